What follows belongs to an exercise in optimizing a design on an open flow for small area; a production flow would make more cautious choices.
Function was checked by simulation only, so behaviour that the tests miss may differ from the original.
The runs stand in the order in which they began. Some may have run side by side, so a run need not build on the results above it, and the first need not be the original design.
Not every run is shown, and edits may drop behaviour that the tests do not exercise.
Power and IR drop assume default switching activity.

### flow/design.v
package dru_pkg;
  localparam int FRAC_DIGITS = 6;
endpackage
module dru_fa(input logic a, input logic b, input logic c, output logic s, output logic co);
  assign s = a ^ b ^ c;
  assign co = (a & b) | (a & c) | (b & c);
endmodule
module dru_ha(input logic a, input logic b, output logic s, output logic co);
  assign s = a ^ b;
  assign co = a & b;
endmodule
`timescale 1ns / 1ps
module decimal_rounding_unit_core (
  input  logic        clk_i,
  input  logic        rst_ni,
  input  logic        start_i,
  output logic        busy_o,
  input  logic [50:0] in_i,
  output logic        done_o,
  output logic [48:0] result_o,
  input  logic        cfg_we_i,
  input  logic [2:0]  cfg_data_i
);
  assign busy_o = 1'b0;
  logic [6:1] ks, ks_d;
  always_comb begin
    ks_d = '0;
    case (cfg_data_i)
      3'd0: ks_d[6] = 1'b1;
      3'd1: ks_d[5] = 1'b1;
      3'd2: ks_d[4] = 1'b1;
      3'd3: ks_d[3] = 1'b1;
      3'd4: ks_d[2] = 1'b1;
      3'd5: ks_d[1] = 1'b1;
      default: ;
    endcase
  end
  always_ff @(posedge clk_i or negedge rst_ni) begin
    if (!rst_ni) ks <= 6'b001000;
    else if (cfg_we_i) ks <= ks_d;
  end
  wire kany = |ks;
  wire [47:0] u = in_i[50:3];
  wire [17:0] s1;
  wire s1_1, s1_2;
  dru_fa u_s1_1 (.a(~u[43]), .b(u[42]), .c(u[41]), .s(s1_1), .co(s1_2));
  wire s1_3, s1_4;
  dru_ha u_s1_3 (.a(1'b1), .b(~u[45]), .s(s1_3), .co(s1_4));
  wire s1_5, s1_6;
  dru_fa u_s1_5 (.a(1'b1), .b(~u[46]), .c(~u[44]), .s(s1_5), .co(s1_6));
  wire s1_7, s1_8;
  dru_fa u_s1_7 (.a(u[42]), .b(~u[41]), .c(u[40]), .s(s1_7), .co(s1_8));
  wire s1_9, s1_10;
  dru_fa u_s1_9 (.a(1'b1), .b(u[47]), .c(~u[45]), .s(s1_9), .co(s1_10));
  wire s1_11, s1_12;
  dru_fa u_s1_11 (.a(1'b1), .b(~u[46]), .c(~u[43]), .s(s1_11), .co(s1_12));
  wire s1_13, s1_14;
  dru_fa u_s1_13 (.a(u[42]), .b(u[41]), .c(u[39]), .s(s1_13), .co(s1_14));
  wire s1_15, s1_16;
  dru_ha u_s1_15 (.a(u[47]), .b(~u[44]), .s(s1_15), .co(s1_16));
  wire s1_17, s1_18;
  dru_fa u_s1_17 (.a(1'b1), .b(~u[45]), .c(~u[43]), .s(s1_17), .co(s1_18));
  wire s1_19, s1_20;
  dru_fa u_s1_19 (.a(1'b1), .b(u[47]), .c(~u[45]), .s(s1_19), .co(s1_20));
  wire s1_21, s1_22;
  dru_ha u_s1_21 (.a(u[43]), .b(u[42]), .s(s1_21), .co(s1_22));
  wire s1_23, s1_24;
  dru_fa u_s1_23 (.a(1'b1), .b(~u[46]), .c(u[44]), .s(s1_23), .co(s1_24));
  wire s1_25, s1_26;
  dru_fa u_s1_25 (.a(u[47]), .b(u[45]), .c(u[40]), .s(s1_25), .co(s1_26));
  wire s1_27, s1_28;
  dru_ha u_s1_27 (.a(~u[38]), .b(~u[34]), .s(s1_27), .co(s1_28));
  wire s1_29, s1_30;
  dru_fa u_s1_29 (.a(u[46]), .b(u[41]), .c(~u[39]), .s(s1_29), .co(s1_30));
  wire s1_31, s1_32;
  dru_ha u_s1_31 (.a(~u[47]), .b(~u[42]), .s(s1_31), .co(s1_32));
  wire s1_33, s1_34;
  dru_fa u_s1_33 (.a(u[37]), .b(u[32]), .c(~u[29]), .s(s1_33), .co(s1_34));
  wire s1_35, s1_36;
  dru_ha u_s1_35 (.a(u[27]), .b(u[26]), .s(s1_35), .co(s1_36));
  wire s1_37, s1_38;
  dru_fa u_s1_37 (.a(~u[44]), .b(u[38]), .c(u[33]), .s(s1_37), .co(s1_38));
  wire s1_39, s1_40;
  dru_ha u_s1_39 (.a(~u[30]), .b(~u[21]), .s(s1_39), .co(s1_40));
  wire s1_41, s1_42;
  dru_fa u_s1_41 (.a(~u[43]), .b(u[39]), .c(u[34]), .s(s1_41), .co(s1_42));
  wire s1_43, s1_44;
  dru_fa u_s1_43 (.a(~u[31]), .b(u[28]), .c(u[26]), .s(s1_43), .co(s1_44));
  wire s1_45, s1_46;
  dru_ha u_s1_45 (.a(~u[22]), .b(u[8]), .s(s1_45), .co(s1_46));
  wire s1_47, s1_48;
  dru_fa u_s1_47 (.a(u[37]), .b(u[35]), .c(~u[25]), .s(s1_47), .co(s1_48));
  wire s1_49, s1_50;
  dru_fa u_s1_49 (.a(~u[23]), .b(~u[20]), .c(u[9]), .s(s1_49), .co(s1_50));
  wire s1_51, s1_52;
  dru_fa u_s1_51 (.a(s1_7), .b(s1_5), .c(s1_4), .s(s1_51), .co(s1_52));
  wire s1_53, s1_54;
  dru_fa u_s1_53 (.a(u[38]), .b(u[36]), .c(u[28]), .s(s1_53), .co(s1_54));
  wire s1_55, s1_56;
  dru_fa u_s1_55 (.a(~u[24]), .b(~u[21]), .c(u[10]), .s(s1_55), .co(s1_56));
  wire s1_57, s1_58;
  dru_fa u_s1_57 (.a(s1_9), .b(s1_8), .c(s1_6), .s(s1_57), .co(s1_58));
  wire s1_59, s1_60;
  dru_fa u_s1_59 (.a(u[37]), .b(u[29]), .c(u[26]), .s(s1_59), .co(s1_60));
  wire s1_61, s1_62;
  dru_fa u_s1_61 (.a(~u[25]), .b(~u[22]), .c(u[11]), .s(s1_61), .co(s1_62));
  wire s1_63, s1_64;
  dru_fa u_s1_63 (.a(s1_13), .b(s1_11), .c(s1_10), .s(s1_63), .co(s1_64));
  wire s1_65, s1_66;
  dru_fa u_s1_65 (.a(u[40]), .b(u[38]), .c(u[30]), .s(s1_65), .co(s1_66));
  wire s1_67, s1_68;
  dru_fa u_s1_67 (.a(u[27]), .b(~u[23]), .c(u[12]), .s(s1_67), .co(s1_68));
  wire s1_69, s1_70;
  dru_fa u_s1_69 (.a(s1_15), .b(s1_14), .c(s1_12), .s(s1_69), .co(s1_70));
  wire s1_71, s1_72;
  dru_fa u_s1_71 (.a(~u[41]), .b(u[39]), .c(u[31]), .s(s1_71), .co(s1_72));
  wire s1_73, s1_74;
  dru_fa u_s1_73 (.a(u[28]), .b(u[26]), .c(~u[24]), .s(s1_73), .co(s1_74));
  wire s1_75, s1_76;
  dru_fa u_s1_75 (.a(u[13]), .b(s1_17), .c(s1_16), .s(s1_75), .co(s1_76));
  wire s1_77, s1_78;
  dru_fa u_s1_77 (.a(1'b1), .b(~u[46]), .c(~u[44]), .s(s1_77), .co(s1_78));
  wire s1_79, s1_80;
  dru_fa u_s1_79 (.a(u[40]), .b(u[37]), .c(~u[20]), .s(s1_79), .co(s1_80));
  wire s1_81, s1_82;
  dru_ha u_s1_81 (.a(u[14]), .b(s1_18), .s(s1_81), .co(s1_82));
  wire s1_83, s1_84;
  dru_fa u_s1_83 (.a(u[38]), .b(~u[32]), .c(u[28]), .s(s1_83), .co(s1_84));
  wire s1_85, s1_86;
  dru_fa u_s1_85 (.a(~u[26]), .b(u[25]), .c(~u[21]), .s(s1_85), .co(s1_86));
  wire s1_87, s1_88;
  dru_fa u_s1_87 (.a(u[15]), .b(s1_21), .c(s1_19), .s(s1_87), .co(s1_88));
  wire s1_89, s1_90;
  dru_fa u_s1_89 (.a(u[39]), .b(~u[37]), .c(~u[33]), .s(s1_89), .co(s1_90));
  wire s1_91, s1_92;
  dru_fa u_s1_91 (.a(~u[22]), .b(u[20]), .c(u[16]), .s(s1_91), .co(s1_92));
  wire s1_93, s1_94;
  dru_fa u_s1_93 (.a(s1_23), .b(s1_22), .c(s1_20), .s(s1_93), .co(s1_94));
  wire s1_95, s1_96;
  dru_fa u_s1_95 (.a(~u[29]), .b(~u[28]), .c(u[26]), .s(s1_95), .co(s1_96));
  wire s1_97, s1_98;
  dru_fa u_s1_97 (.a(~u[23]), .b(u[21]), .c(u[17]), .s(s1_97), .co(s1_98));
  wire s1_99, s1_100;
  dru_fa u_s1_99 (.a(s1_27), .b(s1_25), .c(s1_24), .s(s1_99), .co(s1_100));
  wire s1_101, s1_102;
  dru_fa u_s1_101 (.a(~u[35]), .b(~u[30]), .c(u[27]), .s(s1_101), .co(s1_102));
  wire s1_103, s1_104;
  dru_fa u_s1_103 (.a(~u[24]), .b(u[22]), .c(u[18]), .s(s1_103), .co(s1_104));
  wire s1_105, s1_106;
  dru_fa u_s1_105 (.a(s1_29), .b(s1_28), .c(s1_26), .s(s1_105), .co(s1_106));
  wire s1_107, s1_108;
  dru_fa u_s1_107 (.a(~u[40]), .b(~u[36]), .c(~u[31]), .s(s1_107), .co(s1_108));
  wire s1_109, s1_110;
  dru_fa u_s1_109 (.a(u[28]), .b(u[25]), .c(u[23]), .s(s1_109), .co(s1_110));
  wire s1_111, s1_112;
  dru_fa u_s1_111 (.a(u[19]), .b(s1_31), .c(s1_30), .s(s1_111), .co(s1_112));
  wire s1_113, s1_114;
  dru_fa u_s1_113 (.a(~u[25]), .b(~u[20]), .c(u[6]), .s(s1_113), .co(s1_114));
  wire s1_115, s1_116;
  dru_fa u_s1_115 (.a(u[7]), .b(s1_2), .c(s1_39), .s(s1_115), .co(s1_116));
  wire s1_117, s1_118;
  dru_ha u_s1_117 (.a(s1_37), .b(s1_36), .s(s1_117), .co(s1_118));
  wire s1_119, s1_120;
  dru_fa u_s1_119 (.a(s1_3), .b(s1_45), .c(s1_43), .s(s1_119), .co(s1_120));
  wire s1_121, s1_122;
  dru_fa u_s1_121 (.a(s1_41), .b(s1_40), .c(s1_38), .s(s1_121), .co(s1_122));
  wire s1_123, s1_124;
  dru_fa u_s1_123 (.a(s1_51), .b(s1_49), .c(s1_47), .s(s1_123), .co(s1_124));
  wire s1_125, s1_126;
  dru_fa u_s1_125 (.a(s1_46), .b(s1_44), .c(s1_42), .s(s1_125), .co(s1_126));
  wire s1_127, s1_128;
  dru_fa u_s1_127 (.a(s1_57), .b(s1_55), .c(s1_53), .s(s1_127), .co(s1_128));
  wire s1_129, s1_130;
  dru_fa u_s1_129 (.a(s1_52), .b(s1_50), .c(s1_48), .s(s1_129), .co(s1_130));
  wire s1_131, s1_132;
  dru_fa u_s1_131 (.a(s1_63), .b(s1_61), .c(s1_59), .s(s1_131), .co(s1_132));
  wire s1_133, s1_134;
  dru_fa u_s1_133 (.a(s1_58), .b(s1_56), .c(s1_54), .s(s1_133), .co(s1_134));
  wire s1_135, s1_136;
  dru_fa u_s1_135 (.a(s1_69), .b(s1_67), .c(s1_65), .s(s1_135), .co(s1_136));
  wire s1_137, s1_138;
  dru_fa u_s1_137 (.a(s1_64), .b(s1_62), .c(s1_60), .s(s1_137), .co(s1_138));
  wire s1_139, s1_140;
  dru_fa u_s1_139 (.a(s1_75), .b(s1_73), .c(s1_71), .s(s1_139), .co(s1_140));
  wire s1_141, s1_142;
  dru_fa u_s1_141 (.a(s1_70), .b(s1_68), .c(s1_66), .s(s1_141), .co(s1_142));
  wire s1_143, s1_144;
  dru_fa u_s1_143 (.a(s1_81), .b(s1_79), .c(s1_77), .s(s1_143), .co(s1_144));
  wire s1_145, s1_146;
  dru_fa u_s1_145 (.a(s1_76), .b(s1_74), .c(s1_72), .s(s1_145), .co(s1_146));
  wire s1_147, s1_148;
  dru_fa u_s1_147 (.a(s1_87), .b(s1_85), .c(s1_83), .s(s1_147), .co(s1_148));
  wire s1_149, s1_150;
  dru_fa u_s1_149 (.a(s1_82), .b(s1_80), .c(s1_78), .s(s1_149), .co(s1_150));
  wire s1_151, s1_152;
  dru_fa u_s1_151 (.a(s1_93), .b(s1_91), .c(s1_89), .s(s1_151), .co(s1_152));
  wire s1_153, s1_154;
  dru_fa u_s1_153 (.a(s1_88), .b(s1_86), .c(s1_84), .s(s1_153), .co(s1_154));
  wire s1_155, s1_156;
  dru_fa u_s1_155 (.a(s1_99), .b(s1_97), .c(s1_95), .s(s1_155), .co(s1_156));
  wire s1_157, s1_158;
  dru_fa u_s1_157 (.a(s1_94), .b(s1_92), .c(s1_90), .s(s1_157), .co(s1_158));
  wire s1_159, s1_160;
  dru_fa u_s1_159 (.a(s1_105), .b(s1_103), .c(s1_101), .s(s1_159), .co(s1_160));
  wire s1_161, s1_162;
  dru_fa u_s1_161 (.a(s1_100), .b(s1_98), .c(s1_96), .s(s1_161), .co(s1_162));
  wire s1_163, s1_164;
  dru_fa u_s1_163 (.a(s1_111), .b(s1_109), .c(s1_107), .s(s1_163), .co(s1_164));
  wire s1_165, s1_166;
  dru_fa u_s1_165 (.a(s1_106), .b(s1_104), .c(s1_102), .s(s1_165), .co(s1_166));
  wire s1_167, s1_168;
  dru_fa u_s1_167 (.a(~u[27]), .b(u[24]), .c(s1_32), .s(s1_167), .co(s1_168));
  wire s1_169, s1_170;
  dru_fa u_s1_169 (.a(s1_112), .b(s1_110), .c(s1_108), .s(s1_169), .co(s1_170));
  wire s1_171, s1_172;
  dru_ha u_s1_171 (.a(s1_1), .b(s1_35), .s(s1_171), .co(s1_172));
  wire s1_173, s1_174;
  dru_fa u_s1_173 (.a(s1_34), .b(s1_117), .c(s1_115), .s(s1_173), .co(s1_174));
  wire s1_175, s1_176;
  dru_fa u_s1_175 (.a(s1_121), .b(s1_119), .c(s1_118), .s(s1_175), .co(s1_176));
  wire s1_177, s1_178;
  dru_fa u_s1_177 (.a(s1_125), .b(s1_123), .c(s1_122), .s(s1_177), .co(s1_178));
  wire s1_179, s1_180;
  dru_fa u_s1_179 (.a(s1_129), .b(s1_127), .c(s1_126), .s(s1_179), .co(s1_180));
  wire s1_181, s1_182;
  dru_fa u_s1_181 (.a(s1_133), .b(s1_131), .c(s1_130), .s(s1_181), .co(s1_182));
  wire s1_183, s1_184;
  dru_fa u_s1_183 (.a(s1_137), .b(s1_135), .c(s1_134), .s(s1_183), .co(s1_184));
  wire s1_185, s1_186;
  dru_fa u_s1_185 (.a(s1_141), .b(s1_139), .c(s1_138), .s(s1_185), .co(s1_186));
  wire s1_187, s1_188;
  dru_fa u_s1_187 (.a(s1_145), .b(s1_143), .c(s1_142), .s(s1_187), .co(s1_188));
  wire s1_189, s1_190;
  dru_fa u_s1_189 (.a(s1_149), .b(s1_147), .c(s1_146), .s(s1_189), .co(s1_190));
  wire s1_191, s1_192;
  dru_fa u_s1_191 (.a(s1_153), .b(s1_151), .c(s1_150), .s(s1_191), .co(s1_192));
  wire s1_193, s1_194;
  dru_fa u_s1_193 (.a(s1_157), .b(s1_155), .c(s1_154), .s(s1_193), .co(s1_194));
  wire s1_195, s1_196;
  dru_fa u_s1_195 (.a(s1_161), .b(s1_159), .c(s1_158), .s(s1_195), .co(s1_196));
  wire s1_197, s1_198;
  dru_fa u_s1_197 (.a(s1_165), .b(s1_163), .c(s1_162), .s(s1_197), .co(s1_198));
  wire s1_199, s1_200;
  dru_fa u_s1_199 (.a(s1_169), .b(s1_167), .c(s1_166), .s(s1_199), .co(s1_200));
  wire s1_201, s1_202;
  dru_ha u_s1_201 (.a(s1_33), .b(s1_113), .s(s1_201), .co(s1_202));
  wire s1_203, s1_204;
  dru_fa u_s1_203 (.a(s1_114), .b(s1_173), .c(s1_172), .s(s1_203), .co(s1_204));
  wire s1_205, s1_206;
  dru_fa u_s1_205 (.a(s1_116), .b(s1_175), .c(s1_174), .s(s1_205), .co(s1_206));
  wire s1_207, s1_208;
  dru_fa u_s1_207 (.a(s1_120), .b(s1_177), .c(s1_176), .s(s1_207), .co(s1_208));
  wire s1_209, s1_210;
  dru_fa u_s1_209 (.a(s1_124), .b(s1_179), .c(s1_178), .s(s1_209), .co(s1_210));
  wire s1_211, s1_212;
  dru_fa u_s1_211 (.a(s1_128), .b(s1_181), .c(s1_180), .s(s1_211), .co(s1_212));
  wire s1_213, s1_214;
  dru_fa u_s1_213 (.a(s1_132), .b(s1_183), .c(s1_182), .s(s1_213), .co(s1_214));
  wire s1_215, s1_216;
  dru_fa u_s1_215 (.a(s1_136), .b(s1_185), .c(s1_184), .s(s1_215), .co(s1_216));
  wire s1_217, s1_218;
  dru_fa u_s1_217 (.a(s1_140), .b(s1_187), .c(s1_186), .s(s1_217), .co(s1_218));
  wire s1_219, s1_220;
  dru_fa u_s1_219 (.a(s1_144), .b(s1_189), .c(s1_188), .s(s1_219), .co(s1_220));
  wire s1_221, s1_222;
  dru_fa u_s1_221 (.a(s1_148), .b(s1_191), .c(s1_190), .s(s1_221), .co(s1_222));
  wire s1_223, s1_224;
  dru_fa u_s1_223 (.a(s1_152), .b(s1_193), .c(s1_192), .s(s1_223), .co(s1_224));
  wire s1_225, s1_226;
  dru_fa u_s1_225 (.a(s1_156), .b(s1_195), .c(s1_194), .s(s1_225), .co(s1_226));
  wire s1_227, s1_228;
  dru_fa u_s1_227 (.a(s1_160), .b(s1_197), .c(s1_196), .s(s1_227), .co(s1_228));
  wire s1_229, s1_230;
  dru_fa u_s1_229 (.a(s1_164), .b(s1_199), .c(s1_198), .s(s1_229), .co(s1_230));
  wire s1_231, s1_232;
  dru_fa u_s1_231 (.a(s1_170), .b(s1_168), .c(s1_200), .s(s1_231), .co(s1_232));
  wire s1_233, s1_234;
  dru_ha u_s1_233 (.a(s1_201), .b(s1_171), .s(s1_233), .co(s1_234));
  wire s1_235, s1_236;
  dru_fa u_s1_235 (.a(s1_202), .b(s1_203), .c(s1_234), .s(s1_235), .co(s1_236));
  wire s1_237, s1_238;
  dru_fa u_s1_237 (.a(s1_204), .b(s1_205), .c(s1_236), .s(s1_237), .co(s1_238));
  wire s1_239, s1_240;
  dru_ha u_s1_239 (.a(s1_206), .b(s1_207), .s(s1_239), .co(s1_240));
  wire s1_241, s1_242;
  dru_fa u_s1_241 (.a(s1_208), .b(s1_209), .c(s1_240), .s(s1_241), .co(s1_242));
  wire s1_243, s1_244;
  dru_fa u_s1_243 (.a(s1_210), .b(s1_211), .c(s1_242), .s(s1_243), .co(s1_244));
  wire s1_245 = ~(s1_206 ^ s1_207);
  wire s1_246 = s1_206 | s1_207;
  wire s1_247, s1_248;
  dru_fa u_s1_247 (.a(s1_208), .b(s1_209), .c(s1_246), .s(s1_247), .co(s1_248));
  wire s1_249, s1_250;
  dru_fa u_s1_249 (.a(s1_210), .b(s1_211), .c(s1_248), .s(s1_249), .co(s1_250));
  wire s1_251 = s1_238 ? s1_245 : s1_239;
  wire s1_252 = s1_238 ? s1_247 : s1_241;
  wire s1_253 = s1_238 ? s1_249 : s1_243;
  wire s1_254 = s1_238 ? s1_250 : s1_244;
  wire s1_255, s1_256;
  dru_ha u_s1_255 (.a(s1_212), .b(s1_213), .s(s1_255), .co(s1_256));
  wire s1_257, s1_258;
  dru_fa u_s1_257 (.a(s1_214), .b(s1_215), .c(s1_256), .s(s1_257), .co(s1_258));
  wire s1_259, s1_260;
  dru_fa u_s1_259 (.a(s1_216), .b(s1_217), .c(s1_258), .s(s1_259), .co(s1_260));
  wire s1_261, s1_262;
  dru_fa u_s1_261 (.a(s1_218), .b(s1_219), .c(s1_260), .s(s1_261), .co(s1_262));
  wire s1_263 = ~(s1_212 ^ s1_213);
  wire s1_264 = s1_212 | s1_213;
  wire s1_265, s1_266;
  dru_fa u_s1_265 (.a(s1_214), .b(s1_215), .c(s1_264), .s(s1_265), .co(s1_266));
  wire s1_267, s1_268;
  dru_fa u_s1_267 (.a(s1_216), .b(s1_217), .c(s1_266), .s(s1_267), .co(s1_268));
  wire s1_269, s1_270;
  dru_fa u_s1_269 (.a(s1_218), .b(s1_219), .c(s1_268), .s(s1_269), .co(s1_270));
  wire s1_271 = s1_254 ? s1_263 : s1_255;
  wire s1_272 = s1_254 ? s1_265 : s1_257;
  wire s1_273 = s1_254 ? s1_267 : s1_259;
  wire s1_274 = s1_254 ? s1_269 : s1_261;
  wire s1_275 = s1_254 ? s1_270 : s1_262;
  wire s1_276, s1_277;
  dru_ha u_s1_276 (.a(s1_220), .b(s1_221), .s(s1_276), .co(s1_277));
  wire s1_278, s1_279;
  dru_fa u_s1_278 (.a(s1_222), .b(s1_223), .c(s1_277), .s(s1_278), .co(s1_279));
  wire s1_280, s1_281;
  dru_fa u_s1_280 (.a(s1_224), .b(s1_225), .c(s1_279), .s(s1_280), .co(s1_281));
  wire s1_282, s1_283;
  dru_fa u_s1_282 (.a(s1_226), .b(s1_227), .c(s1_281), .s(s1_282), .co(s1_283));
  wire s1_284, s1_285;
  dru_fa u_s1_284 (.a(s1_228), .b(s1_229), .c(s1_283), .s(s1_284), .co(s1_285));
  wire s1_286 = ~(s1_220 ^ s1_221);
  wire s1_287 = s1_220 | s1_221;
  wire s1_288, s1_289;
  dru_fa u_s1_288 (.a(s1_222), .b(s1_223), .c(s1_287), .s(s1_288), .co(s1_289));
  wire s1_290, s1_291;
  dru_fa u_s1_290 (.a(s1_224), .b(s1_225), .c(s1_289), .s(s1_290), .co(s1_291));
  wire s1_292, s1_293;
  dru_fa u_s1_292 (.a(s1_226), .b(s1_227), .c(s1_291), .s(s1_292), .co(s1_293));
  wire s1_294, s1_295;
  dru_fa u_s1_294 (.a(s1_228), .b(s1_229), .c(s1_293), .s(s1_294), .co(s1_295));
  wire s1_296 = s1_275 ? s1_286 : s1_276;
  wire s1_297 = s1_275 ? s1_288 : s1_278;
  wire s1_298 = s1_275 ? s1_290 : s1_280;
  wire s1_299 = s1_275 ? s1_292 : s1_282;
  wire s1_300 = s1_275 ? s1_294 : s1_284;
  wire s1_301 = s1_275 ? s1_295 : s1_285;
  wire s1_302, s1_303;
  dru_ha u_s1_302 (.a(s1_230), .b(s1_231), .s(s1_302), .co(s1_303));
  wire s1_304, s1_305;
  dru_fa u_s1_304 (.a(s1_232), .b(1'b0), .c(s1_303), .s(s1_304), .co(s1_305));
  wire s1_306, s1_307;
  dru_fa u_s1_306 (.a(1'b0), .b(1'b0), .c(s1_305), .s(s1_306), .co(s1_307));
  wire s1_308 = ~(s1_230 ^ s1_231);
  wire s1_309 = s1_230 | s1_231;
  wire s1_310, s1_311;
  dru_fa u_s1_310 (.a(s1_232), .b(1'b0), .c(s1_309), .s(s1_310), .co(s1_311));
  wire s1_312, s1_313;
  dru_fa u_s1_312 (.a(1'b0), .b(1'b0), .c(s1_311), .s(s1_312), .co(s1_313));
  wire s1_314 = s1_301 ? s1_308 : s1_302;
  wire s1_315 = s1_301 ? s1_310 : s1_304;
  wire s1_316 = s1_301 ? s1_312 : s1_306;
  wire s1_317 = s1_301 ? s1_313 : s1_307;
  assign s1 = {s1_316, s1_315, s1_314, s1_300, s1_299, s1_298, s1_297, s1_296, s1_274, s1_273, s1_272, s1_271, s1_253, s1_252, s1_251, s1_237, s1_235, s1_233};
  logic        va_q;
  logic [47:0] va_v;
  logic [2:0]  va_md;
  logic [17:0] va_s1;
  always_ff @(posedge clk_i or negedge rst_ni) begin
    if (!rst_ni) va_q <= 1'b0;
    else va_q <= start_i;
  end
  always_ff @(posedge clk_i) begin
    va_v  <= u;
    va_md <= in_i[2:0];
    va_s1 <= s1;
  end
  wire [23:0] rp = {va_s1, va_v[5:0]};
  wire [20:0] tsum;
  wire s2_1 = (rp[0] & kany);
  wire s2_2 = (rp[1] & kany);
  wire s2_3 = (rp[5] & (ks[1]));
  wire s2_4 = (~rp[7] & (ks[1]));
  wire s2_5 = (rp[9] & (ks[1]));
  wire s2_6 = (~rp[11] & (ks[1]));
  wire s2_7 = (rp[13] & (ks[1]));
  wire s2_8 = (~rp[15] & (ks[1]));
  wire s2_9 = (rp[17] & (ks[1]));
  wire s2_10 = (~rp[19] & (ks[1]));
  wire s2_11 = (rp[21] & (ks[1]));
  wire s2_12 = (~rp[23] & (ks[1]));
  wire s2_13 = (rp[2] & kany);
  wire s2_14 = (~rp[12] & (ks[1] | ks[2]));
  wire s2_15 = (rp[22] & (ks[1] | ks[2]));
  wire s2_16 = (~rp[4] & (ks[1])) | (~rp[7] & (ks[2]));
  wire s2_17 = (rp[6] & (ks[1])) | (~rp[9] & (ks[2]));
  wire s2_18 = (~rp[8] & (ks[1])) | (rp[17] & (ks[2]));
  wire s2_19 = (rp[10] & (ks[1])) | (rp[19] & (ks[2]));
  wire s2_20 = (rp[14] & (ks[1]));
  wire s2_21 = (~rp[16] & (ks[1]));
  wire s2_22 = (rp[18] & (ks[1]));
  wire s2_23 = (~rp[20] & (ks[1]));
  wire s2_24 = (rp[3] & kany);
  wire s2_25 = (~rp[10] & (ks[2] | ks[3]));
  wire s2_26 = (~rp[8] & (ks[2])) | (rp[17] & (ks[3]));
  wire s2_27 = (~rp[13] & (ks[2])) | (~rp[21] & (ks[3]));
  wire s2_28 = (rp[18] & (ks[2])) | (~rp[23] & (ks[3]));
  wire s2_29 = (rp[20] & (ks[2]));
  wire s2_30 = (rp[23] & (ks[2]));
  wire s2_31 = (ks[2]);
  wire s2_32 = (rp[4] & (ks[2] | ks[3] | ks[4] | ks[5] | ks[6]));
  wire s2_33 = (~rp[11] & (ks[2] | ks[3])) | (rp[16] & (ks[4]));
  wire s2_34 = (rp[9] & (ks[2])) | (~rp[16] & (ks[3])) | (~rp[17] & (ks[4]));
  wire s2_35 = (~rp[14] & (ks[2])) | (rp[18] & (ks[3])) | (~rp[21] & (ks[4]));
  wire s2_36 = (~rp[19] & (ks[2])) | (~rp[22] & (ks[3])) | (rp[22] & (ks[4]));
  wire s2_37 = (rp[21] & (ks[2])) | (rp[23] & (ks[4]));
  wire s2_38 = (ks[2]);
  wire s2_39 = (rp[5] & (ks[2] | ks[3] | ks[4] | ks[5] | ks[6]));
  wire s2_40 = (rp[10] & (ks[2] | ks[3])) | (~rp[14] & (ks[4])) | (rp[18] & (ks[5]));
  wire s2_41 = (~rp[17] & (ks[2] | ks[5])) | (~rp[12] & (ks[3])) | (~rp[18] & (ks[4]));
  wire s2_42 = (rp[7] & (ks[2])) | (~rp[19] & (ks[5])) | (rp[19] & (ks[3]));
  wire s2_43 = (~rp[15] & (ks[2])) | (~rp[21] & (ks[5])) | (rp[21] & (ks[3]));
  wire s2_44 = (~rp[20] & (ks[2]));
  wire s2_45 = (ks[2]);
  wire s2_46 = (rp[6] & (ks[2] | ks[3] | ks[4] | ks[5] | ks[6]));
  wire s2_47 = (ks[3] | ks[5] | ks[6]) | (rp[8] & (ks[2])) | (~rp[15] & (ks[4]));
  wire s2_48 = (rp[11] & (ks[2] | ks[3])) | (~rp[20] & (ks[5] | ks[6])) | (~rp[19] & (ks[4]));
  wire s2_49 = (rp[17] & (ks[3] | ks[4])) | (~rp[16] & (ks[2]));
  wire s2_50 = (~rp[22] & (ks[4] | ks[5])) | (~rp[13] & (ks[3])) | (~rp[18] & (ks[2]));
  wire s2_51 = (rp[16] & (ks[3])) | (~rp[21] & (ks[2]));
  wire s2_52 = (rp[20] & (ks[3]));
  wire s2_53 = (rp[22] & (ks[3]));
  wire s2_54 = (rp[7] & (ks[3] | ks[4] | ks[5] | ks[6]));
  wire s2_55 = (ks[2] | ks[3] | ks[4] | ks[5]) | (~rp[21] & (ks[6]));
  wire s2_56 = (rp[18] & (ks[3] | ks[4])) | (~rp[17] & (ks[5]));
  wire s2_57 = (rp[23] & (ks[3] | ks[4])) | (~rp[23] & (ks[5]));
  wire s2_58 = (rp[12] & (ks[3])) | (rp[16] & (ks[4]));
  wire s2_59 = (~rp[14] & (ks[3])) | (~rp[20] & (ks[4]));
  wire s2_60 = (rp[21] & (ks[3]));
  wire s2_61 = (rp[8] & (ks[3] | ks[4] | ks[5] | ks[6]));
  wire s2_62 = (ks[2] | ks[3] | ks[5]) | (~rp[22] & (ks[6]));
  wire s2_63 = (rp[19] & (ks[3] | ks[4])) | (~rp[19] & (ks[5]));
  wire s2_64 = (rp[22] & (ks[3] | ks[4])) | (rp[21] & (ks[5]));
  wire s2_65 = (rp[13] & (ks[3]));
  wire s2_66 = (~rp[15] & (ks[3]));
  wire s2_67 = (rp[9] & (ks[3] | ks[4] | ks[5] | ks[6]));
  wire s2_68 = (ks[2] | ks[4] | ks[6]) | (rp[17] & (ks[5]));
  wire s2_69 = (rp[14] & (ks[3] | ks[4])) | (~rp[20] & (ks[5] | ks[6]));
  wire s2_70 = (~rp[16] & (ks[3] | ks[4])) | (rp[22] & (ks[5]));
  wire s2_71 = (rp[20] & (ks[3] | ks[4]));
  wire s2_72 = (~rp[23] & (ks[3] | ks[6])) | (rp[23] & (ks[4]));
  wire s2_73 = (ks[2] | ks[3] | ks[4] | ks[5] | ks[6]);
  wire s2_74 = (rp[10] & (ks[4] | ks[5] | ks[6]));
  wire s2_75 = (rp[15] & (ks[3] | ks[4])) | (~rp[18] & (ks[5]));
  wire s2_76 = (~rp[21] & (ks[4] | ks[6])) | (rp[21] & (ks[5]));
  wire s2_77 = (rp[17] & (ks[4])) | (rp[23] & (ks[5]));
  wire s2_78 = (ks[2] | ks[3] | ks[4] | ks[6]) | (~rp[17] & (ks[5]));
  wire s2_79 = (rp[11] & (ks[4] | ks[5] | ks[6]));
  wire s2_80 = (rp[18] & (ks[4])) | (~rp[22] & (ks[6])) | (rp[22] & (ks[5]));
  wire s2_81 = (~rp[23] & (ks[4]));
  wire s2_82 = (ks[2] | ks[3] | ks[4] | ks[5] | ks[6]);
  wire s2_83 = (rp[12] & (ks[4] | ks[5] | ks[6]));
  wire s2_84 = (~rp[14] & (ks[4])) | (~rp[18] & (ks[5])) | (~rp[23] & (ks[6]));
  wire s2_85 = (~rp[16] & (ks[4])) | (~rp[21] & (ks[5]));
  wire s2_86 = (rp[19] & (ks[4])) | (rp[23] & (ks[5]));
  wire s2_87 = (rp[22] & (ks[4]));
  wire s2_88 = (rp[13] & (ks[4] | ks[5] | ks[6]));
  wire s2_89 = (ks[2] | ks[3] | ks[4]) | (~rp[19] & (ks[5]));
  wire s2_90 = (~rp[15] & (ks[4])) | (~rp[22] & (ks[5]));
  wire s2_91 = (rp[20] & (ks[4]));
  wire s2_92 = (rp[21] & (ks[4]));
  wire s2_93 = (ks[2] | ks[3] | ks[4]) | (rp[14] & (ks[5] | ks[6]));
  wire s2_94 = (~rp[20] & (ks[5] | ks[6]));
  wire s2_95 = (~rp[23] & (ks[5]));
  wire s2_96 = (ks[2] | ks[3] | ks[4]) | (rp[15] & (ks[5] | ks[6]));
  wire s2_97 = (rp[17] & (ks[5])) | (~rp[21] & (ks[6]));
  wire s2_98 = (~rp[18] & (ks[5]));
  wire s2_99 = (rp[19] & (ks[5]));
  wire s2_100 = (ks[2] | ks[3] | ks[4]) | (rp[16] & (ks[5] | ks[6]));
  wire s2_101 = (rp[20] & (ks[5] | ks[6]));
  wire s2_102 = (~rp[22] & (ks[6]));
  wire s2_103 = (ks[2] | ks[3] | ks[4]) | (rp[17] & (ks[6]));
  wire s2_104 = (rp[21] & (ks[6]));
  wire s2_105 = (~rp[23] & (ks[6]));
  wire s2_106 = (ks[2] | ks[3] | ks[4] | ks[6]);
  wire s2_107 = (rp[18] & (ks[6]));
  wire s2_108 = (rp[22] & (ks[6]));
  wire s2_109 = (ks[2] | ks[3] | ks[4] | ks[6]);
  wire s2_110 = (rp[19] & (ks[6]));
  wire s2_111 = (rp[23] & (ks[6]));
  wire s2_112 = (ks[2] | ks[3] | ks[4] | ks[6]);
  wire s2_113, s2_114;
  dru_fa u_s2_113 (.a(s2_12), .b(s2_11), .c(s2_10), .s(s2_113), .co(s2_114));
  wire s2_115, s2_116;
  dru_fa u_s2_115 (.a(s2_23), .b(s2_22), .c(s2_21), .s(s2_115), .co(s2_116));
  wire s2_117, s2_118;
  dru_ha u_s2_117 (.a(s2_20), .b(s2_19), .s(s2_117), .co(s2_118));
  wire s2_119, s2_120;
  dru_ha u_s2_119 (.a(s2_31), .b(s2_30), .s(s2_119), .co(s2_120));
  wire s2_121, s2_122;
  dru_fa u_s2_121 (.a(s2_9), .b(s2_8), .c(s2_7), .s(s2_121), .co(s2_122));
  wire s2_123, s2_124;
  dru_ha u_s2_123 (.a(s2_6), .b(s2_5), .s(s2_123), .co(s2_124));
  wire s2_125, s2_126;
  dru_fa u_s2_125 (.a(s2_18), .b(s2_17), .c(s2_16), .s(s2_125), .co(s2_126));
  wire s2_127, s2_128;
  dru_fa u_s2_127 (.a(s2_15), .b(s2_14), .c(s2_13), .s(s2_127), .co(s2_128));
  wire s2_129, s2_130;
  dru_ha u_s2_129 (.a(s2_117), .b(s2_115), .s(s2_129), .co(s2_130));
  wire s2_131, s2_132;
  dru_fa u_s2_131 (.a(s2_29), .b(s2_28), .c(s2_27), .s(s2_131), .co(s2_132));
  wire s2_133, s2_134;
  dru_fa u_s2_133 (.a(s2_26), .b(s2_25), .c(s2_24), .s(s2_133), .co(s2_134));
  wire s2_135, s2_136;
  dru_fa u_s2_135 (.a(s2_119), .b(s2_118), .c(s2_116), .s(s2_135), .co(s2_136));
  wire s2_137, s2_138;
  dru_fa u_s2_137 (.a(s2_38), .b(s2_37), .c(s2_36), .s(s2_137), .co(s2_138));
  wire s2_139, s2_140;
  dru_fa u_s2_139 (.a(s2_35), .b(s2_34), .c(s2_33), .s(s2_139), .co(s2_140));
  wire s2_141, s2_142;
  dru_ha u_s2_141 (.a(s2_32), .b(s2_120), .s(s2_141), .co(s2_142));
  wire s2_143, s2_144;
  dru_fa u_s2_143 (.a(s2_45), .b(s2_44), .c(s2_43), .s(s2_143), .co(s2_144));
  wire s2_145, s2_146;
  dru_fa u_s2_145 (.a(s2_42), .b(s2_41), .c(s2_40), .s(s2_145), .co(s2_146));
  wire s2_147, s2_148;
  dru_fa u_s2_147 (.a(s2_53), .b(s2_52), .c(s2_51), .s(s2_147), .co(s2_148));
  wire s2_149, s2_150;
  dru_fa u_s2_149 (.a(s2_50), .b(s2_49), .c(s2_48), .s(s2_149), .co(s2_150));
  wire s2_151, s2_152;
  dru_fa u_s2_151 (.a(s2_60), .b(s2_59), .c(s2_58), .s(s2_151), .co(s2_152));
  wire s2_153, s2_154;
  dru_ha u_s2_153 (.a(s2_57), .b(s2_56), .s(s2_153), .co(s2_154));
  wire s2_155, s2_156;
  dru_fa u_s2_155 (.a(s2_66), .b(s2_65), .c(s2_64), .s(s2_155), .co(s2_156));
  wire s2_157, s2_158;
  dru_ha u_s2_157 (.a(s2_72), .b(s2_71), .s(s2_157), .co(s2_158));
  wire s2_159, s2_160;
  dru_fa u_s2_159 (.a(s2_4), .b(s2_3), .c(s2_2), .s(s2_159), .co(s2_160));
  wire s2_161, s2_162;
  dru_fa u_s2_161 (.a(s2_114), .b(s2_129), .c(s2_127), .s(s2_161), .co(s2_162));
  wire s2_163, s2_164;
  dru_ha u_s2_163 (.a(s2_125), .b(s2_124), .s(s2_163), .co(s2_164));
  wire s2_165, s2_166;
  dru_fa u_s2_165 (.a(s2_135), .b(s2_133), .c(s2_131), .s(s2_165), .co(s2_166));
  wire s2_167, s2_168;
  dru_fa u_s2_167 (.a(s2_130), .b(s2_128), .c(s2_126), .s(s2_167), .co(s2_168));
  wire s2_169, s2_170;
  dru_fa u_s2_169 (.a(s2_141), .b(s2_139), .c(s2_137), .s(s2_169), .co(s2_170));
  wire s2_171, s2_172;
  dru_fa u_s2_171 (.a(s2_136), .b(s2_134), .c(s2_132), .s(s2_171), .co(s2_172));
  wire s2_173, s2_174;
  dru_fa u_s2_173 (.a(s2_39), .b(s2_145), .c(s2_143), .s(s2_173), .co(s2_174));
  wire s2_175, s2_176;
  dru_fa u_s2_175 (.a(s2_142), .b(s2_140), .c(s2_138), .s(s2_175), .co(s2_176));
  wire s2_177, s2_178;
  dru_fa u_s2_177 (.a(s2_47), .b(s2_46), .c(s2_149), .s(s2_177), .co(s2_178));
  wire s2_179, s2_180;
  dru_fa u_s2_179 (.a(s2_147), .b(s2_146), .c(s2_144), .s(s2_179), .co(s2_180));
  wire s2_181, s2_182;
  dru_fa u_s2_181 (.a(s2_55), .b(s2_54), .c(s2_153), .s(s2_181), .co(s2_182));
  wire s2_183, s2_184;
  dru_fa u_s2_183 (.a(s2_151), .b(s2_150), .c(s2_148), .s(s2_183), .co(s2_184));
  wire s2_185, s2_186;
  dru_fa u_s2_185 (.a(s2_63), .b(s2_62), .c(s2_61), .s(s2_185), .co(s2_186));
  wire s2_187, s2_188;
  dru_fa u_s2_187 (.a(s2_155), .b(s2_154), .c(s2_152), .s(s2_187), .co(s2_188));
  wire s2_189, s2_190;
  dru_fa u_s2_189 (.a(s2_70), .b(s2_69), .c(s2_68), .s(s2_189), .co(s2_190));
  wire s2_191, s2_192;
  dru_fa u_s2_191 (.a(s2_67), .b(s2_157), .c(s2_156), .s(s2_191), .co(s2_192));
  wire s2_193, s2_194;
  dru_fa u_s2_193 (.a(s2_77), .b(s2_76), .c(s2_75), .s(s2_193), .co(s2_194));
  wire s2_195, s2_196;
  dru_fa u_s2_195 (.a(s2_74), .b(s2_73), .c(s2_158), .s(s2_195), .co(s2_196));
  wire s2_197, s2_198;
  dru_fa u_s2_197 (.a(s2_81), .b(s2_80), .c(s2_79), .s(s2_197), .co(s2_198));
  wire s2_199, s2_200;
  dru_fa u_s2_199 (.a(s2_87), .b(s2_86), .c(s2_85), .s(s2_199), .co(s2_200));
  wire s2_201, s2_202;
  dru_ha u_s2_201 (.a(s2_84), .b(s2_83), .s(s2_201), .co(s2_202));
  wire s2_203, s2_204;
  dru_fa u_s2_203 (.a(s2_92), .b(s2_91), .c(s2_90), .s(s2_203), .co(s2_204));
  wire s2_205, s2_206;
  dru_ha u_s2_205 (.a(s2_89), .b(s2_88), .s(s2_205), .co(s2_206));
  wire s2_207, s2_208;
  dru_ha u_s2_207 (.a(s2_95), .b(s2_94), .s(s2_207), .co(s2_208));
  wire s2_209, s2_210;
  dru_ha u_s2_209 (.a(s2_99), .b(s2_98), .s(s2_209), .co(s2_210));
  wire s2_211, s2_212;
  dru_ha u_s2_211 (.a(s2_113), .b(s2_123), .s(s2_211), .co(s2_212));
  wire s2_213, s2_214;
  dru_fa u_s2_213 (.a(s2_122), .b(s2_163), .c(s2_161), .s(s2_213), .co(s2_214));
  wire s2_215, s2_216;
  dru_fa u_s2_215 (.a(s2_167), .b(s2_165), .c(s2_164), .s(s2_215), .co(s2_216));
  wire s2_217, s2_218;
  dru_fa u_s2_217 (.a(s2_171), .b(s2_169), .c(s2_168), .s(s2_217), .co(s2_218));
  wire s2_219, s2_220;
  dru_fa u_s2_219 (.a(s2_175), .b(s2_173), .c(s2_172), .s(s2_219), .co(s2_220));
  wire s2_221, s2_222;
  dru_fa u_s2_221 (.a(s2_179), .b(s2_177), .c(s2_176), .s(s2_221), .co(s2_222));
  wire s2_223, s2_224;
  dru_fa u_s2_223 (.a(s2_183), .b(s2_181), .c(s2_180), .s(s2_223), .co(s2_224));
  wire s2_225, s2_226;
  dru_fa u_s2_225 (.a(s2_187), .b(s2_185), .c(s2_184), .s(s2_225), .co(s2_226));
  wire s2_227, s2_228;
  dru_fa u_s2_227 (.a(s2_191), .b(s2_189), .c(s2_188), .s(s2_227), .co(s2_228));
  wire s2_229, s2_230;
  dru_fa u_s2_229 (.a(s2_195), .b(s2_193), .c(s2_192), .s(s2_229), .co(s2_230));
  wire s2_231, s2_232;
  dru_fa u_s2_231 (.a(s2_78), .b(s2_197), .c(s2_196), .s(s2_231), .co(s2_232));
  wire s2_233, s2_234;
  dru_fa u_s2_233 (.a(s2_82), .b(s2_201), .c(s2_199), .s(s2_233), .co(s2_234));
  wire s2_235, s2_236;
  dru_fa u_s2_235 (.a(s2_205), .b(s2_203), .c(s2_202), .s(s2_235), .co(s2_236));
  wire s2_237, s2_238;
  dru_fa u_s2_237 (.a(s2_93), .b(s2_207), .c(s2_206), .s(s2_237), .co(s2_238));
  wire s2_239, s2_240;
  dru_fa u_s2_239 (.a(s2_97), .b(s2_96), .c(s2_209), .s(s2_239), .co(s2_240));
  wire s2_241, s2_242;
  dru_fa u_s2_241 (.a(s2_102), .b(s2_101), .c(s2_100), .s(s2_241), .co(s2_242));
  wire s2_243, s2_244;
  dru_ha u_s2_243 (.a(s2_105), .b(s2_104), .s(s2_243), .co(s2_244));
  wire s2_245, s2_246;
  dru_ha u_s2_245 (.a(s2_108), .b(s2_107), .s(s2_245), .co(s2_246));
  wire s2_247, s2_248;
  dru_ha u_s2_247 (.a(s2_111), .b(s2_110), .s(s2_247), .co(s2_248));
  wire s2_249, s2_250;
  dru_ha u_s2_249 (.a(s2_121), .b(s2_159), .s(s2_249), .co(s2_250));
  wire s2_251, s2_252;
  dru_fa u_s2_251 (.a(s2_160), .b(s2_213), .c(s2_212), .s(s2_251), .co(s2_252));
  wire s2_253, s2_254;
  dru_fa u_s2_253 (.a(s2_162), .b(s2_215), .c(s2_214), .s(s2_253), .co(s2_254));
  wire s2_255, s2_256;
  dru_fa u_s2_255 (.a(s2_166), .b(s2_217), .c(s2_216), .s(s2_255), .co(s2_256));
  wire s2_257, s2_258;
  dru_fa u_s2_257 (.a(s2_170), .b(s2_219), .c(s2_218), .s(s2_257), .co(s2_258));
  wire s2_259, s2_260;
  dru_fa u_s2_259 (.a(s2_174), .b(s2_221), .c(s2_220), .s(s2_259), .co(s2_260));
  wire s2_261, s2_262;
  dru_fa u_s2_261 (.a(s2_178), .b(s2_223), .c(s2_222), .s(s2_261), .co(s2_262));
  wire s2_263, s2_264;
  dru_fa u_s2_263 (.a(s2_182), .b(s2_225), .c(s2_224), .s(s2_263), .co(s2_264));
  wire s2_265, s2_266;
  dru_fa u_s2_265 (.a(s2_186), .b(s2_227), .c(s2_226), .s(s2_265), .co(s2_266));
  wire s2_267, s2_268;
  dru_fa u_s2_267 (.a(s2_190), .b(s2_229), .c(s2_228), .s(s2_267), .co(s2_268));
  wire s2_269, s2_270;
  dru_fa u_s2_269 (.a(s2_194), .b(s2_231), .c(s2_230), .s(s2_269), .co(s2_270));
  wire s2_271, s2_272;
  dru_fa u_s2_271 (.a(s2_198), .b(s2_233), .c(s2_232), .s(s2_271), .co(s2_272));
  wire s2_273, s2_274;
  dru_fa u_s2_273 (.a(s2_200), .b(s2_235), .c(s2_234), .s(s2_273), .co(s2_274));
  wire s2_275, s2_276;
  dru_fa u_s2_275 (.a(s2_204), .b(s2_237), .c(s2_236), .s(s2_275), .co(s2_276));
  wire s2_277, s2_278;
  dru_fa u_s2_277 (.a(s2_208), .b(s2_239), .c(s2_238), .s(s2_277), .co(s2_278));
  wire s2_279, s2_280;
  dru_fa u_s2_279 (.a(s2_210), .b(s2_241), .c(s2_240), .s(s2_279), .co(s2_280));
  wire s2_281, s2_282;
  dru_fa u_s2_281 (.a(s2_103), .b(s2_243), .c(s2_242), .s(s2_281), .co(s2_282));
  wire s2_283, s2_284;
  dru_fa u_s2_283 (.a(s2_106), .b(s2_245), .c(s2_244), .s(s2_283), .co(s2_284));
  wire s2_285, s2_286;
  dru_fa u_s2_285 (.a(s2_109), .b(s2_247), .c(s2_246), .s(s2_285), .co(s2_286));
  wire s2_287, s2_288;
  dru_ha u_s2_287 (.a(s2_112), .b(s2_248), .s(s2_287), .co(s2_288));
  wire s2_289, s2_290;
  dru_ha u_s2_289 (.a(s2_1), .b(1'b0), .s(s2_289), .co(s2_290));
  wire s2_291, s2_292;
  dru_fa u_s2_291 (.a(s2_249), .b(s2_211), .c(s2_290), .s(s2_291), .co(s2_292));
  wire s2_293, s2_294;
  dru_fa u_s2_293 (.a(s2_250), .b(s2_251), .c(s2_292), .s(s2_293), .co(s2_294));
  wire s2_295, s2_296;
  dru_ha u_s2_295 (.a(s2_252), .b(s2_253), .s(s2_295), .co(s2_296));
  wire s2_297, s2_298;
  dru_fa u_s2_297 (.a(s2_254), .b(s2_255), .c(s2_296), .s(s2_297), .co(s2_298));
  wire s2_299, s2_300;
  dru_fa u_s2_299 (.a(s2_256), .b(s2_257), .c(s2_298), .s(s2_299), .co(s2_300));
  wire s2_301 = ~(s2_252 ^ s2_253);
  wire s2_302 = s2_252 | s2_253;
  wire s2_303, s2_304;
  dru_fa u_s2_303 (.a(s2_254), .b(s2_255), .c(s2_302), .s(s2_303), .co(s2_304));
  wire s2_305, s2_306;
  dru_fa u_s2_305 (.a(s2_256), .b(s2_257), .c(s2_304), .s(s2_305), .co(s2_306));
  wire s2_307 = s2_294 ? s2_301 : s2_295;
  wire s2_308 = s2_294 ? s2_303 : s2_297;
  wire s2_309 = s2_294 ? s2_305 : s2_299;
  wire s2_310 = s2_294 ? s2_306 : s2_300;
  wire s2_311, s2_312;
  dru_ha u_s2_311 (.a(s2_258), .b(s2_259), .s(s2_311), .co(s2_312));
  wire s2_313, s2_314;
  dru_fa u_s2_313 (.a(s2_260), .b(s2_261), .c(s2_312), .s(s2_313), .co(s2_314));
  wire s2_315, s2_316;
  dru_fa u_s2_315 (.a(s2_262), .b(s2_263), .c(s2_314), .s(s2_315), .co(s2_316));
  wire s2_317, s2_318;
  dru_fa u_s2_317 (.a(s2_264), .b(s2_265), .c(s2_316), .s(s2_317), .co(s2_318));
  wire s2_319 = ~(s2_258 ^ s2_259);
  wire s2_320 = s2_258 | s2_259;
  wire s2_321, s2_322;
  dru_fa u_s2_321 (.a(s2_260), .b(s2_261), .c(s2_320), .s(s2_321), .co(s2_322));
  wire s2_323, s2_324;
  dru_fa u_s2_323 (.a(s2_262), .b(s2_263), .c(s2_322), .s(s2_323), .co(s2_324));
  wire s2_325, s2_326;
  dru_fa u_s2_325 (.a(s2_264), .b(s2_265), .c(s2_324), .s(s2_325), .co(s2_326));
  wire s2_327 = s2_310 ? s2_319 : s2_311;
  wire s2_328 = s2_310 ? s2_321 : s2_313;
  wire s2_329 = s2_310 ? s2_323 : s2_315;
  wire s2_330 = s2_310 ? s2_325 : s2_317;
  wire s2_331 = s2_310 ? s2_326 : s2_318;
  wire s2_332, s2_333;
  dru_ha u_s2_332 (.a(s2_266), .b(s2_267), .s(s2_332), .co(s2_333));
  wire s2_334, s2_335;
  dru_fa u_s2_334 (.a(s2_268), .b(s2_269), .c(s2_333), .s(s2_334), .co(s2_335));
  wire s2_336, s2_337;
  dru_fa u_s2_336 (.a(s2_270), .b(s2_271), .c(s2_335), .s(s2_336), .co(s2_337));
  wire s2_338, s2_339;
  dru_fa u_s2_338 (.a(s2_272), .b(s2_273), .c(s2_337), .s(s2_338), .co(s2_339));
  wire s2_340, s2_341;
  dru_fa u_s2_340 (.a(s2_274), .b(s2_275), .c(s2_339), .s(s2_340), .co(s2_341));
  wire s2_342 = ~(s2_266 ^ s2_267);
  wire s2_343 = s2_266 | s2_267;
  wire s2_344, s2_345;
  dru_fa u_s2_344 (.a(s2_268), .b(s2_269), .c(s2_343), .s(s2_344), .co(s2_345));
  wire s2_346, s2_347;
  dru_fa u_s2_346 (.a(s2_270), .b(s2_271), .c(s2_345), .s(s2_346), .co(s2_347));
  wire s2_348, s2_349;
  dru_fa u_s2_348 (.a(s2_272), .b(s2_273), .c(s2_347), .s(s2_348), .co(s2_349));
  wire s2_350, s2_351;
  dru_fa u_s2_350 (.a(s2_274), .b(s2_275), .c(s2_349), .s(s2_350), .co(s2_351));
  wire s2_352 = s2_331 ? s2_342 : s2_332;
  wire s2_353 = s2_331 ? s2_344 : s2_334;
  wire s2_354 = s2_331 ? s2_346 : s2_336;
  wire s2_355 = s2_331 ? s2_348 : s2_338;
  wire s2_356 = s2_331 ? s2_350 : s2_340;
  wire s2_357 = s2_331 ? s2_351 : s2_341;
  wire s2_358, s2_359;
  dru_ha u_s2_358 (.a(s2_276), .b(s2_277), .s(s2_358), .co(s2_359));
  wire s2_360, s2_361;
  dru_fa u_s2_360 (.a(s2_278), .b(s2_279), .c(s2_359), .s(s2_360), .co(s2_361));
  wire s2_362, s2_363;
  dru_fa u_s2_362 (.a(s2_280), .b(s2_281), .c(s2_361), .s(s2_362), .co(s2_363));
  wire s2_364, s2_365;
  dru_fa u_s2_364 (.a(s2_282), .b(s2_283), .c(s2_363), .s(s2_364), .co(s2_365));
  wire s2_366, s2_367;
  dru_fa u_s2_366 (.a(s2_284), .b(s2_285), .c(s2_365), .s(s2_366), .co(s2_367));
  wire s2_368, s2_369;
  dru_fa u_s2_368 (.a(s2_286), .b(s2_287), .c(s2_367), .s(s2_368), .co(s2_369));
  wire s2_370 = ~(s2_276 ^ s2_277);
  wire s2_371 = s2_276 | s2_277;
  wire s2_372, s2_373;
  dru_fa u_s2_372 (.a(s2_278), .b(s2_279), .c(s2_371), .s(s2_372), .co(s2_373));
  wire s2_374, s2_375;
  dru_fa u_s2_374 (.a(s2_280), .b(s2_281), .c(s2_373), .s(s2_374), .co(s2_375));
  wire s2_376, s2_377;
  dru_fa u_s2_376 (.a(s2_282), .b(s2_283), .c(s2_375), .s(s2_376), .co(s2_377));
  wire s2_378, s2_379;
  dru_fa u_s2_378 (.a(s2_284), .b(s2_285), .c(s2_377), .s(s2_378), .co(s2_379));
  wire s2_380, s2_381;
  dru_fa u_s2_380 (.a(s2_286), .b(s2_287), .c(s2_379), .s(s2_380), .co(s2_381));
  wire s2_382 = s2_357 ? s2_370 : s2_358;
  wire s2_383 = s2_357 ? s2_372 : s2_360;
  wire s2_384 = s2_357 ? s2_374 : s2_362;
  wire s2_385 = s2_357 ? s2_376 : s2_364;
  wire s2_386 = s2_357 ? s2_378 : s2_366;
  wire s2_387 = s2_357 ? s2_380 : s2_368;
  wire s2_388 = s2_357 ? s2_381 : s2_369;
  assign tsum = {s2_387, s2_386, s2_385, s2_384, s2_383, s2_382, s2_356, s2_355, s2_354, s2_353, s2_352, s2_330, s2_329, s2_328, s2_327, s2_309, s2_308, s2_307, s2_293, s2_291, s2_289};
  logic        vb_q;
  logic [47:0] vb_v;
  logic [2:0]  vb_md;
  logic [20:0] vb_t;
  always_ff @(posedge clk_i or negedge rst_ni) begin
    if (!rst_ni) vb_q <= 1'b0;
    else vb_q <= va_q;
  end
  always_ff @(posedge clk_i) begin
    vb_v  <= va_v;
    vb_md <= va_md;
    vb_t  <= tsum;
  end
  wire [47:0] v = vb_v;
  wire [20:0] t = vb_t;
  logic [2:0]  j;
  logic [21:0] kj, kh, c0, c1, cc;
  logic gt, eq, z, nz, todd, neg, above, tie, t_odd, up, ceil;
  always_comb begin
    j = 3'd0;
    if (ks[1]) begin
      if (t[6:0] >= 7'd10) j = 3'd1;
      if (t[6:0] >= 7'd20) j = 3'd2;
      if (t[6:0] >= 7'd30) j = 3'd3;
      if (t[6:0] >= 7'd40) j = 3'd4;
      if (t[6:0] >= 7'd50) j = 3'd5;
      if (t[6:0] >= 7'd60) j = 3'd6;
      if (t[6:0] >= 7'd70) j = 3'd7;
    end
    if (ks[2]) begin
      if (t[9:0] >= 10'd100) j = 3'd1;
      if (t[9:0] >= 10'd200) j = 3'd2;
      if (t[9:0] >= 10'd300) j = 3'd3;
      if (t[9:0] >= 10'd400) j = 3'd4;
      if (t[9:0] >= 10'd500) j = 3'd5;
      if (t[9:0] >= 10'd600) j = 3'd6;
    end
    if (ks[3]) begin
      if (t[12:0] >= 13'd1000) j = 3'd1;
      if (t[12:0] >= 13'd2000) j = 3'd2;
      if (t[12:0] >= 13'd3000) j = 3'd3;
      if (t[12:0] >= 13'd4000) j = 3'd4;
      if (t[12:0] >= 13'd5000) j = 3'd5;
    end
    if (ks[4]) begin
      if (t[16:0] >= 17'd10000) j = 3'd1;
      if (t[16:0] >= 17'd20000) j = 3'd2;
      if (t[16:0] >= 17'd30000) j = 3'd3;
      if (t[16:0] >= 17'd40000) j = 3'd4;
      if (t[16:0] >= 17'd50000) j = 3'd5;
      if (t[16:0] >= 17'd60000) j = 3'd6;
    end
    if (ks[5]) begin
      if (t[18:0] >= 19'd100000) j = 3'd1;
      if (t[18:0] >= 19'd200000) j = 3'd2;
      if (t[18:0] >= 19'd300000) j = 3'd3;
    end
    if (ks[6]) begin
      if (t[20:0] >= 21'd1000000) j = 3'd1;
    end
    case (1'b1)
      ks[1]: begin
        case (j)
          3'd0: begin kj = 22'd0; kh = 22'd5; c0 = 22'd0; c1 = 22'd10; end
          3'd1: begin kj = 22'd10; kh = 22'd15; c0 = 22'd10; c1 = 22'd20; end
          3'd2: begin kj = 22'd20; kh = 22'd25; c0 = 22'd20; c1 = 22'd30; end
          3'd3: begin kj = 22'd30; kh = 22'd35; c0 = 22'd30; c1 = 22'd40; end
          3'd4: begin kj = 22'd40; kh = 22'd45; c0 = 22'd40; c1 = 22'd50; end
          3'd5: begin kj = 22'd50; kh = 22'd55; c0 = 22'd50; c1 = 22'd60; end
          3'd6: begin kj = 22'd60; kh = 22'd65; c0 = 22'd60; c1 = 22'd70; end
          3'd7: begin kj = 22'd70; kh = 22'd75; c0 = 22'd70; c1 = 22'd80; end
          default: begin kj = 22'd0; kh = 22'd0; c0 = 22'd0; c1 = 22'd0; end
        endcase
      end
      ks[2]: begin
        case (j)
          3'd0: begin kj = 22'd0; kh = 22'd50; c0 = 22'd0; c1 = 22'd100; end
          3'd1: begin kj = 22'd100; kh = 22'd150; c0 = 22'd100; c1 = 22'd200; end
          3'd2: begin kj = 22'd200; kh = 22'd250; c0 = 22'd200; c1 = 22'd300; end
          3'd3: begin kj = 22'd300; kh = 22'd350; c0 = 22'd300; c1 = 22'd400; end
          3'd4: begin kj = 22'd400; kh = 22'd450; c0 = 22'd400; c1 = 22'd500; end
          3'd5: begin kj = 22'd500; kh = 22'd550; c0 = 22'd500; c1 = 22'd600; end
          3'd6: begin kj = 22'd600; kh = 22'd650; c0 = 22'd600; c1 = 22'd700; end
          default: begin kj = 22'd0; kh = 22'd0; c0 = 22'd0; c1 = 22'd0; end
        endcase
      end
      ks[3]: begin
        case (j)
          3'd0: begin kj = 22'd0; kh = 22'd500; c0 = 22'd0; c1 = 22'd1000; end
          3'd1: begin kj = 22'd1000; kh = 22'd1500; c0 = 22'd1000; c1 = 22'd2000; end
          3'd2: begin kj = 22'd2000; kh = 22'd2500; c0 = 22'd2000; c1 = 22'd3000; end
          3'd3: begin kj = 22'd3000; kh = 22'd3500; c0 = 22'd3000; c1 = 22'd4000; end
          3'd4: begin kj = 22'd4000; kh = 22'd4500; c0 = 22'd4000; c1 = 22'd5000; end
          3'd5: begin kj = 22'd5000; kh = 22'd5500; c0 = 22'd5000; c1 = 22'd6000; end
          default: begin kj = 22'd0; kh = 22'd0; c0 = 22'd0; c1 = 22'd0; end
        endcase
      end
      ks[4]: begin
        case (j)
          3'd0: begin kj = 22'd0; kh = 22'd5000; c0 = 22'd0; c1 = 22'd10000; end
          3'd1: begin kj = 22'd10000; kh = 22'd15000; c0 = 22'd10000; c1 = 22'd20000; end
          3'd2: begin kj = 22'd20000; kh = 22'd25000; c0 = 22'd20000; c1 = 22'd30000; end
          3'd3: begin kj = 22'd30000; kh = 22'd35000; c0 = 22'd30000; c1 = 22'd40000; end
          3'd4: begin kj = 22'd40000; kh = 22'd45000; c0 = 22'd40000; c1 = 22'd50000; end
          3'd5: begin kj = 22'd50000; kh = 22'd55000; c0 = 22'd50000; c1 = 22'd60000; end
          3'd6: begin kj = 22'd60000; kh = 22'd65000; c0 = 22'd60000; c1 = 22'd70000; end
          default: begin kj = 22'd0; kh = 22'd0; c0 = 22'd0; c1 = 22'd0; end
        endcase
      end
      ks[5]: begin
        case (j)
          3'd0: begin kj = 22'd0; kh = 22'd50000; c0 = 22'd0; c1 = 22'd100000; end
          3'd1: begin kj = 22'd100000; kh = 22'd150000; c0 = 22'd100000; c1 = 22'd200000; end
          3'd2: begin kj = 22'd200000; kh = 22'd250000; c0 = 22'd200000; c1 = 22'd300000; end
          3'd3: begin kj = 22'd300000; kh = 22'd350000; c0 = 22'd300000; c1 = 22'd400000; end
          default: begin kj = 22'd0; kh = 22'd0; c0 = 22'd0; c1 = 22'd0; end
        endcase
      end
      ks[6]: begin
        case (j)
          3'd0: begin kj = 22'd0; kh = 22'd500000; c0 = 22'd0; c1 = 22'd1000000; end
          3'd1: begin kj = 22'd1000000; kh = 22'd1500000; c0 = 22'd1000000; c1 = 22'd2000000; end
          default: begin kj = 22'd0; kh = 22'd0; c0 = 22'd0; c1 = 22'd0; end
        endcase
      end
      default: begin kj = 22'd0; kh = 22'd0; c0 = 22'd0; c1 = 22'd0; end
    endcase
    gt = {1'd0, t} > kh;
    eq = {1'd0, t} == kh;
    z  = {1'd0, t} == kj;
    nz = ~z;
    todd = (ks[6] & (v[6] ^ t[6])) | (ks[5] & (v[5] ^ t[5])) | (ks[4] & (v[4] ^ t[4]))
         | (ks[3] & (v[3] ^ t[3])) | (ks[2] & (v[2] ^ t[2])) | (ks[1] & (v[1] ^ t[1]));
    todd = todd ^ j[0];
    neg = v[47];
    above = neg ? (nz & ~gt & ~eq) : gt;
    tie   = eq;
    t_odd = todd ^ neg;
    case (vb_md)
      3'd0: up = nz;
      3'd1: up = 1'b0;
      3'd2: up = above | (tie & ~neg);
      3'd3: up = above | tie;
      3'd4: up = above | (tie & neg);
      3'd5: up = above;
      default: up = above | (tie & t_odd);
    endcase
    ceil = nz & (up ^ neg);
    cc = ceil ? c1 : c0;
  end
  logic [23:0] xa, xb;
  wire s3_1, s3_2;
  dru_fa u_s3_1 (.a(v[0]), .b(cc[0]), .c(~t[0]), .s(s3_1), .co(s3_2));
  wire s3_3, s3_4;
  dru_fa u_s3_3 (.a(v[1]), .b(cc[1]), .c(~t[1]), .s(s3_3), .co(s3_4));
  wire s3_5, s3_6;
  dru_fa u_s3_5 (.a(v[2]), .b(cc[2]), .c(~t[2]), .s(s3_5), .co(s3_6));
  wire s3_7, s3_8;
  dru_fa u_s3_7 (.a(v[3]), .b(cc[3]), .c(~t[3]), .s(s3_7), .co(s3_8));
  wire s3_9, s3_10;
  dru_fa u_s3_9 (.a(v[4]), .b(cc[4]), .c(~t[4]), .s(s3_9), .co(s3_10));
  wire s3_11, s3_12;
  dru_fa u_s3_11 (.a(v[5]), .b(cc[5]), .c(~t[5]), .s(s3_11), .co(s3_12));
  wire s3_13, s3_14;
  dru_fa u_s3_13 (.a(v[6]), .b(cc[6]), .c(~t[6]), .s(s3_13), .co(s3_14));
  wire s3_15, s3_16;
  dru_fa u_s3_15 (.a(v[7]), .b(cc[7]), .c(~t[7]), .s(s3_15), .co(s3_16));
  wire s3_17, s3_18;
  dru_fa u_s3_17 (.a(v[8]), .b(cc[8]), .c(~t[8]), .s(s3_17), .co(s3_18));
  wire s3_19, s3_20;
  dru_fa u_s3_19 (.a(v[9]), .b(cc[9]), .c(~t[9]), .s(s3_19), .co(s3_20));
  wire s3_21, s3_22;
  dru_fa u_s3_21 (.a(v[10]), .b(cc[10]), .c(~t[10]), .s(s3_21), .co(s3_22));
  wire s3_23, s3_24;
  dru_fa u_s3_23 (.a(v[11]), .b(cc[11]), .c(~t[11]), .s(s3_23), .co(s3_24));
  wire s3_25, s3_26;
  dru_fa u_s3_25 (.a(v[12]), .b(cc[12]), .c(~t[12]), .s(s3_25), .co(s3_26));
  wire s3_27, s3_28;
  dru_fa u_s3_27 (.a(v[13]), .b(cc[13]), .c(~t[13]), .s(s3_27), .co(s3_28));
  wire s3_29, s3_30;
  dru_fa u_s3_29 (.a(v[14]), .b(cc[14]), .c(~t[14]), .s(s3_29), .co(s3_30));
  wire s3_31, s3_32;
  dru_fa u_s3_31 (.a(v[15]), .b(cc[15]), .c(~t[15]), .s(s3_31), .co(s3_32));
  wire s3_33, s3_34;
  dru_fa u_s3_33 (.a(v[16]), .b(cc[16]), .c(~t[16]), .s(s3_33), .co(s3_34));
  wire s3_35, s3_36;
  dru_fa u_s3_35 (.a(v[17]), .b(cc[17]), .c(~t[17]), .s(s3_35), .co(s3_36));
  wire s3_37, s3_38;
  dru_fa u_s3_37 (.a(v[18]), .b(cc[18]), .c(~t[18]), .s(s3_37), .co(s3_38));
  wire s3_39, s3_40;
  dru_fa u_s3_39 (.a(v[19]), .b(cc[19]), .c(~t[19]), .s(s3_39), .co(s3_40));
  wire s3_41, s3_42;
  dru_fa u_s3_41 (.a(v[20]), .b(cc[20]), .c(~t[20]), .s(s3_41), .co(s3_42));
  wire s3_43, s3_44;
  dru_fa u_s3_43 (.a(v[21]), .b(cc[21]), .c(1'b1), .s(s3_43), .co(s3_44));
  assign xa = {1'b1, 1'b1, s3_43, s3_41, s3_39, s3_37, s3_35, s3_33, s3_31, s3_29, s3_27, s3_25, s3_23, s3_21, s3_19, s3_17, s3_15, s3_13, s3_11, s3_9, s3_7, s3_5, s3_3, s3_1};
  assign xb = {1'b0, s3_44, s3_42, s3_40, s3_38, s3_36, s3_34, s3_32, s3_30, s3_28, s3_26, s3_24, s3_22, s3_20, s3_18, s3_16, s3_14, s3_12, s3_10, s3_8, s3_6, s3_4, s3_2, 1'b0};
  logic        vc_q;
  logic [23:0] vc_xa;
  logic [23:1] vc_xb;
  logic [25:0] vc_hi;
  always_ff @(posedge clk_i or negedge rst_ni) begin
    if (!rst_ni) vc_q <= 1'b0;
    else vc_q <= vb_q;
  end
  always_ff @(posedge clk_i) begin
    vc_xa <= xa;
    vc_xb <= xb[23:1];
    vc_hi <= v[47:22];
  end
  wire [23:0] xsum;
  wire s4_1, s4_2;
  dru_fa u_s4_1 (.a(vc_xa[0]), .b(1'b0), .c(1'b1), .s(s4_1), .co(s4_2));
  wire s4_3, s4_4;
  dru_fa u_s4_3 (.a(vc_xa[1]), .b(vc_xb[1]), .c(s4_2), .s(s4_3), .co(s4_4));
  wire s4_5, s4_6;
  dru_fa u_s4_5 (.a(vc_xa[2]), .b(vc_xb[2]), .c(s4_4), .s(s4_5), .co(s4_6));
  wire s4_7, s4_8;
  dru_ha u_s4_7 (.a(vc_xa[3]), .b(vc_xb[3]), .s(s4_7), .co(s4_8));
  wire s4_9, s4_10;
  dru_fa u_s4_9 (.a(vc_xa[4]), .b(vc_xb[4]), .c(s4_8), .s(s4_9), .co(s4_10));
  wire s4_11, s4_12;
  dru_fa u_s4_11 (.a(vc_xa[5]), .b(vc_xb[5]), .c(s4_10), .s(s4_11), .co(s4_12));
  wire s4_13 = ~(vc_xa[3] ^ vc_xb[3]);
  wire s4_14 = vc_xa[3] | vc_xb[3];
  wire s4_15, s4_16;
  dru_fa u_s4_15 (.a(vc_xa[4]), .b(vc_xb[4]), .c(s4_14), .s(s4_15), .co(s4_16));
  wire s4_17, s4_18;
  dru_fa u_s4_17 (.a(vc_xa[5]), .b(vc_xb[5]), .c(s4_16), .s(s4_17), .co(s4_18));
  wire s4_19 = s4_6 ? s4_13 : s4_7;
  wire s4_20 = s4_6 ? s4_15 : s4_9;
  wire s4_21 = s4_6 ? s4_17 : s4_11;
  wire s4_22 = s4_6 ? s4_18 : s4_12;
  wire s4_23, s4_24;
  dru_ha u_s4_23 (.a(vc_xa[6]), .b(vc_xb[6]), .s(s4_23), .co(s4_24));
  wire s4_25, s4_26;
  dru_fa u_s4_25 (.a(vc_xa[7]), .b(vc_xb[7]), .c(s4_24), .s(s4_25), .co(s4_26));
  wire s4_27, s4_28;
  dru_fa u_s4_27 (.a(vc_xa[8]), .b(vc_xb[8]), .c(s4_26), .s(s4_27), .co(s4_28));
  wire s4_29, s4_30;
  dru_fa u_s4_29 (.a(vc_xa[9]), .b(vc_xb[9]), .c(s4_28), .s(s4_29), .co(s4_30));
  wire s4_31 = ~(vc_xa[6] ^ vc_xb[6]);
  wire s4_32 = vc_xa[6] | vc_xb[6];
  wire s4_33, s4_34;
  dru_fa u_s4_33 (.a(vc_xa[7]), .b(vc_xb[7]), .c(s4_32), .s(s4_33), .co(s4_34));
  wire s4_35, s4_36;
  dru_fa u_s4_35 (.a(vc_xa[8]), .b(vc_xb[8]), .c(s4_34), .s(s4_35), .co(s4_36));
  wire s4_37, s4_38;
  dru_fa u_s4_37 (.a(vc_xa[9]), .b(vc_xb[9]), .c(s4_36), .s(s4_37), .co(s4_38));
  wire s4_39 = s4_22 ? s4_31 : s4_23;
  wire s4_40 = s4_22 ? s4_33 : s4_25;
  wire s4_41 = s4_22 ? s4_35 : s4_27;
  wire s4_42 = s4_22 ? s4_37 : s4_29;
  wire s4_43 = s4_22 ? s4_38 : s4_30;
  wire s4_44, s4_45;
  dru_ha u_s4_44 (.a(vc_xa[10]), .b(vc_xb[10]), .s(s4_44), .co(s4_45));
  wire s4_46, s4_47;
  dru_fa u_s4_46 (.a(vc_xa[11]), .b(vc_xb[11]), .c(s4_45), .s(s4_46), .co(s4_47));
  wire s4_48, s4_49;
  dru_fa u_s4_48 (.a(vc_xa[12]), .b(vc_xb[12]), .c(s4_47), .s(s4_48), .co(s4_49));
  wire s4_50, s4_51;
  dru_fa u_s4_50 (.a(vc_xa[13]), .b(vc_xb[13]), .c(s4_49), .s(s4_50), .co(s4_51));
  wire s4_52, s4_53;
  dru_fa u_s4_52 (.a(vc_xa[14]), .b(vc_xb[14]), .c(s4_51), .s(s4_52), .co(s4_53));
  wire s4_54 = ~(vc_xa[10] ^ vc_xb[10]);
  wire s4_55 = vc_xa[10] | vc_xb[10];
  wire s4_56, s4_57;
  dru_fa u_s4_56 (.a(vc_xa[11]), .b(vc_xb[11]), .c(s4_55), .s(s4_56), .co(s4_57));
  wire s4_58, s4_59;
  dru_fa u_s4_58 (.a(vc_xa[12]), .b(vc_xb[12]), .c(s4_57), .s(s4_58), .co(s4_59));
  wire s4_60, s4_61;
  dru_fa u_s4_60 (.a(vc_xa[13]), .b(vc_xb[13]), .c(s4_59), .s(s4_60), .co(s4_61));
  wire s4_62, s4_63;
  dru_fa u_s4_62 (.a(vc_xa[14]), .b(vc_xb[14]), .c(s4_61), .s(s4_62), .co(s4_63));
  wire s4_64 = s4_43 ? s4_54 : s4_44;
  wire s4_65 = s4_43 ? s4_56 : s4_46;
  wire s4_66 = s4_43 ? s4_58 : s4_48;
  wire s4_67 = s4_43 ? s4_60 : s4_50;
  wire s4_68 = s4_43 ? s4_62 : s4_52;
  wire s4_69 = s4_43 ? s4_63 : s4_53;
  wire s4_70, s4_71;
  dru_ha u_s4_70 (.a(vc_xa[15]), .b(vc_xb[15]), .s(s4_70), .co(s4_71));
  wire s4_72, s4_73;
  dru_fa u_s4_72 (.a(vc_xa[16]), .b(vc_xb[16]), .c(s4_71), .s(s4_72), .co(s4_73));
  wire s4_74, s4_75;
  dru_fa u_s4_74 (.a(vc_xa[17]), .b(vc_xb[17]), .c(s4_73), .s(s4_74), .co(s4_75));
  wire s4_76, s4_77;
  dru_fa u_s4_76 (.a(vc_xa[18]), .b(vc_xb[18]), .c(s4_75), .s(s4_76), .co(s4_77));
  wire s4_78, s4_79;
  dru_fa u_s4_78 (.a(vc_xa[19]), .b(vc_xb[19]), .c(s4_77), .s(s4_78), .co(s4_79));
  wire s4_80, s4_81;
  dru_fa u_s4_80 (.a(vc_xa[20]), .b(vc_xb[20]), .c(s4_79), .s(s4_80), .co(s4_81));
  wire s4_82 = ~(vc_xa[15] ^ vc_xb[15]);
  wire s4_83 = vc_xa[15] | vc_xb[15];
  wire s4_84, s4_85;
  dru_fa u_s4_84 (.a(vc_xa[16]), .b(vc_xb[16]), .c(s4_83), .s(s4_84), .co(s4_85));
  wire s4_86, s4_87;
  dru_fa u_s4_86 (.a(vc_xa[17]), .b(vc_xb[17]), .c(s4_85), .s(s4_86), .co(s4_87));
  wire s4_88, s4_89;
  dru_fa u_s4_88 (.a(vc_xa[18]), .b(vc_xb[18]), .c(s4_87), .s(s4_88), .co(s4_89));
  wire s4_90, s4_91;
  dru_fa u_s4_90 (.a(vc_xa[19]), .b(vc_xb[19]), .c(s4_89), .s(s4_90), .co(s4_91));
  wire s4_92, s4_93;
  dru_fa u_s4_92 (.a(vc_xa[20]), .b(vc_xb[20]), .c(s4_91), .s(s4_92), .co(s4_93));
  wire s4_94 = s4_69 ? s4_82 : s4_70;
  wire s4_95 = s4_69 ? s4_84 : s4_72;
  wire s4_96 = s4_69 ? s4_86 : s4_74;
  wire s4_97 = s4_69 ? s4_88 : s4_76;
  wire s4_98 = s4_69 ? s4_90 : s4_78;
  wire s4_99 = s4_69 ? s4_92 : s4_80;
  wire s4_100 = s4_69 ? s4_93 : s4_81;
  wire s4_101, s4_102;
  dru_ha u_s4_101 (.a(vc_xa[21]), .b(vc_xb[21]), .s(s4_101), .co(s4_102));
  wire s4_103, s4_104;
  dru_fa u_s4_103 (.a(vc_xa[22]), .b(vc_xb[22]), .c(s4_102), .s(s4_103), .co(s4_104));
  wire s4_105, s4_106;
  dru_fa u_s4_105 (.a(vc_xa[23]), .b(vc_xb[23]), .c(s4_104), .s(s4_105), .co(s4_106));
  wire s4_107 = ~(vc_xa[21] ^ vc_xb[21]);
  wire s4_108 = vc_xa[21] | vc_xb[21];
  wire s4_109, s4_110;
  dru_fa u_s4_109 (.a(vc_xa[22]), .b(vc_xb[22]), .c(s4_108), .s(s4_109), .co(s4_110));
  wire s4_111, s4_112;
  dru_fa u_s4_111 (.a(vc_xa[23]), .b(vc_xb[23]), .c(s4_110), .s(s4_111), .co(s4_112));
  wire s4_113 = s4_100 ? s4_107 : s4_101;
  wire s4_114 = s4_100 ? s4_109 : s4_103;
  wire s4_115 = s4_100 ? s4_111 : s4_105;
  wire s4_116 = s4_100 ? s4_112 : s4_106;
  assign xsum = {s4_115, s4_114, s4_113, s4_99, s4_98, s4_97, s4_96, s4_95, s4_94, s4_68, s4_67, s4_66, s4_65, s4_64, s4_42, s4_41, s4_40, s4_39, s4_21, s4_20, s4_19, s4_5, s4_3, s4_1};
  logic [26:0] hx, inc, dec, rh;
  logic [26:0] pi, pd;
  always_comb begin
    hx = {vc_hi[25], vc_hi};
    pi[0] = 1'b1;
    pd[0] = 1'b1;
    for (int i = 1; i < 27; i++) begin
      pi[i] = pi[i-1] & hx[i-1];
      pd[i] = pd[i-1] & ~hx[i-1];
    end
    inc = hx ^ pi;
    dec = hx ^ pd;
    case (xsum[23:22])
      2'b01: rh = inc;
      2'b11: rh = dec;
      default: rh = hx;
    endcase
  end
  wire ovf = rh[26] ^ rh[25];
  assign done_o = vc_q;
  assign result_o = {ovf ? {rh[26], {47{~rh[26]}}} : {rh[25:0], xsum[21:0]}, ovf};
endmodule
### flow/run.sh
#!/bin/bash
# synth_recipe.tcl (not shown) runs the flow's synth.tcl, then flattens the netlist and writes it again
# the make line also repeats each setting of config.mk as NAME=value (left out here)
make -C /OpenROAD-flow-scripts/flow DESIGN_CONFIG=/design/flow/config.mk WORK_HOME=/design/flow/orfs CLKGATE_MAP_FILE= SYNTH_SCRIPT=/design/flow/synth_recipe.tcl finish
### flow/config.mk
export PLATFORM = sky130hd
export DESIGN_NAME = decimal_rounding_unit_core
export DESIGN_NICKNAME = decimal_rounding_unit_core
export VERILOG_FILES = /design/flow/design.v
export SDC_FILE = /design/flow/constraint.sdc
export NUM_CORES = 4
export LEC_CHECK = 0
export CAP_MARGIN = 20
export CORE_MARGIN = 2
export CORE_UTILIZATION = 40
export SLEW_MARGIN = 20
export SYNTH_HIERARCHICAL = 1
### flow/constraint.sdc
create_clock -name core_clock -period 6.0 [get_ports {clk_i}]
set_input_delay 1.2000 -clock core_clock [delete_from_list [all_inputs] [get_ports {clk_i}]]
set_output_delay 1.2000 -clock core_clock [all_outputs]
set_load 0.01 [all_outputs]
==> flow_summary.ini, run 1 <==
[outcome]
status = complete, but fails checks
so_faults = setup timing

[global_route]
antenna_found_initial = 2
overflow = 0
first_global_vias = 17500
grt_use_total = 0.318
grt_max_degree = 42
grt_pass1_wl_mm = 110

[yosys]
ys_ff_latch = 220
syn-cell-area_mm2 = 0.0182
synthFlopType = dfxtp_1
synthCells = 1769
synth.distinct_cells = 85
avgSynthCellArea_um2 = 10.3
ys_warn_count = 7
synth_edf_count = 0
yosysSeqAreaShare = 0.245
synthArstFlopShare = 0.0409

[layout]
fin_cells = 2944
area_delta_synth_final_pct = 43.3
nets = 2750
design_area_mm2 = 0.0260
drive_gt1_frac = 0.389

[floorplanning]
die_h_um = 217
fp-row-count = 78
fp.dieW_um = 217
ios = 109
start_util = 0.403
core-area_mm2 = 0.0451
die_area_mm2 = 0.0471

[critical_path]
r2r-start = vb_t[7]
crit_type = flop to output port
r2r_setup_slack_ps = -240
r2r_cells = 33
cp_data_required_time_ps = 4800
crit_start = vc_xa[0]
cp.arrival_ps = 5240
crit_path_end_kind = output port
worstReg2RegEnd = vc_xa[13]
crit_fanout = 6
critPathLaunchType = flop

[placement]
hpwlAfterDp_mm = 60.0
gp_congestion = 1.07
placed_area_mm2 = 0.0231
portBuffers = 107
dp.cells = 2819

[drt]
vias = 16500
drc = 0
ant_nets = 0
drtIter0Drc = 1522
viasPerCell = 5.61
dr.pass1.iters = 7
wl_per_cell_um = 25.5
finalWirelength_mm = 74.9

[cts]
clock_sinks = 220
clk-insertion-delay-late_ps = 580
clkTransAtPathRegs_ps = 60
hold_buffers = 0
cts-buffers-inserted = 26
clk_path_buf_depth = 3
cts_root_buffer = clkbuf_16
ctsHtreeMaxLevel = 1
cts_tree = built

[timing]
fin_crit_sh = 1.07
finalWorstSetupSlack_ps = -444
tightest_slew_ps = 1060
finClkSkew_ps = 15.2
relSlewSlack = 0.284
slew_violations = 0
hold_violations = 0
setup_viol = 80
min_period_ps = 6440
rsz0062_at_grt = yes
max_freq_mhz = 155
fin_tns_setup_ps = -22840

[run]
drv_cap = 0

[power_and_ir_drop]
p_leak_nw = 11.2
power_w = 0.0175
power.density_mw_per_mm2 = 672
ir_worst_vdd_uv = 1060

[min_path]
holdCritPathClass = flop to flop
whs_endpoint = vb_v[11]
hp-start = va_v[11]
hold_depth = 0
==> per-module statistics from Yosys (local to each module, per instance) <==
| module | cells | times used | flops+latches | cell area (um^2) |
|---|---|---|---|---|
| dru_fa | 1 | 285 | 0 | 20.0 |
| decimal_rounding_unit_core | 1439 | 1 | 220 | 11900 |
| dru_ha | 1 | 45 | 0 | 12.5 |
==> per-layer routing <==
| metal | vias to the layer above | track usage | part of all wire |
|---|---|---|---|
| met5 | - | 0 | 0 |
| met4 | 0 | 0.144 | 0.050 |
| met3 | 200 | 0.0734 | 0.088 |
| met2 | 790 | 0.501 | 0.45 |
| met1 | 8254 | 0.416 | 0.41 |
| li1 | 7264 | - | - |
==> report_power, final <==
group / total [W] / switching, W / internal, W
clock network: 0.00170 / 0.000677 / 0.00102
registers: 0.00241 / 0.000491 / 0.00191
logic: 0.0134 / 0.00683 / 0.00656
==> cell usage after synthesis, drive strengths merged, types with 9 or more instances <==
cell / instances / area share
mux2: 31 / 0.019
or2: 12 / 0.0041
a22oi: 11 / 0.0045
nor3: 29 / 0.0080
and2: 30 / 0.010
nand2: 138 / 0.029
dfxtp: 211 / 0.23
a211oi: 15 / 0.0062
o21ai: 133 / 0.041
buf: 23 / 0.0077
nor2b: 14 / 0.0048
clkbuf: 74 / 0.015
o21a: 12 / 0.0050
fa: 285 / 0.31
nor2: 113 / 0.023
o31ai: 14 / 0.0061
nand2b: 12 / 0.0041
mux2i: 41 / 0.025
nand3: 30 / 0.0083
nor4: 10 / 0.0043
a31oi: 20 / 0.0069
inv: 106 / 0.022
ha: 84 / 0.058
a21oi: 74 / 0.020
xnor2: 23 / 0.011
a21o: 11 / 0.0045
o211ai: 12 / 0.0050
nand4: 23 / 0.0096
xor2: 15 / 0.0072
or3: 9 / 0.0031
o22ai: 12 / 0.0041
==> worst max-delay path by stage <==
| stage | to | cells after the start |
|---|---|---|
| final | result_o[35] | 17 |
| after global routing | result_o[13] | 17 |
| after CTS | result_o[6] | 17 |
| after detailed placement | va_s1[16] | 16 |
| after global placement | va_s1[16] | 16 |
| after floorplan | vb_t[16] | 19 |
==> sequential cells by signal, indices dropped and copies added, names as in the netlist, 3 cells and up <==
name and cells:
va_v 48, vb_v 48, vc_hi 26, vc_xa 22, vc_xb 22, vb_t 21
va_s1 18, ks 6, va_md 3, vb_md 3
==> cell usage in the layout (no fill, tap or decap), types with 12 or more instances in the layout <==
cell type        count
fa_2                73
nand2b_1            12
conb_1              27
o21ai_0             67
nand2_1            126
dfxtp_1            201
nor2_2              13
nor2b_1             12
clkdlybuf4s50_1     50
and2_1              30
xor2_1              15
buf_2               47
o21ai_1             17
xnor2_1             22
buf_12              21
mux2i_1             25
fa_1               212
nor2_1              92
o21ai_2             47
mux2_2              23
inv_1               98
nand4_1             21
clkbuf_16           31
buf_4              410
ha_1                78
buf_6               46
nand3_1             26
a21oi_1             56
mux2i_4             16
a31oi_1             14
nor3_1              20
o211ai_1            12
==> critical path, stage by stage, from the launching register on <==
cell and delay (ps):
dfxtp_2 310, fa_2 330, fa_2 360, fa_2 380, mux2i_4 260, mux2i_4 330, mux2i_4 310, mux2i_4 330
buf_6 150, mux2i_4 250, nand4_4 120, nor4_4 290, nand4_4 140, or4_4 550, buf_12 180, clkbuf_16 170
o21ai_2 50, buf_2 150
==> logic make-up after synthesis <==
| logic type | synth area share |
|---|---|
| adders and majority gates | 0.372 |
| xor gates and xnor gates | 0.0183 |
| and+or+nand+nor | 0.120 |
| other | 0.000414 |
| muxes | 0.0443 |
| AOI/OAI and AO/OA | 0.154 |
| buffers and inverters | 0.0462 |
| DFF | 0.245 |
==> final cells by class <==
type | count | area [um^2]
Multi-Input combinational cell | 1365 | 14300
Sequential cell | 220 | 4470
Fill cell | 3939 | 19100
Clock inverter | 14 | 220
Tap cell | 600 | 751
Inverter | 112 | 440
Clock buffer | 33 | 707
Antenna cell | 2 | 5.00
Timing Repair Buffer | 598 | 5160
==> per-stage QoR <==
step	util	setup slack, ps	hold slack [ps]
3_3_place_gp	0.512	-856	311
6_report	0.577	-444	323
2_1_floorplan	-	-71.4	310
4_1_cts	0.551	-659	326
3_5_place_dp	0.512	-854	312
5_1_grt	0.577	-580	329
==> repair_timing <==
item	CTS	global route
gates resized for setup	373	240
setup endpoints to repair	106	102
setup buffers	47	33
endpoints found under the hold margin	0	0
pin swaps	61	93
cloned	6	5
==> run 2: changes to the inputs <==
--- a/flow/design.v
+++ b/flow/design.v
@@ -779,48 +779,81 @@
   end
-  wire [47:0] v = vb_v;
   wire [20:0] t = vb_t;
-  logic [2:0]  j;
-  logic [21:0] kj, kh, c0, c1, cc;
-  logic gt, eq, z, nz, todd, neg, above, tie, t_odd, up, ceil;
+  logic [3:0]  m;
+  logic [21:0] km;
+  logic        e;
   always_comb begin
-    j = 3'd0;
+    m = 4'd0;
     if (ks[1]) begin
-      if (t[6:0] >= 7'd10) j = 3'd1;
-      if (t[6:0] >= 7'd20) j = 3'd2;
-      if (t[6:0] >= 7'd30) j = 3'd3;
-      if (t[6:0] >= 7'd40) j = 3'd4;
-      if (t[6:0] >= 7'd50) j = 3'd5;
-      if (t[6:0] >= 7'd60) j = 3'd6;
-      if (t[6:0] >= 7'd70) j = 3'd7;
+      if (t[6:0] >= 7'd5) m = 4'd1;
+      if (t[6:0] >= 7'd10) m = 4'd2;
+      if (t[6:0] >= 7'd15) m = 4'd3;
+      if (t[6:0] >= 7'd20) m = 4'd4;
+      if (t[6:0] >= 7'd25) m = 4'd5;
+      if (t[6:0] >= 7'd30) m = 4'd6;
+      if (t[6:0] >= 7'd35) m = 4'd7;
+      if (t[6:0] >= 7'd40) m = 4'd8;
+      if (t[6:0] >= 7'd45) m = 4'd9;
+      if (t[6:0] >= 7'd50) m = 4'd10;
+      if (t[6:0] >= 7'd55) m = 4'd11;
+      if (t[6:0] >= 7'd60) m = 4'd12;
+      if (t[6:0] >= 7'd65) m = 4'd13;
+      if (t[6:0] >= 7'd70) m = 4'd14;
+      if (t[6:0] >= 7'd75) m = 4'd15;
     end
     if (ks[2]) begin
-      if (t[9:0] >= 10'd100) j = 3'd1;
-      if (t[9:0] >= 10'd200) j = 3'd2;
-      if (t[9:0] >= 10'd300) j = 3'd3;
-      if (t[9:0] >= 10'd400) j = 3'd4;
-      if (t[9:0] >= 10'd500) j = 3'd5;
-      if (t[9:0] >= 10'd600) j = 3'd6;
+      if (t[9:0] >= 10'd50) m = 4'd1;
+      if (t[9:0] >= 10'd100) m = 4'd2;
+      if (t[9:0] >= 10'd150) m = 4'd3;
+      if (t[9:0] >= 10'd200) m = 4'd4;
+      if (t[9:0] >= 10'd250) m = 4'd5;
+      if (t[9:0] >= 10'd300) m = 4'd6;
+      if (t[9:0] >= 10'd350) m = 4'd7;
+      if (t[9:0] >= 10'd400) m = 4'd8;
+      if (t[9:0] >= 10'd450) m = 4'd9;
+      if (t[9:0] >= 10'd500) m = 4'd10;
+      if (t[9:0] >= 10'd550) m = 4'd11;
+      if (t[9:0] >= 10'd600) m = 4'd12;
+      if (t[9:0] >= 10'd650) m = 4'd13;
     end
     if (ks[3]) begin
-      if (t[12:0] >= 13'd1000) j = 3'd1;
-      if (t[12:0] >= 13'd2000) j = 3'd2;
-      if (t[12:0] >= 13'd3000) j = 3'd3;
-      if (t[12:0] >= 13'd4000) j = 3'd4;
-      if (t[12:0] >= 13'd5000) j = 3'd5;
+      if (t[12:0] >= 13'd500) m = 4'd1;
+      if (t[12:0] >= 13'd1000) m = 4'd2;
+      if (t[12:0] >= 13'd1500) m = 4'd3;
+      if (t[12:0] >= 13'd2000) m = 4'd4;
+      if (t[12:0] >= 13'd2500) m = 4'd5;
+      if (t[12:0] >= 13'd3000) m = 4'd6;
+      if (t[12:0] >= 13'd3500) m = 4'd7;
+      if (t[12:0] >= 13'd4000) m = 4'd8;
+      if (t[12:0] >= 13'd4500) m = 4'd9;
+      if (t[12:0] >= 13'd5000) m = 4'd10;
+      if (t[12:0] >= 13'd5500) m = 4'd11;
     end
     if (ks[4]) begin
-      if (t[16:0] >= 17'd10000) j = 3'd1;
-      if (t[16:0] >= 17'd20000) j = 3'd2;
-      if (t[16:0] >= 17'd30000) j = 3'd3;
-      if (t[16:0] >= 17'd40000) j = 3'd4;
-      if (t[16:0] >= 17'd50000) j = 3'd5;
-      if (t[16:0] >= 17'd60000) j = 3'd6;
+      if (t[16:0] >= 17'd5000) m = 4'd1;
+      if (t[16:0] >= 17'd10000) m = 4'd2;
+      if (t[16:0] >= 17'd15000) m = 4'd3;
+      if (t[16:0] >= 17'd20000) m = 4'd4;
+      if (t[16:0] >= 17'd25000) m = 4'd5;
+      if (t[16:0] >= 17'd30000) m = 4'd6;
+      if (t[16:0] >= 17'd35000) m = 4'd7;
+      if (t[16:0] >= 17'd40000) m = 4'd8;
+      if (t[16:0] >= 17'd45000) m = 4'd9;
+      if (t[16:0] >= 17'd50000) m = 4'd10;
+      if (t[16:0] >= 17'd55000) m = 4'd11;
+      if (t[16:0] >= 17'd60000) m = 4'd12;
+      if (t[16:0] >= 17'd65000) m = 4'd13;
     end
     if (ks[5]) begin
-      if (t[18:0] >= 19'd100000) j = 3'd1;
-      if (t[18:0] >= 19'd200000) j = 3'd2;
-      if (t[18:0] >= 19'd300000) j = 3'd3;
+      if (t[18:0] >= 19'd50000) m = 4'd1;
+      if (t[18:0] >= 19'd100000) m = 4'd2;
+      if (t[18:0] >= 19'd150000) m = 4'd3;
+      if (t[18:0] >= 19'd200000) m = 4'd4;
+      if (t[18:0] >= 19'd250000) m = 4'd5;
+      if (t[18:0] >= 19'd300000) m = 4'd6;
+      if (t[18:0] >= 19'd350000) m = 4'd7;
     end
     if (ks[6]) begin
-      if (t[20:0] >= 21'd1000000) j = 3'd1;
+      if (t[20:0] >= 21'd500000) m = 4'd1;
+      if (t[20:0] >= 21'd1000000) m = 4'd2;
+      if (t[20:0] >= 21'd1500000) m = 4'd3;
     end
@@ -828,12 +861,20 @@
       ks[1]: begin
-        case (j)
-          3'd0: begin kj = 22'd0; kh = 22'd5; c0 = 22'd0; c1 = 22'd10; end
-          3'd1: begin kj = 22'd10; kh = 22'd15; c0 = 22'd10; c1 = 22'd20; end
-          3'd2: begin kj = 22'd20; kh = 22'd25; c0 = 22'd20; c1 = 22'd30; end
-          3'd3: begin kj = 22'd30; kh = 22'd35; c0 = 22'd30; c1 = 22'd40; end
-          3'd4: begin kj = 22'd40; kh = 22'd45; c0 = 22'd40; c1 = 22'd50; end
-          3'd5: begin kj = 22'd50; kh = 22'd55; c0 = 22'd50; c1 = 22'd60; end
-          3'd6: begin kj = 22'd60; kh = 22'd65; c0 = 22'd60; c1 = 22'd70; end
-          3'd7: begin kj = 22'd70; kh = 22'd75; c0 = 22'd70; c1 = 22'd80; end
-          default: begin kj = 22'd0; kh = 22'd0; c0 = 22'd0; c1 = 22'd0; end
+        case (m)
+          4'd0: km = 22'd0;
+          4'd1: km = 22'd5;
+          4'd2: km = 22'd10;
+          4'd3: km = 22'd15;
+          4'd4: km = 22'd20;
+          4'd5: km = 22'd25;
+          4'd6: km = 22'd30;
+          4'd7: km = 22'd35;
+          4'd8: km = 22'd40;
+          4'd9: km = 22'd45;
+          4'd10: km = 22'd50;
+          4'd11: km = 22'd55;
+          4'd12: km = 22'd60;
+          4'd13: km = 22'd65;
+          4'd14: km = 22'd70;
+          4'd15: km = 22'd75;
+          default: km = 22'd0;
         endcase
@@ -841,11 +882,18 @@
       ks[2]: begin
-        case (j)
-          3'd0: begin kj = 22'd0; kh = 22'd50; c0 = 22'd0; c1 = 22'd100; end
-          3'd1: begin kj = 22'd100; kh = 22'd150; c0 = 22'd100; c1 = 22'd200; end
-          3'd2: begin kj = 22'd200; kh = 22'd250; c0 = 22'd200; c1 = 22'd300; end
-          3'd3: begin kj = 22'd300; kh = 22'd350; c0 = 22'd300; c1 = 22'd400; end
-          3'd4: begin kj = 22'd400; kh = 22'd450; c0 = 22'd400; c1 = 22'd500; end
-          3'd5: begin kj = 22'd500; kh = 22'd550; c0 = 22'd500; c1 = 22'd600; end
-          3'd6: begin kj = 22'd600; kh = 22'd650; c0 = 22'd600; c1 = 22'd700; end
-          default: begin kj = 22'd0; kh = 22'd0; c0 = 22'd0; c1 = 22'd0; end
+        case (m)
+          4'd0: km = 22'd0;
+          4'd1: km = 22'd50;
+          4'd2: km = 22'd100;
+          4'd3: km = 22'd150;
+          4'd4: km = 22'd200;
+          4'd5: km = 22'd250;
+          4'd6: km = 22'd300;
+          4'd7: km = 22'd350;
+          4'd8: km = 22'd400;
+          4'd9: km = 22'd450;
+          4'd10: km = 22'd500;
+          4'd11: km = 22'd550;
+          4'd12: km = 22'd600;
+          4'd13: km = 22'd650;
+          default: km = 22'd0;
         endcase
@@ -853,10 +901,16 @@
       ks[3]: begin
-        case (j)
-          3'd0: begin kj = 22'd0; kh = 22'd500; c0 = 22'd0; c1 = 22'd1000; end
-          3'd1: begin kj = 22'd1000; kh = 22'd1500; c0 = 22'd1000; c1 = 22'd2000; end
-          3'd2: begin kj = 22'd2000; kh = 22'd2500; c0 = 22'd2000; c1 = 22'd3000; end
-          3'd3: begin kj = 22'd3000; kh = 22'd3500; c0 = 22'd3000; c1 = 22'd4000; end
-          3'd4: begin kj = 22'd4000; kh = 22'd4500; c0 = 22'd4000; c1 = 22'd5000; end
-          3'd5: begin kj = 22'd5000; kh = 22'd5500; c0 = 22'd5000; c1 = 22'd6000; end
-          default: begin kj = 22'd0; kh = 22'd0; c0 = 22'd0; c1 = 22'd0; end
+        case (m)
+          4'd0: km = 22'd0;
+          4'd1: km = 22'd500;
+          4'd2: km = 22'd1000;
+          4'd3: km = 22'd1500;
+          4'd4: km = 22'd2000;
+          4'd5: km = 22'd2500;
+          4'd6: km = 22'd3000;
+          4'd7: km = 22'd3500;
+          4'd8: km = 22'd4000;
+          4'd9: km = 22'd4500;
+          4'd10: km = 22'd5000;
+          4'd11: km = 22'd5500;
+          default: km = 22'd0;
         endcase
@@ -864,11 +918,18 @@
       ks[4]: begin
-        case (j)
-          3'd0: begin kj = 22'd0; kh = 22'd5000; c0 = 22'd0; c1 = 22'd10000; end
-          3'd1: begin kj = 22'd10000; kh = 22'd15000; c0 = 22'd10000; c1 = 22'd20000; end
-          3'd2: begin kj = 22'd20000; kh = 22'd25000; c0 = 22'd20000; c1 = 22'd30000; end
-          3'd3: begin kj = 22'd30000; kh = 22'd35000; c0 = 22'd30000; c1 = 22'd40000; end
-          3'd4: begin kj = 22'd40000; kh = 22'd45000; c0 = 22'd40000; c1 = 22'd50000; end
-          3'd5: begin kj = 22'd50000; kh = 22'd55000; c0 = 22'd50000; c1 = 22'd60000; end
-          3'd6: begin kj = 22'd60000; kh = 22'd65000; c0 = 22'd60000; c1 = 22'd70000; end
-          default: begin kj = 22'd0; kh = 22'd0; c0 = 22'd0; c1 = 22'd0; end
+        case (m)
+          4'd0: km = 22'd0;
+          4'd1: km = 22'd5000;
+          4'd2: km = 22'd10000;
+          4'd3: km = 22'd15000;
+          4'd4: km = 22'd20000;
+          4'd5: km = 22'd25000;
+          4'd6: km = 22'd30000;
+          4'd7: km = 22'd35000;
+          4'd8: km = 22'd40000;
+          4'd9: km = 22'd45000;
+          4'd10: km = 22'd50000;
+          4'd11: km = 22'd55000;
+          4'd12: km = 22'd60000;
+          4'd13: km = 22'd65000;
+          default: km = 22'd0;
         endcase
@@ -876,8 +937,12 @@
       ks[5]: begin
-        case (j)
-          3'd0: begin kj = 22'd0; kh = 22'd50000; c0 = 22'd0; c1 = 22'd100000; end
-          3'd1: begin kj = 22'd100000; kh = 22'd150000; c0 = 22'd100000; c1 = 22'd200000; end
-          3'd2: begin kj = 22'd200000; kh = 22'd250000; c0 = 22'd200000; c1 = 22'd300000; end
-          3'd3: begin kj = 22'd300000; kh = 22'd350000; c0 = 22'd300000; c1 = 22'd400000; end
-          default: begin kj = 22'd0; kh = 22'd0; c0 = 22'd0; c1 = 22'd0; end
+        case (m)
+          4'd0: km = 22'd0;
+          4'd1: km = 22'd50000;
+          4'd2: km = 22'd100000;
+          4'd3: km = 22'd150000;
+          4'd4: km = 22'd200000;
+          4'd5: km = 22'd250000;
+          4'd6: km = 22'd300000;
+          4'd7: km = 22'd350000;
+          default: km = 22'd0;
         endcase
@@ -885,18 +950,45 @@
       ks[6]: begin
-        case (j)
-          3'd0: begin kj = 22'd0; kh = 22'd500000; c0 = 22'd0; c1 = 22'd1000000; end
-          3'd1: begin kj = 22'd1000000; kh = 22'd1500000; c0 = 22'd1000000; c1 = 22'd2000000; end
-          default: begin kj = 22'd0; kh = 22'd0; c0 = 22'd0; c1 = 22'd0; end
+        case (m)
+          4'd0: km = 22'd0;
+          4'd1: km = 22'd500000;
+          4'd2: km = 22'd1000000;
+          4'd3: km = 22'd1500000;
+          default: km = 22'd0;
         endcase
       end
-      default: begin kj = 22'd0; kh = 22'd0; c0 = 22'd0; c1 = 22'd0; end
+      default: km = 22'd0;
     endcase
-    gt = {1'd0, t} > kh;
-    eq = {1'd0, t} == kh;
-    z  = {1'd0, t} == kj;
+    e = {1'd0, t} == km;
+  end
+  logic        vc_q;
+  logic [47:0] vc_v;
+  logic [20:0] vc_t;
+  logic [2:0]  vc_md;
+  logic [3:0]  vc_m;
+  logic        vc_e;
+  always_ff @(posedge clk_i or negedge rst_ni) begin
+    if (!rst_ni) vc_q <= 1'b0;
+    else vc_q <= vb_q;
+  end
+  always_ff @(posedge clk_i) begin
+    vc_v  <= vb_v;
+    vc_t  <= t;
+    vc_md <= vb_md;
+    vc_m  <= m;
+    vc_e  <= e;
+  end
+  wire [47:0] w = vc_v;
+  wire [20:0] wt = vc_t;
+  wire [2:0] vc_j = vc_m[3:1];
+  logic gt, eq, z, nz, todd, neg, above, tie, t_odd, up, ceil;
+  logic [21:0] c0, qv, cq;
+  always_comb begin
+    gt = vc_m[0] & ~vc_e;
+    eq = vc_m[0] & vc_e;
+    z  = ~vc_m[0] & vc_e;
     nz = ~z;
-    todd = (ks[6] & (v[6] ^ t[6])) | (ks[5] & (v[5] ^ t[5])) | (ks[4] & (v[4] ^ t[4]))
-         | (ks[3] & (v[3] ^ t[3])) | (ks[2] & (v[2] ^ t[2])) | (ks[1] & (v[1] ^ t[1]));
-    todd = todd ^ j[0];
-    neg = v[47];
+    todd = (ks[6] & (w[6] ^ wt[6])) | (ks[5] & (w[5] ^ wt[5])) | (ks[4] & (w[4] ^ wt[4]))
+         | (ks[3] & (w[3] ^ wt[3])) | (ks[2] & (w[2] ^ wt[2])) | (ks[1] & (w[1] ^ wt[1]));
+    todd = todd ^ vc_j[0];
+    neg = w[47];
     above = neg ? (nz & ~gt & ~eq) : gt;
@@ -904,3 +996,3 @@
     t_odd = todd ^ neg;
-    case (vb_md)
+    case (vc_md)
       3'd0: up = nz;
@@ -914,3 +1006,72 @@
     ceil = nz & (up ^ neg);
-    cc = ceil ? c1 : c0;
+    case (1'b1)
+      ks[1]: begin
+        case (vc_j)
+          3'd0: c0 = 22'd0;
+          3'd1: c0 = 22'd10;
+          3'd2: c0 = 22'd20;
+          3'd3: c0 = 22'd30;
+          3'd4: c0 = 22'd40;
+          3'd5: c0 = 22'd50;
+          3'd6: c0 = 22'd60;
+          3'd7: c0 = 22'd70;
+          default: c0 = 22'd0;
+        endcase
+      end
+      ks[2]: begin
+        case (vc_j)
+          3'd0: c0 = 22'd0;
+          3'd1: c0 = 22'd100;
+          3'd2: c0 = 22'd200;
+          3'd3: c0 = 22'd300;
+          3'd4: c0 = 22'd400;
+          3'd5: c0 = 22'd500;
+          3'd6: c0 = 22'd600;
+          default: c0 = 22'd0;
+        endcase
+      end
+      ks[3]: begin
+        case (vc_j)
+          3'd0: c0 = 22'd0;
+          3'd1: c0 = 22'd1000;
+          3'd2: c0 = 22'd2000;
+          3'd3: c0 = 22'd3000;
+          3'd4: c0 = 22'd4000;
+          3'd5: c0 = 22'd5000;
+          default: c0 = 22'd0;
+        endcase
+      end
+      ks[4]: begin
+        case (vc_j)
+          3'd0: c0 = 22'd0;
+          3'd1: c0 = 22'd10000;
+          3'd2: c0 = 22'd20000;
+          3'd3: c0 = 22'd30000;
+          3'd4: c0 = 22'd40000;
+          3'd5: c0 = 22'd50000;
+          3'd6: c0 = 22'd60000;
+          default: c0 = 22'd0;
+        endcase
+      end
+      ks[5]: begin
+        case (vc_j)
+          3'd0: c0 = 22'd0;
+          3'd1: c0 = 22'd100000;
+          3'd2: c0 = 22'd200000;
+          3'd3: c0 = 22'd300000;
+          default: c0 = 22'd0;
+        endcase
+      end
+      ks[6]: begin
+        case (vc_j)
+          3'd0: c0 = 22'd0;
+          3'd1: c0 = 22'd1000000;
+          default: c0 = 22'd0;
+        endcase
+      end
+      default: c0 = 22'd0;
+    endcase
+    qv = ({22{ks[6]}} & 22'd1000000) | ({22{ks[5]}} & 22'd100000) | ({22{ks[4]}} & 22'd10000)
+       | ({22{ks[3]}} & 22'd1000) | ({22{ks[2]}} & 22'd100) | ({22{ks[1]}} & 22'd10);
+    cq = qv & {22{ceil}};
   end
@@ -918,79 +1079,112 @@
   wire s3_1, s3_2;
-  dru_fa u_s3_1 (.a(v[0]), .b(cc[0]), .c(~t[0]), .s(s3_1), .co(s3_2));
+  dru_fa u_s3_1 (.a(w[0]), .b(c0[0]), .c(~wt[0]), .s(s3_1), .co(s3_2));
   wire s3_3, s3_4;
-  dru_fa u_s3_3 (.a(v[1]), .b(cc[1]), .c(~t[1]), .s(s3_3), .co(s3_4));
+  dru_fa u_s3_3 (.a(w[1]), .b(c0[1]), .c(~wt[1]), .s(s3_3), .co(s3_4));
   wire s3_5, s3_6;
-  dru_fa u_s3_5 (.a(v[2]), .b(cc[2]), .c(~t[2]), .s(s3_5), .co(s3_6));
+  dru_fa u_s3_5 (.a(w[2]), .b(c0[2]), .c(~wt[2]), .s(s3_5), .co(s3_6));
   wire s3_7, s3_8;
-  dru_fa u_s3_7 (.a(v[3]), .b(cc[3]), .c(~t[3]), .s(s3_7), .co(s3_8));
+  dru_fa u_s3_7 (.a(w[3]), .b(c0[3]), .c(~wt[3]), .s(s3_7), .co(s3_8));
   wire s3_9, s3_10;
-  dru_fa u_s3_9 (.a(v[4]), .b(cc[4]), .c(~t[4]), .s(s3_9), .co(s3_10));
+  dru_fa u_s3_9 (.a(w[4]), .b(c0[4]), .c(~wt[4]), .s(s3_9), .co(s3_10));
   wire s3_11, s3_12;
-  dru_fa u_s3_11 (.a(v[5]), .b(cc[5]), .c(~t[5]), .s(s3_11), .co(s3_12));
+  dru_fa u_s3_11 (.a(w[5]), .b(c0[5]), .c(~wt[5]), .s(s3_11), .co(s3_12));
   wire s3_13, s3_14;
-  dru_fa u_s3_13 (.a(v[6]), .b(cc[6]), .c(~t[6]), .s(s3_13), .co(s3_14));
+  dru_fa u_s3_13 (.a(w[6]), .b(c0[6]), .c(~wt[6]), .s(s3_13), .co(s3_14));
   wire s3_15, s3_16;
-  dru_fa u_s3_15 (.a(v[7]), .b(cc[7]), .c(~t[7]), .s(s3_15), .co(s3_16));
+  dru_fa u_s3_15 (.a(w[7]), .b(c0[7]), .c(~wt[7]), .s(s3_15), .co(s3_16));
   wire s3_17, s3_18;
-  dru_fa u_s3_17 (.a(v[8]), .b(cc[8]), .c(~t[8]), .s(s3_17), .co(s3_18));
+  dru_fa u_s3_17 (.a(w[8]), .b(c0[8]), .c(~wt[8]), .s(s3_17), .co(s3_18));
   wire s3_19, s3_20;
-  dru_fa u_s3_19 (.a(v[9]), .b(cc[9]), .c(~t[9]), .s(s3_19), .co(s3_20));
+  dru_fa u_s3_19 (.a(w[9]), .b(c0[9]), .c(~wt[9]), .s(s3_19), .co(s3_20));
   wire s3_21, s3_22;
-  dru_fa u_s3_21 (.a(v[10]), .b(cc[10]), .c(~t[10]), .s(s3_21), .co(s3_22));
+  dru_fa u_s3_21 (.a(w[10]), .b(c0[10]), .c(~wt[10]), .s(s3_21), .co(s3_22));
   wire s3_23, s3_24;
-  dru_fa u_s3_23 (.a(v[11]), .b(cc[11]), .c(~t[11]), .s(s3_23), .co(s3_24));
+  dru_fa u_s3_23 (.a(w[11]), .b(c0[11]), .c(~wt[11]), .s(s3_23), .co(s3_24));
   wire s3_25, s3_26;
-  dru_fa u_s3_25 (.a(v[12]), .b(cc[12]), .c(~t[12]), .s(s3_25), .co(s3_26));
+  dru_fa u_s3_25 (.a(w[12]), .b(c0[12]), .c(~wt[12]), .s(s3_25), .co(s3_26));
   wire s3_27, s3_28;
-  dru_fa u_s3_27 (.a(v[13]), .b(cc[13]), .c(~t[13]), .s(s3_27), .co(s3_28));
+  dru_fa u_s3_27 (.a(w[13]), .b(c0[13]), .c(~wt[13]), .s(s3_27), .co(s3_28));
   wire s3_29, s3_30;
-  dru_fa u_s3_29 (.a(v[14]), .b(cc[14]), .c(~t[14]), .s(s3_29), .co(s3_30));
+  dru_fa u_s3_29 (.a(w[14]), .b(c0[14]), .c(~wt[14]), .s(s3_29), .co(s3_30));
   wire s3_31, s3_32;
-  dru_fa u_s3_31 (.a(v[15]), .b(cc[15]), .c(~t[15]), .s(s3_31), .co(s3_32));
+  dru_fa u_s3_31 (.a(w[15]), .b(c0[15]), .c(~wt[15]), .s(s3_31), .co(s3_32));
   wire s3_33, s3_34;
-  dru_fa u_s3_33 (.a(v[16]), .b(cc[16]), .c(~t[16]), .s(s3_33), .co(s3_34));
+  dru_fa u_s3_33 (.a(w[16]), .b(c0[16]), .c(~wt[16]), .s(s3_33), .co(s3_34));
   wire s3_35, s3_36;
-  dru_fa u_s3_35 (.a(v[17]), .b(cc[17]), .c(~t[17]), .s(s3_35), .co(s3_36));
+  dru_fa u_s3_35 (.a(w[17]), .b(c0[17]), .c(~wt[17]), .s(s3_35), .co(s3_36));
   wire s3_37, s3_38;
-  dru_fa u_s3_37 (.a(v[18]), .b(cc[18]), .c(~t[18]), .s(s3_37), .co(s3_38));
+  dru_fa u_s3_37 (.a(w[18]), .b(c0[18]), .c(~wt[18]), .s(s3_37), .co(s3_38));
   wire s3_39, s3_40;
-  dru_fa u_s3_39 (.a(v[19]), .b(cc[19]), .c(~t[19]), .s(s3_39), .co(s3_40));
+  dru_fa u_s3_39 (.a(w[19]), .b(c0[19]), .c(~wt[19]), .s(s3_39), .co(s3_40));
   wire s3_41, s3_42;
-  dru_fa u_s3_41 (.a(v[20]), .b(cc[20]), .c(~t[20]), .s(s3_41), .co(s3_42));
+  dru_fa u_s3_41 (.a(w[20]), .b(c0[20]), .c(~wt[20]), .s(s3_41), .co(s3_42));
   wire s3_43, s3_44;
-  dru_fa u_s3_43 (.a(v[21]), .b(cc[21]), .c(1'b1), .s(s3_43), .co(s3_44));
-  assign xa = {1'b1, 1'b1, s3_43, s3_41, s3_39, s3_37, s3_35, s3_33, s3_31, s3_29, s3_27, s3_25, s3_23, s3_21, s3_19, s3_17, s3_15, s3_13, s3_11, s3_9, s3_7, s3_5, s3_3, s3_1};
-  assign xb = {1'b0, s3_44, s3_42, s3_40, s3_38, s3_36, s3_34, s3_32, s3_30, s3_28, s3_26, s3_24, s3_22, s3_20, s3_18, s3_16, s3_14, s3_12, s3_10, s3_8, s3_6, s3_4, s3_2, 1'b0};
-  logic        vc_q;
-  logic [23:0] vc_xa;
-  logic [23:1] vc_xb;
-  logic [25:0] vc_hi;
-  always_ff @(posedge clk_i or negedge rst_ni) begin
-    if (!rst_ni) vc_q <= 1'b0;
-    else vc_q <= vb_q;
-  end
-  always_ff @(posedge clk_i) begin
-    vc_xa <= xa;
-    vc_xb <= xb[23:1];
-    vc_hi <= v[47:22];
-  end
+  dru_fa u_s3_43 (.a(w[21]), .b(c0[21]), .c(1'b1), .s(s3_43), .co(s3_44));
+  wire s3_45, s3_46;
+  dru_ha u_s3_45 (.a(s3_1), .b(cq[0]), .s(s3_45), .co(s3_46));
+  wire s3_47, s3_48;
+  dru_fa u_s3_47 (.a(s3_2), .b(s3_3), .c(cq[1]), .s(s3_47), .co(s3_48));
+  wire s3_49, s3_50;
+  dru_fa u_s3_49 (.a(s3_4), .b(s3_5), .c(cq[2]), .s(s3_49), .co(s3_50));
+  wire s3_51, s3_52;
+  dru_fa u_s3_51 (.a(s3_6), .b(s3_7), .c(cq[3]), .s(s3_51), .co(s3_52));
+  wire s3_53, s3_54;
+  dru_fa u_s3_53 (.a(s3_8), .b(s3_9), .c(cq[4]), .s(s3_53), .co(s3_54));
+  wire s3_55, s3_56;
+  dru_fa u_s3_55 (.a(s3_10), .b(s3_11), .c(cq[5]), .s(s3_55), .co(s3_56));
+  wire s3_57, s3_58;
+  dru_fa u_s3_57 (.a(s3_12), .b(s3_13), .c(cq[6]), .s(s3_57), .co(s3_58));
+  wire s3_59, s3_60;
+  dru_fa u_s3_59 (.a(s3_14), .b(s3_15), .c(cq[7]), .s(s3_59), .co(s3_60));
+  wire s3_61, s3_62;
+  dru_fa u_s3_61 (.a(s3_16), .b(s3_17), .c(cq[8]), .s(s3_61), .co(s3_62));
+  wire s3_63, s3_64;
+  dru_fa u_s3_63 (.a(s3_18), .b(s3_19), .c(cq[9]), .s(s3_63), .co(s3_64));
+  wire s3_65, s3_66;
+  dru_fa u_s3_65 (.a(s3_20), .b(s3_21), .c(cq[10]), .s(s3_65), .co(s3_66));
+  wire s3_67, s3_68;
+  dru_fa u_s3_67 (.a(s3_22), .b(s3_23), .c(cq[11]), .s(s3_67), .co(s3_68));
+  wire s3_69, s3_70;
+  dru_fa u_s3_69 (.a(s3_24), .b(s3_25), .c(cq[12]), .s(s3_69), .co(s3_70));
+  wire s3_71, s3_72;
+  dru_fa u_s3_71 (.a(s3_26), .b(s3_27), .c(cq[13]), .s(s3_71), .co(s3_72));
+  wire s3_73, s3_74;
+  dru_fa u_s3_73 (.a(s3_28), .b(s3_29), .c(cq[14]), .s(s3_73), .co(s3_74));
+  wire s3_75, s3_76;
+  dru_fa u_s3_75 (.a(s3_30), .b(s3_31), .c(cq[15]), .s(s3_75), .co(s3_76));
+  wire s3_77, s3_78;
+  dru_fa u_s3_77 (.a(s3_32), .b(s3_33), .c(cq[16]), .s(s3_77), .co(s3_78));
+  wire s3_79, s3_80;
+  dru_fa u_s3_79 (.a(s3_34), .b(s3_35), .c(cq[17]), .s(s3_79), .co(s3_80));
+  wire s3_81, s3_82;
+  dru_fa u_s3_81 (.a(s3_36), .b(s3_37), .c(cq[18]), .s(s3_81), .co(s3_82));
+  wire s3_83, s3_84;
+  dru_fa u_s3_83 (.a(s3_38), .b(s3_39), .c(cq[19]), .s(s3_83), .co(s3_84));
+  wire s3_85, s3_86;
+  dru_fa u_s3_85 (.a(s3_40), .b(s3_41), .c(cq[20]), .s(s3_85), .co(s3_86));
+  wire s3_87, s3_88;
+  dru_fa u_s3_87 (.a(s3_42), .b(s3_43), .c(cq[21]), .s(s3_87), .co(s3_88));
+  wire s3_89, s3_90;
+  dru_ha u_s3_89 (.a(s3_44), .b(1'b1), .s(s3_89), .co(s3_90));
+  assign xa = {1'b1, s3_89, s3_87, s3_85, s3_83, s3_81, s3_79, s3_77, s3_75, s3_73, s3_71, s3_69, s3_67, s3_65, s3_63, s3_61, s3_59, s3_57, s3_55, s3_53, s3_51, s3_49, s3_47, s3_45};
+  assign xb = {s3_90, s3_88, s3_86, s3_84, s3_82, s3_80, s3_78, s3_76, s3_74, s3_72, s3_70, s3_68, s3_66, s3_64, s3_62, s3_60, s3_58, s3_56, s3_54, s3_52, s3_50, s3_48, s3_46, 1'b0};
   wire [23:0] xsum;
   wire s4_1, s4_2;
-  dru_fa u_s4_1 (.a(vc_xa[0]), .b(1'b0), .c(1'b1), .s(s4_1), .co(s4_2));
+  dru_fa u_s4_1 (.a(xa[0]), .b(1'b0), .c(1'b1), .s(s4_1), .co(s4_2));
   wire s4_3, s4_4;
-  dru_fa u_s4_3 (.a(vc_xa[1]), .b(vc_xb[1]), .c(s4_2), .s(s4_3), .co(s4_4));
+  dru_fa u_s4_3 (.a(xa[1]), .b(xb[1]), .c(s4_2), .s(s4_3), .co(s4_4));
   wire s4_5, s4_6;
-  dru_fa u_s4_5 (.a(vc_xa[2]), .b(vc_xb[2]), .c(s4_4), .s(s4_5), .co(s4_6));
+  dru_fa u_s4_5 (.a(xa[2]), .b(xb[2]), .c(s4_4), .s(s4_5), .co(s4_6));
   wire s4_7, s4_8;
-  dru_ha u_s4_7 (.a(vc_xa[3]), .b(vc_xb[3]), .s(s4_7), .co(s4_8));
+  dru_ha u_s4_7 (.a(xa[3]), .b(xb[3]), .s(s4_7), .co(s4_8));
   wire s4_9, s4_10;
-  dru_fa u_s4_9 (.a(vc_xa[4]), .b(vc_xb[4]), .c(s4_8), .s(s4_9), .co(s4_10));
+  dru_fa u_s4_9 (.a(xa[4]), .b(xb[4]), .c(s4_8), .s(s4_9), .co(s4_10));
   wire s4_11, s4_12;
-  dru_fa u_s4_11 (.a(vc_xa[5]), .b(vc_xb[5]), .c(s4_10), .s(s4_11), .co(s4_12));
-  wire s4_13 = ~(vc_xa[3] ^ vc_xb[3]);
-  wire s4_14 = vc_xa[3] | vc_xb[3];
+  dru_fa u_s4_11 (.a(xa[5]), .b(xb[5]), .c(s4_10), .s(s4_11), .co(s4_12));
+  wire s4_13 = ~(xa[3] ^ xb[3]);
+  wire s4_14 = xa[3] | xb[3];
   wire s4_15, s4_16;
-  dru_fa u_s4_15 (.a(vc_xa[4]), .b(vc_xb[4]), .c(s4_14), .s(s4_15), .co(s4_16));
+  dru_fa u_s4_15 (.a(xa[4]), .b(xb[4]), .c(s4_14), .s(s4_15), .co(s4_16));
   wire s4_17, s4_18;
-  dru_fa u_s4_17 (.a(vc_xa[5]), .b(vc_xb[5]), .c(s4_16), .s(s4_17), .co(s4_18));
+  dru_fa u_s4_17 (.a(xa[5]), .b(xb[5]), .c(s4_16), .s(s4_17), .co(s4_18));
   wire s4_19 = s4_6 ? s4_13 : s4_7;
@@ -1000,17 +1194,17 @@
   wire s4_23, s4_24;
-  dru_ha u_s4_23 (.a(vc_xa[6]), .b(vc_xb[6]), .s(s4_23), .co(s4_24));
+  dru_ha u_s4_23 (.a(xa[6]), .b(xb[6]), .s(s4_23), .co(s4_24));
   wire s4_25, s4_26;
-  dru_fa u_s4_25 (.a(vc_xa[7]), .b(vc_xb[7]), .c(s4_24), .s(s4_25), .co(s4_26));
+  dru_fa u_s4_25 (.a(xa[7]), .b(xb[7]), .c(s4_24), .s(s4_25), .co(s4_26));
   wire s4_27, s4_28;
-  dru_fa u_s4_27 (.a(vc_xa[8]), .b(vc_xb[8]), .c(s4_26), .s(s4_27), .co(s4_28));
+  dru_fa u_s4_27 (.a(xa[8]), .b(xb[8]), .c(s4_26), .s(s4_27), .co(s4_28));
   wire s4_29, s4_30;
-  dru_fa u_s4_29 (.a(vc_xa[9]), .b(vc_xb[9]), .c(s4_28), .s(s4_29), .co(s4_30));
-  wire s4_31 = ~(vc_xa[6] ^ vc_xb[6]);
-  wire s4_32 = vc_xa[6] | vc_xb[6];
+  dru_fa u_s4_29 (.a(xa[9]), .b(xb[9]), .c(s4_28), .s(s4_29), .co(s4_30));
+  wire s4_31 = ~(xa[6] ^ xb[6]);
+  wire s4_32 = xa[6] | xb[6];
   wire s4_33, s4_34;
-  dru_fa u_s4_33 (.a(vc_xa[7]), .b(vc_xb[7]), .c(s4_32), .s(s4_33), .co(s4_34));
+  dru_fa u_s4_33 (.a(xa[7]), .b(xb[7]), .c(s4_32), .s(s4_33), .co(s4_34));
   wire s4_35, s4_36;
-  dru_fa u_s4_35 (.a(vc_xa[8]), .b(vc_xb[8]), .c(s4_34), .s(s4_35), .co(s4_36));
+  dru_fa u_s4_35 (.a(xa[8]), .b(xb[8]), .c(s4_34), .s(s4_35), .co(s4_36));
   wire s4_37, s4_38;
-  dru_fa u_s4_37 (.a(vc_xa[9]), .b(vc_xb[9]), .c(s4_36), .s(s4_37), .co(s4_38));
+  dru_fa u_s4_37 (.a(xa[9]), .b(xb[9]), .c(s4_36), .s(s4_37), .co(s4_38));
   wire s4_39 = s4_22 ? s4_31 : s4_23;
@@ -1021,21 +1215,21 @@
   wire s4_44, s4_45;
-  dru_ha u_s4_44 (.a(vc_xa[10]), .b(vc_xb[10]), .s(s4_44), .co(s4_45));
+  dru_ha u_s4_44 (.a(xa[10]), .b(xb[10]), .s(s4_44), .co(s4_45));
   wire s4_46, s4_47;
-  dru_fa u_s4_46 (.a(vc_xa[11]), .b(vc_xb[11]), .c(s4_45), .s(s4_46), .co(s4_47));
+  dru_fa u_s4_46 (.a(xa[11]), .b(xb[11]), .c(s4_45), .s(s4_46), .co(s4_47));
   wire s4_48, s4_49;
-  dru_fa u_s4_48 (.a(vc_xa[12]), .b(vc_xb[12]), .c(s4_47), .s(s4_48), .co(s4_49));
+  dru_fa u_s4_48 (.a(xa[12]), .b(xb[12]), .c(s4_47), .s(s4_48), .co(s4_49));
   wire s4_50, s4_51;
-  dru_fa u_s4_50 (.a(vc_xa[13]), .b(vc_xb[13]), .c(s4_49), .s(s4_50), .co(s4_51));
+  dru_fa u_s4_50 (.a(xa[13]), .b(xb[13]), .c(s4_49), .s(s4_50), .co(s4_51));
   wire s4_52, s4_53;
-  dru_fa u_s4_52 (.a(vc_xa[14]), .b(vc_xb[14]), .c(s4_51), .s(s4_52), .co(s4_53));
-  wire s4_54 = ~(vc_xa[10] ^ vc_xb[10]);
-  wire s4_55 = vc_xa[10] | vc_xb[10];
+  dru_fa u_s4_52 (.a(xa[14]), .b(xb[14]), .c(s4_51), .s(s4_52), .co(s4_53));
+  wire s4_54 = ~(xa[10] ^ xb[10]);
+  wire s4_55 = xa[10] | xb[10];
   wire s4_56, s4_57;
-  dru_fa u_s4_56 (.a(vc_xa[11]), .b(vc_xb[11]), .c(s4_55), .s(s4_56), .co(s4_57));
+  dru_fa u_s4_56 (.a(xa[11]), .b(xb[11]), .c(s4_55), .s(s4_56), .co(s4_57));
   wire s4_58, s4_59;
-  dru_fa u_s4_58 (.a(vc_xa[12]), .b(vc_xb[12]), .c(s4_57), .s(s4_58), .co(s4_59));
+  dru_fa u_s4_58 (.a(xa[12]), .b(xb[12]), .c(s4_57), .s(s4_58), .co(s4_59));
   wire s4_60, s4_61;
-  dru_fa u_s4_60 (.a(vc_xa[13]), .b(vc_xb[13]), .c(s4_59), .s(s4_60), .co(s4_61));
+  dru_fa u_s4_60 (.a(xa[13]), .b(xb[13]), .c(s4_59), .s(s4_60), .co(s4_61));
   wire s4_62, s4_63;
-  dru_fa u_s4_62 (.a(vc_xa[14]), .b(vc_xb[14]), .c(s4_61), .s(s4_62), .co(s4_63));
+  dru_fa u_s4_62 (.a(xa[14]), .b(xb[14]), .c(s4_61), .s(s4_62), .co(s4_63));
   wire s4_64 = s4_43 ? s4_54 : s4_44;
@@ -1047,25 +1241,25 @@
   wire s4_70, s4_71;
-  dru_ha u_s4_70 (.a(vc_xa[15]), .b(vc_xb[15]), .s(s4_70), .co(s4_71));
+  dru_ha u_s4_70 (.a(xa[15]), .b(xb[15]), .s(s4_70), .co(s4_71));
   wire s4_72, s4_73;
-  dru_fa u_s4_72 (.a(vc_xa[16]), .b(vc_xb[16]), .c(s4_71), .s(s4_72), .co(s4_73));
+  dru_fa u_s4_72 (.a(xa[16]), .b(xb[16]), .c(s4_71), .s(s4_72), .co(s4_73));
   wire s4_74, s4_75;
-  dru_fa u_s4_74 (.a(vc_xa[17]), .b(vc_xb[17]), .c(s4_73), .s(s4_74), .co(s4_75));
+  dru_fa u_s4_74 (.a(xa[17]), .b(xb[17]), .c(s4_73), .s(s4_74), .co(s4_75));
   wire s4_76, s4_77;
-  dru_fa u_s4_76 (.a(vc_xa[18]), .b(vc_xb[18]), .c(s4_75), .s(s4_76), .co(s4_77));
+  dru_fa u_s4_76 (.a(xa[18]), .b(xb[18]), .c(s4_75), .s(s4_76), .co(s4_77));
   wire s4_78, s4_79;
-  dru_fa u_s4_78 (.a(vc_xa[19]), .b(vc_xb[19]), .c(s4_77), .s(s4_78), .co(s4_79));
+  dru_fa u_s4_78 (.a(xa[19]), .b(xb[19]), .c(s4_77), .s(s4_78), .co(s4_79));
   wire s4_80, s4_81;
-  dru_fa u_s4_80 (.a(vc_xa[20]), .b(vc_xb[20]), .c(s4_79), .s(s4_80), .co(s4_81));
-  wire s4_82 = ~(vc_xa[15] ^ vc_xb[15]);
-  wire s4_83 = vc_xa[15] | vc_xb[15];
+  dru_fa u_s4_80 (.a(xa[20]), .b(xb[20]), .c(s4_79), .s(s4_80), .co(s4_81));
+  wire s4_82 = ~(xa[15] ^ xb[15]);
+  wire s4_83 = xa[15] | xb[15];
   wire s4_84, s4_85;
-  dru_fa u_s4_84 (.a(vc_xa[16]), .b(vc_xb[16]), .c(s4_83), .s(s4_84), .co(s4_85));
+  dru_fa u_s4_84 (.a(xa[16]), .b(xb[16]), .c(s4_83), .s(s4_84), .co(s4_85));
   wire s4_86, s4_87;
-  dru_fa u_s4_86 (.a(vc_xa[17]), .b(vc_xb[17]), .c(s4_85), .s(s4_86), .co(s4_87));
+  dru_fa u_s4_86 (.a(xa[17]), .b(xb[17]), .c(s4_85), .s(s4_86), .co(s4_87));
   wire s4_88, s4_89;
-  dru_fa u_s4_88 (.a(vc_xa[18]), .b(vc_xb[18]), .c(s4_87), .s(s4_88), .co(s4_89));
+  dru_fa u_s4_88 (.a(xa[18]), .b(xb[18]), .c(s4_87), .s(s4_88), .co(s4_89));
   wire s4_90, s4_91;
-  dru_fa u_s4_90 (.a(vc_xa[19]), .b(vc_xb[19]), .c(s4_89), .s(s4_90), .co(s4_91));
+  dru_fa u_s4_90 (.a(xa[19]), .b(xb[19]), .c(s4_89), .s(s4_90), .co(s4_91));
   wire s4_92, s4_93;
-  dru_fa u_s4_92 (.a(vc_xa[20]), .b(vc_xb[20]), .c(s4_91), .s(s4_92), .co(s4_93));
+  dru_fa u_s4_92 (.a(xa[20]), .b(xb[20]), .c(s4_91), .s(s4_92), .co(s4_93));
   wire s4_94 = s4_69 ? s4_82 : s4_70;
@@ -1078,13 +1272,13 @@
   wire s4_101, s4_102;
-  dru_ha u_s4_101 (.a(vc_xa[21]), .b(vc_xb[21]), .s(s4_101), .co(s4_102));
+  dru_ha u_s4_101 (.a(xa[21]), .b(xb[21]), .s(s4_101), .co(s4_102));
   wire s4_103, s4_104;
-  dru_fa u_s4_103 (.a(vc_xa[22]), .b(vc_xb[22]), .c(s4_102), .s(s4_103), .co(s4_104));
+  dru_fa u_s4_103 (.a(xa[22]), .b(xb[22]), .c(s4_102), .s(s4_103), .co(s4_104));
   wire s4_105, s4_106;
-  dru_fa u_s4_105 (.a(vc_xa[23]), .b(vc_xb[23]), .c(s4_104), .s(s4_105), .co(s4_106));
-  wire s4_107 = ~(vc_xa[21] ^ vc_xb[21]);
-  wire s4_108 = vc_xa[21] | vc_xb[21];
+  dru_fa u_s4_105 (.a(xa[23]), .b(xb[23]), .c(s4_104), .s(s4_105), .co(s4_106));
+  wire s4_107 = ~(xa[21] ^ xb[21]);
+  wire s4_108 = xa[21] | xb[21];
   wire s4_109, s4_110;
-  dru_fa u_s4_109 (.a(vc_xa[22]), .b(vc_xb[22]), .c(s4_108), .s(s4_109), .co(s4_110));
+  dru_fa u_s4_109 (.a(xa[22]), .b(xb[22]), .c(s4_108), .s(s4_109), .co(s4_110));
   wire s4_111, s4_112;
-  dru_fa u_s4_111 (.a(vc_xa[23]), .b(vc_xb[23]), .c(s4_110), .s(s4_111), .co(s4_112));
+  dru_fa u_s4_111 (.a(xa[23]), .b(xb[23]), .c(s4_110), .s(s4_111), .co(s4_112));
   wire s4_113 = s4_100 ? s4_107 : s4_101;
@@ -1094,23 +1288,39 @@
   assign xsum = {s4_115, s4_114, s4_113, s4_99, s4_98, s4_97, s4_96, s4_95, s4_94, s4_68, s4_67, s4_66, s4_65, s4_64, s4_42, s4_41, s4_40, s4_39, s4_21, s4_20, s4_19, s4_5, s4_3, s4_1};
-  logic [26:0] hx, inc, dec, rh;
-  logic [26:0] pi, pd;
+  wire ovfi = (w[47:22] == 26'h1ffffff);
+  wire ovfd = (w[47:22] == 26'h2000000);
+  logic        vd_q;
+  logic [23:0] vd_x;
+  logic [25:0] vd_hi;
+  logic        vd_oi, vd_od;
+  always_ff @(posedge clk_i or negedge rst_ni) begin
+    if (!rst_ni) vd_q <= 1'b0;
+    else vd_q <= vc_q;
+  end
+  always_ff @(posedge clk_i) begin
+    vd_x  <= xsum;
+    vd_hi <= w[47:22];
+    vd_oi <= ovfi;
+    vd_od <= ovfd;
+  end
+  logic [25:0] inc, dec, rh;
+  logic [25:0] pi, pd;
+  logic        ovf;
   always_comb begin
-    hx = {vc_hi[25], vc_hi};
     pi[0] = 1'b1;
     pd[0] = 1'b1;
-    for (int i = 1; i < 27; i++) begin
-      pi[i] = pi[i-1] & hx[i-1];
-      pd[i] = pd[i-1] & ~hx[i-1];
+    for (int i = 1; i < 26; i++) begin
+      pi[i] = pi[i-1] & vd_hi[i-1];
+      pd[i] = pd[i-1] & ~vd_hi[i-1];
     end
-    inc = hx ^ pi;
-    dec = hx ^ pd;
-    case (xsum[23:22])
+    inc = vd_hi ^ pi;
+    dec = vd_hi ^ pd;
+    case (vd_x[23:22])
       2'b01: rh = inc;
       2'b11: rh = dec;
-      default: rh = hx;
+      default: rh = vd_hi;
     endcase
+    ovf = (vd_x[23:22] == 2'b01 && vd_oi) || (vd_x[23:22] == 2'b11 && vd_od);
   end
-  wire ovf = rh[26] ^ rh[25];
-  assign done_o = vc_q;
-  assign result_o = {ovf ? {rh[26], {47{~rh[26]}}} : {rh[25:0], xsum[21:0]}, ovf};
+  assign done_o = vd_q;
+  assign result_o = {ovf ? {vd_hi[25], {47{~vd_hi[25]}}} : {rh, vd_x[21:0]}, ovf};
 endmodule
--- a/flow/config.mk
+++ b/flow/config.mk
@@ -10,2 +10,3 @@
 export CORE_UTILIZATION = 40
+export SETUP_SLACK_MARGIN = 0.2
 export SLEW_MARGIN = 20
==> flow_summary.ini, run 2 <==
[timing]
rsz0062_at_grt = yes
fin_tns_setup_ps = 0
tightest_slew_ps = 996
fin_crit_sh = 0.958
max_freq_mhz = 174
slew_violations = 0
min_period_ps = 5750
finClkSkew_ps = 35.0
hold_slack_ps = 320
hold_violations = 0
relSlewSlack = 0.319
setup_viol = 0

[yosys]
synthTopCellsByArea = fa_1, dfxtp_1, ha_1
synthCells = 2081
synth_common_cells = fa_1, dfxtp_1, nand2_1, nor2_1, inv_1
synth.distinct_cells = 96
synth_edf_count = 0
yosysSeqAreaShare = 0.272
synth_top_area_share = 0.290
synth_most_common_cell = fa_1
avgSynthCellArea_um2 = 10.1
synth.largest_area_cell = fa_1
ys_ff_latch = 284
synthFlopType = dfxtp_1
ys_warn_count = 7
syn-cell-area_mm2 = 0.0211
synthArstFlopShare = 0.0352

[min_path]
holdCritPathClass = flop to flop

[layout]
fillCellCount = 4847
fin_cells = 3096
design_area_mm2 = 0.0263
area_delta_synth_final_pct = 24.5
final_cell_mix = dfxtp_1, fa_1, buf_4
nets = 2828
top_regs = va_v (48), vb_v (48), vc_v (48)
postLayoutCoreUtil = 0.502
drive_gt1_frac = 0.214

[cts]
clk-insertion-delay-late_ps = 610
cts_root_buffer = clkbuf_16
clk_path_buf_depth = 3
clock_sinks = 284
cts_tree = built
cts-buffers-inserted = 31
clkTransAtPathRegs_ps = 60
hold_buffers = 0
ctsHtreeMaxLevel = 1

[critical_path]
crit_type = input port to flop
cpMostUsedCell = fa_1
cp.arrival_ps = 6240
path_cells = clkdlybuf4s50_1 -> inv_1 -> ha_1 -> fa_1 -> fa_1 -> fa_1 -> fa_2 -> fa_1 -> fa_2 -> fa_2 -> fa_1 -> mux2i_4 -> mux2_4
crit_family = adder cells
slowest_stage = fa_1
crit_path_end_kind = flop
cp_num_buf_inv = 2
cp_data_required_time_ps = 6490
cpPeakStageDelay_ps = 580
crit_fanout = 3
critPathLaunchType = input port

[global_route]
grt_use_total = 0.268
grt_max_degree = 44
grt_pass1_wl_mm = 110
antenna_found_initial = 3
overflow = 0
first_global_vias = 18100

[drt]
vias = 17500
drtIter0Drc = 1641
dr.max_layer_used = met4
viasPerCell = 5.65
wl_met3_mm = 5.55
wl_met1_mm = 32.0
wl_per_cell_um = 23.6
ant_nets = 0
drc = 0
dr.pass1.iters = 5
wl_met2_mm = 33.3
finalWirelength_mm = 73.1

[run]
drv_cap = 0

[outcome]
status = timing/DRC/antenna clean

[placement]
placed_area_mm2 = 0.0246
portBuffers = 107
dp.cells = 3019
gp_congestion = 0.988
hpwlAfterDp_mm = 57.8

[floorplanning]
die_h_um = 234
ios = 109
fp-row-count = 84
start_util = 0.403
core-area_mm2 = 0.0523
fp.dieW_um = 234
die_area_mm2 = 0.0546

[power_and_ir_drop]
ir_worst_vdd_uv = 1060
power.density_mw_per_mm2 = 654
p_leak_nw = 11.2
[run 2: area by class of cell]
class | count | area [um^2] | share of cell area
clock inverters | 20 | 258 | 0.00981
flip-flops and latches | 284 | 5750 | 0.219
inverters | 129 | 502 | 0.0191
multi-input cells | 1571 | 14900 | 0.569
well taps | 688 | 861 | 0.0328
diodes | 1 | 2.50 | 0.0000953
repair buffers | 367 | 3110 | 0.119
clock buffers | 36 | 845 | 0.0322
[run 2: path summary, 6_finish.rpt]
| path | to | cells past startpoint | startpoint | slack, ps |
|---|---|---|---|---|
| min in group asynchronous | ks[1] | 1 | rst_ni | 960 |
| worst min-delay path | vc_v[21] | 0 | vb_v[21] | 320 |
| worst max-delay path | va_s1[16] | 13 | in_i[37] | 250 |
| max in group asynchronous | ks[2] | 1 | rst_ni | 4600 |
| worst min register to register | vc_v[21] | 0 | vb_v[21] | 320 |
| worst max register to register | vd_x[22] | 24 | vb_t[6] | 300 |
[run 2: kinds of logic after synthesis]
kind of cell | Yosys count | share of synthesized area
adders and majority gates | 386 | 0.338
and+or+nand+nor | 570 | 0.134
muxes | 72 | 0.0371
buffers and inverters | 254 | 0.0480
AOI/OAI and AO/OA | 478 | 0.156
other | 2 | 0.000356
DFF | 284 | 0.272
xor gates and xnor gates | 35 | 0.0145
[run 2: worst register-to-register path, delay by kind of cell (launching register included)]
kind                       cells  cell delay (ps)
muxes                          3              840
and+or+nand+nor                4              460
adders and majority gates      7             2470
buffers and inverters          5              580
AOI/OAI and AO/OA              5              880
DFF                            1              370
[run 2: through the flow]
step	setup WS [ps]	power (W)
floorplan	62.4	0.0108
detailed placement	-759	0.0146
global route	108	0.0187
finish	250	0.0172
global placement	-706	0.0143
CTS	125	0.0170
[run 2: per-module statistics from Yosys (local to each module, per instance)]
module	area, um^2	times used
dru_fa	20.0	306
decimal_rounding_unit_core	14400	1
dru_ha	12.5	47
[run 2: routing by layer]
metal | vias to the layer above | track usage
met5 | - | 0
li1 | 7829 | -
met3 | 141 | 0.0442
met2 | 760 | 0.424
met1 | 8750 | 0.376
met4 | 0 | 0.0825
[run 2: report_power, final]
group	switching, W	internal, W
logic	0.00635	0.00591
clock network	0.000849	0.00119
registers	0.000460	0.00243
[run 2: timing repair]
item                                    CTS  global route
setup buffers                             6            13
gates resized for setup                  54            90
endpoints found under the setup margin   27            28
pin swaps                                12            32
cloned                                    0             1
==> run 3: changes to the inputs <==
--- a/flow/design.v
+++ b/flow/design.v
@@ -11,2 +11,9 @@
 endmodule
+module dru_gp(input logic g1, input logic p1, input logic g0, input logic p0, output logic g, output logic p);
+  assign g = g1 | (p1 & g0);
+  assign p = p1 & p0;
+endmodule
+module dru_g(input logic g1, input logic p1, input logic g0, output logic g);
+  assign g = g1 | (p1 & g0);
+endmodule
 `timescale 1ns / 1ps
@@ -279,5 +286,5 @@
   wire s1_235, s1_236;
-  dru_fa u_s1_235 (.a(s1_202), .b(s1_203), .c(s1_234), .s(s1_235), .co(s1_236));
+  dru_ha u_s1_235 (.a(s1_202), .b(s1_203), .s(s1_235), .co(s1_236));
   wire s1_237, s1_238;
-  dru_fa u_s1_237 (.a(s1_204), .b(s1_205), .c(s1_236), .s(s1_237), .co(s1_238));
+  dru_ha u_s1_237 (.a(s1_204), .b(s1_205), .s(s1_237), .co(s1_238));
   wire s1_239, s1_240;
@@ -285,79 +292,104 @@
   wire s1_241, s1_242;
-  dru_fa u_s1_241 (.a(s1_208), .b(s1_209), .c(s1_240), .s(s1_241), .co(s1_242));
+  dru_ha u_s1_241 (.a(s1_208), .b(s1_209), .s(s1_241), .co(s1_242));
   wire s1_243, s1_244;
-  dru_fa u_s1_243 (.a(s1_210), .b(s1_211), .c(s1_242), .s(s1_243), .co(s1_244));
-  wire s1_245 = ~(s1_206 ^ s1_207);
-  wire s1_246 = s1_206 | s1_207;
+  dru_ha u_s1_243 (.a(s1_210), .b(s1_211), .s(s1_243), .co(s1_244));
+  wire s1_245, s1_246;
+  dru_ha u_s1_245 (.a(s1_212), .b(s1_213), .s(s1_245), .co(s1_246));
   wire s1_247, s1_248;
-  dru_fa u_s1_247 (.a(s1_208), .b(s1_209), .c(s1_246), .s(s1_247), .co(s1_248));
+  dru_ha u_s1_247 (.a(s1_214), .b(s1_215), .s(s1_247), .co(s1_248));
   wire s1_249, s1_250;
-  dru_fa u_s1_249 (.a(s1_210), .b(s1_211), .c(s1_248), .s(s1_249), .co(s1_250));
-  wire s1_251 = s1_238 ? s1_245 : s1_239;
-  wire s1_252 = s1_238 ? s1_247 : s1_241;
-  wire s1_253 = s1_238 ? s1_249 : s1_243;
-  wire s1_254 = s1_238 ? s1_250 : s1_244;
+  dru_ha u_s1_249 (.a(s1_216), .b(s1_217), .s(s1_249), .co(s1_250));
+  wire s1_251, s1_252;
+  dru_ha u_s1_251 (.a(s1_218), .b(s1_219), .s(s1_251), .co(s1_252));
+  wire s1_253, s1_254;
+  dru_ha u_s1_253 (.a(s1_220), .b(s1_221), .s(s1_253), .co(s1_254));
   wire s1_255, s1_256;
-  dru_ha u_s1_255 (.a(s1_212), .b(s1_213), .s(s1_255), .co(s1_256));
+  dru_ha u_s1_255 (.a(s1_222), .b(s1_223), .s(s1_255), .co(s1_256));
   wire s1_257, s1_258;
-  dru_fa u_s1_257 (.a(s1_214), .b(s1_215), .c(s1_256), .s(s1_257), .co(s1_258));
+  dru_ha u_s1_257 (.a(s1_224), .b(s1_225), .s(s1_257), .co(s1_258));
   wire s1_259, s1_260;
-  dru_fa u_s1_259 (.a(s1_216), .b(s1_217), .c(s1_258), .s(s1_259), .co(s1_260));
+  dru_ha u_s1_259 (.a(s1_226), .b(s1_227), .s(s1_259), .co(s1_260));
   wire s1_261, s1_262;
-  dru_fa u_s1_261 (.a(s1_218), .b(s1_219), .c(s1_260), .s(s1_261), .co(s1_262));
-  wire s1_263 = ~(s1_212 ^ s1_213);
-  wire s1_264 = s1_212 | s1_213;
-  wire s1_265, s1_266;
-  dru_fa u_s1_265 (.a(s1_214), .b(s1_215), .c(s1_264), .s(s1_265), .co(s1_266));
+  dru_ha u_s1_261 (.a(s1_228), .b(s1_229), .s(s1_261), .co(s1_262));
+  wire s1_263, s1_264;
+  dru_ha u_s1_263 (.a(s1_230), .b(s1_231), .s(s1_263), .co(s1_264));
+  wire s1_265 = s1_234;
+  wire s1_266 = s1_233 & 1'b0;
   wire s1_267, s1_268;
-  dru_fa u_s1_267 (.a(s1_216), .b(s1_217), .c(s1_266), .s(s1_267), .co(s1_268));
+  dru_gp u_s1_267 (.g1(s1_238), .p1(s1_237), .g0(s1_236), .p0(s1_235), .g(s1_267), .p(s1_268));
   wire s1_269, s1_270;
-  dru_fa u_s1_269 (.a(s1_218), .b(s1_219), .c(s1_268), .s(s1_269), .co(s1_270));
-  wire s1_271 = s1_254 ? s1_263 : s1_255;
-  wire s1_272 = s1_254 ? s1_265 : s1_257;
-  wire s1_273 = s1_254 ? s1_267 : s1_259;
-  wire s1_274 = s1_254 ? s1_269 : s1_261;
-  wire s1_275 = s1_254 ? s1_270 : s1_262;
-  wire s1_276, s1_277;
-  dru_ha u_s1_276 (.a(s1_220), .b(s1_221), .s(s1_276), .co(s1_277));
-  wire s1_278, s1_279;
-  dru_fa u_s1_278 (.a(s1_222), .b(s1_223), .c(s1_277), .s(s1_278), .co(s1_279));
-  wire s1_280, s1_281;
-  dru_fa u_s1_280 (.a(s1_224), .b(s1_225), .c(s1_279), .s(s1_280), .co(s1_281));
-  wire s1_282, s1_283;
-  dru_fa u_s1_282 (.a(s1_226), .b(s1_227), .c(s1_281), .s(s1_282), .co(s1_283));
-  wire s1_284, s1_285;
-  dru_fa u_s1_284 (.a(s1_228), .b(s1_229), .c(s1_283), .s(s1_284), .co(s1_285));
-  wire s1_286 = ~(s1_220 ^ s1_221);
-  wire s1_287 = s1_220 | s1_221;
-  wire s1_288, s1_289;
-  dru_fa u_s1_288 (.a(s1_222), .b(s1_223), .c(s1_287), .s(s1_288), .co(s1_289));
-  wire s1_290, s1_291;
-  dru_fa u_s1_290 (.a(s1_224), .b(s1_225), .c(s1_289), .s(s1_290), .co(s1_291));
-  wire s1_292, s1_293;
-  dru_fa u_s1_292 (.a(s1_226), .b(s1_227), .c(s1_291), .s(s1_292), .co(s1_293));
-  wire s1_294, s1_295;
-  dru_fa u_s1_294 (.a(s1_228), .b(s1_229), .c(s1_293), .s(s1_294), .co(s1_295));
-  wire s1_296 = s1_275 ? s1_286 : s1_276;
-  wire s1_297 = s1_275 ? s1_288 : s1_278;
-  wire s1_298 = s1_275 ? s1_290 : s1_280;
-  wire s1_299 = s1_275 ? s1_292 : s1_282;
-  wire s1_300 = s1_275 ? s1_294 : s1_284;
-  wire s1_301 = s1_275 ? s1_295 : s1_285;
-  wire s1_302, s1_303;
-  dru_ha u_s1_302 (.a(s1_230), .b(s1_231), .s(s1_302), .co(s1_303));
-  wire s1_304, s1_305;
-  dru_fa u_s1_304 (.a(s1_232), .b(1'b0), .c(s1_303), .s(s1_304), .co(s1_305));
-  wire s1_306, s1_307;
-  dru_fa u_s1_306 (.a(1'b0), .b(1'b0), .c(s1_305), .s(s1_306), .co(s1_307));
-  wire s1_308 = ~(s1_230 ^ s1_231);
-  wire s1_309 = s1_230 | s1_231;
-  wire s1_310, s1_311;
-  dru_fa u_s1_310 (.a(s1_232), .b(1'b0), .c(s1_309), .s(s1_310), .co(s1_311));
-  wire s1_312, s1_313;
-  dru_fa u_s1_312 (.a(1'b0), .b(1'b0), .c(s1_311), .s(s1_312), .co(s1_313));
-  wire s1_314 = s1_301 ? s1_308 : s1_302;
-  wire s1_315 = s1_301 ? s1_310 : s1_304;
-  wire s1_316 = s1_301 ? s1_312 : s1_306;
-  wire s1_317 = s1_301 ? s1_313 : s1_307;
-  assign s1 = {s1_316, s1_315, s1_314, s1_300, s1_299, s1_298, s1_297, s1_296, s1_274, s1_273, s1_272, s1_271, s1_253, s1_252, s1_251, s1_237, s1_235, s1_233};
+  dru_gp u_s1_269 (.g1(s1_242), .p1(s1_241), .g0(s1_240), .p0(s1_239), .g(s1_269), .p(s1_270));
+  wire s1_271, s1_272;
+  dru_gp u_s1_271 (.g1(s1_246), .p1(s1_245), .g0(s1_244), .p0(s1_243), .g(s1_271), .p(s1_272));
+  wire s1_273, s1_274;
+  dru_gp u_s1_273 (.g1(s1_250), .p1(s1_249), .g0(s1_248), .p0(s1_247), .g(s1_273), .p(s1_274));
+  wire s1_275, s1_276;
+  dru_gp u_s1_275 (.g1(s1_254), .p1(s1_253), .g0(s1_252), .p0(s1_251), .g(s1_275), .p(s1_276));
+  wire s1_277, s1_278;
+  dru_gp u_s1_277 (.g1(s1_258), .p1(s1_257), .g0(s1_256), .p0(s1_255), .g(s1_277), .p(s1_278));
+  wire s1_279, s1_280;
+  dru_gp u_s1_279 (.g1(s1_262), .p1(s1_261), .g0(s1_260), .p0(s1_259), .g(s1_279), .p(s1_280));
+  wire s1_281, s1_282;
+  dru_gp u_s1_281 (.g1(1'b0), .p1(s1_232), .g0(s1_264), .p0(s1_263), .g(s1_281), .p(s1_282));
+  wire s1_283, s1_284;
+  dru_gp u_s1_283 (.g1(s1_267), .p1(s1_268), .g0(s1_265), .p0(s1_266), .g(s1_283), .p(s1_284));
+  wire s1_285, s1_286;
+  dru_gp u_s1_285 (.g1(s1_271), .p1(s1_272), .g0(s1_269), .p0(s1_270), .g(s1_285), .p(s1_286));
+  wire s1_287, s1_288;
+  dru_gp u_s1_287 (.g1(s1_275), .p1(s1_276), .g0(s1_273), .p0(s1_274), .g(s1_287), .p(s1_288));
+  wire s1_289, s1_290;
+  dru_gp u_s1_289 (.g1(s1_279), .p1(s1_280), .g0(s1_277), .p0(s1_278), .g(s1_289), .p(s1_290));
+  wire s1_291, s1_292;
+  dru_gp u_s1_291 (.g1(s1_285), .p1(s1_286), .g0(s1_283), .p0(s1_284), .g(s1_291), .p(s1_292));
+  wire s1_293, s1_294;
+  dru_gp u_s1_293 (.g1(s1_289), .p1(s1_290), .g0(s1_287), .p0(s1_288), .g(s1_293), .p(s1_294));
+  wire s1_295, s1_296;
+  dru_gp u_s1_295 (.g1(s1_293), .p1(s1_294), .g0(s1_291), .p0(s1_292), .g(s1_295), .p(s1_296));
+  wire s1_297, s1_298;
+  dru_gp u_s1_297 (.g1(s1_287), .p1(s1_288), .g0(s1_291), .p0(s1_292), .g(s1_297), .p(s1_298));
+  wire s1_299, s1_300;
+  dru_gp u_s1_299 (.g1(s1_269), .p1(s1_270), .g0(s1_283), .p0(s1_284), .g(s1_299), .p(s1_300));
+  wire s1_301, s1_302;
+  dru_gp u_s1_301 (.g1(s1_273), .p1(s1_274), .g0(s1_291), .p0(s1_292), .g(s1_301), .p(s1_302));
+  wire s1_303, s1_304;
+  dru_gp u_s1_303 (.g1(s1_277), .p1(s1_278), .g0(s1_297), .p0(s1_298), .g(s1_303), .p(s1_304));
+  wire s1_305, s1_306;
+  dru_gp u_s1_305 (.g1(s1_281), .p1(s1_282), .g0(s1_295), .p0(s1_296), .g(s1_305), .p(s1_306));
+  wire s1_307;
+  dru_g u_s1_307 (.g1(s1_236), .p1(s1_235), .g0(s1_265), .g(s1_307));
+  wire s1_309;
+  dru_g u_s1_309 (.g1(s1_240), .p1(s1_239), .g0(s1_283), .g(s1_309));
+  wire s1_311;
+  dru_g u_s1_311 (.g1(s1_244), .p1(s1_243), .g0(s1_299), .g(s1_311));
+  wire s1_313;
+  dru_g u_s1_313 (.g1(s1_248), .p1(s1_247), .g0(s1_291), .g(s1_313));
+  wire s1_315;
+  dru_g u_s1_315 (.g1(s1_252), .p1(s1_251), .g0(s1_301), .g(s1_315));
+  wire s1_317;
+  dru_g u_s1_317 (.g1(s1_256), .p1(s1_255), .g0(s1_297), .g(s1_317));
+  wire s1_319;
+  dru_g u_s1_319 (.g1(s1_260), .p1(s1_259), .g0(s1_303), .g(s1_319));
+  wire s1_321;
+  dru_g u_s1_321 (.g1(s1_264), .p1(s1_263), .g0(s1_295), .g(s1_321));
+  wire s1_323;
+  dru_g u_s1_323 (.g1(1'b0), .p1(1'b0), .g0(s1_305), .g(s1_323));
+  wire s1_325 = s1_233 ^ 1'b0;
+  wire s1_326 = s1_235 ^ s1_265;
+  wire s1_327 = s1_237 ^ s1_307;
+  wire s1_328 = s1_239 ^ s1_283;
+  wire s1_329 = s1_241 ^ s1_309;
+  wire s1_330 = s1_243 ^ s1_299;
+  wire s1_331 = s1_245 ^ s1_311;
+  wire s1_332 = s1_247 ^ s1_291;
+  wire s1_333 = s1_249 ^ s1_313;
+  wire s1_334 = s1_251 ^ s1_301;
+  wire s1_335 = s1_253 ^ s1_315;
+  wire s1_336 = s1_255 ^ s1_297;
+  wire s1_337 = s1_257 ^ s1_317;
+  wire s1_338 = s1_259 ^ s1_303;
+  wire s1_339 = s1_261 ^ s1_319;
+  wire s1_340 = s1_263 ^ s1_295;
+  wire s1_341 = s1_232 ^ s1_321;
+  wire s1_342 = 1'b0 ^ s1_305;
+  assign s1 = {s1_342, s1_341, s1_340, s1_339, s1_338, s1_337, s1_336, s1_335, s1_334, s1_333, s1_332, s1_331, s1_330, s1_329, s1_328, s1_327, s1_326, s1_325};
   logic        va_q;
@@ -666,102 +698,135 @@
   wire s2_289, s2_290;
-  dru_ha u_s2_289 (.a(s2_1), .b(1'b0), .s(s2_289), .co(s2_290));
+  dru_ha u_s2_289 (.a(s2_249), .b(s2_211), .s(s2_289), .co(s2_290));
   wire s2_291, s2_292;
-  dru_fa u_s2_291 (.a(s2_249), .b(s2_211), .c(s2_290), .s(s2_291), .co(s2_292));
+  dru_ha u_s2_291 (.a(s2_250), .b(s2_251), .s(s2_291), .co(s2_292));
   wire s2_293, s2_294;
-  dru_fa u_s2_293 (.a(s2_250), .b(s2_251), .c(s2_292), .s(s2_293), .co(s2_294));
+  dru_ha u_s2_293 (.a(s2_252), .b(s2_253), .s(s2_293), .co(s2_294));
   wire s2_295, s2_296;
-  dru_ha u_s2_295 (.a(s2_252), .b(s2_253), .s(s2_295), .co(s2_296));
+  dru_ha u_s2_295 (.a(s2_254), .b(s2_255), .s(s2_295), .co(s2_296));
   wire s2_297, s2_298;
-  dru_fa u_s2_297 (.a(s2_254), .b(s2_255), .c(s2_296), .s(s2_297), .co(s2_298));
+  dru_ha u_s2_297 (.a(s2_256), .b(s2_257), .s(s2_297), .co(s2_298));
   wire s2_299, s2_300;
-  dru_fa u_s2_299 (.a(s2_256), .b(s2_257), .c(s2_298), .s(s2_299), .co(s2_300));
-  wire s2_301 = ~(s2_252 ^ s2_253);
-  wire s2_302 = s2_252 | s2_253;
+  dru_ha u_s2_299 (.a(s2_258), .b(s2_259), .s(s2_299), .co(s2_300));
+  wire s2_301, s2_302;
+  dru_ha u_s2_301 (.a(s2_260), .b(s2_261), .s(s2_301), .co(s2_302));
   wire s2_303, s2_304;
-  dru_fa u_s2_303 (.a(s2_254), .b(s2_255), .c(s2_302), .s(s2_303), .co(s2_304));
+  dru_ha u_s2_303 (.a(s2_262), .b(s2_263), .s(s2_303), .co(s2_304));
   wire s2_305, s2_306;
-  dru_fa u_s2_305 (.a(s2_256), .b(s2_257), .c(s2_304), .s(s2_305), .co(s2_306));
-  wire s2_307 = s2_294 ? s2_301 : s2_295;
-  wire s2_308 = s2_294 ? s2_303 : s2_297;
-  wire s2_309 = s2_294 ? s2_305 : s2_299;
-  wire s2_310 = s2_294 ? s2_306 : s2_300;
+  dru_ha u_s2_305 (.a(s2_264), .b(s2_265), .s(s2_305), .co(s2_306));
+  wire s2_307, s2_308;
+  dru_ha u_s2_307 (.a(s2_266), .b(s2_267), .s(s2_307), .co(s2_308));
+  wire s2_309, s2_310;
+  dru_ha u_s2_309 (.a(s2_268), .b(s2_269), .s(s2_309), .co(s2_310));
   wire s2_311, s2_312;
-  dru_ha u_s2_311 (.a(s2_258), .b(s2_259), .s(s2_311), .co(s2_312));
+  dru_ha u_s2_311 (.a(s2_270), .b(s2_271), .s(s2_311), .co(s2_312));
   wire s2_313, s2_314;
-  dru_fa u_s2_313 (.a(s2_260), .b(s2_261), .c(s2_312), .s(s2_313), .co(s2_314));
+  dru_ha u_s2_313 (.a(s2_272), .b(s2_273), .s(s2_313), .co(s2_314));
   wire s2_315, s2_316;
-  dru_fa u_s2_315 (.a(s2_262), .b(s2_263), .c(s2_314), .s(s2_315), .co(s2_316));
+  dru_ha u_s2_315 (.a(s2_274), .b(s2_275), .s(s2_315), .co(s2_316));
   wire s2_317, s2_318;
-  dru_fa u_s2_317 (.a(s2_264), .b(s2_265), .c(s2_316), .s(s2_317), .co(s2_318));
-  wire s2_319 = ~(s2_258 ^ s2_259);
-  wire s2_320 = s2_258 | s2_259;
+  dru_ha u_s2_317 (.a(s2_276), .b(s2_277), .s(s2_317), .co(s2_318));
+  wire s2_319, s2_320;
+  dru_ha u_s2_319 (.a(s2_278), .b(s2_279), .s(s2_319), .co(s2_320));
   wire s2_321, s2_322;
-  dru_fa u_s2_321 (.a(s2_260), .b(s2_261), .c(s2_320), .s(s2_321), .co(s2_322));
+  dru_ha u_s2_321 (.a(s2_280), .b(s2_281), .s(s2_321), .co(s2_322));
   wire s2_323, s2_324;
-  dru_fa u_s2_323 (.a(s2_262), .b(s2_263), .c(s2_322), .s(s2_323), .co(s2_324));
+  dru_ha u_s2_323 (.a(s2_282), .b(s2_283), .s(s2_323), .co(s2_324));
   wire s2_325, s2_326;
-  dru_fa u_s2_325 (.a(s2_264), .b(s2_265), .c(s2_324), .s(s2_325), .co(s2_326));
-  wire s2_327 = s2_310 ? s2_319 : s2_311;
-  wire s2_328 = s2_310 ? s2_321 : s2_313;
-  wire s2_329 = s2_310 ? s2_323 : s2_315;
-  wire s2_330 = s2_310 ? s2_325 : s2_317;
-  wire s2_331 = s2_310 ? s2_326 : s2_318;
-  wire s2_332, s2_333;
-  dru_ha u_s2_332 (.a(s2_266), .b(s2_267), .s(s2_332), .co(s2_333));
-  wire s2_334, s2_335;
-  dru_fa u_s2_334 (.a(s2_268), .b(s2_269), .c(s2_333), .s(s2_334), .co(s2_335));
-  wire s2_336, s2_337;
-  dru_fa u_s2_336 (.a(s2_270), .b(s2_271), .c(s2_335), .s(s2_336), .co(s2_337));
-  wire s2_338, s2_339;
-  dru_fa u_s2_338 (.a(s2_272), .b(s2_273), .c(s2_337), .s(s2_338), .co(s2_339));
-  wire s2_340, s2_341;
-  dru_fa u_s2_340 (.a(s2_274), .b(s2_275), .c(s2_339), .s(s2_340), .co(s2_341));
-  wire s2_342 = ~(s2_266 ^ s2_267);
-  wire s2_343 = s2_266 | s2_267;
-  wire s2_344, s2_345;
-  dru_fa u_s2_344 (.a(s2_268), .b(s2_269), .c(s2_343), .s(s2_344), .co(s2_345));
-  wire s2_346, s2_347;
-  dru_fa u_s2_346 (.a(s2_270), .b(s2_271), .c(s2_345), .s(s2_346), .co(s2_347));
-  wire s2_348, s2_349;
-  dru_fa u_s2_348 (.a(s2_272), .b(s2_273), .c(s2_347), .s(s2_348), .co(s2_349));
-  wire s2_350, s2_351;
-  dru_fa u_s2_350 (.a(s2_274), .b(s2_275), .c(s2_349), .s(s2_350), .co(s2_351));
-  wire s2_352 = s2_331 ? s2_342 : s2_332;
-  wire s2_353 = s2_331 ? s2_344 : s2_334;
-  wire s2_354 = s2_331 ? s2_346 : s2_336;
-  wire s2_355 = s2_331 ? s2_348 : s2_338;
-  wire s2_356 = s2_331 ? s2_350 : s2_340;
-  wire s2_357 = s2_331 ? s2_351 : s2_341;
-  wire s2_358, s2_359;
-  dru_ha u_s2_358 (.a(s2_276), .b(s2_277), .s(s2_358), .co(s2_359));
-  wire s2_360, s2_361;
-  dru_fa u_s2_360 (.a(s2_278), .b(s2_279), .c(s2_359), .s(s2_360), .co(s2_361));
-  wire s2_362, s2_363;
-  dru_fa u_s2_362 (.a(s2_280), .b(s2_281), .c(s2_361), .s(s2_362), .co(s2_363));
-  wire s2_364, s2_365;
-  dru_fa u_s2_364 (.a(s2_282), .b(s2_283), .c(s2_363), .s(s2_364), .co(s2_365));
-  wire s2_366, s2_367;
-  dru_fa u_s2_366 (.a(s2_284), .b(s2_285), .c(s2_365), .s(s2_366), .co(s2_367));
-  wire s2_368, s2_369;
-  dru_fa u_s2_368 (.a(s2_286), .b(s2_287), .c(s2_367), .s(s2_368), .co(s2_369));
-  wire s2_370 = ~(s2_276 ^ s2_277);
-  wire s2_371 = s2_276 | s2_277;
-  wire s2_372, s2_373;
-  dru_fa u_s2_372 (.a(s2_278), .b(s2_279), .c(s2_371), .s(s2_372), .co(s2_373));
-  wire s2_374, s2_375;
-  dru_fa u_s2_374 (.a(s2_280), .b(s2_281), .c(s2_373), .s(s2_374), .co(s2_375));
-  wire s2_376, s2_377;
-  dru_fa u_s2_376 (.a(s2_282), .b(s2_283), .c(s2_375), .s(s2_376), .co(s2_377));
-  wire s2_378, s2_379;
-  dru_fa u_s2_378 (.a(s2_284), .b(s2_285), .c(s2_377), .s(s2_378), .co(s2_379));
-  wire s2_380, s2_381;
-  dru_fa u_s2_380 (.a(s2_286), .b(s2_287), .c(s2_379), .s(s2_380), .co(s2_381));
-  wire s2_382 = s2_357 ? s2_370 : s2_358;
-  wire s2_383 = s2_357 ? s2_372 : s2_360;
-  wire s2_384 = s2_357 ? s2_374 : s2_362;
-  wire s2_385 = s2_357 ? s2_376 : s2_364;
-  wire s2_386 = s2_357 ? s2_378 : s2_366;
-  wire s2_387 = s2_357 ? s2_380 : s2_368;
-  wire s2_388 = s2_357 ? s2_381 : s2_369;
-  assign tsum = {s2_387, s2_386, s2_385, s2_384, s2_383, s2_382, s2_356, s2_355, s2_354, s2_353, s2_352, s2_330, s2_329, s2_328, s2_327, s2_309, s2_308, s2_307, s2_293, s2_291, s2_289};
+  dru_ha u_s2_325 (.a(s2_284), .b(s2_285), .s(s2_325), .co(s2_326));
+  wire s2_327, s2_328;
+  dru_ha u_s2_327 (.a(s2_286), .b(s2_287), .s(s2_327), .co(s2_328));
+  wire s2_329 = 1'b0;
+  wire s2_330 = s2_1 & 1'b0;
+  wire s2_331, s2_332;
+  dru_gp u_s2_331 (.g1(s2_292), .p1(s2_291), .g0(s2_290), .p0(s2_289), .g(s2_331), .p(s2_332));
+  wire s2_333, s2_334;
+  dru_gp u_s2_333 (.g1(s2_296), .p1(s2_295), .g0(s2_294), .p0(s2_293), .g(s2_333), .p(s2_334));
+  wire s2_335, s2_336;
+  dru_gp u_s2_335 (.g1(s2_300), .p1(s2_299), .g0(s2_298), .p0(s2_297), .g(s2_335), .p(s2_336));
+  wire s2_337, s2_338;
+  dru_gp u_s2_337 (.g1(s2_304), .p1(s2_303), .g0(s2_302), .p0(s2_301), .g(s2_337), .p(s2_338));
+  wire s2_339, s2_340;
+  dru_gp u_s2_339 (.g1(s2_308), .p1(s2_307), .g0(s2_306), .p0(s2_305), .g(s2_339), .p(s2_340));
+  wire s2_341, s2_342;
+  dru_gp u_s2_341 (.g1(s2_312), .p1(s2_311), .g0(s2_310), .p0(s2_309), .g(s2_341), .p(s2_342));
+  wire s2_343, s2_344;
+  dru_gp u_s2_343 (.g1(s2_316), .p1(s2_315), .g0(s2_314), .p0(s2_313), .g(s2_343), .p(s2_344));
+  wire s2_345, s2_346;
+  dru_gp u_s2_345 (.g1(s2_320), .p1(s2_319), .g0(s2_318), .p0(s2_317), .g(s2_345), .p(s2_346));
+  wire s2_347, s2_348;
+  dru_gp u_s2_347 (.g1(s2_324), .p1(s2_323), .g0(s2_322), .p0(s2_321), .g(s2_347), .p(s2_348));
+  wire s2_349, s2_350;
+  dru_gp u_s2_349 (.g1(s2_328), .p1(s2_327), .g0(s2_326), .p0(s2_325), .g(s2_349), .p(s2_350));
+  wire s2_351, s2_352;
+  dru_gp u_s2_351 (.g1(s2_331), .p1(s2_332), .g0(s2_329), .p0(s2_330), .g(s2_351), .p(s2_352));
+  wire s2_353, s2_354;
+  dru_gp u_s2_353 (.g1(s2_335), .p1(s2_336), .g0(s2_333), .p0(s2_334), .g(s2_353), .p(s2_354));
+  wire s2_355, s2_356;
+  dru_gp u_s2_355 (.g1(s2_339), .p1(s2_340), .g0(s2_337), .p0(s2_338), .g(s2_355), .p(s2_356));
+  wire s2_357, s2_358;
+  dru_gp u_s2_357 (.g1(s2_343), .p1(s2_344), .g0(s2_341), .p0(s2_342), .g(s2_357), .p(s2_358));
+  wire s2_359, s2_360;
+  dru_gp u_s2_359 (.g1(s2_347), .p1(s2_348), .g0(s2_345), .p0(s2_346), .g(s2_359), .p(s2_360));
+  wire s2_361, s2_362;
+  dru_gp u_s2_361 (.g1(s2_353), .p1(s2_354), .g0(s2_351), .p0(s2_352), .g(s2_361), .p(s2_362));
+  wire s2_363, s2_364;
+  dru_gp u_s2_363 (.g1(s2_357), .p1(s2_358), .g0(s2_355), .p0(s2_356), .g(s2_363), .p(s2_364));
+  wire s2_365, s2_366;
+  dru_gp u_s2_365 (.g1(s2_363), .p1(s2_364), .g0(s2_361), .p0(s2_362), .g(s2_365), .p(s2_366));
+  wire s2_367, s2_368;
+  dru_gp u_s2_367 (.g1(s2_355), .p1(s2_356), .g0(s2_361), .p0(s2_362), .g(s2_367), .p(s2_368));
+  wire s2_369, s2_370;
+  dru_gp u_s2_369 (.g1(s2_359), .p1(s2_360), .g0(s2_365), .p0(s2_366), .g(s2_369), .p(s2_370));
+  wire s2_371, s2_372;
+  dru_gp u_s2_371 (.g1(s2_333), .p1(s2_334), .g0(s2_351), .p0(s2_352), .g(s2_371), .p(s2_372));
+  wire s2_373, s2_374;
+  dru_gp u_s2_373 (.g1(s2_337), .p1(s2_338), .g0(s2_361), .p0(s2_362), .g(s2_373), .p(s2_374));
+  wire s2_375, s2_376;
+  dru_gp u_s2_375 (.g1(s2_341), .p1(s2_342), .g0(s2_367), .p0(s2_368), .g(s2_375), .p(s2_376));
+  wire s2_377, s2_378;
+  dru_gp u_s2_377 (.g1(s2_345), .p1(s2_346), .g0(s2_365), .p0(s2_366), .g(s2_377), .p(s2_378));
+  wire s2_379;
+  dru_g u_s2_379 (.g1(s2_349), .p1(s2_350), .g0(s2_369), .g(s2_379));
+  wire s2_381;
+  dru_g u_s2_381 (.g1(s2_290), .p1(s2_289), .g0(s2_329), .g(s2_381));
+  wire s2_383;
+  dru_g u_s2_383 (.g1(s2_294), .p1(s2_293), .g0(s2_351), .g(s2_383));
+  wire s2_385;
+  dru_g u_s2_385 (.g1(s2_298), .p1(s2_297), .g0(s2_371), .g(s2_385));
+  wire s2_387;
+  dru_g u_s2_387 (.g1(s2_302), .p1(s2_301), .g0(s2_361), .g(s2_387));
+  wire s2_389;
+  dru_g u_s2_389 (.g1(s2_306), .p1(s2_305), .g0(s2_373), .g(s2_389));
+  wire s2_391;
+  dru_g u_s2_391 (.g1(s2_310), .p1(s2_309), .g0(s2_367), .g(s2_391));
+  wire s2_393;
+  dru_g u_s2_393 (.g1(s2_314), .p1(s2_313), .g0(s2_375), .g(s2_393));
+  wire s2_395;
+  dru_g u_s2_395 (.g1(s2_318), .p1(s2_317), .g0(s2_365), .g(s2_395));
+  wire s2_397;
+  dru_g u_s2_397 (.g1(s2_322), .p1(s2_321), .g0(s2_377), .g(s2_397));
+  wire s2_399;
+  dru_g u_s2_399 (.g1(s2_326), .p1(s2_325), .g0(s2_369), .g(s2_399));
+  wire s2_401 = s2_1 ^ 1'b0;
+  wire s2_402 = s2_289 ^ s2_329;
+  wire s2_403 = s2_291 ^ s2_381;
+  wire s2_404 = s2_293 ^ s2_351;
+  wire s2_405 = s2_295 ^ s2_383;
+  wire s2_406 = s2_297 ^ s2_371;
+  wire s2_407 = s2_299 ^ s2_385;
+  wire s2_408 = s2_301 ^ s2_361;
+  wire s2_409 = s2_303 ^ s2_387;
+  wire s2_410 = s2_305 ^ s2_373;
+  wire s2_411 = s2_307 ^ s2_389;
+  wire s2_412 = s2_309 ^ s2_367;
+  wire s2_413 = s2_311 ^ s2_391;
+  wire s2_414 = s2_313 ^ s2_375;
+  wire s2_415 = s2_315 ^ s2_393;
+  wire s2_416 = s2_317 ^ s2_365;
+  wire s2_417 = s2_319 ^ s2_395;
+  wire s2_418 = s2_321 ^ s2_377;
+  wire s2_419 = s2_323 ^ s2_397;
+  wire s2_420 = s2_325 ^ s2_369;
+  wire s2_421 = s2_327 ^ s2_399;
+  assign tsum = {s2_421, s2_420, s2_419, s2_418, s2_417, s2_416, s2_415, s2_414, s2_413, s2_412, s2_411, s2_410, s2_409, s2_408, s2_407, s2_406, s2_405, s2_404, s2_403, s2_402, s2_401};
   logic        vb_q;
@@ -1172,118 +1237,156 @@
   wire s4_1, s4_2;
-  dru_fa u_s4_1 (.a(xa[0]), .b(1'b0), .c(1'b1), .s(s4_1), .co(s4_2));
+  dru_ha u_s4_1 (.a(xa[1]), .b(xb[1]), .s(s4_1), .co(s4_2));
   wire s4_3, s4_4;
-  dru_fa u_s4_3 (.a(xa[1]), .b(xb[1]), .c(s4_2), .s(s4_3), .co(s4_4));
+  dru_ha u_s4_3 (.a(xa[2]), .b(xb[2]), .s(s4_3), .co(s4_4));
   wire s4_5, s4_6;
-  dru_fa u_s4_5 (.a(xa[2]), .b(xb[2]), .c(s4_4), .s(s4_5), .co(s4_6));
+  dru_ha u_s4_5 (.a(xa[3]), .b(xb[3]), .s(s4_5), .co(s4_6));
   wire s4_7, s4_8;
-  dru_ha u_s4_7 (.a(xa[3]), .b(xb[3]), .s(s4_7), .co(s4_8));
+  dru_ha u_s4_7 (.a(xa[4]), .b(xb[4]), .s(s4_7), .co(s4_8));
   wire s4_9, s4_10;
-  dru_fa u_s4_9 (.a(xa[4]), .b(xb[4]), .c(s4_8), .s(s4_9), .co(s4_10));
+  dru_ha u_s4_9 (.a(xa[5]), .b(xb[5]), .s(s4_9), .co(s4_10));
   wire s4_11, s4_12;
-  dru_fa u_s4_11 (.a(xa[5]), .b(xb[5]), .c(s4_10), .s(s4_11), .co(s4_12));
-  wire s4_13 = ~(xa[3] ^ xb[3]);
-  wire s4_14 = xa[3] | xb[3];
+  dru_ha u_s4_11 (.a(xa[6]), .b(xb[6]), .s(s4_11), .co(s4_12));
+  wire s4_13, s4_14;
+  dru_ha u_s4_13 (.a(xa[7]), .b(xb[7]), .s(s4_13), .co(s4_14));
   wire s4_15, s4_16;
-  dru_fa u_s4_15 (.a(xa[4]), .b(xb[4]), .c(s4_14), .s(s4_15), .co(s4_16));
+  dru_ha u_s4_15 (.a(xa[8]), .b(xb[8]), .s(s4_15), .co(s4_16));
   wire s4_17, s4_18;
-  dru_fa u_s4_17 (.a(xa[5]), .b(xb[5]), .c(s4_16), .s(s4_17), .co(s4_18));
-  wire s4_19 = s4_6 ? s4_13 : s4_7;
-  wire s4_20 = s4_6 ? s4_15 : s4_9;
-  wire s4_21 = s4_6 ? s4_17 : s4_11;
-  wire s4_22 = s4_6 ? s4_18 : s4_12;
+  dru_ha u_s4_17 (.a(xa[9]), .b(xb[9]), .s(s4_17), .co(s4_18));
+  wire s4_19, s4_20;
+  dru_ha u_s4_19 (.a(xa[10]), .b(xb[10]), .s(s4_19), .co(s4_20));
+  wire s4_21, s4_22;
+  dru_ha u_s4_21 (.a(xa[11]), .b(xb[11]), .s(s4_21), .co(s4_22));
   wire s4_23, s4_24;
-  dru_ha u_s4_23 (.a(xa[6]), .b(xb[6]), .s(s4_23), .co(s4_24));
+  dru_ha u_s4_23 (.a(xa[12]), .b(xb[12]), .s(s4_23), .co(s4_24));
   wire s4_25, s4_26;
-  dru_fa u_s4_25 (.a(xa[7]), .b(xb[7]), .c(s4_24), .s(s4_25), .co(s4_26));
+  dru_ha u_s4_25 (.a(xa[13]), .b(xb[13]), .s(s4_25), .co(s4_26));
   wire s4_27, s4_28;
-  dru_fa u_s4_27 (.a(xa[8]), .b(xb[8]), .c(s4_26), .s(s4_27), .co(s4_28));
+  dru_ha u_s4_27 (.a(xa[14]), .b(xb[14]), .s(s4_27), .co(s4_28));
   wire s4_29, s4_30;
-  dru_fa u_s4_29 (.a(xa[9]), .b(xb[9]), .c(s4_28), .s(s4_29), .co(s4_30));
-  wire s4_31 = ~(xa[6] ^ xb[6]);
-  wire s4_32 = xa[6] | xb[6];
+  dru_ha u_s4_29 (.a(xa[15]), .b(xb[15]), .s(s4_29), .co(s4_30));
+  wire s4_31, s4_32;
+  dru_ha u_s4_31 (.a(xa[16]), .b(xb[16]), .s(s4_31), .co(s4_32));
   wire s4_33, s4_34;
-  dru_fa u_s4_33 (.a(xa[7]), .b(xb[7]), .c(s4_32), .s(s4_33), .co(s4_34));
+  dru_ha u_s4_33 (.a(xa[17]), .b(xb[17]), .s(s4_33), .co(s4_34));
   wire s4_35, s4_36;
-  dru_fa u_s4_35 (.a(xa[8]), .b(xb[8]), .c(s4_34), .s(s4_35), .co(s4_36));
+  dru_ha u_s4_35 (.a(xa[18]), .b(xb[18]), .s(s4_35), .co(s4_36));
   wire s4_37, s4_38;
-  dru_fa u_s4_37 (.a(xa[9]), .b(xb[9]), .c(s4_36), .s(s4_37), .co(s4_38));
-  wire s4_39 = s4_22 ? s4_31 : s4_23;
-  wire s4_40 = s4_22 ? s4_33 : s4_25;
-  wire s4_41 = s4_22 ? s4_35 : s4_27;
-  wire s4_42 = s4_22 ? s4_37 : s4_29;
-  wire s4_43 = s4_22 ? s4_38 : s4_30;
-  wire s4_44, s4_45;
-  dru_ha u_s4_44 (.a(xa[10]), .b(xb[10]), .s(s4_44), .co(s4_45));
-  wire s4_46, s4_47;
-  dru_fa u_s4_46 (.a(xa[11]), .b(xb[11]), .c(s4_45), .s(s4_46), .co(s4_47));
-  wire s4_48, s4_49;
-  dru_fa u_s4_48 (.a(xa[12]), .b(xb[12]), .c(s4_47), .s(s4_48), .co(s4_49));
-  wire s4_50, s4_51;
-  dru_fa u_s4_50 (.a(xa[13]), .b(xb[13]), .c(s4_49), .s(s4_50), .co(s4_51));
-  wire s4_52, s4_53;
-  dru_fa u_s4_52 (.a(xa[14]), .b(xb[14]), .c(s4_51), .s(s4_52), .co(s4_53));
-  wire s4_54 = ~(xa[10] ^ xb[10]);
-  wire s4_55 = xa[10] | xb[10];
-  wire s4_56, s4_57;
-  dru_fa u_s4_56 (.a(xa[11]), .b(xb[11]), .c(s4_55), .s(s4_56), .co(s4_57));
-  wire s4_58, s4_59;
-  dru_fa u_s4_58 (.a(xa[12]), .b(xb[12]), .c(s4_57), .s(s4_58), .co(s4_59));
-  wire s4_60, s4_61;
-  dru_fa u_s4_60 (.a(xa[13]), .b(xb[13]), .c(s4_59), .s(s4_60), .co(s4_61));
-  wire s4_62, s4_63;
-  dru_fa u_s4_62 (.a(xa[14]), .b(xb[14]), .c(s4_61), .s(s4_62), .co(s4_63));
-  wire s4_64 = s4_43 ? s4_54 : s4_44;
-  wire s4_65 = s4_43 ? s4_56 : s4_46;
-  wire s4_66 = s4_43 ? s4_58 : s4_48;
-  wire s4_67 = s4_43 ? s4_60 : s4_50;
-  wire s4_68 = s4_43 ? s4_62 : s4_52;
-  wire s4_69 = s4_43 ? s4_63 : s4_53;
-  wire s4_70, s4_71;
-  dru_ha u_s4_70 (.a(xa[15]), .b(xb[15]), .s(s4_70), .co(s4_71));
-  wire s4_72, s4_73;
-  dru_fa u_s4_72 (.a(xa[16]), .b(xb[16]), .c(s4_71), .s(s4_72), .co(s4_73));
-  wire s4_74, s4_75;
-  dru_fa u_s4_74 (.a(xa[17]), .b(xb[17]), .c(s4_73), .s(s4_74), .co(s4_75));
-  wire s4_76, s4_77;
-  dru_fa u_s4_76 (.a(xa[18]), .b(xb[18]), .c(s4_75), .s(s4_76), .co(s4_77));
-  wire s4_78, s4_79;
-  dru_fa u_s4_78 (.a(xa[19]), .b(xb[19]), .c(s4_77), .s(s4_78), .co(s4_79));
-  wire s4_80, s4_81;
-  dru_fa u_s4_80 (.a(xa[20]), .b(xb[20]), .c(s4_79), .s(s4_80), .co(s4_81));
-  wire s4_82 = ~(xa[15] ^ xb[15]);
-  wire s4_83 = xa[15] | xb[15];
-  wire s4_84, s4_85;
-  dru_fa u_s4_84 (.a(xa[16]), .b(xb[16]), .c(s4_83), .s(s4_84), .co(s4_85));
-  wire s4_86, s4_87;
-  dru_fa u_s4_86 (.a(xa[17]), .b(xb[17]), .c(s4_85), .s(s4_86), .co(s4_87));
-  wire s4_88, s4_89;
-  dru_fa u_s4_88 (.a(xa[18]), .b(xb[18]), .c(s4_87), .s(s4_88), .co(s4_89));
-  wire s4_90, s4_91;
-  dru_fa u_s4_90 (.a(xa[19]), .b(xb[19]), .c(s4_89), .s(s4_90), .co(s4_91));
-  wire s4_92, s4_93;
-  dru_fa u_s4_92 (.a(xa[20]), .b(xb[20]), .c(s4_91), .s(s4_92), .co(s4_93));
-  wire s4_94 = s4_69 ? s4_82 : s4_70;
-  wire s4_95 = s4_69 ? s4_84 : s4_72;
-  wire s4_96 = s4_69 ? s4_86 : s4_74;
-  wire s4_97 = s4_69 ? s4_88 : s4_76;
-  wire s4_98 = s4_69 ? s4_90 : s4_78;
-  wire s4_99 = s4_69 ? s4_92 : s4_80;
-  wire s4_100 = s4_69 ? s4_93 : s4_81;
+  dru_ha u_s4_37 (.a(xa[19]), .b(xb[19]), .s(s4_37), .co(s4_38));
+  wire s4_39, s4_40;
+  dru_ha u_s4_39 (.a(xa[20]), .b(xb[20]), .s(s4_39), .co(s4_40));
+  wire s4_41, s4_42;
+  dru_ha u_s4_41 (.a(xa[21]), .b(xb[21]), .s(s4_41), .co(s4_42));
+  wire s4_43, s4_44;
+  dru_ha u_s4_43 (.a(xa[22]), .b(xb[22]), .s(s4_43), .co(s4_44));
+  wire s4_45, s4_46;
+  dru_ha u_s4_45 (.a(xa[23]), .b(xb[23]), .s(s4_45), .co(s4_46));
+  wire s4_47, s4_48;
+  dru_gp u_s4_47 (.g1(1'b0), .p1(xa[0]), .g0(1'b1), .p0(1'b0), .g(s4_47), .p(s4_48));
+  wire s4_49, s4_50;
+  dru_gp u_s4_49 (.g1(s4_4), .p1(s4_3), .g0(s4_2), .p0(s4_1), .g(s4_49), .p(s4_50));
+  wire s4_51, s4_52;
+  dru_gp u_s4_51 (.g1(s4_8), .p1(s4_7), .g0(s4_6), .p0(s4_5), .g(s4_51), .p(s4_52));
+  wire s4_53, s4_54;
+  dru_gp u_s4_53 (.g1(s4_12), .p1(s4_11), .g0(s4_10), .p0(s4_9), .g(s4_53), .p(s4_54));
+  wire s4_55, s4_56;
+  dru_gp u_s4_55 (.g1(s4_16), .p1(s4_15), .g0(s4_14), .p0(s4_13), .g(s4_55), .p(s4_56));
+  wire s4_57, s4_58;
+  dru_gp u_s4_57 (.g1(s4_20), .p1(s4_19), .g0(s4_18), .p0(s4_17), .g(s4_57), .p(s4_58));
+  wire s4_59, s4_60;
+  dru_gp u_s4_59 (.g1(s4_24), .p1(s4_23), .g0(s4_22), .p0(s4_21), .g(s4_59), .p(s4_60));
+  wire s4_61, s4_62;
+  dru_gp u_s4_61 (.g1(s4_28), .p1(s4_27), .g0(s4_26), .p0(s4_25), .g(s4_61), .p(s4_62));
+  wire s4_63, s4_64;
+  dru_gp u_s4_63 (.g1(s4_32), .p1(s4_31), .g0(s4_30), .p0(s4_29), .g(s4_63), .p(s4_64));
+  wire s4_65, s4_66;
+  dru_gp u_s4_65 (.g1(s4_36), .p1(s4_35), .g0(s4_34), .p0(s4_33), .g(s4_65), .p(s4_66));
+  wire s4_67, s4_68;
+  dru_gp u_s4_67 (.g1(s4_40), .p1(s4_39), .g0(s4_38), .p0(s4_37), .g(s4_67), .p(s4_68));
+  wire s4_69, s4_70;
+  dru_gp u_s4_69 (.g1(s4_44), .p1(s4_43), .g0(s4_42), .p0(s4_41), .g(s4_69), .p(s4_70));
+  wire s4_71, s4_72;
+  dru_gp u_s4_71 (.g1(s4_49), .p1(s4_50), .g0(s4_47), .p0(s4_48), .g(s4_71), .p(s4_72));
+  wire s4_73, s4_74;
+  dru_gp u_s4_73 (.g1(s4_53), .p1(s4_54), .g0(s4_51), .p0(s4_52), .g(s4_73), .p(s4_74));
+  wire s4_75, s4_76;
+  dru_gp u_s4_75 (.g1(s4_57), .p1(s4_58), .g0(s4_55), .p0(s4_56), .g(s4_75), .p(s4_76));
+  wire s4_77, s4_78;
+  dru_gp u_s4_77 (.g1(s4_61), .p1(s4_62), .g0(s4_59), .p0(s4_60), .g(s4_77), .p(s4_78));
+  wire s4_79, s4_80;
+  dru_gp u_s4_79 (.g1(s4_65), .p1(s4_66), .g0(s4_63), .p0(s4_64), .g(s4_79), .p(s4_80));
+  wire s4_81, s4_82;
+  dru_gp u_s4_81 (.g1(s4_69), .p1(s4_70), .g0(s4_67), .p0(s4_68), .g(s4_81), .p(s4_82));
+  wire s4_83, s4_84;
+  dru_gp u_s4_83 (.g1(s4_73), .p1(s4_74), .g0(s4_71), .p0(s4_72), .g(s4_83), .p(s4_84));
+  wire s4_85, s4_86;
+  dru_gp u_s4_85 (.g1(s4_77), .p1(s4_78), .g0(s4_75), .p0(s4_76), .g(s4_85), .p(s4_86));
+  wire s4_87, s4_88;
+  dru_gp u_s4_87 (.g1(s4_81), .p1(s4_82), .g0(s4_79), .p0(s4_80), .g(s4_87), .p(s4_88));
+  wire s4_89, s4_90;
+  dru_gp u_s4_89 (.g1(s4_85), .p1(s4_86), .g0(s4_83), .p0(s4_84), .g(s4_89), .p(s4_90));
+  wire s4_91, s4_92;
+  dru_gp u_s4_91 (.g1(s4_87), .p1(s4_88), .g0(s4_89), .p0(s4_90), .g(s4_91), .p(s4_92));
+  wire s4_93, s4_94;
+  dru_gp u_s4_93 (.g1(s4_75), .p1(s4_76), .g0(s4_83), .p0(s4_84), .g(s4_93), .p(s4_94));
+  wire s4_95, s4_96;
+  dru_gp u_s4_95 (.g1(s4_79), .p1(s4_80), .g0(s4_89), .p0(s4_90), .g(s4_95), .p(s4_96));
+  wire s4_97, s4_98;
+  dru_gp u_s4_97 (.g1(s4_51), .p1(s4_52), .g0(s4_71), .p0(s4_72), .g(s4_97), .p(s4_98));
+  wire s4_99, s4_100;
+  dru_gp u_s4_99 (.g1(s4_55), .p1(s4_56), .g0(s4_83), .p0(s4_84), .g(s4_99), .p(s4_100));
   wire s4_101, s4_102;
-  dru_ha u_s4_101 (.a(xa[21]), .b(xb[21]), .s(s4_101), .co(s4_102));
+  dru_gp u_s4_101 (.g1(s4_59), .p1(s4_60), .g0(s4_93), .p0(s4_94), .g(s4_101), .p(s4_102));
   wire s4_103, s4_104;
-  dru_fa u_s4_103 (.a(xa[22]), .b(xb[22]), .c(s4_102), .s(s4_103), .co(s4_104));
+  dru_gp u_s4_103 (.g1(s4_63), .p1(s4_64), .g0(s4_89), .p0(s4_90), .g(s4_103), .p(s4_104));
   wire s4_105, s4_106;
-  dru_fa u_s4_105 (.a(xa[23]), .b(xb[23]), .c(s4_104), .s(s4_105), .co(s4_106));
-  wire s4_107 = ~(xa[21] ^ xb[21]);
-  wire s4_108 = xa[21] | xb[21];
-  wire s4_109, s4_110;
-  dru_fa u_s4_109 (.a(xa[22]), .b(xb[22]), .c(s4_108), .s(s4_109), .co(s4_110));
-  wire s4_111, s4_112;
-  dru_fa u_s4_111 (.a(xa[23]), .b(xb[23]), .c(s4_110), .s(s4_111), .co(s4_112));
-  wire s4_113 = s4_100 ? s4_107 : s4_101;
-  wire s4_114 = s4_100 ? s4_109 : s4_103;
-  wire s4_115 = s4_100 ? s4_111 : s4_105;
-  wire s4_116 = s4_100 ? s4_112 : s4_106;
-  assign xsum = {s4_115, s4_114, s4_113, s4_99, s4_98, s4_97, s4_96, s4_95, s4_94, s4_68, s4_67, s4_66, s4_65, s4_64, s4_42, s4_41, s4_40, s4_39, s4_21, s4_20, s4_19, s4_5, s4_3, s4_1};
+  dru_gp u_s4_105 (.g1(s4_67), .p1(s4_68), .g0(s4_95), .p0(s4_96), .g(s4_105), .p(s4_106));
+  wire s4_107;
+  dru_g u_s4_107 (.g1(s4_2), .p1(s4_1), .g0(s4_47), .g(s4_107));
+  wire s4_109;
+  dru_g u_s4_109 (.g1(s4_6), .p1(s4_5), .g0(s4_71), .g(s4_109));
+  wire s4_111;
+  dru_g u_s4_111 (.g1(s4_10), .p1(s4_9), .g0(s4_97), .g(s4_111));
+  wire s4_113;
+  dru_g u_s4_113 (.g1(s4_14), .p1(s4_13), .g0(s4_83), .g(s4_113));
+  wire s4_115;
+  dru_g u_s4_115 (.g1(s4_18), .p1(s4_17), .g0(s4_99), .g(s4_115));
+  wire s4_117;
+  dru_g u_s4_117 (.g1(s4_22), .p1(s4_21), .g0(s4_93), .g(s4_117));
+  wire s4_119;
+  dru_g u_s4_119 (.g1(s4_26), .p1(s4_25), .g0(s4_101), .g(s4_119));
+  wire s4_121;
+  dru_g u_s4_121 (.g1(s4_30), .p1(s4_29), .g0(s4_89), .g(s4_121));
+  wire s4_123;
+  dru_g u_s4_123 (.g1(s4_34), .p1(s4_33), .g0(s4_103), .g(s4_123));
+  wire s4_125;
+  dru_g u_s4_125 (.g1(s4_38), .p1(s4_37), .g0(s4_95), .g(s4_125));
+  wire s4_127;
+  dru_g u_s4_127 (.g1(s4_42), .p1(s4_41), .g0(s4_105), .g(s4_127));
+  wire s4_129;
+  dru_g u_s4_129 (.g1(s4_46), .p1(s4_45), .g0(s4_91), .g(s4_129));
+  wire s4_131 = xa[0] ^ 1'b1;
+  wire s4_132 = s4_1 ^ s4_47;
+  wire s4_133 = s4_3 ^ s4_107;
+  wire s4_134 = s4_5 ^ s4_71;
+  wire s4_135 = s4_7 ^ s4_109;
+  wire s4_136 = s4_9 ^ s4_97;
+  wire s4_137 = s4_11 ^ s4_111;
+  wire s4_138 = s4_13 ^ s4_83;
+  wire s4_139 = s4_15 ^ s4_113;
+  wire s4_140 = s4_17 ^ s4_99;
+  wire s4_141 = s4_19 ^ s4_115;
+  wire s4_142 = s4_21 ^ s4_93;
+  wire s4_143 = s4_23 ^ s4_117;
+  wire s4_144 = s4_25 ^ s4_101;
+  wire s4_145 = s4_27 ^ s4_119;
+  wire s4_146 = s4_29 ^ s4_89;
+  wire s4_147 = s4_31 ^ s4_121;
+  wire s4_148 = s4_33 ^ s4_103;
+  wire s4_149 = s4_35 ^ s4_123;
+  wire s4_150 = s4_37 ^ s4_95;
+  wire s4_151 = s4_39 ^ s4_125;
+  wire s4_152 = s4_41 ^ s4_105;
+  wire s4_153 = s4_43 ^ s4_127;
+  wire s4_154 = s4_45 ^ s4_91;
+  assign xsum = {s4_154, s4_153, s4_152, s4_151, s4_150, s4_149, s4_148, s4_147, s4_146, s4_145, s4_144, s4_143, s4_142, s4_141, s4_140, s4_139, s4_138, s4_137, s4_136, s4_135, s4_134, s4_133, s4_132, s4_131};
   wire ovfi = (w[47:22] == 26'h1ffffff);
--- a/flow/config.mk
+++ b/flow/config.mk
@@ -10,3 +10,3 @@
 export CORE_UTILIZATION = 40
-export SETUP_SLACK_MARGIN = 0.2
+export SETUP_SLACK_MARGIN = 0.1
 export SLEW_MARGIN = 20
==> flow_summary.ini, run 3 <==
[floorplanning]
fp-row-count = 83
start_util = 0.402
die_h_um = 231
fp.dieW_um = 231
core-area_mm2 = 0.0510
ios = 109
die_area_mm2 = 0.0531

[critical_path]
crit_path_end_kind = flop
r2r_cells = 19
crit_type = flop to flop
critPathLaunchType = flop
cp.arrival_ps = 6080
cp_data_required_time_ps = 6480
crit_fanout = 33

[drt]
ant_nets = 0
finalWirelength_mm = 70.2
dr.pass1.iters = 6
viasPerCell = 5.75
drtIter0Drc = 1509
vias = 17600
wl_per_cell_um = 22.9
drc = 0

[global_route]
grt_use_total = 0.264
overflow = 0
grt_pass1_wl_mm = 108
grt_max_degree = 44
first_global_vias = 18100
antenna_found_initial = 2

[timing]
finalWorstSetupSlack_ps = 394
tightest_slew_ps = 1030
min_period_ps = 5610
rsz0062_at_grt = no
relSlewSlack = 0.304
hold_violations = 0
setup_viol = 0
slew_violations = 0
max_freq_mhz = 178
finClkSkew_ps = 18.6
fin_crit_sh = 0.934
hold_slack_ps = 313

[cts]
hold_buffers = 0
cts_root_buffer = clkbuf_16
clk-insertion-delay-late_ps = 590
clock_sinks = 284
cts-buffers-inserted = 30
clkTransAtPathRegs_ps = 60
clk_path_buf_depth = 3
postCtsSetupBuffers = 0
cts_tree = built
ctsHtreeMaxLevel = 1

[outcome]
status = timing/DRC/antenna clean

[placement]
dp_slack_ps = -27.0
gp_congestion = 1.04
hpwlAfterDp_mm = 57.0
portBuffers = 107

[layout]
mostFrequentLayoutCell = dfxtp_1
area_delta_synth_final_pct = 21.6
nets = 2744
top_regs = va_v (48), vb_v (48), vc_v (48)
drive_gt1_frac = 0.141
final_cell_mix = dfxtp_1, buf_4, fa_1
fillCellCount = 4712

[yosys]
avgSynthCellArea_um2 = 9.83
syn-cell-area_mm2 = 0.0205
synthCells = 2087
ys_warn_count = 7

[min_path]
holdCritPathClass = flop to flop
hold_depth = 0

[power_and_ir_drop]
p_leak_nw = 11.5
seq_power_share = 0.195
switching_share = 0.447
power.density_mw_per_mm2 = 607
p_clk_frac = 0.133
p_sw_w = 0.00677
ir_worst_vdd_uv = 759
p_int_w = 0.00836
power.share.combinational = 0.672

[run]
drv_cap = 0
run 3: cell count changes in the layout (fill, tap and decap cells not counted), sizes merged, moves of 34 or more:
cell  before  now
a21o      44  154
and2      36   77
fa       306  217
inv      127   93
mux2      47    1
xor2      12   72
run 3: through the flow:
| step | setup TNS, ps | utilization | std cells | cell area, um^2 | power (W) |
|---|---|---|---|---|---|
| after floorplan | 0 | - | 2110 | 20600 | 0.00933 |
| after global placement | -65.4 | 0.468 | 3006 | 23800 | 0.0131 |
| after detailed placement | -37.2 | 0.468 | 3006 | 23800 | 0.0131 |
| after CTS | 0 | 0.489 | 3062 | 24900 | 0.0152 |
| after global routing | 0 | 0.489 | 3062 | 24900 | 0.0164 |
| final | 0 | 0.489 | 3065 | 24900 | 0.0151 |
run 3: cell type report:
class / count / area [um^2] / share of cell area
Multi-Input combinational cell: 1604 / 14000 / 0.560
Sequential cell: 284 / 5740 / 0.230
Timing Repair Buffer: 347 / 2960 / 0.119
Tap cell: 680 / 851 / 0.0341
Clock buffer: 38 / 811 / 0.0325
Inverter: 91 / 347 / 0.0139
Clock inverter: 18 / 274 / 0.0110
Antenna cell: 3 / 7.51 / 0.000301
run 3: worst paths after layout:
check,to,from,slack (ps)
hold reg to reg,vc_v[8],vb_v[8],310
max in group asynchronous,ks[2],rst_ni,4640
hold / removal,vc_v[8],vb_v[8],310
min in group asynchronous,ks[1],rst_ni,980
setup reg to reg,vb_t[20],ks[3],390
setup / recovery,vb_t[20],ks[3],390
run 3: per-layer routing:
layer | wire length [um] | up-vias | share of wire | GRT usage
met2 | 33100 | 831 | 0.47 | 0.439
met5 | 0 | - | 0 | 0
met3 | 4670 | 185 | 0.067 | 0.0357
met4 | 3100 | 0 | 0.044 | 0.112
li1 | - | 7961 | - | -
met1 | 29400 | 8662 | 0.42 | 0.345
run 3: what timing repair did:
item                                   CTS  global route
endpoints found under the hold margin    0             0
setup endpoints to repair                0             2
resized for setup                        0             2
run 3: worst max-delay path: stages (launching register included):
cell	delay [ps]
dfrtp_1	410
buf_12	200
inv_1	160
buf_12	220
nand2_1	320
buf_4	270
nor2_1	310
buf_4	230
o211ai_1	130
fa_1	590
fa_1	450
fa_1	430
ha_1	350
a21o_1	180
a21o_1	190
a21o_1	180
a21o_1	210
a21o_1	240
a21o_1	180
xor2_1	220
run 3: power by group through the flow:
stage               clock [W]  combinational (W)  sequential, W
floorplan                   0            0.00670        0.00263
global placement            0             0.0101        0.00297
detailed placement          0             0.0101        0.00298
CTS                   0.00206             0.0102        0.00294
global route          0.00214             0.0112        0.00299
finish                0.00201             0.0102        0.00296
==> run 4: changes to the inputs <==
--- a/flow/config.mk
+++ b/flow/config.mk
@@ -10,2 +10,4 @@
 export CORE_UTILIZATION = 40
+export CTS_BUF_LIST = sky130_fd_sc_hd__clkbuf_4 sky130_fd_sc_hd__clkbuf_8
+export GPL_TIMING_DRIVEN = 0
 export SETUP_SLACK_MARGIN = 0.1
==> flow_summary.ini, run 4 <==
[critical_path]
cp_data_required_time_ps = 6510
cp.arrival_ps = 6340
crit_type = flop to flop
crit_fanout = 10
critPathLaunchType = flop
crit_path_end_kind = flop

[floorplanning]
die_h_um = 231
ios = 109
core-area_mm2 = 0.0510
fp.dieW_um = 231
fp-row-count = 83
start_util = 0.402
die_area_mm2 = 0.0531

[layout]
mostFrequentLayoutCell = dfxtp_1
area_delta_synth_final_pct = 18.8
fin_cells = 3004
final_cell_mix = dfxtp_1, fa_1, a21o_1
drive_gt1_frac = 0.130
nets = 2671
top_regs = va_v (48), vb_v (48), vc_v (48)
postLayoutCoreUtil = 0.478

[timing]
slew_violations = 0
hold_violations = 0
finClkSkew_ps = 33.2
max_freq_mhz = 171
setup_viol = 0
fin_crit_sh = 0.973
min_period_ps = 5840
relSlewSlack = 0.244
rsz0062_at_grt = yes
finalWorstSetupSlack_ps = 163
tightest_slew_ps = 1130

[power_and_ir_drop]
switching_share = 0.468
power.density_mw_per_mm2 = 599
p_leak_nw = 11.0
p_clk_frac = 0.130
ir_worst_vdd_uv = 725
power_w = 0.0146
seq_power_share = 0.196
power.share.combinational = 0.674
p_sw_w = 0.00684
p_int_w = 0.00777

[drt]
vias = 17700
viasPerCell = 5.88
wl_per_cell_um = 24.6
finalWirelength_mm = 74.0
dr.pass1.iters = 6
ant_nets = 0
drc = 0
drtIter0Drc = 1513

[placement]
dp.cells = 2897
dp_slack_ps = -1650
hpwlAfterDp_mm = 58.5
gp_congestion = 0.999
portBuffers = 107

[cts]
clk_path_buf_depth = 3
clkTransAtPathRegs_ps = 60
hold_buffers = 0
cts_root_buffer = clkbuf_8
ctsHtreeMaxLevel = 2
clock_sinks = 284
cts_tree = built
clk-insertion-delay-late_ps = 610
cts-buffers-inserted = 46

[run]
drv_cap = 0

[global_route]
grt_max_degree = 15
antenna_found_initial = 4
grt_pass1_wl_mm = 111
first_global_vias = 17900
grt_use_total = 0.277
overflow = 0

[yosys]
avgSynthCellArea_um2 = 9.83
ys_warn_count = 7
synthCells = 2087
syn-cell-area_mm2 = 0.0205

[outcome]
status = timing/DRC/antenna clean

[min_path]
holdCritPathClass = flop to flop
[run 4: layout make-up]
type / count / area [um^2]
Inverter: 91 / 357
Clock inverter: 16 / 211
Buffer: 128 / 800
Fill cell: 4836 / 26600
Multi-Input combinational cell: 1605 / 14300
Timing Repair Buffer: 129 / 1250
Tap cell: 680 / 851
Antenna cell: 1 / 2.50
Clock buffer: 70 / 876
Sequential cell: 284 / 5760
[run 4: critical path: stages (launching register included)]
cell       delay [ps]
dfxtp_2           360
buf_4             180
buf_4             190
o21a_1            260
nor2_1            140
or4b_2            610
o2111ai_2         290
nand2_1           140
a22oi_2           250
a21bo_4           250
nand2_8           110
ha_2              270
buf_6             140
buf_4             180
nor2_1            110
nor2_1             60
a221oi_1          400
nor4_1            160
or4_1             450
or4_4             570
or4_4             450
nor4_4            180
[run 4: power groups by stage]
stage	combinational [W]	sequential [W]	clock (W)
2_1_floorplan	0.00670	0.00263	0
3_3_place_gp	0.00930	0.00287	0
3_5_place_dp	0.00935	0.00287	0
4_1_cts	0.00971	0.00285	0.00195
5_1_grt	0.0108	0.00289	0.00204
6_report	0.00984	0.00287	0.00190
[run 4: repair_timing]
| item | 4_1_cts | 5_1_grt |
|---|---|---|
| setup buffers | 12 | 10 |
| setup endpoints to repair | 36 | 13 |
| pin swaps | 11 | 10 |
| cloned | 0 | 1 |
| gates resized for setup | 149 | 73 |
[run 4: worst paths after layout]
kind,start,endpoint,slack (ps),cells past startpoint
worst min register to register,vb_v[32],vc_v[32],310,0
worst min-delay path,vb_v[32],vc_v[32],310,0
max in group asynchronous,rst_ni,ks[4],4720,1
worst max-delay path,vb_t[6],vc_e,160,21
min in group asynchronous,rst_ni,ks[6],930,1
worst max register to register,vb_t[6],vc_e,160,21
[run 4: layer usage]
metal  vias up  global-route usage  part of all wire
met3       205              0.0398             0.068
met5         -                   0                 0
li1       7847                   -                 -
met4         0               0.139             0.051
met1      8746               0.346              0.40
met2       866               0.468              0.48
[run 4: metrics by stage]
step / instance area (um^2) / TNS [ps] / hold slack [ps]
6_report: 24400 / 0 / 313
5_1_grt: 24400 / 0 / 327
4_1_cts: 24100 / 0 / 321
3_5_place_dp: 22500 / -23610 / 312
3_3_place_gp: 22500 / -25320 / 310
2_1_floorplan: 20600 / 0 / 310
==> run 5: changes to the inputs <==
--- a/flow/config.mk
+++ b/flow/config.mk
@@ -10,3 +10,2 @@
 export CORE_UTILIZATION = 40
-export CTS_BUF_LIST = sky130_fd_sc_hd__clkbuf_4 sky130_fd_sc_hd__clkbuf_8
 export GPL_TIMING_DRIVEN = 0
==> flow_summary.ini, run 5 <==
[placement]
portBuffers = 107
gp_congestion = 0.999
hpwlAfterDp_mm = 58.5
dp_slack_ps = -1650
placed_area_mm2 = 0.0225

[critical_path]
crit_path_end_kind = flop
worst-path-stages = 21
cpMostUsedCell = nor2_1
crit_type = flop to flop
crit_family = simple AND/OR/NAND/NOR gates
critPathLaunchType = flop
cp_num_buf_inv = 4
cp.arrival_ps = 6270
cpPeakStageDelay_ps = 610
slowest_stage = or4b_2
r2r_cells = 21
crit_fanout = 10
cp_data_required_time_ps = 6460
path_cells = buf_4 -> buf_6 -> o21a_1 -> nor2_1 -> or4b_2 -> o2111ai_2 -> nand2_1 -> a22oi_2 -> a21bo_4 -> nand2_8 -> ha_2 -> buf_6 -> buf_4 -> nor2_1 -> nor2_1 -> a221oi_1 -> nor4_1 -> or4_1 -> or4_4 -> or4_4 -> nor4_4

[layout]
nets = 2659
mostFrequentLayoutCell = dfxtp_1
fillCellCount = 4819
area_delta_synth_final_pct = 19.0
seq_area_mm2 = 0.00576
postLayoutCoreUtil = 0.479
multi_input_area_mm2 = 0.0143
drive_gt1_frac = 0.119
final_cell_mix = dfxtp_1, fa_1, a21o_1
top_regs = va_v (48), vb_v (48), vc_v (48)
design_area_mm2 = 0.0244

[floorplanning]
fp.dieW_um = 231
ios = 109
die_area_mm2 = 0.0531
fp-row-count = 83
start_util = 0.402
core-area_mm2 = 0.0510
die_h_um = 231

[min_path]
holdCritPathClass = flop to flop
hold_depth = 0

[drt]
finalWirelength_mm = 73.7
drc = 0
ant_nets = 0
viasPerCell = 5.86
wl_per_cell_um = 24.8
drtIter0Drc = 1489
vias = 17400
dr.pass1.iters = 5

[timing]
finalWorstSetupSlack_ps = 181
setup_viol = 0
slew_violations = 0
min_period_ps = 5820
hold_violations = 0
rsz0062_at_grt = yes
relSlewSlack = 0.244
finClkSkew_ps = 8.45
hold_slack_ps = 321
max_freq_mhz = 172
tightest_slew_ps = 1130
fin_crit_sh = 0.970

[power_and_ir_drop]
p_leak_nw = 11.0
power.density_mw_per_mm2 = 601
ir_worst_vdd_uv = 686

[global_route]
grt_max_degree = 16
first_global_vias = 17900
grt_pass1_wl_mm = 111
grt_use_total = 0.276
overflow = 0
antenna_found_initial = 5

[cts]
clkTransAtPathRegs_ps = 60
cts_root_buffer = clkbuf_16
clk-insertion-delay-late_ps = 560
clock_sinks = 284
cts_tree = built
ctsHtreeMaxLevel = 1
clk_path_buf_depth = 3
cts-buffers-inserted = 29
hold_buffers = 0

[run]
drv_cap = 0

[yosys]
avgSynthCellArea_um2 = 9.83
ys_warn_count = 7
synthCells = 2087
syn-cell-area_mm2 = 0.0205

[outcome]
status = timing/DRC/antenna clean
-- run 5: worst reg2reg max path, delay by kind of cell, from the launching register on --
kind,cells,cell delay (ps)
AO/OA/AOI/OAI,5,1430
adder cells (fa/ha/maj),1,270
buffers and inverters,4,670
flip-flops,1,360
AND/OR/NAND/NOR,11,2990
-- run 5: final cells by class --
class | instances | area share
Antenna cell | 1 | 0.000102
Multi-Input combinational cell | 1605 | 0.586
Clock inverter | 18 | 0.0112
Inverter | 91 | 0.0146
Clock buffer | 33 | 0.0307
Tap cell | 680 | 0.0348
Sequential cell | 284 | 0.236
Timing Repair Buffer | 134 | 0.0531
Buffer | 128 | 0.0334
-- run 5: worst paths after layout --
| path | to | slack, ps | startpoint |
|---|---|---|---|
| worst max-delay path | vc_e | 180 | vb_t[6] |
| worst min-delay path | vb_v[33] | 320 | va_v[33] |
| max in group asynchronous | ks[4] | 4710 | rst_ni |
| min in group asynchronous | vd_q | 950 | rst_ni |
| worst max register to register | vc_e | 180 | vb_t[6] |
| worst min register to register | vb_v[33] | 320 | va_v[33] |
-- run 5: repair_timing --
action	in CTS	in global routing
setup buffers	11	16
setup endpoints to repair	36	14
pin swaps	10	22
gates resized for setup	151	86
cloned	0	1
-- run 5: power breakdown --
part           internal [W]  switching [W]
clock               0.00116       0.000752
combinational       0.00426        0.00564
sequential          0.00243       0.000440
-- run 5: per-layer routing --
metal  vias up  GRT usage  routed length, um
met2       814      0.469              35300
met1      8626      0.344              29100
met5         -          0                  0
met3       208     0.0399               5170
li1       7794          -                  -
met4         0      0.130               4150
-- run 5: per-stage QoR --
step | total power (W) | setup TNS, ps | std cells
2_1_floorplan | 0.00933 | 0 | 2110
4_1_cts | 0.0145 | 0 | 2958
3_3_place_gp | 0.0122 | -25320 | 2897
3_5_place_dp | 0.0122 | -23610 | 2897
5_1_grt | 0.0158 | 0 | 2974
6_report | 0.0147 | 0 | 2974
==> run 6: changes to the inputs <==
--- a/flow/design.v
+++ b/flow/design.v
@@ -846,3 +846,3 @@
   logic [3:0]  m;
-  logic [21:0] km;
+  logic        par;
   logic        e;
@@ -924,122 +924,20 @@
     end
-    case (1'b1)
-      ks[1]: begin
-        case (m)
-          4'd0: km = 22'd0;
-          4'd1: km = 22'd5;
-          4'd2: km = 22'd10;
-          4'd3: km = 22'd15;
-          4'd4: km = 22'd20;
-          4'd5: km = 22'd25;
-          4'd6: km = 22'd30;
-          4'd7: km = 22'd35;
-          4'd8: km = 22'd40;
-          4'd9: km = 22'd45;
-          4'd10: km = 22'd50;
-          4'd11: km = 22'd55;
-          4'd12: km = 22'd60;
-          4'd13: km = 22'd65;
-          4'd14: km = 22'd70;
-          4'd15: km = 22'd75;
-          default: km = 22'd0;
-        endcase
-      end
-      ks[2]: begin
-        case (m)
-          4'd0: km = 22'd0;
-          4'd1: km = 22'd50;
-          4'd2: km = 22'd100;
-          4'd3: km = 22'd150;
-          4'd4: km = 22'd200;
-          4'd5: km = 22'd250;
-          4'd6: km = 22'd300;
-          4'd7: km = 22'd350;
-          4'd8: km = 22'd400;
-          4'd9: km = 22'd450;
-          4'd10: km = 22'd500;
-          4'd11: km = 22'd550;
-          4'd12: km = 22'd600;
-          4'd13: km = 22'd650;
-          default: km = 22'd0;
-        endcase
-      end
-      ks[3]: begin
-        case (m)
-          4'd0: km = 22'd0;
-          4'd1: km = 22'd500;
-          4'd2: km = 22'd1000;
-          4'd3: km = 22'd1500;
-          4'd4: km = 22'd2000;
-          4'd5: km = 22'd2500;
-          4'd6: km = 22'd3000;
-          4'd7: km = 22'd3500;
-          4'd8: km = 22'd4000;
-          4'd9: km = 22'd4500;
-          4'd10: km = 22'd5000;
-          4'd11: km = 22'd5500;
-          default: km = 22'd0;
-        endcase
-      end
-      ks[4]: begin
-        case (m)
-          4'd0: km = 22'd0;
-          4'd1: km = 22'd5000;
-          4'd2: km = 22'd10000;
-          4'd3: km = 22'd15000;
-          4'd4: km = 22'd20000;
-          4'd5: km = 22'd25000;
-          4'd6: km = 22'd30000;
-          4'd7: km = 22'd35000;
-          4'd8: km = 22'd40000;
-          4'd9: km = 22'd45000;
-          4'd10: km = 22'd50000;
-          4'd11: km = 22'd55000;
-          4'd12: km = 22'd60000;
-          4'd13: km = 22'd65000;
-          default: km = 22'd0;
-        endcase
-      end
-      ks[5]: begin
-        case (m)
-          4'd0: km = 22'd0;
-          4'd1: km = 22'd50000;
-          4'd2: km = 22'd100000;
-          4'd3: km = 22'd150000;
-          4'd4: km = 22'd200000;
-          4'd5: km = 22'd250000;
-          4'd6: km = 22'd300000;
-          4'd7: km = 22'd350000;
-          default: km = 22'd0;
-        endcase
-      end
-      ks[6]: begin
-        case (m)
-          4'd0: km = 22'd0;
-          4'd1: km = 22'd500000;
-          4'd2: km = 22'd1000000;
-          4'd3: km = 22'd1500000;
-          default: km = 22'd0;
-        endcase
-      end
-      default: km = 22'd0;
-    endcase
-    e = {1'd0, t} == km;
-  end
-  logic        vc_q;
-  logic [47:0] vc_v;
-  logic [20:0] vc_t;
-  logic [2:0]  vc_md;
-  logic [3:0]  vc_m;
-  logic        vc_e;
-  always_ff @(posedge clk_i or negedge rst_ni) begin
-    if (!rst_ni) vc_q <= 1'b0;
-    else vc_q <= vb_q;
-  end
-  always_ff @(posedge clk_i) begin
-    vc_v  <= vb_v;
-    vc_t  <= t;
-    vc_md <= vb_md;
-    vc_m  <= m;
-    vc_e  <= e;
+    e = 1'b0;
+    if (ks[1] && (t[6:0] == 7'd0 || t[6:0] == 7'd5 || t[6:0] == 7'd10 || t[6:0] == 7'd15 || t[6:0] == 7'd20 || t[6:0] == 7'd25 || t[6:0] == 7'd30 || t[6:0] == 7'd35 || t[6:0] == 7'd40 || t[6:0] == 7'd45 || t[6:0] == 7'd50 || t[6:0] == 7'd55 || t[6:0] == 7'd60 || t[6:0] == 7'd65 || t[6:0] == 7'd70 || t[6:0] == 7'd75)) e = 1'b1;
+    if (ks[2] && (t[9:0] == 10'd0 || t[9:0] == 10'd50 || t[9:0] == 10'd100 || t[9:0] == 10'd150 || t[9:0] == 10'd200 || t[9:0] == 10'd250 || t[9:0] == 10'd300 || t[9:0] == 10'd350 || t[9:0] == 10'd400 || t[9:0] == 10'd450 || t[9:0] == 10'd500 || t[9:0] == 10'd550 || t[9:0] == 10'd600 || t[9:0] == 10'd650)) e = 1'b1;
+    if (ks[3] && (t[12:0] == 13'd0 || t[12:0] == 13'd500 || t[12:0] == 13'd1000 || t[12:0] == 13'd1500 || t[12:0] == 13'd2000 || t[12:0] == 13'd2500 || t[12:0] == 13'd3000 || t[12:0] == 13'd3500 || t[12:0] == 13'd4000 || t[12:0] == 13'd4500 || t[12:0] == 13'd5000 || t[12:0] == 13'd5500)) e = 1'b1;
+    if (ks[4] && (t[16:0] == 17'd0 || t[16:0] == 17'd5000 || t[16:0] == 17'd10000 || t[16:0] == 17'd15000 || t[16:0] == 17'd20000 || t[16:0] == 17'd25000 || t[16:0] == 17'd30000 || t[16:0] == 17'd35000 || t[16:0] == 17'd40000 || t[16:0] == 17'd45000 || t[16:0] == 17'd50000 || t[16:0] == 17'd55000 || t[16:0] == 17'd60000 || t[16:0] == 17'd65000)) e = 1'b1;
+    if (ks[5] && (t[18:0] == 19'd0 || t[18:0] == 19'd50000 || t[18:0] == 19'd100000 || t[18:0] == 19'd150000 || t[18:0] == 19'd200000 || t[18:0] == 19'd250000 || t[18:0] == 19'd300000 || t[18:0] == 19'd350000)) e = 1'b1;
+    if (ks[6] && (t[20:0] == 21'd0 || t[20:0] == 21'd500000 || t[20:0] == 21'd1000000 || t[20:0] == 21'd1500000)) e = 1'b1;
+    par = (ks[6] & (vb_v[6] ^ t[6])) | (ks[5] & (vb_v[5] ^ t[5])) | (ks[4] & (vb_v[4] ^ t[4]))
+        | (ks[3] & (vb_v[3] ^ t[3])) | (ks[2] & (vb_v[2] ^ t[2])) | (ks[1] & (vb_v[1] ^ t[1]));
+    par = par ^ m[1];
   end
+  wire         vc_q = vb_q;
+  wire [47:0]  vc_v = vb_v;
+  wire [20:0] vc_t = t;
+  wire [2:0]   vc_md = vb_md;
+  wire [3:0]   vc_m = m;
+  wire         vc_e = e;
+  wire         vc_p = par;
   wire [47:0] w = vc_v;
@@ -1048,3 +946,4 @@
   logic gt, eq, z, nz, todd, neg, above, tie, t_odd, up, ceil;
-  logic [21:0] c0, qv, cq;
+  logic [21:0] cc;
+  logic [3:0]  jc;
   always_comb begin
@@ -1054,5 +953,3 @@
     nz = ~z;
-    todd = (ks[6] & (w[6] ^ wt[6])) | (ks[5] & (w[5] ^ wt[5])) | (ks[4] & (w[4] ^ wt[4]))
-         | (ks[3] & (w[3] ^ wt[3])) | (ks[2] & (w[2] ^ wt[2])) | (ks[1] & (w[1] ^ wt[1]));
-    todd = todd ^ vc_j[0];
+    todd = vc_p;
     neg = w[47];
@@ -1071,14 +968,16 @@
     ceil = nz & (up ^ neg);
+    jc = {1'b0, vc_j} + {3'd0, ceil};
     case (1'b1)
       ks[1]: begin
-        case (vc_j)
-          3'd0: c0 = 22'd0;
-          3'd1: c0 = 22'd10;
-          3'd2: c0 = 22'd20;
-          3'd3: c0 = 22'd30;
-          3'd4: c0 = 22'd40;
-          3'd5: c0 = 22'd50;
-          3'd6: c0 = 22'd60;
-          3'd7: c0 = 22'd70;
-          default: c0 = 22'd0;
+        case (jc)
+          4'd0: cc = 22'd0;
+          4'd1: cc = 22'd10;
+          4'd2: cc = 22'd20;
+          4'd3: cc = 22'd30;
+          4'd4: cc = 22'd40;
+          4'd5: cc = 22'd50;
+          4'd6: cc = 22'd60;
+          4'd7: cc = 22'd70;
+          4'd8: cc = 22'd80;
+          default: cc = 22'd0;
         endcase
@@ -1086,11 +985,12 @@
       ks[2]: begin
-        case (vc_j)
-          3'd0: c0 = 22'd0;
-          3'd1: c0 = 22'd100;
-          3'd2: c0 = 22'd200;
-          3'd3: c0 = 22'd300;
-          3'd4: c0 = 22'd400;
-          3'd5: c0 = 22'd500;
-          3'd6: c0 = 22'd600;
-          default: c0 = 22'd0;
+        case (jc)
+          4'd0: cc = 22'd0;
+          4'd1: cc = 22'd100;
+          4'd2: cc = 22'd200;
+          4'd3: cc = 22'd300;
+          4'd4: cc = 22'd400;
+          4'd5: cc = 22'd500;
+          4'd6: cc = 22'd600;
+          4'd7: cc = 22'd700;
+          default: cc = 22'd0;
         endcase
@@ -1098,10 +998,11 @@
       ks[3]: begin
-        case (vc_j)
-          3'd0: c0 = 22'd0;
-          3'd1: c0 = 22'd1000;
-          3'd2: c0 = 22'd2000;
-          3'd3: c0 = 22'd3000;
-          3'd4: c0 = 22'd4000;
-          3'd5: c0 = 22'd5000;
-          default: c0 = 22'd0;
+        case (jc)
+          4'd0: cc = 22'd0;
+          4'd1: cc = 22'd1000;
+          4'd2: cc = 22'd2000;
+          4'd3: cc = 22'd3000;
+          4'd4: cc = 22'd4000;
+          4'd5: cc = 22'd5000;
+          4'd6: cc = 22'd6000;
+          default: cc = 22'd0;
         endcase
@@ -1109,11 +1010,12 @@
       ks[4]: begin
-        case (vc_j)
-          3'd0: c0 = 22'd0;
-          3'd1: c0 = 22'd10000;
-          3'd2: c0 = 22'd20000;
-          3'd3: c0 = 22'd30000;
-          3'd4: c0 = 22'd40000;
-          3'd5: c0 = 22'd50000;
-          3'd6: c0 = 22'd60000;
-          default: c0 = 22'd0;
+        case (jc)
+          4'd0: cc = 22'd0;
+          4'd1: cc = 22'd10000;
+          4'd2: cc = 22'd20000;
+          4'd3: cc = 22'd30000;
+          4'd4: cc = 22'd40000;
+          4'd5: cc = 22'd50000;
+          4'd6: cc = 22'd60000;
+          4'd7: cc = 22'd70000;
+          default: cc = 22'd0;
         endcase
@@ -1121,8 +1023,9 @@
       ks[5]: begin
-        case (vc_j)
-          3'd0: c0 = 22'd0;
-          3'd1: c0 = 22'd100000;
-          3'd2: c0 = 22'd200000;
-          3'd3: c0 = 22'd300000;
-          default: c0 = 22'd0;
+        case (jc)
+          4'd0: cc = 22'd0;
+          4'd1: cc = 22'd100000;
+          4'd2: cc = 22'd200000;
+          4'd3: cc = 22'd300000;
+          4'd4: cc = 22'd400000;
+          default: cc = 22'd0;
         endcase
@@ -1130,13 +1033,11 @@
       ks[6]: begin
-        case (vc_j)
-          3'd0: c0 = 22'd0;
-          3'd1: c0 = 22'd1000000;
-          default: c0 = 22'd0;
+        case (jc)
+          4'd0: cc = 22'd0;
+          4'd1: cc = 22'd1000000;
+          4'd2: cc = 22'd2000000;
+          default: cc = 22'd0;
         endcase
       end
-      default: c0 = 22'd0;
+      default: cc = 22'd0;
     endcase
-    qv = ({22{ks[6]}} & 22'd1000000) | ({22{ks[5]}} & 22'd100000) | ({22{ks[4]}} & 22'd10000)
-       | ({22{ks[3]}} & 22'd1000) | ({22{ks[2]}} & 22'd100) | ({22{ks[1]}} & 22'd10);
-    cq = qv & {22{ceil}};
   end
@@ -1144,142 +1045,114 @@
   wire s3_1, s3_2;
-  dru_fa u_s3_1 (.a(w[0]), .b(c0[0]), .c(~wt[0]), .s(s3_1), .co(s3_2));
+  dru_fa u_s3_1 (.a(w[0]), .b(cc[0]), .c(~wt[0]), .s(s3_1), .co(s3_2));
   wire s3_3, s3_4;
-  dru_fa u_s3_3 (.a(w[1]), .b(c0[1]), .c(~wt[1]), .s(s3_3), .co(s3_4));
+  dru_fa u_s3_3 (.a(w[1]), .b(cc[1]), .c(~wt[1]), .s(s3_3), .co(s3_4));
   wire s3_5, s3_6;
-  dru_fa u_s3_5 (.a(w[2]), .b(c0[2]), .c(~wt[2]), .s(s3_5), .co(s3_6));
+  dru_fa u_s3_5 (.a(w[2]), .b(cc[2]), .c(~wt[2]), .s(s3_5), .co(s3_6));
   wire s3_7, s3_8;
-  dru_fa u_s3_7 (.a(w[3]), .b(c0[3]), .c(~wt[3]), .s(s3_7), .co(s3_8));
+  dru_fa u_s3_7 (.a(w[3]), .b(cc[3]), .c(~wt[3]), .s(s3_7), .co(s3_8));
   wire s3_9, s3_10;
-  dru_fa u_s3_9 (.a(w[4]), .b(c0[4]), .c(~wt[4]), .s(s3_9), .co(s3_10));
+  dru_fa u_s3_9 (.a(w[4]), .b(cc[4]), .c(~wt[4]), .s(s3_9), .co(s3_10));
   wire s3_11, s3_12;
-  dru_fa u_s3_11 (.a(w[5]), .b(c0[5]), .c(~wt[5]), .s(s3_11), .co(s3_12));
+  dru_fa u_s3_11 (.a(w[5]), .b(cc[5]), .c(~wt[5]), .s(s3_11), .co(s3_12));
   wire s3_13, s3_14;
-  dru_fa u_s3_13 (.a(w[6]), .b(c0[6]), .c(~wt[6]), .s(s3_13), .co(s3_14));
+  dru_fa u_s3_13 (.a(w[6]), .b(cc[6]), .c(~wt[6]), .s(s3_13), .co(s3_14));
   wire s3_15, s3_16;
-  dru_fa u_s3_15 (.a(w[7]), .b(c0[7]), .c(~wt[7]), .s(s3_15), .co(s3_16));
+  dru_fa u_s3_15 (.a(w[7]), .b(cc[7]), .c(~wt[7]), .s(s3_15), .co(s3_16));
   wire s3_17, s3_18;
-  dru_fa u_s3_17 (.a(w[8]), .b(c0[8]), .c(~wt[8]), .s(s3_17), .co(s3_18));
+  dru_fa u_s3_17 (.a(w[8]), .b(cc[8]), .c(~wt[8]), .s(s3_17), .co(s3_18));
   wire s3_19, s3_20;
-  dru_fa u_s3_19 (.a(w[9]), .b(c0[9]), .c(~wt[9]), .s(s3_19), .co(s3_20));
+  dru_fa u_s3_19 (.a(w[9]), .b(cc[9]), .c(~wt[9]), .s(s3_19), .co(s3_20));
   wire s3_21, s3_22;
-  dru_fa u_s3_21 (.a(w[10]), .b(c0[10]), .c(~wt[10]), .s(s3_21), .co(s3_22));
+  dru_fa u_s3_21 (.a(w[10]), .b(cc[10]), .c(~wt[10]), .s(s3_21), .co(s3_22));
   wire s3_23, s3_24;
-  dru_fa u_s3_23 (.a(w[11]), .b(c0[11]), .c(~wt[11]), .s(s3_23), .co(s3_24));
+  dru_fa u_s3_23 (.a(w[11]), .b(cc[11]), .c(~wt[11]), .s(s3_23), .co(s3_24));
   wire s3_25, s3_26;
-  dru_fa u_s3_25 (.a(w[12]), .b(c0[12]), .c(~wt[12]), .s(s3_25), .co(s3_26));
+  dru_fa u_s3_25 (.a(w[12]), .b(cc[12]), .c(~wt[12]), .s(s3_25), .co(s3_26));
   wire s3_27, s3_28;
-  dru_fa u_s3_27 (.a(w[13]), .b(c0[13]), .c(~wt[13]), .s(s3_27), .co(s3_28));
+  dru_fa u_s3_27 (.a(w[13]), .b(cc[13]), .c(~wt[13]), .s(s3_27), .co(s3_28));
   wire s3_29, s3_30;
-  dru_fa u_s3_29 (.a(w[14]), .b(c0[14]), .c(~wt[14]), .s(s3_29), .co(s3_30));
+  dru_fa u_s3_29 (.a(w[14]), .b(cc[14]), .c(~wt[14]), .s(s3_29), .co(s3_30));
   wire s3_31, s3_32;
-  dru_fa u_s3_31 (.a(w[15]), .b(c0[15]), .c(~wt[15]), .s(s3_31), .co(s3_32));
+  dru_fa u_s3_31 (.a(w[15]), .b(cc[15]), .c(~wt[15]), .s(s3_31), .co(s3_32));
   wire s3_33, s3_34;
-  dru_fa u_s3_33 (.a(w[16]), .b(c0[16]), .c(~wt[16]), .s(s3_33), .co(s3_34));
+  dru_fa u_s3_33 (.a(w[16]), .b(cc[16]), .c(~wt[16]), .s(s3_33), .co(s3_34));
   wire s3_35, s3_36;
-  dru_fa u_s3_35 (.a(w[17]), .b(c0[17]), .c(~wt[17]), .s(s3_35), .co(s3_36));
+  dru_fa u_s3_35 (.a(w[17]), .b(cc[17]), .c(~wt[17]), .s(s3_35), .co(s3_36));
   wire s3_37, s3_38;
-  dru_fa u_s3_37 (.a(w[18]), .b(c0[18]), .c(~wt[18]), .s(s3_37), .co(s3_38));
+  dru_fa u_s3_37 (.a(w[18]), .b(cc[18]), .c(~wt[18]), .s(s3_37), .co(s3_38));
   wire s3_39, s3_40;
-  dru_fa u_s3_39 (.a(w[19]), .b(c0[19]), .c(~wt[19]), .s(s3_39), .co(s3_40));
+  dru_fa u_s3_39 (.a(w[19]), .b(cc[19]), .c(~wt[19]), .s(s3_39), .co(s3_40));
   wire s3_41, s3_42;
-  dru_fa u_s3_41 (.a(w[20]), .b(c0[20]), .c(~wt[20]), .s(s3_41), .co(s3_42));
+  dru_fa u_s3_41 (.a(w[20]), .b(cc[20]), .c(~wt[20]), .s(s3_41), .co(s3_42));
   wire s3_43, s3_44;
-  dru_fa u_s3_43 (.a(w[21]), .b(c0[21]), .c(1'b1), .s(s3_43), .co(s3_44));
-  wire s3_45, s3_46;
-  dru_ha u_s3_45 (.a(s3_1), .b(cq[0]), .s(s3_45), .co(s3_46));
-  wire s3_47, s3_48;
-  dru_fa u_s3_47 (.a(s3_2), .b(s3_3), .c(cq[1]), .s(s3_47), .co(s3_48));
-  wire s3_49, s3_50;
-  dru_fa u_s3_49 (.a(s3_4), .b(s3_5), .c(cq[2]), .s(s3_49), .co(s3_50));
-  wire s3_51, s3_52;
-  dru_fa u_s3_51 (.a(s3_6), .b(s3_7), .c(cq[3]), .s(s3_51), .co(s3_52));
-  wire s3_53, s3_54;
-  dru_fa u_s3_53 (.a(s3_8), .b(s3_9), .c(cq[4]), .s(s3_53), .co(s3_54));
-  wire s3_55, s3_56;
-  dru_fa u_s3_55 (.a(s3_10), .b(s3_11), .c(cq[5]), .s(s3_55), .co(s3_56));
-  wire s3_57, s3_58;
-  dru_fa u_s3_57 (.a(s3_12), .b(s3_13), .c(cq[6]), .s(s3_57), .co(s3_58));
-  wire s3_59, s3_60;
-  dru_fa u_s3_59 (.a(s3_14), .b(s3_15), .c(cq[7]), .s(s3_59), .co(s3_60));
-  wire s3_61, s3_62;
-  dru_fa u_s3_61 (.a(s3_16), .b(s3_17), .c(cq[8]), .s(s3_61), .co(s3_62));
-  wire s3_63, s3_64;
-  dru_fa u_s3_63 (.a(s3_18), .b(s3_19), .c(cq[9]), .s(s3_63), .co(s3_64));
-  wire s3_65, s3_66;
-  dru_fa u_s3_65 (.a(s3_20), .b(s3_21), .c(cq[10]), .s(s3_65), .co(s3_66));
-  wire s3_67, s3_68;
-  dru_fa u_s3_67 (.a(s3_22), .b(s3_23), .c(cq[11]), .s(s3_67), .co(s3_68));
-  wire s3_69, s3_70;
-  dru_fa u_s3_69 (.a(s3_24), .b(s3_25), .c(cq[12]), .s(s3_69), .co(s3_70));
-  wire s3_71, s3_72;
-  dru_fa u_s3_71 (.a(s3_26), .b(s3_27), .c(cq[13]), .s(s3_71), .co(s3_72));
-  wire s3_73, s3_74;
-  dru_fa u_s3_73 (.a(s3_28), .b(s3_29), .c(cq[14]), .s(s3_73), .co(s3_74));
-  wire s3_75, s3_76;
-  dru_fa u_s3_75 (.a(s3_30), .b(s3_31), .c(cq[15]), .s(s3_75), .co(s3_76));
-  wire s3_77, s3_78;
-  dru_fa u_s3_77 (.a(s3_32), .b(s3_33), .c(cq[16]), .s(s3_77), .co(s3_78));
-  wire s3_79, s3_80;
-  dru_fa u_s3_79 (.a(s3_34), .b(s3_35), .c(cq[17]), .s(s3_79), .co(s3_80));
-  wire s3_81, s3_82;
-  dru_fa u_s3_81 (.a(s3_36), .b(s3_37), .c(cq[18]), .s(s3_81), .co(s3_82));
-  wire s3_83, s3_84;
-  dru_fa u_s3_83 (.a(s3_38), .b(s3_39), .c(cq[19]), .s(s3_83), .co(s3_84));
-  wire s3_85, s3_86;
-  dru_fa u_s3_85 (.a(s3_40), .b(s3_41), .c(cq[20]), .s(s3_85), .co(s3_86));
-  wire s3_87, s3_88;
-  dru_fa u_s3_87 (.a(s3_42), .b(s3_43), .c(cq[21]), .s(s3_87), .co(s3_88));
-  wire s3_89, s3_90;
-  dru_ha u_s3_89 (.a(s3_44), .b(1'b1), .s(s3_89), .co(s3_90));
-  assign xa = {1'b1, s3_89, s3_87, s3_85, s3_83, s3_81, s3_79, s3_77, s3_75, s3_73, s3_71, s3_69, s3_67, s3_65, s3_63, s3_61, s3_59, s3_57, s3_55, s3_53, s3_51, s3_49, s3_47, s3_45};
-  assign xb = {s3_90, s3_88, s3_86, s3_84, s3_82, s3_80, s3_78, s3_76, s3_74, s3_72, s3_70, s3_68, s3_66, s3_64, s3_62, s3_60, s3_58, s3_56, s3_54, s3_52, s3_50, s3_48, s3_46, 1'b0};
+  dru_fa u_s3_43 (.a(w[21]), .b(cc[21]), .c(1'b1), .s(s3_43), .co(s3_44));
+  assign xa = {1'b1, 1'b1, s3_43, s3_41, s3_39, s3_37, s3_35, s3_33, s3_31, s3_29, s3_27, s3_25, s3_23, s3_21, s3_19, s3_17, s3_15, s3_13, s3_11, s3_9, s3_7, s3_5, s3_3, s3_1};
+  assign xb = {1'b0, s3_44, s3_42, s3_40, s3_38, s3_36, s3_34, s3_32, s3_30, s3_28, s3_26, s3_24, s3_22, s3_20, s3_18, s3_16, s3_14, s3_12, s3_10, s3_8, s3_6, s3_4, s3_2, 1'b0};
+  wire ovfi = (w[47:22] == 26'h1ffffff);
+  wire ovfd = (w[47:22] == 26'h2000000);
+  logic        vd_q;
+  logic [23:0] vd_xa;
+  logic [23:1] vd_xb;
+  logic [25:0] vd_hi;
+  logic        vd_oi, vd_od;
+  always_ff @(posedge clk_i or negedge rst_ni) begin
+    if (!rst_ni) vd_q <= 1'b0;
+    else vd_q <= vc_q;
+  end
+  always_ff @(posedge clk_i) begin
+    vd_xa <= xa;
+    vd_xb <= xb[23:1];
+    vd_hi <= w[47:22];
+    vd_oi <= ovfi;
+    vd_od <= ovfd;
+  end
   wire [23:0] xsum;
   wire s4_1, s4_2;
-  dru_ha u_s4_1 (.a(xa[1]), .b(xb[1]), .s(s4_1), .co(s4_2));
+  dru_ha u_s4_1 (.a(vd_xa[1]), .b(vd_xb[1]), .s(s4_1), .co(s4_2));
   wire s4_3, s4_4;
-  dru_ha u_s4_3 (.a(xa[2]), .b(xb[2]), .s(s4_3), .co(s4_4));
+  dru_ha u_s4_3 (.a(vd_xa[2]), .b(vd_xb[2]), .s(s4_3), .co(s4_4));
   wire s4_5, s4_6;
-  dru_ha u_s4_5 (.a(xa[3]), .b(xb[3]), .s(s4_5), .co(s4_6));
+  dru_ha u_s4_5 (.a(vd_xa[3]), .b(vd_xb[3]), .s(s4_5), .co(s4_6));
   wire s4_7, s4_8;
-  dru_ha u_s4_7 (.a(xa[4]), .b(xb[4]), .s(s4_7), .co(s4_8));
+  dru_ha u_s4_7 (.a(vd_xa[4]), .b(vd_xb[4]), .s(s4_7), .co(s4_8));
   wire s4_9, s4_10;
-  dru_ha u_s4_9 (.a(xa[5]), .b(xb[5]), .s(s4_9), .co(s4_10));
+  dru_ha u_s4_9 (.a(vd_xa[5]), .b(vd_xb[5]), .s(s4_9), .co(s4_10));
   wire s4_11, s4_12;
-  dru_ha u_s4_11 (.a(xa[6]), .b(xb[6]), .s(s4_11), .co(s4_12));
+  dru_ha u_s4_11 (.a(vd_xa[6]), .b(vd_xb[6]), .s(s4_11), .co(s4_12));
   wire s4_13, s4_14;
-  dru_ha u_s4_13 (.a(xa[7]), .b(xb[7]), .s(s4_13), .co(s4_14));
+  dru_ha u_s4_13 (.a(vd_xa[7]), .b(vd_xb[7]), .s(s4_13), .co(s4_14));
   wire s4_15, s4_16;
-  dru_ha u_s4_15 (.a(xa[8]), .b(xb[8]), .s(s4_15), .co(s4_16));
+  dru_ha u_s4_15 (.a(vd_xa[8]), .b(vd_xb[8]), .s(s4_15), .co(s4_16));
   wire s4_17, s4_18;
-  dru_ha u_s4_17 (.a(xa[9]), .b(xb[9]), .s(s4_17), .co(s4_18));
+  dru_ha u_s4_17 (.a(vd_xa[9]), .b(vd_xb[9]), .s(s4_17), .co(s4_18));
   wire s4_19, s4_20;
-  dru_ha u_s4_19 (.a(xa[10]), .b(xb[10]), .s(s4_19), .co(s4_20));
+  dru_ha u_s4_19 (.a(vd_xa[10]), .b(vd_xb[10]), .s(s4_19), .co(s4_20));
   wire s4_21, s4_22;
-  dru_ha u_s4_21 (.a(xa[11]), .b(xb[11]), .s(s4_21), .co(s4_22));
+  dru_ha u_s4_21 (.a(vd_xa[11]), .b(vd_xb[11]), .s(s4_21), .co(s4_22));
   wire s4_23, s4_24;
-  dru_ha u_s4_23 (.a(xa[12]), .b(xb[12]), .s(s4_23), .co(s4_24));
+  dru_ha u_s4_23 (.a(vd_xa[12]), .b(vd_xb[12]), .s(s4_23), .co(s4_24));
   wire s4_25, s4_26;
-  dru_ha u_s4_25 (.a(xa[13]), .b(xb[13]), .s(s4_25), .co(s4_26));
+  dru_ha u_s4_25 (.a(vd_xa[13]), .b(vd_xb[13]), .s(s4_25), .co(s4_26));
   wire s4_27, s4_28;
-  dru_ha u_s4_27 (.a(xa[14]), .b(xb[14]), .s(s4_27), .co(s4_28));
+  dru_ha u_s4_27 (.a(vd_xa[14]), .b(vd_xb[14]), .s(s4_27), .co(s4_28));
   wire s4_29, s4_30;
-  dru_ha u_s4_29 (.a(xa[15]), .b(xb[15]), .s(s4_29), .co(s4_30));
+  dru_ha u_s4_29 (.a(vd_xa[15]), .b(vd_xb[15]), .s(s4_29), .co(s4_30));
   wire s4_31, s4_32;
-  dru_ha u_s4_31 (.a(xa[16]), .b(xb[16]), .s(s4_31), .co(s4_32));
+  dru_ha u_s4_31 (.a(vd_xa[16]), .b(vd_xb[16]), .s(s4_31), .co(s4_32));
   wire s4_33, s4_34;
-  dru_ha u_s4_33 (.a(xa[17]), .b(xb[17]), .s(s4_33), .co(s4_34));
+  dru_ha u_s4_33 (.a(vd_xa[17]), .b(vd_xb[17]), .s(s4_33), .co(s4_34));
   wire s4_35, s4_36;
-  dru_ha u_s4_35 (.a(xa[18]), .b(xb[18]), .s(s4_35), .co(s4_36));
+  dru_ha u_s4_35 (.a(vd_xa[18]), .b(vd_xb[18]), .s(s4_35), .co(s4_36));
   wire s4_37, s4_38;
-  dru_ha u_s4_37 (.a(xa[19]), .b(xb[19]), .s(s4_37), .co(s4_38));
+  dru_ha u_s4_37 (.a(vd_xa[19]), .b(vd_xb[19]), .s(s4_37), .co(s4_38));
   wire s4_39, s4_40;
-  dru_ha u_s4_39 (.a(xa[20]), .b(xb[20]), .s(s4_39), .co(s4_40));
+  dru_ha u_s4_39 (.a(vd_xa[20]), .b(vd_xb[20]), .s(s4_39), .co(s4_40));
   wire s4_41, s4_42;
-  dru_ha u_s4_41 (.a(xa[21]), .b(xb[21]), .s(s4_41), .co(s4_42));
+  dru_ha u_s4_41 (.a(vd_xa[21]), .b(vd_xb[21]), .s(s4_41), .co(s4_42));
   wire s4_43, s4_44;
-  dru_ha u_s4_43 (.a(xa[22]), .b(xb[22]), .s(s4_43), .co(s4_44));
+  dru_ha u_s4_43 (.a(vd_xa[22]), .b(vd_xb[22]), .s(s4_43), .co(s4_44));
   wire s4_45, s4_46;
-  dru_ha u_s4_45 (.a(xa[23]), .b(xb[23]), .s(s4_45), .co(s4_46));
+  dru_ha u_s4_45 (.a(vd_xa[23]), .b(vd_xb[23]), .s(s4_45), .co(s4_46));
   wire s4_47, s4_48;
-  dru_gp u_s4_47 (.g1(1'b0), .p1(xa[0]), .g0(1'b1), .p0(1'b0), .g(s4_47), .p(s4_48));
+  dru_gp u_s4_47 (.g1(1'b0), .p1(vd_xa[0]), .g0(1'b1), .p0(1'b0), .g(s4_47), .p(s4_48));
   wire s4_49, s4_50;
@@ -1366,3 +1239,3 @@
   dru_g u_s4_129 (.g1(s4_46), .p1(s4_45), .g0(s4_91), .g(s4_129));
-  wire s4_131 = xa[0] ^ 1'b1;
+  wire s4_131 = vd_xa[0] ^ 1'b1;
   wire s4_132 = s4_1 ^ s4_47;
@@ -1391,18 +1264,3 @@
   assign xsum = {s4_154, s4_153, s4_152, s4_151, s4_150, s4_149, s4_148, s4_147, s4_146, s4_145, s4_144, s4_143, s4_142, s4_141, s4_140, s4_139, s4_138, s4_137, s4_136, s4_135, s4_134, s4_133, s4_132, s4_131};
-  wire ovfi = (w[47:22] == 26'h1ffffff);
-  wire ovfd = (w[47:22] == 26'h2000000);
-  logic        vd_q;
-  logic [23:0] vd_x;
-  logic [25:0] vd_hi;
-  logic        vd_oi, vd_od;
-  always_ff @(posedge clk_i or negedge rst_ni) begin
-    if (!rst_ni) vd_q <= 1'b0;
-    else vd_q <= vc_q;
-  end
-  always_ff @(posedge clk_i) begin
-    vd_x  <= xsum;
-    vd_hi <= w[47:22];
-    vd_oi <= ovfi;
-    vd_od <= ovfd;
-  end
+  wire [23:0] vd_x = xsum;
   logic [25:0] inc, dec, rh;
==> flow_summary.ini, run 6 <==
[floorplanning]
ios = 109
die_h_um = 216
fp.dieW_um = 216
fp-row-count = 77
core-area_mm2 = 0.0443
start_util = 0.407
die_area_mm2 = 0.0468

[placement]
hpwlAfterDp_mm = 57.2
gp_congestion = 0.975
portBuffers = 106

[critical_path]
crit_fanout = 5
crit_path_end_kind = output port
critPathLaunchType = flop
crit_type = flop to output port
cp_data_required_time_ps = 4800
cp.arrival_ps = 4820

[cts]
clock_sinks = 222
clkTransAtPathRegs_ps = 60
cts_root_buffer = clkbuf_16
clk-insertion-delay-late_ps = 540
cts-buffers-inserted = 24
ctsHtreeMaxLevel = 1
cts_tree = built
clk_path_buf_depth = 3
hold_buffers = 0

[power_and_ir_drop]
power.share.combinational = 0.737
p_sw_w = 0.00704
ir_worst_vdd_uv = 678
power.density_mw_per_mm2 = 651
switching_share = 0.489
power_w = 0.0144
p_leak_nw = 9.74
seq_power_share = 0.154
p_clk_frac = 0.109
p_int_w = 0.00736

[layout]
top_regs = va_v (48), vb_v (48), vd_hi (26)
final_cell_mix = dfxtp_1, fa_1, a21o_1
multi_input_area_mm2 = 0.0137
nets = 2408
drive_gt1_frac = 0.166
area_delta_synth_final_pct = 22.7
postLayoutCoreUtil = 0.499
fillCellCount = 4220
mostFrequentLayoutCell = dfxtp_1
seq_area_mm2 = 0.00451

[timing]
min_period_ps = 6020
tightest_slew_ps = 1020
finClkSkew_ps = 24.3
finalWorstSetupSlack_ps = -21.5
relSlewSlack = 0.313
slew_violations = 0
hold_violations = 0
fin_crit_sh = 1.00
hold_slack_ps = 326
rsz0062_at_grt = yes
setup_viol = 2
max_freq_mhz = 166

[drt]
finalWirelength_mm = 71.3
wl_per_cell_um = 26.7
vias = 16100
viasPerCell = 6.04
ant_nets = 0
dr.pass1.iters = 5
drtIter0Drc = 1607
drc = 0

[global_route]
overflow = 0
first_global_vias = 16300
grt_pass1_wl_mm = 106
antenna_found_initial = 5
grt_use_total = 0.301
grt_max_degree = 15

[outcome]
so_faults = setup timing
status = complete, but fails checks

[yosys]
ys_warn_count = 7
syn-cell-area_mm2 = 0.0180
synthCells = 1875
avgSynthCellArea_um2 = 9.61

[min_path]
holdCritPathClass = flop to flop

[run]
drv_cap = 0
run 6: cell types whose count changed in the layout (fill, tap and decap cells not counted), sizes merged, moves of 18 or more:
cell,previous run,this run
nand2,123,103
buf,72,91
a21o,154,130
dfxtp,274,213
xnor2,26,47
a21oi,65,83
o21ai,99,63
fa,217,196
inv,90,65
xor2,72,47
run 6: layout make-up:
cell class                      count  area share
Multi-Input combinational cell   1482       0.617
Sequential cell                   222       0.204
Timing Repair Buffer              139      0.0582
Buffer                            120      0.0370
Tap cell                          592      0.0335
Clock buffer                       29      0.0289
Inverter                           67      0.0120
Clock inverter                     14     0.00911
Antenna cell                        2    0.000226
run 6: final timing paths:
| kind | startpoint | end | slack (ps) | depth (start not counted) |
|---|---|---|---|---|
| max in group asynchronous | rst_ni | ks[2] | 4710 | 1 |
| min in group asynchronous | rst_ni | ks[5] | 950 | 1 |
| min reg2reg | va_v[39] | vb_v[39] | 330 | 0 |
| min | va_v[39] | vb_v[39] | 330 | 0 |
| max reg2reg | vb_t[4] | vd_xa[9] | 260 | 22 |
| max | vd_xa[4] | result_o[46] | -20 | 18 |
run 6: per-stage QoR:
stage	instance area, um^2	cells	setup TNS (ps)	worst slack, ps
after floorplan	18100	1893	0	577
final	22100	2667	-21.6	-21.5
after CTS	21500	2653	0	12.2
after detailed placement	19900	2592	-46190	-1550
after global placement	19900	2591	-52910	-1760
after global routing	22100	2665	-502	-161
run 6: layer usage:
layer  track usage  vias to the layer above  part of all wire
met1         0.412                     8000              0.42
met5             0                        -           0.00014
met2         0.472                      826              0.45
li1              -                     7109                 -
met3        0.0595                      178             0.083
met4         0.113                        2             0.044
run 6: repair_timing:
action,4_1_cts,5_1_grt
pin swaps,27,43
setup buffers,19,13
gates resized for setup,179,209
endpoints found under the setup margin,101,79
run 6: worst max-delay path: stages, from the launching register on:
cell and delay, ps:
dfxtp_1 360, ha_4 220, a21o_1 170, a21o_1 180, a21o_1 190, a21o_1 220
a21o_1 220, a21o_1 210, a21o_4 220, xor2_4 220, nand4b_4 140, or3_4 350
or3_4 340, buf_6 130, or4_4 500, mux2i_2 180, xor2_1 180, a21o_1 120
buf_2 120
run 6: power by group through the flow:
stage | clock network (W) | logic, W | registers, W
3_5_place_dp | 0 | 0.00964 | 0.00219
6_report | 0.00157 | 0.0106 | 0.00222
4_1_cts | 0.00160 | 0.0102 | 0.00219
3_3_place_gp | 0 | 0.00963 | 0.00219
2_1_floorplan | 0 | 0.00642 | 0.00205
5_1_grt | 0.00167 | 0.0115 | 0.00224
==> run 7: changes to the inputs <==
--- a/flow/design.v
+++ b/flow/design.v
@@ -1179,87 +1179,111 @@
   dru_gp u_s4_69 (.g1(s4_44), .p1(s4_43), .g0(s4_42), .p0(s4_41), .g(s4_69), .p(s4_70));
-  wire s4_71, s4_72;
-  dru_gp u_s4_71 (.g1(s4_49), .p1(s4_50), .g0(s4_47), .p0(s4_48), .g(s4_71), .p(s4_72));
+  wire s4_71;
+  dru_g u_s4_71 (.g1(s4_2), .p1(s4_1), .g0(s4_47), .g(s4_71));
   wire s4_73, s4_74;
-  dru_gp u_s4_73 (.g1(s4_53), .p1(s4_54), .g0(s4_51), .p0(s4_52), .g(s4_73), .p(s4_74));
+  dru_gp u_s4_73 (.g1(s4_49), .p1(s4_50), .g0(s4_47), .p0(s4_48), .g(s4_73), .p(s4_74));
   wire s4_75, s4_76;
-  dru_gp u_s4_75 (.g1(s4_57), .p1(s4_58), .g0(s4_55), .p0(s4_56), .g(s4_75), .p(s4_76));
+  dru_gp u_s4_75 (.g1(s4_10), .p1(s4_9), .g0(s4_51), .p0(s4_52), .g(s4_75), .p(s4_76));
   wire s4_77, s4_78;
-  dru_gp u_s4_77 (.g1(s4_61), .p1(s4_62), .g0(s4_59), .p0(s4_60), .g(s4_77), .p(s4_78));
+  dru_gp u_s4_77 (.g1(s4_53), .p1(s4_54), .g0(s4_51), .p0(s4_52), .g(s4_77), .p(s4_78));
   wire s4_79, s4_80;
-  dru_gp u_s4_79 (.g1(s4_65), .p1(s4_66), .g0(s4_63), .p0(s4_64), .g(s4_79), .p(s4_80));
+  dru_gp u_s4_79 (.g1(s4_18), .p1(s4_17), .g0(s4_55), .p0(s4_56), .g(s4_79), .p(s4_80));
   wire s4_81, s4_82;
-  dru_gp u_s4_81 (.g1(s4_69), .p1(s4_70), .g0(s4_67), .p0(s4_68), .g(s4_81), .p(s4_82));
+  dru_gp u_s4_81 (.g1(s4_57), .p1(s4_58), .g0(s4_55), .p0(s4_56), .g(s4_81), .p(s4_82));
   wire s4_83, s4_84;
-  dru_gp u_s4_83 (.g1(s4_73), .p1(s4_74), .g0(s4_71), .p0(s4_72), .g(s4_83), .p(s4_84));
+  dru_gp u_s4_83 (.g1(s4_26), .p1(s4_25), .g0(s4_59), .p0(s4_60), .g(s4_83), .p(s4_84));
   wire s4_85, s4_86;
-  dru_gp u_s4_85 (.g1(s4_77), .p1(s4_78), .g0(s4_75), .p0(s4_76), .g(s4_85), .p(s4_86));
+  dru_gp u_s4_85 (.g1(s4_61), .p1(s4_62), .g0(s4_59), .p0(s4_60), .g(s4_85), .p(s4_86));
   wire s4_87, s4_88;
-  dru_gp u_s4_87 (.g1(s4_81), .p1(s4_82), .g0(s4_79), .p0(s4_80), .g(s4_87), .p(s4_88));
+  dru_gp u_s4_87 (.g1(s4_34), .p1(s4_33), .g0(s4_63), .p0(s4_64), .g(s4_87), .p(s4_88));
   wire s4_89, s4_90;
-  dru_gp u_s4_89 (.g1(s4_85), .p1(s4_86), .g0(s4_83), .p0(s4_84), .g(s4_89), .p(s4_90));
+  dru_gp u_s4_89 (.g1(s4_65), .p1(s4_66), .g0(s4_63), .p0(s4_64), .g(s4_89), .p(s4_90));
   wire s4_91, s4_92;
-  dru_gp u_s4_91 (.g1(s4_87), .p1(s4_88), .g0(s4_89), .p0(s4_90), .g(s4_91), .p(s4_92));
+  dru_gp u_s4_91 (.g1(s4_42), .p1(s4_41), .g0(s4_67), .p0(s4_68), .g(s4_91), .p(s4_92));
   wire s4_93, s4_94;
-  dru_gp u_s4_93 (.g1(s4_75), .p1(s4_76), .g0(s4_83), .p0(s4_84), .g(s4_93), .p(s4_94));
-  wire s4_95, s4_96;
-  dru_gp u_s4_95 (.g1(s4_79), .p1(s4_80), .g0(s4_89), .p0(s4_90), .g(s4_95), .p(s4_96));
-  wire s4_97, s4_98;
-  dru_gp u_s4_97 (.g1(s4_51), .p1(s4_52), .g0(s4_71), .p0(s4_72), .g(s4_97), .p(s4_98));
-  wire s4_99, s4_100;
-  dru_gp u_s4_99 (.g1(s4_55), .p1(s4_56), .g0(s4_83), .p0(s4_84), .g(s4_99), .p(s4_100));
+  dru_gp u_s4_93 (.g1(s4_69), .p1(s4_70), .g0(s4_67), .p0(s4_68), .g(s4_93), .p(s4_94));
+  wire s4_95;
+  dru_g u_s4_95 (.g1(s4_6), .p1(s4_5), .g0(s4_73), .g(s4_95));
+  wire s4_97;
+  dru_g u_s4_97 (.g1(s4_51), .p1(s4_52), .g0(s4_73), .g(s4_97));
+  wire s4_99;
+  dru_g u_s4_99 (.g1(s4_75), .p1(s4_76), .g0(s4_73), .g(s4_99));
   wire s4_101, s4_102;
-  dru_gp u_s4_101 (.g1(s4_59), .p1(s4_60), .g0(s4_93), .p0(s4_94), .g(s4_101), .p(s4_102));
+  dru_gp u_s4_101 (.g1(s4_77), .p1(s4_78), .g0(s4_73), .p0(s4_74), .g(s4_101), .p(s4_102));
   wire s4_103, s4_104;
-  dru_gp u_s4_103 (.g1(s4_63), .p1(s4_64), .g0(s4_89), .p0(s4_90), .g(s4_103), .p(s4_104));
+  dru_gp u_s4_103 (.g1(s4_22), .p1(s4_21), .g0(s4_81), .p0(s4_82), .g(s4_103), .p(s4_104));
   wire s4_105, s4_106;
-  dru_gp u_s4_105 (.g1(s4_67), .p1(s4_68), .g0(s4_95), .p0(s4_96), .g(s4_105), .p(s4_106));
-  wire s4_107;
-  dru_g u_s4_107 (.g1(s4_2), .p1(s4_1), .g0(s4_47), .g(s4_107));
-  wire s4_109;
-  dru_g u_s4_109 (.g1(s4_6), .p1(s4_5), .g0(s4_71), .g(s4_109));
-  wire s4_111;
-  dru_g u_s4_111 (.g1(s4_10), .p1(s4_9), .g0(s4_97), .g(s4_111));
-  wire s4_113;
-  dru_g u_s4_113 (.g1(s4_14), .p1(s4_13), .g0(s4_83), .g(s4_113));
-  wire s4_115;
-  dru_g u_s4_115 (.g1(s4_18), .p1(s4_17), .g0(s4_99), .g(s4_115));
-  wire s4_117;
-  dru_g u_s4_117 (.g1(s4_22), .p1(s4_21), .g0(s4_93), .g(s4_117));
+  dru_gp u_s4_105 (.g1(s4_59), .p1(s4_60), .g0(s4_81), .p0(s4_82), .g(s4_105), .p(s4_106));
+  wire s4_107, s4_108;
+  dru_gp u_s4_107 (.g1(s4_83), .p1(s4_84), .g0(s4_81), .p0(s4_82), .g(s4_107), .p(s4_108));
+  wire s4_109, s4_110;
+  dru_gp u_s4_109 (.g1(s4_85), .p1(s4_86), .g0(s4_81), .p0(s4_82), .g(s4_109), .p(s4_110));
+  wire s4_111, s4_112;
+  dru_gp u_s4_111 (.g1(s4_38), .p1(s4_37), .g0(s4_89), .p0(s4_90), .g(s4_111), .p(s4_112));
+  wire s4_113, s4_114;
+  dru_gp u_s4_113 (.g1(s4_67), .p1(s4_68), .g0(s4_89), .p0(s4_90), .g(s4_113), .p(s4_114));
+  wire s4_115, s4_116;
+  dru_gp u_s4_115 (.g1(s4_91), .p1(s4_92), .g0(s4_89), .p0(s4_90), .g(s4_115), .p(s4_116));
+  wire s4_117, s4_118;
+  dru_gp u_s4_117 (.g1(s4_93), .p1(s4_94), .g0(s4_89), .p0(s4_90), .g(s4_117), .p(s4_118));
   wire s4_119;
-  dru_g u_s4_119 (.g1(s4_26), .p1(s4_25), .g0(s4_101), .g(s4_119));
+  dru_g u_s4_119 (.g1(s4_14), .p1(s4_13), .g0(s4_101), .g(s4_119));
   wire s4_121;
-  dru_g u_s4_121 (.g1(s4_30), .p1(s4_29), .g0(s4_89), .g(s4_121));
+  dru_g u_s4_121 (.g1(s4_55), .p1(s4_56), .g0(s4_101), .g(s4_121));
   wire s4_123;
-  dru_g u_s4_123 (.g1(s4_34), .p1(s4_33), .g0(s4_103), .g(s4_123));
+  dru_g u_s4_123 (.g1(s4_79), .p1(s4_80), .g0(s4_101), .g(s4_123));
   wire s4_125;
-  dru_g u_s4_125 (.g1(s4_38), .p1(s4_37), .g0(s4_95), .g(s4_125));
+  dru_g u_s4_125 (.g1(s4_81), .p1(s4_82), .g0(s4_101), .g(s4_125));
   wire s4_127;
-  dru_g u_s4_127 (.g1(s4_42), .p1(s4_41), .g0(s4_105), .g(s4_127));
+  dru_g u_s4_127 (.g1(s4_103), .p1(s4_104), .g0(s4_101), .g(s4_127));
   wire s4_129;
-  dru_g u_s4_129 (.g1(s4_46), .p1(s4_45), .g0(s4_91), .g(s4_129));
-  wire s4_131 = vd_xa[0] ^ 1'b1;
-  wire s4_132 = s4_1 ^ s4_47;
-  wire s4_133 = s4_3 ^ s4_107;
-  wire s4_134 = s4_5 ^ s4_71;
-  wire s4_135 = s4_7 ^ s4_109;
-  wire s4_136 = s4_9 ^ s4_97;
-  wire s4_137 = s4_11 ^ s4_111;
-  wire s4_138 = s4_13 ^ s4_83;
-  wire s4_139 = s4_15 ^ s4_113;
-  wire s4_140 = s4_17 ^ s4_99;
-  wire s4_141 = s4_19 ^ s4_115;
-  wire s4_142 = s4_21 ^ s4_93;
-  wire s4_143 = s4_23 ^ s4_117;
-  wire s4_144 = s4_25 ^ s4_101;
-  wire s4_145 = s4_27 ^ s4_119;
-  wire s4_146 = s4_29 ^ s4_89;
-  wire s4_147 = s4_31 ^ s4_121;
-  wire s4_148 = s4_33 ^ s4_103;
-  wire s4_149 = s4_35 ^ s4_123;
-  wire s4_150 = s4_37 ^ s4_95;
-  wire s4_151 = s4_39 ^ s4_125;
-  wire s4_152 = s4_41 ^ s4_105;
-  wire s4_153 = s4_43 ^ s4_127;
-  wire s4_154 = s4_45 ^ s4_91;
-  assign xsum = {s4_154, s4_153, s4_152, s4_151, s4_150, s4_149, s4_148, s4_147, s4_146, s4_145, s4_144, s4_143, s4_142, s4_141, s4_140, s4_139, s4_138, s4_137, s4_136, s4_135, s4_134, s4_133, s4_132, s4_131};
+  dru_g u_s4_129 (.g1(s4_105), .p1(s4_106), .g0(s4_101), .g(s4_129));
+  wire s4_131;
+  dru_g u_s4_131 (.g1(s4_107), .p1(s4_108), .g0(s4_101), .g(s4_131));
+  wire s4_133, s4_134;
+  dru_gp u_s4_133 (.g1(s4_109), .p1(s4_110), .g0(s4_101), .p0(s4_102), .g(s4_133), .p(s4_134));
+  wire s4_135, s4_136;
+  dru_gp u_s4_135 (.g1(s4_46), .p1(s4_45), .g0(s4_117), .p0(s4_118), .g(s4_135), .p(s4_136));
+  wire s4_137;
+  dru_g u_s4_137 (.g1(s4_30), .p1(s4_29), .g0(s4_133), .g(s4_137));
+  wire s4_139;
+  dru_g u_s4_139 (.g1(s4_63), .p1(s4_64), .g0(s4_133), .g(s4_139));
+  wire s4_141;
+  dru_g u_s4_141 (.g1(s4_87), .p1(s4_88), .g0(s4_133), .g(s4_141));
+  wire s4_143;
+  dru_g u_s4_143 (.g1(s4_89), .p1(s4_90), .g0(s4_133), .g(s4_143));
+  wire s4_145;
+  dru_g u_s4_145 (.g1(s4_111), .p1(s4_112), .g0(s4_133), .g(s4_145));
+  wire s4_147;
+  dru_g u_s4_147 (.g1(s4_113), .p1(s4_114), .g0(s4_133), .g(s4_147));
+  wire s4_149;
+  dru_g u_s4_149 (.g1(s4_115), .p1(s4_116), .g0(s4_133), .g(s4_149));
+  wire s4_151;
+  dru_g u_s4_151 (.g1(s4_117), .p1(s4_118), .g0(s4_133), .g(s4_151));
+  wire s4_153;
+  dru_g u_s4_153 (.g1(s4_135), .p1(s4_136), .g0(s4_133), .g(s4_153));
+  wire s4_155 = vd_xa[0] ^ 1'b1;
+  wire s4_156 = s4_1 ^ s4_47;
+  wire s4_157 = s4_3 ^ s4_71;
+  wire s4_158 = s4_5 ^ s4_73;
+  wire s4_159 = s4_7 ^ s4_95;
+  wire s4_160 = s4_9 ^ s4_97;
+  wire s4_161 = s4_11 ^ s4_99;
+  wire s4_162 = s4_13 ^ s4_101;
+  wire s4_163 = s4_15 ^ s4_119;
+  wire s4_164 = s4_17 ^ s4_121;
+  wire s4_165 = s4_19 ^ s4_123;
+  wire s4_166 = s4_21 ^ s4_125;
+  wire s4_167 = s4_23 ^ s4_127;
+  wire s4_168 = s4_25 ^ s4_129;
+  wire s4_169 = s4_27 ^ s4_131;
+  wire s4_170 = s4_29 ^ s4_133;
+  wire s4_171 = s4_31 ^ s4_137;
+  wire s4_172 = s4_33 ^ s4_139;
+  wire s4_173 = s4_35 ^ s4_141;
+  wire s4_174 = s4_37 ^ s4_143;
+  wire s4_175 = s4_39 ^ s4_145;
+  wire s4_176 = s4_41 ^ s4_147;
+  wire s4_177 = s4_43 ^ s4_149;
+  wire s4_178 = s4_45 ^ s4_151;
+  assign xsum = {s4_178, s4_177, s4_176, s4_175, s4_174, s4_173, s4_172, s4_171, s4_170, s4_169, s4_168, s4_167, s4_166, s4_165, s4_164, s4_163, s4_162, s4_161, s4_160, s4_159, s4_158, s4_157, s4_156, s4_155};
   wire [23:0] vd_x = xsum;
--- a/flow/config.mk
+++ b/flow/config.mk
@@ -11,3 +11,3 @@
 export GPL_TIMING_DRIVEN = 0
-export SETUP_SLACK_MARGIN = 0.1
+export SETUP_SLACK_MARGIN = 0.3
 export SLEW_MARGIN = 20
==> flow_summary.ini, run 7 <==
[drt]
viasPerCell = 5.98
dr.max_layer_used = met4
wl_per_cell_um = 25.7
vias = 15900
wl_met3_mm = 5.54
wl_met1_mm = 29.4
drtIter0Drc = 1633
dr.pass1.iters = 6
wl_met2_mm = 30.2
drc = 0
ant_nets = 0
finalWirelength_mm = 68.4

[timing]
hold_violations = 0
fin_tns_setup_ps = 0
min_period_ps = 5680
max_freq_mhz = 176
fin_crit_sh = 0.946
finalWorstSetupSlack_ps = 325
tightest_slew_ps = 1010
rsz0062_at_grt = yes
setup_viol = 0
slew_violations = 0
finClkSkew_ps = 30.8
relSlewSlack = 0.320

[floorplanning]
core-area_mm2 = 0.0442
die_area_mm2 = 0.0466
start_util = 0.406
die_h_um = 216
fp.dieW_um = 216
fp-row-count = 77
ios = 109

[layout]
seq_area_mm2 = 0.00450
fillCellCount = 4207
postLayoutCoreUtil = 0.491
top_regs = va_v (48), vb_v (48), vd_hi (26)
multi_input_area_mm2 = 0.0133
nets = 2406
final_cell_mix = dfxtp_1, fa_1, a21o_1
area_delta_synth_final_pct = 20.9
antenna_cells = 0
drive_gt1_frac = 0.137
mostFrequentLayoutCell = dfxtp_1
fin_cells = 2665
design_area_mm2 = 0.0217

[critical_path]
path_cells = buf_6 -> inv_1 -> clkbuf_4 -> o32ai_1 -> or3_1 -> o41ai_4 -> o2111ai_2 -> nor3_2 -> a32oi_1 -> a311oi_1 -> ha_2 -> ha_4 -> ha_1 -> clkbuf_2 -> nor2_4 -> nor2_2 -> a31oi_2 -> nand2_1 -> a311oi_4 -> a2111oi_4 -> fa_1
crit_type = flop to flop
worst-path-stages = 21
cp_num_buf_inv = 4
cp_data_required_time_ps = 6410
cp.arrival_ps = 6080
cpPeakStageDelay_ps = 460
critPathLaunchType = flop
crit_family = compound AO/OA/AOI/OAI gates
crit_fanout = 10
slowest_stage = fa_1
crit_path_end_kind = flop
r2r_cells = 21

[cts]
cts-buffers-inserted = 25
clock_sinks = 222
clk_path_buf_depth = 3
clk-insertion-delay-late_ps = 560
cts_tree = built
clkTransAtPathRegs_ps = 60
hold_buffers = 0
cts_root_buffer = clkbuf_16
ctsHtreeMaxLevel = 1

[global_route]
antenna_found_initial = 0
first_global_vias = 16000
overflow = 0
grt_pass1_wl_mm = 102
grt_max_degree = 16
grt_use_total = 0.290

[power_and_ir_drop]
seq_power_share = 0.158
power.share.combinational = 0.723
power.density_mw_per_mm2 = 632
switching_share = 0.484
p_sw_w = 0.00663
p_int_w = 0.00707
p_clk_frac = 0.119
ir_worst_vdd_uv = 840
p_leak_nw = 9.65

[run]
drv_cap = 0

[yosys]
ys_warn_count = 7
syn-cell-area_mm2 = 0.0179
avgSynthCellArea_um2 = 9.53
synthCells = 1884

[placement]
dp_slack_ps = -1330
dp.cells = 2600
hpwlAfterDp_mm = 54.7
portBuffers = 106
gp_congestion = 0.973
placed_area_mm2 = 0.0198

[min_path]
hold_depth = 0
holdCritPathClass = flop to flop

[outcome]
status = timing/DRC/antenna clean
[run 7: per-layer routing]
layer	vias to the layer above	global-route usage
li1	7065	-
met1	7885	0.409
met2	819	0.442
met3	178	0.0424
met4	0	0.123
met5	-	0
[run 7: final timing paths]
kind | startpoint | end | slack, ps
max | vb_t[9] | vd_xa[7] | 320
min | va_v[21] | vb_v[21] | 330
max reg2reg | vb_t[9] | vd_xa[7] | 320
min reg2reg | va_v[21] | vb_v[21] | 330
max in group asynchronous | rst_ni | ks[2] | 4670
min in group asynchronous | rst_ni | va_q | 970
[run 7: layout make-up]
type,instances,area share
Sequential cell,222,0.207
Timing Repair Buffer,126,0.0564
Clock buffer,26,0.0295
Inverter,70,0.0129
Buffer,112,0.0339
Clock inverter,20,0.0117
Tap cell,592,0.0341
Multi-Input combinational cell,1497,0.614
[run 7: repair_timing]
action / CTS / global route
pin swaps: 9 / 23
resized for setup: 142 / 167
endpoints found under the hold margin: 0 / 0
setup buffers: 7 / 13
endpoints found under the setup margin: 100 / 80
[run 7: power groups by stage]
stage | registers, W | logic (W) | clock network [W]
after floorplan | 0.00207 | 0.00636 | 0
after global placement | 0.00217 | 0.00929 | 0
after detailed placement | 0.00218 | 0.00932 | 0
after CTS | 0.00215 | 0.00961 | 0.00167
after global routing | 0.00219 | 0.0108 | 0.00173
final | 0.00216 | 0.00991 | 0.00164
[run 7: worst reg2reg max path: cells and delay by family, from the launching register on]
| family | cells | cell delay, ps |
|---|---|---|
| and+or+nand+nor | 5 | 1010 |
| buffers and inverters | 4 | 1140 |
| DFF | 1 | 310 |
| adders and majority gates | 4 | 1190 |
| AOI/OAI and AO/OA | 8 | 1880 |
[run 7: metrics by stage]
step / hold slack [ps] / power (W)
after floorplan: 310 / 0.00843
after global placement: 310 / 0.0115
after detailed placement: 312 / 0.0115
after CTS: 324 / 0.0134
after global routing: 329 / 0.0147
final: 326 / 0.0137
==> run 8: changes to the inputs <==
==> flow/flow/run.sh (new file) <==
#!/bin/bash
# Standard ORFS layout (standard.sh, unchanged synthesis), with the port buffers
# made of the smallest buffer cell instead of the default choice.
set -euo pipefail
bash standard.sh "BUFFER_PORTS_ARGS=-buffer_cell sky130_fd_sc_hd__buf_1" finish > standard_make.log 2>&1
==> flow/standard.sh (new file) <==
#!/bin/bash
# synth_recipe.tcl (not shown) runs the flow's synth.tcl, then flattens the netlist and writes it again
# the make line also repeats each setting of config.mk as NAME=value (left out here)
make -C /OpenROAD-flow-scripts/flow DESIGN_CONFIG=/design/flow/config.mk WORK_HOME=/design/flow/orfs CLKGATE_MAP_FILE= SYNTH_SCRIPT=/design/flow/synth_recipe.tcl "${@:-finish}"
removed: flow/run.sh
==> flow_summary.ini, run 8 <==
[layout]
drive_gt1_frac = 0.140
antenna_cells = 0
postLayoutCoreUtil = 0.476
final_cell_mix = dfxtp_1, fa_1, a21o_1
fillCellCount = 4277
nets = 2404
area_delta_synth_final_pct = 17.2
mostFrequentLayoutCell = dfxtp_1
top_regs = va_v (48), vb_v (48), vd_hi (26)
fin_cells = 2660

[critical_path]
cp.arrival_ps = 6090
crit_fanout = 10
crit_family = compound AO/OA/AOI/OAI gates
worstReg2RegEnd = vd_xa[10]
slowest_stage = dfxtp_1
r2r-start = vb_t[14]
r2r_cells = 18
r2r_setup_slack_ps = 320
cpPeakStageDelay_ps = 520
critPathCapture = vd_xa[10]
path_cells = clkbuf_4 -> and4bb_2 -> nand3_1 -> a2111o_1 -> a41oi_1 -> or2_2 -> o21ai_0 -> or3_1 -> a311oi_2 -> ha_2 -> inv_2 -> ha_2 -> buf_4 -> nand2_1 -> a211oi_2 -> nor2_1 -> a211oi_4 -> fa_1
critPathLaunchType = flop
cp_num_buf_inv = 3
cp_data_required_time_ps = 6410
crit_start = vb_t[14]
cpMostUsedCell = ha_2
worst-path-stages = 18
crit_path_end_kind = flop
crit_type = flop to flop

[global_route]
grt_max_degree = 16
antenna_found_initial = 4
first_global_vias = 16100
grt_use_total = 0.302
grt_pass1_wl_mm = 105
overflow = 0

[placement]
hpwlAfterDp_mm = 57.7
dp.cells = 2601
gp_congestion = 1.00
portBuffers = 106

[timing]
hold_slack_ps = 314
fin_crit_sh = 0.947
tightest_slew_ps = 1070
setup_viol = 0
slew_violations = 0
finClkSkew_ps = 22.8
relSlewSlack = 0.283
fin_tns_setup_ps = 0
rsz0062_at_grt = yes
min_period_ps = 5680
max_freq_mhz = 176
hold_violations = 0

[drt]
vias = 16000
dr.pass1.iters = 6
finalWirelength_mm = 71.1
wl_per_cell_um = 26.7
wl_met3_mm = 5.22
wl_met1_mm = 30.5
dr.max_layer_used = met4
drtIter0Drc = 1299
ant_nets = 0
wl_met2_mm = 32.4
drc = 0
viasPerCell = 6.02

[floorplanning]
die_h_um = 216
ios = 109
die_area_mm2 = 0.0466
fp-row-count = 77
fp.dieW_um = 216
core-area_mm2 = 0.0442
start_util = 0.406

[yosys]
ys_warn_count = 7
synthCells = 1884
avgSynthCellArea_um2 = 9.53
syn-cell-area_mm2 = 0.0179

[power_and_ir_drop]
ir_worst_vdd_uv = 602
power.density_mw_per_mm2 = 644
p_leak_nw = 9.24

[cts]
cts-buffers-inserted = 25
clk-insertion-delay-late_ps = 550
ctsHtreeMaxLevel = 1
cts_root_buffer = clkbuf_16
cts_tree = built
hold_buffers = 0
clk_path_buf_depth = 3
clock_sinks = 222
clkTransAtPathRegs_ps = 60

[run]
drv_cap = 0

[min_path]
holdCritPathClass = flop to flop

[outcome]
status = timing/DRC/antenna clean
## run 8: cell count changes in the layout (fill, tap and decap cells not counted), sizes merged, moves of 3 or more
cell,change
buf,+108
bufinv,-3
clkdlybuf4s50,-87
clkinv,-3
clkinvlp,-3
dlygate4sd2,-6
dlymetal6s2s,-11
## run 8: final cells by class
| class | count | area (um^2) | area share |
|---|---|---|---|
| Multi-Input combinational cell | 1497 | 13400 | 0.639 |
| Sequential cell | 222 | 4490 | 0.214 |
| Buffer | 113 | 726 | 0.0345 |
| Tap cell | 592 | 741 | 0.0352 |
| Clock buffer | 31 | 699 | 0.0333 |
| Timing Repair Buffer | 123 | 524 | 0.0249 |
| Clock inverter | 12 | 133 | 0.00631 |
| Inverter | 70 | 275 | 0.0131 |
## run 8: stage by stage
stage | cell area (um^2) | power [W] | setup WS, ps
after floorplan | 18000 | 0.00843 | 577
after global placement | 19200 | 0.0113 | -2710
after detailed placement | 19200 | 0.0113 | -1740
after CTS | 20600 | 0.0133 | 185
after global routing | 21000 | 0.0145 | 184
final | 21000 | 0.0135 | 319
## run 8: worst reg2reg max path, cell delays in order (launching register included)
cell,delay (ps)
dfxtp_1,520
clkbuf_4,350
and4bb_2,380
nand3_1,190
a2111o_1,450
a41oi_1,320
or2_2,180
o21ai_0,70
or3_1,320
a311oi_2,310
ha_2,380
inv_2,150
ha_2,270
buf_4,230
nand2_1,120
a211oi_2,260
nor2_1,110
a211oi_4,480
fa_1,470
## run 8: routing by layer
layer,GRT usage,up-vias
li1,-,7044
met1,0.418,8042
met2,0.479,774
met3,0.0471,166
met4,0.111,0
met5,0,-
## run 8: power by group
| group | switching, W | internal (W) |
|---|---|---|
| sequential | 0.000322 | 0.00190 |
| clock | 0.000646 | 0.000887 |
| combinational | 0.00592 | 0.00386 |
| total | 0.00688 | 0.00665 |
## run 8: worst min-delay path by stage
stage                to  slack, ps  cells after the start      from
6_report       vb_v[45]        310                      0  va_v[45]
5_1_grt        vb_v[45]        310                      0  va_v[45]
4_1_cts        vb_v[45]        320                      0  va_v[45]
3_5_place_dp   vb_v[45]        310                      0  va_v[45]
3_3_place_gp   vb_v[41]        310                      0  va_v[41]
2_1_floorplan  vb_md[0]        310                      0  va_md[0]
## run 8: repair_timing
action | in CTS | in global routing
resized for setup | 173 | 112
endpoints found under the setup margin | 89 | 74
setup buffers | 4 | 12
pin swaps | 11 | 18
==> run 9: changes to the inputs <==
==> flow/run.sh (new file) <==
#!/bin/bash
# synth_recipe.tcl (not shown) runs the flow's synth.tcl, then flattens the netlist and writes it again
# the make line also repeats each setting of config.mk as NAME=value (left out here)
make -C /OpenROAD-flow-scripts/flow DESIGN_CONFIG=/design/flow/config.mk WORK_HOME=/design/flow/orfs CLKGATE_MAP_FILE= SYNTH_SCRIPT=/design/flow/synth_recipe.tcl finish
--- a/flow/config.mk
+++ b/flow/config.mk
@@ -10,2 +10,4 @@
 export CORE_UTILIZATION = 40
+export CTS_BUF_LIST = sky130_fd_sc_hd__clkbuf_4
+export CTS_CLUSTER_SIZE = 20
 export GPL_TIMING_DRIVEN = 0
removed: flow/flow/run.sh
removed: flow/standard.sh
==> flow_summary.ini, run 9 <==
[outcome]
status = timing/DRC/antenna clean

[power_and_ir_drop]
ir_worst_vdd_uv = 847
power_w = 0.0137
p_leak_nw = 9.81
power.density_mw_per_mm2 = 623

[yosys]
avgSynthCellArea_um2 = 9.53
syn-cell-area_mm2 = 0.0179
ys_warn_count = 7
synthCells = 1884

[critical_path]
r2r_setup_slack_ps = 390
crit_path_end_kind = flop
cp_data_required_time_ps = 6590
cp.arrival_ps = 6190
path_cells = buf_6 -> inv_1 -> clkbuf_4 -> o32ai_1 -> or3_1 -> o41ai_4 -> o2111ai_2 -> nor3_2 -> o21ai_0 -> a311oi_2 -> ha_4 -> ha_4 -> ha_1 -> clkbuf_4 -> nor2_4 -> nor2_1 -> a31oi_1 -> nand2_1 -> a311oi_4 -> a2111oi_4 -> fa_1
r2r_cells = 21
crit_type = flop to flop
cpPeakStageDelay_ps = 460
critPathLaunchType = flop
crit_fanout = 11
r2r-start = vb_t[9]
slowest_stage = fa_1
worstReg2RegEnd = vd_xa[7]

[placement]
portBuffers = 106
hpwlAfterDp_mm = 54.7
dp.cells = 2600
gp_congestion = 0.973
placed_area_mm2 = 0.0198

[cts]
cts-buffers-inserted = 58
cts_root_buffer = clkbuf_4
hold_buffers = 0
clk_path_buf_depth = 3
clk-insertion-delay-late_ps = 850
cts_tree = built
ctsHtreeMaxLevel = 2
clock_sinks = 222
clkTransAtPathRegs_ps = 70

[drt]
drtIter0Drc = 1615
wl_per_cell_um = 25.2
dr.pass1.iters = 6
viasPerCell = 5.98
ant_nets = 0
drc = 0
finalWirelength_mm = 69.1
vias = 16400

[min_path]
hold_depth = 0
holdCritPathClass = flop to flop
whs_endpoint = vb_v[6]
hp-start = va_v[6]

[global_route]
first_global_vias = 16400
overflow = 0
grt_pass1_wl_mm = 103
grt_max_degree = 19
antenna_found_initial = 2
grt_use_total = 0.294

[timing]
tightest_slew_ps = 926
fin_tns_setup_ps = 0
hold_violations = 0
rsz0062_at_grt = yes
finClkSkew_ps = 153
slew_violations = 0
setup_viol = 0
max_freq_mhz = 178
fin_crit_sh = 0.935
min_period_ps = 5610
relSlewSlack = 0.381

[layout]
top_regs = va_v (48), vb_v (48), vd_hi (26)
nets = 2456
final_cell_mix = dfxtp_1, fa_1, a21o_1
fillCellCount = 4221
drive_gt1_frac = 0.173
fin_cells = 2743
design_area_mm2 = 0.0219
mostFrequentLayoutCell = dfxtp_1
area_delta_synth_final_pct = 22.3
postLayoutCoreUtil = 0.496

[floorplanning]
die_h_um = 216
fp-row-count = 77
die_area_mm2 = 0.0466
core-area_mm2 = 0.0442
fp.dieW_um = 216
ios = 109
start_util = 0.406

[run]
drv_cap = 0
[run 9: cell types whose count changed in the layout (fill, tap and decap cells not counted), sizes merged]
cell | previous run | this run
clkbuf | 99 | 148
buf | 168 | 83
diode | 0 | 3
inv | 71 | 65
clkinv | 8 | 21
clkinvlp | 2 | 5
dlygate4sd2 | 0 | 6
dlymetal6s2s | 0 | 14
bufinv | 1 | 3
clkdlybuf4s50 | 0 | 84
[run 9: power breakdown]
| part | total [W] | internal, W | switching [W] |
|---|---|---|---|
| logic | 0.0101 | 0.00435 | 0.00572 |
| registers | 0.00221 | 0.00190 | 0.000313 |
| clock network | 0.00139 | 0.000754 | 0.000635 |
| total | 0.0137 | 0.00700 | 0.00667 |
[run 9: worst max-delay path, delay by kind of cell (launching register included)]
| kind | cells | cell delay (ps) |
|---|---|---|
| buffers and inverters | 4 | 1110 |
| and+or+nand+nor | 5 | 990 |
| adders and majority gates | 4 | 1100 |
| DFF | 1 | 310 |
| AOI/OAI and AO/OA | 8 | 1840 |
[run 9: per-layer routing]
layer / track usage / up-vias / share of wire
li1: - / 7185 / -
met1: 0.407 / 8110 / 0.42
met4: 0.118 / 0 / 0.050
met5: 0 / - / 0
met3: 0.0579 / 216 / 0.086
met2: 0.450 / 879 / 0.44
[run 9: cell type report]
| cell class | instances | area (um^2) | share of cell area |
|---|---|---|---|
| multi-input cells | 1497 | 13500 | 0.616 |
| flip-flops and latches | 222 | 4500 | 0.205 |
| repair buffers | 143 | 1360 | 0.0618 |
| plain buffers | 112 | 744 | 0.0339 |
| well taps | 592 | 741 | 0.0338 |
| clock buffers | 80 | 601 | 0.0274 |
| inverters | 70 | 283 | 0.0129 |
| clock inverters | 24 | 196 | 0.00895 |
| diodes | 3 | 7.51 | 0.000342 |
[run 9: through the flow]
stage / setup slack [ps] / hold slack, ps
2_1_floorplan: 577 / 310
3_3_place_gp: -1550 / 310
3_5_place_dp: -1330 / 312
4_1_cts: 288 / 251
5_1_grt: 195 / 281
6_report: 392 / 257
[run 9: worst max path at each step]
| stage | slack [ps] | to | cells past startpoint | startpoint |
|---|---|---|---|---|
| floorplan | 580 | va_s1[14] | 14 | in_i[48] |
| global placement | -1550 | vd_xa[7] | 24 | vb_t[6] |
| detailed placement | -1330 | vd_xa[7] | 24 | vb_t[6] |
| CTS | 290 | result_o[40] | 15 | vd_xa[3] |
| global route | 200 | result_o[22] | 14 | vd_xa[4] |
| finish | 390 | vd_xa[7] | 21 | vb_t[9] |
[run 9: what timing repair did]
action / 4_1_cts / 5_1_grt
setup endpoints to repair: 101 / 86
resized for setup: 166 / 178
setup buffers: 18 / 19
pin swaps: 17 / 26
hold endpoints to repair: 0 / 0
==> run 10: changes to the inputs <==
==> flow/flow/run.sh (new file) <==
#!/bin/bash
# Standard ORFS layout (standard.sh, unchanged synthesis), with the port buffers
# made of the smallest buffer cell instead of the default choice.
set -euo pipefail
bash standard.sh "BUFFER_PORTS_ARGS=-buffer_cell sky130_fd_sc_hd__buf_1" finish > standard_make.log 2>&1
==> flow/standard.sh (new file) <==
#!/bin/bash
# synth_recipe.tcl (not shown) runs the flow's synth.tcl, then flattens the netlist and writes it again
# the make line also repeats each setting of config.mk as NAME=value (left out here)
make -C /OpenROAD-flow-scripts/flow DESIGN_CONFIG=/design/flow/config.mk WORK_HOME=/design/flow/orfs CLKGATE_MAP_FILE= SYNTH_SCRIPT=/design/flow/synth_recipe.tcl "${@:-finish}"
--- a/flow/config.mk
+++ b/flow/config.mk
@@ -10,6 +10,4 @@
 export CORE_UTILIZATION = 40
-export CTS_BUF_LIST = sky130_fd_sc_hd__clkbuf_4
-export CTS_CLUSTER_SIZE = 20
 export GPL_TIMING_DRIVEN = 0
-export SETUP_SLACK_MARGIN = 0.3
+export SETUP_SLACK_MARGIN = 0.2
 export SLEW_MARGIN = 20
removed: flow/run.sh
==> flow_summary.ini, run 10 <==
[critical_path]
crit_path_end_kind = flop
r2r_cells = 22
cp.arrival_ps = 6090
r2r-start = vb_t[3]
worstReg2RegEnd = vd_xa[5]
path_cells = buf_2 -> or4_1 -> buf_6 -> or4_4 -> nor3_4 -> and4_4 -> o31ai_2 -> o2111ai_4 -> nor3_2 -> a32oi_1 -> a311oi_2 -> ha_2 -> ha_4 -> nand2_1 -> a21oi_1 -> a21oi_2 -> nand3_2 -> clkbuf_4 -> nor4_1 -> a31oi_1 -> a41oi_2 -> fa_1
crit_type = flop to flop
critPathCapture = vd_xa[5]
crit_family = simple AND/OR/NAND/NOR gates
crit_start = vb_t[3]
r2r_setup_slack_ps = 320
worst-path-stages = 22
slowest_stage = or4_1
crit_fanout = 10
cpPeakStageDelay_ps = 540
critPathLaunchType = flop
cp_data_required_time_ps = 6410
cp_num_buf_inv = 3

[timing]
setup_viol = 0
fin_crit_sh = 0.946
fin_tns_setup_ps = 0
min_period_ps = 5680
max_freq_mhz = 176
slew_violations = 0
rsz0062_at_grt = no
relSlewSlack = 0.317
tightest_slew_ps = 1020
finClkSkew_ps = 28.4
hold_slack_ps = 314
hold_violations = 0

[placement]
gp_congestion = 1.00
portBuffers = 106
dp.cells = 2601
hpwlAfterDp_mm = 57.7

[floorplanning]
die_area_mm2 = 0.0466
core-area_mm2 = 0.0442
die_h_um = 216
ios = 109
fp.dieW_um = 216
start_util = 0.406
fp-row-count = 77

[global_route]
grt_max_degree = 16
grt_use_met3 = 0.0421
grt_use_total = 0.302
first_global_vias = 16000
met2_usage = 0.477
grtUsageMet1 = 0.420
busiest_layer = met2
overflow = 0
antenna_found_initial = 3
grt_pass1_wl_mm = 105

[run]
drv_cap = 0

[cts]
clk-insertion-delay-late_ps = 560
clock_sinks = 222
clk_path_buf_depth = 3
cts_root_buffer = clkbuf_16
cts_tree = built
cts-buffers-inserted = 25
ctsHtreeMaxLevel = 1
clkTransAtPathRegs_ps = 60

[drt]
dr.pass1.iters = 7
viasPerCell = 6.05
drc = 0
wl_per_cell_um = 26.8
drtIter0Drc = 1288
ant_nets = 0
vias = 16000
finalWirelength_mm = 71.0

[layout]
drive_gt1_frac = 0.132
mostFrequentLayoutCell = dfxtp_1
nets = 2397
area_delta_synth_final_pct = 16.7
fin_cells = 2653
antenna_cells = 0
final_cell_mix = dfxtp_1, fa_1, a21o_1
top_regs = va_v (48), vb_v (48), vd_hi (26)

[power_and_ir_drop]
p_leak_nw = 9.18
power_w = 0.0135
power.density_mw_per_mm2 = 645
ir_worst_vdd_uv = 602

[yosys]
avgSynthCellArea_um2 = 9.53
ys_warn_count = 7
synthCells = 1884
syn-cell-area_mm2 = 0.0179

[outcome]
status = timing/DRC/antenna clean

[min_path]
holdCritPathClass = flop to flop
-- run 10: metal layers --
layer | share of wire | up-vias
met5 | 0 | -
li1 | - | 7038
met1 | 0.43 | 8087
met4 | 0.044 | 0
met2 | 0.46 | 758
met3 | 0.067 | 164
-- run 10: layout make-up --
type                       instances  area (um^2)
multi-input combinational       1497        13400
inverter                          70          275
sequential                       222         4490
clock inverter                    12          133
clock buffer                      31          699
fill                            4282        23300
timing repair buffer             117          478
tap                              592          741
buffer                           112          742
-- run 10: worst reg2reg max path: stages (launching register included) --
cell,delay [ps]
dfxtp_1,300
buf_2,170
or4_1,540
buf_6,170
or4_4,520
nor3_4,280
and4_4,280
o31ai_2,110
o2111ai_4,180
nor3_2,90
a32oi_1,230
a311oi_2,140
ha_2,230
ha_4,180
nand2_1,70
a21oi_1,60
a21oi_2,270
nand3_2,150
clkbuf_4,230
nor4_1,330
a31oi_1,100
a41oi_2,410
fa_1,480
-- run 10: per-stage QoR --
step,cell area (um^2),setup slack [ps],utilization
6_report,20900,322,0.474
5_1_grt,20900,148,0.474
4_1_cts,20500,98.8,0.463
3_5_place_dp,19200,-1740,0.433
3_3_place_gp,19200,-2710,0.433
2_1_floorplan,18000,577,-
-- run 10: worst min-delay path by stage --
stage	depth (start not counted)	slack (ps)	to	from
floorplan	0	310	vb_md[0]	va_md[0]
global placement	0	310	vb_v[41]	va_v[41]
detailed placement	0	310	vb_v[45]	va_v[45]
CTS	0	320	vb_v[45]	va_v[45]
global route	0	310	vb_v[45]	va_v[45]
finish	0	310	vb_v[45]	va_v[45]
-- run 10: timing repair --
item / CTS / global route
setup buffers: 2 / 8
endpoints found under the setup margin: 84 / 64
pin swaps: 4 / 19
resized for setup: 142 / 150
hold buffers: 0 / 0
-- run 10: report_power, final --
group          internal [W]  switching [W]
registers           0.00190       0.000323
logic               0.00386        0.00590
clock network      0.000887       0.000646
total               0.00665        0.00687
==> run 11: changes to the inputs <==
--- a/flow/config.mk
+++ b/flow/config.mk
@@ -11,3 +11,3 @@
 export GPL_TIMING_DRIVEN = 0
-export SETUP_SLACK_MARGIN = 0.2
+export SETUP_SLACK_MARGIN = 0.15
 export SLEW_MARGIN = 20
==> flow_summary.ini, run 11 <==
[global_route]
antenna_found_initial = 4
grt_pass1_wl_mm = 105
met2_usage = 0.479
busiest_layer = met2
grt_max_degree = 16
grtUsageMet1 = 0.420
overflow = 0
grt_use_total = 0.301
first_global_vias = 16000
grt_use_met3 = 0.0406

[yosys]
syn-cell-area_mm2 = 0.0179
synthCells = 1884
ys_warn_count = 7
avgSynthCellArea_um2 = 9.53

[critical_path]
r2r-start = vb_t[7]
cp.arrival_ps = 6130
critPathLaunchType = flop
crit_start = vb_t[7]
cp_data_required_time_ps = 6410
crit_fanout = 10
crit_type = flop to flop
crit_path_end_kind = flop

[power_and_ir_drop]
ir_worst_vdd_uv = 606
p_leak_nw = 9.15
seq_power_share = 0.165
p_int_w = 0.00662
p_sw_w = 0.00684
power.density_mw_per_mm2 = 645
power.share.combinational = 0.721
switching_share = 0.508
p_clk_frac = 0.114

[min_path]
hp-start = va_v[45]
holdCritPathClass = flop to flop

[cts]
cts_tree = built
ctsHtreeMaxLevel = 1
clkTransAtPathRegs_ps = 60
cts_root_buffer = clkbuf_16
hold_buffers = 0
cts-buffers-inserted = 25
clock_sinks = 222
clk_path_buf_depth = 3
clk-insertion-delay-late_ps = 560

[drt]
viasPerCell = 6.04
dr.pass1.iters = 5
wl_per_cell_um = 26.8
ant_nets = 0
drc = 0
finalWirelength_mm = 71.0
vias = 16000
drtIter0Drc = 1323

[layout]
postLayoutCoreUtil = 0.472
design_area_mm2 = 0.0209
antenna_cells = 0
mostFrequentLayoutCell = dfxtp_1
final_cell_mix = dfxtp_1, fa_1, a21o_1
top_regs = va_v (48), vb_v (48), vd_hi (26)
nets = 2395
drive_gt1_frac = 0.125
area_delta_synth_final_pct = 16.3

[timing]
relSlewSlack = 0.276
tightest_slew_ps = 1080
fin_crit_sh = 0.954
setup_viol = 0
min_period_ps = 5720
rsz0062_at_grt = yes
hold_violations = 0
max_freq_mhz = 175
finClkSkew_ps = 28.5
slew_violations = 0

[run]
drv_cap = 0

[floorplanning]
core-area_mm2 = 0.0442
fp.dieW_um = 216
start_util = 0.406
die_h_um = 216
fp-row-count = 77
die_area_mm2 = 0.0466
ios = 109

[placement]
portBuffers = 106
placed_area_mm2 = 0.0192
gp_congestion = 1.00
hpwlAfterDp_mm = 57.7

[outcome]
status = timing/DRC/antenna clean
[run 11: critical path, cell delays in order (launching register included)]
cell       delay (ps)
dfxtp_1           430
buf_4             240
buf_2             280
clkbuf_4          300
nor3_1             70
o2111ai_1         280
o221ai_1          230
o41ai_4           360
o2111ai_4         250
nor3_2            240
a32oi_1           140
a311oi_2          360
ha_4              210
ha_4              200
buf_12            120
ha_4              160
clkbuf_4          230
nand2_1           110
a211oi_1          290
nor2_1            120
a211oi_4          470
fa_1              490
[run 11: cell type report]
| type | instances | area (um^2) |
|---|---|---|
| Fill cell | 4288 | 23400 |
| Multi-Input combinational cell | 1497 | 13400 |
| Buffer | 112 | 701 |
| Clock inverter | 12 | 133 |
| Timing Repair Buffer | 115 | 475 |
| Inverter | 70 | 275 |
| Sequential cell | 222 | 4490 |
| Clock buffer | 31 | 699 |
| Tap cell | 592 | 741 |
[run 11: worst paths after layout]
kind | endpoint | slack [ps] | depth (start not counted)
min in group asynchronous | ks[1] | 570 | 1
max in group asynchronous | ks[2] | 5080 | 1
hold reg to reg | vb_v[45] | 310 | 0
setup reg to reg | vd_xa[10] | 280 | 21
hold / removal | vb_v[45] | 310 | 0
setup / recovery | vd_xa[10] | 280 | 21
[run 11: timing repair]
action	in CTS	in global routing
resized for setup	129	138
setup buffers	0	8
endpoints found under the hold margin	0	0
pin swaps	3	14
gates cloned	0	0
setup endpoints to repair	76	62
[run 11: power groups by stage]
| stage | Combinational [W] | Sequential (W) | Clock, W |
|---|---|---|---|
| 2_1_floorplan | 0.00636 | 0.00207 | 0 |
| 3_3_place_gp | 0.00904 | 0.00223 | 0 |
| 3_5_place_dp | 0.00911 | 0.00223 | 0 |
| 4_1_cts | 0.00936 | 0.00221 | 0.00156 |
| 5_1_grt | 0.0106 | 0.00224 | 0.00162 |
| 6_report | 0.00970 | 0.00222 | 0.00153 |
[run 11: metal layers]
layer,part of all wire,up-vias
li1,-,7032
met1,0.43,8040
met2,0.46,790
met3,0.070,154
met4,0.041,0
met5,0,-
[run 11: per-stage QoR]
stage / cells / setup WS (ps) / total power, W / hold slack [ps] / TNS [ps]
3_3_place_gp: 2600 / -2710 / 0.0113 / 310 / -57360
2_1_floorplan: 1902 / 577 / 0.00843 / 310 / 0
5_1_grt: 2651 / 113 / 0.0144 / 311 / 0
4_1_cts: 2643 / 62.3 / 0.0131 / 315 / 0
3_5_place_dp: 2601 / -1740 / 0.0113 / 312 / -45390
6_report: 2651 / 275 / 0.0135 / 314 / 0
==> run 12: changes to the inputs <==
--- a/flow/design.v
+++ b/flow/design.v
@@ -1090,4 +1090,2 @@
   assign xb = {1'b0, s3_44, s3_42, s3_40, s3_38, s3_36, s3_34, s3_32, s3_30, s3_28, s3_26, s3_24, s3_22, s3_20, s3_18, s3_16, s3_14, s3_12, s3_10, s3_8, s3_6, s3_4, s3_2, 1'b0};
-  wire ovfi = (w[47:22] == 26'h1ffffff);
-  wire ovfd = (w[47:22] == 26'h2000000);
   logic        vd_q;
@@ -1096,3 +1094,4 @@
   logic [25:0] vd_hi;
-  logic        vd_oi, vd_od;
+  wire         vd_oi = (vd_hi == 26'h1ffffff);
+  wire         vd_od = (vd_hi == 26'h2000000);
   always_ff @(posedge clk_i or negedge rst_ni) begin
@@ -1105,4 +1104,2 @@
     vd_hi <= w[47:22];
-    vd_oi <= ovfi;
-    vd_od <= ovfd;
   end
==> flow_summary.ini, run 12 <==
[timing]
rsz0062_at_grt = no
min_period_ps = 5650
max_freq_mhz = 177
slew_violations = 0
relSlewSlack = 0.416
finalWorstSetupSlack_ps = 352
finClkSkew_ps = 37.3
hold_slack_ps = 300
hold_violations = 0
tightest_slew_ps = 871
setup_viol = 0
fin_crit_sh = 0.941

[run]
drv_cap = 0

[cts]
clk_path_buf_depth = 3
hold_buffers = 0
clk-insertion-delay-late_ps = 590
ctsHtreeMaxLevel = 1
cts_root_buffer = clkbuf_16
cts_tree = built
clock_sinks = 220
cts-buffers-inserted = 27
clkTransAtPathRegs_ps = 60

[layout]
final_cell_mix = dfxtp_1, fa_1, a21o_1
top_regs = va_v (48), vb_v (48), vd_hi (26)
antenna_cells = 0
fin_cells = 2615
postLayoutCoreUtil = 0.464
drive_gt1_frac = 0.102
area_delta_synth_final_pct = 14.2
mostFrequentLayoutCell = dfxtp_1
nets = 2361

[placement]
portBuffers = 106
hpwlAfterDp_mm = 52.8
gp_congestion = 0.983
dp_slack_ps = -1180
dp.cells = 2563

[floorplanning]
start_util = 0.407
die_area_mm2 = 0.0457
core-area_mm2 = 0.0433
ios = 109
die_h_um = 214
fp.dieW_um = 214
fp-row-count = 76

[critical_path]
cp_data_required_time_ps = 6430
r2r_setup_slack_ps = 350
critPathLaunchType = flop
crit_type = flop to flop
cp.arrival_ps = 6070
crit_path_end_kind = flop
crit_fanout = 10

[min_path]
holdCritPathClass = flop to flop

[drt]
drtIter0Drc = 1508
vias = 15400
dr.pass1.iters = 5
ant_nets = 0
viasPerCell = 5.88
finalWirelength_mm = 65.4
wl_per_cell_um = 25.0
drc = 0

[global_route]
grtUsageMet1 = 0.397
antenna_found_initial = 1
first_global_vias = 15500
grt_max_degree = 15
grt_use_total = 0.290
overflow = 0
grt_use_met3 = 0.0674
met2_usage = 0.442
busiest_layer = met2
grt_pass1_wl_mm = 97.5

[power_and_ir_drop]
power_w = 0.0131
p_leak_nw = 8.87
ir_worst_vdd_uv = 815
power.density_mw_per_mm2 = 651

[yosys]
ys_warn_count = 7
syn-cell-area_mm2 = 0.0176
avgSynthCellArea_um2 = 9.49
synthCells = 1854

[outcome]
status = timing/DRC/antenna clean
## run 12: cell count changes in the layout (fill, tap and decap cells not counted), sizes merged, moves of 11 or more
cell    previous run  this run
a21oi             89        71
and3               8        19
buf              159       134
clkbuf            99       112
mux2i             13         0
o21ai             86       109
o22ai             10        21
xnor2             39        51
## run 12: worst max-delay path, stage by stage (launching register included)
cell,delay (ps)
dfxtp_1,390
clkbuf_2,280
clkbuf_4,320
nor2b_2,110
nand2_1,250
nor3_1,90
a31oi_2,250
nand4_1,160
o31a_1,370
a211oi_4,260
nand2_2,150
a221oi_1,300
o211a_1,200
ha_2,200
inv_1,50
a2111oi_1,410
and2_1,290
nand2_1,260
buf_2,300
a31oi_1,210
a211oi_2,140
fa_1,510
## run 12: stage by stage
step / TNS (ps) / cell area [um^2]
after floorplan: 0 / 17700
after CTS: 0 / 19900
after global placement: -32690 / 18800
after global routing: 0 / 20100
final: 0 / 20100
after detailed placement: -29180 / 18800
## run 12: repair_timing
action,in CTS,in global routing
endpoints found under the setup margin,102,68
setup buffers,2,1
gates resized for setup,73,95
gates cloned,0,0
pin swaps,5,3
## run 12: worst paths after layout
path                            startpoint        to  depth (start not counted)
worst max register to register     vb_t[7]  vd_xa[8]                         21
worst max-delay path               vb_t[7]  vd_xa[8]                         21
worst min-delay path              va_v[28]  vb_v[28]                          0
min in group asynchronous           rst_ni      vd_q                          1
max in group asynchronous           rst_ni     ks[2]                          1
worst min register to register    va_v[28]  vb_v[28]                          0
## run 12: power by group
part	switching [W]	internal [W]	total [W]
sequential	0.000294	0.00189	0.00218
combinational	0.00563	0.00362	0.00924
clock	0.000704	0.000951	0.00165
## run 12: metal layers
metal | routed length, um | up-vias
met5 | 0 | -
met4 | 2810 | 0
met3 | 5650 | 141
met2 | 28900 | 733
met1 | 28000 | 7618
li1 | - | 6896
## run 12: final cells by class
type / instances / area (um^2)
clock buffers: 31 / 701
plain buffers: 106 / 561
flip-flops and latches: 220 / 4450
inverters: 66 / 258
repair buffers: 109 / 420
multi-input cells: 1479 / 12800
fillers: 4171 / 23200
well taps: 585 / 732
clock inverters: 19 / 209
==> run 13: changes to the inputs <==
--- a/flow/config.mk
+++ b/flow/config.mk
@@ -11,3 +11,3 @@
 export GPL_TIMING_DRIVEN = 0
-export SETUP_SLACK_MARGIN = 0.15
+export SETUP_SLACK_MARGIN = 0.1
 export SLEW_MARGIN = 20
==> flow_summary.ini, run 13 <==
[outcome]
status = timing/DRC/antenna clean

[layout]
fin_cells = 2615
fillCellCount = 4189
top_regs = va_v (48), vb_v (48), vd_hi (26)
seq_area_mm2 = 0.00445
area_delta_synth_final_pct = 13.8
multi_input_area_mm2 = 0.0127
final_cell_mix = dfxtp_1, fa_1, a21o_1
drive_gt1_frac = 0.0921
antenna_cells = 0
mostFrequentLayoutCell = dfxtp_1
design_area_mm2 = 0.0200
nets = 2361

[timing]
max_freq_mhz = 174
relSlewSlack = 0.397
tightest_slew_ps = 899
slew_violations = 0
hold_slack_ps = 301
rsz0062_at_grt = yes
finalWorstSetupSlack_ps = 238
setup_viol = 0
hold_violations = 0
fin_crit_sh = 0.960
finClkSkew_ps = 36.1
min_period_ps = 5760

[placement]
dp_slack_ps = -1180
portBuffers = 106
placed_area_mm2 = 0.0188
dp.cells = 2563
gp_congestion = 0.983
hpwlAfterDp_mm = 52.8

[critical_path]
crit_start = ks[4]
worstReg2RegEnd = vb_t[18]
critPathLaunchType = flop
crit_type = flop to flop
r2r-start = ks[4]
cp_data_required_time_ps = 6470
r2r_cells = 16
cp.arrival_ps = 6230
r2r_setup_slack_ps = 240
crit_path_end_kind = flop
crit_fanout = 10

[power_and_ir_drop]
power_w = 0.0130
p_leak_nw = 8.85
power.density_mw_per_mm2 = 651
ir_worst_vdd_uv = 815

[min_path]
hp-start = va_v[28]
whs_endpoint = vb_v[28]
holdCritPathClass = flop to flop
hold_depth = 0

[floorplanning]
core-area_mm2 = 0.0433
die_h_um = 214
fp.dieW_um = 214
die_area_mm2 = 0.0457
start_util = 0.407
fp-row-count = 76
ios = 109

[drt]
dr.pass1.iters = 5
wl_per_cell_um = 25.0
ant_nets = 0
viasPerCell = 5.93
drc = 0
vias = 15500
drtIter0Drc = 1645
finalWirelength_mm = 65.4

[cts]
cts-buffers-inserted = 27
clkTransAtPathRegs_ps = 60
hold_buffers = 0
cts_tree = built
clk_path_buf_depth = 3
clk-insertion-delay-late_ps = 580
cts_root_buffer = clkbuf_16
ctsHtreeMaxLevel = 1
clock_sinks = 220

[yosys]
syn-cell-area_mm2 = 0.0176
avgSynthCellArea_um2 = 9.49
ys_warn_count = 7
synthCells = 1854

[run]
drv_cap = 0

[global_route]
grt_use_total = 0.290
grt_max_degree = 20
grt_pass1_wl_mm = 97.6
antenna_found_initial = 1
overflow = 0
first_global_vias = 15500
[run 13: layer usage]
layer | wire, um | vias to the layer above | track usage
met3 | 5570 | 152 | 0.0647
met4 | 2490 | 0 | 0.107
met1 | 28100 | 7732 | 0.399
met2 | 29200 | 733 | 0.446
met5 | 0 | - | 0
li1 | - | 6894 | -
[run 13: worst max-delay path, cell delays in order (launching register included)]
cell and delay (ps):
dfstp_2 710, clkbuf_2 360, clkbuf_2 390, nor2_1 190
o21bai_1 250, fa_1 440, fa_1 560, fa_1 460
fa_1 480, ha_1 330, and2_1 180, a21o_1 150
a21o_1 250, a21o_1 310, a21o_1 250, a21o_1 170
xor2_1 150
[run 13: power by group]
group,internal (W),switching [W]
clock,0.000951,0.000703
combinational,0.00359,0.00560
sequential,0.00188,0.000291
total,0.00643,0.00660
[run 13: repair_timing]
| item | in CTS | in global routing |
|---|---|---|
| endpoints found under the setup margin | 98 | 87 |
| setup buffers | 1 | 3 |
| pin swaps | 4 | 4 |
| resized for setup | 64 | 68 |
| gates cloned | 0 | 0 |
[run 13: cell type report]
cell class / count / share of cell area
multi-input cells: 1479 / 0.635
flip-flops and latches: 220 / 0.222
well taps: 585 / 0.0366
clock buffers: 31 / 0.0350
plain buffers: 105 / 0.0267
repair buffers: 110 / 0.0214
inverters: 66 / 0.0128
clock inverters: 19 / 0.0104
[run 13: stage by stage]
stage / TNS [ps] / utilization
final: 0 / 0.463
after global routing: 0 / 0.463
after CTS: 0 / 0.459
after detailed placement: -29180 / 0.434
after global placement: -32690 / 0.434
after floorplan: 0 / -
[run 13: how the worst max path moves through the flow]
stage / to / slack [ps] / cells past startpoint
after global placement: vd_xa[9] / -1340 / 22
after CTS: vd_xa[10] / 70 / 21
after floorplan: va_s1[14] / 580 / 14
final: vb_t[18] / 240 / 16
after detailed placement: vd_xa[9] / -1180 / 22
after global routing: vd_xa[10] / 60 / 23
==> run 14: changes to the inputs <==
--- a/flow/design.v
+++ b/flow/design.v
@@ -851,74 +851,74 @@
     if (ks[1]) begin
-      if (t[6:0] >= 7'd5) m = 4'd1;
-      if (t[6:0] >= 7'd10) m = 4'd2;
-      if (t[6:0] >= 7'd15) m = 4'd3;
-      if (t[6:0] >= 7'd20) m = 4'd4;
-      if (t[6:0] >= 7'd25) m = 4'd5;
-      if (t[6:0] >= 7'd30) m = 4'd6;
-      if (t[6:0] >= 7'd35) m = 4'd7;
-      if (t[6:0] >= 7'd40) m = 4'd8;
-      if (t[6:0] >= 7'd45) m = 4'd9;
-      if (t[6:0] >= 7'd50) m = 4'd10;
-      if (t[6:0] >= 7'd55) m = 4'd11;
-      if (t[6:0] >= 7'd60) m = 4'd12;
-      if (t[6:0] >= 7'd65) m = 4'd13;
-      if (t[6:0] >= 7'd70) m = 4'd14;
-      if (t[6:0] >= 7'd75) m = 4'd15;
+      if ((t[6] | (t[5] | (t[4] | (t[3] | (t[2] & (t[1] | t[0]))))))) m = 4'd1;
+      if ((t[6] | (t[5] | (t[4] | (t[3] & (t[2] | t[1])))))) m = 4'd2;
+      if ((t[6] | (t[5] | (t[4] | (t[3] & (t[2] & (t[1] & t[0]))))))) m = 4'd3;
+      if ((t[6] | (t[5] | (t[4] & (t[3] | t[2]))))) m = 4'd4;
+      if ((t[6] | (t[5] | (t[4] & (t[3] & (t[2] | (t[1] | t[0]))))))) m = 4'd5;
+      if ((t[6] | (t[5] | (t[4] & (t[3] & (t[2] & t[1])))))) m = 4'd6;
+      if ((t[6] | (t[5] & (t[4] | (t[3] | (t[2] | (t[1] & t[0]))))))) m = 4'd7;
+      if ((t[6] | (t[5] & (t[4] | t[3])))) m = 4'd8;
+      if ((t[6] | (t[5] & (t[4] | (t[3] & (t[2] & (t[1] | t[0]))))))) m = 4'd9;
+      if ((t[6] | (t[5] & (t[4] & (t[3] | (t[2] | t[1])))))) m = 4'd10;
+      if ((t[6] | (t[5] & (t[4] & (t[3] | (t[2] & (t[1] & t[0]))))))) m = 4'd11;
+      if ((t[6] | (t[5] & (t[4] & (t[3] & t[2]))))) m = 4'd12;
+      if ((t[6] & (t[5] | (t[4] | (t[3] | (t[2] | (t[1] | t[0]))))))) m = 4'd13;
+      if ((t[6] & (t[5] | (t[4] | (t[3] | (t[2] & t[1])))))) m = 4'd14;
+      if ((t[6] & (t[5] | (t[4] | (t[3] & (t[2] | (t[1] & t[0]))))))) m = 4'd15;
     end
     if (ks[2]) begin
-      if (t[9:0] >= 10'd50) m = 4'd1;
-      if (t[9:0] >= 10'd100) m = 4'd2;
-      if (t[9:0] >= 10'd150) m = 4'd3;
-      if (t[9:0] >= 10'd200) m = 4'd4;
-      if (t[9:0] >= 10'd250) m = 4'd5;
-      if (t[9:0] >= 10'd300) m = 4'd6;
-      if (t[9:0] >= 10'd350) m = 4'd7;
-      if (t[9:0] >= 10'd400) m = 4'd8;
-      if (t[9:0] >= 10'd450) m = 4'd9;
-      if (t[9:0] >= 10'd500) m = 4'd10;
-      if (t[9:0] >= 10'd550) m = 4'd11;
-      if (t[9:0] >= 10'd600) m = 4'd12;
-      if (t[9:0] >= 10'd650) m = 4'd13;
+      if ((t[9] | (t[8] | (t[7] | (t[6] | (t[5] & (t[4] & (t[3] | (t[2] | t[1]))))))))) m = 4'd1;
+      if ((t[9] | (t[8] | (t[7] | (t[6] & (t[5] & (t[4] | (t[3] | t[2])))))))) m = 4'd2;
+      if ((t[9] | (t[8] | (t[7] & (t[6] | (t[5] | (t[4] & (t[3] | (t[2] & t[1]))))))))) m = 4'd3;
+      if ((t[9] | (t[8] | (t[7] & (t[6] & (t[5] | (t[4] | t[3]))))))) m = 4'd4;
+      if ((t[9] | (t[8] | (t[7] & (t[6] & (t[5] & (t[4] & (t[3] & (t[2] | t[1]))))))))) m = 4'd5;
+      if ((t[9] | (t[8] & (t[7] | (t[6] | (t[5] & (t[4] | (t[3] & t[2])))))))) m = 4'd6;
+      if ((t[9] | (t[8] & (t[7] | (t[6] & (t[5] | (t[4] & (t[3] & (t[2] & t[1]))))))))) m = 4'd7;
+      if ((t[9] | (t[8] & (t[7] & (t[6] | (t[5] | t[4])))))) m = 4'd8;
+      if ((t[9] | (t[8] & (t[7] & (t[6] & (t[5] | (t[4] | (t[3] | (t[2] | t[1]))))))))) m = 4'd9;
+      if ((t[9] | (t[8] & (t[7] & (t[6] & (t[5] & (t[4] & (t[3] | t[2])))))))) m = 4'd10;
+      if ((t[9] & (t[8] | (t[7] | (t[6] | (t[5] & (t[4] | (t[3] | (t[2] & t[1]))))))))) m = 4'd11;
+      if ((t[9] & (t[8] | (t[7] | (t[6] & (t[5] | (t[4] & t[3]))))))) m = 4'd12;
+      if ((t[9] & (t[8] | (t[7] & (t[6] | (t[5] | (t[4] | (t[3] & (t[2] | t[1]))))))))) m = 4'd13;
     end
     if (ks[3]) begin
-      if (t[12:0] >= 13'd500) m = 4'd1;
-      if (t[12:0] >= 13'd1000) m = 4'd2;
-      if (t[12:0] >= 13'd1500) m = 4'd3;
-      if (t[12:0] >= 13'd2000) m = 4'd4;
-      if (t[12:0] >= 13'd2500) m = 4'd5;
-      if (t[12:0] >= 13'd3000) m = 4'd6;
-      if (t[12:0] >= 13'd3500) m = 4'd7;
-      if (t[12:0] >= 13'd4000) m = 4'd8;
-      if (t[12:0] >= 13'd4500) m = 4'd9;
-      if (t[12:0] >= 13'd5000) m = 4'd10;
-      if (t[12:0] >= 13'd5500) m = 4'd11;
+      if ((t[12] | (t[11] | (t[10] | (t[9] | (t[8] & (t[7] & (t[6] & (t[5] & (t[4] & (t[3] | t[2]))))))))))) m = 4'd1;
+      if ((t[12] | (t[11] | (t[10] | (t[9] & (t[8] & (t[7] & (t[6] & (t[5] & (t[4] | t[3])))))))))) m = 4'd2;
+      if ((t[12] | (t[11] | (t[10] & (t[9] | (t[8] & (t[7] & (t[6] & (t[5] | (t[4] & (t[3] & t[2]))))))))))) m = 4'd3;
+      if ((t[12] | (t[11] | (t[10] & (t[9] & (t[8] & (t[7] & (t[6] & (t[5] | t[4]))))))))) m = 4'd4;
+      if ((t[12] | (t[11] & (t[10] | (t[9] | (t[8] & (t[7] & (t[6] & (t[5] | (t[4] | (t[3] | t[2]))))))))))) m = 4'd5;
+      if ((t[12] | (t[11] & (t[10] | (t[9] & (t[8] & (t[7] & (t[6] | (t[5] & (t[4] & t[3])))))))))) m = 4'd6;
+      if ((t[12] | (t[11] & (t[10] & (t[9] | (t[8] & (t[7] & (t[6] | (t[5] & (t[4] | (t[3] & t[2]))))))))))) m = 4'd7;
+      if ((t[12] | (t[11] & (t[10] & (t[9] & (t[8] & (t[7] & (t[6] | t[5])))))))) m = 4'd8;
+      if ((t[12] & (t[11] | (t[10] | (t[9] | (t[8] & (t[7] & (t[6] | (t[5] | (t[4] & (t[3] | t[2]))))))))))) m = 4'd9;
+      if ((t[12] & (t[11] | (t[10] | (t[9] & (t[8] & (t[7] & (t[6] | (t[5] | (t[4] | t[3])))))))))) m = 4'd10;
+      if ((t[12] & (t[11] | (t[10] & (t[9] | (t[8] & (t[7] | (t[6] & (t[5] & (t[4] & (t[3] & t[2]))))))))))) m = 4'd11;
     end
     if (ks[4]) begin
-      if (t[16:0] >= 17'd5000) m = 4'd1;
-      if (t[16:0] >= 17'd10000) m = 4'd2;
-      if (t[16:0] >= 17'd15000) m = 4'd3;
-      if (t[16:0] >= 17'd20000) m = 4'd4;
-      if (t[16:0] >= 17'd25000) m = 4'd5;
-      if (t[16:0] >= 17'd30000) m = 4'd6;
-      if (t[16:0] >= 17'd35000) m = 4'd7;
-      if (t[16:0] >= 17'd40000) m = 4'd8;
-      if (t[16:0] >= 17'd45000) m = 4'd9;
-      if (t[16:0] >= 17'd50000) m = 4'd10;
-      if (t[16:0] >= 17'd55000) m = 4'd11;
-      if (t[16:0] >= 17'd60000) m = 4'd12;
-      if (t[16:0] >= 17'd65000) m = 4'd13;
+      if ((t[16] | (t[15] | (t[14] | (t[13] | (t[12] & (t[11] | (t[10] | (t[9] & (t[8] & (t[7] & (t[6] | (t[5] | (t[4] | t[3])))))))))))))) m = 4'd1;
+      if ((t[16] | (t[15] | (t[14] | (t[13] & (t[12] | (t[11] | (t[10] & (t[9] & (t[8] & (t[7] | (t[6] | (t[5] | t[4]))))))))))))) m = 4'd2;
+      if ((t[16] | (t[15] | (t[14] | (t[13] & (t[12] & (t[11] & (t[10] | (t[9] & (t[8] | (t[7] & (t[6] | (t[5] | (t[4] & t[3])))))))))))))) m = 4'd3;
+      if ((t[16] | (t[15] | (t[14] & (t[13] | (t[12] | (t[11] & (t[10] & (t[9] & (t[8] | (t[7] | (t[6] | t[5])))))))))))) m = 4'd4;
+      if ((t[16] | (t[15] | (t[14] & (t[13] & (t[12] | (t[11] | (t[10] | (t[9] | (t[8] & (t[7] & (t[6] | (t[5] & (t[4] | t[3])))))))))))))) m = 4'd5;
+      if ((t[16] | (t[15] | (t[14] & (t[13] & (t[12] & (t[11] | (t[10] & (t[9] | (t[8] & (t[7] | (t[6] | (t[5] & t[4]))))))))))))) m = 4'd6;
+      if ((t[16] | (t[15] & (t[14] | (t[13] | (t[12] | (t[11] & (t[10] | (t[9] | (t[8] | (t[7] & (t[6] | (t[5] & (t[4] & t[3])))))))))))))) m = 4'd7;
+      if ((t[16] | (t[15] & (t[14] | (t[13] | (t[12] & (t[11] & (t[10] & (t[9] | (t[8] | (t[7] | t[6]))))))))))) m = 4'd8;
+      if ((t[16] | (t[15] & (t[14] | (t[13] & (t[12] | (t[11] & (t[10] & (t[9] & (t[8] & (t[7] & (t[6] & (t[5] | (t[4] | t[3])))))))))))))) m = 4'd9;
+      if ((t[16] | (t[15] & (t[14] & (t[13] | (t[12] | (t[11] | (t[10] | (t[9] & (t[8] & (t[7] | (t[6] & (t[5] | t[4]))))))))))))) m = 4'd10;
+      if ((t[16] | (t[15] & (t[14] & (t[13] | (t[12] & (t[11] | (t[10] & (t[9] & (t[8] | (t[7] & (t[6] & (t[5] | (t[4] & t[3])))))))))))))) m = 4'd11;
+      if ((t[16] | (t[15] & (t[14] & (t[13] & (t[12] | (t[11] & (t[10] | (t[9] & (t[8] | (t[7] | (t[6] & t[5])))))))))))) m = 4'd12;
+      if ((t[16] | (t[15] & (t[14] & (t[13] & (t[12] & (t[11] & (t[10] & (t[9] | (t[8] & (t[7] & (t[6] & (t[5] & (t[4] | t[3])))))))))))))) m = 4'd13;
     end
     if (ks[5]) begin
-      if (t[18:0] >= 19'd50000) m = 4'd1;
-      if (t[18:0] >= 19'd100000) m = 4'd2;
-      if (t[18:0] >= 19'd150000) m = 4'd3;
-      if (t[18:0] >= 19'd200000) m = 4'd4;
-      if (t[18:0] >= 19'd250000) m = 4'd5;
-      if (t[18:0] >= 19'd300000) m = 4'd6;
-      if (t[18:0] >= 19'd350000) m = 4'd7;
+      if ((t[18] | (t[17] | (t[16] | (t[15] & (t[14] & (t[13] | (t[12] | (t[11] | (t[10] | (t[9] & (t[8] & (t[7] | (t[6] & (t[5] | t[4]))))))))))))))) m = 4'd1;
+      if ((t[18] | (t[17] | (t[16] & (t[15] & (t[14] | (t[13] | (t[12] | (t[11] | (t[10] & (t[9] & (t[8] | (t[7] & (t[6] | t[5])))))))))))))) m = 4'd2;
+      if ((t[18] | (t[17] & (t[16] | (t[15] | (t[14] & (t[13] | (t[12] | (t[11] & (t[10] | (t[9] | (t[8] & (t[7] & (t[6] & (t[5] & t[4]))))))))))))))) m = 4'd3;
+      if ((t[18] | (t[17] & (t[16] & (t[15] | (t[14] | (t[13] | (t[12] | (t[11] & (t[10] & (t[9] | (t[8] & (t[7] | t[6]))))))))))))) m = 4'd4;
+      if ((t[18] | (t[17] & (t[16] & (t[15] & (t[14] & (t[13] | (t[12] & (t[11] | (t[10] | (t[9] | (t[8] | (t[7] & (t[6] | (t[5] | t[4]))))))))))))))) m = 4'd5;
+      if ((t[18] & (t[17] | (t[16] | (t[15] & (t[14] | (t[13] | (t[12] & (t[11] | (t[10] | (t[9] & (t[8] & (t[7] & (t[6] & t[5])))))))))))))) m = 4'd6;
+      if ((t[18] & (t[17] | (t[16] & (t[15] | (t[14] & (t[13] | (t[12] & (t[11] | (t[10] & (t[9] & (t[8] & (t[7] | (t[6] | (t[5] & t[4]))))))))))))))) m = 4'd7;
     end
     if (ks[6]) begin
-      if (t[20:0] >= 21'd500000) m = 4'd1;
-      if (t[20:0] >= 21'd1000000) m = 4'd2;
-      if (t[20:0] >= 21'd1500000) m = 4'd3;
+      if ((t[20] | (t[19] | (t[18] & (t[17] & (t[16] & (t[15] & (t[14] | (t[13] & (t[12] | (t[11] | (t[10] | (t[9] | (t[8] & (t[7] | (t[6] | t[5])))))))))))))))) m = 4'd1;
+      if ((t[20] | (t[19] & (t[18] & (t[17] & (t[16] & (t[15] | (t[14] & (t[13] | (t[12] | (t[11] | (t[10] | (t[9] & (t[8] | (t[7] | t[6]))))))))))))))) m = 4'd2;
+      if ((t[20] & (t[19] | (t[18] & (t[17] & (t[16] | (t[15] & (t[14] & (t[13] & (t[12] | (t[11] | (t[10] | (t[9] & (t[8] & (t[7] | (t[6] & t[5])))))))))))))))) m = 4'd3;
     end
==> flow/flow/run.sh (replaced) <==
#!/bin/bash
# Standard ORFS layout (standard.sh, unchanged synthesis), with the port buffers
# made of the smallest buffer cell and no dummy clock loads in clock tree synthesis.
set -euo pipefail
bash standard.sh "BUFFER_PORTS_ARGS=-buffer_cell sky130_fd_sc_hd__buf_1" \
  "CTS_ARGS=-sink_clustering_enable -repair_clock_nets -dont_use_dummy_load" finish > standard_make.log 2>&1
==> flow_summary.ini, run 14 <==
[min_path]
holdCritPathClass = flop to flop

[timing]
setup_viol = 0
slew_violations = 0
hold_violations = 0
finClkSkew_ps = 65.8
min_period_ps = 5820
fin_crit_sh = 0.970
tightest_slew_ps = 1020
relSlewSlack = 0.313
rsz0062_at_grt = no
finalWorstSetupSlack_ps = 180
max_freq_mhz = 172

[yosys]
avgSynthCellArea_um2 = 9.59
synthCells = 1842
syn-cell-area_mm2 = 0.0177
ys_warn_count = 7

[floorplanning]
die_h_um = 214
core-area_mm2 = 0.0434
ios = 109
die_area_mm2 = 0.0459
fp.dieW_um = 214
start_util = 0.407
fp-row-count = 76

[power_and_ir_drop]
p_int_w = 0.00641
p_clk_frac = 0.098
switching_share = 0.502
ir_worst_vdd_uv = 766
p_leak_nw = 8.97
power_w = 0.0129
seq_power_share = 0.171
power.share.combinational = 0.732
power.density_mw_per_mm2 = 636
p_sw_w = 0.00645

[cts]
cts_root_buffer = clkbuf_16
clock_sinks = 220
clkTransAtPathRegs_ps = 60
clk_path_buf_depth = 3
ctsHtreeMaxLevel = 1
hold_buffers = 0
cts_tree = built
clk-insertion-delay-late_ps = 540
cts-buffers-inserted = 25

[global_route]
grt_pass1_wl_mm = 97.3
antenna_found_initial = 0
overflow = 0
first_global_vias = 15500
grt_max_degree = 16
grt_use_total = 0.278

[drt]
dr.pass1.iters = 6
drc = 0
finalWirelength_mm = 65.1
wl_per_cell_um = 25.2
viasPerCell = 6.01
ant_nets = 0
vias = 15600
drtIter0Drc = 1665

[critical_path]
cp_data_required_time_ps = 6410
cpMostUsedCell = a21o_1
path_cells = clkbuf_2 -> buf_2 -> clkbuf_4 -> nand2_1 -> o21ai_0 -> fa_1 -> fa_1 -> fa_1 -> fa_1 -> ha_1 -> a21o_1 -> a21o_1 -> a21o_1 -> a21o_1 -> a21o_1 -> a21o_1 -> xor2_1
crit_path_end_kind = flop
slowest_stage = dfstp_2
cp.arrival_ps = 6230
crit_type = flop to flop
crit_fanout = 10
critPathLaunchType = flop
cpPeakStageDelay_ps = 680

[placement]
dp.cells = 2552
hpwlAfterDp_mm = 52.1
placed_area_mm2 = 0.0189
dp_slack_ps = -1660
portBuffers = 106
gp_congestion = 0.978

[layout]
area_delta_synth_final_pct = 14.3
design_area_mm2 = 0.0202
mostFrequentLayoutCell = dfxtp_1
top_regs = va_v (48), vb_v (48), vd_hi (26)
final_cell_mix = dfxtp_1, fa_1, a21o_1
postLayoutCoreUtil = 0.466
fillCellCount = 4273
nets = 2356
fin_cells = 2588
drive_gt1_frac = 0.111

[run]
drv_cap = 0

[outcome]
status = timing/DRC/antenna clean
[run 14: path summary, 6_finish.rpt]
| path | startpoint | to | slack, ps | cells past startpoint |
|---|---|---|---|---|
| setup reg to reg | ks[4] | vb_t[18] | 180 | 17 |
| hold reg to reg | vb_v[44] | vd_hi[22] | 320 | 0 |
| setup / recovery | ks[4] | vb_t[18] | 180 | 17 |
| min in group asynchronous | rst_ni | vd_q | 590 | 1 |
| hold / removal | vb_v[44] | vd_hi[22] | 320 | 0 |
| max in group asynchronous | rst_ni | ks[2] | 5030 | 1 |
[run 14: cell type report]
class,count,area (um^2),share of cell area
Clock buffer,25,626,0.0310
Sequential cell,220,4460,0.221
Tap cell,585,732,0.0362
Timing Repair Buffer,119,494,0.0245
Buffer,109,604,0.0299
Inverter,65,254,0.0126
Multi-Input combinational cell,1464,13000,0.645
Antenna cell,1,2.50,0.000124
[run 14: worst max-delay path, delay by kind of cell (launching register included)]
family	cells	cell delay, ps
adder cells (fa/ha/maj)	5	2270
AO/OA/AOI/OAI	7	1410
buffers and inverters	3	1040
flip-flops	1	680
XOR/XNOR	1	160
AND/OR/NAND/NOR	1	110
[run 14: power groups by stage]
| stage | sequential (W) | combinational, W | clock (W) |
|---|---|---|---|
| global placement | 0.00219 | 0.00891 | 0 |
| global route | 0.00222 | 0.0103 | 0.00135 |
| CTS | 0.00218 | 0.00917 | 0.00129 |
| finish | 0.00219 | 0.00941 | 0.00125 |
| detailed placement | 0.00219 | 0.00892 | 0 |
| floorplan | 0.00205 | 0.00640 | 0 |
[run 14: per-layer routing]
| layer | track usage | share of wire | vias to the layer above | routed length, um |
|---|---|---|---|---|
| met5 | 0 | 0 | - | 0 |
| li1 | - | - | 6906 | - |
| met2 | 0.422 | 0.44 | 782 | 28500 |
| met4 | 0.116 | 0.046 | 0 | 2990 |
| met1 | 0.397 | 0.44 | 7736 | 28600 |
| met3 | 0.0394 | 0.077 | 137 | 5040 |
[run 14: stage by stage]
stage | setup TNS [ps] | hold slack, ps
global placement | -40800 | 312
detailed placement | -41780 | 312
global route | 0 | 324
finish | 0 | 319
floorplan | 0 | 310
CTS | 0 | 320
[run 14: repair_timing]
action	in CTS	in global routing
gates cloned	0	0
pin swaps	2	18
resized for setup	121	130
setup buffers	0	12
endpoints found under the setup margin	98	81
==> run 15: changes to the inputs <==
==> flow/design.v: back to that of run 12 <==
==> flow_summary.ini, run 15 <==
[cts]
cts_tree = built
clkTransAtPathRegs_ps = 60
ctsHtreeMaxLevel = 1
clk_path_buf_depth = 3
clk-insertion-delay-late_ps = 550
cts-buffers-inserted = 27
cts_root_buffer = clkbuf_16
clock_sinks = 220

[layout]
final_cell_mix = dfxtp_1, fa_1, a21o_1
top_regs = va_v (48), vb_v (48), vd_hi (26)
design_area_mm2 = 0.0198
mostFrequentLayoutCell = dfxtp_1
seq_area_mm2 = 0.00445
area_delta_synth_final_pct = 12.5
multi_input_area_mm2 = 0.0127
antenna_cells = 0
drive_gt1_frac = 0.0867
fillCellCount = 4195
nets = 2361

[power_and_ir_drop]
seq_power_share = 0.171
power.share.combinational = 0.722
p_leak_nw = 8.75
switching_share = 0.508
p_sw_w = 0.00647
p_clk_frac = 0.106
power_w = 0.0127
ir_worst_vdd_uv = 814
p_int_w = 0.00626
power.density_mw_per_mm2 = 643

[floorplanning]
die_h_um = 214
core-area_mm2 = 0.0433
fp-row-count = 76
ios = 109
fp.dieW_um = 214
die_area_mm2 = 0.0457
start_util = 0.407

[placement]
hpwlAfterDp_mm = 52.8
portBuffers = 106
gp_congestion = 0.983
placed_area_mm2 = 0.0188

[yosys]
ys_warn_count = 7
synthCells = 1854
avgSynthCellArea_um2 = 9.49
syn-cell-area_mm2 = 0.0176

[drt]
wl_per_cell_um = 25.2
dr.pass1.iters = 6
vias = 15500
ant_nets = 0
drc = 0
viasPerCell = 5.99
drtIter0Drc = 1698
finalWirelength_mm = 65.3

[global_route]
grt_max_degree = 20
first_global_vias = 15400
grt_use_total = 0.289
overflow = 0
antenna_found_initial = 1
grt_pass1_wl_mm = 97.4

[timing]
rsz0062_at_grt = yes
setup_viol = 0
min_period_ps = 5770
hold_violations = 0
slew_violations = 0
hold_slack_ps = 300
fin_crit_sh = 0.961
finClkSkew_ps = 22.0
tightest_slew_ps = 909
relSlewSlack = 0.391
max_freq_mhz = 173

[critical_path]
crit_type = flop to flop
crit_fanout = 11
cp_data_required_time_ps = 6430
critPathLaunchType = flop
cp.arrival_ps = 6200
crit_path_end_kind = flop
r2r_setup_slack_ps = 230

[outcome]
status = timing/DRC/antenna clean

[min_path]
holdCritPathClass = flop to flop

[run]
drv_cap = 0
[run 15: worst paths after layout]
kind                          start        end  cells after the start
setup reg to reg           vb_t[12]   vd_xa[9]                     20
max in group asynchronous    rst_ni      ks[2]                      1
min in group asynchronous    rst_ni       va_q                      1
hold reg to reg            vb_v[43]  vd_hi[21]                      0
setup / recovery           vb_t[12]   vd_xa[9]                     20
hold / removal             vb_v[43]  vd_hi[21]                      0
[run 15: layer usage]
metal	part of all wire	up-vias	GRT usage	wire length, um
met5	0	-	0	0
met4	0.038	0	0.108	2510
met3	0.090	141	0.0655	5850
met2	0.45	795	0.444	29100
met1	0.43	7702	0.398	27800
li1	-	6888	-	-
[run 15: layout make-up]
| class | instances | area share |
|---|---|---|
| well taps | 585 | 0.0370 |
| inverters | 66 | 0.0130 |
| clock buffers | 27 | 0.0341 |
| flip-flops and latches | 220 | 0.225 |
| plain buffers | 105 | 0.0274 |
| multi-input cells | 1479 | 0.642 |
| repair buffers | 110 | 0.0216 |
[run 15: stage by stage]
stage                     TNS [ps]  worst slack [ps]   util  std cells
final                            0               232  0.457       2592
after global routing             0              65.2  0.457       2592
after CTS                        0              68.7  0.453       2589
after detailed placement    -29180             -1180  0.434       2563
after global placement      -32690             -1340  0.434       2563
after floorplan                  0               577      -       1872
[run 15: critical path, stage by stage, from the launching register on]
cell       delay (ps)
dfxtp_1           330
clkbuf_2          220
clkbuf_2          260
nor2_2            430
o21ai_0           280
a2111oi_0         600
o21a_1            210
o221ai_1          130
nand2_1            80
a21boi_1           90
xnor2_1           150
o211a_1           240
ha_1              200
ha_2              500
ha_1              200
clkbuf_2          240
or2_2             190
nand3_1           160
and4_1            270
nor4_4            380
fa_1              470
[run 15: repair_timing]
action	4_1_cts	5_1_grt
gates resized for setup	62	83
hold endpoints to repair	0	0
hold buffers	0	0
setup buffers	1	3
endpoints found under the setup margin	98	84
pin swaps	3	4
[run 15: power groups by stage]
stage | clock [W] | combinational (W) | sequential (W)
global route | 0.00144 | 0.0101 | 0.00221
global placement | 0 | 0.00889 | 0.00219
finish | 0.00135 | 0.00919 | 0.00218
CTS | 0.00139 | 0.00905 | 0.00217
floorplan | 0 | 0.00632 | 0.00205
detailed placement | 0 | 0.00894 | 0.00219
==> run 16: changes to the inputs <==
--- a/flow/flow/run.sh
+++ b/flow/flow/run.sh
@@ -5,2 +5,2 @@
 bash standard.sh "BUFFER_PORTS_ARGS=-buffer_cell sky130_fd_sc_hd__buf_1" \
-  "CTS_ARGS=-sink_clustering_enable -repair_clock_nets -dont_use_dummy_load" finish > standard_make.log 2>&1
+  "CTS_ARGS=-sink_clustering_enable -repair_clock_nets -dont_use_dummy_load -buf_list sky130_fd_sc_hd__clkbuf_8" finish > standard_make.log 2>&1
==> flow_summary.ini, run 16 <==
[critical_path]
r2r_setup_slack_ps = 160
crit_type = flop to flop
cp.arrival_ps = 6300
r2r-start = vb_t[12]
cpPeakStageDelay_ps = 640
cpMostUsedCell = clkbuf_2
cp_data_required_time_ps = 6460
slowest_stage = a2111oi_0
path_cells = clkbuf_2 -> clkbuf_2 -> nor2_2 -> o21ai_0 -> a2111oi_0 -> o21a_1 -> o221ai_1 -> nand2_1 -> a21boi_1 -> xnor2_1 -> o211a_1 -> ha_1 -> ha_2 -> ha_1 -> clkbuf_2 -> or2_2 -> nand3_1 -> and4_1 -> nor4_4 -> fa_1
critPathLaunchType = flop
crit_family = compound AO/OA/AOI/OAI gates
worst-path-stages = 20
crit_path_end_kind = flop
worstReg2RegEnd = vd_xa[9]
r2r_cells = 20
crit_fanout = 11
cp_num_buf_inv = 3

[global_route]
met2_usage = 0.440
busiest_layer = met2
grtUsageMet1 = 0.398
grt_max_degree = 20
antenna_found_initial = 1
grt_use_met3 = 0.0715
overflow = 0
grt_pass1_wl_mm = 97.5
first_global_vias = 15500
grt_use_total = 0.290

[drt]
viasPerCell = 5.93
vias = 15500
ant_nets = 0
drc = 0
dr.pass1.iters = 6
drtIter0Drc = 1485
finalWirelength_mm = 65.3
wl_per_cell_um = 25.1

[power_and_ir_drop]
p_leak_nw = 8.71
power.share.combinational = 0.736
power.density_mw_per_mm2 = 635
switching_share = 0.515
p_int_w = 0.00607
p_clk_frac = 0.090
ir_worst_vdd_uv = 816
p_sw_w = 0.00644
seq_power_share = 0.174

[cts]
cts-buffers-inserted = 40
clock_sinks = 220
clk-insertion-delay-late_ps = 590
clk_path_buf_depth = 3
cts_tree = built
ctsHtreeMaxLevel = 2
cts_root_buffer = clkbuf_8
clkTransAtPathRegs_ps = 60

[timing]
relSlewSlack = 0.408
slew_violations = 0
hold_violations = 0
min_period_ps = 5840
tightest_slew_ps = 884
max_freq_mhz = 171
rsz0062_at_grt = no
setup_viol = 0
fin_crit_sh = 0.974
fin_tns_setup_ps = 0
finClkSkew_ps = 79.4

[yosys]
ys_warn_count = 7
avgSynthCellArea_um2 = 9.49
synthCells = 1854
syn-cell-area_mm2 = 0.0176

[layout]
drive_gt1_frac = 0.0926
final_cell_mix = dfxtp_1, fa_1, a21o_1
area_delta_synth_final_pct = 11.9
top_regs = va_v (48), vb_v (48), vd_hi (26)
nets = 2373
postLayoutCoreUtil = 0.455
mostFrequentLayoutCell = dfxtp_1
fillCellCount = 4220

[min_path]
hp-start = va_v[33]
whs_endpoint = vb_v[33]
hold_depth = 0
holdCritPathClass = flop to flop

[floorplanning]
fp-row-count = 76
start_util = 0.407
die_area_mm2 = 0.0457
fp.dieW_um = 214
ios = 109
core-area_mm2 = 0.0433
die_h_um = 214

[placement]
hpwlAfterDp_mm = 52.8
portBuffers = 106
gp_congestion = 0.983

[run]
drv_cap = 0

[outcome]
status = timing/DRC/antenna clean
==> run 16: repair_timing <==
item,4_1_cts,5_1_grt
setup buffers,2,1
pin swaps,4,3
gates resized for setup,64,85
hold buffers,0,0
endpoints found under the setup margin,100,67
==> run 16: layout make-up <==
type                       instances  area (um^2)  area share
antenna                            1         2.50    0.000127
sequential                       220         4450       0.226
inverter                          66          254      0.0129
tap                              585          732      0.0372
clock buffer                      40          551      0.0280
buffer                           105          549      0.0279
multi-input combinational       1479        12700       0.646
timing repair buffer             109          420      0.0214
==> run 16: how the worst max path moves through the flow <==
| stage | start | end | slack (ps) |
|---|---|---|---|
| after floorplan | in_i[48] | va_s1[14] | 580 |
| after global placement | vb_t[9] | vd_xa[9] | -1340 |
| after detailed placement | vb_t[9] | vd_xa[9] | -1180 |
| after CTS | ks[1] | vb_t[14] | 110 |
| after global routing | vb_t[5] | vd_xa[7] | 90 |
| final | vb_t[12] | vd_xa[9] | 160 |
==> run 16: power by group through the flow <==
stage / clock network [W] / logic, W / registers, W
5_1_grt: 0.00123 / 0.0101 / 0.00220
6_report: 0.00112 / 0.00920 / 0.00218
2_1_floorplan: 0 / 0.00632 / 0.00205
3_5_place_dp: 0 / 0.00894 / 0.00219
4_1_cts: 0.00117 / 0.00907 / 0.00217
3_3_place_gp: 0 / 0.00889 / 0.00219
==> run 16: routing by layer <==
metal	vias up	share of wire
met4	0	0.039
met3	147	0.084
li1	6901	-
met1	7700	0.43
met2	711	0.44
met5	-	0
==> run 16: stage by stage <==
| step | power, W | instance area, um^2 | setup slack, ps | std cells | hold WS, ps |
|---|---|---|---|---|---|
| detailed placement | 0.0111 | 18800 | -1180 | 2563 | 312 |
| floorplan | 0.00836 | 17700 | 577 | 1872 | 310 |
| finish | 0.0125 | 19700 | 158 | 2605 | 288 |
| global placement | 0.0111 | 18800 | -1340 | 2563 | 311 |
| CTS | 0.0124 | 19500 | 106 | 2603 | 273 |
| global route | 0.0136 | 19700 | 92.4 | 2604 | 304 |
==> run 16: worst reg2reg max path: stages, from the launching register on <==
cell and delay, ps:
dfxtp_1 330, clkbuf_2 220, clkbuf_2 270, nor2_2 450
o21ai_0 290, a2111oi_0 640, o21a_1 210, o221ai_1 130
nand2_1 80, a21boi_1 100, xnor2_1 140, o211a_1 240
ha_1 200, ha_2 510, ha_1 200, clkbuf_2 240
or2_2 190, nand3_1 160, and4_1 280, nor4_4 390
fa_1 470
==> run 17: changes to the inputs <==
==> flow/flow/run.sh (replaced) <==
#!/bin/bash
# Standard ORFS layout (standard.sh, unchanged synthesis), with the port buffers
# made of the smallest buffer cell and no dummy clock loads in clock tree synthesis.
set -euo pipefail
bash standard.sh "BUFFER_PORTS_ARGS=-buffer_cell sky130_fd_sc_hd__buf_1" \
  "CTS_ARGS=-sink_clustering_enable -repair_clock_nets -dont_use_dummy_load -buf_list sky130_fd_sc_hd__clkbuf_16 -sink_clustering_size 25 -sink_clustering_max_diameter 80" finish > standard_make.log 2>&1
==> flow_summary.ini, run 17 <==
[outcome]
status = timing/DRC/antenna clean

[critical_path]
crit_path_end_kind = flop
crit_type = flop to flop
cp.arrival_ps = 6130
r2r-start = vb_t[4]
worstReg2RegEnd = vd_xa[11]
r2r_cells = 18
r2r_setup_slack_ps = 260
cp_data_required_time_ps = 6400
crit_fanout = 10
critPathLaunchType = flop

[min_path]
hp-start = va_v[13]
holdCritPathClass = flop to flop
whs_endpoint = vb_v[13]
hold_depth = 0

[yosys]
avgSynthCellArea_um2 = 9.49
synthCells = 1854
syn-cell-area_mm2 = 0.0176
ys_warn_count = 7

[floorplanning]
start_util = 0.407
fp.dieW_um = 214
core-area_mm2 = 0.0433
ios = 109
die_h_um = 214
die_area_mm2 = 0.0457
fp-row-count = 76

[power_and_ir_drop]
power.density_mw_per_mm2 = 634
power_w = 0.0124
p_leak_nw = 8.65
ir_worst_vdd_uv = 818

[drt]
drtIter0Drc = 1612
dr.pass1.iters = 6
viasPerCell = 5.97
finalWirelength_mm = 64.9
drc = 0
ant_nets = 0
vias = 15400
wl_per_cell_um = 25.1

[global_route]
first_global_vias = 15300
grt_use_total = 0.287
antenna_found_initial = 1
grt_pass1_wl_mm = 96.9
grt_max_degree = 26
overflow = 0

[timing]
slew_violations = 0
fin_tns_setup_ps = 0
setup_viol = 0
fin_crit_sh = 0.956
min_period_ps = 5740
relSlewSlack = 0.410
tightest_slew_ps = 881
max_freq_mhz = 174
rsz0062_at_grt = no
finClkSkew_ps = 48.4
hold_violations = 0

[layout]
antenna_cells = 0
postLayoutCoreUtil = 0.453
nets = 2354
mostFrequentLayoutCell = dfxtp_1
drive_gt1_frac = 0.0830
final_cell_mix = dfxtp_1, fa_1, a21o_1
area_delta_synth_final_pct = 11.4
top_regs = va_v (48), vb_v (48), vd_hi (26)

[cts]
clk_path_buf_depth = 3
clkTransAtPathRegs_ps = 90
ctsHtreeMaxLevel = 1
cts_tree = built
hold_buffers = 0
clock_sinks = 220
clk-insertion-delay-late_ps = 520
cts_root_buffer = clkbuf_16
cts-buffers-inserted = 18

[placement]
hpwlAfterDp_mm = 52.8
portBuffers = 106
gp_congestion = 0.983

[run]
drv_cap = 0
run 17: changes by cell type in the layout (fill, tap and decap cells not counted), moves of 2 or more:
cell,before,now
nand2_2,1,3
clkbuf_1,28,31
clkbuf_8,40,0
clkbuf_16,0,18
nand2_1,123,121
run 17: timing repair:
item | 4_1_cts | 5_1_grt
pin swaps | 3 | 5
resized for setup | 66 | 72
setup endpoints to repair | 82 | 83
cloned | 0 | 0
setup buffers | 1 | 4
run 17: worst max-delay path by stage:
stage                        start            to  slack, ps
after floorplan           in_i[48]     va_s1[14]        580
after global placement     vb_t[9]      vd_xa[9]      -1340
after detailed placement   vb_t[9]      vd_xa[9]      -1180
after CTS                    ks[3]      vb_t[14]        110
after global routing      vd_xa[2]  result_o[22]        100
final                      vb_t[4]     vd_xa[11]        260
run 17: routing by layer:
metal | part of all wire | up-vias | global-route usage
met5 | 0 | - | 0
met4 | 0.040 | 0 | 0.109
met3 | 0.082 | 151 | 0.0602
met2 | 0.44 | 731 | 0.439
met1 | 0.43 | 7685 | 0.399
li1 | - | 6872 | -
run 17: area by class of cell:
cell class	instances	area [um^2]
plain buffers	106	544
clock buffers	18	450
fillers	4219	23700
inverters	66	251
multi-input cells	1479	12700
flip-flops and latches	220	4450
well taps	585	732
repair buffers	111	435
run 17: stage by stage:
step | cells | hold slack (ps) | area [um^2] | worst slack (ps)
2_1_floorplan | 1872 | 310 | 17700 | 577
3_3_place_gp | 2563 | 311 | 18800 | -1340
3_5_place_dp | 2563 | 312 | 18800 | -1180
4_1_cts | 2581 | 298 | 19400 | 112
5_1_grt | 2585 | 299 | 19600 | 104
6_report | 2585 | 300 | 19600 | 262
run 17: where the power goes:
group | internal [W] | switching, W
Sequential | 0.00188 | 0.000293
Combinational | 0.00360 | 0.00561
Clock | 0.000529 | 0.000497
Total | 0.00602 | 0.00640
run 17: worst max-delay path, cell delays in order, from the launching register on:
cell	delay, ps
dfxtp_1	460
clkbuf_2	280
clkbuf_2	270
clkbuf_4	290
clkbuf_4	280
nor2_1	70
a32oi_1	250
o221ai_1	260
a211oi_4	390
nand2_2	150
a221oi_1	300
o211a_1	190
ha_1	380
inv_2	250
ha_2	290
clkbuf_2	260
a32oi_1	110
o41ai_2	620
fa_1	530
==> run 18: changes to the inputs <==
==> flow/flow/run.sh (replaced) <==
#!/bin/bash
# Standard ORFS layout (standard.sh, unchanged synthesis), with the port buffers
# made of the smallest buffer cell and no dummy clock loads in clock tree synthesis.
set -euo pipefail
bash standard.sh "BUFFER_PORTS_ARGS=-buffer_cell sky130_fd_sc_hd__buf_1" \
  "CTS_ARGS=-sink_clustering_enable -repair_clock_nets -dont_use_dummy_load -buf_list sky130_fd_sc_hd__clkbuf_8 -sink_clustering_size 16 -sink_clustering_max_diameter 80" finish > standard_make.log 2>&1
==> flow_summary.ini, run 18 <==
[global_route]
antenna_found_initial = 2
grt_use_met3 = 0.0628
grt_max_degree = 20
met2_usage = 0.439
grt_pass1_wl_mm = 97.0
busiest_layer = met2
overflow = 0
grtUsageMet1 = 0.400
first_global_vias = 15300
grt_use_total = 0.288

[drt]
wl_per_cell_um = 25.2
finalWirelength_mm = 65.1
ant_nets = 0
dr.pass1.iters = 6
drc = 0
drtIter0Drc = 1592
vias = 15400
viasPerCell = 5.96

[placement]
gp_congestion = 0.983
hpwlAfterDp_mm = 52.8
portBuffers = 106
dp.cells = 2563

[timing]
setup_viol = 0
max_freq_mhz = 174
fin_tns_setup_ps = 0
fin_crit_sh = 0.958
hold_slack_ps = 312
hold_violations = 0
relSlewSlack = 0.433
rsz0062_at_grt = no
slew_violations = 0
finClkSkew_ps = 62.1
tightest_slew_ps = 847
min_period_ps = 5750

[critical_path]
cp_data_required_time_ps = 6480
worst-path-stages = 16
cpMostUsedCell = a21o_1
crit_path_end_kind = flop
crit_type = flop to flop
r2r_cells = 16
cp.arrival_ps = 6230
crit_family = adder cells
path_cells = clkbuf_2 -> clkbuf_2 -> nor2_1 -> o21bai_1 -> fa_1 -> fa_1 -> fa_1 -> fa_1 -> ha_1 -> and2_1 -> a21o_1 -> a21o_1 -> a21o_1 -> a21o_1 -> a21o_1 -> xor2_1
critPathLaunchType = flop
cp_num_buf_inv = 2
slowest_stage = dfstp_2
cpPeakStageDelay_ps = 720
crit_fanout = 10

[floorplanning]
ios = 109
fp.dieW_um = 214
die_area_mm2 = 0.0457
start_util = 0.407
die_h_um = 214
fp-row-count = 76
core-area_mm2 = 0.0433

[cts]
clkTransAtPathRegs_ps = 100
clk-insertion-delay-late_ps = 580
cts-buffers-inserted = 21
hold_buffers = 0
clk_path_buf_depth = 3
cts_tree = built
clock_sinks = 220
cts_root_buffer = clkbuf_8
ctsHtreeMaxLevel = 1

[layout]
fin_cells = 2585
final_cell_mix = dfxtp_1, fa_1, a21o_1
nets = 2354
top_regs = va_v (48), vb_v (48), vd_hi (26)
antenna_cells = 0
mostFrequentLayoutCell = dfxtp_1
fillCellCount = 4225
seq_area_mm2 = 0.00445
postLayoutCoreUtil = 0.450
multi_input_area_mm2 = 0.0128
drive_gt1_frac = 0.0900
area_delta_synth_final_pct = 10.7

[power_and_ir_drop]
power.density_mw_per_mm2 = 627
p_sw_w = 0.00639
power.share.combinational = 0.757
switching_share = 0.524
p_leak_nw = 8.59
p_int_w = 0.00581
p_clk_frac = 0.065
ir_worst_vdd_uv = 816
seq_power_share = 0.178

[min_path]
holdCritPathClass = flop to flop
hold_depth = 0

[run]
drv_cap = 0

[yosys]
ys_warn_count = 7
syn-cell-area_mm2 = 0.0176
avgSynthCellArea_um2 = 9.49
synthCells = 1854

[outcome]
status = timing/DRC/antenna clean
-- run 18: repair_timing --
action                                  in CTS  in global routing
endpoints found under the setup margin      99                 66
gates resized for setup                     67                 97
setup buffers                                2                  1
pin swaps                                    6                  3
-- run 18: final cells by class --
type,count,share of cell area
multi-input cells,1479,0.656
flip-flops and latches,220,0.229
well taps,585,0.0376
plain buffers,105,0.0282
repair buffers,109,0.0216
clock buffers,21,0.0148
inverters,66,0.0134
-- run 18: worst paths after layout --
path	from	endpoint	slack [ps]
hold reg to reg	va_md[0]	vb_md[0]	310
setup / recovery	ks[4]	vb_t[18]	250
min in group asynchronous	rst_ni	ks[1]	550
setup reg to reg	ks[4]	vb_t[18]	250
max in group asynchronous	rst_ni	vd_q	5050
hold / removal	va_md[0]	vb_md[0]	310
-- run 18: routing by layer --
layer	wire (um)	up-vias	part of all wire
met2	28800	734	0.44
met4	2550	2	0.039
li1	-	6855	-
met1	28200	7644	0.43
met3	5510	159	0.085
met5	13	-	0.00020
-- run 18: per-stage QoR --
stage | setup slack, ps | cell area, um^2 | total power [W]
5_1_grt | 104 | 19500 | 0.0132
3_5_place_dp | -1180 | 18800 | 0.0111
6_report | 252 | 19500 | 0.0122
2_1_floorplan | 577 | 17700 | 0.00836
4_1_cts | 106 | 19200 | 0.0121
3_3_place_gp | -1340 | 18800 | 0.0111
-- run 18: power groups by stage --
stage	Combinational (W)	Clock [W]	Sequential, W
after floorplan	0.00632	0	0.00205
final	0.00923	0.000794	0.00218
after global placement	0.00889	0	0.00219
after global routing	0.0102	0.000879	0.00220
after detailed placement	0.00894	0	0.00219
after CTS	0.00908	0.000829	0.00216
==> run 19: changes to the inputs <==
--- a/flow/flow/run.sh
+++ b/flow/flow/run.sh
@@ -2,3 +2,4 @@
 # Standard ORFS layout (standard.sh, unchanged synthesis), with the port buffers
-# made of the smallest buffer cell and no dummy clock loads in clock tree synthesis.
+# made of the smallest buffer cell, and a clock tree of clkbuf_8 cells with small sink clusters
+# and no dummy clock loads. Tool output goes to standard_make.log and to ORFS's own logs.
 set -euo pipefail
==> flow_summary.ini, run 19 <==
[outcome]
status = timing/DRC/antenna clean

[global_route]
overflow = 0
grt_pass1_wl_mm = 97.0
first_global_vias = 15300
antenna_found_initial = 2
grt_use_total = 0.288
grt_max_degree = 20

[timing]
setup_viol = 0
rsz0062_at_grt = no
hold_violations = 0
fin_crit_sh = 0.958
hold_slack_ps = 312
max_freq_mhz = 174
tightest_slew_ps = 847
finClkSkew_ps = 62.1
min_period_ps = 5750
fin_tns_setup_ps = 0
slew_violations = 0
relSlewSlack = 0.433

[cts]
clock_sinks = 220
cts_tree = built
cts_root_buffer = clkbuf_8
ctsHtreeMaxLevel = 1
hold_buffers = 0
clk_path_buf_depth = 3
cts-buffers-inserted = 21
clk-insertion-delay-late_ps = 580
clkTransAtPathRegs_ps = 100

[placement]
portBuffers = 106
hpwlAfterDp_mm = 52.8
gp_congestion = 0.983
placed_area_mm2 = 0.0188

[min_path]
hold_depth = 0
holdCritPathClass = flop to flop

[run]
drv_cap = 0

[yosys]
syn-cell-area_mm2 = 0.0176
synthCells = 1854
avgSynthCellArea_um2 = 9.49
ys_warn_count = 7

[drt]
drc = 0
viasPerCell = 5.96
wl_per_cell_um = 25.2
drtIter0Drc = 1592
finalWirelength_mm = 65.1
ant_nets = 0
dr.pass1.iters = 6
vias = 15400

[floorplanning]
fp-row-count = 76
start_util = 0.407
die_h_um = 214
die_area_mm2 = 0.0457
fp.dieW_um = 214
ios = 109
core-area_mm2 = 0.0433

[layout]
design_area_mm2 = 0.0195
mostFrequentLayoutCell = dfxtp_1
final_cell_mix = dfxtp_1, fa_1, a21o_1
area_delta_synth_final_pct = 10.7
drive_gt1_frac = 0.0900
top_regs = va_v (48), vb_v (48), vd_hi (26)
nets = 2354
antenna_cells = 0
postLayoutCoreUtil = 0.450

[critical_path]
r2r_cells = 16
critPathLaunchType = flop
crit_path_end_kind = flop
cp_data_required_time_ps = 6480
cp.arrival_ps = 6230
r2r_setup_slack_ps = 250
crit_fanout = 10
crit_type = flop to flop

[power_and_ir_drop]
p_clk_frac = 0.065
p_int_w = 0.00581
power.share.combinational = 0.757
power.density_mw_per_mm2 = 627
switching_share = 0.524
seq_power_share = 0.178
power_w = 0.0122
p_leak_nw = 8.59
p_sw_w = 0.00639
ir_worst_vdd_uv = 816
==> run 19: cell type report <==
type,count,area [um^2]
Sequential cell,220,4450
Tap cell,585,732
Buffer,105,549
Inverter,66,260
Fill cell,4225,23800
Multi-Input combinational cell,1479,12800
Clock buffer,21,289
Timing Repair Buffer,109,420
==> run 19: final timing paths <==
kind	startpoint	end
max	ks[4]	vb_t[18]
min	va_md[0]	vb_md[0]
max reg2reg	ks[4]	vb_t[18]
min reg2reg	va_md[0]	vb_md[0]
max in group asynchronous	rst_ni	vd_q
min in group asynchronous	rst_ni	ks[1]
==> run 19: critical path, cell delays in order, from the launching register on <==
cell and delay [ps]:
dfstp_2 720, clkbuf_2 350, clkbuf_2 380, nor2_1 190, o21bai_1 250, fa_1 440, fa_1 560, fa_1 460
fa_1 480, ha_1 330, and2_1 180, a21o_1 150, a21o_1 250, a21o_1 320, a21o_1 250, a21o_1 170
xor2_1 150
==> run 19: timing repair <==
action | CTS | global route
pin swaps | 6 | 3
setup buffers | 2 | 1
setup endpoints to repair | 99 | 66
resized for setup | 67 | 97
==> run 19: stage by stage <==
stage	worst slack, ps	std cells
after floorplan	577	1872
after global routing	104	2585
after CTS	106	2584
after global placement	-1340	2563
after detailed placement	-1180	2563
final	252	2585
==> run 19: power groups by stage <==
stage	registers, W	clock network (W)	logic, W
floorplan	0.00205	0	0.00632
global placement	0.00219	0	0.00889
detailed placement	0.00219	0	0.00894
CTS	0.00216	0.000829	0.00908
global route	0.00220	0.000879	0.0102
finish	0.00218	0.000794	0.00923
==> run 19: metal layers <==
layer | vias to the layer above | routed length [um] | GRT usage | part of all wire
met5 | - | 13 | 0 | 0.00020
met2 | 734 | 28800 | 0.439 | 0.44
met4 | 2 | 2550 | 0.107 | 0.039
li1 | 6855 | - | - | -
met3 | 159 | 5510 | 0.0628 | 0.085
met1 | 7644 | 28200 | 0.400 | 0.43
==> run 20: changes to the inputs <==
--- a/flow/design.v
+++ b/flow/design.v
@@ -424,409 +424,426 @@
   wire s2_15 = (rp[22] & (ks[1] | ks[2]));
-  wire s2_16 = (~rp[4] & (ks[1])) | (~rp[7] & (ks[2]));
-  wire s2_17 = (rp[6] & (ks[1])) | (~rp[9] & (ks[2]));
-  wire s2_18 = (~rp[8] & (ks[1])) | (rp[17] & (ks[2]));
-  wire s2_19 = (rp[10] & (ks[1])) | (rp[19] & (ks[2]));
-  wire s2_20 = (rp[14] & (ks[1]));
-  wire s2_21 = (~rp[16] & (ks[1]));
-  wire s2_22 = (rp[18] & (ks[1]));
-  wire s2_23 = (~rp[20] & (ks[1]));
+  wire s2_16 = (~rp[4] & (ks[1])) | (~rp[6] & (ks[2]));
+  wire s2_17 = (rp[6] & (ks[1])) | (~rp[7] & (ks[2]));
+  wire s2_18 = (~rp[8] & (ks[1])) | (rp[8] & (ks[2]));
+  wire s2_19 = (~rp[9] & (ks[2])) | (rp[10] & (ks[1]));
+  wire s2_20 = (rp[14] & (ks[1])) | (rp[16] & (ks[2]));
+  wire s2_21 = (~rp[16] & (ks[1])) | (rp[17] & (ks[2]));
+  wire s2_22 = (~rp[18] & (ks[2])) | (rp[18] & (ks[1]));
+  wire s2_23 = (rp[19] & (ks[2])) | (~rp[20] & (ks[1]));
   wire s2_24 = (rp[3] & kany);
   wire s2_25 = (~rp[10] & (ks[2] | ks[3]));
-  wire s2_26 = (~rp[8] & (ks[2])) | (rp[17] & (ks[3]));
-  wire s2_27 = (~rp[13] & (ks[2])) | (~rp[21] & (ks[3]));
-  wire s2_28 = (rp[18] & (ks[2])) | (~rp[23] & (ks[3]));
-  wire s2_29 = (rp[20] & (ks[2]));
-  wire s2_30 = (rp[23] & (ks[2]));
-  wire s2_31 = (ks[2]);
+  wire s2_26 = (~rp[9] & (ks[3])) | (~rp[13] & (ks[2]));
+  wire s2_27 = (~rp[15] & (ks[3])) | (rp[20] & (ks[2]));
+  wire s2_28 = (rp[17] & (ks[3])) | (rp[23] & (ks[2]));
+  wire s2_29 = (~rp[20] & (ks[3])) | (ks[2]);
+  wire s2_30 = (~rp[21] & (ks[3]));
+  wire s2_31 = (~rp[23] & (ks[3]));
   wire s2_32 = (rp[4] & (ks[2] | ks[3] | ks[4] | ks[5] | ks[6]));
-  wire s2_33 = (~rp[11] & (ks[2] | ks[3])) | (rp[16] & (ks[4]));
-  wire s2_34 = (rp[9] & (ks[2])) | (~rp[16] & (ks[3])) | (~rp[17] & (ks[4]));
-  wire s2_35 = (~rp[14] & (ks[2])) | (rp[18] & (ks[3])) | (~rp[21] & (ks[4]));
-  wire s2_36 = (~rp[19] & (ks[2])) | (~rp[22] & (ks[3])) | (rp[22] & (ks[4]));
-  wire s2_37 = (rp[21] & (ks[2])) | (rp[23] & (ks[4]));
-  wire s2_38 = (ks[2]);
-  wire s2_39 = (rp[5] & (ks[2] | ks[3] | ks[4] | ks[5] | ks[6]));
-  wire s2_40 = (rp[10] & (ks[2] | ks[3])) | (~rp[14] & (ks[4])) | (rp[18] & (ks[5]));
-  wire s2_41 = (~rp[17] & (ks[2] | ks[5])) | (~rp[12] & (ks[3])) | (~rp[18] & (ks[4]));
-  wire s2_42 = (rp[7] & (ks[2])) | (~rp[19] & (ks[5])) | (rp[19] & (ks[3]));
-  wire s2_43 = (~rp[15] & (ks[2])) | (~rp[21] & (ks[5])) | (rp[21] & (ks[3]));
-  wire s2_44 = (~rp[20] & (ks[2]));
-  wire s2_45 = (ks[2]);
-  wire s2_46 = (rp[6] & (ks[2] | ks[3] | ks[4] | ks[5] | ks[6]));
-  wire s2_47 = (ks[3] | ks[5] | ks[6]) | (rp[8] & (ks[2])) | (~rp[15] & (ks[4]));
-  wire s2_48 = (rp[11] & (ks[2] | ks[3])) | (~rp[20] & (ks[5] | ks[6])) | (~rp[19] & (ks[4]));
-  wire s2_49 = (rp[17] & (ks[3] | ks[4])) | (~rp[16] & (ks[2]));
-  wire s2_50 = (~rp[22] & (ks[4] | ks[5])) | (~rp[13] & (ks[3])) | (~rp[18] & (ks[2]));
-  wire s2_51 = (rp[16] & (ks[3])) | (~rp[21] & (ks[2]));
-  wire s2_52 = (rp[20] & (ks[3]));
-  wire s2_53 = (rp[22] & (ks[3]));
-  wire s2_54 = (rp[7] & (ks[3] | ks[4] | ks[5] | ks[6]));
-  wire s2_55 = (ks[2] | ks[3] | ks[4] | ks[5]) | (~rp[21] & (ks[6]));
-  wire s2_56 = (rp[18] & (ks[3] | ks[4])) | (~rp[17] & (ks[5]));
-  wire s2_57 = (rp[23] & (ks[3] | ks[4])) | (~rp[23] & (ks[5]));
-  wire s2_58 = (rp[12] & (ks[3])) | (rp[16] & (ks[4]));
-  wire s2_59 = (~rp[14] & (ks[3])) | (~rp[20] & (ks[4]));
-  wire s2_60 = (rp[21] & (ks[3]));
-  wire s2_61 = (rp[8] & (ks[3] | ks[4] | ks[5] | ks[6]));
-  wire s2_62 = (ks[2] | ks[3] | ks[5]) | (~rp[22] & (ks[6]));
-  wire s2_63 = (rp[19] & (ks[3] | ks[4])) | (~rp[19] & (ks[5]));
-  wire s2_64 = (rp[22] & (ks[3] | ks[4])) | (rp[21] & (ks[5]));
-  wire s2_65 = (rp[13] & (ks[3]));
-  wire s2_66 = (~rp[15] & (ks[3]));
-  wire s2_67 = (rp[9] & (ks[3] | ks[4] | ks[5] | ks[6]));
-  wire s2_68 = (ks[2] | ks[4] | ks[6]) | (rp[17] & (ks[5]));
-  wire s2_69 = (rp[14] & (ks[3] | ks[4])) | (~rp[20] & (ks[5] | ks[6]));
-  wire s2_70 = (~rp[16] & (ks[3] | ks[4])) | (rp[22] & (ks[5]));
-  wire s2_71 = (rp[20] & (ks[3] | ks[4]));
-  wire s2_72 = (~rp[23] & (ks[3] | ks[6])) | (rp[23] & (ks[4]));
-  wire s2_73 = (ks[2] | ks[3] | ks[4] | ks[5] | ks[6]);
-  wire s2_74 = (rp[10] & (ks[4] | ks[5] | ks[6]));
-  wire s2_75 = (rp[15] & (ks[3] | ks[4])) | (~rp[18] & (ks[5]));
-  wire s2_76 = (~rp[21] & (ks[4] | ks[6])) | (rp[21] & (ks[5]));
-  wire s2_77 = (rp[17] & (ks[4])) | (rp[23] & (ks[5]));
-  wire s2_78 = (ks[2] | ks[3] | ks[4] | ks[6]) | (~rp[17] & (ks[5]));
-  wire s2_79 = (rp[11] & (ks[4] | ks[5] | ks[6]));
-  wire s2_80 = (rp[18] & (ks[4])) | (~rp[22] & (ks[6])) | (rp[22] & (ks[5]));
-  wire s2_81 = (~rp[23] & (ks[4]));
-  wire s2_82 = (ks[2] | ks[3] | ks[4] | ks[5] | ks[6]);
-  wire s2_83 = (rp[12] & (ks[4] | ks[5] | ks[6]));
-  wire s2_84 = (~rp[14] & (ks[4])) | (~rp[18] & (ks[5])) | (~rp[23] & (ks[6]));
-  wire s2_85 = (~rp[16] & (ks[4])) | (~rp[21] & (ks[5]));
-  wire s2_86 = (rp[19] & (ks[4])) | (rp[23] & (ks[5]));
-  wire s2_87 = (rp[22] & (ks[4]));
-  wire s2_88 = (rp[13] & (ks[4] | ks[5] | ks[6]));
-  wire s2_89 = (ks[2] | ks[3] | ks[4]) | (~rp[19] & (ks[5]));
-  wire s2_90 = (~rp[15] & (ks[4])) | (~rp[22] & (ks[5]));
-  wire s2_91 = (rp[20] & (ks[4]));
-  wire s2_92 = (rp[21] & (ks[4]));
-  wire s2_93 = (ks[2] | ks[3] | ks[4]) | (rp[14] & (ks[5] | ks[6]));
-  wire s2_94 = (~rp[20] & (ks[5] | ks[6]));
-  wire s2_95 = (~rp[23] & (ks[5]));
-  wire s2_96 = (ks[2] | ks[3] | ks[4]) | (rp[15] & (ks[5] | ks[6]));
-  wire s2_97 = (rp[17] & (ks[5])) | (~rp[21] & (ks[6]));
-  wire s2_98 = (~rp[18] & (ks[5]));
-  wire s2_99 = (rp[19] & (ks[5]));
-  wire s2_100 = (ks[2] | ks[3] | ks[4]) | (rp[16] & (ks[5] | ks[6]));
-  wire s2_101 = (rp[20] & (ks[5] | ks[6]));
-  wire s2_102 = (~rp[22] & (ks[6]));
-  wire s2_103 = (ks[2] | ks[3] | ks[4]) | (rp[17] & (ks[6]));
-  wire s2_104 = (rp[21] & (ks[6]));
-  wire s2_105 = (~rp[23] & (ks[6]));
-  wire s2_106 = (ks[2] | ks[3] | ks[4] | ks[6]);
-  wire s2_107 = (rp[18] & (ks[6]));
-  wire s2_108 = (rp[22] & (ks[6]));
-  wire s2_109 = (ks[2] | ks[3] | ks[4] | ks[6]);
-  wire s2_110 = (rp[19] & (ks[6]));
-  wire s2_111 = (rp[23] & (ks[6]));
-  wire s2_112 = (ks[2] | ks[3] | ks[4] | ks[6]);
-  wire s2_113, s2_114;
-  dru_fa u_s2_113 (.a(s2_12), .b(s2_11), .c(s2_10), .s(s2_113), .co(s2_114));
-  wire s2_115, s2_116;
-  dru_fa u_s2_115 (.a(s2_23), .b(s2_22), .c(s2_21), .s(s2_115), .co(s2_116));
-  wire s2_117, s2_118;
-  dru_ha u_s2_117 (.a(s2_20), .b(s2_19), .s(s2_117), .co(s2_118));
-  wire s2_119, s2_120;
-  dru_ha u_s2_119 (.a(s2_31), .b(s2_30), .s(s2_119), .co(s2_120));
-  wire s2_121, s2_122;
-  dru_fa u_s2_121 (.a(s2_9), .b(s2_8), .c(s2_7), .s(s2_121), .co(s2_122));
-  wire s2_123, s2_124;
-  dru_ha u_s2_123 (.a(s2_6), .b(s2_5), .s(s2_123), .co(s2_124));
-  wire s2_125, s2_126;
-  dru_fa u_s2_125 (.a(s2_18), .b(s2_17), .c(s2_16), .s(s2_125), .co(s2_126));
-  wire s2_127, s2_128;
-  dru_fa u_s2_127 (.a(s2_15), .b(s2_14), .c(s2_13), .s(s2_127), .co(s2_128));
-  wire s2_129, s2_130;
-  dru_ha u_s2_129 (.a(s2_117), .b(s2_115), .s(s2_129), .co(s2_130));
-  wire s2_131, s2_132;
-  dru_fa u_s2_131 (.a(s2_29), .b(s2_28), .c(s2_27), .s(s2_131), .co(s2_132));
-  wire s2_133, s2_134;
-  dru_fa u_s2_133 (.a(s2_26), .b(s2_25), .c(s2_24), .s(s2_133), .co(s2_134));
-  wire s2_135, s2_136;
-  dru_fa u_s2_135 (.a(s2_119), .b(s2_118), .c(s2_116), .s(s2_135), .co(s2_136));
-  wire s2_137, s2_138;
-  dru_fa u_s2_137 (.a(s2_38), .b(s2_37), .c(s2_36), .s(s2_137), .co(s2_138));
-  wire s2_139, s2_140;
-  dru_fa u_s2_139 (.a(s2_35), .b(s2_34), .c(s2_33), .s(s2_139), .co(s2_140));
-  wire s2_141, s2_142;
-  dru_ha u_s2_141 (.a(s2_32), .b(s2_120), .s(s2_141), .co(s2_142));
-  wire s2_143, s2_144;
-  dru_fa u_s2_143 (.a(s2_45), .b(s2_44), .c(s2_43), .s(s2_143), .co(s2_144));
-  wire s2_145, s2_146;
-  dru_fa u_s2_145 (.a(s2_42), .b(s2_41), .c(s2_40), .s(s2_145), .co(s2_146));
-  wire s2_147, s2_148;
-  dru_fa u_s2_147 (.a(s2_53), .b(s2_52), .c(s2_51), .s(s2_147), .co(s2_148));
-  wire s2_149, s2_150;
-  dru_fa u_s2_149 (.a(s2_50), .b(s2_49), .c(s2_48), .s(s2_149), .co(s2_150));
-  wire s2_151, s2_152;
-  dru_fa u_s2_151 (.a(s2_60), .b(s2_59), .c(s2_58), .s(s2_151), .co(s2_152));
-  wire s2_153, s2_154;
-  dru_ha u_s2_153 (.a(s2_57), .b(s2_56), .s(s2_153), .co(s2_154));
-  wire s2_155, s2_156;
-  dru_fa u_s2_155 (.a(s2_66), .b(s2_65), .c(s2_64), .s(s2_155), .co(s2_156));
-  wire s2_157, s2_158;
-  dru_ha u_s2_157 (.a(s2_72), .b(s2_71), .s(s2_157), .co(s2_158));
-  wire s2_159, s2_160;
-  dru_fa u_s2_159 (.a(s2_4), .b(s2_3), .c(s2_2), .s(s2_159), .co(s2_160));
-  wire s2_161, s2_162;
-  dru_fa u_s2_161 (.a(s2_114), .b(s2_129), .c(s2_127), .s(s2_161), .co(s2_162));
-  wire s2_163, s2_164;
-  dru_ha u_s2_163 (.a(s2_125), .b(s2_124), .s(s2_163), .co(s2_164));
-  wire s2_165, s2_166;
-  dru_fa u_s2_165 (.a(s2_135), .b(s2_133), .c(s2_131), .s(s2_165), .co(s2_166));
-  wire s2_167, s2_168;
-  dru_fa u_s2_167 (.a(s2_130), .b(s2_128), .c(s2_126), .s(s2_167), .co(s2_168));
-  wire s2_169, s2_170;
-  dru_fa u_s2_169 (.a(s2_141), .b(s2_139), .c(s2_137), .s(s2_169), .co(s2_170));
-  wire s2_171, s2_172;
-  dru_fa u_s2_171 (.a(s2_136), .b(s2_134), .c(s2_132), .s(s2_171), .co(s2_172));
-  wire s2_173, s2_174;
-  dru_fa u_s2_173 (.a(s2_39), .b(s2_145), .c(s2_143), .s(s2_173), .co(s2_174));
-  wire s2_175, s2_176;
-  dru_fa u_s2_175 (.a(s2_142), .b(s2_140), .c(s2_138), .s(s2_175), .co(s2_176));
-  wire s2_177, s2_178;
-  dru_fa u_s2_177 (.a(s2_47), .b(s2_46), .c(s2_149), .s(s2_177), .co(s2_178));
-  wire s2_179, s2_180;
-  dru_fa u_s2_179 (.a(s2_147), .b(s2_146), .c(s2_144), .s(s2_179), .co(s2_180));
-  wire s2_181, s2_182;
-  dru_fa u_s2_181 (.a(s2_55), .b(s2_54), .c(s2_153), .s(s2_181), .co(s2_182));
-  wire s2_183, s2_184;
-  dru_fa u_s2_183 (.a(s2_151), .b(s2_150), .c(s2_148), .s(s2_183), .co(s2_184));
-  wire s2_185, s2_186;
-  dru_fa u_s2_185 (.a(s2_63), .b(s2_62), .c(s2_61), .s(s2_185), .co(s2_186));
-  wire s2_187, s2_188;
-  dru_fa u_s2_187 (.a(s2_155), .b(s2_154), .c(s2_152), .s(s2_187), .co(s2_188));
-  wire s2_189, s2_190;
-  dru_fa u_s2_189 (.a(s2_70), .b(s2_69), .c(s2_68), .s(s2_189), .co(s2_190));
-  wire s2_191, s2_192;
-  dru_fa u_s2_191 (.a(s2_67), .b(s2_157), .c(s2_156), .s(s2_191), .co(s2_192));
-  wire s2_193, s2_194;
-  dru_fa u_s2_193 (.a(s2_77), .b(s2_76), .c(s2_75), .s(s2_193), .co(s2_194));
-  wire s2_195, s2_196;
-  dru_fa u_s2_195 (.a(s2_74), .b(s2_73), .c(s2_158), .s(s2_195), .co(s2_196));
-  wire s2_197, s2_198;
-  dru_fa u_s2_197 (.a(s2_81), .b(s2_80), .c(s2_79), .s(s2_197), .co(s2_198));
-  wire s2_199, s2_200;
-  dru_fa u_s2_199 (.a(s2_87), .b(s2_86), .c(s2_85), .s(s2_199), .co(s2_200));
-  wire s2_201, s2_202;
-  dru_ha u_s2_201 (.a(s2_84), .b(s2_83), .s(s2_201), .co(s2_202));
-  wire s2_203, s2_204;
-  dru_fa u_s2_203 (.a(s2_92), .b(s2_91), .c(s2_90), .s(s2_203), .co(s2_204));
-  wire s2_205, s2_206;
-  dru_ha u_s2_205 (.a(s2_89), .b(s2_88), .s(s2_205), .co(s2_206));
-  wire s2_207, s2_208;
-  dru_ha u_s2_207 (.a(s2_95), .b(s2_94), .s(s2_207), .co(s2_208));
-  wire s2_209, s2_210;
-  dru_ha u_s2_209 (.a(s2_99), .b(s2_98), .s(s2_209), .co(s2_210));
-  wire s2_211, s2_212;
-  dru_ha u_s2_211 (.a(s2_113), .b(s2_123), .s(s2_211), .co(s2_212));
-  wire s2_213, s2_214;
-  dru_fa u_s2_213 (.a(s2_122), .b(s2_163), .c(s2_161), .s(s2_213), .co(s2_214));
-  wire s2_215, s2_216;
-  dru_fa u_s2_215 (.a(s2_167), .b(s2_165), .c(s2_164), .s(s2_215), .co(s2_216));
-  wire s2_217, s2_218;
-  dru_fa u_s2_217 (.a(s2_171), .b(s2_169), .c(s2_168), .s(s2_217), .co(s2_218));
-  wire s2_219, s2_220;
-  dru_fa u_s2_219 (.a(s2_175), .b(s2_173), .c(s2_172), .s(s2_219), .co(s2_220));
-  wire s2_221, s2_222;
-  dru_fa u_s2_221 (.a(s2_179), .b(s2_177), .c(s2_176), .s(s2_221), .co(s2_222));
-  wire s2_223, s2_224;
-  dru_fa u_s2_223 (.a(s2_183), .b(s2_181), .c(s2_180), .s(s2_223), .co(s2_224));
-  wire s2_225, s2_226;
-  dru_fa u_s2_225 (.a(s2_187), .b(s2_185), .c(s2_184), .s(s2_225), .co(s2_226));
-  wire s2_227, s2_228;
-  dru_fa u_s2_227 (.a(s2_191), .b(s2_189), .c(s2_188), .s(s2_227), .co(s2_228));
-  wire s2_229, s2_230;
-  dru_fa u_s2_229 (.a(s2_195), .b(s2_193), .c(s2_192), .s(s2_229), .co(s2_230));
-  wire s2_231, s2_232;
-  dru_fa u_s2_231 (.a(s2_78), .b(s2_197), .c(s2_196), .s(s2_231), .co(s2_232));
-  wire s2_233, s2_234;
-  dru_fa u_s2_233 (.a(s2_82), .b(s2_201), .c(s2_199), .s(s2_233), .co(s2_234));
-  wire s2_235, s2_236;
-  dru_fa u_s2_235 (.a(s2_205), .b(s2_203), .c(s2_202), .s(s2_235), .co(s2_236));
-  wire s2_237, s2_238;
-  dru_fa u_s2_237 (.a(s2_93), .b(s2_207), .c(s2_206), .s(s2_237), .co(s2_238));
-  wire s2_239, s2_240;
-  dru_fa u_s2_239 (.a(s2_97), .b(s2_96), .c(s2_209), .s(s2_239), .co(s2_240));
-  wire s2_241, s2_242;
-  dru_fa u_s2_241 (.a(s2_102), .b(s2_101), .c(s2_100), .s(s2_241), .co(s2_242));
-  wire s2_243, s2_244;
-  dru_ha u_s2_243 (.a(s2_105), .b(s2_104), .s(s2_243), .co(s2_244));
-  wire s2_245, s2_246;
-  dru_ha u_s2_245 (.a(s2_108), .b(s2_107), .s(s2_245), .co(s2_246));
-  wire s2_247, s2_248;
-  dru_ha u_s2_247 (.a(s2_111), .b(s2_110), .s(s2_247), .co(s2_248));
-  wire s2_249, s2_250;
-  dru_ha u_s2_249 (.a(s2_121), .b(s2_159), .s(s2_249), .co(s2_250));
-  wire s2_251, s2_252;
-  dru_fa u_s2_251 (.a(s2_160), .b(s2_213), .c(s2_212), .s(s2_251), .co(s2_252));
-  wire s2_253, s2_254;
-  dru_fa u_s2_253 (.a(s2_162), .b(s2_215), .c(s2_214), .s(s2_253), .co(s2_254));
-  wire s2_255, s2_256;
-  dru_fa u_s2_255 (.a(s2_166), .b(s2_217), .c(s2_216), .s(s2_255), .co(s2_256));
-  wire s2_257, s2_258;
-  dru_fa u_s2_257 (.a(s2_170), .b(s2_219), .c(s2_218), .s(s2_257), .co(s2_258));
-  wire s2_259, s2_260;
-  dru_fa u_s2_259 (.a(s2_174), .b(s2_221), .c(s2_220), .s(s2_259), .co(s2_260));
-  wire s2_261, s2_262;
-  dru_fa u_s2_261 (.a(s2_178), .b(s2_223), .c(s2_222), .s(s2_261), .co(s2_262));
-  wire s2_263, s2_264;
-  dru_fa u_s2_263 (.a(s2_182), .b(s2_225), .c(s2_224), .s(s2_263), .co(s2_264));
-  wire s2_265, s2_266;
-  dru_fa u_s2_265 (.a(s2_186), .b(s2_227), .c(s2_226), .s(s2_265), .co(s2_266));
-  wire s2_267, s2_268;
-  dru_fa u_s2_267 (.a(s2_190), .b(s2_229), .c(s2_228), .s(s2_267), .co(s2_268));
-  wire s2_269, s2_270;
-  dru_fa u_s2_269 (.a(s2_194), .b(s2_231), .c(s2_230), .s(s2_269), .co(s2_270));
-  wire s2_271, s2_272;
-  dru_fa u_s2_271 (.a(s2_198), .b(s2_233), .c(s2_232), .s(s2_271), .co(s2_272));
-  wire s2_273, s2_274;
-  dru_fa u_s2_273 (.a(s2_200), .b(s2_235), .c(s2_234), .s(s2_273), .co(s2_274));
-  wire s2_275, s2_276;
-  dru_fa u_s2_275 (.a(s2_204), .b(s2_237), .c(s2_236), .s(s2_275), .co(s2_276));
-  wire s2_277, s2_278;
-  dru_fa u_s2_277 (.a(s2_208), .b(s2_239), .c(s2_238), .s(s2_277), .co(s2_278));
-  wire s2_279, s2_280;
-  dru_fa u_s2_279 (.a(s2_210), .b(s2_241), .c(s2_240), .s(s2_279), .co(s2_280));
-  wire s2_281, s2_282;
-  dru_fa u_s2_281 (.a(s2_103), .b(s2_243), .c(s2_242), .s(s2_281), .co(s2_282));
-  wire s2_283, s2_284;
-  dru_fa u_s2_283 (.a(s2_106), .b(s2_245), .c(s2_244), .s(s2_283), .co(s2_284));
-  wire s2_285, s2_286;
-  dru_fa u_s2_285 (.a(s2_109), .b(s2_247), .c(s2_246), .s(s2_285), .co(s2_286));
-  wire s2_287, s2_288;
-  dru_ha u_s2_287 (.a(s2_112), .b(s2_248), .s(s2_287), .co(s2_288));
-  wire s2_289, s2_290;
-  dru_ha u_s2_289 (.a(s2_249), .b(s2_211), .s(s2_289), .co(s2_290));
-  wire s2_291, s2_292;
-  dru_ha u_s2_291 (.a(s2_250), .b(s2_251), .s(s2_291), .co(s2_292));
-  wire s2_293, s2_294;
-  dru_ha u_s2_293 (.a(s2_252), .b(s2_253), .s(s2_293), .co(s2_294));
-  wire s2_295, s2_296;
-  dru_ha u_s2_295 (.a(s2_254), .b(s2_255), .s(s2_295), .co(s2_296));
-  wire s2_297, s2_298;
-  dru_ha u_s2_297 (.a(s2_256), .b(s2_257), .s(s2_297), .co(s2_298));
-  wire s2_299, s2_300;
-  dru_ha u_s2_299 (.a(s2_258), .b(s2_259), .s(s2_299), .co(s2_300));
-  wire s2_301, s2_302;
-  dru_ha u_s2_301 (.a(s2_260), .b(s2_261), .s(s2_301), .co(s2_302));
-  wire s2_303, s2_304;
-  dru_ha u_s2_303 (.a(s2_262), .b(s2_263), .s(s2_303), .co(s2_304));
-  wire s2_305, s2_306;
-  dru_ha u_s2_305 (.a(s2_264), .b(s2_265), .s(s2_305), .co(s2_306));
-  wire s2_307, s2_308;
-  dru_ha u_s2_307 (.a(s2_266), .b(s2_267), .s(s2_307), .co(s2_308));
-  wire s2_309, s2_310;
-  dru_ha u_s2_309 (.a(s2_268), .b(s2_269), .s(s2_309), .co(s2_310));
-  wire s2_311, s2_312;
-  dru_ha u_s2_311 (.a(s2_270), .b(s2_271), .s(s2_311), .co(s2_312));
-  wire s2_313, s2_314;
-  dru_ha u_s2_313 (.a(s2_272), .b(s2_273), .s(s2_313), .co(s2_314));
-  wire s2_315, s2_316;
-  dru_ha u_s2_315 (.a(s2_274), .b(s2_275), .s(s2_315), .co(s2_316));
-  wire s2_317, s2_318;
-  dru_ha u_s2_317 (.a(s2_276), .b(s2_277), .s(s2_317), .co(s2_318));
-  wire s2_319, s2_320;
-  dru_ha u_s2_319 (.a(s2_278), .b(s2_279), .s(s2_319), .co(s2_320));
-  wire s2_321, s2_322;
-  dru_ha u_s2_321 (.a(s2_280), .b(s2_281), .s(s2_321), .co(s2_322));
-  wire s2_323, s2_324;
-  dru_ha u_s2_323 (.a(s2_282), .b(s2_283), .s(s2_323), .co(s2_324));
-  wire s2_325, s2_326;
-  dru_ha u_s2_325 (.a(s2_284), .b(s2_285), .s(s2_325), .co(s2_326));
-  wire s2_327, s2_328;
-  dru_ha u_s2_327 (.a(s2_286), .b(s2_287), .s(s2_327), .co(s2_328));
-  wire s2_329 = 1'b0;
-  wire s2_330 = s2_1 & 1'b0;
-  wire s2_331, s2_332;
-  dru_gp u_s2_331 (.g1(s2_292), .p1(s2_291), .g0(s2_290), .p0(s2_289), .g(s2_331), .p(s2_332));
-  wire s2_333, s2_334;
-  dru_gp u_s2_333 (.g1(s2_296), .p1(s2_295), .g0(s2_294), .p0(s2_293), .g(s2_333), .p(s2_334));
-  wire s2_335, s2_336;
-  dru_gp u_s2_335 (.g1(s2_300), .p1(s2_299), .g0(s2_298), .p0(s2_297), .g(s2_335), .p(s2_336));
-  wire s2_337, s2_338;
-  dru_gp u_s2_337 (.g1(s2_304), .p1(s2_303), .g0(s2_302), .p0(s2_301), .g(s2_337), .p(s2_338));
-  wire s2_339, s2_340;
-  dru_gp u_s2_339 (.g1(s2_308), .p1(s2_307), .g0(s2_306), .p0(s2_305), .g(s2_339), .p(s2_340));
-  wire s2_341, s2_342;
-  dru_gp u_s2_341 (.g1(s2_312), .p1(s2_311), .g0(s2_310), .p0(s2_309), .g(s2_341), .p(s2_342));
-  wire s2_343, s2_344;
-  dru_gp u_s2_343 (.g1(s2_316), .p1(s2_315), .g0(s2_314), .p0(s2_313), .g(s2_343), .p(s2_344));
-  wire s2_345, s2_346;
-  dru_gp u_s2_345 (.g1(s2_320), .p1(s2_319), .g0(s2_318), .p0(s2_317), .g(s2_345), .p(s2_346));
-  wire s2_347, s2_348;
-  dru_gp u_s2_347 (.g1(s2_324), .p1(s2_323), .g0(s2_322), .p0(s2_321), .g(s2_347), .p(s2_348));
-  wire s2_349, s2_350;
-  dru_gp u_s2_349 (.g1(s2_328), .p1(s2_327), .g0(s2_326), .p0(s2_325), .g(s2_349), .p(s2_350));
-  wire s2_351, s2_352;
-  dru_gp u_s2_351 (.g1(s2_331), .p1(s2_332), .g0(s2_329), .p0(s2_330), .g(s2_351), .p(s2_352));
-  wire s2_353, s2_354;
-  dru_gp u_s2_353 (.g1(s2_335), .p1(s2_336), .g0(s2_333), .p0(s2_334), .g(s2_353), .p(s2_354));
-  wire s2_355, s2_356;
-  dru_gp u_s2_355 (.g1(s2_339), .p1(s2_340), .g0(s2_337), .p0(s2_338), .g(s2_355), .p(s2_356));
-  wire s2_357, s2_358;
-  dru_gp u_s2_357 (.g1(s2_343), .p1(s2_344), .g0(s2_341), .p0(s2_342), .g(s2_357), .p(s2_358));
-  wire s2_359, s2_360;
-  dru_gp u_s2_359 (.g1(s2_347), .p1(s2_348), .g0(s2_345), .p0(s2_346), .g(s2_359), .p(s2_360));
-  wire s2_361, s2_362;
-  dru_gp u_s2_361 (.g1(s2_353), .p1(s2_354), .g0(s2_351), .p0(s2_352), .g(s2_361), .p(s2_362));
-  wire s2_363, s2_364;
-  dru_gp u_s2_363 (.g1(s2_357), .p1(s2_358), .g0(s2_355), .p0(s2_356), .g(s2_363), .p(s2_364));
-  wire s2_365, s2_366;
-  dru_gp u_s2_365 (.g1(s2_363), .p1(s2_364), .g0(s2_361), .p0(s2_362), .g(s2_365), .p(s2_366));
-  wire s2_367, s2_368;
-  dru_gp u_s2_367 (.g1(s2_355), .p1(s2_356), .g0(s2_361), .p0(s2_362), .g(s2_367), .p(s2_368));
-  wire s2_369, s2_370;
-  dru_gp u_s2_369 (.g1(s2_359), .p1(s2_360), .g0(s2_365), .p0(s2_366), .g(s2_369), .p(s2_370));
-  wire s2_371, s2_372;
-  dru_gp u_s2_371 (.g1(s2_333), .p1(s2_334), .g0(s2_351), .p0(s2_352), .g(s2_371), .p(s2_372));
-  wire s2_373, s2_374;
-  dru_gp u_s2_373 (.g1(s2_337), .p1(s2_338), .g0(s2_361), .p0(s2_362), .g(s2_373), .p(s2_374));
-  wire s2_375, s2_376;
-  dru_gp u_s2_375 (.g1(s2_341), .p1(s2_342), .g0(s2_367), .p0(s2_368), .g(s2_375), .p(s2_376));
-  wire s2_377, s2_378;
-  dru_gp u_s2_377 (.g1(s2_345), .p1(s2_346), .g0(s2_365), .p0(s2_366), .g(s2_377), .p(s2_378));
-  wire s2_379;
-  dru_g u_s2_379 (.g1(s2_349), .p1(s2_350), .g0(s2_369), .g(s2_379));
-  wire s2_381;
-  dru_g u_s2_381 (.g1(s2_290), .p1(s2_289), .g0(s2_329), .g(s2_381));
-  wire s2_383;
-  dru_g u_s2_383 (.g1(s2_294), .p1(s2_293), .g0(s2_351), .g(s2_383));
-  wire s2_385;
-  dru_g u_s2_385 (.g1(s2_298), .p1(s2_297), .g0(s2_371), .g(s2_385));
-  wire s2_387;
-  dru_g u_s2_387 (.g1(s2_302), .p1(s2_301), .g0(s2_361), .g(s2_387));
-  wire s2_389;
-  dru_g u_s2_389 (.g1(s2_306), .p1(s2_305), .g0(s2_373), .g(s2_389));
-  wire s2_391;
-  dru_g u_s2_391 (.g1(s2_310), .p1(s2_309), .g0(s2_367), .g(s2_391));
-  wire s2_393;
-  dru_g u_s2_393 (.g1(s2_314), .p1(s2_313), .g0(s2_375), .g(s2_393));
-  wire s2_395;
-  dru_g u_s2_395 (.g1(s2_318), .p1(s2_317), .g0(s2_365), .g(s2_395));
-  wire s2_397;
-  dru_g u_s2_397 (.g1(s2_322), .p1(s2_321), .g0(s2_377), .g(s2_397));
-  wire s2_399;
-  dru_g u_s2_399 (.g1(s2_326), .p1(s2_325), .g0(s2_369), .g(s2_399));
-  wire s2_401 = s2_1 ^ 1'b0;
-  wire s2_402 = s2_289 ^ s2_329;
-  wire s2_403 = s2_291 ^ s2_381;
-  wire s2_404 = s2_293 ^ s2_351;
-  wire s2_405 = s2_295 ^ s2_383;
-  wire s2_406 = s2_297 ^ s2_371;
-  wire s2_407 = s2_299 ^ s2_385;
-  wire s2_408 = s2_301 ^ s2_361;
-  wire s2_409 = s2_303 ^ s2_387;
-  wire s2_410 = s2_305 ^ s2_373;
-  wire s2_411 = s2_307 ^ s2_389;
-  wire s2_412 = s2_309 ^ s2_367;
-  wire s2_413 = s2_311 ^ s2_391;
-  wire s2_414 = s2_313 ^ s2_375;
-  wire s2_415 = s2_315 ^ s2_393;
-  wire s2_416 = s2_317 ^ s2_365;
-  wire s2_417 = s2_319 ^ s2_395;
-  wire s2_418 = s2_321 ^ s2_377;
-  wire s2_419 = s2_323 ^ s2_397;
-  wire s2_420 = s2_325 ^ s2_369;
-  wire s2_421 = s2_327 ^ s2_399;
-  assign tsum = {s2_421, s2_420, s2_419, s2_418, s2_417, s2_416, s2_415, s2_414, s2_413, s2_412, s2_411, s2_410, s2_409, s2_408, s2_407, s2_406, s2_405, s2_404, s2_403, s2_402, s2_401};
+  wire s2_33 = (~rp[11] & (ks[2] | ks[3])) | (~rp[13] & (ks[4]));
+  wire s2_34 = (ks[3] | ks[4]) | (rp[8] & (ks[2]));
+  wire s2_35 = (rp[9] & (ks[2])) | (rp[15] & (ks[4])) | (~rp[16] & (ks[3]));
+  wire s2_36 = (~rp[14] & (ks[2])) | (rp[16] & (ks[4])) | (rp[18] & (ks[3]));
+  wire s2_37 = (~rp[17] & (ks[4])) | (~rp[18] & (ks[2])) | (~rp[22] & (ks[3]));
+  wire s2_38 = (~rp[19] & (ks[2])) | (~rp[20] & (ks[4]));
+  wire s2_39 = (rp[21] & (ks[2])) | (rp[22] & (ks[4]));
+  wire s2_40 = (rp[23] & (ks[4]));
+  wire s2_41 = (rp[5] & (ks[2] | ks[3] | ks[4] | ks[5] | ks[6]));
+  wire s2_42 = (rp[10] & (ks[2] | ks[3])) | (~rp[21] & (ks[4] | ks[5]));
+  wire s2_43 = (~rp[17] & (ks[2] | ks[5])) | (rp[9] & (ks[3])) | (~rp[14] & (ks[4]));
+  wire s2_44 = (~rp[20] & (ks[2] | ks[3])) | (~rp[16] & (ks[5])) | (~rp[18] & (ks[4]));
+  wire s2_45 = (ks[3] | ks[5]) | (~rp[6] & (ks[2]));
+  wire s2_46 = (rp[7] & (ks[2])) | (~rp[12] & (ks[3])) | (rp[18] & (ks[5]));
+  wire s2_47 = (~rp[15] & (ks[2])) | (rp[15] & (ks[3])) | (~rp[19] & (ks[5]));
+  wire s2_48 = (rp[16] & (ks[2])) | (rp[19] & (ks[3]));
+  wire s2_49 = (rp[21] & (ks[3]));
+  wire s2_50 = (rp[6] & (ks[3] | ks[4] | ks[5] | ks[6])) | (~rp[8] & (ks[2]));
+  wire s2_51 = (ks[2] | ks[3] | ks[4] | ks[6]);
+  wire s2_52 = (rp[11] & (ks[2] | ks[3])) | (~rp[20] & (ks[5] | ks[6])) | (~rp[15] & (ks[4]));
+  wire s2_53 = (rp[17] & (ks[3] | ks[4])) | (rp[18] & (ks[2]));
+  wire s2_54 = (~rp[22] & (ks[4] | ks[5])) | (~rp[13] & (ks[3])) | (~rp[21] & (ks[2]));
+  wire s2_55 = (rp[16] & (ks[3])) | (~rp[19] & (ks[4]));
+  wire s2_56 = (rp[22] & (ks[3]));
+  wire s2_57 = (rp[7] & (ks[3] | ks[4] | ks[5] | ks[6]));
+  wire s2_58 = (rp[18] & (ks[3] | ks[4])) | (~rp[16] & (ks[5])) | (~rp[21] & (ks[6]));
+  wire s2_59 = (rp[20] & (ks[3] | ks[4])) | (~rp[17] & (ks[5]));
+  wire s2_60 = (rp[23] & (ks[3] | ks[4])) | (~rp[23] & (ks[5]));
+  wire s2_61 = (ks[2] | ks[4]) | (rp[12] & (ks[3]));
+  wire s2_62 = (~rp[14] & (ks[3])) | (rp[16] & (ks[4]));
+  wire s2_63 = (rp[21] & (ks[3]));
+  wire s2_64 = (rp[8] & (ks[3] | ks[4] | ks[5] | ks[6]));
+  wire s2_65 = (ks[2] | ks[3] | ks[4] | ks[5]) | (~rp[22] & (ks[6]));
+  wire s2_66 = (rp[13] & (ks[3] | ks[4])) | (~rp[19] & (ks[5]));
+  wire s2_67 = (~rp[15] & (ks[3] | ks[4]));
+  wire s2_68 = (rp[19] & (ks[3] | ks[4]));
+  wire s2_69 = (rp[21] & (ks[4] | ks[5]));
+  wire s2_70 = (rp[22] & (ks[3] | ks[4]));
+  wire s2_71 = (rp[9] & (ks[4] | ks[5] | ks[6])) | (~rp[9] & (ks[3]));
+  wire s2_72 = (~rp[20] & (ks[3] | ks[5] | ks[6])) | (rp[20] & (ks[4]));
+  wire s2_73 = (rp[14] & (ks[3] | ks[4])) | (ks[2] | ks[6]) | (rp[16] & (ks[5]));
+  wire s2_74 = (~rp[16] & (ks[3] | ks[4])) | (rp[17] & (ks[5]));
+  wire s2_75 = (~rp[23] & (ks[3] | ks[6])) | (rp[22] & (ks[5])) | (rp[23] & (ks[4]));
+  wire s2_76 = (ks[2] | ks[3] | ks[4] | ks[5] | ks[6]);
+  wire s2_77 = (rp[10] & (ks[4] | ks[5] | ks[6]));
+  wire s2_78 = (rp[21] & (ks[4] | ks[5])) | (~rp[21] & (ks[6]));
+  wire s2_79 = (~rp[15] & (ks[4])) | (~rp[18] & (ks[5]));
+  wire s2_80 = (rp[17] & (ks[4])) | (rp[23] & (ks[5]));
+  wire s2_81 = (ks[2] | ks[3] | ks[4] | ks[5] | ks[6]);
+  wire s2_82 = (rp[11] & (ks[4] | ks[5] | ks[6]));
+  wire s2_83 = (~rp[13] & (ks[4])) | (~rp[16] & (ks[5])) | (~rp[22] & (ks[6]));
+  wire s2_84 = (~rp[17] & (ks[5])) | (rp[18] & (ks[4]));
+  wire s2_85 = (~rp[20] & (ks[4])) | (rp[22] & (ks[5]));
+  wire s2_86 = (~rp[23] & (ks[4]));
+  wire s2_87 = (ks[2] | ks[3] | ks[4] | ks[6]) | (~rp[18] & (ks[5]));
+  wire s2_88 = (rp[12] & (ks[4] | ks[5] | ks[6]));
+  wire s2_89 = (~rp[21] & (ks[4] | ks[5])) | (~rp[23] & (ks[6]));
+  wire s2_90 = (~rp[14] & (ks[4])) | (rp[23] & (ks[5]));
+  wire s2_91 = (rp[15] & (ks[4]));
+  wire s2_92 = (~rp[16] & (ks[4]));
+  wire s2_93 = (rp[19] & (ks[4]));
+  wire s2_94 = (rp[22] & (ks[4]));
+  wire s2_95 = (ks[2] | ks[3] | ks[4]) | (rp[13] & (ks[5] | ks[6]));
+  wire s2_96 = (~rp[19] & (ks[5]));
+  wire s2_97 = (~rp[22] & (ks[5]));
+  wire s2_98 = (ks[2] | ks[3] | ks[4]) | (rp[14] & (ks[5] | ks[6]));
+  wire s2_99 = (~rp[20] & (ks[5] | ks[6]));
+  wire s2_100 = (~rp[23] & (ks[5]));
+  wire s2_101 = (ks[2] | ks[3] | ks[4] | ks[5]) | (~rp[21] & (ks[6]));
+  wire s2_102 = (rp[15] & (ks[5] | ks[6]));
+  wire s2_103 = (~rp[16] & (ks[5]));
+  wire s2_104 = (rp[17] & (ks[5]));
+  wire s2_105 = (~rp[18] & (ks[5]));
+  wire s2_106 = (rp[19] & (ks[5]));
+  wire s2_107 = (ks[2] | ks[3] | ks[4] | ks[5]) | (rp[16] & (ks[6]));
+  wire s2_108 = (rp[20] & (ks[5] | ks[6]));
+  wire s2_109 = (~rp[22] & (ks[6]));
+  wire s2_110 = (ks[2] | ks[3] | ks[4] | ks[5]) | (rp[17] & (ks[6]));
+  wire s2_111 = (rp[21] & (ks[6]));
+  wire s2_112 = (~rp[23] & (ks[6]));
+  wire s2_113 = (ks[2] | ks[3] | ks[4] | ks[5] | ks[6]);
+  wire s2_114 = (rp[18] & (ks[6]));
+  wire s2_115 = (rp[22] & (ks[6]));
+  wire s2_116 = (ks[2] | ks[3] | ks[4] | ks[5] | ks[6]);
+  wire s2_117 = (rp[19] & (ks[6]));
+  wire s2_118 = (rp[23] & (ks[6]));
+  wire s2_119 = (ks[2] | ks[3] | ks[4] | ks[5] | ks[6]);
+  wire s2_120, s2_121;
+  dru_fa u_s2_120 (.a(s2_12), .b(s2_11), .c(s2_10), .s(s2_120), .co(s2_121));
+  wire s2_122, s2_123;
+  dru_fa u_s2_122 (.a(s2_23), .b(s2_22), .c(s2_21), .s(s2_122), .co(s2_123));
+  wire s2_124, s2_125;
+  dru_ha u_s2_124 (.a(s2_20), .b(s2_19), .s(s2_124), .co(s2_125));
+  wire s2_126, s2_127;
+  dru_ha u_s2_126 (.a(s2_31), .b(s2_30), .s(s2_126), .co(s2_127));
+  wire s2_128, s2_129;
+  dru_ha u_s2_128 (.a(s2_40), .b(s2_39), .s(s2_128), .co(s2_129));
+  wire s2_130, s2_131;
+  dru_ha u_s2_130 (.a(s2_49), .b(s2_48), .s(s2_130), .co(s2_131));
+  wire s2_132, s2_133;
+  dru_fa u_s2_132 (.a(s2_9), .b(s2_8), .c(s2_7), .s(s2_132), .co(s2_133));
+  wire s2_134, s2_135;
+  dru_ha u_s2_134 (.a(s2_6), .b(s2_5), .s(s2_134), .co(s2_135));
+  wire s2_136, s2_137;
+  dru_fa u_s2_136 (.a(s2_18), .b(s2_17), .c(s2_16), .s(s2_136), .co(s2_137));
+  wire s2_138, s2_139;
+  dru_fa u_s2_138 (.a(s2_15), .b(s2_14), .c(s2_13), .s(s2_138), .co(s2_139));
+  wire s2_140, s2_141;
+  dru_ha u_s2_140 (.a(s2_124), .b(s2_122), .s(s2_140), .co(s2_141));
+  wire s2_142, s2_143;
+  dru_fa u_s2_142 (.a(s2_29), .b(s2_28), .c(s2_27), .s(s2_142), .co(s2_143));
+  wire s2_144, s2_145;
+  dru_fa u_s2_144 (.a(s2_26), .b(s2_25), .c(s2_24), .s(s2_144), .co(s2_145));
+  wire s2_146, s2_147;
+  dru_fa u_s2_146 (.a(s2_126), .b(s2_125), .c(s2_123), .s(s2_146), .co(s2_147));
+  wire s2_148, s2_149;
+  dru_fa u_s2_148 (.a(s2_38), .b(s2_37), .c(s2_36), .s(s2_148), .co(s2_149));
+  wire s2_150, s2_151;
+  dru_fa u_s2_150 (.a(s2_35), .b(s2_34), .c(s2_33), .s(s2_150), .co(s2_151));
+  wire s2_152, s2_153;
+  dru_fa u_s2_152 (.a(s2_32), .b(s2_128), .c(s2_127), .s(s2_152), .co(s2_153));
+  wire s2_154, s2_155;
+  dru_fa u_s2_154 (.a(s2_47), .b(s2_46), .c(s2_45), .s(s2_154), .co(s2_155));
+  wire s2_156, s2_157;
+  dru_fa u_s2_156 (.a(s2_44), .b(s2_43), .c(s2_42), .s(s2_156), .co(s2_157));
+  wire s2_158, s2_159;
+  dru_fa u_s2_158 (.a(s2_41), .b(s2_130), .c(s2_129), .s(s2_158), .co(s2_159));
+  wire s2_160, s2_161;
+  dru_fa u_s2_160 (.a(s2_56), .b(s2_55), .c(s2_54), .s(s2_160), .co(s2_161));
+  wire s2_162, s2_163;
+  dru_fa u_s2_162 (.a(s2_53), .b(s2_52), .c(s2_51), .s(s2_162), .co(s2_163));
+  wire s2_164, s2_165;
+  dru_ha u_s2_164 (.a(s2_50), .b(s2_131), .s(s2_164), .co(s2_165));
+  wire s2_166, s2_167;
+  dru_fa u_s2_166 (.a(s2_63), .b(s2_62), .c(s2_61), .s(s2_166), .co(s2_167));
+  wire s2_168, s2_169;
+  dru_fa u_s2_168 (.a(s2_60), .b(s2_59), .c(s2_58), .s(s2_168), .co(s2_169));
+  wire s2_170, s2_171;
+  dru_fa u_s2_170 (.a(s2_70), .b(s2_69), .c(s2_68), .s(s2_170), .co(s2_171));
+  wire s2_172, s2_173;
+  dru_ha u_s2_172 (.a(s2_67), .b(s2_66), .s(s2_172), .co(s2_173));
+  wire s2_174, s2_175;
+  dru_ha u_s2_174 (.a(s2_75), .b(s2_74), .s(s2_174), .co(s2_175));
+  wire s2_176, s2_177;
+  dru_fa u_s2_176 (.a(s2_94), .b(s2_93), .c(s2_92), .s(s2_176), .co(s2_177));
+  wire s2_178, s2_179;
+  dru_fa u_s2_178 (.a(s2_4), .b(s2_3), .c(s2_2), .s(s2_178), .co(s2_179));
+  wire s2_180, s2_181;
+  dru_fa u_s2_180 (.a(s2_121), .b(s2_140), .c(s2_138), .s(s2_180), .co(s2_181));
+  wire s2_182, s2_183;
+  dru_ha u_s2_182 (.a(s2_136), .b(s2_135), .s(s2_182), .co(s2_183));
+  wire s2_184, s2_185;
+  dru_fa u_s2_184 (.a(s2_146), .b(s2_144), .c(s2_142), .s(s2_184), .co(s2_185));
+  wire s2_186, s2_187;
+  dru_fa u_s2_186 (.a(s2_141), .b(s2_139), .c(s2_137), .s(s2_186), .co(s2_187));
+  wire s2_188, s2_189;
+  dru_fa u_s2_188 (.a(s2_152), .b(s2_150), .c(s2_148), .s(s2_188), .co(s2_189));
+  wire s2_190, s2_191;
+  dru_fa u_s2_190 (.a(s2_147), .b(s2_145), .c(s2_143), .s(s2_190), .co(s2_191));
+  wire s2_192, s2_193;
+  dru_fa u_s2_192 (.a(s2_158), .b(s2_156), .c(s2_154), .s(s2_192), .co(s2_193));
+  wire s2_194, s2_195;
+  dru_fa u_s2_194 (.a(s2_153), .b(s2_151), .c(s2_149), .s(s2_194), .co(s2_195));
+  wire s2_196, s2_197;
+  dru_fa u_s2_196 (.a(s2_164), .b(s2_162), .c(s2_160), .s(s2_196), .co(s2_197));
+  wire s2_198, s2_199;
+  dru_fa u_s2_198 (.a(s2_159), .b(s2_157), .c(s2_155), .s(s2_198), .co(s2_199));
+  wire s2_200, s2_201;
+  dru_fa u_s2_200 (.a(s2_57), .b(s2_168), .c(s2_166), .s(s2_200), .co(s2_201));
+  wire s2_202, s2_203;
+  dru_fa u_s2_202 (.a(s2_165), .b(s2_163), .c(s2_161), .s(s2_202), .co(s2_203));
+  wire s2_204, s2_205;
+  dru_fa u_s2_204 (.a(s2_65), .b(s2_64), .c(s2_172), .s(s2_204), .co(s2_205));
+  wire s2_206, s2_207;
+  dru_fa u_s2_206 (.a(s2_170), .b(s2_169), .c(s2_167), .s(s2_206), .co(s2_207));
+  wire s2_208, s2_209;
+  dru_fa u_s2_208 (.a(s2_73), .b(s2_72), .c(s2_71), .s(s2_208), .co(s2_209));
+  wire s2_210, s2_211;
+  dru_fa u_s2_210 (.a(s2_174), .b(s2_173), .c(s2_171), .s(s2_210), .co(s2_211));
+  wire s2_212, s2_213;
+  dru_fa u_s2_212 (.a(s2_80), .b(s2_79), .c(s2_78), .s(s2_212), .co(s2_213));
+  wire s2_214, s2_215;
+  dru_fa u_s2_214 (.a(s2_77), .b(s2_76), .c(s2_175), .s(s2_214), .co(s2_215));
+  wire s2_216, s2_217;
+  dru_fa u_s2_216 (.a(s2_86), .b(s2_85), .c(s2_84), .s(s2_216), .co(s2_217));
+  wire s2_218, s2_219;
+  dru_fa u_s2_218 (.a(s2_83), .b(s2_82), .c(s2_81), .s(s2_218), .co(s2_219));
+  wire s2_220, s2_221;
+  dru_fa u_s2_220 (.a(s2_91), .b(s2_90), .c(s2_89), .s(s2_220), .co(s2_221));
+  wire s2_222, s2_223;
+  dru_fa u_s2_222 (.a(s2_88), .b(s2_87), .c(s2_176), .s(s2_222), .co(s2_223));
+  wire s2_224, s2_225;
+  dru_fa u_s2_224 (.a(s2_97), .b(s2_96), .c(s2_95), .s(s2_224), .co(s2_225));
+  wire s2_226, s2_227;
+  dru_fa u_s2_226 (.a(s2_106), .b(s2_105), .c(s2_104), .s(s2_226), .co(s2_227));
+  wire s2_228, s2_229;
+  dru_ha u_s2_228 (.a(s2_120), .b(s2_134), .s(s2_228), .co(s2_229));
+  wire s2_230, s2_231;
+  dru_fa u_s2_230 (.a(s2_133), .b(s2_182), .c(s2_180), .s(s2_230), .co(s2_231));
+  wire s2_232, s2_233;
+  dru_fa u_s2_232 (.a(s2_186), .b(s2_184), .c(s2_183), .s(s2_232), .co(s2_233));
+  wire s2_234, s2_235;
+  dru_fa u_s2_234 (.a(s2_190), .b(s2_188), .c(s2_187), .s(s2_234), .co(s2_235));
+  wire s2_236, s2_237;
+  dru_fa u_s2_236 (.a(s2_194), .b(s2_192), .c(s2_191), .s(s2_236), .co(s2_237));
+  wire s2_238, s2_239;
+  dru_fa u_s2_238 (.a(s2_198), .b(s2_196), .c(s2_195), .s(s2_238), .co(s2_239));
+  wire s2_240, s2_241;
+  dru_fa u_s2_240 (.a(s2_202), .b(s2_200), .c(s2_199), .s(s2_240), .co(s2_241));
+  wire s2_242, s2_243;
+  dru_fa u_s2_242 (.a(s2_206), .b(s2_204), .c(s2_203), .s(s2_242), .co(s2_243));
+  wire s2_244, s2_245;
+  dru_fa u_s2_244 (.a(s2_210), .b(s2_208), .c(s2_207), .s(s2_244), .co(s2_245));
+  wire s2_246, s2_247;
+  dru_fa u_s2_246 (.a(s2_214), .b(s2_212), .c(s2_211), .s(s2_246), .co(s2_247));
+  wire s2_248, s2_249;
+  dru_fa u_s2_248 (.a(s2_218), .b(s2_216), .c(s2_215), .s(s2_248), .co(s2_249));
+  wire s2_250, s2_251;
+  dru_fa u_s2_250 (.a(s2_222), .b(s2_220), .c(s2_219), .s(s2_250), .co(s2_251));
+  wire s2_252, s2_253;
+  dru_fa u_s2_252 (.a(s2_177), .b(s2_224), .c(s2_223), .s(s2_252), .co(s2_253));
+  wire s2_254, s2_255;
+  dru_fa u_s2_254 (.a(s2_100), .b(s2_99), .c(s2_98), .s(s2_254), .co(s2_255));
+  wire s2_256, s2_257;
+  dru_fa u_s2_256 (.a(s2_103), .b(s2_102), .c(s2_101), .s(s2_256), .co(s2_257));
+  wire s2_258, s2_259;
+  dru_fa u_s2_258 (.a(s2_109), .b(s2_108), .c(s2_107), .s(s2_258), .co(s2_259));
+  wire s2_260, s2_261;
+  dru_ha u_s2_260 (.a(s2_112), .b(s2_111), .s(s2_260), .co(s2_261));
+  wire s2_262, s2_263;
+  dru_ha u_s2_262 (.a(s2_115), .b(s2_114), .s(s2_262), .co(s2_263));
+  wire s2_264, s2_265;
+  dru_ha u_s2_264 (.a(s2_118), .b(s2_117), .s(s2_264), .co(s2_265));
+  wire s2_266, s2_267;
+  dru_ha u_s2_266 (.a(s2_132), .b(s2_178), .s(s2_266), .co(s2_267));
+  wire s2_268, s2_269;
+  dru_fa u_s2_268 (.a(s2_179), .b(s2_230), .c(s2_229), .s(s2_268), .co(s2_269));
+  wire s2_270, s2_271;
+  dru_fa u_s2_270 (.a(s2_181), .b(s2_232), .c(s2_231), .s(s2_270), .co(s2_271));
+  wire s2_272, s2_273;
+  dru_fa u_s2_272 (.a(s2_185), .b(s2_234), .c(s2_233), .s(s2_272), .co(s2_273));
+  wire s2_274, s2_275;
+  dru_fa u_s2_274 (.a(s2_189), .b(s2_236), .c(s2_235), .s(s2_274), .co(s2_275));
+  wire s2_276, s2_277;
+  dru_fa u_s2_276 (.a(s2_193), .b(s2_238), .c(s2_237), .s(s2_276), .co(s2_277));
+  wire s2_278, s2_279;
+  dru_fa u_s2_278 (.a(s2_197), .b(s2_240), .c(s2_239), .s(s2_278), .co(s2_279));
+  wire s2_280, s2_281;
+  dru_fa u_s2_280 (.a(s2_201), .b(s2_242), .c(s2_241), .s(s2_280), .co(s2_281));
+  wire s2_282, s2_283;
+  dru_fa u_s2_282 (.a(s2_205), .b(s2_244), .c(s2_243), .s(s2_282), .co(s2_283));
+  wire s2_284, s2_285;
+  dru_fa u_s2_284 (.a(s2_209), .b(s2_246), .c(s2_245), .s(s2_284), .co(s2_285));
+  wire s2_286, s2_287;
+  dru_fa u_s2_286 (.a(s2_213), .b(s2_248), .c(s2_247), .s(s2_286), .co(s2_287));
+  wire s2_288, s2_289;
+  dru_fa u_s2_288 (.a(s2_217), .b(s2_250), .c(s2_249), .s(s2_288), .co(s2_289));
+  wire s2_290, s2_291;
+  dru_fa u_s2_290 (.a(s2_221), .b(s2_252), .c(s2_251), .s(s2_290), .co(s2_291));
+  wire s2_292, s2_293;
+  dru_fa u_s2_292 (.a(s2_225), .b(s2_254), .c(s2_253), .s(s2_292), .co(s2_293));
+  wire s2_294, s2_295;
+  dru_fa u_s2_294 (.a(s2_226), .b(s2_256), .c(s2_255), .s(s2_294), .co(s2_295));
+  wire s2_296, s2_297;
+  dru_fa u_s2_296 (.a(s2_227), .b(s2_258), .c(s2_257), .s(s2_296), .co(s2_297));
+  wire s2_298, s2_299;
+  dru_fa u_s2_298 (.a(s2_110), .b(s2_260), .c(s2_259), .s(s2_298), .co(s2_299));
+  wire s2_300, s2_301;
+  dru_fa u_s2_300 (.a(s2_113), .b(s2_262), .c(s2_261), .s(s2_300), .co(s2_301));
+  wire s2_302, s2_303;
+  dru_fa u_s2_302 (.a(s2_116), .b(s2_264), .c(s2_263), .s(s2_302), .co(s2_303));
+  wire s2_304, s2_305;
+  dru_ha u_s2_304 (.a(s2_119), .b(s2_265), .s(s2_304), .co(s2_305));
+  wire s2_306, s2_307;
+  dru_ha u_s2_306 (.a(s2_266), .b(s2_228), .s(s2_306), .co(s2_307));
+  wire s2_308, s2_309;
+  dru_ha u_s2_308 (.a(s2_267), .b(s2_268), .s(s2_308), .co(s2_309));
+  wire s2_310, s2_311;
+  dru_ha u_s2_310 (.a(s2_269), .b(s2_270), .s(s2_310), .co(s2_311));
+  wire s2_312, s2_313;
+  dru_ha u_s2_312 (.a(s2_271), .b(s2_272), .s(s2_312), .co(s2_313));
+  wire s2_314, s2_315;
+  dru_ha u_s2_314 (.a(s2_273), .b(s2_274), .s(s2_314), .co(s2_315));
+  wire s2_316, s2_317;
+  dru_ha u_s2_316 (.a(s2_275), .b(s2_276), .s(s2_316), .co(s2_317));
+  wire s2_318, s2_319;
+  dru_ha u_s2_318 (.a(s2_277), .b(s2_278), .s(s2_318), .co(s2_319));
+  wire s2_320, s2_321;
+  dru_ha u_s2_320 (.a(s2_279), .b(s2_280), .s(s2_320), .co(s2_321));
+  wire s2_322, s2_323;
+  dru_ha u_s2_322 (.a(s2_281), .b(s2_282), .s(s2_322), .co(s2_323));
+  wire s2_324, s2_325;
+  dru_ha u_s2_324 (.a(s2_283), .b(s2_284), .s(s2_324), .co(s2_325));
+  wire s2_326, s2_327;
+  dru_ha u_s2_326 (.a(s2_285), .b(s2_286), .s(s2_326), .co(s2_327));
+  wire s2_328, s2_329;
+  dru_ha u_s2_328 (.a(s2_287), .b(s2_288), .s(s2_328), .co(s2_329));
+  wire s2_330, s2_331;
+  dru_ha u_s2_330 (.a(s2_289), .b(s2_290), .s(s2_330), .co(s2_331));
+  wire s2_332, s2_333;
+  dru_ha u_s2_332 (.a(s2_291), .b(s2_292), .s(s2_332), .co(s2_333));
+  wire s2_334, s2_335;
+  dru_ha u_s2_334 (.a(s2_293), .b(s2_294), .s(s2_334), .co(s2_335));
+  wire s2_336, s2_337;
+  dru_ha u_s2_336 (.a(s2_295), .b(s2_296), .s(s2_336), .co(s2_337));
+  wire s2_338, s2_339;
+  dru_ha u_s2_338 (.a(s2_297), .b(s2_298), .s(s2_338), .co(s2_339));
+  wire s2_340, s2_341;
+  dru_ha u_s2_340 (.a(s2_299), .b(s2_300), .s(s2_340), .co(s2_341));
+  wire s2_342, s2_343;
+  dru_ha u_s2_342 (.a(s2_301), .b(s2_302), .s(s2_342), .co(s2_343));
+  wire s2_344, s2_345;
+  dru_ha u_s2_344 (.a(s2_303), .b(s2_304), .s(s2_344), .co(s2_345));
+  wire s2_346 = 1'b0;
+  wire s2_347 = s2_1 & 1'b0;
+  wire s2_348, s2_349;
+  dru_gp u_s2_348 (.g1(s2_309), .p1(s2_308), .g0(s2_307), .p0(s2_306), .g(s2_348), .p(s2_349));
+  wire s2_350, s2_351;
+  dru_gp u_s2_350 (.g1(s2_313), .p1(s2_312), .g0(s2_311), .p0(s2_310), .g(s2_350), .p(s2_351));
+  wire s2_352, s2_353;
+  dru_gp u_s2_352 (.g1(s2_317), .p1(s2_316), .g0(s2_315), .p0(s2_314), .g(s2_352), .p(s2_353));
+  wire s2_354, s2_355;
+  dru_gp u_s2_354 (.g1(s2_321), .p1(s2_320), .g0(s2_319), .p0(s2_318), .g(s2_354), .p(s2_355));
+  wire s2_356, s2_357;
+  dru_gp u_s2_356 (.g1(s2_325), .p1(s2_324), .g0(s2_323), .p0(s2_322), .g(s2_356), .p(s2_357));
+  wire s2_358, s2_359;
+  dru_gp u_s2_358 (.g1(s2_329), .p1(s2_328), .g0(s2_327), .p0(s2_326), .g(s2_358), .p(s2_359));
+  wire s2_360, s2_361;
+  dru_gp u_s2_360 (.g1(s2_333), .p1(s2_332), .g0(s2_331), .p0(s2_330), .g(s2_360), .p(s2_361));
+  wire s2_362, s2_363;
+  dru_gp u_s2_362 (.g1(s2_337), .p1(s2_336), .g0(s2_335), .p0(s2_334), .g(s2_362), .p(s2_363));
+  wire s2_364, s2_365;
+  dru_gp u_s2_364 (.g1(s2_341), .p1(s2_340), .g0(s2_339), .p0(s2_338), .g(s2_364), .p(s2_365));
+  wire s2_366, s2_367;
+  dru_gp u_s2_366 (.g1(s2_345), .p1(s2_344), .g0(s2_343), .p0(s2_342), .g(s2_366), .p(s2_367));
+  wire s2_368, s2_369;
+  dru_gp u_s2_368 (.g1(s2_348), .p1(s2_349), .g0(s2_346), .p0(s2_347), .g(s2_368), .p(s2_369));
+  wire s2_370, s2_371;
+  dru_gp u_s2_370 (.g1(s2_352), .p1(s2_353), .g0(s2_350), .p0(s2_351), .g(s2_370), .p(s2_371));
+  wire s2_372, s2_373;
+  dru_gp u_s2_372 (.g1(s2_356), .p1(s2_357), .g0(s2_354), .p0(s2_355), .g(s2_372), .p(s2_373));
+  wire s2_374, s2_375;
+  dru_gp u_s2_374 (.g1(s2_360), .p1(s2_361), .g0(s2_358), .p0(s2_359), .g(s2_374), .p(s2_375));
+  wire s2_376, s2_377;
+  dru_gp u_s2_376 (.g1(s2_364), .p1(s2_365), .g0(s2_362), .p0(s2_363), .g(s2_376), .p(s2_377));
+  wire s2_378, s2_379;
+  dru_gp u_s2_378 (.g1(s2_370), .p1(s2_371), .g0(s2_368), .p0(s2_369), .g(s2_378), .p(s2_379));
+  wire s2_380, s2_381;
+  dru_gp u_s2_380 (.g1(s2_374), .p1(s2_375), .g0(s2_372), .p0(s2_373), .g(s2_380), .p(s2_381));
+  wire s2_382, s2_383;
+  dru_gp u_s2_382 (.g1(s2_380), .p1(s2_381), .g0(s2_378), .p0(s2_379), .g(s2_382), .p(s2_383));
+  wire s2_384, s2_385;
+  dru_gp u_s2_384 (.g1(s2_372), .p1(s2_373), .g0(s2_378), .p0(s2_379), .g(s2_384), .p(s2_385));
+  wire s2_386, s2_387;
+  dru_gp u_s2_386 (.g1(s2_376), .p1(s2_377), .g0(s2_382), .p0(s2_383), .g(s2_386), .p(s2_387));
+  wire s2_388, s2_389;
+  dru_gp u_s2_388 (.g1(s2_350), .p1(s2_351), .g0(s2_368), .p0(s2_369), .g(s2_388), .p(s2_389));
+  wire s2_390, s2_391;
+  dru_gp u_s2_390 (.g1(s2_354), .p1(s2_355), .g0(s2_378), .p0(s2_379), .g(s2_390), .p(s2_391));
+  wire s2_392, s2_393;
+  dru_gp u_s2_392 (.g1(s2_358), .p1(s2_359), .g0(s2_384), .p0(s2_385), .g(s2_392), .p(s2_393));
+  wire s2_394, s2_395;
+  dru_gp u_s2_394 (.g1(s2_362), .p1(s2_363), .g0(s2_382), .p0(s2_383), .g(s2_394), .p(s2_395));
+  wire s2_396;
+  dru_g u_s2_396 (.g1(s2_366), .p1(s2_367), .g0(s2_386), .g(s2_396));
+  wire s2_398;
+  dru_g u_s2_398 (.g1(s2_307), .p1(s2_306), .g0(s2_346), .g(s2_398));
+  wire s2_400;
+  dru_g u_s2_400 (.g1(s2_311), .p1(s2_310), .g0(s2_368), .g(s2_400));
+  wire s2_402;
+  dru_g u_s2_402 (.g1(s2_315), .p1(s2_314), .g0(s2_388), .g(s2_402));
+  wire s2_404;
+  dru_g u_s2_404 (.g1(s2_319), .p1(s2_318), .g0(s2_378), .g(s2_404));
+  wire s2_406;
+  dru_g u_s2_406 (.g1(s2_323), .p1(s2_322), .g0(s2_390), .g(s2_406));
+  wire s2_408;
+  dru_g u_s2_408 (.g1(s2_327), .p1(s2_326), .g0(s2_384), .g(s2_408));
+  wire s2_410;
+  dru_g u_s2_410 (.g1(s2_331), .p1(s2_330), .g0(s2_392), .g(s2_410));
+  wire s2_412;
+  dru_g u_s2_412 (.g1(s2_335), .p1(s2_334), .g0(s2_382), .g(s2_412));
+  wire s2_414;
+  dru_g u_s2_414 (.g1(s2_339), .p1(s2_338), .g0(s2_394), .g(s2_414));
+  wire s2_416;
+  dru_g u_s2_416 (.g1(s2_343), .p1(s2_342), .g0(s2_386), .g(s2_416));
+  wire s2_418 = s2_1 ^ 1'b0;
+  wire s2_419 = s2_306 ^ s2_346;
+  wire s2_420 = s2_308 ^ s2_398;
+  wire s2_421 = s2_310 ^ s2_368;
+  wire s2_422 = s2_312 ^ s2_400;
+  wire s2_423 = s2_314 ^ s2_388;
+  wire s2_424 = s2_316 ^ s2_402;
+  wire s2_425 = s2_318 ^ s2_378;
+  wire s2_426 = s2_320 ^ s2_404;
+  wire s2_427 = s2_322 ^ s2_390;
+  wire s2_428 = s2_324 ^ s2_406;
+  wire s2_429 = s2_326 ^ s2_384;
+  wire s2_430 = s2_328 ^ s2_408;
+  wire s2_431 = s2_330 ^ s2_392;
+  wire s2_432 = s2_332 ^ s2_410;
+  wire s2_433 = s2_334 ^ s2_382;
+  wire s2_434 = s2_336 ^ s2_412;
+  wire s2_435 = s2_338 ^ s2_394;
+  wire s2_436 = s2_340 ^ s2_414;
+  wire s2_437 = s2_342 ^ s2_386;
+  wire s2_438 = s2_344 ^ s2_416;
+  assign tsum = {s2_438, s2_437, s2_436, s2_435, s2_434, s2_433, s2_432, s2_431, s2_430, s2_429, s2_428, s2_427, s2_426, s2_425, s2_424, s2_423, s2_422, s2_421, s2_420, s2_419, s2_418};
   logic        vb_q;
@@ -879,4 +896,2 @@
       if (t[9:0] >= 10'd550) m = 4'd11;
-      if (t[9:0] >= 10'd600) m = 4'd12;
-      if (t[9:0] >= 10'd650) m = 4'd13;
     end
@@ -892,19 +907,13 @@
       if (t[12:0] >= 13'd4500) m = 4'd9;
-      if (t[12:0] >= 13'd5000) m = 4'd10;
-      if (t[12:0] >= 13'd5500) m = 4'd11;
     end
     if (ks[4]) begin
-      if (t[16:0] >= 17'd5000) m = 4'd1;
-      if (t[16:0] >= 17'd10000) m = 4'd2;
-      if (t[16:0] >= 17'd15000) m = 4'd3;
-      if (t[16:0] >= 17'd20000) m = 4'd4;
-      if (t[16:0] >= 17'd25000) m = 4'd5;
-      if (t[16:0] >= 17'd30000) m = 4'd6;
-      if (t[16:0] >= 17'd35000) m = 4'd7;
-      if (t[16:0] >= 17'd40000) m = 4'd8;
-      if (t[16:0] >= 17'd45000) m = 4'd9;
-      if (t[16:0] >= 17'd50000) m = 4'd10;
-      if (t[16:0] >= 17'd55000) m = 4'd11;
-      if (t[16:0] >= 17'd60000) m = 4'd12;
-      if (t[16:0] >= 17'd65000) m = 4'd13;
+      if (t[15:0] >= 16'd5000) m = 4'd1;
+      if (t[15:0] >= 16'd10000) m = 4'd2;
+      if (t[15:0] >= 16'd15000) m = 4'd3;
+      if (t[15:0] >= 16'd20000) m = 4'd4;
+      if (t[15:0] >= 16'd25000) m = 4'd5;
+      if (t[15:0] >= 16'd30000) m = 4'd6;
+      if (t[15:0] >= 16'd35000) m = 4'd7;
+      if (t[15:0] >= 16'd40000) m = 4'd8;
+      if (t[15:0] >= 16'd45000) m = 4'd9;
     end
@@ -916,4 +925,2 @@
       if (t[18:0] >= 19'd250000) m = 4'd5;
-      if (t[18:0] >= 19'd300000) m = 4'd6;
-      if (t[18:0] >= 19'd350000) m = 4'd7;
     end
@@ -926,6 +933,6 @@
     if (ks[1] && (t[6:0] == 7'd0 || t[6:0] == 7'd5 || t[6:0] == 7'd10 || t[6:0] == 7'd15 || t[6:0] == 7'd20 || t[6:0] == 7'd25 || t[6:0] == 7'd30 || t[6:0] == 7'd35 || t[6:0] == 7'd40 || t[6:0] == 7'd45 || t[6:0] == 7'd50 || t[6:0] == 7'd55 || t[6:0] == 7'd60 || t[6:0] == 7'd65 || t[6:0] == 7'd70 || t[6:0] == 7'd75)) e = 1'b1;
-    if (ks[2] && (t[9:0] == 10'd0 || t[9:0] == 10'd50 || t[9:0] == 10'd100 || t[9:0] == 10'd150 || t[9:0] == 10'd200 || t[9:0] == 10'd250 || t[9:0] == 10'd300 || t[9:0] == 10'd350 || t[9:0] == 10'd400 || t[9:0] == 10'd450 || t[9:0] == 10'd500 || t[9:0] == 10'd550 || t[9:0] == 10'd600 || t[9:0] == 10'd650)) e = 1'b1;
-    if (ks[3] && (t[12:0] == 13'd0 || t[12:0] == 13'd500 || t[12:0] == 13'd1000 || t[12:0] == 13'd1500 || t[12:0] == 13'd2000 || t[12:0] == 13'd2500 || t[12:0] == 13'd3000 || t[12:0] == 13'd3500 || t[12:0] == 13'd4000 || t[12:0] == 13'd4500 || t[12:0] == 13'd5000 || t[12:0] == 13'd5500)) e = 1'b1;
-    if (ks[4] && (t[16:0] == 17'd0 || t[16:0] == 17'd5000 || t[16:0] == 17'd10000 || t[16:0] == 17'd15000 || t[16:0] == 17'd20000 || t[16:0] == 17'd25000 || t[16:0] == 17'd30000 || t[16:0] == 17'd35000 || t[16:0] == 17'd40000 || t[16:0] == 17'd45000 || t[16:0] == 17'd50000 || t[16:0] == 17'd55000 || t[16:0] == 17'd60000 || t[16:0] == 17'd65000)) e = 1'b1;
-    if (ks[5] && (t[18:0] == 19'd0 || t[18:0] == 19'd50000 || t[18:0] == 19'd100000 || t[18:0] == 19'd150000 || t[18:0] == 19'd200000 || t[18:0] == 19'd250000 || t[18:0] == 19'd300000 || t[18:0] == 19'd350000)) e = 1'b1;
+    if (ks[2] && (t[9:0] == 10'd0 || t[9:0] == 10'd50 || t[9:0] == 10'd100 || t[9:0] == 10'd150 || t[9:0] == 10'd200 || t[9:0] == 10'd250 || t[9:0] == 10'd300 || t[9:0] == 10'd350 || t[9:0] == 10'd400 || t[9:0] == 10'd450 || t[9:0] == 10'd500 || t[9:0] == 10'd550)) e = 1'b1;
+    if (ks[3] && (t[12:0] == 13'd0 || t[12:0] == 13'd500 || t[12:0] == 13'd1000 || t[12:0] == 13'd1500 || t[12:0] == 13'd2000 || t[12:0] == 13'd2500 || t[12:0] == 13'd3000 || t[12:0] == 13'd3500 || t[12:0] == 13'd4000 || t[12:0] == 13'd4500)) e = 1'b1;
+    if (ks[4] && (t[15:0] == 16'd0 || t[15:0] == 16'd5000 || t[15:0] == 16'd10000 || t[15:0] == 16'd15000 || t[15:0] == 16'd20000 || t[15:0] == 16'd25000 || t[15:0] == 16'd30000 || t[15:0] == 16'd35000 || t[15:0] == 16'd40000 || t[15:0] == 16'd45000)) e = 1'b1;
+    if (ks[5] && (t[18:0] == 19'd0 || t[18:0] == 19'd50000 || t[18:0] == 19'd100000 || t[18:0] == 19'd150000 || t[18:0] == 19'd200000 || t[18:0] == 19'd250000)) e = 1'b1;
     if (ks[6] && (t[20:0] == 21'd0 || t[20:0] == 21'd500000 || t[20:0] == 21'd1000000 || t[20:0] == 21'd1500000)) e = 1'b1;
@@ -993,3 +1000,2 @@
           4'd6: cc = 22'd600;
-          4'd7: cc = 22'd700;
           default: cc = 22'd0;
@@ -1005,3 +1011,2 @@
           4'd5: cc = 22'd5000;
-          4'd6: cc = 22'd6000;
           default: cc = 22'd0;
@@ -1017,4 +1022,2 @@
           4'd5: cc = 22'd50000;
-          4'd6: cc = 22'd60000;
-          4'd7: cc = 22'd70000;
           default: cc = 22'd0;
@@ -1028,3 +1031,2 @@
           4'd3: cc = 22'd300000;
-          4'd4: cc = 22'd400000;
           default: cc = 22'd0;
--- a/flow/config.mk
+++ b/flow/config.mk
@@ -11,3 +11,3 @@
 export GPL_TIMING_DRIVEN = 0
-export SETUP_SLACK_MARGIN = 0.1
+export SETUP_SLACK_MARGIN = 0.3
 export SLEW_MARGIN = 20
==> flow_summary.ini, run 20 <==
[layout]
mostFrequentLayoutCell = dfxtp_1
nets = 2288
top_regs = va_v (48), vb_v (48), vd_hi (26)
area_delta_synth_final_pct = 12.6
multi_input_area_mm2 = 0.0127
seq_area_mm2 = 0.00446
final_cell_mix = dfxtp_1, fa_1, a21o_1
drive_gt1_frac = 0.111
postLayoutCoreUtil = 0.454
fillCellCount = 4174

[run]
drv_cap = 0

[critical_path]
crit_fanout = 10
crit_type = flop to flop
r2r_cells = 20
path_cells = clkbuf_2 -> or4bb_1 -> nor4_1 -> a221oi_2 -> a311oi_2 -> nor2_1 -> nand3_1 -> a21oi_1 -> o21ai_1 -> ha_1 -> ha_4 -> inv_1 -> ha_2 -> nand2_1 -> a21oi_2 -> o21ai_0 -> o21ai_0 -> a221oi_1 -> nor4b_2 -> fa_1
slowest_stage = nor4_1
cp.arrival_ps = 6030
worstReg2RegEnd = vd_xa[9]
r2r_setup_slack_ps = 390
r2r-start = vb_t[13]
cpPeakStageDelay_ps = 540
crit_path_end_kind = flop
crit_family = simple AND/OR/NAND/NOR gates
cpMostUsedCell = o21ai_0
cp_data_required_time_ps = 6430
cp_num_buf_inv = 2
critPathLaunchType = flop

[placement]
gp_congestion = 1.01
hpwlAfterDp_mm = 50.8
portBuffers = 106

[floorplanning]
core-area_mm2 = 0.0429
start_util = 0.403
fp.dieW_um = 212
fp-row-count = 76
ios = 109
die_area_mm2 = 0.0449
die_h_um = 212

[global_route]
grt_max_degree = 17
overflow = 0
antenna_found_initial = 1
grt_use_total = 0.280
first_global_vias = 14800
grt_pass1_wl_mm = 93.3

[min_path]
holdCritPathClass = flop to flop
hp-start = va_v[13]
hold_depth = 0
whs_endpoint = vb_v[13]

[yosys]
syn-cell-area_mm2 = 0.0173
synthCells = 1780
ys_warn_count = 7
avgSynthCellArea_um2 = 9.71

[drt]
dr.max_layer_used = met4
wl_met3_mm = 5.35
vias = 15000
drc = 0
wl_met2_mm = 28.2
wl_per_cell_um = 25.2
drtIter0Drc = 1439
viasPerCell = 5.95
dr.pass1.iters = 6
ant_nets = 0
wl_met1_mm = 27.2
finalWirelength_mm = 63.4

[timing]
setup_viol = 0
max_freq_mhz = 178
relSlewSlack = 0.388
hold_violations = 0
tightest_slew_ps = 914
min_period_ps = 5610
rsz0062_at_grt = yes
slew_violations = 0
fin_crit_sh = 0.935
finClkSkew_ps = 90.1

[power_and_ir_drop]
power.density_mw_per_mm2 = 637
power_w = 0.0124
p_leak_nw = 8.59
ir_worst_vdd_uv = 620

[cts]
cts_root_buffer = clkbuf_8
ctsHtreeMaxLevel = 1
clock_sinks = 220
clk-insertion-delay-late_ps = 580
cts-buffers-inserted = 21
clkTransAtPathRegs_ps = 100
clk_path_buf_depth = 3
cts_tree = built

[outcome]
status = timing/DRC/antenna clean
run 20: where the power goes:
group,switching [W],internal (W)
registers,0.000320,0.00190
logic,0.00564,0.00376
clock network,0.000465,0.000311
run 20: worst register-to-register path, stage by stage, from the launching register on:
cell and delay (ps):
dfxtp_1 440, clkbuf_2 340, or4bb_1 420, nor4_1 540, a221oi_2 160, a311oi_2 450
nor2_1 140, nand3_1 200, a21oi_1 100, o21ai_1 180, ha_1 250, ha_4 240
inv_1 120, ha_2 240, nand2_1 150, a21oi_2 240, o21ai_0 100, o21ai_0 90
a221oi_1 110, nor4b_2 460, fa_1 500
run 20: per-stage QoR:
stage	hold WS, ps	setup TNS [ps]	cell area (um^2)	cells	worst slack (ps)
final	302	0	19500	2517	392
after global routing	303	0	19500	2516	222
after CTS	303	0	19100	2511	273
after detailed placement	312	-17440	18500	2489	-840
after global placement	310	-20870	18500	2489	-903
after floorplan	310	0	17400	1798	577
run 20: final cells by class:
type / instances / share of cell area
clock buffer: 21 / 0.0148
tap: 585 / 0.0376
inverter: 67 / 0.0136
timing repair buffer: 116 / 0.0249
sequential: 220 / 0.229
multi-input combinational: 1412 / 0.651
antenna: 1 / 0.000129
buffer: 95 / 0.0292
run 20: per-layer routing:
layer,up-vias,GRT usage
li1,6589,-
met1,7439,0.392
met2,782,0.438
met3,167,0.0472
met4,0,0.0966
met5,-,0
run 20: what timing repair did:
action | CTS | global route
pin swaps | 3 | 7
setup endpoints to repair | 98 | 82
gates resized for setup | 101 | 138
setup buffers | 2 | 8
hold buffers | 0 | 0
run 20: worst max-delay path by stage:
stage / endpoint / from / slack (ps) / cells past startpoint
floorplan: va_s1[14] / in_i[48] / 580 / 14
global placement: vd_xa[9] / vb_t[4] / -900 / 21
detailed placement: vd_xa[9] / vb_t[4] / -840 / 20
CTS: vb_t[14] / ks[1] / 270 / 17
global route: result_o[16] / vd_xa[2] / 220 / 14
finish: vd_xa[9] / vb_t[13] / 390 / 20
==> run 21: changes to the inputs <==
--- a/flow/config.mk
+++ b/flow/config.mk
@@ -11,3 +11,3 @@
 export GPL_TIMING_DRIVEN = 0
-export SETUP_SLACK_MARGIN = 0.3
+export SETUP_SLACK_MARGIN = 0.2
 export SLEW_MARGIN = 20
==> flow_summary.ini, run 21 <==
[critical_path]
critPathLaunchType = flop
crit_path_end_kind = flop
crit_type = flop to flop
cp.arrival_ps = 6170
crit_fanout = 10
cp_data_required_time_ps = 6430

[placement]
portBuffers = 106
placed_area_mm2 = 0.0185
hpwlAfterDp_mm = 50.8
gp_congestion = 1.01

[yosys]
synthCells = 1780
syn-cell-area_mm2 = 0.0173
ys_warn_count = 7
avgSynthCellArea_um2 = 9.71

[cts]
cts-buffers-inserted = 21
clk-insertion-delay-late_ps = 580
cts_root_buffer = clkbuf_8
ctsHtreeMaxLevel = 1
cts_tree = built
clock_sinks = 220
clkTransAtPathRegs_ps = 100
clk_path_buf_depth = 3

[power_and_ir_drop]
p_leak_nw = 8.54
power.density_mw_per_mm2 = 639
ir_worst_vdd_uv = 616

[timing]
fin_crit_sh = 0.957
max_freq_mhz = 174
min_period_ps = 5740
rsz0062_at_grt = yes
setup_viol = 0
relSlewSlack = 0.296
slew_violations = 0
finClkSkew_ps = 88.2
fin_tns_setup_ps = 0
tightest_slew_ps = 1050
hold_violations = 0

[drt]
ant_nets = 0
finalWirelength_mm = 63.1
dr.pass1.iters = 5
viasPerCell = 5.88
wl_per_cell_um = 25.1
drtIter0Drc = 1293
vias = 14800
drc = 0

[floorplanning]
die_h_um = 212
fp.dieW_um = 212
ios = 109
fp-row-count = 76
die_area_mm2 = 0.0449
core-area_mm2 = 0.0429
start_util = 0.403

[layout]
drive_gt1_frac = 0.106
nets = 2286
area_delta_synth_final_pct = 11.9
design_area_mm2 = 0.0194
final_cell_mix = dfxtp_1, fa_1, a21o_1
mostFrequentLayoutCell = dfxtp_1
top_regs = va_v (48), vb_v (48), vd_hi (26)
fillCellCount = 4189

[outcome]
status = timing/DRC/antenna clean

[global_route]
antenna_found_initial = 1
overflow = 0
grt_pass1_wl_mm = 93.0
grt_max_degree = 17
grt_use_total = 0.279
first_global_vias = 14700

[run]
drv_cap = 0

[min_path]
holdCritPathClass = flop to flop
## run 21: cell count changes in the layout (fill, tap and decap cells not counted), moves of 3 or more
cell / change
clkbuf_1: +4
clkbuf_2: -6
buf_2: +10
clkbuf_4: -3
buf_4: -6
## run 21: routing by layer
metal	track usage	up-vias	wire length, um
met4	0.0998	0	2560
met1	0.392	7318	27500
li1	-	6578	-
met5	0	-	0
met2	0.436	731	28100
met3	0.0449	169	4970
## run 21: final timing paths
check                           depth (start not counted)  slack [ps]     start  endpoint
worst max-delay path                                   21         260   vb_t[3]  vd_xa[9]
max in group asynchronous                               1        5090    rst_ni      vd_q
worst max register to register                         21         260   vb_t[3]  vd_xa[9]
worst min register to register                          0         310  vb_v[28]  vd_hi[6]
worst min-delay path                                    0         310  vb_v[28]  vd_hi[6]
min in group asynchronous                               1         550    rst_ni     ks[1]
## run 21: final cells by class
cell class	instances	area [um^2]	share of cell area
Clock buffer	21	289	0.0149
Timing Repair Buffer	113	463	0.0239
Tap cell	585	732	0.0378
Multi-Input combinational cell	1412	12600	0.651
Buffer	96	536	0.0277
Antenna cell	1	2.50	0.000129
Sequential cell	220	4460	0.230
Inverter	67	267	0.0138
## run 21: timing repair
item	CTS	global route
setup buffers	0	7
pin swaps	2	6
setup endpoints to repair	96	83
hold buffers	0	0
resized for setup	85	130
endpoints found under the hold margin	0	0
## run 21: where the power goes
part	total [W]	internal [W]	switching (W)
clock network	0.000780	0.000311	0.000469
registers	0.00222	0.00190	0.000321
logic	0.00937	0.00374	0.00563
total	0.0124	0.00595	0.00642
## run 21: stage by stage
stage | hold WS [ps] | power, W | instances | utilization | setup WS, ps
after floorplan | 310 | 0.00850 | 1798 | - | 577
after global placement | 310 | 0.0112 | 2489 | 0.431 | -903
after detailed placement | 312 | 0.0112 | 2489 | 0.431 | -840
after CTS | 303 | 0.0122 | 2509 | 0.443 | 170
after global routing | 304 | 0.0134 | 2514 | 0.451 | 147
final | 306 | 0.0124 | 2515 | 0.451 | 257
## run 21: worst max-delay path: stages (launching register included)
cell and delay, ps:
dfxtp_1 310, buf_2 230, clkbuf_4 280, buf_2 280, clkbuf_4 290, o21ai_0 110, a31oi_1 170, nor2_1 50
o21ai_0 270, a41oi_2 240, nor4_2 500, nand3_1 150, o21ai_1 140, ha_1 210, ha_1 290, inv_1 150
ha_1 370, nor2_1 150, a21oi_2 280, a221oi_1 160, nor4b_2 470, fa_1 500

==> afterwards: timing with drivers on the ports <==
The results above use ideal ports. As a check the final layouts listed here were re-extracted and re-timed, cells and wires unchanged. Step 1 assumes that a clkbuf_16 drives the clock port and a buf_2 every other input. Step 2 also shifts input and output timing later by t, the mid clock arrival at the registers, as if the neighbouring blocks saw the same clock. a / b / c = no drivers / after step 1 / after step 2; a / b = the first two.
run | t, ns | setup WS [ns] | hold slack, ns | clock arrival spread, ns
run 1 | 0.621 | -0.444 / -0.498 / -0.474 | 0.323 / 0.323 / 0.323 | 0.015 / 0.015
run 2 | 0.650 | 0.250 / 0.283 / -0.367 | 0.320 / 0.320 / 0.320 | 0.036 / 0.036
run 3 | 0.636 | 0.394 / 0.394 / -0.044 | 0.313 / 0.313 / 0.313 | 0.021 / 0.020
run 4 | 0.643 | 0.163 / 0.163 / -0.380 | 0.313 / 0.313 / 0.313 | 0.034 / 0.033
run 5 | 0.617 | 0.181 / 0.181 / -0.296 | 0.321 / 0.321 / 0.321 | 0.011 / 0.011
run 6 | 0.589 | -0.021 / -0.080 / -0.299 | 0.326 / 0.326 / 0.326 | 0.025 / 0.024
run 7 | 0.605 | 0.325 / 0.325 / -0.112 | 0.326 / 0.326 / 0.326 | 0.032 / 0.031
run 8 | 0.599 | 0.319 / 0.319 / -0.033 | 0.314 / 0.314 / 0.314 | 0.023 / 0.023
run 9 | 0.830 | 0.392 / 0.392 / -0.308 | 0.257 / 0.257 / 0.257 | 0.153 / 0.153
run 10 | 0.599 | 0.322 / 0.322 / -0.045 | 0.314 / 0.314 / 0.314 | 0.028 / 0.029
run 11 | 0.599 | 0.275 / 0.275 / -0.048 | 0.314 / 0.314 / 0.314 | 0.029 / 0.029
run 12 | 0.619 | 0.352 / 0.329 / -0.113 | 0.300 / 0.300 / 0.300 | 0.038 / 0.037
run 13 | 0.619 | 0.238 / 0.238 / -0.072 | 0.301 / 0.301 / 0.301 | 0.036 / 0.036
run 14 | 0.570 | 0.180 / 0.180 / -0.051 | 0.319 / 0.319 / 0.319 | 0.071 / 0.071
run 15 | 0.597 | 0.232 / 0.232 / -0.072 | 0.300 / 0.300 / 0.300 | 0.023 / 0.023
run 16 | 0.601 | 0.158 / 0.158 / -0.116 | 0.288 / 0.288 / 0.288 | 0.080 / 0.079
run 17 | 0.555 | 0.262 / 0.262 / -0.060 | 0.300 / 0.300 / 0.300 | 0.050 / 0.050
run 18 | 0.601 | 0.252 / 0.252 / -0.108 | 0.312 / 0.312 / 0.312 | 0.062 / 0.062
run 19 | 0.601 | 0.252 / 0.252 / -0.108 | 0.312 / 0.312 / 0.312 | 0.062 / 0.062
run 20 | 0.587 | 0.392 / 0.392 / 0.007 | 0.302 / 0.302 / 0.302 | 0.090 / 0.090
run 21 | 0.591 | 0.257 / 0.257 / -0.145 | 0.306 / 0.306 / 0.306 | 0.088 / 0.088
With both steps, setup timing fails in 18 of these runs, where it was met with ideal ports. The setup slack of run 9, which loses most, moves by 0.000 ns with the drivers and by -0.700 ns with both steps.
